Context: an optimization exercise on an open-source flow, tuned for small area, a short achievable clock period and few clock cycles per item. The choices shown serve that exercise and are no tape-out recipe. At most, simulation tests tie the RTL to the original design; equivalence was not proved. The runs stand in the order in which they began. Some may have run side by side, so a run need not build on the results above it, and the first need not be the original design. The series may have gaps, and a smaller design here may also do less where the tests do not look. The RTL of runs 4 to 18, 22 to 24, 27, 31, 34, 35, 38 to 43, 46 and 50 was laid out without a check of its function. No activity file was given, so power comes from the tool's default toggle rates.

`design/flow/design.v`:
```
`default_nettype none
package lkvc_pkg;
  localparam int MAX_ENTRIES_DEF = 16;
  localparam int KEY_W = 32;
  localparam int VAL_W = 32;
  localparam int CAP_W = 5;
  localparam logic [CAP_W-1:0] CAP_RESET = 5'd16;
  localparam logic OP_GET = 1'b0;
  localparam logic OP_PUT = 1'b1;
  localparam logic [VAL_W-1:0] MISS_VALUE = 32'hFFFF_FFFF;
  localparam logic [VAL_W-1:0] PUT_VALUE = 32'h0000_0000;
endpackage
`default_nettype wire
`default_nettype none
import lkvc_pkg::*;
module lru_key_value_cache #(
  parameter int MAX_ENTRIES = MAX_ENTRIES_DEF
) (
  input  wire                     clk,
  input  wire                     rst_n,
  input  wire                     start,
  output logic                    busy,
  input  wire                     in_opcode,
  input  wire  signed [KEY_W-1:0] in_key,
  input  wire  signed [VAL_W-1:0] in_value,
  output logic                    out_strobe,
  output logic                    out_hit,
  output logic signed [VAL_W-1:0] out_read_value,
  input  wire                     cfg_we,
  input  wire         [CAP_W-1:0] cfg_wdata
);
  localparam int N = MAX_ENTRIES;
  logic [CAP_W-1:0] cap_r;
  logic [N-1:0]     valid_r;
  logic             full_r;
  logic             s1_vld_r;
  logic             s1_op_r;
  logic [KEY_W-1:0] s1_key_r;
  logic [VAL_W-1:0] s1_val_r;
  logic             s2_vld_r;
  logic             s2_op_r;
  logic [KEY_W-1:0] s2_key_r;
  logic [VAL_W-1:0] s2_val_r;
  logic [N-1:0]     s2_match_r;
  logic             s2_same_r;
  logic [N-1:0]     wr_prev_r;    
  logic [KEY_W-1:0] key_r [N];
  logic [VAL_W-1:0] val_r [N];
  logic             newer_r [N][N];
  logic             res_vld_r;
  logic             res_hit_r;
  logic [VAL_W-1:0] res_val_r;
  assign busy = 1'b0;
  logic [N-1:0] s1_match;
  logic         s1_same;
  always_comb begin
    for (int i = 0; i < N; i++) begin
      s1_match[i] = valid_r[i] && (key_r[i] == s1_key_r);
    end
    s1_same = (s1_key_r == s2_key_r);
  end
  logic [N-1:0] match, victim, free, miss_slot, slot, upd, wr;
  logic [N-1:0] valid_nxt;
  logic [N-1:0] cap_sel;
  logic         found, is_put, do_ins, full_nxt;
  logic [VAL_W-1:0] rd_val;
  always_comb begin
    match = (s2_match_r & ~wr_prev_r) | (wr_prev_r & {N{s2_same_r}});
    found = |match;
    for (int i = 0; i < N; i++) begin
      logic v;
      v = valid_r[i];
      for (int j = 0; j < N; j++) begin
        if (j != i) begin
          v = v && (!valid_r[j] || ((i < j) ? !newer_r[i][j] : newer_r[j][i]));
        end
      end
      victim[i] = v;
      free[i] = !valid_r[i] && ((i == 0) ? 1'b1 : valid_r[i-1]);
    end
    miss_slot = full_r ? victim : free;
    slot = found ? match : miss_slot;
    is_put = s2_op_r == OP_PUT;
    upd    = slot & {N{s2_vld_r && (found || is_put)}};
    wr     = slot & {N{s2_vld_r && is_put}};
    do_ins = s2_vld_r && is_put && !found && !full_r;
    valid_nxt = do_ins ? {valid_r[N-2:0], 1'b1} : valid_r;
    for (int i = 0; i < N; i++) begin
      cap_sel[i] = (cap_r == CAP_W'(i + 1)) || (i == 0 && cap_r == '0) ||
                   (i == N - 1 && cap_r > CAP_W'(N));
    end
    full_nxt = |(valid_nxt & cap_sel);
    rd_val = '0;
    for (int i = 0; i < N; i++) begin
      rd_val = rd_val | (val_r[i] & {VAL_W{match[i]}});
    end
  end
  always_ff @(posedge clk) begin
    if (!rst_n) begin
      s1_vld_r  <= 1'b0;
      s2_vld_r  <= 1'b0;
      res_vld_r <= 1'b0;
      wr_prev_r <= '0;
      cap_r     <= CAP_RESET;
      valid_r   <= '0;
      full_r    <= 1'b0;
    end else begin
      s1_vld_r  <= start;
      s2_vld_r  <= s1_vld_r;
      res_vld_r <= s2_vld_r;
      wr_prev_r <= wr;
      if (cfg_we) begin
        cap_r <= cfg_wdata;
      end
      valid_r <= valid_nxt;
      full_r  <= full_nxt;
    end
  end
  always_ff @(posedge clk) begin
    s1_op_r    <= in_opcode;
    s1_key_r   <= in_key;
    s1_val_r   <= in_value;
    s2_op_r    <= s1_op_r;
    s2_key_r   <= s1_key_r;
    s2_val_r   <= s1_val_r;
    s2_match_r <= s1_match;
    s2_same_r  <= s1_same;
    for (int i = 0; i < N; i++) begin
      if (wr[i]) begin
        key_r[i] <= s2_key_r;
        val_r[i] <= s2_val_r;
      end
      for (int j = i + 1; j < N; j++) begin
        if (upd[i]) begin
          newer_r[i][j] <= 1'b1;
        end else if (upd[j]) begin
          newer_r[i][j] <= 1'b0;
        end
      end
    end
    res_hit_r <= found;
    if (is_put) begin
      res_val_r <= PUT_VALUE;
    end else if (found) begin
      res_val_r <= rd_val;
    end else begin
      res_val_r <= MISS_VALUE;
    end
  end
  assign out_strobe     = res_vld_r;
  assign out_hit        = res_hit_r;
  assign out_read_value = res_val_r;
endmodule
`default_nettype wire
```
`design/flow/run.sh`:
```
#!/bin/bash
# synth_recipe.tcl (not shown) runs the flow's synth.tcl, then flattens the netlist and writes it again
# the make line also repeats each setting of config.mk as NAME=value (left out here)
make -C /OpenROAD-flow-scripts/flow DESIGN_CONFIG=/design/flow/config.mk WORK_HOME=/design/flow/orfs CLKGATE_MAP_FILE= SYNTH_SCRIPT=/design/flow/synth_recipe.tcl finish
```
`design/flow/config.mk`:
```
export PLATFORM = sky130hd
export DESIGN_NAME = lru_key_value_cache
export DESIGN_NICKNAME = lru_key_value_cache
export VERILOG_FILES = /design/flow/design.v
export SDC_FILE = /design/flow/constraint.sdc
export NUM_CORES = 4
export LEC_CHECK = 0
export CAP_MARGIN = 20
export CORE_MARGIN = 2
export CORE_UTILIZATION = 40
export SLEW_MARGIN = 20
```
`design/flow/constraint.sdc`:
```
create_clock -name core_clock -period 6.5 [get_ports {clk}]
set_input_delay 1.3000 -clock core_clock [delete_from_list [all_inputs] [get_ports {clk}]]
set_output_delay 1.3000 -clock core_clock [all_outputs]
set_load 0.01 [all_outputs]
```
==> results of run 1 <==
synthesized netlist by cell type (40+ instances only):
cell type  instances  area share [%]
a21o_1            94             1.4
edfxtp_1        1024              61
nor4_1            63            0.78
a22oi_1           81             1.2
nand4_1          127             1.6
o22ai_1           40            0.49
nand2_1           84            0.62
a22o_1           104             1.8
dfxtp_1          341              13
xnor2_1          448             7.8
nor2_1            46            0.34
xor2_1            96             1.7
a221oi_1         122             2.1
clkbuf_1         158             1.2
routing by layer:
layer / up-vias / wire [um] / part of all wire (%) / GRT usage [%]
met3: 274 / 13000 / 8.3 / 3.98
li1: 12700 / - / - / -
met2: 1581 / 71800 / 46 / 37.3
met4: 2 / 4840 / 3.1 / 7.74
met5: - / 12 / 0.0077 / 0
met1: 15600 / 67200 / 43 / 34.3
flip-flops by register name, indices dropped and copies added, names as in the netlist:
register,cells
s2_op_r,1
val_r,512
full_r,1
newer_r,120
s1_op_r,1
s2_match_r,16
s1_vld_r,1
wr_prev_r,16
s1_key_r,32
valid_r,16
key_r,512
cap_r,5
s2_key_r,32
s2_val_r,32
s2_vld_r,1
s1_val_r,32
res_hit_r,1
res_vld_r,1
s2_same_r,1
res_val_r,32
layout make-up:
type	instances	share of cell area, %
multi-input combinational	1605	20.9
tap	1650	3.50
timing repair buffer	228	3.47
clock buffer	198	6.85
clock inverter	69	1.30
sequential	1365	63.8
inverter	35	0.223
antenna	1	0.00425
how the worst max path moves through the flow:
stage	startpoint	end	slack (ns)	depth (start not counted)
floorplan	s2_same_r$_DFF_P_	key_r[0][0]$_DFFE_PP_	1.37	9
global placement	s2_same_r$_DFF_P_	val_r[10][27]$_DFFE_PP_	1.84	7
detailed placement	s2_same_r$_DFF_P_	val_r[10][11]$_DFFE_PP_	1.75	7
CTS	s2_same_r$_DFF_P_	val_r[10][24]$_DFFE_PP_	1.71	7
global route	s2_same_r$_DFF_P_	val_r[10][26]$_DFFE_PP_	1.44	7
finish	s2_same_r$_DFF_P_	val_r[10][26]$_DFFE_PP_	1.61	7
power groups by stage:
stage | Clock (mW) | Sequential [mW] | Combinational [mW]
5_1_grt | 8.68 | 9.60 | 0.637
4_1_cts | 8.36 | 9.59 | 0.610
3_3_place_gp | 0 | 9.78 | 0.606
3_5_place_dp | 0 | 9.78 | 0.607
2_1_floorplan | 0 | 9.72 | 0.289
6_report | 8.23 | 9.60 | 0.616
cells in the final DEF (no fill, tap or decap), types with 81 or more instances in the layout:
| cell type | instances |
|---|---|
| a21o_1 | 94 |
| a221oi_1 | 122 |
| a22o_1 | 104 |
| a22oi_1 | 81 |
| buf_4 | 115 |
| clkbuf_16 | 147 |
| clkdlybuf4s50_1 | 107 |
| dfxtp_1 | 337 |
| edfxtp_1 | 1024 |
| nand4_1 | 127 |
| xnor2_1 | 448 |
| xor2_1 | 96 |
worst max-delay path: stages, from the launching register on:
cell       delay [ns]
dfxtp_1          0.49
mux2_4           0.58
nand4bb_1        0.31
or4_4            0.49
nor2_4           0.59
o21ai_1          0.47
nor2_4           0.89
buf_4            0.63
cell families (layout without fill, tap and decap cells):
family,Yosys count,after routing
flops,1365,1365
compound gates,589,589
xor+xnor,544,544
simple gates,457,457
buf+inv,220,530
mux,14,14
other cells,1,2
per-stage QoR:
| step | power [mW] | util [%] | area (um^2) |
|---|---|---|---|
| 2_1_floorplan | 10.0 | - | 50600 |
| 3_3_place_gp | 10.4 | 43.1 | 54100 |
| 3_5_place_dp | 10.4 | 43.1 | 54100 |
| 4_1_cts | 18.6 | 46.9 | 58900 |
| 5_1_grt | 18.9 | 46.9 | 58900 |
| 6_report | 18.4 | 46.9 | 58900 |
==> impl_metrics.env, run 1 <==
export IMPL_status="complete, no violations"
export IMPL_syn_inst=3190
export IMPL_holdWs_ns=0.326
export IMPL_hold_depth=0
export IMPL_holdBufCountCts=0
export IMPL_die_area_mm2=0.129
export IMPL_track_usage_pct=24.0
export IMPL_die_h_um=360
export IMPL_rr_worst_depth=7
export IMPL_ff2ff_setup_slack_ns=1.61
export IMPL_max_slew_margin_pct=20.3
export IMPL_rsz0062_at_grt="false"
export IMPL_syn_to_final_growth_pct=16.5
export IMPL_drt_wl_total_um=157000
export IMPL_pin_count=109
export IMPL_dr_pass1_iters=6
export IMPL_max_clock_freq_mhz=205
export IMPL_layout_setup_ws_ns=1.61
export IMPL_required_ns=6.92
export IMPL_core_mm2=0.126
export IMPL_worstSetupPathType="flop to flop"
export IMPL_arrival_ns=5.31
export IMPL_crit_fanout=34
export IMPL_cp_start_kind="flop"
export IMPL_min_from="s1_val_r[29]$_DFF_P_"
export IMPL_cts_root_buffer="clkbuf_16"
export IMPL_reg2reg_to="val_r[10][26]$_DFFE_PP_"
export IMPL_p_sw_share_pct=22.2
export IMPL_cts_resized=0
export IMPL_finalSetupViolCount=0
export IMPL_seqCellArea_mm2=0.0376
export IMPL_pwr_share_seq_pct=52.0
export IMPL_pwr_share_comb_pct=3.3
export IMPL_grt_max_degree=65
export IMPL_ys_types=67
export IMPL_grt_pass1_vias=28700
export IMPL_clk_path_buf_depth=3
export IMPL_cts_setup_buffers=0
export IMPL_ir_worst_vdd_v=0.000311
export IMPL_clock_sinks=1365
export IMPL_num_vias=30200
export IMPL_worst_setup_path_end_kind="flop"
export IMPL_drive_above_1_share_pct=10.9
export IMPL_synth_edf_count=1024
export IMPL_skew_ns=0.0374
export IMPL_dp_cells=4882
export IMPL_finalSetupTns_ns=0
export IMPL_fin_crit_sh_pct=75.2
export IMPL_synth_simple_area_share_pct=5.05
export IMPL_grt_ovfl_total=0
export IMPL_worstSkewPairLatency_ns=0.80
export IMPL_rows=130
export IMPL_grt_pass1_wl_um=221000
export IMPL_routedWlPerCell_um=30.5
export IMPL_min_to="s2_val_r[29]$_DFF_P_"
export IMPL_synth_seq_area_share_pct=74.3
export IMPL_synth_flop_cell="edfxtp_1"
export IMPL_synthesis_nets=3264
export IMPL_pwr_share_clk_pct=44.6
export IMPL_worst_slew_pin_slew_ns=1.18
export IMPL_synth_compound_area_share_pct=9.23
export IMPL_cts_buffers=145
export IMPL_maxCapViolCount=0
export IMPL_switchingPower_mw=4.09
export IMPL_drtAntennaViolNets=0
export IMPL_start_util_pct=40.3
export IMPL_r2r_start="s2_same_r$_DFF_P_"
export IMPL_nNetsFinal=3454
export IMPL_dp_slack_ns=1.75
export IMPL_fin_cells=5151
export IMPL_cts_tree="done"
export IMPL_synth_comb_area_leader="XOR/XNOR gates"
export IMPL_syn_cell_area_mm2=0.0506
export IMPL_htree_levels=4
export IMPL_syn_avg_cell_area_um2=15.9
export IMPL_drc=0
export IMPL_clk_pin_slew_ns=0.06
export IMPL_yosysWarnings=4
export IMPL_hpwl_um=87400
export IMPL_initialDrtViolationCount=3815
export IMPL_place_gp_congestion=0.907
export IMPL_die_w_um=360
export IMPL_p_int_mw=14.4
export IMPL_multi_input_area_mm2=0.0123
export IMPL_portBuffers=107
export IMPL_power_leakage_nw=19.2
export IMPL_via_per_inst=5.86
export IMPL_finalMaxSlewViolations=0
export IMPL_finalWorstPathRequiredPeriod_ns=4.89
export IMPL_antenna_found_initial=6
export IMPL_power_density_mw_per_mm2=313
export IMPL_synthAdderAreaFrac_pct=0
export IMPL_synthMuxAreaShare_pct=0.321
export IMPL_synth_seq_cells=1365
export IMPL_async_reset_ff_share_pct=0
export IMPL_hold_viol=0
export IMPL_synth_xor_area_share_pct=9.42
export IMPL_nFillCells=10800
export IMPL_hp_class="flop to flop"
Testbench counts, summed over its fixed seeds: cycles 16,048, items 16,000.
==> run 2: changes to the inputs <==
--- a/design/flow/config.mk
+++ b/design/flow/config.mk
@@ -8,4 +8,5 @@
 export CAP_MARGIN = 20
 export CORE_MARGIN = 2
 export CORE_UTILIZATION = 40
+export SETUP_SLACK_MARGIN = 4.0
 export SLEW_MARGIN = 20
==> run 2 against run 1 <==
  * Still clean
  * Worst hold slack about the same
  * Non-clock buffer count up 315
  * Design area rose by 13%
  * Largest power group unchanged
==> impl_metrics.env, run 2 <==
export IMPL_cts_tree="done"
export IMPL_rows=130
export IMPL_nNetsFinal=3801
export IMPL_worstSkewPairLatency_ns=0.80
export IMPL_ff2ff_setup_slack_ns=3.39
export IMPL_holdBufCountCts=0
export IMPL_endpoint="val_r[2][12]$_DFFE_PP_"
export IMPL_synthesis_nets=3264
export IMPL_die_area_mm2=0.129
export IMPL_syn_cell_area_mm2=0.0506
export IMPL_worstSetupPathType="flop to flop"
export IMPL_final_cell_mix="edfxtp_1 (1024), xnor2_1 (448), dfxtp_1 (292), clkbuf_16 (182), buf_4 (131)"
export IMPL_post_dp_cell_area_mm2=0.0541
export IMPL_power_leakage_nw=22.5
export IMPL_num_vias=33700
export IMPL_numSequentialCells=1365
export IMPL_inverters_excl_clock=37
export IMPL_power_density_mw_per_mm2=280
export IMPL_arrival_ns=3.59
export IMPL_hp_class="flop to flop"
export IMPL_multi_input_area_share_pct=21.1
export IMPL_layout_commonest_cell="edfxtp_1"
export IMPL_cp_start_kind="flop"
export IMPL_synth_seq_area_share_pct=74.3
export IMPL_worst_setup_path_end_kind="flop"
export IMPL_r2r_start="s2_match_r[10]$_DFF_P_"
export IMPL_grt_ovfl_total=0
export IMPL_finalInstanceArea_mm2=0.0667
export IMPL_clock_sinks=1365
export IMPL_via_per_inst=6.12
export IMPL_initialDrtViolationCount=5235
export IMPL_max_slew_margin_pct=23.0
export IMPL_taps=1650
export IMPL_drive_above_1_share_pct=25.2
export IMPL_synthTopCellsByCount="edfxtp_1 (1024), xnor2_1 (448), dfxtp_1 (341)"
export IMPL_synth_most_common_cell="edfxtp_1"
export IMPL_grt_pass1_vias=31200
export IMPL_dr_pass1_iters=7
export IMPL_maxCapViolCount=0
export IMPL_largest_cell_class="registers"
export IMPL_crit_fanout=8
export IMPL_drt_wl_total_um=188000
export IMPL_antenna_found_initial=6
export IMPL_rsz0062_at_grt="true"
export IMPL_reg2reg_to="val_r[2][12]$_DFFE_PP_"
export IMPL_antenna_cells=7
export IMPL_ys_types=67
export IMPL_syn_inst=3190
export IMPL_final_clk_cell_share_pct=7.27
export IMPL_rr_worst_depth=12
export IMPL_nFillCells=9830
export IMPL_finalSetupViolCount=0
export IMPL_place_gp_congestion=0.921
export IMPL_hpwl_um=83900
export IMPL_max_clock_freq_mhz=321
export IMPL_seqCellArea_mm2=0.0377
export IMPL_worst_slew_pin_slew_ns=1.15
export IMPL_synth_top_area_share_pct=60.8
export IMPL_drtAntennaViolNets=0
export IMPL_async_reset_ff_share_pct=0
export IMPL_cts_root_buffer="clkbuf_16"
export IMPL_htree_levels=4
export IMPL_hold_viol=0
export IMPL_seq_area_share_pct=56.5
export IMPL_syn_avg_cell_area_um2=15.9
export IMPL_synth_area_top_cells="edfxtp_1 (61%), dfxtp_1 (13%), xnor2_1 (7.8%)"
export IMPL_required_ns=6.98
export IMPL_synth_flop_cell="edfxtp_1"
export IMPL_skew_ns=0.0437
export IMPL_die_w_um=360
export IMPL_clk_pin_slew_ns=0.06
export IMPL_drc=0
export IMPL_multi_input_gates=1637
export IMPL_clkbuf_count=195
export IMPL_start_util_pct=40.3
export IMPL_fin_crit_sh_pct=47.9
export IMPL_top_regs="key_r (512), val_r (512), newer_r (120)"
export IMPL_layout_nonclk_buf_share_pct=11.7
export IMPL_grt_pass1_wl_um=248000
export IMPL_synth_area_leader_cell="edfxtp_1"
export IMPL_startpoint="s2_match_r[10]$_DFF_P_"
export IMPL_n_all_buffers=543
export IMPL_ir_worst_vdd_v=0.000292
export IMPL_die_h_um=360
export IMPL_cts_buffers=143
export IMPL_multi_input_area_mm2=0.0141
export IMPL_finalSetupTns_ns=0
export IMPL_portBuffers=107
export IMPL_syn_to_final_growth_pct=31.8
export IMPL_track_usage_pct=27.3
export IMPL_yosysWarnings=4
export IMPL_synth_seq_cells=1365
export IMPL_pin_count=109
export IMPL_grt_max_degree=36
export IMPL_status="complete, no violations"
export IMPL_routedWlPerCell_um=34.2
export IMPL_clk_path_buf_depth=3
export IMPL_synth_edf_count=1024
export IMPL_finalWorstPathRequiredPeriod_ns=3.11
export IMPL_core_mm2=0.126
export IMPL_finalMaxSlewViolations=0
run 2: cell counts after synthesis:
No cell type changed its count.
run 2: timing repair:
item                                    4_1_cts  5_1_grt
pin swaps                                    27       55
resized for setup                           610      187
endpoints found under the setup margin     1260     1238
cloned                                       80       42
setup buffers                               179       58
run 2: worst max-delay path, stage by stage (launching register included):
cell and delay (ns):
dfxtp_1 0.39, mux2_8 0.33, nand4bb_1 0.20, or4_4 0.53
nor2_4 0.18, buf_6 0.13, buf_6 0.12, nor2_4 0.04
a31oi_4 0.21, and2_4 0.21, buf_12 0.14, buf_8 0.12
buf_16 0.15
run 2: stage by stage:
stage / hold WS [ns] / cells / worst slack [ns] / utilization [%] / total power [mW]
floorplan: 0.310 / 3190 / 3.25 / - / 10.0
global placement: 0.312 / 4872 / 2.08 / 43.1 / 10.4
CTS: 0.326 / 5397 / 3.47 / 51.4 / 18.7
global route: 0.330 / 5498 / 3.36 / 53.1 / 19.1
detailed placement: 0.313 / 4873 / 2.00 / 43.1 / 10.4
finish: 0.326 / 5504 / 3.39 / 53.1 / 18.7
run 2: worst min path at each step:
stage                                     from              endpoint  slack, ns  cells after the start
after floorplan                s1_op_r$_DFF_P_       s2_op_r$_DFF_P_       0.31                      0
after global placement    s1_val_r[17]$_DFF_P_  s2_val_r[17]$_DFF_P_       0.31                      0
after detailed placement  s1_val_r[17]$_DFF_P_  s2_val_r[17]$_DFF_P_       0.31                      0
after CTS                 s1_val_r[17]$_DFF_P_  s2_val_r[17]$_DFF_P_       0.33                      0
after global routing      s1_val_r[26]$_DFF_P_  s2_val_r[26]$_DFF_P_       0.33                      0
final                     s1_val_r[22]$_DFF_P_  s2_val_r[22]$_DFF_P_       0.33                      0
run 2: logic make-up after synthesis:
family | count (synthesis) | share of synthesized area, %
flip-flops | 1365 | 74.3
AO/OA/AOI/OAI | 589 | 9.23
XOR/XNOR | 544 | 9.42
AND/OR/NAND/NOR | 457 | 5.05
buffers and inverters | 220 | 1.73
multiplexers | 14 | 0.321
other | 1 | 0.00741
run 2: layer usage:
| metal | vias to the layer above | global-route usage [%] | routed length [um] |
|---|---|---|---|
| li1 | 13500 | - | - |
| met1 | 16900 | 37.8 | 70700 |
| met2 | 2652 | 41.6 | 83000 |
| met3 | 615 | 5.64 | 23900 |
| met4 | 0 | 12.0 | 10600 |
| met5 | - | 0 | 0 |
run 2: report_power, final:
group          total (mW)  switching [mW]  internal [mW]  leakage [nW]
registers            9.60           0.148           9.45          12.0
logic               0.689           0.419          0.270          8.09
clock network        8.41            3.51           4.90          2.39
==> run 3: changes to the inputs <==
--- a/design/flow/config.mk
+++ b/design/flow/config.mk
@@ -5,6 +5,7 @@
 export SDC_FILE = /design/flow/constraint.sdc
 export NUM_CORES = 4
 export LEC_CHECK = 0
+export ABC_CLOCK_PERIOD_IN_PS = 2500
 export CAP_MARGIN = 20
 export CORE_MARGIN = 2
 export CORE_UTILIZATION = 40
==> run 3 against run 2 <==
  * Synthesized area unchanged
  * Global-route usage unchanged
  * First-iteration DRC count unchanged
  * Clock-buffer cell count unchanged
  * Wire length unchanged
  * Setup slack unchanged
  * Critical path depth unchanged
  * Fmax unchanged
  * Cell count unchanged
  * Clock power about the same
  * Critical endpoint unchanged
  * Highest routed layer unchanged
==> impl_metrics.env, run 3 <==
export IMPL_r2r_start="s2_match_r[10]$_DFF_P_"
export IMPL_cts_tree="done"
export IMPL_synthTopCellsByCount="edfxtp_1 (1024), xnor2_1 (448), dfxtp_1 (341)"
export IMPL_fin_crit_sh_pct=47.9
export IMPL_crit_fanout=8
export IMPL_power_leakage_nw=22.5
export IMPL_syn_cell_area_mm2=0.0506
export IMPL_grt_pass1_wl_um=248000
export IMPL_drtAntennaViolNets=0
export IMPL_ys_types=67
export IMPL_top_regs="key_r (512), val_r (512), newer_r (120)"
export IMPL_ir_worst_vdd_v=0.000292
export IMPL_place_gp_congestion=0.921
export IMPL_hpwl_um=83900
export IMPL_track_usage_pct=27.3
export IMPL_arrival_ns=3.59
export IMPL_synth_seq_cells=1365
export IMPL_cts_buffers=143
export IMPL_async_reset_ff_share_pct=0
export IMPL_rr_worst_depth=12
export IMPL_syn_to_final_growth_pct=31.8
export IMPL_layout_setup_ws_ns=3.39
export IMPL_syn_inst=3190
export IMPL_finalSetupViolCount=0
export IMPL_maxCapViolCount=0
export IMPL_core_mm2=0.126
export IMPL_yosysWarnings=4
export IMPL_dr_pass1_iters=7
export IMPL_synth_seq_area_share_pct=74.3
export IMPL_worst_setup_path_end_kind="flop"
export IMPL_portBuffers=107
export IMPL_grt_ovfl_total=0
export IMPL_hold_depth=0
export IMPL_cts_root_buffer="clkbuf_16"
export IMPL_grt_max_degree=36
export IMPL_drc=0
export IMPL_die_area_mm2=0.129
export IMPL_nNetsFinal=3801
export IMPL_synth_flop_cell="edfxtp_1"
export IMPL_rsz0062_at_grt="true"
export IMPL_drive_above_1_share_pct=25.2
export IMPL_worstSetupPathType="flop to flop"
export IMPL_nFillCells=9830
export IMPL_status="complete, no violations"
export IMPL_via_per_inst=6.12
export IMPL_synthesis_nets=3264
export IMPL_required_ns=6.98
export IMPL_holdBufCountCts=0
export IMPL_max_clock_freq_mhz=321
export IMPL_pin_count=109
export IMPL_finalMaxSlewViolations=0
export IMPL_start_util_pct=40.3
export IMPL_synth_area_top_cells="edfxtp_1 (61%), dfxtp_1 (13%), xnor2_1 (7.8%)"
export IMPL_power_density_mw_per_mm2=280
export IMPL_finalWorstPathRequiredPeriod_ns=3.11
export IMPL_hp_class="flop to flop"
export IMPL_initialDrtViolationCount=5235
export IMPL_max_slew_margin_pct=23.0
export IMPL_rows=130
export IMPL_htree_levels=4
export IMPL_die_h_um=360
export IMPL_routedWlPerCell_um=34.2
export IMPL_final_cell_mix="edfxtp_1 (1024), xnor2_1 (448), dfxtp_1 (292), clkbuf_16 (182), buf_4 (131)"
export IMPL_num_vias=33700
export IMPL_final_util_pct=53.1
export IMPL_layout_commonest_cell="edfxtp_1"
export IMPL_clk_pin_slew_ns=0.06
export IMPL_worst_slew_pin_slew_ns=1.15
export IMPL_antenna_found_initial=6
export IMPL_min_from="s1_val_r[22]$_DFF_P_"
export IMPL_synth_area_leader_cell="edfxtp_1"
export IMPL_synth_most_common_cell="edfxtp_1"
export IMPL_drt_wl_total_um=188000
export IMPL_skew_ns=0.0437
export IMPL_ff2ff_setup_slack_ns=3.39
export IMPL_die_w_um=360
export IMPL_worstSkewPairLatency_ns=0.80
export IMPL_clock_sinks=1365
export IMPL_grt_pass1_vias=31200
export IMPL_clk_path_buf_depth=3
export IMPL_synth_edf_count=1024
export IMPL_dp_slack_ns=2.00
export IMPL_syn_avg_cell_area_um2=15.9
export IMPL_synth_top_area_share_pct=60.8
export IMPL_cp_start_kind="flop"
export IMPL_finalSetupTns_ns=0
export IMPL_startpoint="s2_match_r[10]$_DFF_P_"
export IMPL_hold_viol=0
run 3: cell counts in the layout (fill, tap and decap cells not counted):
Identical to the previous run, type by type.
run 3: kinds of logic after synthesis:
logic type | count (synthesis) | synth area share [%]
mux | 14 | 0.321
compound gates | 589 | 9.23
other cells | 1 | 0.00741
xor+xnor | 544 | 9.42
flops | 1365 | 74.3
buf+inv | 220 | 1.73
simple gates | 457 | 5.05
run 3: area by class of cell:
class | count | area, um^2 | share of cell area (%)
Sequential cell | 1365 | 37700 | 56.5
Clock buffer | 195 | 4150 | 6.22
Tap cell | 1650 | 2060 | 3.10
Inverter | 35 | 191 | 0.287
Antenna cell | 7 | 17.5 | 0.0263
Multi-Input combinational cell | 1637 | 14100 | 21.1
Timing Repair inverter | 2 | 32.5 | 0.0488
Timing Repair Buffer | 543 | 7800 | 11.7
Clock inverter | 70 | 704 | 1.06
run 3: what timing repair did:
action                                   CTS  global route
endpoints found under the setup margin  1260          1238
cloned                                    80            42
pin swaps                                 27            55
setup buffers                            179            58
gates resized for setup                  610           187
run 3: power breakdown:
| group | internal [mW] | total, mW | switching, mW |
|---|---|---|---|
| logic | 0.270 | 0.689 | 0.419 |
| registers | 9.45 | 9.60 | 0.148 |
| clock network | 4.90 | 8.41 | 3.51 |
| total | 14.6 | 18.7 | 4.08 |
run 3: worst paths after layout:
path / to
worst min-delay path: s2_val_r[22]$_DFF_P_
worst max-delay path: val_r[2][12]$_DFFE_PP_
worst max register to register: val_r[2][12]$_DFFE_PP_
worst min register to register: s2_val_r[22]$_DFF_P_
run 3: per-layer routing:
metal	global-route usage [%]	up-vias	part of all wire, %
met5	0	-	0
met4	12.0	0	5.6
met3	5.64	615	13
met2	41.6	2652	44
met1	37.8	16900	38
li1	-	13500	-
run 3: stage by stage:
step | instances | hold WS [ns] | total power [mW] | cell area (um^2)
finish | 5504 | 0.326 | 18.7 | 66700
global route | 5498 | 0.330 | 19.1 | 66700
CTS | 5397 | 0.326 | 18.7 | 64500
detailed placement | 4873 | 0.313 | 10.4 | 54100
global placement | 4872 | 0.312 | 10.4 | 54100
floorplan | 3190 | 0.310 | 10.0 | 50800
run 3: critical path, cell delays in order, from the launching register on:
cell,delay (ns)
dfxtp_1,0.39
mux2_8,0.33
nand4bb_1,0.20
or4_4,0.53
nor2_4,0.18
buf_6,0.13
buf_6,0.12
nor2_4,0.04
a31oi_4,0.21
and2_4,0.21
buf_12,0.14
buf_8,0.12
buf_16,0.15
==> run 4: changes to the inputs <==
--- a/design/flow/design.v
+++ b/design/flow/design.v
@@ -41,8 +41,9 @@
   logic             s2_op_r;
   logic [KEY_W-1:0] s2_key_r;
   logic [VAL_W-1:0] s2_val_r;
-  logic [N-1:0]     s2_match_r;
-  logic             s2_same_r;
+  logic [N-1:0]     s2_match_r;   
+  logic             s2_found_r;   
+  logic             s2_fwd_r;     
   logic [N-1:0]     wr_prev_r;    
   logic [KEY_W-1:0] key_r [N];
   logic [VAL_W-1:0] val_r [N];
@@ -51,39 +52,49 @@
   logic             res_hit_r;
   logic [VAL_W-1:0] res_val_r;
   assign busy = 1'b0;
-  logic [N-1:0] s1_match;
-  logic         s1_same;
+  logic [N-1:0] victim, free, miss_slot;
+  logic         s2_put, s2_wrote, s2_putmiss;
   always_comb begin
-    for (int i = 0; i < N; i++) begin
-      s1_match[i] = valid_r[i] && (key_r[i] == s1_key_r);
-    end
-    s1_same = (s1_key_r == s2_key_r);
-  end
-  logic [N-1:0] match, victim, free, miss_slot, slot, upd, wr;
-  logic [N-1:0] valid_nxt;
-  logic [N-1:0] cap_sel;
-  logic         found, is_put, do_ins, full_nxt;
-  logic [VAL_W-1:0] rd_val;
-  always_comb begin
-    match = (s2_match_r & ~wr_prev_r) | (wr_prev_r & {N{s2_same_r}});
-    found = |match;
     for (int i = 0; i < N; i++) begin
       logic v;
       v = valid_r[i];
       for (int j = 0; j < N; j++) begin
-        if (j != i) begin
-          v = v && (!valid_r[j] || ((i < j) ? !newer_r[i][j] : newer_r[j][i]));
+        if (j < i) begin
+          v = v && newer_r[j][i];
+        end else if (j > i) begin
+          v = v && (!valid_r[j] || !newer_r[i][j]);
         end
       end
       victim[i] = v;
       free[i] = !valid_r[i] && ((i == 0) ? 1'b1 : valid_r[i-1]);
     end
     miss_slot = full_r ? victim : free;
-    slot = found ? match : miss_slot;
-    is_put = s2_op_r == OP_PUT;
-    upd    = slot & {N{s2_vld_r && (found || is_put)}};
-    wr     = slot & {N{s2_vld_r && is_put}};
-    do_ins = s2_vld_r && is_put && !found && !full_r;
+    s2_put     = s2_op_r == OP_PUT;
+    s2_wrote   = s2_vld_r && s2_put;
+    s2_putmiss = s2_wrote && !s2_found_r;
+  end
+  logic [N-1:0] s1_match;
+  logic         s1_same, s1_any, s1_evict, s1_found;
+  always_comb begin
+    for (int i = 0; i < N; i++) begin
+      s1_match[i] = valid_r[i] && (key_r[i] == s1_key_r);
+    end
+    s1_same  = (s1_key_r == s2_key_r);
+    s1_any   = |s1_match;
+    s1_evict = |(s1_match & miss_slot);
+    s1_found = (s2_wrote && s1_same) || (s1_any && !(s2_putmiss && s1_evict));
+  end
+  logic [N-1:0] match, slot, upd, wr;
+  logic [N-1:0] valid_nxt;
+  logic [N-1:0] cap_sel;
+  logic         do_ins, full_nxt;
+  logic [VAL_W-1:0] rd_val;
+  always_comb begin
+    match = s2_fwd_r ? wr_prev_r : s2_match_r;
+    slot  = s2_found_r ? match : miss_slot;
+    upd   = slot & {N{s2_vld_r && (s2_found_r || s2_put)}};
+    wr    = slot & {N{s2_wrote}};
+    do_ins = s2_putmiss && !full_r;
     valid_nxt = do_ins ? {valid_r[N-2:0], 1'b1} : valid_r;
     for (int i = 0; i < N; i++) begin
       cap_sel[i] = (cap_r == CAP_W'(i + 1)) || (i == 0 && cap_r == '0) ||
@@ -100,7 +111,6 @@
       s1_vld_r  <= 1'b0;
       s2_vld_r  <= 1'b0;
       res_vld_r <= 1'b0;
-      wr_prev_r <= '0;
       cap_r     <= CAP_RESET;
       valid_r   <= '0;
       full_r    <= 1'b0;
@@ -108,7 +118,6 @@
       s1_vld_r  <= start;
       s2_vld_r  <= s1_vld_r;
       res_vld_r <= s2_vld_r;
-      wr_prev_r <= wr;
       if (cfg_we) begin
         cap_r <= cfg_wdata;
       end
@@ -124,11 +133,15 @@
     s2_key_r   <= s1_key_r;
     s2_val_r   <= s1_val_r;
     s2_match_r <= s1_match;
-    s2_same_r  <= s1_same;
+    s2_found_r <= s1_found;
+    s2_fwd_r   <= s2_wrote && s1_same;
+    wr_prev_r  <= wr;
     for (int i = 0; i < N; i++) begin
       if (wr[i]) begin
+        val_r[i] <= s2_val_r;
+      end
+      if (wr[i] && !s2_found_r) begin
         key_r[i] <= s2_key_r;
-        val_r[i] <= s2_val_r;
       end
       for (int j = i + 1; j < N; j++) begin
         if (upd[i]) begin
@@ -138,10 +151,10 @@
         end
       end
     end
-    res_hit_r <= found;
-    if (is_put) begin
+    res_hit_r <= s2_found_r;
+    if (s2_put) begin
       res_val_r <= PUT_VALUE;
-    end else if (found) begin
+    end else if (s2_found_r) begin
       res_val_r <= rd_val;
     end else begin
       res_val_r <= MISS_VALUE;
--- a/design/flow/config.mk
+++ b/design/flow/config.mk
@@ -5,7 +5,6 @@
 export SDC_FILE = /design/flow/constraint.sdc
 export NUM_CORES = 4
 export LEC_CHECK = 0
-export ABC_CLOCK_PERIOD_IN_PS = 2500
 export CAP_MARGIN = 20
 export CORE_MARGIN = 2
 export CORE_UTILIZATION = 40
==> run 4 against run 3 <==
  * Critical path type unchanged
  * Sequential share of layout area up 5.0 points
  * Setup slack better by 0.48 ns
  * Largest cell class unchanged
  * Clock skew down 0.013 ns
  * Combinational power down 2%
  * Die area down 0.44%
  * Sequential power about the same
  * Cell count down 3.8%
  * First-iteration DRC count down 29%
  * Highest routed layer unchanged
  * Design area down 8.2%
  * Core utilization down 4.2 points
  * Worst hold slack worse by 0.0063 ns
==> impl_metrics.env, run 4 <==
export IMPL_antenna_found_initial=1
export IMPL_required_ns=7.16
export IMPL_clock_sinks=1366
export IMPL_drtAntennaViolNets=0
export IMPL_worstSetupPathType="flop to flop"
export IMPL_drc=0
export IMPL_worstSkewPairLatency_ns=0.77
export IMPL_syn_avg_cell_area_um2=15.7
export IMPL_status="complete, no violations"
export IMPL_top_regs="key_r (512), val_r (512), newer_r (120)"
export IMPL_htree_levels=4
export IMPL_worst_slew_pin_slew_ns=0.993
export IMPL_hpwl_um=83400
export IMPL_min_from="s1_val_r[24]$_DFF_P_"
export IMPL_finalSetupTns_ns=0
export IMPL_synth_area_leader_cell="edfxtp_1"
export IMPL_async_reset_ff_share_pct=0
export IMPL_ys_types=55
export IMPL_synth_most_common_cell="edfxtp_1"
export IMPL_cts_setup_buffers=53
export IMPL_die_area_mm2=0.129
export IMPL_final_util_pct=48.9
export IMPL_grt_max_degree=53
export IMPL_cts_buffers=138
export IMPL_synthesis_nets=3289
export IMPL_startpoint="full_r$_SDFF_PN0_"
export IMPL_core_mm2=0.125
export IMPL_num_vias=29900
export IMPL_synth_edf_count=1024
export IMPL_final_cell_mix="edfxtp_1 (1024), xor2_1 (513), dfxtp_1 (300), a22oi_1 (205), nand2_1 (199)"
export IMPL_grt_busiest_layer="met2"
export IMPL_die_w_um=359
export IMPL_nNetsFinal=3601
export IMPL_drive_above_1_share_pct=18.7
export IMPL_met1_usage_pct=31.0
export IMPL_fin_crit_sh_pct=40.4
export IMPL_arrival_ns=3.29
export IMPL_synth_top_area_share_pct=61.0
export IMPL_via_per_inst=5.65
export IMPL_crit_fanout=33
export IMPL_hold_depth=0
export IMPL_layout_commonest_cell="edfxtp_1"
export IMPL_syn_to_final_growth_pct=21.6
export IMPL_met3_usage_pct=4.04
export IMPL_dr_pass1_iters=7
export IMPL_cts_root_buffer="clkbuf_16"
export IMPL_syn_cell_area_mm2=0.0504
export IMPL_fin_cells=5297
export IMPL_initialDrtViolationCount=3736
export IMPL_power_density_mw_per_mm2=301
export IMPL_dp_cells=4881
export IMPL_maxCapViolCount=0
export IMPL_drt_wl_total_um=154000
export IMPL_finalWorstPathRequiredPeriod_ns=2.63
export IMPL_synthTopCellsByCount="edfxtp_1 (1024), xor2_1 (513), dfxtp_1 (342)"
export IMPL_cp_start_kind="flop"
export IMPL_rows=130
export IMPL_routedWlPerCell_um=29.1
export IMPL_rsz0062_at_grt="true"
export IMPL_die_h_um=359
export IMPL_min_to="s2_val_r[24]$_DFF_P_"
export IMPL_critPathSlowestCell="nor4_2"
export IMPL_nFillCells=10600
export IMPL_max_clock_freq_mhz=381
export IMPL_hold_viol=0
export IMPL_portBuffers=107
export IMPL_critPathMaxStageDelay_ns=0.47
export IMPL_grt_pass1_wl_um=215000
export IMPL_worst_setup_path_end_kind="flop"
export IMPL_ir_worst_vdd_v=0.000314
export IMPL_rr_worst_depth=9
export IMPL_synth_seq_area_share_pct=74.6
export IMPL_pin_count=109
export IMPL_cts_tree="done"
export IMPL_yosysWarnings=4
export IMPL_ff2ff_setup_slack_ns=3.87
export IMPL_cpMostUsedCell="nor4_2"
export IMPL_grt_pass1_vias=28700
export IMPL_grt_use_met2_pct=37.8
export IMPL_synth_area_top_cells="edfxtp_1 (61%), dfxtp_1 (14%), xor2_1 (8.9%)"
export IMPL_max_slew_margin_pct=33.6
export IMPL_reg2reg_to="s2_found_r$_DFF_P_"
export IMPL_finalSetupViolCount=0
export IMPL_holdBufCountCts=0
export IMPL_grt_ovfl_total=0
export IMPL_power_leakage_nw=21.0
export IMPL_hp_class="flop to flop"
export IMPL_synth_flop_cell="edfxtp_1"
export IMPL_syn_inst=3215
export IMPL_cts_resized=373
export IMPL_place_gp_congestion=0.931
export IMPL_r2r_start="full_r$_SDFF_PN0_"
export IMPL_track_usage_pct=23.3
export IMPL_skew_ns=0.0308
export IMPL_clk_pin_slew_ns=0.06
export IMPL_path_cells="buf_12 -> nand4_1 -> nor4_2 -> a22oi_2 -> buf_4 -> nor4_2 -> a2111oi_0 -> a41o_1 -> a21o_1"
export IMPL_synth_seq_cells=1366
export IMPL_finalMaxSlewViolations=0
export IMPL_start_util_pct=40.2
export IMPL_clk_path_buf_depth=3
[run 4: cell count changes after synthesis, moves of 38 or more]
cell      previous run  this run
a22oi_1             81       206
clkbuf_1           158        79
xor2_1              96       513
xnor2_1            448        31
a222oi_1             0        38
nor4_1              63       128
a22o_1             104        19
nand3_1             22        79
buf_2               16        73
a221oi_1           122        13
a21o_1              94        47
nand2_1             84       200
nand4_1            127        82
[run 4: area by class of cell]
class	instances	area (um^2)	area share (%)
tap	1650	2060	3.37
timing repair buffer	346	3940	6.43
sequential	1366	37700	61.5
inverter	10	41.3	0.0674
antenna	2	5.00	0.00817
clock inverter	59	664	1.08
clock buffer	199	4030	6.58
multi-input combinational	1665	12800	20.9
[run 4: worst max path at each step]
stage,end,slack [ns],cells after the start
2_1_floorplan,val_r[13][0]$_DFFE_PP_,3.46,6
3_3_place_gp,val_r[1][27]$_DFFE_PP_,2.96,6
3_5_place_dp,val_r[6][25]$_DFFE_PP_,2.87,6
4_1_cts,out_read_value[19],3.94,1
5_1_grt,s2_found_r$_DFF_P_,3.70,8
6_report,s2_found_r$_DFF_P_,3.87,9
[run 4: logic make-up after synthesis]
logic type      count (synthesis)  synth area share, %
flops                        1366                 74.6
simple gates                  668                 6.80
xor+xnor                      544                 9.46
compound gates                385                 5.93
buf+inv                       195                 1.94
mux                            56                 1.24
other cells                     1              0.00744
[run 4: where the power goes]
| part | leakage, nW | total (mW) | switching [mW] | internal [mW] |
|---|---|---|---|---|
| registers | 12.0 | 9.59 | 0.137 | 9.46 |
| clock network | 2.30 | 8.14 | 3.42 | 4.72 |
| logic | 6.65 | 0.677 | 0.403 | 0.274 |
[run 4: metal layers]
| metal | up-vias | share of wire [%] |
|---|---|---|
| li1 | 12800 | - |
| met1 | 15200 | 40 |
| met2 | 1608 | 47 |
| met3 | 347 | 8.7 |
| met4 | 0 | 4.4 |
| met5 | - | 0 |
[run 4: worst max-delay path: cells and delay by family, from the launching register on]
family          cells  cell delay (ns)
buf+inv             2             0.41
simple gates        3             1.01
compound gates      4             0.75
flops               1             0.35
[run 4: through the flow]
stage / hold WS (ns) / setup WS, ns / cell area, um^2 / power (mW)
floorplan: 0.310 / 3.46 / 50500 / 10.0
global placement: 0.310 / 2.96 / 53500 / 10.3
detailed placement: 0.312 / 2.87 / 53600 / 10.3
CTS: 0.324 / 3.94 / 59900 / 18.4
global route: 0.336 / 3.70 / 61200 / 18.9
finish: 0.320 / 3.87 / 61200 / 18.4
==> run 5: changes to the inputs <==
--- a/design/flow/config.mk
+++ b/design/flow/config.mk
@@ -7,6 +7,6 @@
 export LEC_CHECK = 0
 export CAP_MARGIN = 20
 export CORE_MARGIN = 2
-export CORE_UTILIZATION = 40
+export CORE_UTILIZATION = 60
 export SETUP_SLACK_MARGIN = 4.0
 export SLEW_MARGIN = 20
==> run 5 against run 4 <==
  * Power fell by 1.6%
  * Via count rose by 1.6%
  * Sequential share of layout area rose by 1.5 points
  * Combinational power fell by 9.7%
  * Non-clock buffer count fell by 55
  * Clock power fell by 2.8%
  * Largest cell class unchanged
  * Largest power group unchanged
==> impl_metrics.env, run 5 <==
export IMPL_status="complete, no violations"
export IMPL_drtAntennaViolNets=0
export IMPL_drt_wl_total_um=156000
export IMPL_path_delay_family="simple AND/OR/NAND/NOR gates"
export IMPL_synth_compound_area_share_pct=5.93
export IMPL_synth_simple_area_share_pct=6.80
export IMPL_synth_xor_area_share_pct=9.46
export IMPL_grt_ovfl_total=0
export IMPL_pwr_share_seq_pct=53.0
export IMPL_syn_to_final_growth_pct=18.7
export IMPL_via_per_inst=6.50
export IMPL_synthTopCellsByCount="edfxtp_1 (1024), xor2_1 (513), dfxtp_1 (342)"
export IMPL_worst_slew_pin_slew_ns=1.06
export IMPL_pwr_share_clk_pct=43.6
export IMPL_ys_types=55
export IMPL_worstSetupPathType="flop to flop"
export IMPL_ir_worst_vdd_v=0.000264
export IMPL_die_area_mm2=0.0863
export IMPL_nNetsFinal=3554
export IMPL_pwr_share_comb_pct=3.4
export IMPL_track_usage_pct=36.1
export IMPL_die_w_um=294
export IMPL_cts_tree="done"
export IMPL_rsz0062_at_grt="true"
export IMPL_routedWlPerCell_um=33.4
export IMPL_pin_count=109
export IMPL_required_ns=7.13
export IMPL_worstSkewPairLatency_ns=0.76
export IMPL_cts_buffers=140
export IMPL_hpwl_um=83200
export IMPL_synthesis_nets=3289
export IMPL_p_total_mw=18.1
export IMPL_async_reset_ff_share_pct=0
export IMPL_nFillCells=5387
export IMPL_htree_levels=4
export IMPL_yosysWarnings=4
export IMPL_hp_class="flop to flop"
export IMPL_final_cell_mix="edfxtp_1 (1024), xor2_1 (513), dfxtp_1 (305), a22oi_1 (201), nand2_1 (199)"
export IMPL_top_regs="key_r (512), val_r (512), newer_r (120)"
export IMPL_rows=106
export IMPL_cts_root_buffer="clkbuf_16"
export IMPL_die_h_um=294
export IMPL_fin_cells=4677
export IMPL_ff2ff_setup_slack_ns=3.95
export IMPL_arrival_ns=3.18
export IMPL_synth_flop_cell="edfxtp_1"
export IMPL_syn_cell_area_mm2=0.0504
export IMPL_clock_sinks=1366
export IMPL_worst_setup_path_end_kind="flop"
export IMPL_finalWorstPathRequiredPeriod_ns=2.55
export IMPL_antenna_found_initial=5
export IMPL_core_mm2=0.0834
export IMPL_drive_above_1_share_pct=17.2
export IMPL_post_dp_cell_area_mm2=0.0529
export IMPL_p_int_mw=14.2
export IMPL_path_cells="buf_8 -> xor2_1 -> nor4_1 -> nand4_1 -> nor3_4 -> a2111oi_0 -> a41o_1 -> a21o_1"
export IMPL_synth_top_area_share_pct=61.0
export IMPL_synthMuxAreaShare_pct=1.24
export IMPL_power_density_mw_per_mm2=303
export IMPL_synth_area_leader_cell="edfxtp_1"
export IMPL_skew_ns=0.0435
export IMPL_synth_most_common_cell="edfxtp_1"
export IMPL_switchingPower_mw=3.93
export IMPL_hold_viol=0
export IMPL_portBuffers=107
export IMPL_max_slew_margin_pct=29.4
export IMPL_initialDrtViolationCount=4067
export IMPL_dr_pass1_iters=8
export IMPL_synth_seq_cells=1366
export IMPL_crit_fanout=11
export IMPL_num_vias=30400
export IMPL_clk_pin_slew_ns=0.06
export IMPL_grt_pass1_wl_um=218000
export IMPL_synthAdderAreaFrac_pct=0
export IMPL_cp_num_buf_inv=1
export IMPL_p_sw_share_pct=21.7
export IMPL_finalMaxSlewViolations=0
export IMPL_finalInstanceArea_mm2=0.0598
export IMPL_fin_crit_sh_pct=39.2
export IMPL_synth_area_top_cells="edfxtp_1 (61%), dfxtp_1 (14%), xor2_1 (8.9%)"
export IMPL_dp_cells=4321
export IMPL_synth_seq_area_share_pct=74.6
export IMPL_synth_edf_count=1024
export IMPL_cp_start_kind="flop"
export IMPL_finalSetupTns_ns=0
export IMPL_drc=0
export IMPL_start_util_pct=60.4
export IMPL_finalSetupViolCount=0
export IMPL_maxCapViolCount=0
export IMPL_layout_commonest_cell="edfxtp_1"
export IMPL_max_clock_freq_mhz=392
export IMPL_power_leakage_nw=20.6
export IMPL_clk_path_buf_depth=3
export IMPL_place_gp_congestion=0.912
export IMPL_grt_pass1_vias=29700
export IMPL_synth_comb_area_leader="XOR/XNOR gates"
export IMPL_critPathSlowestCell="dfxtp_4"
export IMPL_syn_inst=3215
export IMPL_grt_max_degree=36
export IMPL_critPathMaxStageDelay_ns=0.47
export IMPL_syn_avg_cell_area_um2=15.7
[run 5: changes by cell type in the layout (fill, tap and decap cells not counted), sizes merged]
cell	before	now
buf	270	213
bufbuf	1	2
bufinv	9	6
clkinv	40	41
clkinvlp	6	2
diode	2	1
inv	14	21
nor2	78	83
nor2b	39	40
[run 5: logic make-up after synthesis]
group           Yosys count
flops                  1366
simple gates            668
xor+xnor                544
compound gates          385
buf+inv                 195
mux                      56
other cells               1
[run 5: repair_timing]
item / 4_1_cts / 5_1_grt
hold buffers: 0 / 0
setup endpoints to repair: 1231 / 598
setup buffers: 60 / 11
pin swaps: 45 / 15
gates cloned: 21 / 5
gates resized for setup: 392 / 51
[run 5: metal layers]
| metal | track usage (%) | up-vias | part of all wire [%] |
|---|---|---|---|
| li1 | - | 12700 | - |
| met2 | 59.8 | 1847 | 49 |
| met1 | 46.9 | 15500 | 37 |
| met4 | 16.5 | 2 | 4.8 |
| met5 | 0 | - | 0.0083 |
| met3 | 6.53 | 383 | 9.6 |
[run 5: path summary, 6_finish.rpt]
check                       start  cells after the start                   to
min           s1_val_r[7]$_DFF_P_                      0  s2_val_r[7]$_DFF_P_
min reg2reg   s1_val_r[7]$_DFF_P_                      0  s2_val_r[7]$_DFF_P_
max          s1_key_r[23]$_DFF_P_                      8   s2_found_r$_DFF_P_
max reg2reg  s1_key_r[23]$_DFF_P_                      8   s2_found_r$_DFF_P_
[run 5: power by group through the flow]
stage	logic, mW	clock network, mW	registers (mW)
after floorplan	0.275	0	9.73
after global placement	0.550	0	9.78
after detailed placement	0.556	0	9.78
after CTS	0.596	7.97	9.60
after global routing	0.628	8.31	9.61
final	0.611	7.91	9.60
[run 5: final cells by class]
type                    count  area (um^2)  area share [%]
multi-input cells        1671        12900            21.5
repair buffers            291         3310            5.53
clock buffers             198         3920            6.56
flip-flops and latches   1366        37700            63.0
clock inverters            60          629            1.05
inverters                  10         37.5          0.0628
diodes                      1         2.50         0.00419
well taps                1080         1350            2.26
[run 5: metrics by stage]
step / hold WS (ns) / util [%] / setup WS (ns)
after floorplan: 0.310 / - / 3.46
after CTS: 0.326 / 71.1 / 3.94
after global placement: 0.311 / 63.4 / 2.95
after detailed placement: 0.312 / 63.4 / 2.96
final: 0.326 / 71.7 / 3.95
after global routing: 0.331 / 71.7 / 3.91
==> run 6: changes to the inputs <==
--- a/design/flow/design.v
+++ b/design/flow/design.v
@@ -33,10 +33,6 @@
   logic [CAP_W-1:0] cap_r;
   logic [N-1:0]     valid_r;
   logic             full_r;
-  logic             s1_vld_r;
-  logic             s1_op_r;
-  logic [KEY_W-1:0] s1_key_r;
-  logic [VAL_W-1:0] s1_val_r;
   logic             s2_vld_r;
   logic             s2_op_r;
   logic [KEY_W-1:0] s2_key_r;
@@ -77,9 +73,9 @@
   logic         s1_same, s1_any, s1_evict, s1_found;
   always_comb begin
     for (int i = 0; i < N; i++) begin
-      s1_match[i] = valid_r[i] && (key_r[i] == s1_key_r);
+      s1_match[i] = valid_r[i] && (key_r[i] == in_key);
     end
-    s1_same  = (s1_key_r == s2_key_r);
+    s1_same  = (in_key == s2_key_r);
     s1_any   = |s1_match;
     s1_evict = |(s1_match & miss_slot);
     s1_found = (s2_wrote && s1_same) || (s1_any && !(s2_putmiss && s1_evict));
@@ -108,15 +104,13 @@
   end
   always_ff @(posedge clk) begin
     if (!rst_n) begin
-      s1_vld_r  <= 1'b0;
       s2_vld_r  <= 1'b0;
       res_vld_r <= 1'b0;
       cap_r     <= CAP_RESET;
       valid_r   <= '0;
       full_r    <= 1'b0;
     end else begin
-      s1_vld_r  <= start;
-      s2_vld_r  <= s1_vld_r;
+      s2_vld_r  <= start;
       res_vld_r <= s2_vld_r;
       if (cfg_we) begin
         cap_r <= cfg_wdata;
@@ -126,12 +120,9 @@
     end
   end
   always_ff @(posedge clk) begin
-    s1_op_r    <= in_opcode;
-    s1_key_r   <= in_key;
-    s1_val_r   <= in_value;
-    s2_op_r    <= s1_op_r;
-    s2_key_r   <= s1_key_r;
-    s2_val_r   <= s1_val_r;
+    s2_op_r    <= in_opcode;
+    s2_key_r   <= in_key;
+    s2_val_r   <= in_value;
     s2_match_r <= s1_match;
     s2_found_r <= s1_found;
     s2_fwd_r   <= s2_wrote && s1_same;
==> run 6 against run 5 <==
  * Power fell by 1.8%
  * Combinational power rose by 32%
  * Register-to-register slack got worse by 0.13 ns
  * Cell count rose by 1.7%
  * Die area fell by 2.4%
  * Still clean
  * First-iteration DRC count rose by 21%
==> impl_metrics.env, run 6 <==
export IMPL_num_vias=31600
export IMPL_layout_setup_ws_ns=3.72
export IMPL_p_total_mw=17.8
export IMPL_yosysWarnings=4
export IMPL_initialDrtViolationCount=4928
export IMPL_fin_cells=4758
export IMPL_finalSetupTns_ns=0
export IMPL_synth_area_top_cells="edfxtp_1 (63%), dfxtp_1 (11%), xor2_1 (7.5%)"
export IMPL_ys_types=67
export IMPL_cts_tree="done"
export IMPL_dr_pass1_iters=9
export IMPL_finalMaxSlewViolations=0
export IMPL_top_regs="key_r (512), val_r (512), newer_r (120)"
export IMPL_cts_buffers=134
export IMPL_final_cell_mix="edfxtp_1 (1024), xor2_1 (404), dfxtp_1 (239), buf_4 (204), a22oi_1 (194)"
export IMPL_finalSetupViolCount=0
export IMPL_synth_seq_cells=1300
export IMPL_final_util_pct=75.5
export IMPL_drc=0
export IMPL_max_slew_margin_pct=26.4
export IMPL_via_per_inst=6.64
export IMPL_post_dp_cell_area_mm2=0.0518
export IMPL_htree_levels=4
export IMPL_seqCellArea_mm2=0.0363
export IMPL_die_w_um=290
export IMPL_syn_to_final_growth_pct=24.1
export IMPL_synthesis_nets=3219
export IMPL_rsz0062_at_grt="true"
export IMPL_critPathMaxStageDelay_ns=0.52
export IMPL_hold_viol=0
export IMPL_antenna_found_initial=3
export IMPL_pin_count=109
export IMPL_path_cells="buf_2 -> buf_12 -> xnor2_4 -> nand4_1 -> nor4_4 -> nand3_2 -> inv_2 -> a2111o_1 -> o41ai_2 -> a21o_1"
export IMPL_p_sw_share_pct=21.6
export IMPL_syn_inst=3145
export IMPL_rr_worst_depth=11
export IMPL_core_mm2=0.0808
export IMPL_clk_path_buf_depth=3
export IMPL_fin_crit_sh_pct=42.8
export IMPL_nFillCells=4826
export IMPL_required_ns=7.11
export IMPL_hpwl_um=90200
export IMPL_clk_pin_slew_ns=0.06
export IMPL_synth_seq_area_share_pct=73.8
export IMPL_place_gp_congestion=0.940
export IMPL_worstSkewPairLatency_ns=0.74
export IMPL_finalWorstPathRequiredPeriod_ns=2.78
export IMPL_syn_avg_cell_area_um2=15.6
export IMPL_drtAntennaViolNets=0
export IMPL_rows=104
export IMPL_hold_depth=2
export IMPL_synth_flop_cell="edfxtp_1"
export IMPL_switchingPower_mw=3.84
export IMPL_cts_root_buffer="clkbuf_16"
export IMPL_maxCapViolCount=0
export IMPL_cp_start_kind="input pin"
export IMPL_synth_top_area_share_pct=62.5
export IMPL_grt_ovfl_total=0
export IMPL_critPathSlowestCell="nor4_4"
export IMPL_track_usage_pct=38.7
export IMPL_holdBufCountCts=0
export IMPL_multi_input_area_mm2=0.0134
export IMPL_worstSetupPathType="input pin to flop"
export IMPL_pwr_share_comb_pct=4.5
export IMPL_drt_wl_total_um=168000
export IMPL_arrival_ns=3.39
export IMPL_pwr_share_clk_pct=43.6
export IMPL_grt_pass1_vias=30700
export IMPL_nNetsFinal=3659
export IMPL_dp_cells=4263
export IMPL_async_reset_ff_share_pct=0
export IMPL_finalInstanceArea_mm2=0.0610
export IMPL_synthTopCellsByCount="edfxtp_1 (1024), xor2_1 (419), dfxtp_1 (276)"
export IMPL_p_int_mw=13.9
export IMPL_die_h_um=290
export IMPL_power_leakage_nw=21.4
export IMPL_grt_pass1_wl_um=228000
export IMPL_routedWlPerCell_um=35.2
export IMPL_ir_worst_vdd_v=0.000292
export IMPL_synth_most_common_cell="edfxtp_1"
export IMPL_worst_slew_pin_slew_ns=1.10
export IMPL_power_density_mw_per_mm2=291
export IMPL_skew_ns=0.0301
export IMPL_dp_slack_ns=1.46
export IMPL_portBuffers=107
export IMPL_layout_commonest_cell="edfxtp_1"
export IMPL_holdWs_ns=0.451
export IMPL_clock_sinks=1300
export IMPL_start_util_pct=60.8
export IMPL_crit_fanout=8
export IMPL_worst_setup_path_end_kind="flop"
export IMPL_die_area_mm2=0.0842
export IMPL_grt_max_degree=41
export IMPL_status="complete, no violations"
export IMPL_synth_edf_count=1024
export IMPL_syn_cell_area_mm2=0.0492
export IMPL_hp_class="flop to flop"
export IMPL_synth_area_leader_cell="edfxtp_1"
export IMPL_max_clock_freq_mhz=360
export IMPL_pwr_share_seq_pct=51.8
export IMPL_drive_above_1_share_pct=24.2
-- run 6: cell types whose count changed after synthesis, moves of 12 or more --
| cell | before | now |
|---|---|---|
| nor4_1 | 128 | 108 |
| xnor2_1 | 31 | 121 |
| xor2_1 | 513 | 419 |
| buf_2 | 73 | 43 |
| dfxtp_1 | 342 | 276 |
| nand2b_1 | 0 | 12 |
-- run 6: cells by family (layout without fill, tap and decap cells) --
| family | after synthesis | after routing | synth area share [%] |
|---|---|---|---|
| AOI/OAI and AO/OA | 406 | 406 | 6.43 |
| xor gates and xnor gates | 541 | 541 | 9.65 |
| buffers and inverters | 188 | 726 | 2.12 |
| DFF | 1300 | 1300 | 73.8 |
| muxes | 51 | 51 | 1.16 |
| other | 1 | 2 | 0.00763 |
| and+or+nand+nor | 658 | 672 | 6.85 |
-- run 6: worst paths after layout --
check                                          startpoint                        end  slack, ns
worst max-delay path                           in_key[17]         s2_found_r$_DFF_P_       3.72
worst min register to register  newer_r[206]$_SDFFE_PP1P_  newer_r[206]$_SDFFE_PP1P_       0.45
worst min-delay path            newer_r[206]$_SDFFE_PP1P_  newer_r[206]$_SDFFE_PP1P_       0.45
worst max register to register     valid_r[14]$_SDFF_PN0_     val_r[2][17]$_DFFE_PP_       3.82
-- run 6: what timing repair did --
action,in CTS,in global routing
setup endpoints to repair,1217,628
gates resized for setup,675,117
gates cloned,24,16
setup buffers,140,66
pin swaps,107,65
-- run 6: power groups by stage --
stage / combinational (mW) / sequential (mW) / clock, mW
final: 0.804 / 9.22 / 7.76
after global routing: 0.822 / 9.23 / 8.13
after CTS: 0.738 / 9.21 / 7.77
after detailed placement: 0.620 / 9.39 / 0
after global placement: 0.613 / 9.38 / 0
after floorplan: 0.332 / 9.35 / 0
-- run 6: final cells by class --
class,count,area share [%]
flip-flops and latches,1300,59.6
multi-input cells,1671,22.0
repair buffers,462,8.92
clock buffers,189,6.26
well taps,1060,2.17
clock inverters,59,1.01
inverters,15,0.105
repair inverters,1,0.0123
diodes,1,0.00410
-- run 6: worst max-delay path: cells and delay by family --
family	cells	cell delay, ns
buf+inv	3	0.41
xor+xnor	1	0.34
compound gates	3	0.36
simple gates	3	0.97
-- run 6: per-layer routing --
layer	wire length [um]	vias up	global-route usage, %
met5	26	-	0
met4	11600	4	23.0
met3	18200	504	7.86
met2	79300	2346	62.6
met1	58400	15900	48.8
li1	-	12800	-
==> run 7: changes to the inputs <==
--- a/design/flow/design.v
+++ b/design/flow/design.v
@@ -33,6 +33,10 @@
   logic [CAP_W-1:0] cap_r;
   logic [N-1:0]     valid_r;
   logic             full_r;
+  logic             s1_vld_r;
+  logic             s1_op_r;
+  logic [KEY_W-1:0] s1_key_r;
+  logic [VAL_W-1:0] s1_val_r;
   logic             s2_vld_r;
   logic             s2_op_r;
   logic [KEY_W-1:0] s2_key_r;
@@ -73,9 +77,9 @@
   logic         s1_same, s1_any, s1_evict, s1_found;
   always_comb begin
     for (int i = 0; i < N; i++) begin
-      s1_match[i] = valid_r[i] && (key_r[i] == in_key);
+      s1_match[i] = valid_r[i] && (key_r[i] == s1_key_r);
     end
-    s1_same  = (in_key == s2_key_r);
+    s1_same  = (s1_key_r == s2_key_r);
     s1_any   = |s1_match;
     s1_evict = |(s1_match & miss_slot);
     s1_found = (s2_wrote && s1_same) || (s1_any && !(s2_putmiss && s1_evict));
@@ -104,13 +108,15 @@
   end
   always_ff @(posedge clk) begin
     if (!rst_n) begin
+      s1_vld_r  <= 1'b0;
       s2_vld_r  <= 1'b0;
       res_vld_r <= 1'b0;
       cap_r     <= CAP_RESET;
       valid_r   <= '0;
       full_r    <= 1'b0;
     end else begin
-      s2_vld_r  <= start;
+      s1_vld_r  <= start;
+      s2_vld_r  <= s1_vld_r;
       res_vld_r <= s2_vld_r;
       if (cfg_we) begin
         cap_r <= cfg_wdata;
@@ -120,9 +126,12 @@
     end
   end
   always_ff @(posedge clk) begin
-    s2_op_r    <= in_opcode;
-    s2_key_r   <= in_key;
-    s2_val_r   <= in_value;
+    s1_op_r    <= in_opcode;
+    s1_key_r   <= in_key;
+    s1_val_r   <= in_value;
+    s2_op_r    <= s1_op_r;
+    s2_key_r   <= s1_key_r;
+    s2_val_r   <= s1_val_r;
     s2_match_r <= s1_match;
     s2_found_r <= s1_found;
     s2_fwd_r   <= s2_wrote && s1_same;
--- a/design/flow/config.mk
+++ b/design/flow/config.mk
@@ -8,5 +8,6 @@
 export CAP_MARGIN = 20
 export CORE_MARGIN = 2
 export CORE_UTILIZATION = 60
+export CTS_BUF_LIST = sky130_fd_sc_hd__clkbuf_8
 export SETUP_SLACK_MARGIN = 4.0
 export SLEW_MARGIN = 20
==> run 7 against run 6 <==
  * Cell count grew 1.1%
  * Power down 3.4%
  * Setup slack better by 0.10 ns
  * Non-clock buffer count fell by 172
  * Sequential cell count grew 66
  * Wire length fell by 6.9%
  * Clock skew grew 0.0068 ns
==> impl_metrics.env, run 7 <==
export IMPL_worstSetupPathType="flop to primary output"
export IMPL_synthTopCellsByCount="edfxtp_1 (1024), xor2_1 (513), dfxtp_1 (342)"
export IMPL_power_leader="registers"
export IMPL_grt_max_degree=36
export IMPL_syn_to_final_growth_pct=17.8
export IMPL_finalSetupViolCount=0
export IMPL_portBuffers=107
export IMPL_dr_pass1_iters=8
export IMPL_seq_cell_power_mw=9.60
export IMPL_synth_seq_cells=1366
export IMPL_rows=106
export IMPL_p_clk_mw=6.96
export IMPL_nFillCells=5512
export IMPL_power_leakage_nw=20.9
export IMPL_ff2ff_setup_slack_ns=3.94
export IMPL_grt_pass1_wl_um=217000
export IMPL_grt_ovfl_total=0
export IMPL_routedWlPerCell_um=32.4
export IMPL_synthesis_nets=3289
export IMPL_min_from="s1_val_r[4]$_DFF_P_"
export IMPL_hold_viol=0
export IMPL_nNetsFinal=3620
export IMPL_cp_num_buf_inv=1
export IMPL_critPathMaxStageDelay_ns=0.37
export IMPL_drtAntennaViolNets=0
export IMPL_initialDrtViolationCount=3986
export IMPL_worst_setup_path_end_kind="primary output"
export IMPL_worst_slew_pin_slew_ns=1.04
export IMPL_p_int_mw=13.3
export IMPL_finalMaxSlewViolations=0
export IMPL_syn_cell_area_mm2=0.0504
export IMPL_finalSetupTns_ns=0
export IMPL_syn_avg_cell_area_um2=15.7
export IMPL_pwr_share_comb_pct=3.5
export IMPL_core_mm2=0.0834
export IMPL_synth_most_common_cell="edfxtp_1"
export IMPL_fin_crit_sh_pct=41.3
export IMPL_final_cell_mix="edfxtp_1 (1024), xor2_1 (513), dfxtp_1 (302), clkbuf_8 (255), a22oi_1 (201)"
export IMPL_clk_path_buf_depth=3
export IMPL_switchingPower_mw=3.86
export IMPL_startpoint="res_val_r[14]$_SDFF_PP0_"
export IMPL_rsz0062_at_grt="true"
export IMPL_status="complete, no violations"
export IMPL_die_area_mm2=0.0863
export IMPL_pwr_share_clk_pct=40.5
export IMPL_worstSkewPairLatency_ns=0.90
export IMPL_cts_tree="done"
export IMPL_arrival_ns=1.38
export IMPL_die_h_um=294
export IMPL_place_gp_congestion=0.912
export IMPL_crit_fanout=1
export IMPL_r2r_start="s1_key_r[1]$_DFF_P_"
export IMPL_ys_types=55
export IMPL_synth_area_leader_cell="edfxtp_1"
export IMPL_num_vias=30800
export IMPL_clock_sinks=1366
export IMPL_async_reset_ff_share_pct=0
export IMPL_cts_root_buffer="clkbuf_8"
export IMPL_power_density_mw_per_mm2=289
export IMPL_post_dp_cell_area_mm2=0.0529
export IMPL_syn_inst=3215
export IMPL_required_ns=5.20
export IMPL_finalInstanceArea_mm2=0.0594
export IMPL_synth_area_top_cells="edfxtp_1 (61%), dfxtp_1 (14%), xor2_1 (8.9%)"
export IMPL_drc=0
export IMPL_top_regs="key_r (512), val_r (512), newer_r (120)"
export IMPL_path_delay_family="flip-flops"
export IMPL_synth_edf_count=1024
export IMPL_critPathSlowestCell="dfxtp_4"
export IMPL_maxCapViolCount=0
export IMPL_layout_commonest_cell="edfxtp_1"
export IMPL_clk_pin_slew_ns=0.06
export IMPL_max_clock_freq_mhz=373
export IMPL_synth_seq_area_share_pct=74.6
export IMPL_skew_ns=0.0370
export IMPL_pwr_share_seq_pct=55.9
export IMPL_hpwl_um=83200
export IMPL_cts_buffers=206
export IMPL_yosysWarnings=4
export IMPL_synth_top_area_share_pct=61.0
export IMPL_finalWorstPathRequiredPeriod_ns=2.68
export IMPL_track_usage_pct=35.8
export IMPL_hp_class="flop to flop"
export IMPL_start_util_pct=60.4
export IMPL_p_sw_share_pct=22.5
export IMPL_drive_above_1_share_pct=18.9
export IMPL_antenna_found_initial=5
export IMPL_max_slew_margin_pct=30.9
export IMPL_path_cells="buf_6"
export IMPL_via_per_inst=6.40
export IMPL_synth_flop_cell="edfxtp_1"
export IMPL_die_w_um=294
export IMPL_cp_start_kind="flop"
export IMPL_grt_pass1_vias=30100
export IMPL_drt_wl_total_um=156000
export IMPL_pin_count=109
export IMPL_ir_worst_vdd_v=0.000297
export IMPL_comb_cell_power_mw=0.607
export IMPL_htree_levels=4
==> run 7: cell types whose count changed in the layout (fill, tap and decap cells not counted), moves of 30 or more <==
cell             previous run  this run
clkdlybuf4s50_1            41        73
buf_4                     204        91
xnor2_1                   116        31
buf_12                     81        41
dfxtp_1                   239       302
clkbuf_8                   15       255
nor4_2                     47        17
clkbuf_1                   34         0
nor4_1                     48       108
clkbuf_16                 149         6
xor2_1                    404       513
inv_1                      12        97
==> run 7: metrics by stage <==
stage	worst slack [ns]	std cells	power, mW	hold WS [ns]	util [%]
2_1_floorplan	3.46	3215	10.0	0.310	-
3_3_place_gp	2.95	4321	10.3	0.311	63.4
3_5_place_dp	2.96	4321	10.3	0.312	63.4
4_1_cts	3.77	4779	17.2	0.323	70.4
5_1_grt	3.77	4810	17.6	0.325	71.1
6_report	3.82	4811	17.2	0.324	71.1
==> run 7: area by class of cell <==
cell class | count | area (um^2) | share of cell area, %
repair buffers | 290 | 3250 | 5.47
flip-flops and latches | 1366 | 37700 | 63.5
inverters | 10 | 37.5 | 0.0632
clock buffers | 255 | 3510 | 5.91
clock inverters | 134 | 676 | 1.14
diodes | 4 | 10.0 | 0.0169
well taps | 1080 | 1350 | 2.28
multi-input cells | 1672 | 12800 | 21.6
==> run 7: what timing repair did <==
| item | 4_1_cts | 5_1_grt |
|---|---|---|
| hold buffers | 0 | 0 |
| setup buffers | 49 | 20 |
| pin swaps | 40 | 21 |
| gates cloned | 20 | 8 |
| gates resized for setup | 377 | 48 |
| setup endpoints to repair | 1228 | 614 |
==> run 7: final timing paths <==
| path | to | cells past startpoint |
|---|---|---|
| setup reg to reg | s2_found_r$_DFF_P_ | 8 |
| hold reg to reg | s2_val_r[4]$_DFF_P_ | 0 |
| setup / recovery | out_read_value[14] | 1 |
| hold / removal | s2_val_r[4]$_DFF_P_ | 0 |
==> run 7: per-layer routing <==
layer / vias to the layer above / routed length, um / part of all wire (%) / track usage (%)
li1: 12900 / - / - / -
met3: 426 / 14900 / 9.6 / 6.65
met4: 0 / 7390 / 4.7 / 15.3
met2: 1963 / 75700 / 49 / 59.7
met5: - / 0 / 0 / 0
met1: 15600 / 57900 / 37 / 46.5
==> run 7: kinds of logic after synthesis <==
| group | share of synthesized area, % |
|---|---|
| other | 0.00744 |
| and+or+nand+nor | 6.80 |
| buffers and inverters | 1.94 |
| muxes | 1.24 |
| AOI/OAI and AO/OA | 5.93 |
| xor gates and xnor gates | 9.46 |
| DFF | 74.6 |
==> run 8: changes to the inputs <==
--- a/design/flow/config.mk
+++ b/design/flow/config.mk
@@ -8,6 +8,7 @@
 export CAP_MARGIN = 20
 export CORE_MARGIN = 2
 export CORE_UTILIZATION = 60
-export CTS_BUF_LIST = sky130_fd_sc_hd__clkbuf_8
+export CTS_CLUSTER_DIAMETER = 60
+export CTS_CLUSTER_SIZE = 24
 export SETUP_SLACK_MARGIN = 4.0
 export SLEW_MARGIN = 20
==> run 8 against run 7 <==
  * Still clean on timing, DRC and antenna
  * Global-route usage decreased by 0.76 points
  * Non-clock buffer count increased by 6
  * Clock-buffer cell count decreased by 145
  * Via count decreased by 2.4%
  * First-iteration DRC count increased by 3.8%
  * Combinational power decreased by 1%
  * Design area decreased by 1.8%
  * Critical path type is now flop to flop
  * Largest power group unchanged
==> impl_metrics.env, run 8 <==
export IMPL_skew_ns=0.0321
export IMPL_rows=106
export IMPL_fin_crit_sh_pct=39.4
export IMPL_async_reset_ff_share_pct=0
export IMPL_cts_tree="done"
export IMPL_r2r_start="s1_key_r[9]$_DFF_P_"
export IMPL_p_total_mw=16.4
export IMPL_die_w_um=294
export IMPL_routedWlPerCell_um=33.5
export IMPL_ff2ff_setup_slack_ns=3.94
export IMPL_synth_flop_cell="edfxtp_1"
export IMPL_synth_seq_cells=1366
export IMPL_reg2reg_to="s2_found_r$_DFF_P_"
export IMPL_final_util_pct=69.9
export IMPL_track_usage_pct=35.1
export IMPL_grt_pass1_vias=28900
export IMPL_synth_area_top_cells="edfxtp_1 (61%), dfxtp_1 (14%), xor2_1 (8.9%)"
export IMPL_cp_start_kind="flop"
export IMPL_synth_top_area_share_pct=61.0
export IMPL_initialDrtViolationCount=4136
export IMPL_ys_types=55
export IMPL_power_density_mw_per_mm2=281
export IMPL_final_cell_mix="edfxtp_1 (1024), xor2_1 (513), dfxtp_1 (311), a22oi_1 (201), nand2_1 (199)"
export IMPL_grt_max_degree=36
export IMPL_syn_cell_area_mm2=0.0504
export IMPL_crit_fanout=18
export IMPL_fin_cells=4590
export IMPL_core_mm2=0.0834
export IMPL_worstSkewPairLatency_ns=0.67
export IMPL_startpoint="s1_key_r[9]$_DFF_P_"
export IMPL_clock_sinks=1366
export IMPL_critPathSlowestCell="nor4_1"
export IMPL_drive_above_1_share_pct=16.1
export IMPL_rsz0062_at_grt="true"
export IMPL_synth_simple_area_share_pct=6.80
export IMPL_p_int_mw=12.6
export IMPL_finalWorstPathRequiredPeriod_ns=2.56
export IMPL_critPathMaxStageDelay_ns=0.43
export IMPL_status="complete, no violations"
export IMPL_layout_commonest_cell="edfxtp_1"
export IMPL_synth_area_leader_cell="edfxtp_1"
export IMPL_syn_inst=3215
export IMPL_pwr_share_seq_pct=58.6
export IMPL_cp_num_buf_inv=2
export IMPL_syn_avg_cell_area_um2=15.7
export IMPL_drtAntennaViolNets=0
export IMPL_synth_xor_area_share_pct=9.46
export IMPL_htree_levels=3
export IMPL_grt_ovfl_total=0
export IMPL_finalSetupTns_ns=0
export IMPL_drc=0
export IMPL_switchingPower_mw=3.74
export IMPL_synth_seq_area_share_pct=74.6
export IMPL_die_h_um=294
export IMPL_die_area_mm2=0.0863
export IMPL_pwr_share_clk_pct=37.7
export IMPL_p_sw_share_pct=22.9
export IMPL_synth_compound_area_share_pct=5.93
export IMPL_yosysWarnings=4
export IMPL_start_util_pct=60.4
export IMPL_ir_worst_vdd_v=0.000284
export IMPL_finalMaxSlewViolations=0
export IMPL_synth_edf_count=1024
export IMPL_synth_most_common_cell="edfxtp_1"
export IMPL_synthesis_nets=3289
export IMPL_required_ns=7.06
export IMPL_worstSetupPathType="flop to flop"
export IMPL_hpwl_um=83200
export IMPL_syn_to_final_growth_pct=15.7
export IMPL_portBuffers=107
export IMPL_hold_viol=0
export IMPL_synth_comb_area_leader="XOR/XNOR gates"
export IMPL_power_leakage_nw=19.9
export IMPL_worst_slew_pin_slew_ns=0.997
export IMPL_grt_pass1_wl_um=213000
export IMPL_drt_wl_total_um=154000
export IMPL_path_delay_family="simple AND/OR/NAND/NOR gates"
export IMPL_arrival_ns=3.12
export IMPL_via_per_inst=6.55
export IMPL_rr_worst_depth=9
export IMPL_place_gp_congestion=0.912
export IMPL_synthMuxAreaShare_pct=1.24
export IMPL_nNetsFinal=3507
export IMPL_synthTopCellsByCount="edfxtp_1 (1024), xor2_1 (513), dfxtp_1 (342)"
export IMPL_clk_pin_slew_ns=0.09
export IMPL_hp_class="flop to flop"
export IMPL_synthAdderAreaFrac_pct=0
export IMPL_pwr_share_comb_pct=3.7
export IMPL_top_regs="key_r (512), val_r (512), newer_r (120)"
export IMPL_antenna_found_initial=5
export IMPL_cp_num_cells=9
export IMPL_maxCapViolCount=0
export IMPL_cts_buffers=88
export IMPL_num_vias=30100
export IMPL_clk_path_buf_depth=3
export IMPL_cts_root_buffer="clkbuf_16"
export IMPL_max_clock_freq_mhz=390
export IMPL_path_cells="buf_8 -> xor2_1 -> nor4_1 -> nand3_1 -> buf_4 -> nor4b_1 -> a2111oi_0 -> a41o_1 -> a21o_1"
export IMPL_worst_setup_path_end_kind="flop"
export IMPL_dr_pass1_iters=9
export IMPL_dp_cells=4321
export IMPL_pin_count=109
export IMPL_endpoint="s2_found_r$_DFF_P_"
export IMPL_finalSetupViolCount=0
export IMPL_max_slew_margin_pct=33.5
## run 8: how the worst min path moves through the flow
stage	from	end	cells after the start
after floorplan	s1_op_r$_DFF_P_	s2_op_r$_DFF_P_	0
after global placement	s1_val_r[7]$_DFF_P_	s2_val_r[7]$_DFF_P_	0
after detailed placement	s1_val_r[23]$_DFF_P_	s2_val_r[23]$_DFF_P_	0
after CTS	s1_val_r[7]$_DFF_P_	s2_val_r[7]$_DFF_P_	0
after global routing	s1_val_r[22]$_DFF_P_	s2_val_r[22]$_DFF_P_	0
final	s1_val_r[22]$_DFF_P_	s2_val_r[22]$_DFF_P_	0
## run 8: area by class of cell
type / instances / area (um^2)
clock inverter: 55 / 689
sequential: 1366 / 37700
timing repair buffer: 296 / 3220
tap: 1080 / 1350
inverter: 10 / 37.5
fill: 5531 / 25100
antenna: 2 / 5.00
clock buffer: 110 / 2450
multi-input combinational: 1671 / 12900
## run 8: repair_timing
item | CTS | global route
endpoints found under the setup margin | 1231 | 667
gates cloned | 17 | 13
gates resized for setup | 374 | 40
pin swaps | 42 | 19
setup buffers | 47 | 25
hold endpoints to repair | 0 | 0
hold buffers | 0 | 0
## run 8: through the flow
stage	setup slack (ns)	hold WS [ns]	cell area (um^2)
2_1_floorplan	3.46	0.310	50500
3_3_place_gp	2.95	0.311	52900
3_5_place_dp	2.96	0.312	52900
4_1_cts	3.95	0.331	57600
5_1_grt	3.86	0.330	58300
6_report	3.94	0.326	58300
## run 8: cell families after synthesis
| logic type | after synthesis |
|---|---|
| XOR/XNOR | 544 |
| AND/OR/NAND/NOR | 668 |
| other | 1 |
| buffers and inverters | 195 |
| AO/OA/AOI/OAI | 385 |
| multiplexers | 56 |
| flip-flops | 1366 |
## run 8: metal layers
layer	vias up	routed length, um	track usage (%)
li1	12600	-	-
met1	15200	57500	46.3
met2	1870	75100	59.3
met3	377	14000	4.97
met4	4	7280	13.9
met5	-	28	0
## run 8: power by group through the flow
stage / clock network [mW] / logic (mW) / registers (mW)
2_1_floorplan: 0 / 0.275 / 9.73
3_3_place_gp: 0 / 0.550 / 9.78
3_5_place_dp: 0 / 0.556 / 9.78
4_1_cts: 6.19 / 0.587 / 9.58
5_1_grt: 6.50 / 0.618 / 9.60
6_report: 6.17 / 0.599 / 9.59
==> run 9: changes to the inputs <==
==> design/flow/flow/run.sh (new file) <==
#!/bin/bash
# Standard layout, with clock tree synthesis told not to add dummy loads.
set -euo pipefail
export CTS_ARGS="-sink_clustering_enable -repair_clock_nets -dont_use_dummy_load -sink_clustering_size 24 -sink_clustering_max_diameter 60"
bash standard.sh > standard.log 2>&1
==> design/flow/standard.sh (new file) <==
#!/bin/bash
# synth_recipe.tcl (not shown) runs the flow's synth.tcl, then flattens the netlist and writes it again
# the make line also repeats each setting of config.mk as NAME=value (left out here)
make -C /OpenROAD-flow-scripts/flow DESIGN_CONFIG=/design/flow/config.mk WORK_HOME=/design/flow/orfs CLKGATE_MAP_FILE= SYNTH_SCRIPT=/design/flow/synth_recipe.tcl "${@:-finish}"
removed: design/flow/run.sh
==> run 9 against run 8 <==
  * Non-clock buffer count up 45
  * Design area shrank 0.51%
  * Wire length up 0.25%
  * Register-to-register slack about the same
  * Clock power fell by 18%
  * Fmax grew 0.54%
  * Sequential power about the same
  * Combinational power increased by 9.0%
  * Setup slack gained 0.014 ns
  * Power shrank 6.3%
  * Highest routed layer is now met4
==> impl_metrics.env, run 9 <==
export IMPL_max_slew_margin_pct=30.0
export IMPL_finalInstanceArea_mm2=0.0580
export IMPL_layout_commonest_cell="edfxtp_1"
export IMPL_numSequentialCells=1366
export IMPL_multi_input_area_share_pct=22.4
export IMPL_drt_wl_total_um=154000
export IMPL_clock_sinks=1366
export IMPL_dp_cells=4321
export IMPL_start_util_pct=60.4
export IMPL_worst_setup_path_end_kind="flop"
export IMPL_synth_area_leader_cell="edfxtp_1"
export IMPL_clk_pin_slew_ns=0.09
export IMPL_crit_fanout=16
export IMPL_switchingPower_mw=3.23
export IMPL_portBuffers=107
export IMPL_cts_tree="done"
export IMPL_layout_setup_ws_ns=3.95
export IMPL_required_ns=6.85
export IMPL_met2WireLength_um=75600
export IMPL_fin_cells=4556
export IMPL_dr_pass1_iters=7
export IMPL_top_regs="key_r (512), val_r (512), newer_r (120)"
export IMPL_yosysWarnings=4
export IMPL_layout_nonclk_buf_share_pct=6.46
export IMPL_status="complete, no violations"
export IMPL_ys_types=55
export IMPL_pwr_share_seq_pct=62.6
export IMPL_taps=1080
export IMPL_syn_cell_area_mm2=0.0504
export IMPL_worstSkewPairLatency_ns=0.67
export IMPL_hpwl_um=83200
export IMPL_grt_max_degree=36
export IMPL_finalSetupTns_ns=0
export IMPL_clkbuf_count=88
export IMPL_worstSetupPathType="flop to flop"
export IMPL_pwr_share_comb_pct=4.3
export IMPL_finalSetupViolCount=0
export IMPL_pin_count=109
export IMPL_drive_above_1_share_pct=16.3
export IMPL_routedWlPerCell_um=33.9
export IMPL_via_per_inst=6.62
export IMPL_cts_buffers=88
export IMPL_initialDrtViolationCount=4343
export IMPL_grt_pass1_vias=28800
export IMPL_final_clk_cell_share_pct=3.80
export IMPL_final_cell_mix="edfxtp_1 (1024), xor2_1 (513), dfxtp_1 (309), a22oi_1 (201), nand2_1 (199)"
export IMPL_routed_wl_met3_um=14200
export IMPL_multi_input_area_mm2=0.0130
export IMPL_seqCellArea_mm2=0.0377
export IMPL_p_total_mw=15.3
export IMPL_synthesis_nets=3289
export IMPL_holdBufCountCts=0
export IMPL_synth_top_area_share_pct=61.0
export IMPL_rsz0062_at_grt="true"
export IMPL_synthTopCellsByCount="edfxtp_1 (1024), xor2_1 (513), dfxtp_1 (342)"
export IMPL_track_usage_pct=35.1
export IMPL_max_clock_freq_mhz=392
export IMPL_grt_ovfl_total=0
export IMPL_finalMaxSlewViolations=0
export IMPL_multi_input_gates=1670
export IMPL_skew_ns=0.0650
export IMPL_rows=106
export IMPL_ir_worst_vdd_v=0.000266
export IMPL_die_w_um=294
export IMPL_p_sw_share_pct=21.1
export IMPL_holdWs_ns=0.302
export IMPL_hold_viol=0
export IMPL_wl_met1_um=58000
export IMPL_core_mm2=0.0834
export IMPL_nFillCells=5560
export IMPL_synth_most_common_cell="edfxtp_1"
export IMPL_antenna_cells=1
export IMPL_syn_inst=3215
export IMPL_arrival_ns=2.90
export IMPL_nNetsFinal=3551
export IMPL_dp_slack_ns=2.96
export IMPL_seq_area_share_pct=65.0
export IMPL_num_vias=30200
export IMPL_die_h_um=294
export IMPL_async_reset_ff_share_pct=0
export IMPL_finalWorstPathRequiredPeriod_ns=2.55
export IMPL_maxCapViolCount=0
export IMPL_hp_class="flop to flop"
export IMPL_topRoutingLayerUsed="met4"
export IMPL_largest_cell_class="registers"
export IMPL_final_util_pct=69.5
export IMPL_fin_crit_sh_pct=39.2
export IMPL_p_int_mw=12.1
export IMPL_cts_root_buffer="clkbuf_16"
export IMPL_cp_start_kind="flop"
export IMPL_n_all_buffers=341
export IMPL_power_leakage_nw=19.8
export IMPL_pwr_share_clk_pct=33.2
export IMPL_die_area_mm2=0.0863
export IMPL_synth_flop_cell="edfxtp_1"
export IMPL_synth_area_top_cells="edfxtp_1 (61%), dfxtp_1 (14%), xor2_1 (8.9%)"
export IMPL_inverters_excl_clock=10
export IMPL_synth_edf_count=1024
export IMPL_synth_seq_cells=1366
export IMPL_drc=0
export IMPL_antenna_found_initial=2
export IMPL_syn_avg_cell_area_um2=15.7
export IMPL_synth_seq_area_share_pct=74.6
export IMPL_grt_pass1_wl_um=212000
export IMPL_drtAntennaViolNets=0
export IMPL_clk_path_buf_depth=3
export IMPL_power_density_mw_per_mm2=264
export IMPL_post_dp_cell_area_mm2=0.0529
export IMPL_htree_levels=3
export IMPL_syn_to_final_growth_pct=15.1
export IMPL_worst_slew_pin_slew_ns=1.05
export IMPL_place_gp_congestion=0.912
-- run 9: changes by cell type in the layout (fill, tap and decap cells not counted), moves of 6 or more --
| cell | before | now |
|---|---|---|
| buf_12 | 33 | 57 |
| buf_4 | 91 | 133 |
| buf_6 | 38 | 19 |
| buf_8 | 20 | 11 |
| clkbuf_1 | 13 | 0 |
| clkbuf_16 | 102 | 95 |
| clkinv_4 | 6 | 0 |
| clkinv_8 | 10 | 0 |
| inv_12 | 8 | 0 |
| inv_6 | 13 | 0 |
| inv_8 | 7 | 0 |
| nor4_1 | 105 | 87 |
| nor4_2 | 19 | 37 |
-- run 9: cell families (layout without fill, tap and decap cells) --
kind of cell / Yosys count / count (layout) / synth area share, %
and+or+nand+nor: 668 / 684 / 6.80
buffers and inverters: 195 / 439 / 1.94
xor gates and xnor gates: 544 / 544 / 9.46
other: 1 / 2 / 0.00744
DFF: 1366 / 1366 / 74.6
muxes: 56 / 56 / 1.24
AOI/OAI and AO/OA: 385 / 385 / 5.93
-- run 9: critical path, cell delays in order, from the launching register on --
cell       delay (ns)
dfxtp_2          0.35
buf_6            0.17
a22oi_2          0.31
nand4_1          0.19
o31ai_4          0.25
buf_4            0.19
mux2i_2          0.14
nor2_4           0.22
buf_12           0.16
clkbuf_16        0.23
-- run 9: power by group through the flow --
stage | Combinational [mW] | Clock, mW | Sequential (mW)
2_1_floorplan | 0.275 | 0 | 9.73
3_3_place_gp | 0.550 | 0 | 9.78
5_1_grt | 0.672 | 5.39 | 9.60
6_report | 0.653 | 5.08 | 9.59
4_1_cts | 0.594 | 5.11 | 9.58
3_5_place_dp | 0.556 | 0 | 9.78
-- run 9: what timing repair did --
item	in CTS	in global routing
resized for setup	360	102
cloned	18	8
endpoints found under the setup margin	1229	633
setup buffers	52	68
pin swaps	42	35
-- run 9: metal layers --
layer,track usage [%],vias up
met5,0,-
met4,13.2,0
met3,5.66,354
met2,59.2,1813
met1,46.3,15400
li1,-,12600
-- run 9: final timing paths --
check	startpoint	endpoint	slack (ns)	cells after the start
setup / recovery	valid_r[12]$_SDFF_PN0_	val_r[1][10]$_DFFE_PP_	3.95	9
hold / removal	s1_val_r[22]$_DFF_P_	s2_val_r[22]$_DFF_P_	0.30	0
setup reg to reg	valid_r[12]$_SDFF_PN0_	val_r[1][10]$_DFFE_PP_	3.95	9
hold reg to reg	s1_val_r[22]$_DFF_P_	s2_val_r[22]$_DFF_P_	0.30	0
==> run 10: changes to the inputs <==
--- a/design/flow/design.v
+++ b/design/flow/design.v
@@ -30,8 +30,10 @@
   input  wire         [CAP_W-1:0] cfg_wdata
 );
   localparam int N = MAX_ENTRIES;
+  localparam int CNT_W = $clog2(N + 1);
+  localparam int CMP_W = (CNT_W > CAP_W) ? CNT_W : CAP_W;
   logic [CAP_W-1:0] cap_r;
-  logic [N-1:0]     valid_r;
+  logic [CNT_W-1:0] occ_r;
   logic             full_r;
   logic             s1_vld_r;
   logic             s1_op_r;
@@ -43,8 +45,6 @@
   logic [VAL_W-1:0] s2_val_r;
   logic [N-1:0]     s2_match_r;   
   logic             s2_found_r;   
-  logic             s2_fwd_r;     
-  logic [N-1:0]     wr_prev_r;    
   logic [KEY_W-1:0] key_r [N];
   logic [VAL_W-1:0] val_r [N];
   logic             newer_r [N][N];
@@ -52,58 +52,62 @@
   logic             res_hit_r;
   logic [VAL_W-1:0] res_val_r;
   assign busy = 1'b0;
-  logic [N-1:0] victim, free, miss_slot;
-  logic         s2_put, s2_wrote, s2_putmiss;
+  logic [N-1:0] valid, victim, free, miss_slot, slot, upd, wr;
+  logic         s2_put, s2_wrote, s2_putmiss, do_ins;
   always_comb begin
     for (int i = 0; i < N; i++) begin
+      valid[i] = occ_r > CNT_W'(i);
+      free[i]  = occ_r == CNT_W'(i);
+    end
+    for (int i = 0; i < N; i++) begin
       logic v;
-      v = valid_r[i];
+      v = valid[i];
       for (int j = 0; j < N; j++) begin
         if (j < i) begin
           v = v && newer_r[j][i];
         end else if (j > i) begin
-          v = v && (!valid_r[j] || !newer_r[i][j]);
+          v = v && (!valid[j] || !newer_r[i][j]);
         end
       end
       victim[i] = v;
-      free[i] = !valid_r[i] && ((i == 0) ? 1'b1 : valid_r[i-1]);
     end
     miss_slot = full_r ? victim : free;
     s2_put     = s2_op_r == OP_PUT;
     s2_wrote   = s2_vld_r && s2_put;
     s2_putmiss = s2_wrote && !s2_found_r;
+    do_ins     = s2_putmiss && !full_r;
+    slot = s2_found_r ? s2_match_r : miss_slot;
+    upd  = slot & {N{s2_vld_r && (s2_found_r || s2_put)}};
+    wr   = slot & {N{s2_wrote}};
   end
-  logic [N-1:0] s1_match;
-  logic         s1_same, s1_any, s1_evict, s1_found;
+  logic [N-1:0] s1_match, s1_match_fix;
+  logic         s1_same, s1_any, s1_evict, s1_found, s1_fwd;
   always_comb begin
     for (int i = 0; i < N; i++) begin
-      s1_match[i] = valid_r[i] && (key_r[i] == s1_key_r);
+      s1_match[i] = valid[i] && (key_r[i] == s1_key_r);
     end
     s1_same  = (s1_key_r == s2_key_r);
+    s1_fwd   = s2_wrote && s1_same;
     s1_any   = |s1_match;
     s1_evict = |(s1_match & miss_slot);
-    s1_found = (s2_wrote && s1_same) || (s1_any && !(s2_putmiss && s1_evict));
+    s1_found = s1_fwd || (s1_any && !(s2_putmiss && s1_evict));
+    s1_match_fix = s1_fwd ? slot : s1_match;
   end
-  logic [N-1:0] match, slot, upd, wr;
-  logic [N-1:0] valid_nxt;
-  logic [N-1:0] cap_sel;
-  logic         do_ins, full_nxt;
+  logic [CNT_W-1:0] occ_nxt;
+  logic [CMP_W-1:0] eff_cap;
   logic [VAL_W-1:0] rd_val;
   always_comb begin
-    match = s2_fwd_r ? wr_prev_r : s2_match_r;
-    slot  = s2_found_r ? match : miss_slot;
-    upd   = slot & {N{s2_vld_r && (s2_found_r || s2_put)}};
-    wr    = slot & {N{s2_wrote}};
-    do_ins = s2_putmiss && !full_r;
-    valid_nxt = do_ins ? {valid_r[N-2:0], 1'b1} : valid_r;
-    for (int i = 0; i < N; i++) begin
-      cap_sel[i] = (cap_r == CAP_W'(i + 1)) || (i == 0 && cap_r == '0) ||
-                   (i == N - 1 && cap_r > CAP_W'(N));
+    occ_nxt = occ_r + CNT_W'(do_ins);
+    if (cap_r == '0) begin
+      eff_cap = CMP_W'(1);
+    end else if (CMP_W'(cap_r) > CMP_W'(N)) begin
+      eff_cap = CMP_W'(N);
+    end else begin
+      eff_cap = CMP_W'(cap_r);
     end
-    full_nxt = |(valid_nxt & cap_sel);
     rd_val = '0;
     for (int i = 0; i < N; i++) begin
-      rd_val = rd_val | (val_r[i] & {VAL_W{match[i]}});
+      rd_val = rd_val | (val_r[i] & {VAL_W{s2_match_r[i]}});
     end
   end
   always_ff @(posedge clk) begin
@@ -112,7 +116,7 @@
       s2_vld_r  <= 1'b0;
       res_vld_r <= 1'b0;
       cap_r     <= CAP_RESET;
-      valid_r   <= '0;
+      occ_r     <= '0;
       full_r    <= 1'b0;
     end else begin
       s1_vld_r  <= start;
@@ -121,8 +125,8 @@
       if (cfg_we) begin
         cap_r <= cfg_wdata;
       end
-      valid_r <= valid_nxt;
-      full_r  <= full_nxt;
+      occ_r  <= occ_nxt;
+      full_r <= CMP_W'(occ_nxt) >= eff_cap;
     end
   end
   always_ff @(posedge clk) begin
@@ -132,10 +136,8 @@
     s2_op_r    <= s1_op_r;
     s2_key_r   <= s1_key_r;
     s2_val_r   <= s1_val_r;
-    s2_match_r <= s1_match;
+    s2_match_r <= s1_match_fix;
     s2_found_r <= s1_found;
-    s2_fwd_r   <= s2_wrote && s1_same;
-    wr_prev_r  <= wr;
     for (int i = 0; i < N; i++) begin
       if (wr[i]) begin
         val_r[i] <= s2_val_r;
==> run 10 against run 9 <==
  * Critical path type unchanged
  * Largest power group unchanged
  * Design area grew 7.3%
  * Clock-buffer cell count shrank 1
  * Synthesized cell count increased by 1.3%
  * Register-to-register slack worse by 0.44 ns
  * Non-clock buffer count is 245 higher
  * Die area decreased by 0.75%
  * Sequential share of layout area fell by 5.2 points
  * Power is 1.4% lower
  * Critical path depth is the same
  * First-iteration DRC count increased by 32%
==> impl_metrics.env, run 10 <==
export IMPL_status="complete, no violations"
export IMPL_synth_edf_count=1024
export IMPL_final_cell_mix="edfxtp_1 (1024), xor2_1 (338), dfxtp_1 (269), xnor2_1 (208), a22oi_1 (193)"
export IMPL_nFillCells=4756
export IMPL_cts_buffers=87
export IMPL_hpwl_um=86600
export IMPL_portBuffers=107
export IMPL_drtAntennaViolNets=0
export IMPL_finalSetupViolCount=0
export IMPL_rows=105
export IMPL_die_area_mm2=0.0857
export IMPL_p_sw_share_pct=21.4
export IMPL_crit_fanout=18
export IMPL_pin_count=109
export IMPL_rr_worst_depth=9
export IMPL_ys_types=79
export IMPL_dr_pass1_iters=12
export IMPL_switchingPower_mw=3.23
export IMPL_drc=0
export IMPL_synthesis_nets=3337
export IMPL_critPathSlowestCell="nor4_1"
export IMPL_path_delay_family="simple AND/OR/NAND/NOR gates"
export IMPL_drt_wl_total_um=174000
export IMPL_antenna_found_initial=9
export IMPL_syn_avg_cell_area_um2=15.4
export IMPL_synth_area_leader_cell="edfxtp_1"
export IMPL_via_per_inst=6.86
export IMPL_required_ns=7.01
export IMPL_fin_crit_sh_pct=46.0
export IMPL_synth_area_top_cells="edfxtp_1 (62%), dfxtp_1 (13%), xor2_1 (5.9%)"
export IMPL_top_regs="key_r (512), val_r (512), newer_r (120)"
export IMPL_synth_flop_cell="edfxtp_1"
export IMPL_hold_depth=0
export IMPL_met3_usage_pct=9.82
export IMPL_p_total_mw=15.1
export IMPL_startpoint="s1_key_r[3]$_DFF_P_"
export IMPL_reg2reg_to="s2_found_r$_DFF_P_"
export IMPL_drive_above_1_share_pct=24.1
export IMPL_worstSetupPathType="flop to flop"
export IMPL_worst_slew_pin_slew_ns=1.16
export IMPL_clk_path_buf_depth=3
export IMPL_dp_slack_ns=2.48
export IMPL_grt_pass1_wl_um=234000
export IMPL_htree_levels=3
export IMPL_finalMaxSlewViolations=0
export IMPL_path_cells="buf_6 -> xor2_1 -> nor4_1 -> and3_1 -> nand3_1 -> a2bb2oi_1 -> o2111ai_1 -> or4_4 -> a21oi_2"
export IMPL_die_w_um=293
export IMPL_critPathMaxStageDelay_ns=0.62
export IMPL_start_util_pct=60.8
export IMPL_syn_to_final_growth_pct=24.4
export IMPL_track_usage_pct=39.3
export IMPL_pwr_share_clk_pct=33.4
export IMPL_cts_tree="done"
export IMPL_grt_pass1_vias=31000
export IMPL_final_util_pct=75.6
export IMPL_num_vias=33200
export IMPL_r2r_start="s1_key_r[3]$_DFF_P_"
export IMPL_grt_use_met2_pct=61.8
export IMPL_rsz0062_at_grt="true"
export IMPL_synth_most_common_cell="edfxtp_1"
export IMPL_yosysWarnings=4
export IMPL_ff2ff_setup_slack_ns=3.51
export IMPL_post_dp_cell_area_mm2=0.0526
export IMPL_power_leakage_nw=21.5
export IMPL_seqCellArea_mm2=0.0371
export IMPL_die_h_um=293
export IMPL_synthTopCellsByCount="edfxtp_1 (1024), xor2_1 (339), dfxtp_1 (314)"
export IMPL_met1_usage_pct=51.0
export IMPL_hp_class="flop to flop"
export IMPL_syn_cell_area_mm2=0.0500
export IMPL_cp_num_cells=9
export IMPL_cp_start_kind="flop"
export IMPL_synth_seq_cells=1338
export IMPL_finalWorstPathRequiredPeriod_ns=2.99
export IMPL_grt_ovfl_total=0
export IMPL_endpoint="s2_found_r$_DFF_P_"
export IMPL_cts_root_buffer="clkbuf_16"
export IMPL_p_int_mw=11.9
export IMPL_maxCapViolCount=0
export IMPL_worst_setup_path_end_kind="flop"
export IMPL_pwr_share_comb_pct=4.4
export IMPL_routedWlPerCell_um=36.0
export IMPL_skew_ns=0.0817
export IMPL_layout_commonest_cell="edfxtp_1"
export IMPL_finalSetupTns_ns=0
export IMPL_core_mm2=0.0822
export IMPL_pwr_share_seq_pct=62.2
export IMPL_cp_num_buf_inv=1
export IMPL_async_reset_ff_share_pct=0
export IMPL_clock_sinks=1338
export IMPL_clk_pin_slew_ns=0.09
export IMPL_layout_setup_ws_ns=3.51
export IMPL_initialDrtViolationCount=5726
export IMPL_power_density_mw_per_mm2=243
export IMPL_syn_inst=3256
export IMPL_place_gp_congestion=1.02
export IMPL_worstSkewPairLatency_ns=0.69
export IMPL_max_clock_freq_mhz=335
export IMPL_max_slew_margin_pct=22.4
export IMPL_grt_busiest_layer="met2"
export IMPL_nNetsFinal=3853
export IMPL_grt_max_degree=58
export IMPL_multi_input_area_mm2=0.0138
export IMPL_synth_top_area_share_pct=61.5
export IMPL_ir_worst_vdd_v=0.000210
export IMPL_synth_seq_area_share_pct=74.1
export IMPL_hold_viol=0
export IMPL_finalInstanceArea_mm2=0.0622
export IMPL_arrival_ns=3.50
## run 10: power by group through the flow
stage / combinational (mW) / clock [mW] / sequential [mW]
final: 0.663 / 5.04 / 9.39
after detailed placement: 0.566 / 0 / 9.58
after floorplan: 0.268 / 0 / 9.53
after CTS: 0.619 / 5.01 / 9.38
after global routing: 0.678 / 5.33 / 9.40
after global placement: 0.560 / 0 / 9.58
## run 10: worst min-delay path by stage
| stage | startpoint | endpoint | slack, ns |
|---|---|---|---|
| detailed placement | s1_val_r[31]$_DFF_P_ | s2_val_r[31]$_DFF_P_ | 0.31 |
| floorplan | s1_op_r$_DFF_P_ | s2_op_r$_DFF_P_ | 0.31 |
| CTS | s1_val_r[22]$_DFF_P_ | s2_val_r[22]$_DFF_P_ | 0.33 |
| global route | s1_val_r[22]$_DFF_P_ | s2_val_r[22]$_DFF_P_ | 0.33 |
| global placement | s1_val_r[18]$_DFF_P_ | s2_val_r[18]$_DFF_P_ | 0.31 |
| finish | s1_val_r[8]$_DFF_P_ | s2_val_r[8]$_DFF_P_ | 0.32 |
## run 10: layout make-up
class                           instances  area share [%]
Antenna cell                            1         0.00402
Clock buffer                           87            3.50
Inverter                               21           0.143
Multi-Input combinational cell       1738            22.2
Sequential cell                      1338            59.7
Tap cell                             1070            2.15
Timing Repair Buffer                  586            12.3
## run 10: timing repair
| item | in CTS | in global routing |
|---|---|---|
| endpoints found under the setup margin | 1201 | 1041 |
| gates cloned | 60 | 16 |
| resized for setup | 594 | 201 |
| pin swaps | 116 | 69 |
| hold buffers | 0 | 0 |
| setup buffers | 226 | 106 |
## run 10: cell families (layout without fill, tap and decap cells)
| kind of cell | Yosys count | count (layout) | share of synthesized area [%] |
|---|---|---|---|
| buffers and inverters | 205 | 694 | 1.92 |
| flip-flops | 1338 | 1338 | 74.1 |
| adder cells (fa/ha/maj) | 7 | 7 | 0.175 |
| other | 1 | 2 | 0.00750 |
| multiplexers | 32 | 32 | 0.673 |
| AND/OR/NAND/NOR | 703 | 727 | 7.22 |
| AO/OA/AOI/OAI | 423 | 424 | 6.35 |
| XOR/XNOR | 547 | 547 | 9.58 |
## run 10: per-stage QoR
step / hold WS [ns] / instances
finish: 0.322 / 4841
global route: 0.328 / 4840
CTS: 0.327 / 4717
detailed placement: 0.312 / 4344
global placement: 0.313 / 4344
floorplan: 0.310 / 3256
## run 10: metal layers
metal  wire length (um)  vias up
met1              60100    16500
met4              12600        8
met3              22500      735
met2              79300     2759
met5                 55        -
li1                   -    13200
==> run 11: changes to the inputs <==
==> design/flow/flow/run.sh (replaced) <==
#!/bin/bash
# Standard layout, with clock tree synthesis told not to add dummy loads.
set -euo pipefail
export CTS_ARGS="-sink_clustering_enable -repair_clock_nets -dont_use_dummy_load -sink_clustering_size 32 -sink_clustering_max_diameter 70"
bash standard.sh > standard.log 2>&1
--- a/design/flow/config.mk
+++ b/design/flow/config.mk
@@ -8,7 +8,7 @@
 export CAP_MARGIN = 20
 export CORE_MARGIN = 2
 export CORE_UTILIZATION = 60
-export CTS_CLUSTER_DIAMETER = 60
-export CTS_CLUSTER_SIZE = 24
+export CTS_CLUSTER_DIAMETER = 70
+export CTS_CLUSTER_SIZE = 32
 export SETUP_SLACK_MARGIN = 4.0
 export SLEW_MARGIN = 20
==> run 11 against run 10 <==
  * Non-clock buffer count grew 62
  * Core utilization shrank 0.11 points
  * Combinational power grew 6.9%
  * Highest routed layer unchanged
  * Sequential power is essentially flat
  * Clock-buffer cell count shrank 31
==> impl_metrics.env, run 11 <==
export IMPL_status="complete, no violations"
export IMPL_grt_pass1_wl_um=235000
export IMPL_holdBufCountCts=0
export IMPL_finalMaxSlewViolations=0
export IMPL_clock_sinks=1338
export IMPL_cts_setup_buffers=277
export IMPL_final_util_pct=75.5
export IMPL_required_ns=7.01
export IMPL_grt_max_degree=58
export IMPL_fin_crit_sh_pct=45.7
export IMPL_die_w_um=293
export IMPL_finalWorstPathRequiredPeriod_ns=2.97
export IMPL_synth_top_area_share_pct=61.5
export IMPL_num_vias=33400
export IMPL_async_reset_ff_share_pct=0
export IMPL_cts_tree="done"
export IMPL_hold_depth=0
export IMPL_worstSetupPathType="flop to flop"
export IMPL_worst_setup_path_end_kind="flop"
export IMPL_synth_area_leader_cell="edfxtp_1"
export IMPL_drt_wl_total_um=174000
export IMPL_portBuffers=107
export IMPL_synth_area_top_cells="edfxtp_1 (62%), dfxtp_1 (13%), xor2_1 (5.9%)"
export IMPL_drtAntennaViolNets=0
export IMPL_core_mm2=0.0822
export IMPL_worstSkewPairLatency_ns=0.69
export IMPL_drc=0
export IMPL_ff2ff_setup_slack_ns=3.53
export IMPL_rsz0062_at_grt="true"
export IMPL_pin_count=109
export IMPL_yosysWarnings=4
export IMPL_path_delay_family="simple AND/OR/NAND/NOR gates"
export IMPL_critPathSlowestCell="nor4_1"
export IMPL_synth_edf_count=1024
export IMPL_dp_cells=4344
export IMPL_die_area_mm2=0.0857
export IMPL_post_dp_cell_area_mm2=0.0526
export IMPL_cts_buffers=56
export IMPL_layout_commonest_cell="edfxtp_1"
export IMPL_syn_inst=3256
export IMPL_htree_levels=2
export IMPL_nNetsFinal=3884
export IMPL_seqCellArea_mm2=0.0371
export IMPL_ir_worst_vdd_v=0.000309
export IMPL_finalInstanceArea_mm2=0.0621
export IMPL_hold_viol=0
export IMPL_final_cell_mix="edfxtp_1 (1024), xor2_1 (339), dfxtp_1 (259), buf_4 (226), xnor2_1 (208)"
export IMPL_clk_pin_slew_ns=0.12
export IMPL_crit_fanout=18
export IMPL_synth_seq_area_share_pct=74.1
export IMPL_syn_to_final_growth_pct=24.2
export IMPL_initialDrtViolationCount=5241
export IMPL_track_usage_pct=39.4
export IMPL_arrival_ns=3.48
export IMPL_grt_pass1_vias=30900
export IMPL_multi_input_area_mm2=0.0139
export IMPL_r2r_start="s1_key_r[3]$_DFF_P_"
export IMPL_critPathMaxStageDelay_ns=0.73
export IMPL_max_clock_freq_mhz=337
export IMPL_finalSetupViolCount=0
export IMPL_synthesis_nets=3337
export IMPL_rows=105
export IMPL_cts_resized=649
export IMPL_power_leakage_nw=21.5
export IMPL_reg2reg_to="s2_found_r$_DFF_P_"
export IMPL_synth_flop_cell="edfxtp_1"
export IMPL_max_slew_margin_pct=20.2
export IMPL_place_gp_congestion=1.02
export IMPL_min_to="s2_val_r[26]$_DFF_P_"
export IMPL_rr_worst_depth=9
export IMPL_layout_setup_ws_ns=3.53
export IMPL_synth_seq_cells=1338
export IMPL_syn_cell_area_mm2=0.0500
export IMPL_cp_start_kind="flop"
export IMPL_p_total_mw=14.1
export IMPL_grt_ovfl_total=0
export IMPL_hpwl_um=86600
export IMPL_nFillCells=4798
export IMPL_dr_pass1_iters=8
export IMPL_finalSetupTns_ns=0
export IMPL_drive_above_1_share_pct=25.5
export IMPL_top_regs="key_r (512), val_r (512), newer_r (120)"
export IMPL_antenna_found_initial=5
export IMPL_synthTopCellsByCount="edfxtp_1 (1024), xor2_1 (339), dfxtp_1 (314)"
export IMPL_maxCapViolCount=0
export IMPL_hp_class="flop to flop"
export IMPL_die_h_um=293
export IMPL_cts_root_buffer="clkbuf_16"
export IMPL_via_per_inst=6.85
export IMPL_fin_cells=4874
export IMPL_cp_num_buf_inv=1
export IMPL_syn_avg_cell_area_um2=15.4
export IMPL_worst_slew_pin_slew_ns=1.20
export IMPL_routedWlPerCell_um=35.7
export IMPL_path_cells="buf_6 -> xor2_1 -> nor4_1 -> and3_1 -> nand3_1 -> a2bb2oi_1 -> o2111ai_1 -> or4_1 -> a21oi_1"
export IMPL_synth_most_common_cell="edfxtp_1"
export IMPL_power_density_mw_per_mm2=228
export IMPL_dp_slack_ns=2.48
export IMPL_min_from="s1_val_r[26]$_DFF_P_"
export IMPL_skew_ns=0.0965
export IMPL_clk_path_buf_depth=3
export IMPL_ys_types=79
export IMPL_start_util_pct=60.8
export IMPL_holdWs_ns=0.332
run 11: changes by cell type in the layout (fill, tap and decap cells not counted), moves of 3 or more:
cell / delta
a21oi_2: -3
buf_12: +15
buf_16: +4
buf_4: +68
buf_6: -19
clkbuf_16: -32
dfxtp_1: -10
dfxtp_2: +11
mux2_2: +3
mux2_4: -3
nand2_1: -16
nand2_2: +17
run 11: area by class of cell:
cell class,instances,share of cell area (%)
diodes,3,0.0121
clock buffers,56,2.26
inverters,21,0.143
multi-input cells,1738,22.3
flip-flops and latches,1338,59.8
well taps,1070,2.16
repair buffers,648,13.3
run 11: metal layers:
metal  part of all wire (%)  wire length, um  global-route usage, %  vias to the layer above
met5                 0.0052                9                  0.113                        -
met1                     34            59700                   51.5                    16700
met4                    7.1            12400                   20.4                        2
li1                       -                -                      -                    13300
met2                     46            79700                   62.4                     2735
met3                     13            22100                   8.97                      699
run 11: worst max path at each step:
stage | depth (start not counted) | slack, ns | from | to
after floorplan | 9 | 3.72 | occ_r[2]$_SDFF_PN0_ | val_r[1][0]$_DFFE_PP_
after global placement | 9 | 2.61 | occ_r[4]$_SDFF_PN0_ | val_r[1][12]$_DFFE_PP_
after detailed placement | 9 | 2.48 | occ_r[3]$_SDFF_PN0_ | val_r[1][14]$_DFFE_PP_
after CTS | 12 | 3.65 | occ_r[4]$_SDFF_PN0_ | val_r[2][10]$_DFFE_PP_
after global routing | 13 | 3.57 | occ_r[4]$_SDFF_PN0_ | s2_found_r$_DFF_P_
final | 9 | 3.53 | s1_key_r[3]$_DFF_P_ | s2_found_r$_DFF_P_
run 11: where the power goes:
group / internal (mW) / total, mW / switching, mW / leakage [nW]
logic: 0.283 / 0.709 / 0.425 / 8.99
clock network: 1.54 / 4.03 / 2.49 / 0.690
registers: 9.26 / 9.39 / 0.134 / 11.8
run 11: cells by family (layout without fill, tap and decap cells):
logic type | Yosys count | count (layout) | share of synthesized area, %
AOI/OAI and AO/OA | 423 | 424 | 6.35
xor gates and xnor gates | 547 | 547 | 9.58
adders and majority gates | 7 | 7 | 0.175
buffers and inverters | 205 | 725 | 1.92
DFF | 1338 | 1338 | 74.1
muxes | 32 | 32 | 0.673
other | 1 | 4 | 0.00750
and+or+nand+nor | 703 | 727 | 7.22
run 11: worst reg2reg max path: stages, from the launching register on:
cell	delay [ns]
dfxtp_1	0.35
buf_6	0.34
xor2_1	0.14
nor4_1	0.73
and3_1	0.40
nand3_1	0.26
a2bb2oi_1	0.25
o2111ai_1	0.11
or4_1	0.14
a21oi_1	0.07
==> run 12: changes to the inputs <==
--- a/design/flow/design.v
+++ b/design/flow/design.v
@@ -52,47 +52,6 @@
   logic             res_hit_r;
   logic [VAL_W-1:0] res_val_r;
   assign busy = 1'b0;
-  logic [N-1:0] valid, victim, free, miss_slot, slot, upd, wr;
-  logic         s2_put, s2_wrote, s2_putmiss, do_ins;
-  always_comb begin
-    for (int i = 0; i < N; i++) begin
-      valid[i] = occ_r > CNT_W'(i);
-      free[i]  = occ_r == CNT_W'(i);
-    end
-    for (int i = 0; i < N; i++) begin
-      logic v;
-      v = valid[i];
-      for (int j = 0; j < N; j++) begin
-        if (j < i) begin
-          v = v && newer_r[j][i];
-        end else if (j > i) begin
-          v = v && (!valid[j] || !newer_r[i][j]);
-        end
-      end
-      victim[i] = v;
-    end
-    miss_slot = full_r ? victim : free;
-    s2_put     = s2_op_r == OP_PUT;
-    s2_wrote   = s2_vld_r && s2_put;
-    s2_putmiss = s2_wrote && !s2_found_r;
-    do_ins     = s2_putmiss && !full_r;
-    slot = s2_found_r ? s2_match_r : miss_slot;
-    upd  = slot & {N{s2_vld_r && (s2_found_r || s2_put)}};
-    wr   = slot & {N{s2_wrote}};
-  end
-  logic [N-1:0] s1_match, s1_match_fix;
-  logic         s1_same, s1_any, s1_evict, s1_found, s1_fwd;
-  always_comb begin
-    for (int i = 0; i < N; i++) begin
-      s1_match[i] = valid[i] && (key_r[i] == s1_key_r);
-    end
-    s1_same  = (s1_key_r == s2_key_r);
-    s1_fwd   = s2_wrote && s1_same;
-    s1_any   = |s1_match;
-    s1_evict = |(s1_match & miss_slot);
-    s1_found = s1_fwd || (s1_any && !(s2_putmiss && s1_evict));
-    s1_match_fix = s1_fwd ? slot : s1_match;
-  end
   logic [CNT_W-1:0] occ_nxt;
   logic [CMP_W-1:0] eff_cap;
   logic [VAL_W-1:0] rd_val;
@@ -110,6 +69,61 @@
       rd_val = rd_val | (val_r[i] & {VAL_W{s2_match_r[i]}});
     end
   end
+  logic [N-1:0] miss_slot_r;    
+  logic [N-1:0] valid, slot, upd, wr;
+  logic         s2_put, s2_wrote, s2_putmiss, do_ins;
+  always_comb begin
+    for (int i = 0; i < N; i++) begin
+      valid[i] = occ_r > CNT_W'(i);
+    end
+    s2_put     = s2_op_r == OP_PUT;
+    s2_wrote   = s2_vld_r && s2_put;
+    s2_putmiss = s2_wrote && !s2_found_r;
+    do_ins     = s2_putmiss && !full_r;
+    slot = s2_found_r ? s2_match_r : miss_slot_r;
+    upd  = slot & {N{s2_vld_r && (s2_found_r || s2_put)}};
+    wr   = slot & {N{s2_wrote}};
+  end
+  logic [N-1:0] valid_nxt, victim_nxt, free_nxt;
+  logic         newer_nxt [N][N];
+  logic         full_nxt;
+  always_comb begin
+    for (int i = 0; i < N; i++) begin
+      for (int j = i + 1; j < N; j++) begin
+        newer_nxt[i][j] = upd[i] || (newer_r[i][j] && !upd[j]);
+      end
+    end
+    for (int i = 0; i < N; i++) begin
+      valid_nxt[i] = occ_nxt > CNT_W'(i);
+      free_nxt[i]  = occ_nxt == CNT_W'(i);
+    end
+    for (int i = 0; i < N; i++) begin
+      logic v;
+      v = valid_nxt[i];
+      for (int j = 0; j < N; j++) begin
+        if (j < i) begin
+          v = v && newer_nxt[j][i];
+        end else if (j > i) begin
+          v = v && (!valid_nxt[j] || !newer_nxt[i][j]);
+        end
+      end
+      victim_nxt[i] = v;
+    end
+    full_nxt = CMP_W'(occ_nxt) >= eff_cap;
+  end
+  logic [N-1:0] s1_match, s1_match_fix;
+  logic         s1_same, s1_any, s1_evict, s1_found, s1_fwd;
+  always_comb begin
+    for (int i = 0; i < N; i++) begin
+      s1_match[i] = valid[i] && (key_r[i] == s1_key_r);
+    end
+    s1_same  = (s1_key_r == s2_key_r);
+    s1_fwd   = s2_wrote && s1_same;
+    s1_any   = |s1_match;
+    s1_evict = |(s1_match & miss_slot_r);
+    s1_found = s1_fwd || (s1_any && !(s2_putmiss && s1_evict));
+    s1_match_fix = s1_fwd ? slot : s1_match;
+  end
   always_ff @(posedge clk) begin
     if (!rst_n) begin
       s1_vld_r  <= 1'b0;
@@ -118,6 +132,7 @@
       cap_r     <= CAP_RESET;
       occ_r     <= '0;
       full_r    <= 1'b0;
+      miss_slot_r <= N'(1);
     end else begin
       s1_vld_r  <= start;
       s2_vld_r  <= s1_vld_r;
@@ -126,7 +141,8 @@
         cap_r <= cfg_wdata;
       end
       occ_r  <= occ_nxt;
-      full_r <= CMP_W'(occ_nxt) >= eff_cap;
+      full_r <= full_nxt;
+      miss_slot_r <= full_nxt ? victim_nxt : free_nxt;
     end
   end
   always_ff @(posedge clk) begin
@@ -146,11 +162,7 @@
         key_r[i] <= s2_key_r;
       end
       for (int j = i + 1; j < N; j++) begin
-        if (upd[i]) begin
-          newer_r[i][j] <= 1'b1;
-        end else if (upd[j]) begin
-          newer_r[i][j] <= 1'b0;
-        end
+        newer_r[i][j] <= newer_nxt[i][j];
       end
     end
     res_hit_r <= s2_found_r;
==> design/flow/flow/run.sh (replaced) <==
#!/bin/bash
# Standard layout, with clock tree synthesis told not to add dummy loads.
set -euo pipefail
export CTS_ARGS="-sink_clustering_enable -repair_clock_nets -dont_use_dummy_load -sink_clustering_size 24 -sink_clustering_max_diameter 60"
bash standard.sh > standard.log 2>&1
--- a/design/flow/config.mk
+++ b/design/flow/config.mk
@@ -8,7 +8,7 @@
 export CAP_MARGIN = 20
 export CORE_MARGIN = 2
 export CORE_UTILIZATION = 60
-export CTS_CLUSTER_DIAMETER = 70
-export CTS_CLUSTER_SIZE = 32
+export CTS_CLUSTER_DIAMETER = 60
+export CTS_CLUSTER_SIZE = 24
 export SETUP_SLACK_MARGIN = 4.0
 export SLEW_MARGIN = 20
==> run 12 against run 11 <==
  * Register-to-register slack got worse by 0.02 ns
  * Cell count fell by 3.4%
  * Worst hold slack got worse by 0.0072 ns
  * Core utilization fell by 5.8 points
  * Power rose by 7.1%
  * Sequential power rose by 0.7%
  * Non-clock buffer count fell by 275
  * Critical path type unchanged
  * Largest cell class unchanged
==> impl_metrics.env, run 12 <==
export IMPL_rows=106
export IMPL_syn_inst=3344
export IMPL_max_clock_freq_mhz=335
export IMPL_drt_wl_total_um=153000
export IMPL_synth_seq_area_share_pct=73.8
export IMPL_nFillCells=5539
export IMPL_hp_class="flop to flop"
export IMPL_ys_types=68
export IMPL_syn_to_final_growth_pct=15.0
export IMPL_pwr_share_seq_pct=62.5
export IMPL_fin_crit_sh_pct=45.9
export IMPL_grt_ovfl_total=0
export IMPL_dr_pass1_iters=6
export IMPL_arrival_ns=3.53
export IMPL_pin_count=109
export IMPL_yosysWarnings=5
export IMPL_syn_avg_cell_area_um2=15.1
export IMPL_worstSetupPathType="flop to flop"
export IMPL_maxCapViolCount=0
export IMPL_pwr_share_comb_pct=4.8
export IMPL_grt_busiest_layer="met2"
export IMPL_cp_num_buf_inv=3
export IMPL_clk_path_buf_depth=3
export IMPL_synth_most_common_cell="edfxtp_1"
export IMPL_met3_usage_pct=5.58
export IMPL_synthesis_nets=3424
export IMPL_drtAntennaViolNets=0
export IMPL_portBuffers=107
export IMPL_seqCellArea_mm2=0.0374
export IMPL_power_density_mw_per_mm2=260
export IMPL_via_per_inst=6.58
export IMPL_finalMaxSlewViolations=0
export IMPL_syn_cell_area_mm2=0.0506
export IMPL_worst_setup_path_end_kind="flop"
export IMPL_hold_viol=0
export IMPL_seq_cell_power_mw=9.46
export IMPL_path_delay_family="adder cells"
export IMPL_hpwl_um=85000
export IMPL_synth_flop_cell="edfxtp_1"
export IMPL_clk_pin_slew_ns=0.08
export IMPL_ir_worst_vdd_v=0.000246
export IMPL_htree_levels=3
export IMPL_synth_top_area_share_pct=60.8
export IMPL_p_int_mw=12.0
export IMPL_drive_above_1_share_pct=16.3
export IMPL_holdBufCountCts=0
export IMPL_required_ns=7.04
export IMPL_synth_seq_cells=1354
export IMPL_initialDrtViolationCount=4142
export IMPL_layout_commonest_cell="edfxtp_1"
export IMPL_crit_fanout=8
export IMPL_nNetsFinal=3709
export IMPL_cp_start_kind="flop"
export IMPL_skew_ns=0.0937
export IMPL_max_slew_margin_pct=35.7
export IMPL_synth_area_leader_cell="edfxtp_1"
export IMPL_grt_use_met2_pct=57.3
export IMPL_clock_sinks=1354
export IMPL_top_regs="key_r (512), val_r (512), newer_r (120)"
export IMPL_finalInstanceArea_mm2=0.0582
export IMPL_pwr_share_clk_pct=32.7
export IMPL_critPathSlowestCell="dfxtp_4"
export IMPL_synth_edf_count=1024
export IMPL_power_leakage_nw=19.6
export IMPL_p_clk_mw=4.95
export IMPL_met1_usage_pct=49.1
export IMPL_switchingPower_mw=3.15
export IMPL_comb_cell_power_mw=0.721
export IMPL_track_usage_pct=35.3
export IMPL_multi_input_area_mm2=0.0133
export IMPL_finalSetupViolCount=0
export IMPL_grt_pass1_vias=30200
export IMPL_final_cell_mix="edfxtp_1 (1024), xnor2_1 (308), dfxtp_1 (287), xor2_1 (235), a22oi_1 (193)"
export IMPL_cts_buffers=86
export IMPL_p_sw_share_pct=20.8
export IMPL_die_area_mm2=0.0867
export IMPL_critPathMaxStageDelay_ns=0.39
export IMPL_path_cells="nand2_8 -> nor3_4 -> ha_4 -> nand3_4 -> xor2_4 -> inv_4 -> ha_4 -> a21oi_4 -> o21ai_4 -> maj3_4 -> buf_12 -> buf_12 -> a21boi_1 -> nand4_1 -> o22ai_1 -> and2_1"
export IMPL_finalSetupTns_ns=0
export IMPL_grt_pass1_wl_um=215000
export IMPL_die_w_um=294
export IMPL_num_vias=31000
export IMPL_worst_slew_pin_slew_ns=0.965
export IMPL_status="complete, no violations"
export IMPL_antenna_found_initial=0
export IMPL_core_mm2=0.0836
export IMPL_grt_max_degree=49
export IMPL_start_util_pct=60.6
export IMPL_place_gp_congestion=0.914
export IMPL_power_leader="registers"
export IMPL_cts_tree="done"
export IMPL_async_reset_ff_share_pct=0
export IMPL_finalWorstPathRequiredPeriod_ns=2.99
export IMPL_drc=0
export IMPL_cts_root_buffer="clkbuf_16"
export IMPL_post_dp_cell_area_mm2=0.0534
export IMPL_worstSkewPairLatency_ns=0.67
export IMPL_synth_area_top_cells="edfxtp_1 (61%), dfxtp_1 (13%), xnor2_1 (5.4%)"
export IMPL_synthTopCellsByCount="edfxtp_1 (1024), dfxtp_1 (330), xnor2_1 (310)"
export IMPL_rsz0062_at_grt="true"
export IMPL_die_h_um=294
export IMPL_routedWlPerCell_um=32.4
## run 12: changes by cell type after synthesis, sizes merged, moves of 26 or more
cell   previous run  this run
xor2            339       238
nand2           229       129
a21oi            20        95
inv              21        99
and2             12        38
xnor2           208       310
## run 12: path summary, 6_finish.rpt
kind	start	end	slack [ns]	cells past startpoint
max reg2reg	s2_vld_r$_SDFF_PN0_	miss_slot_r[9]$_SDFF_PN0_	3.51	16
min	s1_val_r[24]$_DFF_P_	s2_val_r[24]$_DFF_P_	0.32	0
max	s2_vld_r$_SDFF_PN0_	miss_slot_r[9]$_SDFF_PN0_	3.51	16
min reg2reg	s1_val_r[24]$_DFF_P_	s2_val_r[24]$_DFF_P_	0.32	0
## run 12: layout make-up
| type | instances | area share (%) |
|---|---|---|
| diodes | 2 | 0.00860 |
| clock buffers | 86 | 3.70 |
| inverters | 99 | 0.643 |
| multi-input cells | 1715 | 22.8 |
| flip-flops and latches | 1354 | 64.3 |
| well taps | 1080 | 2.32 |
| repair buffers | 373 | 6.19 |
## run 12: what timing repair did
item	CTS	global route
setup buffers	124	20
setup endpoints to repair	548	71
cloned	4	1
endpoints found under the hold margin	0	0
pin swaps	54	30
resized for setup	411	44
## run 12: stage by stage
stage	setup slack (ns)	hold WS, ns	util, %	power (mW)	std cells
after global routing	3.37	0.330	69.7	15.5	4707
final	3.51	0.325	69.7	15.1	4709
after detailed placement	1.63	0.312	63.9	10.3	4472
after floorplan	3.42	0.310	-	9.93	3344
after global placement	1.62	0.311	63.9	10.2	4472
after CTS	3.54	0.327	69.3	15.1	4686
## run 12: cell families after synthesis
family                     after synthesis  synth area share (%)
DFF                                   1354                  73.8
and+or+nand+nor                        617                  6.46
xor gates and xnor gates               548                  9.48
AOI/OAI and AO/OA                      519                  7.25
buffers and inverters                  277                  2.41
muxes                                   21                 0.418
adders and majority gates                7                 0.168
other                                    1               0.00741
## run 12: worst register-to-register path, cell delays in order, from the launching register on
cell      delay, ns
dfxtp_4        0.39
nand2_8        0.06
nor3_4         0.25
ha_4           0.21
nand3_4        0.11
xor2_4         0.21
inv_4          0.09
ha_4           0.21
a21oi_4        0.15
o21ai_4        0.08
maj3_4         0.39
buf_12         0.16
buf_12         0.13
a21boi_1       0.12
nand4_1        0.10
o22ai_1        0.08
and2_1         0.17
## run 12: routing by layer
| metal | vias up | share of wire, % |
|---|---|---|
| met1 | 15800 | 38 |
| met5 | - | 0 |
| li1 | 13000 | - |
| met4 | 0 | 3.8 |
| met2 | 1942 | 48 |
| met3 | 292 | 10 |
==> run 13: changes to the inputs <==
==> design/flow/design.v: back to that of run 4 <==
--- a/design/flow/config.mk
+++ b/design/flow/config.mk
@@ -12,3 +12,4 @@
 export CTS_CLUSTER_SIZE = 24
 export SETUP_SLACK_MARGIN = 4.0
 export SLEW_MARGIN = 20
+export TNS_END_PERCENT = 10
==> run 13 against run 12 <==
  * Still clean
  * Sequential cell count increased by 12
  * Core utilization decreased by 2.1 points
  * Via count decreased by 5.0%
  * Design area decreased by 3.2%
  * Critical path type unchanged
  * Critical endpoint is now s2_found_r$_DFF_P_
  * Highest routed layer unchanged
==> impl_metrics.env, run 13 <==
export IMPL_hold_depth=0
export IMPL_ff2ff_setup_slack_ns=3.70
export IMPL_worstSkewPairLatency_ns=0.69
export IMPL_via_per_inst=6.60
export IMPL_start_util_pct=60.4
export IMPL_post_dp_cell_area_mm2=0.0529
export IMPL_rows=106
export IMPL_maxCapViolCount=0
export IMPL_min_to="s2_val_r[18]$_DFF_P_"
export IMPL_place_gp_congestion=0.934
export IMPL_num_vias=29500
export IMPL_htree_levels=3
export IMPL_synth_seq_area_share_pct=74.6
export IMPL_syn_inst=3215
export IMPL_p_int_mw=12.2
export IMPL_fin_crit_sh_pct=43.1
export IMPL_syn_to_final_growth_pct=11.8
export IMPL_drt_wl_total_um=150000
export IMPL_p_sw_share_pct=21.0
export IMPL_synthMuxAreaShare_pct=1.24
export IMPL_p_total_mw=15.4
export IMPL_drtAntennaViolNets=0
export IMPL_power_leakage_nw=19.1
export IMPL_drive_above_1_share_pct=11.2
export IMPL_dr_pass1_iters=6
export IMPL_synth_xor_area_share_pct=9.46
export IMPL_rsz0062_at_grt="true"
export IMPL_clk_path_buf_depth=3
export IMPL_grt_max_degree=52
export IMPL_switchingPower_mw=3.22
export IMPL_pwr_share_comb_pct=3.9
export IMPL_power_density_mw_per_mm2=273
export IMPL_finalInstanceArea_mm2=0.0563
export IMPL_cp_start_kind="flop"
export IMPL_top_regs="key_r (512), val_r (512), newer_r (120)"
export IMPL_track_usage_pct=34.4
export IMPL_layout_commonest_cell="edfxtp_1"
export IMPL_finalSetupTns_ns=0
export IMPL_arrival_ns=3.38
export IMPL_crit_fanout=12
export IMPL_cts_buffers=92
export IMPL_die_w_um=294
export IMPL_clk_pin_slew_ns=0.09
export IMPL_drc=0
export IMPL_synth_area_top_cells="edfxtp_1 (61%), dfxtp_1 (14%), xor2_1 (8.9%)"
export IMPL_rr_worst_depth=7
export IMPL_hpwl_um=82700
export IMPL_clock_sinks=1366
export IMPL_synth_compound_area_share_pct=5.93
export IMPL_initialDrtViolationCount=4144
export IMPL_cts_setup_buffers=20
export IMPL_max_clock_freq_mhz=357
export IMPL_finalMaxSlewViolations=0
export IMPL_synthesis_nets=3289
export IMPL_ys_types=55
export IMPL_finalSetupViolCount=0
export IMPL_syn_cell_area_mm2=0.0504
export IMPL_syn_avg_cell_area_um2=15.7
export IMPL_min_from="s1_val_r[18]$_DFF_P_"
export IMPL_worst_slew_pin_slew_ns=1.21
export IMPL_synth_seq_cells=1366
export IMPL_required_ns=7.08
export IMPL_synthTopCellsByCount="edfxtp_1 (1024), xor2_1 (513), dfxtp_1 (342)"
export IMPL_pwr_share_seq_pct=62.3
export IMPL_cts_tree="done"
export IMPL_grt_ovfl_total=0
export IMPL_worstSetupPathType="flop to flop"
export IMPL_synth_flop_cell="edfxtp_1"
export IMPL_synth_top_area_share_pct=61.0
export IMPL_portBuffers=107
export IMPL_max_slew_margin_pct=19.4
export IMPL_reg2reg_to="s2_found_r$_DFF_P_"
export IMPL_finalWorstPathRequiredPeriod_ns=2.80
export IMPL_routedWlPerCell_um=33.7
export IMPL_nNetsFinal=3453
export IMPL_synth_area_leader_cell="edfxtp_1"
export IMPL_skew_ns=0.0767
export IMPL_nFillCells=5702
export IMPL_grt_pass1_wl_um=208000
export IMPL_worst_setup_path_end_kind="flop"
export IMPL_antenna_found_initial=4
export IMPL_pin_count=109
export IMPL_die_h_um=294
export IMPL_die_area_mm2=0.0863
export IMPL_holdWs_ns=0.319
export IMPL_yosysWarnings=4
export IMPL_status="complete, no violations"
export IMPL_hp_class="flop to flop"
export IMPL_hold_viol=0
export IMPL_synth_comb_area_leader="XOR/XNOR gates"
export IMPL_final_cell_mix="edfxtp_1 (1024), xor2_1 (513), dfxtp_1 (324), a22oi_1 (204), nand2_1 (199)"
export IMPL_pwr_share_clk_pct=33.8
export IMPL_synth_edf_count=1024
export IMPL_cts_root_buffer="clkbuf_16"
export IMPL_async_reset_ff_share_pct=0
export IMPL_synth_most_common_cell="edfxtp_1"
export IMPL_ir_worst_vdd_v=0.000223
export IMPL_synth_simple_area_share_pct=6.80
export IMPL_core_mm2=0.0834
export IMPL_holdBufCountCts=0
export IMPL_grt_pass1_vias=28500
export IMPL_synthAdderAreaFrac_pct=0
export IMPL_cts_resized=148
export IMPL_r2r_start="s1_key_r[30]$_DFF_P_"
## run 13: cell count changes in the layout (fill, tap and decap cells not counted), moves of 51 or more
cell	change
a21oi_1	-82
buf_4	-113
inv_1	-88
nand2_1	+74
nor4_1	+51
xnor2_1	-277
xor2_1	+278
## run 13: power groups by stage
| stage | clock network [mW] | logic, mW | registers (mW) |
|---|---|---|---|
| 3_5_place_dp | 0 | 0.575 | 9.77 |
| 3_3_place_gp | 0 | 0.569 | 9.76 |
| 4_1_cts | 5.25 | 0.585 | 9.58 |
| 5_1_grt | 5.53 | 0.613 | 9.59 |
| 2_1_floorplan | 0 | 0.274 | 9.73 |
| 6_report | 5.20 | 0.596 | 9.58 |
## run 13: worst max-delay path: stages, from the launching register on
cell     delay (ns)
dfxtp_2        0.49
buf_4          0.34
xor2_1         0.11
nor4_1         0.34
nand4_1        0.16
or4_4          0.56
nor4_4         0.56
a21o_1         0.15
## run 13: layout make-up
cell class / count / area, um^2 / share of cell area, %
inverter: 10 / 37.5 / 0.0666
timing repair buffer: 242 / 2470 / 4.39
clock buffer: 92 / 2300 / 4.09
tap: 1080 / 1350 / 2.40
sequential: 1366 / 37600 / 66.8
antenna: 3 / 7.51 / 0.0133
multi-input combinational: 1667 / 12500 / 22.3
## run 13: cells by family (layout without fill, tap and decap cells)
group                  count (synthesis)  after routing
XOR/XNOR                             544            544
AND/OR/NAND/NOR                      668            681
buffers and inverters                195            344
AO/OA/AOI/OAI                        385            385
flip-flops                          1366           1366
other                                  1              4
multiplexers                          56             56
## run 13: routing by layer
layer  wire [um]  share of wire, %  track usage, %  vias up
met5           0                 0               0        -
li1            -                 -               -    12300
met3       14100               9.4            4.92      351
met1       56200                37            45.9    15000
met4        7010               4.7            14.7        0
met2       73200                49            57.1     1733
## run 13: through the flow
stage                     setup slack, ns  util, %  instances
after floorplan                      3.42        -       3215
after global placement               2.82     63.4       4316
after detailed placement             3.02     63.4       4317
after CTS                            3.72     67.0       4438
after global routing                 3.70     67.5       4457
final                                3.70     67.5       4460
## run 13: worst max-delay path by stage
stage,depth (start not counted),end,slack (ns),start
finish,7,s2_found_r$_DFF_P_,3.70,s1_key_r[30]$_DFF_P_
global route,8,s2_found_r$_DFF_P_,3.70,s1_key_r[15]$_DFF_P_
CTS,1,out_read_value[2],3.72,res_val_r[2]$_SDFF_PP0_
detailed placement,4,newer_r[1]$_SDFFE_PP1P_,3.02,s2_fwd_r$_DFF_P_
global placement,8,s2_found_r$_DFF_P_,2.82,s1_key_r[8]$_DFF_P_
floorplan,6,val_r[6][0]$_DFFE_PP_,3.42,valid_r[13]$_SDFF_PN0_
==> run 14: changes to the inputs <==
==> design/flow/design.v (replaced) <==
`default_nettype none
package lkvc_pkg;
  localparam int MAX_ENTRIES_DEF = 16;
  localparam int KEY_W = 32;
  localparam int VAL_W = 32;
  localparam int CAP_W = 5;
  localparam logic [CAP_W-1:0] CAP_RESET = 5'd16;
  localparam logic OP_GET = 1'b0;
  localparam logic OP_PUT = 1'b1;
  localparam logic [VAL_W-1:0] MISS_VALUE = 32'hFFFF_FFFF;
  localparam logic [VAL_W-1:0] PUT_VALUE = 32'h0000_0000;
endpackage
`default_nettype wire
`default_nettype none
import lkvc_pkg::*;
module lru_key_value_cache #(
  parameter int MAX_ENTRIES = MAX_ENTRIES_DEF
) (
  input  wire                     clk,
  input  wire                     rst_n,
  input  wire                     start,
  output logic                    busy,
  input  wire                     in_opcode,
  input  wire  signed [KEY_W-1:0] in_key,
  input  wire  signed [VAL_W-1:0] in_value,
  output logic                    out_strobe,
  output logic                    out_hit,
  output logic signed [VAL_W-1:0] out_read_value,
  input  wire                     cfg_we,
  input  wire         [CAP_W-1:0] cfg_wdata
);
  localparam int N = MAX_ENTRIES;
  localparam int CNT_W = $clog2(N + 1);
  localparam int CMP_W = (CNT_W > CAP_W) ? CNT_W : CAP_W;
  logic [CAP_W-1:0] cap_r;
  logic [CNT_W-1:0] occ_r;
  logic             full_r;
  logic             s1_vld_r;
  logic             s1_op_r;
  logic [KEY_W-1:0] s1_key_r;
  logic [VAL_W-1:0] s1_val_r;
  logic             s2_vld_r;
  logic             s2_op_r;
  logic [KEY_W-1:0] s2_key_r;
  logic [VAL_W-1:0] s2_val_r;
  logic [N-1:0]     s2_match_r;   
  logic             s2_found_r;   
  logic [KEY_W-1:0] key_r [N];
  logic [VAL_W-1:0] val_r [N];
  logic             newer_r [N][N];
  logic             res_vld_r;
  logic             res_hit_r;
  logic [VAL_W-1:0] res_val_r;
  assign busy = 1'b0;
  logic [CNT_W-1:0] occ_nxt;
  logic [CMP_W-1:0] eff_cap;
  logic [VAL_W-1:0] rd_val;
  always_comb begin
    occ_nxt = occ_r + CNT_W'(do_ins);
    if (cap_r == '0) begin
      eff_cap = CMP_W'(1);
    end else if (CMP_W'(cap_r) > CMP_W'(N)) begin
      eff_cap = CMP_W'(N);
    end else begin
      eff_cap = CMP_W'(cap_r);
    end
    rd_val = '0;
    for (int i = 0; i < N; i++) begin
      rd_val = rd_val | (val_r[i] & {VAL_W{s2_match_r[i]}});
    end
  end
  logic [N-1:0] miss_slot_r;    
  logic [N-1:0] valid, slot, upd, wr;
  logic         s2_put, s2_wrote, s2_putmiss, do_ins;
  always_comb begin
    for (int i = 0; i < N; i++) begin
      valid[i] = occ_r > CNT_W'(i);
    end
    s2_put     = s2_op_r == OP_PUT;
    s2_wrote   = s2_vld_r && s2_put;
    s2_putmiss = s2_wrote && !s2_found_r;
    do_ins     = s2_putmiss && !full_r;
    slot = s2_found_r ? s2_match_r : miss_slot_r;
    upd  = slot & {N{s2_vld_r && (s2_found_r || s2_put)}};
    wr   = slot & {N{s2_wrote}};
  end
  logic [N-1:0] valid_nxt, victim_nxt, free_nxt;
  logic         newer_nxt [N][N];
  logic         full_nxt;
  always_comb begin
    for (int i = 0; i < N; i++) begin
      for (int j = i + 1; j < N; j++) begin
        newer_nxt[i][j] = upd[i] || (newer_r[i][j] && !upd[j]);
      end
    end
    for (int i = 0; i < N; i++) begin
      valid_nxt[i] = occ_nxt > CNT_W'(i);
      free_nxt[i]  = occ_nxt == CNT_W'(i);
    end
    for (int i = 0; i < N; i++) begin
      logic v;
      v = valid_nxt[i];
      for (int j = 0; j < N; j++) begin
        if (j < i) begin
          v = v && newer_nxt[j][i];
        end else if (j > i) begin
          v = v && (!valid_nxt[j] || !newer_nxt[i][j]);
        end
      end
      victim_nxt[i] = v;
    end
    full_nxt = CMP_W'(occ_nxt) >= eff_cap;
  end
  logic [N-1:0] s1_eq, s1_keep, s1_match, s1_match_fix;
  logic         s1_same, s1_found, s1_fwd;
  always_comb begin
    for (int i = 0; i < N; i++) begin
      s1_eq[i]   = key_r[i] == s1_key_r;
      s1_keep[i] = valid[i] && !(s2_putmiss && miss_slot_r[i]);
    end
    s1_match = s1_eq & s1_keep;
    s1_same  = (s1_key_r == s2_key_r);
    s1_fwd   = s2_wrote && s1_same;
    s1_found = s1_fwd || (|s1_match);
    s1_match_fix = s1_fwd ? slot : s1_match;
  end
  always_ff @(posedge clk) begin
    if (!rst_n) begin
      s1_vld_r  <= 1'b0;
      s2_vld_r  <= 1'b0;
      res_vld_r <= 1'b0;
      cap_r     <= CAP_RESET;
      occ_r     <= '0;
      full_r    <= 1'b0;
      miss_slot_r <= N'(1);
    end else begin
      s1_vld_r  <= start;
      s2_vld_r  <= s1_vld_r;
      res_vld_r <= s2_vld_r;
      if (cfg_we) begin
        cap_r <= cfg_wdata;
      end
      occ_r  <= occ_nxt;
      full_r <= full_nxt;
      miss_slot_r <= full_nxt ? victim_nxt : free_nxt;
    end
  end
  always_ff @(posedge clk) begin
    s1_op_r    <= in_opcode;
    s1_key_r   <= in_key;
    s1_val_r   <= in_value;
    s2_op_r    <= s1_op_r;
    s2_key_r   <= s1_key_r;
    s2_val_r   <= s1_val_r;
    s2_match_r <= s1_match_fix;
    s2_found_r <= s1_found;
    for (int i = 0; i < N; i++) begin
      if (wr[i]) begin
        val_r[i] <= s2_val_r;
      end
      if (wr[i] && !s2_found_r) begin
        key_r[i] <= s2_key_r;
      end
      for (int j = i + 1; j < N; j++) begin
        newer_r[i][j] <= newer_nxt[i][j];
      end
    end
    res_hit_r <= s2_found_r;
    if (s2_put) begin
      res_val_r <= PUT_VALUE;
    end else if (s2_found_r) begin
      res_val_r <= rd_val;
    end else begin
      res_val_r <= MISS_VALUE;
    end
  end
  assign out_strobe     = res_vld_r;
  assign out_hit        = res_hit_r;
  assign out_read_value = res_val_r;
endmodule
`default_nettype wire
--- a/design/flow/config.mk
+++ b/design/flow/config.mk
@@ -12,4 +12,3 @@
 export CTS_CLUSTER_SIZE = 24
 export SETUP_SLACK_MARGIN = 4.0
 export SLEW_MARGIN = 20
-export TNS_END_PERCENT = 10
==> run 14 against run 13 <==
  * Still clean
  * Setup slack got worse by 0.27 ns
  * Combinational power increased by 8.1%
  * Non-clock buffer count rose by 85
  * Wire length increased by 3.8%
  * Clock skew grew 0.0048 ns
  * Critical path type unchanged
==> impl_metrics.env, run 14 <==
export IMPL_rows=106
export IMPL_hpwl_um=86700
export IMPL_synth_area_leader_cell="edfxtp_1"
export IMPL_drc=0
export IMPL_synth_edf_count=1024
export IMPL_clock_sinks=1354
export IMPL_worstSetupPathType="flop to flop"
export IMPL_rr_worst_depth=14
export IMPL_antenna_found_initial=1
export IMPL_hold_viol=0
export IMPL_worstSkewPairLatency_ns=0.69
export IMPL_worst_setup_path_end_kind="flop"
export IMPL_initialDrtViolationCount=4167
export IMPL_finalSetupTns_ns=0
export IMPL_cts_tree="done"
export IMPL_finalMaxSlewViolations=0
export IMPL_synth_top_area_share_pct=60.7
export IMPL_power_leakage_nw=19.3
export IMPL_clk_path_buf_depth=3
export IMPL_clk_pin_slew_ns=0.08
export IMPL_syn_to_final_growth_pct=13.9
export IMPL_synthTopCellsByCount="edfxtp_1 (1024), xnor2_1 (333), dfxtp_1 (330)"
export IMPL_cts_root_buffer="clkbuf_16"
export IMPL_finalWorstPathRequiredPeriod_ns=3.07
export IMPL_routedWlPerCell_um=33.1
export IMPL_die_area_mm2=0.0868
export IMPL_cpMostUsedCell="ha_4"
export IMPL_critPathSlowestCell="or4_4"
export IMPL_synth_seq_area_share_pct=73.7
export IMPL_worst_slew_pin_slew_ns=0.888
export IMPL_ff2ff_setup_slack_ns=3.43
export IMPL_num_vias=30900
export IMPL_endpoint="miss_slot_r[3]$_SDFF_PN0_"
export IMPL_max_slew_margin_pct=40.6
export IMPL_crit_fanout=7
export IMPL_top_regs="key_r (512), val_r (512), newer_r (120)"
export IMPL_yosysWarnings=5
export IMPL_grt_pass1_wl_um=219000
export IMPL_start_util_pct=60.6
export IMPL_multi_input_area_mm2=0.0132
export IMPL_portBuffers=107
export IMPL_synthesis_nets=3417
export IMPL_syn_cell_area_mm2=0.0507
export IMPL_maxCapViolCount=0
export IMPL_path_cells="buf_12 -> nand2_8 -> nor3_4 -> ha_4 -> ha_4 -> xnor2_4 -> inv_2 -> ha_4 -> nand2_2 -> o21a_1 -> maj3_2 -> nand2b_4 -> or4_4 -> o31ai_4"
export IMPL_r2r_start="s2_vld_r$_SDFF_PN0_"
export IMPL_synth_flop_cell="edfxtp_1"
export IMPL_htree_levels=3
export IMPL_layout_commonest_cell="edfxtp_1"
export IMPL_path_delay_family="adder cells"
export IMPL_cp_start_kind="flop"
export IMPL_reg2reg_to="miss_slot_r[3]$_SDFF_PN0_"
export IMPL_holdWs_ns=0.316
export IMPL_skew_ns=0.0814
export IMPL_via_per_inst=6.54
export IMPL_min_from="s1_val_r[21]$_DFF_P_"
export IMPL_ys_types=86
export IMPL_synth_area_top_cells="edfxtp_1 (61%), dfxtp_1 (13%), xnor2_1 (5.8%)"
export IMPL_drtAntennaViolNets=0
export IMPL_die_h_um=295
export IMPL_hp_class="flop to flop"
export IMPL_cp_num_buf_inv=2
export IMPL_fin_crit_sh_pct=47.2
export IMPL_nNetsFinal=3667
export IMPL_final_cell_mix="edfxtp_1 (1024), xnor2_1 (330), dfxtp_1 (284), xor2_1 (215), a22oi_1 (192)"
export IMPL_critPathMaxStageDelay_ns=0.53
export IMPL_cp_num_cells=14
export IMPL_die_w_um=295
export IMPL_p_total_mw=15.2
export IMPL_synth_seq_cells=1354
export IMPL_arrival_ns=3.61
export IMPL_grt_max_degree=51
export IMPL_pin_count=109
export IMPL_grt_pass1_vias=30200
export IMPL_drt_wl_total_um=156000
export IMPL_async_reset_ff_share_pct=0
export IMPL_seqCellArea_mm2=0.0374
export IMPL_dr_pass1_iters=5
export IMPL_grt_ovfl_total=0
export IMPL_startpoint="s2_vld_r$_SDFF_PN0_"
export IMPL_track_usage_pct=36.1
export IMPL_required_ns=7.04
export IMPL_nFillCells=5670
export IMPL_finalSetupViolCount=0
export IMPL_rsz0062_at_grt="true"
export IMPL_drive_above_1_share_pct=15.5
export IMPL_cts_buffers=91
export IMPL_ir_worst_vdd_v=0.000266
export IMPL_core_mm2=0.0837
export IMPL_power_density_mw_per_mm2=264
export IMPL_status="complete, no violations"
export IMPL_max_clock_freq_mhz=326
export IMPL_syn_avg_cell_area_um2=15.2
export IMPL_syn_inst=3337
export IMPL_place_gp_congestion=0.930
export IMPL_synth_most_common_cell="edfxtp_1"
-- run 14: cell types whose count changed after synthesis, sizes merged, moves of 35 or more --
cell,change
nand2,-88
xnor2,+303
inv,+84
and2,+38
nand4,+65
buf,-39
clkbuf,+35
nor4,-48
xor2,-298
a21oi,+109
a21o,-35
-- run 14: report_power, final --
part | total (mW) | internal, mW | switching, mW | leakage [nW]
clock | 5.13 | 2.47 | 2.66 | 1.12
combinational | 0.644 | 0.236 | 0.408 | 6.25
sequential | 9.47 | 9.36 | 0.113 | 11.9
-- run 14: final cells by class --
class	instances	area share, %
Sequential cell	1354	64.8
Multi-Input combinational cell	1718	22.8
Timing Repair Buffer	327	5.31
Clock buffer	91	3.94
Tap cell	1134	2.46
Inverter	95	0.626
Antenna cell	1	0.00433
-- run 14: logic make-up after synthesis --
family / share of synthesized area (%)
flops: 73.7
other cells: 0.00740
fa+ha+maj: 0.170
xor+xnor: 9.50
compound gates: 7.47
simple gates: 6.49
buf+inv: 2.26
mux: 0.415
-- run 14: worst min-delay path by stage --
stage,slack (ns),end,cells past startpoint
final,0.32,s2_val_r[21]$_DFF_P_,0
after global routing,0.33,s2_val_r[21]$_DFF_P_,0
after CTS,0.32,s2_val_r[21]$_DFF_P_,0
after detailed placement,0.31,s2_val_r[25]$_DFF_P_,0
after global placement,0.31,s2_val_r[13]$_DFF_P_,0
after floorplan,0.31,s2_op_r$_DFF_P_,0
-- run 14: repair_timing --
item                       4_1_cts  5_1_grt
setup endpoints to repair     1078       46
cloned                          12        2
hold buffers                     0        0
setup buffers                   82       19
pin swaps                       42       19
resized for setup              327       48
-- run 14: through the flow --
step | util (%) | cell area (um^2) | setup WS (ns) | instances
floorplan | - | 50900 | 3.36 | 3337
global placement | 64.0 | 53600 | 2.48 | 4513
detailed placement | 64.0 | 53600 | 2.44 | 4513
CTS | 68.6 | 57400 | 3.40 | 4698
global route | 69.0 | 57700 | 3.35 | 4719
finish | 69.0 | 57700 | 3.43 | 4720
-- run 14: metal layers --
metal	track usage [%]	part of all wire [%]	up-vias
li1	-	-	13000
met5	0	0	-
met3	5.42	9.5	376
met2	58.9	48	1814
met4	15.1	4.7	0
met1	48.9	38	15700
==> run 15: changes to the inputs <==
--- a/design/flow/design.v
+++ b/design/flow/design.v
@@ -30,10 +30,8 @@
   input  wire         [CAP_W-1:0] cfg_wdata
 );
   localparam int N = MAX_ENTRIES;
-  localparam int CNT_W = $clog2(N + 1);
-  localparam int CMP_W = (CNT_W > CAP_W) ? CNT_W : CAP_W;
   logic [CAP_W-1:0] cap_r;
-  logic [CNT_W-1:0] occ_r;
+  logic [N-1:0]     valid_r;      
   logic             full_r;
   logic             s1_vld_r;
   logic             s1_op_r;
@@ -52,17 +50,12 @@
   logic             res_hit_r;
   logic [VAL_W-1:0] res_val_r;
   assign busy = 1'b0;
-  logic [CNT_W-1:0] occ_nxt;
-  logic [CMP_W-1:0] eff_cap;
+  logic [N-1:0]     cap_sel;
   logic [VAL_W-1:0] rd_val;
   always_comb begin
-    occ_nxt = occ_r + CNT_W'(do_ins);
-    if (cap_r == '0) begin
-      eff_cap = CMP_W'(1);
-    end else if (CMP_W'(cap_r) > CMP_W'(N)) begin
-      eff_cap = CMP_W'(N);
-    end else begin
-      eff_cap = CMP_W'(cap_r);
+    for (int i = 0; i < N; i++) begin
+      cap_sel[i] = (cap_r == CAP_W'(i + 1)) || (i == 0 && cap_r == '0) ||
+                   (i == N - 1 && cap_r > CAP_W'(N));
     end
     rd_val = '0;
     for (int i = 0; i < N; i++) begin
@@ -73,9 +66,7 @@
   logic [N-1:0] valid, slot, upd, wr;
   logic         s2_put, s2_wrote, s2_putmiss, do_ins;
   always_comb begin
-    for (int i = 0; i < N; i++) begin
-      valid[i] = occ_r > CNT_W'(i);
-    end
+    valid = valid_r;
     s2_put     = s2_op_r == OP_PUT;
     s2_wrote   = s2_vld_r && s2_put;
     s2_putmiss = s2_wrote && !s2_found_r;
@@ -93,9 +84,9 @@
         newer_nxt[i][j] = upd[i] || (newer_r[i][j] && !upd[j]);
       end
     end
+    valid_nxt = do_ins ? {valid_r[N-2:0], 1'b1} : valid_r;
     for (int i = 0; i < N; i++) begin
-      valid_nxt[i] = occ_nxt > CNT_W'(i);
-      free_nxt[i]  = occ_nxt == CNT_W'(i);
+      free_nxt[i] = !valid_nxt[i] && ((i == 0) ? 1'b1 : valid_nxt[i-1]);
     end
     for (int i = 0; i < N; i++) begin
       logic v;
@@ -109,7 +100,7 @@
       end
       victim_nxt[i] = v;
     end
-    full_nxt = CMP_W'(occ_nxt) >= eff_cap;
+    full_nxt = |(valid_nxt & cap_sel);
   end
   logic [N-1:0] s1_eq, s1_keep, s1_match, s1_match_fix;
   logic         s1_same, s1_found, s1_fwd;
@@ -130,7 +121,7 @@
       s2_vld_r  <= 1'b0;
       res_vld_r <= 1'b0;
       cap_r     <= CAP_RESET;
-      occ_r     <= '0;
+      valid_r   <= '0;
       full_r    <= 1'b0;
       miss_slot_r <= N'(1);
     end else begin
@@ -140,7 +131,7 @@
       if (cfg_we) begin
         cap_r <= cfg_wdata;
       end
-      occ_r  <= occ_nxt;
+      valid_r <= valid_nxt;
       full_r <= full_nxt;
       miss_slot_r <= full_nxt ? victim_nxt : free_nxt;
     end
==> run 15 against run 14 <==
  * Power grew 1.2%
  * Synthesized cell count is 1.5% lower
  * Design area grew 0.28%
  * Clock-buffer cell count is 2 higher
  * Critical endpoint is now miss_slot_r[4]$_SDFF_PN0_
  * Sequential cell count increased by 11
  * Largest cell class unchanged
  * Worst hold slack better by 0.0099 ns
  * Setup slack improved by 0.34 ns
  * Core utilization rose by 0.30 points
  * Still clean on timing, DRC and antenna
==> impl_metrics.env, run 15 <==
export IMPL_syn_to_final_growth_pct=14.3
export IMPL_place_gp_congestion=0.930
export IMPL_worstSkewPairLatency_ns=0.70
export IMPL_htree_levels=3
export IMPL_cp_start_kind="flop"
export IMPL_hp_class="flop to flop"
export IMPL_num_vias=30800
export IMPL_pin_count=109
export IMPL_cts_buffers=93
export IMPL_finalWorstPathRequiredPeriod_ns=2.73
export IMPL_synth_top_area_share_pct=60.7
export IMPL_power_density_mw_per_mm2=266
export IMPL_synth_most_common_cell="edfxtp_1"
export IMPL_clk_pin_slew_ns=0.07
export IMPL_finalSetupViolCount=0
export IMPL_routedWlPerCell_um=33.6
export IMPL_met1_usage_pct=47.2
export IMPL_top_regs="key_r (512), val_r (512), newer_r (120)"
export IMPL_synth_flop_cell="edfxtp_1"
export IMPL_dp_cells=4414
export IMPL_arrival_ns=3.26
export IMPL_fin_cells=4617
export IMPL_synth_area_leader_cell="edfxtp_1"
export IMPL_die_area_mm2=0.0867
export IMPL_rsz0062_at_grt="true"
export IMPL_crit_fanout=7
export IMPL_met3_usage_pct=5.60
export IMPL_antenna_found_initial=4
export IMPL_finalMaxSlewViolations=0
export IMPL_holdBufCountCts=0
export IMPL_dr_pass1_iters=8
export IMPL_ir_worst_vdd_v=0.000266
export IMPL_holdWs_ns=0.326
export IMPL_max_slew_margin_pct=50.2
export IMPL_die_h_um=295
export IMPL_syn_inst=3286
export IMPL_fin_crit_sh_pct=42.0
export IMPL_die_w_um=295
export IMPL_synth_area_top_cells="edfxtp_1 (61%), dfxtp_1 (13%), xor2_1 (6.5%)"
export IMPL_clock_sinks=1365
export IMPL_cts_root_buffer="clkbuf_16"
export IMPL_drive_above_1_share_pct=16.3
export IMPL_worstSetupPathType="flop to flop"
export IMPL_track_usage_pct=35.6
export IMPL_worst_setup_path_end_kind="flop"
export IMPL_portBuffers=107
export IMPL_final_cell_mix="edfxtp_1 (1024), xor2_1 (374), dfxtp_1 (300), a22oi_1 (193), xnor2_1 (165)"
export IMPL_grt_pass1_vias=29900
export IMPL_synthTopCellsByCount="edfxtp_1 (1024), xor2_1 (374), dfxtp_1 (341)"
export IMPL_grt_use_met2_pct=60.0
export IMPL_nNetsFinal=3612
export IMPL_syn_cell_area_mm2=0.0506
export IMPL_drc=0
export IMPL_syn_avg_cell_area_um2=15.4
export IMPL_drtAntennaViolNets=0
export IMPL_synth_seq_area_share_pct=74.2
export IMPL_worst_slew_pin_slew_ns=0.747
export IMPL_grt_max_degree=36
export IMPL_required_ns=7.03
export IMPL_skew_ns=0.101
export IMPL_async_reset_ff_share_pct=0
export IMPL_core_mm2=0.0836
export IMPL_synthesis_nets=3360
export IMPL_layout_commonest_cell="edfxtp_1"
export IMPL_finalSetupTns_ns=0
export IMPL_status="complete, no violations"
export IMPL_start_util_pct=60.6
export IMPL_ff2ff_setup_slack_ns=3.77
export IMPL_yosysWarnings=5
export IMPL_drt_wl_total_um=155000
export IMPL_cts_tree="done"
export IMPL_synth_seq_cells=1365
export IMPL_nFillCells=5603
export IMPL_ys_types=76
export IMPL_clk_path_buf_depth=3
export IMPL_hold_viol=0
export IMPL_maxCapViolCount=0
export IMPL_rows=106
export IMPL_synth_edf_count=1024
export IMPL_max_clock_freq_mhz=367
export IMPL_power_leakage_nw=19.8
export IMPL_via_per_inst=6.68
export IMPL_grt_busiest_layer="met2"
export IMPL_initialDrtViolationCount=4263
export IMPL_grt_ovfl_total=0
export IMPL_grt_pass1_wl_um=216000
export IMPL_hpwl_um=83800
[run 15: cell types whose count changed in the layout (fill, tap and decap cells not counted), moves of 31 or more]
cell | before | now
a21oi_2 | 5 | 36
a21oi_1 | 104 | 67
xnor2_1 | 330 | 165
nand2_1 | 109 | 69
nand4_1 | 147 | 98
xor2_1 | 215 | 374
[run 15: power breakdown]
| part | internal [mW] | switching, mW | total [mW] |
|---|---|---|---|
| clock | 2.52 | 2.70 | 5.22 |
| combinational | 0.235 | 0.429 | 0.665 |
| sequential | 9.44 | 0.101 | 9.55 |
[run 15: what timing repair did]
action                                  CTS  global route
cloned                                   15             3
gates resized for setup                 379            67
setup buffers                            62            29
endpoints found under the setup margin  448            35
hold endpoints to repair                  0             0
pin swaps                                44            31
[run 15: per-stage QoR]
step	utilization [%]	area (um^2)	setup slack [ns]	power, mW
after floorplan	-	50700	3.80	10.0
after global placement	63.8	53300	2.59	10.3
after detailed placement	63.9	53400	2.63	10.3
after CTS	68.6	57300	3.85	15.4
after global routing	69.3	57900	3.75	15.8
final	69.3	57900	3.77	15.4
[run 15: path summary, 6_finish.rpt]
check / end / depth (start not counted) / startpoint
worst min-delay path: s2_val_r[30]$_DFF_P_ / 0 / s1_val_r[30]$_DFF_P_
worst max-delay path: miss_slot_r[4]$_SDFF_PN0_ / 10 / s2_found_r$_DFF_P_
worst max register to register: miss_slot_r[4]$_SDFF_PN0_ / 10 / s2_found_r$_DFF_P_
worst min register to register: s2_val_r[30]$_DFF_P_ / 0 / s1_val_r[30]$_DFF_P_
[run 15: worst max-delay path, stage by stage (launching register included)]
cell	delay, ns
dfxtp_4	0.38
buf_16	0.15
and4bb_4	0.44
mux2i_1	0.21
buf_4	0.14
buf_4	0.14
buf_6	0.14
o211ai_1	0.16
nor4_4	0.49
o2111ai_4	0.18
a21oi_2	0.15
[run 15: cell families after synthesis]
kind of cell / count (synthesis) / share of synthesized area (%)
other: 1 / 0.00740
buffers and inverters: 295 / 2.44
AO/OA/AOI/OAI: 503 / 7.21
AND/OR/NAND/NOR: 525 / 5.63
XOR/XNOR: 539 / 9.32
multiplexers: 58 / 1.20
flip-flops: 1365 / 74.2
[run 15: layer usage]
metal,vias to the layer above,part of all wire (%)
met1,15700,37
met2,1860,49
met4,6,4.3
li1,12800,-
met5,-,0.025
met3,399,9.5
[run 15: area by class of cell]
cell class                      instances  area (um^2)  area share (%)
Tap cell                             1080         1350            2.33
Clock buffer                           93         2330            4.02
Multi-Input combinational cell       1636        12900            22.3
Antenna cell                            1         2.50         0.00432
Timing Repair Buffer                  331         3240            5.59
Sequential cell                      1365        37700            65.0
Inverter                              111          423           0.730
==> run 16: changes to the inputs <==
==> design/flow/design.v: back to that of run 4 <==
==> design/flow/flow/run.sh (replaced) <==
#!/bin/bash
# Standard layout, with clock tree synthesis told not to add dummy loads and
# the port buffers started from the smallest buffer.
set -euo pipefail
export CTS_ARGS="-sink_clustering_enable -repair_clock_nets -dont_use_dummy_load -sink_clustering_size 24 -sink_clustering_max_diameter 60"
export BUFFER_PORTS_ARGS="-buffer_cell sky130_fd_sc_hd__buf_1"
bash standard.sh > standard.log 2>&1
==> run 16 against run 15 <==
  * Clock skew down 0.033 ns
  * Wire length down 3.0%
  * Non-clock buffer count down 32
  * Register-to-register slack better by 0.13 ns
  * Cell count decreased by 2.3%
  * Core utilization down 0.83 points
  * Critical endpoint is now s2_found_r$_DFF_P_
  * Design area decreased by 1.4%
  * Via count shrank 4.3%
  * Clock power decreased by 5.6%
  * Worst hold slack worse by 0.0061 ns
  * Sequential power is 0.4% higher
  * Critical path depth did not move
  * Still clean
  * Largest power group unchanged
==> impl_metrics.env, run 16 <==
export IMPL_finalWorstPathRequiredPeriod_ns=2.59
export IMPL_clk_path_buf_depth=3
export IMPL_rows=106
export IMPL_async_reset_ff_share_pct=0
export IMPL_power_leakage_nw=19.2
export IMPL_reg2reg_to="s2_found_r$_DFF_P_"
export IMPL_worst_slew_pin_slew_ns=1.18
export IMPL_arrival_ns=3.12
export IMPL_hp_class="flop to flop"
export IMPL_synth_area_leader_cell="edfxtp_1"
export IMPL_fin_crit_sh_pct=39.9
export IMPL_syn_to_final_growth_pct=13.4
export IMPL_worstSkewPairLatency_ns=0.68
export IMPL_via_per_inst=6.55
export IMPL_synth_seq_area_share_pct=74.6
export IMPL_grt_pass1_wl_um=210000
export IMPL_start_util_pct=60.4
export IMPL_cts_setup_buffers=53
export IMPL_crit_fanout=7
export IMPL_synthTopCellsByCount="edfxtp_1 (1024), xor2_1 (513), dfxtp_1 (342)"
export IMPL_final_util_pct=68.5
export IMPL_num_vias=29500
export IMPL_max_slew_margin_pct=21.0
export IMPL_clk_pin_slew_ns=0.08
export IMPL_nFillCells=5659
export IMPL_syn_cell_area_mm2=0.0504
export IMPL_drt_wl_total_um=151000
export IMPL_finalInstanceArea_mm2=0.0571
export IMPL_synth_flop_cell="edfxtp_1"
export IMPL_post_dp_cell_area_mm2=0.0522
export IMPL_drc=0
export IMPL_layout_setup_ws_ns=3.91
export IMPL_skew_ns=0.0682
export IMPL_cts_buffers=84
export IMPL_place_gp_congestion=0.912
export IMPL_holdWs_ns=0.320
export IMPL_final_cell_mix="edfxtp_1 (1024), xor2_1 (513), dfxtp_1 (314), a22oi_1 (203), nand2_1 (199)"
export IMPL_power_density_mw_per_mm2=264
export IMPL_hold_viol=0
export IMPL_initialDrtViolationCount=3641
export IMPL_clock_sinks=1366
export IMPL_min_to="s2_val_r[13]$_DFF_P_"
export IMPL_rr_worst_depth=10
export IMPL_r2r_start="valid_r[12]$_SDFF_PN0_"
export IMPL_ff2ff_setup_slack_ns=3.91
export IMPL_yosysWarnings=4
export IMPL_core_mm2=0.0834
export IMPL_syn_avg_cell_area_um2=15.7
export IMPL_rsz0062_at_grt="true"
export IMPL_synth_area_top_cells="edfxtp_1 (61%), dfxtp_1 (14%), xor2_1 (8.9%)"
export IMPL_max_clock_freq_mhz=386
export IMPL_drtAntennaViolNets=0
export IMPL_die_w_um=294
export IMPL_finalSetupTns_ns=0
export IMPL_antenna_found_initial=3
export IMPL_track_usage_pct=34.8
export IMPL_top_regs="key_r (512), val_r (512), newer_r (120)"
export IMPL_grt_pass1_vias=28500
export IMPL_synthesis_nets=3289
export IMPL_grt_ovfl_total=0
export IMPL_cts_resized=271
export IMPL_synth_most_common_cell="edfxtp_1"
export IMPL_cp_start_kind="flop"
export IMPL_drive_above_1_share_pct=13.7
export IMPL_hpwl_um=83300
export IMPL_min_from="s1_val_r[13]$_DFF_P_"
export IMPL_required_ns=7.03
export IMPL_worst_setup_path_end_kind="flop"
export IMPL_cts_root_buffer="clkbuf_16"
export IMPL_htree_levels=3
export IMPL_layout_commonest_cell="edfxtp_1"
export IMPL_ys_types=55
export IMPL_pin_count=109
export IMPL_die_h_um=294
export IMPL_nNetsFinal=3502
export IMPL_cts_tree="done"
export IMPL_finalMaxSlewViolations=0
export IMPL_synth_top_area_share_pct=61.0
export IMPL_holdBufCountCts=0
export IMPL_dp_slack_ns=2.88
export IMPL_synth_edf_count=1024
export IMPL_synth_seq_cells=1366
export IMPL_maxCapViolCount=0
export IMPL_die_area_mm2=0.0863
export IMPL_worstSetupPathType="flop to flop"
export IMPL_status="complete, no violations"
export IMPL_dr_pass1_iters=6
export IMPL_grt_max_degree=53
export IMPL_hold_depth=0
export IMPL_portBuffers=107
export IMPL_routedWlPerCell_um=33.4
export IMPL_finalSetupViolCount=0
export IMPL_syn_inst=3215
export IMPL_ir_worst_vdd_v=0.000247
## run 16: changes by cell type after synthesis, moves of 18 or more
cell,before,now
xor2_1,374,513
xnor2_1,165,31
nand2_1,72,200
a21oi_1,107,3
inv_1,109,10
clkbuf_1,116,79
a21o_1,17,47
nor2b_1,1,30
o22ai_1,32,3
buf_2,52,73
a22o_1,1,19
mux2i_1,50,32
## run 16: layout make-up
type                    count  area, um^2  area share (%)
flip-flops and latches   1366       37700            66.0
multi-input cells        1667       13000            22.7
repair buffers            299        2960            5.18
clock buffers              84        2100            3.68
well taps                1080        1350            2.37
inverters                  10        37.5          0.0657
diodes                      3        7.51          0.0131
## run 16: logic make-up (layout without fill, tap and decap cells)
kind of cell	after synthesis	in the layout	synth area share [%]
AND/OR/NAND/NOR	668	681	6.80
XOR/XNOR	544	544	9.46
buffers and inverters	195	393	1.94
other	1	4	0.00744
AO/OA/AOI/OAI	385	385	5.93
multiplexers	56	56	1.24
flip-flops	1366	1366	74.6
## run 16: metrics by stage
step                      total power [mW]  instances
final                                 15.1       4509
after global routing                  15.5       4507
after CTS                             15.1       4458
after detailed placement              10.3       4305
after global placement                10.3       4298
after floorplan                       10.0       3215
## run 16: worst max path at each step
stage	from	end	cells past startpoint
global route	s1_key_r[25]$_DFF_P_	s2_found_r$_DFF_P_	8
finish	valid_r[12]$_SDFF_PN0_	s2_found_r$_DFF_P_	10
CTS	s1_key_r[24]$_DFF_P_	s2_found_r$_DFF_P_	8
global placement	full_r$_SDFF_PN0_	val_r[6][13]$_DFFE_PP_	6
detailed placement	full_r$_SDFF_PN0_	val_r[6][13]$_DFFE_PP_	7
floorplan	full_r$_SDFF_PN0_	val_r[13][0]$_DFFE_PP_	6
## run 16: layer usage
| layer | up-vias | share of wire, % | GRT usage (%) |
|---|---|---|---|
| li1 | 12400 | - | - |
| met5 | - | 0.0086 | 0 |
| met1 | 15100 | 38 | 46.3 |
| met3 | 330 | 8.6 | 5.36 |
| met4 | 2 | 4.5 | 14.2 |
| met2 | 1595 | 49 | 57.8 |
## run 16: power by group
part	switching (mW)	leakage, nW	total (mW)	internal [mW]
Combinational	0.388	6.13	0.591	0.203
Clock	2.64	1.04	4.93	2.29
Sequential	0.142	12.0	9.59	9.44
## run 16: worst max-delay path: stages (launching register included)
cell,delay [ns]
dfxtp_2,0.33
buf_12,0.13
buf_12,0.12
a222oi_1,0.32
nand4_1,0.34
o21ai_4,0.33
buf_12,0.17
nor4b_2,0.18
a2111oi_0,0.11
a41o_1,0.28
a21o_1,0.19
==> run 17: changes to the inputs <==
==> design/flow/design.v (replaced) <==
`default_nettype none
package lkvc_pkg;
  localparam int MAX_ENTRIES_DEF = 16;
  localparam int KEY_W = 32;
  localparam int VAL_W = 32;
  localparam int CAP_W = 5;
  localparam logic [CAP_W-1:0] CAP_RESET = 5'd16;
  localparam logic OP_GET = 1'b0;
  localparam logic OP_PUT = 1'b1;
  localparam logic [VAL_W-1:0] MISS_VALUE = 32'hFFFF_FFFF;
  localparam logic [VAL_W-1:0] PUT_VALUE = 32'h0000_0000;
endpackage
`default_nettype wire
`default_nettype none
import lkvc_pkg::*;
module lru_key_value_cache #(
  parameter int MAX_ENTRIES = MAX_ENTRIES_DEF
) (
  input  wire                     clk,
  input  wire                     rst_n,
  input  wire                     start,
  output logic                    busy,
  input  wire                     in_opcode,
  input  wire  signed [KEY_W-1:0] in_key,
  input  wire  signed [VAL_W-1:0] in_value,
  output logic                    out_strobe,
  output logic                    out_hit,
  output logic signed [VAL_W-1:0] out_read_value,
  input  wire                     cfg_we,
  input  wire         [CAP_W-1:0] cfg_wdata
);
  localparam int N = MAX_ENTRIES;
  logic [CAP_W-1:0] cap_r;
  logic [N-1:0]     valid_r;      
  logic             full_r;
  logic             s1_vld_r;
  logic             s1_op_r;
  logic [KEY_W-1:0] s1_key_r;
  logic [VAL_W-1:0] s1_val_r;
  logic             s2_vld_r;
  logic             s2_op_r;
  logic [KEY_W-1:0] s2_key_r;
  logic [VAL_W-1:0] s2_val_r;
  logic [N-1:0]     s2_match_r;   
  logic             s2_found_r;   
  logic [KEY_W-1:0] key_r [N];
  logic [VAL_W-1:0] val_r [N];
  logic             newer_r [N][N];
  logic             res_vld_r;
  logic             res_hit_r;
  logic [VAL_W-1:0] res_val_r;
  assign busy = 1'b0;
  logic [N-1:0]     cap_sel;
  logic [VAL_W-1:0] rd_val;
  always_comb begin
    for (int i = 0; i < N; i++) begin
      cap_sel[i] = (cap_r == CAP_W'(i + 1)) || (i == 0 && cap_r == '0) ||
                   (i == N - 1 && cap_r > CAP_W'(N));
    end
    rd_val = '0;
    for (int i = 0; i < N; i++) begin
      rd_val = rd_val | (val_r[i] & {VAL_W{s2_match_r[i]}});
    end
  end
  logic [N-1:0] victim_r;       
  logic [N-1:0] valid, free, miss_slot, slot, upd, wr;
  logic         s2_put, s2_wrote, s2_putmiss, do_ins;
  always_comb begin
    valid = valid_r;
    for (int i = 0; i < N; i++) begin
      free[i] = !valid_r[i] && ((i == 0) ? 1'b1 : valid_r[i-1]);
    end
    miss_slot = full_r ? victim_r : free;
    s2_put     = s2_op_r == OP_PUT;
    s2_wrote   = s2_vld_r && s2_put;
    s2_putmiss = s2_wrote && !s2_found_r;
    do_ins     = s2_putmiss && !full_r;
    slot = s2_found_r ? s2_match_r : miss_slot;
    upd  = slot & {N{s2_vld_r && (s2_found_r || s2_put)}};
    wr   = slot & {N{s2_wrote}};
  end
  logic [N-1:0] valid_nxt, second, victim_nxt;
  logic         newer_nxt [N][N];
  logic         full_nxt, victim_used;
  always_comb begin
    for (int i = 0; i < N; i++) begin
      for (int j = i + 1; j < N; j++) begin
        newer_nxt[i][j] = upd[i] || (newer_r[i][j] && !upd[j]);
      end
    end
    valid_nxt = do_ins ? {valid_r[N-2:0], 1'b1} : valid_r;
    full_nxt  = |(valid_nxt & cap_sel);
    for (int i = 0; i < N; i++) begin
      logic v;
      v = valid_r[i] && !victim_r[i];
      for (int j = 0; j < N; j++) begin
        if (j < i) begin
          v = v && (newer_r[j][i] || victim_r[j]);
        end else if (j > i) begin
          v = v && (!valid_r[j] || !newer_r[i][j] || victim_r[j]);
        end
      end
      second[i] = v;
    end
    victim_used = |(upd & victim_r);
    if (victim_used) begin
      victim_nxt = second | (victim_r & {N{!valid_r[1]}});
    end else begin
      victim_nxt = victim_r | (upd & {N{!valid_r[0]}});
    end
  end
  logic [N-1:0] s1_eq, s1_keep, s1_match, s1_match_fix;
  logic         s1_same, s1_found, s1_fwd;
  always_comb begin
    for (int i = 0; i < N; i++) begin
      s1_eq[i]   = key_r[i] == s1_key_r;
      s1_keep[i] = valid[i] && !(s2_putmiss && miss_slot[i]);
    end
    s1_match = s1_eq & s1_keep;
    s1_same  = (s1_key_r == s2_key_r);
    s1_fwd   = s2_wrote && s1_same;
    s1_found = s1_fwd || (|s1_match);
    s1_match_fix = s1_fwd ? slot : s1_match;
  end
  always_ff @(posedge clk) begin
    if (!rst_n) begin
      s1_vld_r  <= 1'b0;
      s2_vld_r  <= 1'b0;
      res_vld_r <= 1'b0;
      cap_r     <= CAP_RESET;
      valid_r   <= '0;
      full_r    <= 1'b0;
      victim_r  <= '0;
    end else begin
      s1_vld_r  <= start;
      s2_vld_r  <= s1_vld_r;
      res_vld_r <= s2_vld_r;
      if (cfg_we) begin
        cap_r <= cfg_wdata;
      end
      valid_r <= valid_nxt;
      full_r <= full_nxt;
      victim_r <= victim_nxt;
    end
  end
  always_ff @(posedge clk) begin
    s1_op_r    <= in_opcode;
    s1_key_r   <= in_key;
    s1_val_r   <= in_value;
    s2_op_r    <= s1_op_r;
    s2_key_r   <= s1_key_r;
    s2_val_r   <= s1_val_r;
    s2_match_r <= s1_match_fix;
    s2_found_r <= s1_found;
    for (int i = 0; i < N; i++) begin
      if (wr[i]) begin
        val_r[i] <= s2_val_r;
      end
      if (wr[i] && !s2_found_r) begin
        key_r[i] <= s2_key_r;
      end
      for (int j = i + 1; j < N; j++) begin
        newer_r[i][j] <= newer_nxt[i][j];
      end
    end
    res_hit_r <= s2_found_r;
    if (s2_put) begin
      res_val_r <= PUT_VALUE;
    end else if (s2_found_r) begin
      res_val_r <= rd_val;
    end else begin
      res_val_r <= MISS_VALUE;
    end
  end
  assign out_strobe     = res_vld_r;
  assign out_hit        = res_hit_r;
  assign out_read_value = res_val_r;
endmodule
`default_nettype wire
==> design/flow/flow/run.sh (replaced) <==
#!/bin/bash
# Standard layout, with clock tree synthesis told not to add dummy loads.
set -euo pipefail
export CTS_ARGS="-sink_clustering_enable -repair_clock_nets -dont_use_dummy_load -sink_clustering_size 24 -sink_clustering_max_diameter 60"
bash standard.sh > standard.log 2>&1
==> run 17 against run 16 <==
  * Still clean
  * Fmax down 1.5%
  * Clock-buffer cell count up 9
  * Sequential share of layout area down 1.3 points
  * Critical endpoint unchanged
  * Largest power group unchanged
==> impl_metrics.env, run 17 <==
export IMPL_dr_pass1_iters=6
export IMPL_final_util_pct=68.6
export IMPL_clk_pin_slew_ns=0.08
export IMPL_die_area_mm2=0.0880
export IMPL_num_vias=31800
export IMPL_max_slew_margin_pct=17.9
export IMPL_die_h_um=297
export IMPL_multi_input_area_mm2=0.0135
export IMPL_antenna_found_initial=5
export IMPL_yosysWarnings=5
export IMPL_status="complete, no violations"
export IMPL_worstSkewPairLatency_ns=0.70
export IMPL_nNetsFinal=3764
export IMPL_path_delay_family="simple AND/OR/NAND/NOR gates"
export IMPL_place_gp_congestion=0.917
export IMPL_grt_pass1_vias=30600
export IMPL_finalInstanceArea_mm2=0.0583
export IMPL_ir_worst_vdd_v=0.000294
export IMPL_layout_commonest_cell="edfxtp_1"
export IMPL_power_leakage_nw=19.4
export IMPL_p_total_mw=15.5
export IMPL_path_cells="nor2b_1 -> nor2b_1 -> nor2_1 -> nor2_4 -> or4_1 -> nand4_1 -> or4_1"
export IMPL_arrival_ns=3.16
export IMPL_rsz0062_at_grt="true"
export IMPL_synthTopCellsByCount="edfxtp_1 (1024), dfxtp_1 (341), xnor2_1 (318)"
export IMPL_final_cell_mix="edfxtp_1 (1024), xnor2_1 (315), nand2_1 (309), dfxtp_1 (287), a22oi_1 (223)"
export IMPL_grt_max_degree=63
export IMPL_die_w_um=297
export IMPL_synth_flop_cell="edfxtp_1"
export IMPL_required_ns=7.03
export IMPL_seqCellArea_mm2=0.0377
export IMPL_drtAntennaViolNets=0
export IMPL_async_reset_ff_share_pct=0
export IMPL_holdBufCountCts=0
export IMPL_drc=0
export IMPL_syn_cell_area_mm2=0.0514
export IMPL_clk_path_buf_depth=3
export IMPL_cp_num_buf_inv=0
export IMPL_cts_root_buffer="clkbuf_16"
export IMPL_via_per_inst=6.58
export IMPL_hold_viol=0
export IMPL_initialDrtViolationCount=4629
export IMPL_cts_tree="done"
export IMPL_core_mm2=0.0850
export IMPL_portBuffers=107
export IMPL_critPathSlowestCell="dfxtp_1"
export IMPL_synth_area_leader_cell="edfxtp_1"
export IMPL_worstSetupPathType="flop to flop"
export IMPL_syn_inst=3461
export IMPL_start_util_pct=60.4
export IMPL_maxCapViolCount=0
export IMPL_skew_ns=0.0786
export IMPL_worst_slew_pin_slew_ns=1.23
export IMPL_grt_ovfl_total=0
export IMPL_layout_setup_ws_ns=3.87
export IMPL_crit_fanout=17
export IMPL_clock_sinks=1365
export IMPL_worst_setup_path_end_kind="flop"
export IMPL_track_usage_pct=36.0
export IMPL_synth_edf_count=1024
export IMPL_dp_slack_ns=2.83
export IMPL_ys_types=74
export IMPL_synthesis_nets=3535
export IMPL_htree_levels=3
export IMPL_synth_seq_area_share_pct=73.1
export IMPL_cp_start_kind="flop"
export IMPL_top_regs="key_r (512), val_r (512), newer_r (120)"
export IMPL_drive_above_1_share_pct=14.4
export IMPL_finalMaxSlewViolations=0
export IMPL_finalWorstPathRequiredPeriod_ns=2.63
export IMPL_pin_count=109
export IMPL_synth_seq_cells=1365
export IMPL_hp_class="flop to flop"
export IMPL_synth_area_top_cells="edfxtp_1 (60%), dfxtp_1 (13%), xnor2_1 (5.4%)"
export IMPL_hpwl_um=87200
export IMPL_rows=107
export IMPL_finalSetupViolCount=0
export IMPL_finalSetupTns_ns=0
export IMPL_syn_to_final_growth_pct=13.5
export IMPL_drt_wl_total_um=160000
export IMPL_synth_most_common_cell="edfxtp_1"
export IMPL_critPathMaxStageDelay_ns=0.56
export IMPL_fin_crit_sh_pct=40.5
export IMPL_routedWlPerCell_um=33.1
export IMPL_max_clock_freq_mhz=380
export IMPL_nFillCells=5842
export IMPL_synth_top_area_share_pct=59.9
export IMPL_post_dp_cell_area_mm2=0.0541
export IMPL_grt_pass1_wl_um=221000
export IMPL_power_density_mw_per_mm2=265
export IMPL_syn_avg_cell_area_um2=14.8
export IMPL_cts_buffers=93
==> run 17: cell types whose count changed after synthesis, moves of 24 or more <==
cell      delta
nand4_1     +47
nand3_1     -24
nor2_1      +28
nand2b_1    +30
nand2_1    +110
xor2_1     -305
a21o_1      -47
o22ai_1     +47
clkbuf_1    +52
nor4_1      -60
xnor2_1    +287
==> run 17: worst paths after layout <==
check                         from                   end  slack, ns  cells past startpoint
min           s1_val_r[20]$_DFF_P_  s2_val_r[20]$_DFF_P_       0.32                      0
min reg2reg   s1_val_r[20]$_DFF_P_  s2_val_r[20]$_DFF_P_       0.32                      0
max reg2reg  valid_r[4]$_SDFF_PN0_    s2_found_r$_DFF_P_       3.87                      7
max          valid_r[4]$_SDFF_PN0_    s2_found_r$_DFF_P_       3.87                      7
==> run 17: repair_timing <==
item	in CTS	in global routing
gates cloned	14	7
setup endpoints to repair	967	105
gates resized for setup	294	72
setup buffers	45	55
endpoints found under the hold margin	0	0
pin swaps	16	11
==> run 17: worst register-to-register path, stage by stage (launching register included) <==
cell,delay [ns]
dfxtp_1,0.56
nor2b_1,0.23
nor2b_1,0.20
nor2_1,0.20
nor2_4,0.53
or4_1,0.24
nand4_1,0.08
or4_1,0.48
==> run 17: power by group <==
group | internal (mW) | switching, mW
clock | 2.52 | 2.68
sequential | 9.45 | 0.139
combinational | 0.269 | 0.412
==> run 17: layout make-up <==
type	count	share of cell area, %
repair buffers	333	5.68
inverters	26	0.174
multi-input cells	1870	23.1
clock buffers	93	3.99
flip-flops and latches	1365	64.6
well taps	1144	2.45
repair inverters	1	0.0129
diodes	1	0.00429
==> run 17: kinds of logic (layout without fill, tap and decap cells) <==
logic type | count (synthesis) | count (layout) | synth area share, %
flops | 1365 | 1365 | 73.1
buf+inv | 239 | 453 | 2.06
compound gates | 483 | 486 | 7.14
xor+xnor | 526 | 526 | 8.97
mux | 45 | 45 | 0.960
simple gates | 802 | 812 | 7.73
other cells | 1 | 2 | 0.00730
==> run 17: routing by layer <==
metal	up-vias	wire length [um]	global-route usage [%]
li1	13400	-	-
met1	16100	59900	47.8
met2	2023	77100	59.4
met3	372	16000	6.27
met4	6	7120	14.7
met5	-	36	0
==> run 17: per-stage QoR <==
step / cells / hold WS (ns)
floorplan: 3461 / 0.310
global placement: 4618 / 0.311
detailed placement: 4618 / 0.312
CTS: 4770 / 0.324
global route: 4832 / 0.332
finish: 4833 / 0.318
==> run 18: changes to the inputs <==
==> design/flow/design.v: back to that of run 4 <==
==> design/flow/flow/run.sh (replaced) <==
#!/bin/bash
# Standard layout, with clock tree synthesis told not to add dummy loads and
# the port buffers started from the smallest buffer.
set -euo pipefail
export CTS_ARGS="-sink_clustering_enable -repair_clock_nets -dont_use_dummy_load -sink_clustering_size 24 -sink_clustering_max_diameter 60"
export BUFFER_PORTS_ARGS="-buffer_cell sky130_fd_sc_hd__buf_1"
bash standard.sh > standard.log 2>&1
--- a/design/flow/config.mk
+++ b/design/flow/config.mk
@@ -7,8 +7,9 @@
 export LEC_CHECK = 0
 export CAP_MARGIN = 20
 export CORE_MARGIN = 2
-export CORE_UTILIZATION = 60
+export CORE_UTILIZATION = 70
 export CTS_CLUSTER_DIAMETER = 60
 export CTS_CLUSTER_SIZE = 24
+export PLACE_DENSITY = 0.72
 export SETUP_SLACK_MARGIN = 4.0
 export SLEW_MARGIN = 20
==> run 18 against run 17 <==
  * Still clean on timing, DRC and antenna
  * Clock skew increased by 0.012 ns
  * Via count decreased by 4.4%
  * Wire length is 8.4% lower
  * Sequential power hardly changed
  * Design area down 3.7%
  * Synthesized area fell by 1.9%
  * Combinational power fell by 13%
  * Core utilization grew 10 points
  * Synthesized cell count down 7.1%
  * First-iteration DRC count up 0.13%
  * Register-to-register slack worse by 0.08 ns
  * Cell count shrank 9.6%
  * Critical path type unchanged
==> impl_metrics.env, run 18 <==
export IMPL_power_density_mw_per_mm2=263
export IMPL_worst_slew_pin_slew_ns=0.808
export IMPL_clk_pin_slew_ns=0.09
export IMPL_drc=0
export IMPL_drtAntennaViolNets=0
export IMPL_finalSetupTns_ns=0
export IMPL_layout_commonest_cell="edfxtp_1"
export IMPL_arrival_ns=3.24
export IMPL_die_h_um=272
export IMPL_synth_seq_area_share_pct=74.6
export IMPL_antenna_found_initial=6
export IMPL_synth_area_leader_cell="edfxtp_1"
export IMPL_nFillCells=3951
export IMPL_max_slew_margin_pct=46.0
export IMPL_grt_max_degree=53
export IMPL_syn_cell_area_mm2=0.0504
export IMPL_finalMaxSlewViolations=0
export IMPL_pin_count=109
export IMPL_cp_start_kind="flop"
export IMPL_seqCellArea_mm2=0.0377
export IMPL_async_reset_ff_share_pct=0
export IMPL_place_gp_congestion=0.939
export IMPL_rows=98
export IMPL_synth_seq_cells=1366
export IMPL_clk_path_buf_depth=3
export IMPL_hold_depth=0
export IMPL_synth_most_common_cell="edfxtp_1"
export IMPL_routedWlPerCell_um=33.6
export IMPL_reg2reg_to="s2_found_r$_DFF_P_"
export IMPL_yosysWarnings=4
export IMPL_nNetsFinal=3493
export IMPL_max_clock_freq_mhz=368
export IMPL_crit_fanout=18
export IMPL_finalSetupViolCount=0
export IMPL_synth_flop_cell="edfxtp_1"
export IMPL_initialDrtViolationCount=4635
export IMPL_clock_sinks=1366
export IMPL_r2r_start="s1_key_r[27]$_DFF_P_"
export IMPL_final_cell_mix="edfxtp_1 (1024), xor2_1 (513), dfxtp_1 (314), a22oi_1 (204), nand2_1 (199)"
export IMPL_holdWs_ns=0.299
export IMPL_ff2ff_setup_slack_ns=3.79
export IMPL_skew_ns=0.0911
export IMPL_required_ns=7.03
export IMPL_rsz0062_at_grt="true"
export IMPL_start_util_pct=70.6
export IMPL_syn_to_final_growth_pct=11.5
export IMPL_cts_root_buffer="clkbuf_16"
export IMPL_worstSkewPairLatency_ns=0.66
export IMPL_power_leakage_nw=19.0
export IMPL_cts_buffers=75
export IMPL_portBuffers=107
export IMPL_synth_top_area_share_pct=61.0
export IMPL_min_to="s2_val_r[25]$_DFF_P_"
export IMPL_rr_worst_depth=8
export IMPL_synthesis_nets=3289
export IMPL_core_mm2=0.0714
export IMPL_track_usage_pct=38.9
export IMPL_ir_worst_vdd_v=0.000254
export IMPL_syn_inst=3215
export IMPL_hpwl_um=79700
export IMPL_die_w_um=272
export IMPL_drt_wl_total_um=147000
export IMPL_holdBufCountCts=0
export IMPL_multi_input_area_mm2=0.0128
export IMPL_hp_class="flop to flop"
export IMPL_status="complete, no violations"
export IMPL_htree_levels=3
export IMPL_grt_pass1_wl_um=204000
export IMPL_synth_edf_count=1024
export IMPL_fin_crit_sh_pct=41.8
export IMPL_cts_tree="done"
export IMPL_dr_pass1_iters=7
export IMPL_grt_ovfl_total=0
export IMPL_ys_types=55
export IMPL_grt_pass1_vias=29300
export IMPL_min_from="s1_val_r[25]$_DFF_P_"
export IMPL_synthTopCellsByCount="edfxtp_1 (1024), xor2_1 (513), dfxtp_1 (342)"
export IMPL_via_per_inst=6.96
export IMPL_syn_avg_cell_area_um2=15.7
export IMPL_hold_viol=0
export IMPL_worstSetupPathType="flop to flop"
export IMPL_top_regs="key_r (512), val_r (512), newer_r (120)"
export IMPL_num_vias=30400
export IMPL_worst_setup_path_end_kind="flop"
export IMPL_drive_above_1_share_pct=12.9
export IMPL_synth_area_top_cells="edfxtp_1 (61%), dfxtp_1 (14%), xor2_1 (8.9%)"
export IMPL_die_area_mm2=0.0741
export IMPL_finalWorstPathRequiredPeriod_ns=2.71
export IMPL_maxCapViolCount=0
-- run 18: power by group --
group	total [mW]	internal (mW)	leakage, nW	switching (mW)
Sequential	9.58	9.44	12.0	0.136
Combinational	0.590	0.200	5.99	0.390
Clock	4.62	2.06	0.924	2.56
-- run 18: cell families after synthesis --
logic type | Yosys count | synth area share [%]
AOI/OAI and AO/OA | 385 | 5.93
xor gates and xnor gates | 544 | 9.46
buffers and inverters | 195 | 1.94
DFF | 1366 | 74.6
muxes | 56 | 1.24
other | 1 | 0.00744
and+or+nand+nor | 668 | 6.80
-- run 18: metal layers --
layer	vias to the layer above	GRT usage, %	part of all wire [%]
met5	-	0	0
met4	0	19.0	5.6
met3	486	7.05	12
met2	2348	63.7	48
met1	15200	51.0	34
li1	12400	-	-
-- run 18: what timing repair did --
action	CTS	global route
setup endpoints to repair	1202	695
pin swaps	22	27
cloned	14	6
setup buffers	34	61
gates resized for setup	173	87
-- run 18: worst max path at each step --
stage,startpoint,endpoint,slack [ns],cells past startpoint
6_report,s1_key_r[27]$_DFF_P_,s2_found_r$_DFF_P_,3.79,8
5_1_grt,s1_key_r[9]$_DFF_P_,s2_found_r$_DFF_P_,3.79,9
3_3_place_gp,valid_r[12]$_SDFF_PN0_,val_r[3][27]$_DFFE_PP_,2.92,5
4_1_cts,s1_key_r[9]$_DFF_P_,s2_found_r$_DFF_P_,3.82,8
2_1_floorplan,full_r$_SDFF_PN0_,val_r[13][0]$_DFFE_PP_,3.46,6
3_5_place_dp,valid_r[12]$_SDFF_PN0_,val_r[6][22]$_DFFE_PP_,3.15,6
-- run 18: layout make-up --
class                      instances  area share (%)
sequential                      1366            67.1
multi-input combinational       1669            22.7
timing repair buffer             297            4.67
clock buffer                      75            3.34
tap                              950            2.12
inverter                          10          0.0668
antenna                            2         0.00891
-- run 18: critical path: stages, from the launching register on --
cell       delay (ns)
dfxtp_1          0.32
clkbuf_8         0.24
xor2_1           0.23
nor4_1           0.47
nand3_2          0.34
nor4b_1          0.43
a2111oi_0        0.12
a41o_1           0.26
a21o_1           0.19
-- run 18: stage by stage --
stage               worst slack [ns]  std cells  utilization (%)  total power [mW]  instance area, um^2
floorplan                       3.46       3215                -              10.0                50500
global placement                2.92       4175             72.8              10.3                52000
detailed placement              3.15       4177             72.8              10.3                52000
CTS                             3.82       4300             77.2              14.7                55100
global route                    3.79       4367             78.7              15.1                56200
finish                          3.79       4369             78.7              14.8                56200
==> run 19: changes to the inputs <==
==> design/flow/design.v (replaced) <==
`default_nettype none
package lkvc_pkg;
  localparam int MAX_ENTRIES_DEF = 16;
  localparam int KEY_W = 32;
  localparam int VAL_W = 32;
  localparam int CAP_W = 5;
  localparam logic [CAP_W-1:0] CAP_RESET = 5'd16;
  localparam logic OP_GET = 1'b0;
  localparam logic OP_PUT = 1'b1;
  localparam logic [VAL_W-1:0] MISS_VALUE = 32'hFFFF_FFFF;
  localparam logic [VAL_W-1:0] PUT_VALUE = 32'h0000_0000;
endpackage
`default_nettype wire
`default_nettype none
import lkvc_pkg::*;
module lru_key_value_cache #(
  parameter int MAX_ENTRIES = MAX_ENTRIES_DEF
) (
  input  wire                     clk,
  input  wire                     rst_n,
  input  wire                     start,
  output logic                    busy,
  input  wire                     in_opcode,
  input  wire  signed [KEY_W-1:0] in_key,
  input  wire  signed [VAL_W-1:0] in_value,
  output logic                    out_strobe,
  output logic                    out_hit,
  output logic signed [VAL_W-1:0] out_read_value,
  input  wire                     cfg_we,
  input  wire         [CAP_W-1:0] cfg_wdata
);
  localparam int N = MAX_ENTRIES;
  logic [CAP_W-1:0] cap_r;
  logic [N-1:0]     valid_r;      
  logic             full_r;
  logic             s1_vld_r;
  logic             s1_op_r;
  logic [KEY_W-1:0] s1_key_r;
  logic [VAL_W-1:0] s1_val_r;
  logic [N-1:0]     s1_eq_r;      
  logic             s1_same_r;    
  logic [N-1:0]     wr_prev_r;    
  logic             s2_vld_r;
  logic             s2_op_r;
  logic [KEY_W-1:0] s2_key_r;
  logic [VAL_W-1:0] s2_val_r;
  logic [N-1:0]     s2_match_r;   
  logic             s2_found_r;   
  logic [KEY_W-1:0] key_r [N];
  logic [VAL_W-1:0] val_r [N];
  logic             newer_r [N][N];
  logic             res_vld_r;
  logic             res_hit_r;
  logic [VAL_W-1:0] res_val_r;
  assign busy = 1'b0;
  logic [N-1:0]     cap_sel;
  logic [VAL_W-1:0] rd_val;
  always_comb begin
    for (int i = 0; i < N; i++) begin
      cap_sel[i] = (cap_r == CAP_W'(i + 1)) || (i == 0 && cap_r == '0) ||
                   (i == N - 1 && cap_r > CAP_W'(N));
    end
    rd_val = '0;
    for (int i = 0; i < N; i++) begin
      rd_val = rd_val | (val_r[i] & {VAL_W{s2_match_r[i]}});
    end
  end
  logic [N-1:0] victim_r;       
  logic [N-1:0] valid, free, miss_slot, slot, upd, wr;
  logic         s2_put, s2_wrote, s2_putmiss, do_ins;
  always_comb begin
    valid = valid_r;
    for (int i = 0; i < N; i++) begin
      free[i] = !valid_r[i] && ((i == 0) ? 1'b1 : valid_r[i-1]);
    end
    miss_slot = full_r ? victim_r : free;
    s2_put     = s2_op_r == OP_PUT;
    s2_wrote   = s2_vld_r && s2_put;
    s2_putmiss = s2_wrote && !s2_found_r;
    do_ins     = s2_putmiss && !full_r;
    slot = s2_found_r ? s2_match_r : miss_slot;
    upd  = slot & {N{s2_vld_r && (s2_found_r || s2_put)}};
    wr   = slot & {N{s2_wrote}};
  end
  logic [N-1:0] valid_nxt, second, victim_nxt;
  logic         newer_nxt [N][N];
  logic         full_nxt, victim_used;
  always_comb begin
    for (int i = 0; i < N; i++) begin
      for (int j = i + 1; j < N; j++) begin
        newer_nxt[i][j] = upd[i] || (newer_r[i][j] && !upd[j]);
      end
    end
    valid_nxt = do_ins ? {valid_r[N-2:0], 1'b1} : valid_r;
    full_nxt  = |(valid_nxt & cap_sel);
    for (int i = 0; i < N; i++) begin
      logic v;
      v = valid_r[i] && !victim_r[i];
      for (int j = 0; j < N; j++) begin
        if (j < i) begin
          v = v && (newer_r[j][i] || victim_r[j]);
        end else if (j > i) begin
          v = v && (!valid_r[j] || !newer_r[i][j] || victim_r[j]);
        end
      end
      second[i] = v;
    end
    victim_used = |(upd & victim_r);
    if (victim_used) begin
      victim_nxt = second | (victim_r & {N{!valid_r[1]}});
    end else begin
      victim_nxt = victim_r | (upd & {N{!valid_r[0]}});
    end
  end
  logic [N-1:0] s0_eq;
  logic         s0_same;
  always_comb begin
    for (int i = 0; i < N; i++) begin
      s0_eq[i] = key_r[i] == in_key;
    end
    s0_same = in_key == s2_key_r;
  end
  logic [N-1:0] s1_eq, s1_keep, s1_match, s1_match_fix;
  logic         s1_same, s1_found, s1_fwd;
  always_comb begin
    s1_eq = (s1_eq_r & ~wr_prev_r) | (wr_prev_r & {N{s1_same_r}});
    for (int i = 0; i < N; i++) begin
      s1_keep[i] = valid[i] && !(s2_putmiss && miss_slot[i]);
    end
    s1_match = s1_eq & s1_keep;
    s1_same  = (s1_key_r == s2_key_r);
    s1_fwd   = s2_wrote && s1_same;
    s1_found = s1_fwd || (|s1_match);
    s1_match_fix = s1_fwd ? slot : s1_match;
  end
  always_ff @(posedge clk) begin
    if (!rst_n) begin
      s1_vld_r  <= 1'b0;
      s2_vld_r  <= 1'b0;
      res_vld_r <= 1'b0;
      cap_r     <= CAP_RESET;
      valid_r   <= '0;
      full_r    <= 1'b0;
      victim_r  <= '0;
    end else begin
      s1_vld_r  <= start;
      s2_vld_r  <= s1_vld_r;
      res_vld_r <= s2_vld_r;
      if (cfg_we) begin
        cap_r <= cfg_wdata;
      end
      valid_r <= valid_nxt;
      full_r <= full_nxt;
      victim_r <= victim_nxt;
    end
  end
  always_ff @(posedge clk) begin
    s1_op_r    <= in_opcode;
    s1_key_r   <= in_key;
    s1_val_r   <= in_value;
    s1_eq_r    <= s0_eq;
    s1_same_r  <= s0_same;
    wr_prev_r  <= wr;
    s2_op_r    <= s1_op_r;
    s2_key_r   <= s1_key_r;
    s2_val_r   <= s1_val_r;
    s2_match_r <= s1_match_fix;
    s2_found_r <= s1_found;
    for (int i = 0; i < N; i++) begin
      if (wr[i]) begin
        val_r[i] <= s2_val_r;
      end
      if (wr[i] && !s2_found_r) begin
        key_r[i] <= s2_key_r;
      end
      for (int j = i + 1; j < N; j++) begin
        newer_r[i][j] <= newer_nxt[i][j];
      end
    end
    res_hit_r <= s2_found_r;
    if (s2_put) begin
      res_val_r <= PUT_VALUE;
    end else if (s2_found_r) begin
      res_val_r <= rd_val;
    end else begin
      res_val_r <= MISS_VALUE;
    end
  end
  assign out_strobe     = res_vld_r;
  assign out_hit        = res_hit_r;
  assign out_read_value = res_val_r;
endmodule
`default_nettype wire
--- a/design/flow/config.mk
+++ b/design/flow/config.mk
@@ -7,9 +7,8 @@
 export LEC_CHECK = 0
 export CAP_MARGIN = 20
 export CORE_MARGIN = 2
-export CORE_UTILIZATION = 70
+export CORE_UTILIZATION = 60
 export CTS_CLUSTER_DIAMETER = 60
 export CTS_CLUSTER_SIZE = 24
-export PLACE_DENSITY = 0.72
 export SETUP_SLACK_MARGIN = 4.0
 export SLEW_MARGIN = 20
==> run 19 against run 18 <==
  * Still clean on timing, DRC and antenna
  * Via count increased by 6.1%
  * Clock-buffer cell count rose by 20
  * Critical path depth fell by 2
  * Die area is 22% higher
  * Power increased by 6.2%
  * Synthesized cell count is 12% higher
  * Largest power group unchanged
==> impl_metrics.env, run 19 <==
export IMPL_clk_pin_slew_ns=0.08
export IMPL_synth_seq_area_share_pct=72.6
export IMPL_start_util_pct=60.6
export IMPL_synthesis_nets=3662
export IMPL_synth_seq_cells=1398
export IMPL_synth_comb_area_leader="XOR/XNOR gates"
export IMPL_die_h_um=300
export IMPL_portBuffers=107
export IMPL_hold_depth=0
export IMPL_max_slew_margin_pct=31.3
export IMPL_layout_setup_ws_ns=3.94
export IMPL_rsz0062_at_grt="true"
export IMPL_reg2reg_to="s2_match_r[14]$_DFF_P_"
export IMPL_dp_slack_ns=3.02
export IMPL_yosysWarnings=5
export IMPL_place_gp_congestion=0.938
export IMPL_dr_pass1_iters=9
export IMPL_die_w_um=300
export IMPL_worst_setup_path_end_kind="flop"
export IMPL_synth_compound_area_share_pct=7.18
export IMPL_maxCapViolCount=0
export IMPL_synth_edf_count=1024
export IMPL_antenna_found_initial=5
export IMPL_grt_max_degree=40
export IMPL_clk_path_buf_depth=3
export IMPL_finalSetupTns_ns=0
export IMPL_syn_to_final_growth_pct=10.2
export IMPL_cts_buffers=95
export IMPL_fin_crit_sh_pct=39.3
export IMPL_syn_cell_area_mm2=0.0526
export IMPL_num_vias=32300
export IMPL_finalMaxSlewViolations=0
export IMPL_track_usage_pct=34.9
export IMPL_crit_fanout=10
export IMPL_multi_input_area_mm2=0.0140
export IMPL_routedWlPerCell_um=32.4
export IMPL_grt_pass1_vias=31300
export IMPL_pin_count=109
export IMPL_finalSetupViolCount=0
export IMPL_nFillCells=6130
export IMPL_worstSkewPairLatency_ns=0.70
export IMPL_drtAntennaViolNets=0
export IMPL_worst_slew_pin_slew_ns=1.03
export IMPL_cp_start_kind="input pin"
export IMPL_synth_top_area_share_pct=58.4
export IMPL_syn_inst=3588
export IMPL_nNetsFinal=3793
export IMPL_cts_tree="done"
export IMPL_initialDrtViolationCount=4146
export IMPL_r2r_start="s2_key_r[18]$_DFF_P_"
export IMPL_finalWorstPathRequiredPeriod_ns=2.56
export IMPL_syn_avg_cell_area_um2=14.7
export IMPL_power_density_mw_per_mm2=271
export IMPL_worstSetupPathType="input pin to flop"
export IMPL_rows=108
export IMPL_synth_flop_cell="edfxtp_1"
export IMPL_synth_simple_area_share_pct=7.68
export IMPL_max_clock_freq_mhz=391
export IMPL_dp_cells=4739
export IMPL_top_regs="key_r (512), val_r (512), newer_r (120)"
export IMPL_synth_xor_area_share_pct=9.60
export IMPL_core_mm2=0.0869
export IMPL_synthTopCellsByCount="edfxtp_1 (1024), xor2_1 (563), dfxtp_1 (374)"
export IMPL_layout_commonest_cell="edfxtp_1"
export IMPL_path_cells="buf_2 -> buf_4 -> xor2_1 -> nor4_1 -> nand4_1 -> nor2_1"
export IMPL_drt_wl_total_um=158000
export IMPL_drc=0
export IMPL_arrival_ns=3.17
export IMPL_critPathMaxStageDelay_ns=0.44
export IMPL_ff2ff_setup_slack_ns=4.03
export IMPL_skew_ns=0.0692
export IMPL_synthAdderAreaFrac_pct=0
export IMPL_drive_above_1_share_pct=11.9
export IMPL_rr_worst_depth=9
export IMPL_async_reset_ff_share_pct=0
export IMPL_min_from="s1_val_r[11]$_DFF_P_"
export IMPL_required_ns=7.12
export IMPL_hpwl_um=86800
export IMPL_post_dp_cell_area_mm2=0.0547
export IMPL_via_per_inst=6.62
export IMPL_htree_levels=3
export IMPL_ys_types=69
export IMPL_fin_cells=4874
export IMPL_hold_viol=0
export IMPL_synth_area_top_cells="edfxtp_1 (58%), dfxtp_1 (14%), xor2_1 (9.4%)"
export IMPL_ir_worst_vdd_v=0.000266
export IMPL_synth_area_leader_cell="edfxtp_1"
export IMPL_grt_pass1_wl_um=223000
export IMPL_status="complete, no violations"
export IMPL_synthMuxAreaShare_pct=1.21
export IMPL_grt_ovfl_total=0
export IMPL_power_leakage_nw=19.9
export IMPL_cts_root_buffer="clkbuf_16"
export IMPL_seqCellArea_mm2=0.0383
export IMPL_hp_class="flop to flop"
export IMPL_finalInstanceArea_mm2=0.0580
export IMPL_clock_sinks=1398
export IMPL_final_cell_mix="edfxtp_1 (1024), xor2_1 (563), dfxtp_1 (334), nand2_1 (318), a22oi_1 (230)"
export IMPL_min_to="s2_val_r[11]$_DFF_P_"
export IMPL_holdBufCountCts=0
export IMPL_die_area_mm2=0.0901
export IMPL_synth_most_common_cell="edfxtp_1"
export IMPL_critPathSlowestCell="nand4_1"
## run 19: changes by cell type after synthesis, sizes merged, moves of 32 or more
cell and delta:
nor2 +34, buf -98, o22ai +42, dfxtp +32, nand2 +119, a21o -39
xor2 +50, clkbuf +130, nand3 -33
## run 19: timing repair
action / 4_1_cts / 5_1_grt
setup buffers: 15 / 12
pin swaps: 17 / 10
gates cloned: 9 / 2
gates resized for setup: 137 / 61
setup endpoints to repair: 1214 / 280
## run 19: report_power, final
part | internal [mW] | switching (mW)
Sequential | 9.65 | 0.117
Clock | 2.57 | 2.76
Combinational | 0.181 | 0.425
## run 19: logic make-up after synthesis
kind of cell / count (synthesis)
buffers and inverters: 228
XOR/XNOR: 577
multiplexers: 61
other: 1
AO/OA/AOI/OAI: 500
flip-flops: 1398
AND/OR/NAND/NOR: 823
## run 19: routing by layer
metal / share of wire [%] / vias up / global-route usage, %
met1: 37 / 16300 / 46.1
li1: - / 13600 / -
met2: 49 / 1943 / 58.7
met4: 4.2 / 4 / 13.1
met3: 9.6 / 390 / 5.58
met5: 0.017 / - / 0
## run 19: critical path: cells and delay by family
| family | cells | cell delay [ns] |
|---|---|---|
| xor gates and xnor gates | 1 | 0.17 |
| buffers and inverters | 2 | 0.74 |
| and+or+nand+nor | 3 | 0.95 |
## run 19: per-stage QoR
step	power [mW]	hold WS [ns]	util [%]
detailed placement	10.5	0.312	62.9
finish	15.7	0.302	66.8
global placement	10.5	0.310	62.9
global route	16.1	0.303	66.8
CTS	15.7	0.301	66.4
floorplan	10.2	0.310	-
## run 19: area by class of cell
type,count,area share [%]
repair buffers,244,3.10
clock buffers,95,4.10
flip-flops and latches,1398,66.0
well taps,1155,2.49
inverters,11,0.0819
multi-input cells,1969,24.2
diodes,2,0.00862
## run 19: how the worst max path moves through the flow
stage / from / end / slack [ns] / depth (start not counted)
6_report: in_key[10] / s1_eq_r[10]$_DFF_P_ / 3.94 / 6
5_1_grt: s2_match_r[13]$_DFF_P_ / victim_r[13]$_SDFF_PN0_ / 3.96 / 8
4_1_cts: s2_op_r$_DFF_P_ / victim_r[0]$_SDFF_PN0_ / 3.93 / 6
3_5_place_dp: in_key[1] / s1_eq_r[7]$_DFF_P_ / 3.02 / 6
3_3_place_gp: s2_op_r$_DFF_P_ / s2_match_r[14]$_DFF_P_ / 2.83 / 5
2_1_floorplan: full_r$_SDFF_PN0_ / val_r[4][0]$_DFFE_PP_ / 3.57 / 5
Testbench counts for the RTL of run 19, summed over its fixed seeds: cycles 16,048, items 16,000.
==> run 20: changes to the inputs <==
--- a/design/flow/config.mk
+++ b/design/flow/config.mk
@@ -7,7 +7,7 @@
 export LEC_CHECK = 0
 export CAP_MARGIN = 20
 export CORE_MARGIN = 2
-export CORE_UTILIZATION = 60
+export CORE_UTILIZATION = 70
 export CTS_CLUSTER_DIAMETER = 60
 export CTS_CLUSTER_SIZE = 24
 export SETUP_SLACK_MARGIN = 4.0
==> run 20 against run 19 <==
  * Fmax decreased by 1.8%
  * Synthesized cell count is the same
  * Via count increased by 1.3%
  * Sequential share of layout area grew 0.80 points
  * Critical path type is now flop to flop
==> impl_metrics.env, run 20 <==
export IMPL_max_slew_margin_pct=31.1
export IMPL_status="complete, no violations"
export IMPL_dr_pass1_iters=6
export IMPL_grt_pass1_wl_um=214000
export IMPL_cts_tree="done"
export IMPL_r2r_start="s2_match_r[1]$_DFF_P_"
export IMPL_synth_xor_area_share_pct=9.60
export IMPL_cts_root_buffer="clkbuf_16"
export IMPL_die_h_um=278
export IMPL_worstSetupPathType="flop to flop"
export IMPL_final_util_pct=77.0
export IMPL_num_vias=32700
export IMPL_syn_inst=3588
export IMPL_required_ns=7.00
export IMPL_rows=100
export IMPL_layout_commonest_cell="edfxtp_1"
export IMPL_htree_levels=3
export IMPL_critPathSlowestCell="dfxtp_4"
export IMPL_endpoint="victim_r[10]$_SDFF_PN0_"
export IMPL_worst_setup_path_end_kind="flop"
export IMPL_synth_comb_area_leader="XOR/XNOR gates"
export IMPL_via_per_inst=6.99
export IMPL_hpwl_um=83100
export IMPL_drive_above_1_share_pct=10.6
export IMPL_startpoint="s2_match_r[1]$_DFF_P_"
export IMPL_max_clock_freq_mhz=384
export IMPL_synth_top_area_share_pct=58.4
export IMPL_nNetsFinal=3783
export IMPL_die_area_mm2=0.0774
export IMPL_worst_slew_pin_slew_ns=1.03
export IMPL_finalWorstPathRequiredPeriod_ns=2.60
export IMPL_grt_pass1_vias=31800
export IMPL_hold_viol=0
export IMPL_path_cells="nand2b_1 -> nand2_1 -> o2111ai_1 -> o41ai_4 -> buf_4 -> clkbuf_16 -> a221oi_1 -> a211oi_2"
export IMPL_synth_edf_count=1024
export IMPL_ys_types=69
export IMPL_synth_simple_area_share_pct=7.68
export IMPL_pin_count=109
export IMPL_antenna_found_initial=4
export IMPL_portBuffers=107
export IMPL_cp_num_buf_inv=2
export IMPL_synthesis_nets=3662
export IMPL_power_leakage_nw=19.7
export IMPL_synth_area_leader_cell="edfxtp_1"
export IMPL_grt_max_degree=39
export IMPL_async_reset_ff_share_pct=0
export IMPL_ir_worst_vdd_v=0.000252
export IMPL_syn_cell_area_mm2=0.0526
export IMPL_skew_ns=0.0657
export IMPL_routedWlPerCell_um=32.3
export IMPL_synth_compound_area_share_pct=7.18
export IMPL_synthAdderAreaFrac_pct=0
export IMPL_top_regs="key_r (512), val_r (512), newer_r (120)"
export IMPL_cp_num_cells=8
export IMPL_reg2reg_to="victim_r[10]$_SDFF_PN0_"
export IMPL_die_w_um=278
export IMPL_path_delay_family="compound AO/OA/AOI/OAI gates"
export IMPL_critPathMaxStageDelay_ns=0.72
export IMPL_clk_pin_slew_ns=0.07
export IMPL_synth_seq_area_share_pct=72.6
export IMPL_hp_class="flop to flop"
export IMPL_cts_buffers=83
export IMPL_ff2ff_setup_slack_ns=3.90
export IMPL_finalSetupViolCount=0
export IMPL_clk_path_buf_depth=3
export IMPL_crit_fanout=33
export IMPL_initialDrtViolationCount=5135
export IMPL_worstSkewPairLatency_ns=0.67
export IMPL_synth_seq_cells=1398
export IMPL_synth_most_common_cell="edfxtp_1"
export IMPL_arrival_ns=3.10
export IMPL_synth_flop_cell="edfxtp_1"
export IMPL_yosysWarnings=5
export IMPL_drc=0
export IMPL_core_mm2=0.0744
export IMPL_track_usage_pct=38.7
export IMPL_place_gp_congestion=0.982
export IMPL_finalSetupTns_ns=0
export IMPL_grt_ovfl_total=0
export IMPL_drtAntennaViolNets=0
export IMPL_fin_crit_sh_pct=40.0
export IMPL_dp_cells=4551
export IMPL_syn_avg_cell_area_um2=14.7
export IMPL_synth_area_top_cells="edfxtp_1 (58%), dfxtp_1 (14%), xor2_1 (9.4%)"
export IMPL_power_density_mw_per_mm2=266
export IMPL_synthMuxAreaShare_pct=1.21
export IMPL_syn_to_final_growth_pct=8.92
export IMPL_finalMaxSlewViolations=0
export IMPL_clock_sinks=1398
export IMPL_drt_wl_total_um=151000
export IMPL_final_cell_mix="edfxtp_1 (1024), xor2_1 (563), dfxtp_1 (337), nand2_1 (317), a22oi_1 (230)"
export IMPL_maxCapViolCount=0
export IMPL_rsz0062_at_grt="true"
export IMPL_fin_cells=4678
export IMPL_cp_start_kind="flop"
export IMPL_nFillCells=4384
export IMPL_start_util_pct=70.7
export IMPL_synthTopCellsByCount="edfxtp_1 (1024), xor2_1 (563), dfxtp_1 (374)"
export IMPL_rr_worst_depth=8
[run 20: cell counts after synthesis]
Identical to the previous run, type by type.
[run 20: what timing repair did]
item | CTS | global route
endpoints found under the hold margin | 0 | 0
hold buffers | 0 | 0
pin swaps | 14 | 14
setup endpoints to repair | 1214 | 270
resized for setup | 98 | 56
setup buffers | 8 | 26
cloned | 2 | 6
[run 20: logic make-up after synthesis]
| family | after synthesis |
|---|---|
| flip-flops | 1398 |
| AND/OR/NAND/NOR | 823 |
| XOR/XNOR | 577 |
| AO/OA/AOI/OAI | 500 |
| buffers and inverters | 228 |
| multiplexers | 61 |
| other | 1 |
[run 20: how the worst min path moves through the flow]
stage                         start                   end  slack (ns)  cells past startpoint
4_1_cts         s1_val_r[7]$_DFF_P_   s2_val_r[7]$_DFF_P_        0.32                      0
3_5_place_dp    s1_val_r[5]$_DFF_P_   s2_val_r[5]$_DFF_P_        0.31                      0
6_report        s1_val_r[7]$_DFF_P_   s2_val_r[7]$_DFF_P_        0.32                      0
2_1_floorplan       s1_op_r$_DFF_P_       s2_op_r$_DFF_P_        0.31                      0
5_1_grt         s1_val_r[7]$_DFF_P_   s2_val_r[7]$_DFF_P_        0.33                      0
3_3_place_gp   s1_val_r[28]$_DFF_P_  s2_val_r[28]$_DFF_P_        0.31                      0
[run 20: area by class of cell]
| class | instances | area, um^2 | share of cell area, % |
|---|---|---|---|
| sequential | 1398 | 38300 | 66.8 |
| multi-input combinational | 1964 | 13900 | 24.2 |
| clock buffer | 83 | 2080 | 3.62 |
| timing repair buffer | 251 | 1780 | 3.11 |
| tap | 969 | 1210 | 2.11 |
| inverter | 11 | 48.8 | 0.0851 |
| antenna | 2 | 5.00 | 0.00873 |
[run 20: stage by stage]
step / setup WS (ns) / area [um^2] / hold slack (ns) / power, mW
final: 3.90 / 57300 / 0.320 / 15.3
after global routing: 3.85 / 57300 / 0.332 / 15.6
after CTS: 3.89 / 56800 / 0.323 / 15.2
after detailed placement: 2.72 / 54400 / 0.312 / 10.5
after global placement: 2.72 / 54400 / 0.310 / 10.5
after floorplan: 3.57 / 52800 / 0.310 / 10.2
[run 20: metal layers]
| layer | share of wire, % | up-vias | global-route usage (%) |
|---|---|---|---|
| li1 | - | 13600 | - |
| met1 | 35 | 16200 | 50.2 |
| met2 | 48 | 2400 | 63.6 |
| met3 | 11 | 515 | 6.34 |
| met4 | 5.9 | 0 | 20.3 |
| met5 | 0 | - | 0 |
[run 20: power by group]
group,internal (mW),switching [mW]
logic,0.180,0.418
clock network,2.27,2.64
registers,9.64,0.112
total,12.1,3.17
==> run 21: changes to the inputs <==
--- a/design/flow/config.mk
+++ b/design/flow/config.mk
@@ -7,8 +7,8 @@
 export LEC_CHECK = 0
 export CAP_MARGIN = 20
 export CORE_MARGIN = 2
-export CORE_UTILIZATION = 70
+export CORE_UTILIZATION = 60
 export CTS_CLUSTER_DIAMETER = 60
 export CTS_CLUSTER_SIZE = 24
-export SETUP_SLACK_MARGIN = 4.0
+export SETUP_SLACK_MARGIN = 4.15
 export SLEW_MARGIN = 20
==> run 21 against run 20 <==
  * Worst hold slack got worse by 0.025 ns
  * Wire length up 6.6%
  * Setup slack improved by 0.067 ns
  * Design area increased by 2.7%
  * Critical path depth down 7
  * First-iteration DRC count down 18%
  * Clock power grew 11%
  * Global-route usage decreased by 3.1 points
  * Non-clock buffer count is 25 higher
  * Power up 3.8%
  * Core utilization fell by 9.2 points
  * Critical path type is now flop to primary output
==> impl_metrics.env, run 21 <==
export IMPL_rows=108
export IMPL_cts_tree="done"
export IMPL_drc=0
export IMPL_drive_above_1_share_pct=13.5
export IMPL_dp_cells=4740
export IMPL_start_util_pct=60.6
export IMPL_die_h_um=300
export IMPL_max_slew_margin_pct=38.2
export IMPL_synthTopCellsByCount="edfxtp_1 (1024), xor2_1 (563), dfxtp_1 (374)"
export IMPL_status="complete, no violations"
export IMPL_synth_most_common_cell="edfxtp_1"
export IMPL_nFillCells=6020
export IMPL_pwr_share_seq_pct=61.7
export IMPL_grt_ovfl_total=0
export IMPL_via_per_inst=6.61
export IMPL_synth_seq_cells=1398
export IMPL_max_clock_freq_mhz=394
export IMPL_htree_levels=3
export IMPL_grt_pass1_wl_um=227000
export IMPL_hold_viol=0
export IMPL_worst_setup_path_end_kind="primary output"
export IMPL_critPathMaxStageDelay_ns=0.41
export IMPL_clock_sinks=1398
export IMPL_antenna_found_initial=4
export IMPL_synth_flop_cell="edfxtp_1"
export IMPL_drtAntennaViolNets=0
export IMPL_maxCapViolCount=0
export IMPL_dr_pass1_iters=8
export IMPL_cts_root_buffer="clkbuf_16"
export IMPL_synth_area_top_cells="edfxtp_1 (58%), dfxtp_1 (14%), xor2_1 (9.4%)"
export IMPL_rsz0062_at_grt="true"
export IMPL_cp_num_buf_inv=1
export IMPL_syn_avg_cell_area_um2=14.7
export IMPL_synth_top_area_share_pct=58.4
export IMPL_path_delay_family="flip-flops"
export IMPL_grt_max_degree=39
export IMPL_ir_worst_vdd_v=0.000244
export IMPL_seqCellArea_mm2=0.0383
export IMPL_num_vias=32400
export IMPL_drt_wl_total_um=161000
export IMPL_finalInstanceArea_mm2=0.0589
export IMPL_final_cell_mix="edfxtp_1 (1024), xor2_1 (562), dfxtp_1 (322), nand2_1 (317), a22oi_1 (229)"
export IMPL_switchingPower_mw=3.34
export IMPL_place_gp_congestion=0.933
export IMPL_top_regs="key_r (512), val_r (512), newer_r (120)"
export IMPL_track_usage_pct=35.6
export IMPL_multi_input_area_mm2=0.0142
export IMPL_critPathSlowestCell="dfxtp_4"
export IMPL_clk_pin_slew_ns=0.09
export IMPL_clk_path_buf_depth=3
export IMPL_synth_seq_area_share_pct=72.6
export IMPL_syn_inst=3588
export IMPL_worstSkewPairLatency_ns=0.72
export IMPL_grt_pass1_vias=31800
export IMPL_arrival_ns=1.24
export IMPL_fin_cells=4911
export IMPL_finalSetupTns_ns=0
export IMPL_power_leakage_nw=20.3
export IMPL_skew_ns=0.0804
export IMPL_hpwl_um=87000
export IMPL_synth_area_leader_cell="edfxtp_1"
export IMPL_nNetsFinal=3829
export IMPL_syn_cell_area_mm2=0.0526
export IMPL_pin_count=109
export IMPL_pwr_share_clk_pct=34.4
export IMPL_cts_buffers=98
export IMPL_synthesis_nets=3662
export IMPL_cp_start_kind="flop"
export IMPL_die_w_um=300
export IMPL_syn_to_final_growth_pct=11.9
export IMPL_hp_class="flop to flop"
export IMPL_core_mm2=0.0869
export IMPL_finalSetupViolCount=0
export IMPL_worstSetupPathType="flop to primary output"
export IMPL_die_area_mm2=0.0901
export IMPL_power_density_mw_per_mm2=269
export IMPL_routedWlPerCell_um=32.8
export IMPL_fin_crit_sh_pct=39.0
export IMPL_initialDrtViolationCount=4187
export IMPL_layout_commonest_cell="edfxtp_1"
export IMPL_yosysWarnings=5
export IMPL_crit_fanout=1
export IMPL_post_dp_cell_area_mm2=0.0547
export IMPL_p_sw_share_pct=21.1
export IMPL_finalMaxSlewViolations=0
export IMPL_pwr_share_comb_pct=3.9
export IMPL_path_cells="buf_6"
export IMPL_p_int_mw=12.5
export IMPL_portBuffers=107
export IMPL_async_reset_ff_share_pct=0
export IMPL_ys_types=69
export IMPL_worst_slew_pin_slew_ns=0.927
export IMPL_finalWorstPathRequiredPeriod_ns=2.54
export IMPL_synth_edf_count=1024
export IMPL_required_ns=5.20
==> run 21: cell types whose count changed in the layout (fill, tap and decap cells not counted), sizes merged <==
| cell | previous run | this run |
|---|---|---|
| clkdlybuf4s15 | 0 | 2 |
| nor2 | 111 | 117 |
| buf | 242 | 262 |
| inv | 9 | 7 |
| clkbuf | 91 | 108 |
| clkinvlp | 1 | 2 |
| bufbuf | 1 | 2 |
| diode | 2 | 3 |
| clkinv | 1 | 2 |
==> run 21: final timing paths <==
kind	start	cells after the start	endpoint	slack [ns]
hold / removal	s1_val_r[21]$_DFF_P_	0	s2_val_r[21]$_DFF_P_	0.29
setup / recovery	res_val_r[2]$_SDFF_PP0_	1	out_read_value[2]	3.96
hold reg to reg	s1_val_r[21]$_DFF_P_	0	s2_val_r[21]$_DFF_P_	0.29
setup reg to reg	s2_found_r$_DFF_P_	10	victim_r[4]$_SDFF_PN0_	4.00
==> run 21: per-stage QoR <==
stage	util (%)	power, mW	setup WS, ns	hold WS (ns)
after floorplan	-	10.2	4.10	0.310
after detailed placement	63.0	10.5	2.82	0.312
after CTS	67.1	15.8	3.96	0.298
final	67.8	15.8	3.96	0.295
after global placement	62.9	10.5	2.84	0.310
after global routing	67.8	16.2	3.95	0.299
==> run 21: layout make-up <==
cell class	instances	area share, %
repair buffers	276	4.13
inverters	11	0.0935
flip-flops and latches	1398	65.1
clock buffers	98	4.16
multi-input cells	1970	24.1
diodes	3	0.0127
well taps	1155	2.45
==> run 21: cell families after synthesis <==
| logic type | after synthesis | synth area share [%] |
|---|---|---|
| AOI/OAI and AO/OA | 500 | 7.18 |
| xor gates and xnor gates | 577 | 9.60 |
| muxes | 61 | 1.21 |
| other | 1 | 0.00712 |
| and+or+nand+nor | 823 | 7.68 |
| DFF | 1398 | 72.6 |
| buffers and inverters | 228 | 1.69 |
==> run 21: routing by layer <==
layer / vias to the layer above / wire length, um / share of wire [%] / GRT usage (%)
met4: 2 / 7160 / 4.4 / 14.4
met5: - / 13 / 0.0081 / 0
met2: 1817 / 79900 / 50 / 60.5
met3: 383 / 13400 / 8.3 / 5.25
met1: 16600 / 60500 / 38 / 46.3
li1: 13700 / - / - / -
==> run 21: repair_timing <==
action	in CTS	in global routing
setup buffers	28	29
hold buffers	0	0
endpoints found under the setup margin	1260	358
pin swaps	23	19
resized for setup	211	88
gates cloned	13	0
==> run 21: power by group through the flow <==
stage          logic (mW)  registers [mW]  clock network, mW
2_1_floorplan       0.303            9.95                  0
3_3_place_gp        0.556            9.96                  0
3_5_place_dp        0.565            9.97                  0
4_1_cts             0.596            9.76               5.49
5_1_grt             0.647            9.78               5.78
6_report            0.624            9.77               5.44
==> run 22: changes to the inputs <==
--- a/design/flow/design.v
+++ b/design/flow/design.v
@@ -65,15 +65,24 @@
       rd_val = rd_val | (val_r[i] & {VAL_W{s2_match_r[i]}});
     end
   end
-  logic [N-1:0] victim_r;       
-  logic [N-1:0] valid, free, miss_slot, slot, upd, wr;
+  logic [N-1:0] valid, victim, free, miss_slot, slot, upd, wr;
   logic         s2_put, s2_wrote, s2_putmiss, do_ins;
   always_comb begin
     valid = valid_r;
     for (int i = 0; i < N; i++) begin
+      logic v;
+      v = valid_r[i];
+      for (int j = 0; j < N; j++) begin
+        if (j < i) begin
+          v = v && newer_r[j][i];
+        end else if (j > i) begin
+          v = v && (!valid_r[j] || !newer_r[i][j]);
+        end
+      end
+      victim[i] = v;
       free[i] = !valid_r[i] && ((i == 0) ? 1'b1 : valid_r[i-1]);
     end
-    miss_slot = full_r ? victim_r : free;
+    miss_slot = full_r ? victim : free;
     s2_put     = s2_op_r == OP_PUT;
     s2_wrote   = s2_vld_r && s2_put;
     s2_putmiss = s2_wrote && !s2_found_r;
@@ -82,9 +91,9 @@
     upd  = slot & {N{s2_vld_r && (s2_found_r || s2_put)}};
     wr   = slot & {N{s2_wrote}};
   end
-  logic [N-1:0] valid_nxt, second, victim_nxt;
+  logic [N-1:0] valid_nxt;
   logic         newer_nxt [N][N];
-  logic         full_nxt, victim_used;
+  logic         full_nxt;
   always_comb begin
     for (int i = 0; i < N; i++) begin
       for (int j = i + 1; j < N; j++) begin
@@ -93,24 +102,6 @@
     end
     valid_nxt = do_ins ? {valid_r[N-2:0], 1'b1} : valid_r;
     full_nxt  = |(valid_nxt & cap_sel);
-    for (int i = 0; i < N; i++) begin
-      logic v;
-      v = valid_r[i] && !victim_r[i];
-      for (int j = 0; j < N; j++) begin
-        if (j < i) begin
-          v = v && (newer_r[j][i] || victim_r[j]);
-        end else if (j > i) begin
-          v = v && (!valid_r[j] || !newer_r[i][j] || victim_r[j]);
-        end
-      end
-      second[i] = v;
-    end
-    victim_used = |(upd & victim_r);
-    if (victim_used) begin
-      victim_nxt = second | (victim_r & {N{!valid_r[1]}});
-    end else begin
-      victim_nxt = victim_r | (upd & {N{!valid_r[0]}});
-    end
   end
   logic [N-1:0] s0_eq;
   logic         s0_same;
@@ -141,7 +132,6 @@
       cap_r     <= CAP_RESET;
       valid_r   <= '0;
       full_r    <= 1'b0;
-      victim_r  <= '0;
     end else begin
       s1_vld_r  <= start;
       s2_vld_r  <= s1_vld_r;
@@ -151,7 +141,6 @@
       end
       valid_r <= valid_nxt;
       full_r <= full_nxt;
-      victim_r <= victim_nxt;
     end
   end
   always_ff @(posedge clk) begin
--- a/design/flow/config.mk
+++ b/design/flow/config.mk
@@ -10,5 +10,5 @@
 export CORE_UTILIZATION = 60
 export CTS_CLUSTER_DIAMETER = 60
 export CTS_CLUSTER_SIZE = 24
-export SETUP_SLACK_MARGIN = 4.15
+export SETUP_SLACK_MARGIN = 4.0
 export SLEW_MARGIN = 20
==> run 22 against run 21 <==
  * Still clean
  * Clock power decreased by 5.7%
  * Sequential cell count fell by 16
  * Worst hold slack better by 0.0070 ns
  * Cell count decreased by 5.6%
  * Design area decreased by 3.0%
  * Critical endpoint is now val_r[15][14]$_DFFE_PP_
==> impl_metrics.env, run 22 <==
export IMPL_yosysWarnings=5
export IMPL_synth_area_leader_cell="edfxtp_1"
export IMPL_cpMostUsedCell="buf_12"
export IMPL_grt_pass1_wl_um=209000
export IMPL_max_slew_margin_pct=18.9
export IMPL_rr_worst_depth=8
export IMPL_start_util_pct=60.4
export IMPL_die_w_um=296
export IMPL_async_reset_ff_share_pct=0
export IMPL_clk_path_buf_depth=3
export IMPL_multi_input_area_mm2=0.0130
export IMPL_die_h_um=296
export IMPL_crit_fanout=35
export IMPL_nNetsFinal=3568
export IMPL_rows=107
export IMPL_final_util_pct=67.3
export IMPL_ir_worst_vdd_v=0.000224
export IMPL_synth_seq_area_share_pct=74.0
export IMPL_nFillCells=5930
export IMPL_cts_buffers=90
export IMPL_synth_flop_cell="edfxtp_1"
export IMPL_cts_root_buffer="clkbuf_16"
export IMPL_syn_to_final_growth_pct=11.5
export IMPL_drtAntennaViolNets=0
export IMPL_syn_cell_area_mm2=0.0512
export IMPL_synth_seq_cells=1382
export IMPL_htree_levels=3
export IMPL_arrival_ns=2.97
export IMPL_core_mm2=0.0849
export IMPL_required_ns=6.85
export IMPL_dr_pass1_iters=9
export IMPL_path_cells="buf_12 -> nand4_1 -> or4_4 -> o21ai_4 -> mux2i_1 -> nor2_4 -> buf_12 -> clkbuf_16"
export IMPL_maxCapViolCount=0
export IMPL_syn_avg_cell_area_um2=15.5
export IMPL_synthesis_nets=3382
export IMPL_portBuffers=107
export IMPL_cp_num_buf_inv=3
export IMPL_worst_setup_path_end_kind="flop"
export IMPL_p_total_mw=15.4
export IMPL_holdBufCountCts=0
export IMPL_worstSkewPairLatency_ns=0.68
export IMPL_finalSetupTns_ns=0
export IMPL_routedWlPerCell_um=33.1
export IMPL_syn_inst=3308
export IMPL_hp_class="flop to flop"
export IMPL_synth_most_common_cell="edfxtp_1"
export IMPL_pin_count=109
export IMPL_grt_max_degree=68
export IMPL_final_cell_mix="edfxtp_1 (1024), xor2_1 (545), dfxtp_1 (322), a22oi_1 (233), nor4_1 (138)"
export IMPL_synth_area_top_cells="edfxtp_1 (60%), dfxtp_1 (14%), xor2_1 (9.3%)"
export IMPL_finalSetupViolCount=0
export IMPL_drt_wl_total_um=153000
export IMPL_grt_ovfl_total=0
export IMPL_seqCellArea_mm2=0.0380
export IMPL_initialDrtViolationCount=4245
export IMPL_via_per_inst=6.59
export IMPL_max_clock_freq_mhz=382
export IMPL_antenna_cells=0
export IMPL_layout_commonest_cell="edfxtp_1"
export IMPL_synth_top_area_share_pct=60.0
export IMPL_clk_pin_slew_ns=0.09
export IMPL_die_area_mm2=0.0877
export IMPL_num_vias=30600
export IMPL_synthTopCellsByCount="edfxtp_1 (1024), xor2_1 (545), dfxtp_1 (358)"
export IMPL_fin_crit_sh_pct=40.3
export IMPL_track_usage_pct=34.1
export IMPL_grt_pass1_vias=29500
export IMPL_top_regs="key_r (512), val_r (512), newer_r (120)"
export IMPL_status="complete, no violations"
export IMPL_clock_sinks=1382
export IMPL_cp_start_kind="flop"
export IMPL_finalMaxSlewViolations=0
export IMPL_antenna_found_initial=4
export IMPL_rsz0062_at_grt="true"
export IMPL_synth_edf_count=1024
export IMPL_worst_slew_pin_slew_ns=1.22
export IMPL_hold_viol=0
export IMPL_critPathSlowestCell="or4_4"
export IMPL_ys_types=64
export IMPL_path_delay_family="simple AND/OR/NAND/NOR gates"
export IMPL_worstSetupPathType="flop to flop"
export IMPL_hold_depth=0
export IMPL_finalWorstPathRequiredPeriod_ns=2.62
export IMPL_place_gp_congestion=0.942
export IMPL_drc=0
export IMPL_cp_num_cells=8
export IMPL_cts_tree="done"
export IMPL_critPathMaxStageDelay_ns=0.57
export IMPL_power_density_mw_per_mm2=269
export IMPL_skew_ns=0.0788
export IMPL_power_leakage_nw=19.5
export IMPL_drive_above_1_share_pct=11.9
export IMPL_hpwl_um=80700
-- run 22: cell type report --
type / instances / area share (%)
Clock buffer: 90 / 3.94
Inverter: 8 / 0.0525
Multi-Input combinational cell: 1730 / 22.8
Sequential cell: 1382 / 66.5
Tap cell: 1144 / 2.50
Timing Repair Buffer: 282 / 4.21
-- run 22: where the power goes --
| part | internal (mW) | switching [mW] |
|---|---|---|
| Sequential | 9.55 | 0.110 |
| Clock | 2.45 | 2.69 |
| Combinational | 0.182 | 0.406 |
-- run 22: what timing repair did --
action / in CTS / in global routing
endpoints found under the setup margin: 1198 / 702
setup buffers: 36 / 31
pin swaps: 25 / 18
cloned: 8 / 10
gates resized for setup: 112 / 52
-- run 22: metal layers --
layer / wire [um] / track usage [%] / vias to the layer above
met4: 7020 / 13.2 / 2
li1: - / - / 12800
met2: 74300 / 57.3 / 1807
met3: 14400 / 5.18 / 349
met1: 57600 / 45.0 / 15600
met5: 7 / 0.388 / -
-- run 22: final timing paths --
| path | end | slack [ns] | from |
|---|---|---|---|
| setup / recovery | val_r[15][14]$_DFFE_PP_ | 3.88 | full_r$_SDFF_PN0_ |
| hold / removal | s2_val_r[24]$_DFF_P_ | 0.30 | s1_val_r[24]$_DFF_P_ |
| setup reg to reg | val_r[15][14]$_DFFE_PP_ | 3.88 | full_r$_SDFF_PN0_ |
| hold reg to reg | s2_val_r[24]$_DFF_P_ | 0.30 | s1_val_r[24]$_DFF_P_ |
-- run 22: through the flow --
step	area, um^2	setup slack [ns]	hold slack (ns)	instances
after floorplan	51500	3.52	0.310	3308
after global placement	53200	3.08	0.310	4461
after detailed placement	53200	3.07	0.312	4461
after CTS	56400	3.77	0.301	4595
after global routing	57100	3.83	0.305	4636
final	57100	3.88	0.302	4636
-- run 22: kinds of logic after synthesis --
group | synth area share (%)
AND/OR/NAND/NOR | 6.52
multiplexers | 0.686
other | 0.00732
XOR/XNOR | 9.85
flip-flops | 74.0
buffers and inverters | 1.73
AO/OA/AOI/OAI | 7.21
==> run 23: changes to the inputs <==
==> design/flow/design.v (replaced) <==
`default_nettype none
package lkvc_pkg;
  localparam int MAX_ENTRIES_DEF = 16;
  localparam int KEY_W = 32;
  localparam int VAL_W = 32;
  localparam int CAP_W = 5;
  localparam logic [CAP_W-1:0] CAP_RESET = 5'd16;
  localparam logic OP_GET = 1'b0;
  localparam logic OP_PUT = 1'b1;
  localparam logic [VAL_W-1:0] MISS_VALUE = 32'hFFFF_FFFF;
  localparam logic [VAL_W-1:0] PUT_VALUE = 32'h0000_0000;
endpackage
`default_nettype wire
`default_nettype none
import lkvc_pkg::*;
module lru_key_value_cache #(
  parameter int MAX_ENTRIES = MAX_ENTRIES_DEF
) (
  input  wire                     clk,
  input  wire                     rst_n,
  input  wire                     start,
  output logic                    busy,
  input  wire                     in_opcode,
  input  wire  signed [KEY_W-1:0] in_key,
  input  wire  signed [VAL_W-1:0] in_value,
  output logic                    out_strobe,
  output logic                    out_hit,
  output logic signed [VAL_W-1:0] out_read_value,
  input  wire                     cfg_we,
  input  wire         [CAP_W-1:0] cfg_wdata
);
  localparam int N = MAX_ENTRIES;
  logic [CAP_W-1:0] cap_r;
  logic [N-1:0]     valid_r;      
  logic             full_r;
  logic             s1_vld_r;
  logic             s1_op_r;
  logic [KEY_W-1:0] s1_key_r;
  logic [VAL_W-1:0] s1_val_r;
  logic [N-1:0]     s1_eq_r;      
  logic             s1_same_r;    
  logic [N-1:0]     wr_prev_r;    
  logic [KEY_W-1:0] key_r [N];
  logic [VAL_W-1:0] val_r [N];
  logic             newer_r [N][N];
  logic             res_vld_r;
  logic             res_hit_r;
  logic [VAL_W-1:0] res_val_r;
  assign busy = 1'b0;
  logic [N-1:0] s0_eq;
  logic         s0_same;
  always_comb begin
    for (int i = 0; i < N; i++) begin
      s0_eq[i] = key_r[i] == in_key;
    end
    s0_same = in_key == s1_key_r;
  end
  logic [N-1:0] match, victim, free, miss_slot, slot, upd, wr;
  logic [N-1:0] cap_sel;
  logic         found, is_put, do_ins;
  logic [VAL_W-1:0] rd_val;
  always_comb begin
    match = ((s1_eq_r & ~wr_prev_r) | (wr_prev_r & {N{s1_same_r}})) & valid_r;
    found = |match;
    for (int i = 0; i < N; i++) begin
      logic v;
      v = valid_r[i];
      for (int j = 0; j < N; j++) begin
        if (j < i) begin
          v = v && newer_r[j][i];
        end else if (j > i) begin
          v = v && (!valid_r[j] || !newer_r[i][j]);
        end
      end
      victim[i] = v;
      free[i] = !valid_r[i] && ((i == 0) ? 1'b1 : valid_r[i-1]);
    end
    miss_slot = full_r ? victim : free;
    is_put = s1_op_r == OP_PUT;
    slot   = found ? match : miss_slot;
    upd    = slot & {N{s1_vld_r && (found || is_put)}};
    wr     = slot & {N{s1_vld_r && is_put}};
    do_ins = s1_vld_r && is_put && !found && !full_r;
    for (int i = 0; i < N; i++) begin
      cap_sel[i] = (cap_r == CAP_W'(i + 1)) || (i == 0 && cap_r == '0) ||
                   (i == N - 1 && cap_r > CAP_W'(N));
    end
    rd_val = '0;
    for (int i = 0; i < N; i++) begin
      rd_val = rd_val | (val_r[i] & {VAL_W{match[i]}});
    end
  end
  logic [N-1:0] valid_nxt;
  always_comb begin
    valid_nxt = do_ins ? {valid_r[N-2:0], 1'b1} : valid_r;
  end
  always_ff @(posedge clk) begin
    if (!rst_n) begin
      s1_vld_r  <= 1'b0;
      res_vld_r <= 1'b0;
      wr_prev_r <= '0;
      cap_r     <= CAP_RESET;
      valid_r   <= '0;
      full_r    <= 1'b0;
    end else begin
      s1_vld_r  <= start;
      res_vld_r <= s1_vld_r;
      wr_prev_r <= wr;
      if (cfg_we) begin
        cap_r <= cfg_wdata;
      end
      valid_r <= valid_nxt;
      full_r  <= |(valid_nxt & cap_sel);
    end
  end
  always_ff @(posedge clk) begin
    s1_op_r   <= in_opcode;
    s1_key_r  <= in_key;
    s1_val_r  <= in_value;
    s1_eq_r   <= s0_eq;
    s1_same_r <= s0_same;
    for (int i = 0; i < N; i++) begin
      if (wr[i]) begin
        val_r[i] <= s1_val_r;
      end
      if (wr[i] && !found) begin
        key_r[i] <= s1_key_r;
      end
      for (int j = i + 1; j < N; j++) begin
        if (upd[i]) begin
          newer_r[i][j] <= 1'b1;
        end else if (upd[j]) begin
          newer_r[i][j] <= 1'b0;
        end
      end
    end
    res_hit_r <= found;
    if (is_put) begin
      res_val_r <= PUT_VALUE;
    end else if (found) begin
      res_val_r <= rd_val;
    end else begin
      res_val_r <= MISS_VALUE;
    end
  end
  assign out_strobe     = res_vld_r;
  assign out_hit        = res_hit_r;
  assign out_read_value = res_val_r;
endmodule
`default_nettype wire
--- a/design/flow/config.mk
+++ b/design/flow/config.mk
@@ -10,5 +10,5 @@
 export CORE_UTILIZATION = 60
 export CTS_CLUSTER_DIAMETER = 60
 export CTS_CLUSTER_SIZE = 24
-export SETUP_SLACK_MARGIN = 4.0
+export SETUP_SLACK_MARGIN = 3.8
 export SLEW_MARGIN = 20
==> run 23 against run 22 <==
  * Clock power down 6.4%
  * Worst hold slack better by 0.15 ns
  * Via count down 1.2%
  * Critical path depth up 4
  * Non-clock buffer count up 125
  * First-iteration DRC count up 5.6%
  * Sequential share of layout area down 2.9 points
  * Die area down 4.1%
  * Clock skew down 0.022 ns
  * Setup slack worse by 0.30 ns
==> impl_metrics.env, run 23 <==
export IMPL_status="complete, no violations"
export IMPL_maxCapViolCount=0
export IMPL_multi_input_area_mm2=0.0128
export IMPL_power_leakage_nw=19.4
export IMPL_rsz0062_at_grt="true"
export IMPL_finalMaxSlewViolations=0
export IMPL_drt_wl_total_um=156000
export IMPL_cts_root_buffer="clkbuf_16"
export IMPL_fin_crit_sh_pct=44.8
export IMPL_worst_setup_path_end_kind="flop"
export IMPL_layout_commonest_cell="edfxtp_1"
export IMPL_reg2reg_to="val_r[13][29]$_DFFE_PP_"
export IMPL_die_area_mm2=0.0842
export IMPL_final_util_pct=70.7
export IMPL_max_slew_margin_pct=52.2
export IMPL_via_per_inst=6.74
export IMPL_hp_class="flop to flop"
export IMPL_hpwl_um=78600
export IMPL_track_usage_pct=35.1
export IMPL_finalWorstPathRequiredPeriod_ns=2.91
export IMPL_post_dp_cell_area_mm2=0.0512
export IMPL_finalSetupTns_ns=0
export IMPL_num_vias=30200
export IMPL_grt_max_degree=37
export IMPL_synth_most_common_cell="edfxtp_1"
export IMPL_dr_pass1_iters=6
export IMPL_synth_area_leader_cell="edfxtp_1"
export IMPL_skew_ns=0.0571
export IMPL_core_mm2=0.0808
export IMPL_ys_types=59
export IMPL_worst_slew_pin_slew_ns=0.717
export IMPL_max_clock_freq_mhz=343
export IMPL_nFillCells=5190
export IMPL_ff2ff_setup_slack_ns=3.59
export IMPL_drtAntennaViolNets=0
export IMPL_required_ns=6.86
export IMPL_cts_buffers=82
export IMPL_clk_path_buf_depth=3
export IMPL_grt_pass1_wl_um=209000
export IMPL_hold_viol=0
export IMPL_drive_above_1_share_pct=15.8
export IMPL_holdBufCountCts=0
export IMPL_synth_seq_cells=1299
export IMPL_synth_top_area_share_pct=62.6
export IMPL_rr_worst_depth=12
export IMPL_syn_inst=3117
export IMPL_initialDrtViolationCount=4483
export IMPL_place_gp_congestion=0.898
export IMPL_power_density_mw_per_mm2=256
export IMPL_worstSkewPairLatency_ns=0.66
export IMPL_ir_worst_vdd_v=0.000227
export IMPL_routedWlPerCell_um=34.8
export IMPL_cts_tree="done"
export IMPL_portBuffers=107
export IMPL_synth_seq_area_share_pct=73.8
export IMPL_rows=104
export IMPL_worstSetupPathType="flop to flop"
export IMPL_synthTopCellsByCount="edfxtp_1 (1024), xor2_1 (544), dfxtp_1 (275)"
export IMPL_cp_start_kind="flop"
export IMPL_min_from="newer_r[104]$_SDFFE_PP1P_"
export IMPL_die_h_um=290
export IMPL_syn_cell_area_mm2=0.0491
export IMPL_top_regs="key_r (512), val_r (512), newer_r (120)"
export IMPL_crit_fanout=8
export IMPL_clk_pin_slew_ns=0.08
export IMPL_finalInstanceArea_mm2=0.0571
export IMPL_hold_depth=2
export IMPL_min_to="newer_r[104]$_SDFFE_PP1P_"
export IMPL_start_util_pct=60.8
export IMPL_die_w_um=290
export IMPL_syn_avg_cell_area_um2=15.8
export IMPL_syn_to_final_growth_pct=16.2
export IMPL_seqCellArea_mm2=0.0363
export IMPL_p_total_mw=14.6
export IMPL_htree_levels=3
export IMPL_grt_pass1_vias=28600
export IMPL_yosysWarnings=4
export IMPL_synth_flop_cell="edfxtp_1"
export IMPL_nNetsFinal=3497
export IMPL_final_cell_mix="edfxtp_1 (1024), xor2_1 (544), dfxtp_1 (267), buf_4 (155), a22oi_1 (151)"
export IMPL_synthesis_nets=3191
export IMPL_arrival_ns=3.27
export IMPL_pin_count=109
export IMPL_grt_ovfl_total=0
export IMPL_finalSetupViolCount=0
export IMPL_holdWs_ns=0.450
export IMPL_async_reset_ff_share_pct=0
export IMPL_synth_edf_count=1024
export IMPL_clock_sinks=1299
export IMPL_synth_area_top_cells="edfxtp_1 (63%), dfxtp_1 (11%), xor2_1 (9.7%)"
export IMPL_antenna_found_initial=6
export IMPL_drc=0
export IMPL_r2r_start="s1_same_r$_DFF_P_"
## run 23: cell count changes in the layout (fill, tap and decap cells not counted), moves of 43 or more
cell      change
a22oi_1      -82
a221oi_1     +75
nand4_1      -43
dfxtp_1      -55
a22o_1       +78
a21o_1       -54
## run 23: worst max-delay path: stages (launching register included)
cell and delay, ns:
dfxtp_4 0.37, buf_12 0.13, mux2_2 0.27, a22oi_2 0.18, nand4_1 0.14, nand3b_1 0.28, buf_6 0.20, buf_8 0.13
o21bai_4 0.20, and2_4 0.20, buf_12 0.12, buf_4 0.20, clkbuf_16 0.23
## run 23: cell families after synthesis
kind of cell	Yosys count	synth area share, %
mux	41	0.958
buf+inv	213	1.90
compound gates	451	7.42
flops	1299	73.8
simple gates	568	6.22
xor+xnor	544	9.70
other cells	1	0.00763
## run 23: cell type report
cell class	count	area share (%)
flip-flops and latches	1299	63.5
multi-input cells	1616	22.5
inverters	15	0.131
well taps	1060	2.32
repair inverters	2	0.0263
clock buffers	82	3.59
diodes	1	0.00438
repair buffers	407	7.95
## run 23: how the worst max path moves through the flow
stage,to,startpoint
after CTS,key_r[13][9]$_DFFE_PP_,s1_same_r$_DFF_P_
after detailed placement,key_r[15][2]$_DFFE_PP_,valid_r[10]$_SDFF_PN0_
final,val_r[13][29]$_DFFE_PP_,s1_same_r$_DFF_P_
after global placement,key_r[15][9]$_DFFE_PP_,valid_r[10]$_SDFF_PN0_
after floorplan,key_r[15][0]$_DFFE_PP_,s1_same_r$_DFF_P_
after global routing,key_r[13][16]$_DFFE_PP_,s1_same_r$_DFF_P_
## run 23: power breakdown
group	internal [mW]	total, mW	switching [mW]
Sequential	9.05	9.19	0.134
Clock	2.24	4.80	2.56
Combinational	0.197	0.605	0.408
## run 23: what timing repair did
action / in CTS / in global routing
setup endpoints to repair: 1223 / 1050
gates resized for setup: 186 / 86
setup buffers: 80 / 50
pin swaps: 25 / 29
cloned: 25 / 35
## run 23: per-stage QoR
step	setup slack [ns]	std cells
final	3.59	4482
after global routing	3.56	4481
after CTS	3.71	4395
after detailed placement	1.82	4208
after global placement	1.93	4208
after floorplan	3.46	3117
## run 23: layer usage
metal / track usage [%] / up-vias / wire length [um]
met1: 45.9 / 15300 / 55900
li1: - / 12400 / -
met3: 5.38 / 443 / 15900
met5: 0 / - / 48
met2: 58.4 / 1998 / 74500
met4: 16.1 / 6 / 9680
==> run 24: changes to the inputs <==
--- a/design/flow/config.mk
+++ b/design/flow/config.mk
@@ -10,5 +10,5 @@
 export CORE_UTILIZATION = 60
 export CTS_CLUSTER_DIAMETER = 60
 export CTS_CLUSTER_SIZE = 24
-export SETUP_SLACK_MARGIN = 3.8
+export SETUP_SLACK_MARGIN = 4.0
 export SLEW_MARGIN = 20
==> run 24 against run 23 <==
  * Clock-buffer cell count up 4
  * Register-to-register slack worse by 0.14 ns
  * Design area up 4.3%
==> impl_metrics.env, run 24 <==
export IMPL_rows=104
export IMPL_grt_max_degree=37
export IMPL_num_vias=31700
export IMPL_synth_seq_cells=1299
export IMPL_dr_pass1_iters=6
export IMPL_routedWlPerCell_um=36.8
export IMPL_core_mm2=0.0808
export IMPL_drtAntennaViolNets=0
export IMPL_finalSetupTns_ns=0
export IMPL_syn_cell_area_mm2=0.0491
export IMPL_pwr_share_clk_pct=33.4
export IMPL_synth_top_area_share_pct=62.6
export IMPL_die_area_mm2=0.0842
export IMPL_antenna_found_initial=3
export IMPL_holdWs_ns=0.445
export IMPL_synth_edf_count=1024
export IMPL_maxCapViolCount=0
export IMPL_cts_tree="done"
export IMPL_via_per_inst=6.90
export IMPL_finalWorstPathRequiredPeriod_ns=3.06
export IMPL_syn_avg_cell_area_um2=15.8
export IMPL_synthesis_nets=3191
export IMPL_status="complete, no violations"
export IMPL_synth_most_common_cell="edfxtp_1"
export IMPL_start_util_pct=60.8
export IMPL_worst_slew_pin_slew_ns=0.908
export IMPL_nNetsFinal=3607
export IMPL_p_sw_share_pct=21.5
export IMPL_clk_pin_slew_ns=0.09
export IMPL_top_regs="key_r (512), val_r (512), newer_r (120)"
export IMPL_rsz0062_at_grt="true"
export IMPL_htree_levels=3
export IMPL_finalSetupViolCount=0
export IMPL_pin_count=109
export IMPL_max_slew_margin_pct=39.5
export IMPL_finalMaxSlewViolations=0
export IMPL_track_usage_pct=38.2
export IMPL_syn_inst=3117
export IMPL_grt_ovfl_total=0
export IMPL_grt_pass1_vias=30200
export IMPL_pwr_share_seq_pct=62.2
export IMPL_p_int_mw=11.6
export IMPL_switchingPower_mw=3.19
export IMPL_nFillCells=4787
export IMPL_worstSkewPairLatency_ns=0.69
export IMPL_power_density_mw_per_mm2=248
export IMPL_cts_root_buffer="clkbuf_16"
export IMPL_drc=0
export IMPL_final_cell_mix="edfxtp_1 (1024), xor2_1 (544), dfxtp_1 (261), a22oi_1 (155), buf_4 (143)"
export IMPL_antenna_cells=0
export IMPL_ir_worst_vdd_v=0.000183
export IMPL_drt_wl_total_um=169000
export IMPL_hp_class="flop to flop"
export IMPL_hpwl_um=78600
export IMPL_yosysWarnings=4
export IMPL_synthTopCellsByCount="edfxtp_1 (1024), xor2_1 (544), dfxtp_1 (275)"
export IMPL_place_gp_congestion=0.912
export IMPL_max_clock_freq_mhz=327
export IMPL_ys_types=59
export IMPL_layout_commonest_cell="edfxtp_1"
export IMPL_die_h_um=290
export IMPL_power_leakage_nw=20.3
export IMPL_clk_path_buf_depth=3
export IMPL_grt_pass1_wl_um=226000
export IMPL_p_total_mw=14.8
export IMPL_initialDrtViolationCount=5288
export IMPL_portBuffers=107
export IMPL_synth_seq_area_share_pct=73.8
export IMPL_die_w_um=290
export IMPL_worst_setup_path_end_kind="flop"
export IMPL_clock_sinks=1299
export IMPL_drive_above_1_share_pct=20.0
export IMPL_cp_start_kind="flop"
export IMPL_synth_area_top_cells="edfxtp_1 (63%), dfxtp_1 (11%), xor2_1 (9.7%)"
export IMPL_arrival_ns=3.41
export IMPL_syn_to_final_growth_pct=21.3
export IMPL_cts_buffers=86
export IMPL_crit_fanout=16
export IMPL_pwr_share_comb_pct=4.4
export IMPL_skew_ns=0.0831
export IMPL_fin_crit_sh_pct=47.1
export IMPL_required_ns=6.85
export IMPL_synth_area_leader_cell="edfxtp_1"
export IMPL_hold_viol=0
export IMPL_worstSetupPathType="flop to flop"
export IMPL_async_reset_ff_share_pct=0
export IMPL_synth_flop_cell="edfxtp_1"
[run 24: layout make-up]
class / instances / area (um^2) / area share (%)
repair buffers: 497 / 6260 / 10.5
multi-input cells: 1630 / 13500 / 22.6
clock buffers: 86 / 2150 / 3.61
flip-flops and latches: 1299 / 36300 / 60.9
repair inverters: 4 / 30.0 / 0.0504
well taps: 1060 / 1330 / 2.23
inverters: 15 / 75.1 / 0.126
[run 24: timing repair]
action / CTS / global route
setup buffers: 156 / 52
gates resized for setup: 341 / 108
setup endpoints to repair: 1226 / 1178
cloned: 67 / 29
hold buffers: 0 / 0
pin swaps: 44 / 63
[run 24: routing by layer]
layer,global-route usage (%),vias to the layer above,routed length (um)
li1,-,12700,-
met1,49.3,15900,58200
met3,7.53,616,20100
met5,0,-,12
met4,20.7,2,12100
met2,61.4,2495,78700
[run 24: cell families after synthesis]
| logic type | share of synthesized area, % |
|---|---|
| buffers and inverters | 1.90 |
| flip-flops | 73.8 |
| AND/OR/NAND/NOR | 6.22 |
| XOR/XNOR | 9.70 |
| AO/OA/AOI/OAI | 7.42 |
| multiplexers | 0.958 |
| other | 0.00763 |
[run 24: metrics by stage]
stage	std cells	setup slack [ns]	utilization [%]	area, um^2
floorplan	3117	3.47	-	49600
global placement	4201	2.08	63.3	51200
detailed placement	4201	1.93	63.3	51200
CTS	4510	3.71	71.7	58000
global route	4591	3.44	73.7	59600
finish	4591	3.44	73.7	59600
[run 24: critical path, cell delays in order (launching register included)]
cell and delay [ns]:
dfxtp_1 0.46, mux2_2 0.40, a22oi_2 0.16, nand4_1 0.17
nand3b_1 0.28, buf_8 0.21, buf_4 0.16, o21bai_4 0.21
and2_4 0.21, buf_12 0.15, nor2b_4 0.17, buf_12 0.17
[run 24: final timing paths]
path | to | from | slack, ns | depth (start not counted)
worst max-delay path | key_r[12][6]$_DFFE_PP_ | wr_prev_r[9]$_SDFF_PN0_ | 3.44 | 11
worst min register to register | key_r[7][23]$_DFFE_PP_ | s1_key_r[23]$_DFF_P_ | 0.45 | 0
worst max register to register | key_r[12][6]$_DFFE_PP_ | wr_prev_r[9]$_SDFF_PN0_ | 3.44 | 11
worst min-delay path | key_r[7][23]$_DFFE_PP_ | s1_key_r[23]$_DFF_P_ | 0.45 | 0
[run 24: power by group through the flow]
stage	Clock, mW	Combinational (mW)	Sequential (mW)
2_1_floorplan	0	0.305	9.34
3_3_place_gp	0	0.556	9.37
3_5_place_dp	0	0.566	9.37
4_1_cts	4.93	0.622	9.19
5_1_grt	5.22	0.678	9.20
6_report	4.94	0.656	9.20
==> run 25: changes to the inputs <==
==> design/flow/design.v: back to that of run 19 <==
--- a/design/flow/config.mk
+++ b/design/flow/config.mk
@@ -5,10 +5,10 @@
 export SDC_FILE = /design/flow/constraint.sdc
 export NUM_CORES = 4
 export LEC_CHECK = 0
-export CAP_MARGIN = 20
+export CAP_MARGIN = 10
 export CORE_MARGIN = 2
 export CORE_UTILIZATION = 60
 export CTS_CLUSTER_DIAMETER = 60
 export CTS_CLUSTER_SIZE = 24
 export SETUP_SLACK_MARGIN = 4.0
-export SLEW_MARGIN = 20
+export SLEW_MARGIN = 10
==> run 25 against run 24 <==
  * Critical path type unchanged
  * First-iteration DRC count is 21% lower
  * Sequential share of layout area increased by 5.0 points
  * Critical endpoint is now victim_r[9]$_SDFF_PN0_
  * Combinational power is 7.8% lower
  * Clock-buffer cell count grew 11
  * Setup slack better by 0.48 ns
  * Register-to-register slack better by 0.48 ns
  * Core utilization fell by 6.8 points
  * Critical path depth fell by 4
  * Clock skew shrank 0.013 ns
==> impl_metrics.env, run 25 <==
export IMPL_status="complete, no violations"
export IMPL_top_regs="key_r (512), val_r (512), newer_r (120)"
export IMPL_dp_cells=4738
export IMPL_die_w_um=300
export IMPL_pin_count=109
export IMPL_die_area_mm2=0.0901
export IMPL_finalSetupViolCount=0
export IMPL_maxCapViolCount=0
export IMPL_multi_input_area_mm2=0.0140
export IMPL_grt_max_degree=40
export IMPL_grt_pass1_wl_um=225000
export IMPL_cp_start_kind="flop"
export IMPL_routedWlPerCell_um=32.5
export IMPL_arrival_ns=3.13
export IMPL_power_density_mw_per_mm2=271
export IMPL_drt_wl_total_um=158000
export IMPL_min_from="s1_val_r[28]$_DFF_P_"
export IMPL_num_vias=32200
export IMPL_p_total_mw=15.8
export IMPL_pwr_share_clk_pct=34.3
export IMPL_fin_cells=4876
export IMPL_drc=0
export IMPL_start_util_pct=60.6
export IMPL_pwr_share_comb_pct=3.8
export IMPL_min_to="s2_val_r[28]$_DFF_P_"
export IMPL_path_cells="nor2b_1 -> buf_4 -> nor3b_1 -> nand4_1 -> a211oi_2 -> mux2i_2 -> a221oi_2"
export IMPL_track_usage_pct=35.2
export IMPL_hold_viol=0
export IMPL_worstSkewPairLatency_ns=0.71
export IMPL_synth_area_top_cells="edfxtp_1 (58%), dfxtp_1 (14%), xor2_1 (9.4%)"
export IMPL_syn_avg_cell_area_um2=14.7
export IMPL_antenna_found_initial=5
export IMPL_cts_tree="done"
export IMPL_ir_worst_vdd_v=0.000255
export IMPL_die_h_um=300
export IMPL_cts_root_buffer="clkbuf_16"
export IMPL_synth_top_area_share_pct=58.4
export IMPL_pwr_share_seq_pct=61.9
export IMPL_r2r_start="valid_r[9]$_SDFF_PN0_"
export IMPL_place_gp_congestion=0.938
export IMPL_syn_inst=3588
export IMPL_max_slew_margin_pct=29.3
export IMPL_syn_cell_area_mm2=0.0526
export IMPL_finalWorstPathRequiredPeriod_ns=2.58
export IMPL_path_delay_family="simple AND/OR/NAND/NOR gates"
export IMPL_switchingPower_mw=3.32
export IMPL_async_reset_ff_share_pct=0
export IMPL_grt_ovfl_total=0
export IMPL_ys_types=69
export IMPL_rows=108
export IMPL_clk_path_buf_depth=3
export IMPL_final_util_pct=66.9
export IMPL_layout_commonest_cell="edfxtp_1"
export IMPL_drive_above_1_share_pct=11.7
export IMPL_synthesis_nets=3662
export IMPL_yosysWarnings=5
export IMPL_clk_pin_slew_ns=0.09
export IMPL_rsz0062_at_grt="true"
export IMPL_clock_sinks=1398
export IMPL_grt_pass1_vias=31600
export IMPL_max_clock_freq_mhz=387
export IMPL_synth_most_common_cell="edfxtp_1"
export IMPL_rr_worst_depth=7
export IMPL_reg2reg_to="victim_r[9]$_SDFF_PN0_"
export IMPL_holdBufCountCts=0
export IMPL_final_cell_mix="edfxtp_1 (1024), xor2_1 (563), dfxtp_1 (337), nand2_1 (318), a22oi_1 (230)"
export IMPL_via_per_inst=6.61
export IMPL_finalSetupTns_ns=0
export IMPL_cp_num_cells=7
export IMPL_p_int_mw=12.5
export IMPL_synthTopCellsByCount="edfxtp_1 (1024), xor2_1 (563), dfxtp_1 (374)"
export IMPL_initialDrtViolationCount=4158
export IMPL_hpwl_um=86800
export IMPL_htree_levels=3
export IMPL_synth_flop_cell="edfxtp_1"
export IMPL_ff2ff_setup_slack_ns=3.92
export IMPL_crit_fanout=10
export IMPL_required_ns=7.05
export IMPL_drtAntennaViolNets=0
export IMPL_nFillCells=6118
export IMPL_worst_setup_path_end_kind="flop"
export IMPL_hp_class="flop to flop"
export IMPL_synth_seq_area_share_pct=72.6
export IMPL_cp_num_buf_inv=1
export IMPL_hold_depth=0
export IMPL_p_sw_share_pct=21.0
export IMPL_synth_seq_cells=1398
export IMPL_synth_edf_count=1024
export IMPL_dr_pass1_iters=6
export IMPL_skew_ns=0.0705
export IMPL_startpoint="valid_r[9]$_SDFF_PN0_"
export IMPL_endpoint="victim_r[9]$_SDFF_PN0_"
export IMPL_fin_crit_sh_pct=39.7
export IMPL_portBuffers=107
export IMPL_nNetsFinal=3796
export IMPL_critPathSlowestCell="dfxtp_1"
export IMPL_power_leakage_nw=20.0
export IMPL_critPathMaxStageDelay_ns=0.61
export IMPL_worstSetupPathType="flop to flop"
export IMPL_synth_area_leader_cell="edfxtp_1"
export IMPL_syn_to_final_growth_pct=10.4
export IMPL_worst_slew_pin_slew_ns=1.06
export IMPL_seqCellArea_mm2=0.0383
export IMPL_cts_buffers=97
export IMPL_finalMaxSlewViolations=0
export IMPL_core_mm2=0.0869
==> run 25: cell count changes after synthesis, sizes merged, moves of 39 or more <==
cell    previous run  this run
a22oi            158       230
o22ai              6        45
nand2            150       319
a221oi            80        13
dfxtp            275       374
clkbuf           149       210
a21o              50         8
a22o              78         7
buf               49         7
==> run 25: cell families after synthesis <==
| kind of cell | Yosys count | synth area share [%] |
|---|---|---|
| AOI/OAI and AO/OA | 500 | 7.18 |
| xor gates and xnor gates | 577 | 9.60 |
| buffers and inverters | 228 | 1.69 |
| DFF | 1398 | 72.6 |
| muxes | 61 | 1.21 |
| other | 1 | 0.00712 |
| and+or+nand+nor | 823 | 7.68 |
==> run 25: layer usage <==
| layer | global-route usage [%] | vias up | share of wire, % |
|---|---|---|---|
| met5 | 0 | - | 0.017 |
| met4 | 14.6 | 4 | 4.5 |
| li1 | - | 13600 | - |
| met2 | 58.7 | 2001 | 49 |
| met1 | 46.3 | 16200 | 37 |
| met3 | 5.74 | 390 | 9.3 |
==> run 25: cell type report <==
cell class                 count  share of cell area [%]
antenna                        1                 0.00430
clock buffer                  97                    4.17
multi-input combinational   1968                    24.1
inverter                      11                  0.0775
sequential                  1398                    65.9
tap                         1155                    2.49
timing repair buffer         246                    3.25
==> run 25: power by group through the flow <==
stage | registers, mW | clock network [mW] | logic, mW
4_1_cts | 9.76 | 5.44 | 0.589
6_report | 9.77 | 5.40 | 0.605
2_1_floorplan | 9.95 | 0 | 0.293
5_1_grt | 9.77 | 5.77 | 0.631
3_5_place_dp | 9.96 | 0 | 0.573
3_3_place_gp | 9.95 | 0 | 0.568
==> run 25: through the flow <==
step	hold slack, ns	area (um^2)	setup slack (ns)
2_1_floorplan	0.310	52800	3.57
3_3_place_gp	0.310	54700	2.83
3_5_place_dp	0.313	54700	2.68
4_1_cts	0.305	57800	3.93
5_1_grt	0.308	58100	3.89
6_report	0.296	58100	3.92
==> run 25: worst reg2reg max path: stages (launching register included) <==
cell      delay, ns
dfxtp_1        0.61
nor2b_1        0.22
buf_4          0.25
nor3b_1        0.42
nand4_1        0.18
a211oi_2       0.42
mux2i_2        0.14
a221oi_2       0.24
==> run 25: timing repair <==
action,4_1_cts,5_1_grt
setup buffers,20,10
endpoints found under the hold margin,0,0
pin swaps,18,26
gates resized for setup,132,65
endpoints found under the setup margin,1210,207
gates cloned,9,1
Testbench counts for the RTL of run 25, summed over its fixed seeds: cycles 16,048, items 16,000.
==> run 26: changes to the inputs <==
--- a/design/flow/config.mk
+++ b/design/flow/config.mk
@@ -5,10 +5,11 @@
 export SDC_FILE = /design/flow/constraint.sdc
 export NUM_CORES = 4
 export LEC_CHECK = 0
-export CAP_MARGIN = 10
+export CAP_MARGIN = 20
 export CORE_MARGIN = 2
 export CORE_UTILIZATION = 60
 export CTS_CLUSTER_DIAMETER = 60
 export CTS_CLUSTER_SIZE = 24
+export PLACE_DENSITY = 0.8
 export SETUP_SLACK_MARGIN = 4.0
-export SLEW_MARGIN = 10
+export SLEW_MARGIN = 20
==> run 26 against run 25 <==
  * Still clean
  * Core utilization decreased by 0.74 points
  * Clock power decreased by 8.9%
  * Synthesized cell count unchanged
  * Setup slack improved by 0.011 ns
  * Synthesized area unchanged
  * Wire length decreased by 6.6%
  * Design area decreased by 1.1%
  * Sequential power about the same
  * Power decreased by 3.3%
  * Worst hold slack improved by 0.023 ns
  * Combinational power decreased by 4.1%
==> impl_metrics.env, run 26 <==
export IMPL_startpoint="in_key[3]"
export IMPL_synth_most_common_cell="edfxtp_1"
export IMPL_synth_edf_count=1024
export IMPL_required_ns=7.09
export IMPL_cp_start_kind="input pin"
export IMPL_worstSkewPairLatency_ns=0.69
export IMPL_rsz0062_at_grt="true"
export IMPL_fin_cells=4848
export IMPL_synth_flop_cell="edfxtp_1"
export IMPL_hp_class="flop to flop"
export IMPL_final_util_pct=66.2
export IMPL_htree_levels=3
export IMPL_dr_pass1_iters=6
export IMPL_worst_slew_pin_slew_ns=1.15
export IMPL_top_regs="key_r (512), val_r (512), newer_r (120)"
export IMPL_max_slew_margin_pct=23.1
export IMPL_crit_fanout=18
export IMPL_synth_area_top_cells="edfxtp_1 (58%), dfxtp_1 (14%), xor2_1 (9.4%)"
export IMPL_grt_max_degree=41
export IMPL_cts_buffers=83
export IMPL_syn_avg_cell_area_um2=14.7
export IMPL_synth_top_area_share_pct=58.4
export IMPL_grt_pass1_vias=31400
export IMPL_cts_tree="done"
export IMPL_maxCapViolCount=0
export IMPL_grt_ovfl_total=0
export IMPL_synthTopCellsByCount="edfxtp_1 (1024), xor2_1 (563), dfxtp_1 (374)"
export IMPL_holdBufCountCts=0
export IMPL_core_mm2=0.0869
export IMPL_finalWorstPathRequiredPeriod_ns=2.57
export IMPL_finalSetupTns_ns=0
export IMPL_cts_root_buffer="clkbuf_16"
export IMPL_power_leakage_nw=19.6
export IMPL_die_area_mm2=0.0901
export IMPL_ir_worst_vdd_v=0.000258
export IMPL_seqCellArea_mm2=0.0383
export IMPL_drc=0
export IMPL_async_reset_ff_share_pct=0
export IMPL_place_gp_congestion=0.973
export IMPL_num_vias=32400
export IMPL_finalSetupViolCount=0
export IMPL_final_cell_mix="edfxtp_1 (1024), xor2_1 (563), dfxtp_1 (332), nand2_1 (318), a22oi_1 (229)"
export IMPL_track_usage_pct=32.5
export IMPL_finalInstanceArea_mm2=0.0575
export IMPL_hpwl_um=81600
export IMPL_rows=108
export IMPL_drtAntennaViolNets=0
export IMPL_grt_pass1_wl_um=211000
export IMPL_initialDrtViolationCount=5046
export IMPL_portBuffers=107
export IMPL_antenna_found_initial=5
export IMPL_syn_inst=3588
export IMPL_via_per_inst=6.68
export IMPL_drive_above_1_share_pct=10.6
export IMPL_syn_to_final_growth_pct=9.22
export IMPL_r2r_start="valid_r[4]$_SDFF_PN0_"
export IMPL_multi_input_area_mm2=0.0140
export IMPL_worst_setup_path_end_kind="flop"
export IMPL_synth_area_leader_cell="edfxtp_1"
export IMPL_hold_viol=0
export IMPL_clk_pin_slew_ns=0.09
export IMPL_clock_sinks=1398
export IMPL_power_density_mw_per_mm2=265
export IMPL_min_from="s1_val_r[26]$_DFF_P_"
export IMPL_synthesis_nets=3662
export IMPL_max_clock_freq_mhz=389
export IMPL_die_w_um=300
export IMPL_finalMaxSlewViolations=0
export IMPL_ys_types=69
export IMPL_synth_seq_cells=1398
export IMPL_drt_wl_total_um=148000
export IMPL_pin_count=109
export IMPL_status="complete, no violations"
export IMPL_skew_ns=0.0884
export IMPL_worstSetupPathType="input pin to flop"
export IMPL_arrival_ns=3.16
export IMPL_clk_path_buf_depth=3
export IMPL_nFillCells=5795
export IMPL_die_h_um=300
export IMPL_dp_cells=4735
export IMPL_post_dp_cell_area_mm2=0.0547
export IMPL_nNetsFinal=3767
export IMPL_synth_seq_area_share_pct=72.6
export IMPL_routedWlPerCell_um=30.5
export IMPL_fin_crit_sh_pct=39.5
export IMPL_layout_commonest_cell="edfxtp_1"
export IMPL_yosysWarnings=5
export IMPL_start_util_pct=60.6
export IMPL_syn_cell_area_mm2=0.0526
[run 26: cell counts after synthesis]
No cell type changed its count.
[run 26: power by group]
part,internal (mW),switching [mW]
logic,0.174,0.406
clock network,2.27,2.65
registers,9.64,0.115
total,12.1,3.18
[run 26: layer usage]
| layer | part of all wire, % | vias to the layer above | wire, um | global-route usage, % |
|---|---|---|---|---|
| met2 | 46 | 2553 | 68800 | 51.9 |
| met4 | 5.4 | 0 | 7940 | 15.2 |
| met3 | 13 | 518 | 18800 | 7.15 |
| met1 | 35 | 15800 | 52500 | 42.9 |
| li1 | - | 13500 | - | - |
| met5 | 0 | - | 0 | 0 |
[run 26: area by class of cell]
cell class | instances | area share [%]
sequential | 1398 | 66.7
multi-input combinational | 1968 | 24.3
clock buffer | 83 | 3.61
timing repair buffer | 231 | 2.82
tap | 1155 | 2.51
inverter | 11 | 0.0870
antenna | 2 | 0.00870
[run 26: critical path: stages]
cell      delay (ns)
clkbuf_2        0.53
xor2_1          0.35
nor4_1          0.39
nand4_1         0.38
nor2_1          0.20
[run 26: final timing paths]
| path | endpoint | slack (ns) | cells past startpoint |
|---|---|---|---|
| setup / recovery | s1_eq_r[4]$_DFF_P_ | 3.93 | 5 |
| hold / removal | s2_val_r[26]$_DFF_P_ | 0.32 | 0 |
| setup reg to reg | victim_r[4]$_SDFF_PN0_ | 3.99 | 6 |
| hold reg to reg | s2_val_r[26]$_DFF_P_ | 0.32 | 0 |
[run 26: metrics by stage]
stage	setup WS [ns]	hold WS, ns	total power, mW
floorplan	3.57	0.310	10.2
global route	3.96	0.322	15.6
CTS	3.92	0.319	15.2
global placement	3.00	0.310	10.5
detailed placement	2.98	0.312	10.5
finish	3.93	0.319	15.3
[run 26: timing repair]
| item | CTS | global route |
|---|---|---|
| setup buffers | 10 | 11 |
| cloned | 5 | 2 |
| setup endpoints to repair | 1225 | 241 |
| resized for setup | 109 | 39 |
| pin swaps | 9 | 5 |
[run 26: cells by family (layout without fill, tap and decap cells)]
kind of cell	Yosys count	count (layout)	synth area share, %
XOR/XNOR	577	577	9.60
buffers and inverters	228	325	1.69
AND/OR/NAND/NOR	823	829	7.68
AO/OA/AOI/OAI	500	500	7.18
multiplexers	61	61	1.21
flip-flops	1398	1398	72.6
other	1	3	0.00712
==> run 27: changes to the inputs <==
--- a/design/flow/design.v
+++ b/design/flow/design.v
@@ -45,6 +45,7 @@
   logic [KEY_W-1:0] s2_key_r;
   logic [VAL_W-1:0] s2_val_r;
   logic [N-1:0]     s2_match_r;   
+  logic [N-1:0]     s2_rd_r;      
   logic             s2_found_r;   
   logic [KEY_W-1:0] key_r [N];
   logic [VAL_W-1:0] val_r [N];
@@ -62,7 +63,7 @@
     end
     rd_val = '0;
     for (int i = 0; i < N; i++) begin
-      rd_val = rd_val | (val_r[i] & {VAL_W{s2_match_r[i]}});
+      rd_val = rd_val | (val_r[i] & {VAL_W{s2_rd_r[i]}});
     end
   end
   logic [N-1:0] victim_r;       
@@ -165,6 +166,7 @@
     s2_key_r   <= s1_key_r;
     s2_val_r   <= s1_val_r;
     s2_match_r <= s1_match_fix;
+    s2_rd_r    <= s1_match_fix & {N{s1_op_r == OP_GET}};
     s2_found_r <= s1_found;
     for (int i = 0; i < N; i++) begin
       if (wr[i]) begin
--- a/design/flow/config.mk
+++ b/design/flow/config.mk
@@ -10,6 +10,6 @@
 export CORE_UTILIZATION = 60
 export CTS_CLUSTER_DIAMETER = 60
 export CTS_CLUSTER_SIZE = 24
-export PLACE_DENSITY = 0.8
+export PLACE_DENSITY = 0.72
 export SETUP_SLACK_MARGIN = 4.0
 export SLEW_MARGIN = 20
==> run 27 against run 26 <==
  * Core utilization rose by 0.82 points
  * Synthesized area increased by 0.59%
  * Still clean on timing, DRC and antenna
  * Via count grew 1.2%
  * Highest routed layer is now met5
  * Wire length increased by 7.2%
  * Synthesized cell count is 0.20% lower
  * Combinational power rose by 6.2%
  * Setup slack lost 0.032 ns
  * Critical endpoint is now s2_rd_r[12]$_DFF_P_
  * Cell count up 1.1%
==> impl_metrics.env, run 27 <==
export IMPL_syn_to_final_growth_pct=10.3
export IMPL_cpMostUsedCell="buf_12"
export IMPL_top_regs="key_r (512), val_r (512), newer_r (120)"
export IMPL_syn_inst=3581
export IMPL_yosysWarnings=5
export IMPL_maxCapViolCount=0
export IMPL_critPathMaxStageDelay_ns=0.50
export IMPL_critPathSlowestCell="or3_1"
export IMPL_syn_cell_area_mm2=0.0530
export IMPL_nNetsFinal=3824
export IMPL_clk_path_buf_depth=3
export IMPL_p_total_mw=15.6
export IMPL_hold_viol=0
export IMPL_worstSetupPathType="flop to flop"
export IMPL_ff2ff_setup_slack_ns=3.90
export IMPL_max_clock_freq_mhz=384
export IMPL_pin_count=109
export IMPL_drc=0
export IMPL_place_gp_congestion=0.965
export IMPL_cp_start_kind="flop"
export IMPL_routedWlPerCell_um=32.4
export IMPL_hold_depth=0
export IMPL_worst_setup_path_end_kind="flop"
export IMPL_worstSkewPairLatency_ns=0.70
export IMPL_initialDrtViolationCount=4810
export IMPL_synth_seq_cells=1414
export IMPL_portBuffers=107
export IMPL_via_per_inst=6.69
export IMPL_skew_ns=0.0964
export IMPL_die_h_um=301
export IMPL_startpoint="s2_key_r[20]$_DFF_P_"
export IMPL_grt_pass1_vias=32100
export IMPL_syn_avg_cell_area_um2=14.8
export IMPL_die_w_um=301
export IMPL_core_mm2=0.0872
export IMPL_num_vias=32800
export IMPL_synth_edf_count=1024
export IMPL_grt_pass1_wl_um=225000
export IMPL_grt_ovfl_total=0
export IMPL_synthTopCellsByCount="edfxtp_1 (1024), xor2_1 (572), dfxtp_1 (390)"
export IMPL_ys_types=64
export IMPL_rr_worst_depth=9
export IMPL_synth_top_area_share_pct=58.1
export IMPL_synth_flop_cell="edfxtp_1"
export IMPL_max_slew_margin_pct=22.9
export IMPL_async_reset_ff_share_pct=0
export IMPL_path_delay_family="simple AND/OR/NAND/NOR gates"
export IMPL_power_density_mw_per_mm2=268
export IMPL_status="complete, no violations"
export IMPL_clock_sinks=1414
export IMPL_cp_num_cells=9
export IMPL_cts_tree="done"
export IMPL_cts_buffers=88
export IMPL_min_from="s1_val_r[18]$_DFF_P_"
export IMPL_ir_worst_vdd_v=0.000257
export IMPL_multi_input_area_mm2=0.0141
export IMPL_finalWorstPathRequiredPeriod_ns=2.60
export IMPL_antenna_found_initial=1
export IMPL_finalMaxSlewViolations=0
export IMPL_fin_crit_sh_pct=40.0
export IMPL_htree_levels=3
export IMPL_arrival_ns=3.08
export IMPL_synth_seq_area_share_pct=72.8
export IMPL_r2r_start="s2_key_r[20]$_DFF_P_"
export IMPL_final_cell_mix="edfxtp_1 (1024), xor2_1 (572), dfxtp_1 (358), nand2_1 (327), a22oi_1 (222)"
export IMPL_layout_commonest_cell="edfxtp_1"
export IMPL_rsz0062_at_grt="true"
export IMPL_grt_max_degree=37
export IMPL_nFillCells=6005
export IMPL_required_ns=6.98
export IMPL_finalSetupViolCount=0
export IMPL_min_to="s2_val_r[18]$_DFF_P_"
export IMPL_reg2reg_to="s2_rd_r[12]$_DFF_P_"
export IMPL_hpwl_um=87000
export IMPL_holdBufCountCts=0
export IMPL_drtAntennaViolNets=0
export IMPL_synth_area_top_cells="edfxtp_1 (58%), dfxtp_1 (15%), xor2_1 (9.5%)"
export IMPL_dr_pass1_iters=7
export IMPL_final_util_pct=67.0
export IMPL_die_area_mm2=0.0906
export IMPL_power_leakage_nw=20.1
export IMPL_synth_most_common_cell="edfxtp_1"
export IMPL_synthesis_nets=3655
export IMPL_rows=108
export IMPL_cts_root_buffer="clkbuf_16"
export IMPL_start_util_pct=60.8
export IMPL_clk_pin_slew_ns=0.09
export IMPL_drt_wl_total_um=159000
export IMPL_cp_num_buf_inv=3
export IMPL_drive_above_1_share_pct=11.6
export IMPL_path_cells="buf_12 -> xnor2_1 -> nand4_1 -> or3_1 -> nor3_2 -> buf_6 -> buf_12 -> mux2_2 -> nor2b_1"
export IMPL_antenna_cells=0
export IMPL_seqCellArea_mm2=0.0386
export IMPL_hp_class="flop to flop"
export IMPL_finalSetupTns_ns=0
export IMPL_track_usage_pct=34.8
export IMPL_synth_area_leader_cell="edfxtp_1"
export IMPL_worst_slew_pin_slew_ns=1.16
export IMPL_crit_fanout=5
-- run 27: cell count changes after synthesis, moves of 10 or more --
cell,change
o21a_1,+10
dfxtp_1,+16
nor2b_1,+32
clkbuf_1,-33
and2_1,-13
o21ai_0,-11
nand2b_1,-15
nand2_1,+18
xnor2_1,-10
mux2_2,+11
-- run 27: where the power goes --
group          leakage (nW)  total (mW)  internal [mW]  switching [mW]
Sequential             12.4        9.87           9.75           0.124
Clock                  1.08        5.13           2.39            2.74
Combinational          6.60       0.616          0.181           0.435
-- run 27: what timing repair did --
item / in CTS / in global routing
cloned: 14 / 2
gates resized for setup: 100 / 69
setup endpoints to repair: 894 / 365
pin swaps: 16 / 8
setup buffers: 24 / 9
-- run 27: kinds of logic after synthesis --
logic type | share of synthesized area [%]
buffers and inverters | 1.55
AND/OR/NAND/NOR | 7.73
XOR/XNOR | 9.53
other | 0.00708
multiplexers | 1.51
flip-flops | 72.8
AO/OA/AOI/OAI | 6.87
-- run 27: worst max-delay path by stage --
stage | slack [ns] | endpoint
after CTS | 3.86 | s2_found_r$_DFF_P_
final | 3.90 | s2_rd_r[12]$_DFF_P_
after global routing | 3.86 | key_r[2][16]$_DFFE_PP_
after floorplan | 3.44 | s2_rd_r[14]$_DFF_P_
after global placement | 3.15 | s2_found_r$_DFF_P_
after detailed placement | 3.24 | s1_eq_r[7]$_DFF_P_
-- run 27: metrics by stage --
step	setup slack (ns)	hold slack, ns	cell area (um^2)	std cells
2_1_floorplan	3.44	0.310	53200	3581
3_3_place_gp	3.15	0.310	55100	4764
3_5_place_dp	3.24	0.312	55100	4764
4_1_cts	3.86	0.298	58100	4890
5_1_grt	3.86	0.299	58400	4903
6_report	3.90	0.308	58400	4903
-- run 27: worst register-to-register path, delay by kind of cell, from the launching register on --
kind	cells	cell delay (ns)
simple gates	4	1.21
buf+inv	3	0.44
mux	1	0.35
flops	1	0.33
xor+xnor	1	0.14
-- run 27: area by class of cell --
cell class | instances | area share, %
Tap cell | 1155 | 2.47
Multi-Input combinational cell | 1973 | 24.1
Clock buffer | 88 | 3.77
Inverter | 11 | 0.0836
Timing Repair inverter | 1 | 0.00857
Sequential cell | 1414 | 66.1
Timing Repair Buffer | 261 | 3.42
-- run 27: per-layer routing --
metal  track usage (%)  wire length, um  vias up  share of wire (%)
li1                  -                -    13600                  -
met1              46.7            57900    16500                 36
met2              57.3            76000     2269                 48
met3              5.28            16900      432                 11
met4              14.7             7840        2                4.9
met5                 0               10        -             0.0063
==> run 28: changes to the inputs <==
--- a/design/flow/design.v
+++ b/design/flow/design.v
@@ -45,7 +45,6 @@
   logic [KEY_W-1:0] s2_key_r;
   logic [VAL_W-1:0] s2_val_r;
   logic [N-1:0]     s2_match_r;   
-  logic [N-1:0]     s2_rd_r;      
   logic             s2_found_r;   
   logic [KEY_W-1:0] key_r [N];
   logic [VAL_W-1:0] val_r [N];
@@ -63,7 +62,7 @@
     end
     rd_val = '0;
     for (int i = 0; i < N; i++) begin
-      rd_val = rd_val | (val_r[i] & {VAL_W{s2_rd_r[i]}});
+      rd_val = rd_val | (val_r[i] & {VAL_W{s2_match_r[i]}});
     end
   end
   logic [N-1:0] victim_r;       
@@ -166,7 +165,6 @@
     s2_key_r   <= s1_key_r;
     s2_val_r   <= s1_val_r;
     s2_match_r <= s1_match_fix;
-    s2_rd_r    <= s1_match_fix & {N{s1_op_r == OP_GET}};
     s2_found_r <= s1_found;
     for (int i = 0; i < N; i++) begin
       if (wr[i]) begin
==> design/flow/flow/run.sh (replaced) <==
#!/bin/bash
# Standard layout, with clock tree synthesis told not to add dummy loads and
# the port buffers started from the smallest buffer.
set -euo pipefail
export CTS_ARGS="-sink_clustering_enable -repair_clock_nets -dont_use_dummy_load -sink_clustering_size 20 -sink_clustering_max_diameter 50"
export BUFFER_PORTS_ARGS="-buffer_cell sky130_fd_sc_hd__buf_1"
bash standard.sh > standard.log 2>&1
--- a/design/flow/config.mk
+++ b/design/flow/config.mk
@@ -8,8 +8,8 @@
 export CAP_MARGIN = 20
 export CORE_MARGIN = 2
 export CORE_UTILIZATION = 60
-export CTS_CLUSTER_DIAMETER = 60
-export CTS_CLUSTER_SIZE = 24
+export CTS_CLUSTER_DIAMETER = 50
+export CTS_CLUSTER_SIZE = 20
 export PLACE_DENSITY = 0.72
 export SETUP_SLACK_MARGIN = 4.0
 export SLEW_MARGIN = 20
==> run 28 against run 27 <==
  * Critical path depth shrank 3
  * Synthesized area shrank 0.59%
  * Non-clock buffer count shrank 16
  * Register-to-register slack gained 0.099 ns
  * Design area grew 0.14%
  * Wire length shrank 0.33%
  * Worst hold slack gained 0.0096 ns
  * First-iteration DRC count shrank 4.3%
  * Clock-buffer cell count grew 29
  * Fmax grew 4.0%
==> impl_metrics.env, run 28 <==
export IMPL_status="complete, no violations"
export IMPL_die_w_um=300
export IMPL_hp_class="flop to flop"
export IMPL_die_area_mm2=0.0901
export IMPL_worstSkewPairLatency_ns=0.72
export IMPL_grt_pass1_wl_um=226000
export IMPL_rsz0062_at_grt="true"
export IMPL_finalWorstPathRequiredPeriod_ns=2.50
export IMPL_synth_area_top_cells="edfxtp_1 (58%), dfxtp_1 (14%), xor2_1 (9.4%)"
export IMPL_synth_most_common_cell="edfxtp_1"
export IMPL_hold_viol=0
export IMPL_yosysWarnings=5
export IMPL_grt_max_degree=40
export IMPL_clock_sinks=1398
export IMPL_critPathSlowestCell="clkdlybuf4s15_2"
export IMPL_dp_cells=4743
export IMPL_ys_types=69
export IMPL_drc=0
export IMPL_power_density_mw_per_mm2=280
export IMPL_finalMaxSlewViolations=0
export IMPL_worst_setup_path_end_kind="flop"
export IMPL_clk_pin_slew_ns=0.07
export IMPL_dr_pass1_iters=6
export IMPL_crit_fanout=10
export IMPL_antenna_found_initial=4
export IMPL_grt_pass1_vias=32300
export IMPL_track_usage_pct=35.2
export IMPL_path_delay_family="simple AND/OR/NAND/NOR gates"
export IMPL_final_cell_mix="edfxtp_1 (1024), xor2_1 (563), dfxtp_1 (338), nand2_1 (317), a22oi_1 (229)"
export IMPL_max_clock_freq_mhz=400
export IMPL_drive_above_1_share_pct=12.1
export IMPL_syn_to_final_growth_pct=11.1
export IMPL_worstSetupPathType="input pin to flop"
export IMPL_max_slew_margin_pct=23.1
export IMPL_required_ns=7.09
export IMPL_maxCapViolCount=0
export IMPL_synthTopCellsByCount="edfxtp_1 (1024), xor2_1 (563), dfxtp_1 (374)"
export IMPL_synth_flop_cell="edfxtp_1"
export IMPL_cp_start_kind="input pin"
export IMPL_routedWlPerCell_um=32.3
export IMPL_finalSetupViolCount=0
export IMPL_arrival_ns=3.10
export IMPL_initialDrtViolationCount=4603
export IMPL_drtAntennaViolNets=0
export IMPL_synth_area_leader_cell="edfxtp_1"
export IMPL_holdBufCountCts=0
export IMPL_pin_count=109
export IMPL_worst_slew_pin_slew_ns=1.15
export IMPL_nNetsFinal=3814
export IMPL_min_to="s2_val_r[27]$_DFF_P_"
export IMPL_skew_ns=0.0822
export IMPL_layout_commonest_cell="edfxtp_1"
export IMPL_clk_path_buf_depth=3
export IMPL_portBuffers=107
export IMPL_finalSetupTns_ns=0
export IMPL_hold_depth=0
export IMPL_min_from="s1_val_r[27]$_DFF_P_"
export IMPL_critPathMaxStageDelay_ns=0.49
export IMPL_place_gp_congestion=0.948
export IMPL_grt_ovfl_total=0
export IMPL_syn_avg_cell_area_um2=14.7
export IMPL_die_h_um=300
export IMPL_syn_inst=3588
export IMPL_synth_top_area_share_pct=58.4
export IMPL_top_regs="key_r (512), val_r (512), newer_r (120)"
export IMPL_synthesis_nets=3662
export IMPL_via_per_inst=6.67
export IMPL_async_reset_ff_share_pct=0
export IMPL_cts_root_buffer="clkbuf_16"
export IMPL_cp_num_buf_inv=2
export IMPL_rr_worst_depth=9
export IMPL_fin_cells=4895
export IMPL_syn_cell_area_mm2=0.0526
export IMPL_synth_seq_area_share_pct=72.6
export IMPL_rows=108
export IMPL_ir_worst_vdd_v=0.000339
export IMPL_core_mm2=0.0869
export IMPL_reg2reg_to="victim_r[9]$_SDFF_PN0_"
export IMPL_drt_wl_total_um=158000
export IMPL_synth_seq_cells=1398
export IMPL_htree_levels=3
export IMPL_cts_tree="done"
export IMPL_cts_buffers=117
export IMPL_num_vias=32700
export IMPL_start_util_pct=60.6
export IMPL_ff2ff_setup_slack_ns=4.00
export IMPL_synth_edf_count=1024
export IMPL_hpwl_um=89200
export IMPL_power_leakage_nw=20.2
export IMPL_path_cells="clkdlybuf4s15_2 -> buf_4 -> xor2_1 -> nor4_1 -> nand4_1 -> nor2_1"
export IMPL_r2r_start="s2_found_r$_DFF_P_"
export IMPL_fin_crit_sh_pct=38.5
[run 28: cell count changes in the layout (fill, tap and decap cells not counted), moves of 12 or more]
cell and change:
clkbuf_16 +29, dfxtp_1 -20, nor2b_1 -16, nor2b_4 -17, o21a_1 -12, xnor2_1 +12
[run 28: cell type report]
class	count	area (um^2)
Multi-Input combinational cell	1967	14000
Sequential cell	1398	38300
Clock buffer	117	2930
Fill cell	5951	28400
Timing Repair Buffer	245	1750
Antenna cell	2	5.00
Inverter	11	55.1
Tap cell	1155	1450
[run 28: logic make-up (layout without fill, tap and decap cells)]
family,count (synthesis),in the layout,share of synthesized area (%)
simple gates,823,828,7.68
other cells,1,3,0.00712
mux,61,61,1.21
compound gates,500,500,7.18
flops,1398,1398,72.6
xor+xnor,577,577,9.60
buf+inv,228,373,1.69
[run 28: report_power, final]
group	switching, mW	leakage (nW)	total [mW]	internal, mW
clock network	2.85	1.44	5.98	3.13
registers	0.115	12.3	9.77	9.65
logic	0.430	6.42	0.607	0.178
[run 28: repair_timing]
item	4_1_cts	5_1_grt
pin swaps	16	8
gates resized for setup	107	57
setup buffers	20	5
gates cloned	8	0
endpoints found under the setup margin	1220	165
[run 28: worst max path at each step]
stage	startpoint	depth (start not counted)	slack, ns	end
floorplan	full_r$_SDFF_PN0_	5	3.57	val_r[4][0]$_DFFE_PP_
global placement	s2_op_r$_DFF_P_	5	2.82	s2_match_r[14]$_DFF_P_
detailed placement	s2_found_r$_DFF_P_	5	2.83	victim_r[7]$_SDFF_PN0_
CTS	s2_found_r$_DFF_P_	9	3.92	victim_r[3]$_SDFF_PN0_
global route	valid_r[3]$_SDFF_PN0_	3	3.95	key_r[4][2]$_DFFE_PP_
finish	in_key[9]	6	4.00	s1_eq_r[5]$_DFF_P_
[run 28: per-stage QoR]
| step | power [mW] | utilization [%] | hold slack (ns) | setup slack, ns | cell area [um^2] |
|---|---|---|---|---|---|
| 3_5_place_dp | 10.5 | 63.0 | 0.313 | 2.83 | 54700 |
| 5_1_grt | 16.7 | 67.3 | 0.315 | 3.95 | 58500 |
| 2_1_floorplan | 10.2 | - | 0.310 | 3.57 | 52800 |
| 6_report | 16.4 | 67.3 | 0.318 | 4.00 | 58500 |
| 3_3_place_gp | 10.5 | 62.9 | 0.310 | 2.82 | 54700 |
| 4_1_cts | 16.4 | 67.0 | 0.319 | 3.92 | 58300 |
[run 28: per-layer routing]
metal | up-vias | wire length [um] | track usage (%)
met4 | 2 | 8500 | 17.0
met5 | - | 11 | 0
met1 | 16400 | 57400 | 46.7
met3 | 459 | 16900 | 6.16
met2 | 2191 | 75400 | 56.9
li1 | 13600 | - | -
Testbench counts for the RTL of run 28, summed over its fixed seeds: cycles 16,048, items 16,000.
==> run 29: changes to the inputs <==
==> design/flow/flow/run.sh (replaced) <==
#!/bin/bash
# Standard layout, with clock tree synthesis told not to add dummy loads and
# the port buffers started from the smallest buffer.
set -euo pipefail
export CTS_ARGS="-sink_clustering_enable -repair_clock_nets -dont_use_dummy_load -sink_clustering_size 24 -sink_clustering_max_diameter 60"
export BUFFER_PORTS_ARGS="-buffer_cell sky130_fd_sc_hd__buf_1"
bash standard.sh > standard.log 2>&1
--- a/design/flow/config.mk
+++ b/design/flow/config.mk
@@ -8,8 +8,8 @@
 export CAP_MARGIN = 20
 export CORE_MARGIN = 2
 export CORE_UTILIZATION = 60
-export CTS_CLUSTER_DIAMETER = 50
-export CTS_CLUSTER_SIZE = 20
+export CTS_CLUSTER_DIAMETER = 60
+export CTS_CLUSTER_SIZE = 24
 export PLACE_DENSITY = 0.72
 export SETUP_SLACK_MARGIN = 4.0
 export SLEW_MARGIN = 20
==> run 29 against run 28 <==
  * Still clean
  * Sequential share of layout area grew 0.52 points
  * Wire length grew 1.3%
  * Sequential power is essentially flat
  * Sequential cell count is the same
  * Clock-buffer cell count shrank 27
  * Cell count shrank 0.16%
  * Worst hold slack lost 0.014 ns
  * Fmax shrank 1.2%
  * Via count grew 0.43%
  * Setup slack lost 0.031 ns
  * Critical path depth grew 1
  * Critical endpoint is now victim_r[4]$_SDFF_PN0_
  * Largest power group unchanged
==> impl_metrics.env, run 29 <==
export IMPL_drive_above_1_share_pct=11.5
export IMPL_syn_cell_area_mm2=0.0526
export IMPL_cts_buffers=90
export IMPL_synth_seq_area_share_pct=72.6
export IMPL_hold_viol=0
export IMPL_pwr_share_clk_pct=33.3
export IMPL_grt_pass1_wl_um=226000
export IMPL_maxCapViolCount=0
export IMPL_finalMaxSlewViolations=0
export IMPL_cts_tree="done"
export IMPL_antenna_found_initial=4
export IMPL_place_gp_congestion=0.948
export IMPL_p_sw_share_pct=21.0
export IMPL_synth_area_leader_cell="edfxtp_1"
export IMPL_synth_top_area_share_pct=58.4
export IMPL_finalSetupViolCount=0
export IMPL_htree_levels=3
export IMPL_clock_sinks=1398
export IMPL_status="complete, no violations"
export IMPL_pwr_share_comb_pct=3.9
export IMPL_start_util_pct=60.6
export IMPL_arrival_ns=3.09
export IMPL_synth_seq_cells=1398
export IMPL_layout_commonest_cell="edfxtp_1"
export IMPL_clk_pin_slew_ns=0.08
export IMPL_p_int_mw=12.3
export IMPL_synth_area_top_cells="edfxtp_1 (58%), dfxtp_1 (14%), xor2_1 (9.4%)"
export IMPL_hp_class="flop to flop"
export IMPL_final_util_pct=66.8
export IMPL_synth_most_common_cell="edfxtp_1"
export IMPL_die_h_um=300
export IMPL_worst_slew_pin_slew_ns=1.04
export IMPL_nNetsFinal=3806
export IMPL_rows=108
export IMPL_top_regs="key_r (512), val_r (512), newer_r (120)"
export IMPL_drc=0
export IMPL_drtAntennaViolNets=0
export IMPL_cts_root_buffer="clkbuf_16"
export IMPL_worstSetupPathType="flop to flop"
export IMPL_clk_path_buf_depth=3
export IMPL_grt_max_degree=40
export IMPL_cp_num_buf_inv=1
export IMPL_max_slew_margin_pct=30.9
export IMPL_via_per_inst=6.71
export IMPL_synth_flop_cell="edfxtp_1"
export IMPL_critPathMaxStageDelay_ns=0.62
export IMPL_portBuffers=107
export IMPL_path_cells="nor2b_1 -> buf_4 -> a22o_1 -> a2111oi_1 -> nand4_1 -> mux2i_1 -> o221a_1"
export IMPL_syn_avg_cell_area_um2=14.7
export IMPL_routedWlPerCell_um=32.8
export IMPL_synthesis_nets=3662
export IMPL_crit_fanout=10
export IMPL_finalSetupTns_ns=0
export IMPL_syn_inst=3588
export IMPL_skew_ns=0.110
export IMPL_die_w_um=300
export IMPL_core_mm2=0.0869
export IMPL_required_ns=7.05
export IMPL_finalWorstPathRequiredPeriod_ns=2.53
export IMPL_fin_cells=4887
export IMPL_dr_pass1_iters=9
export IMPL_track_usage_pct=35.2
export IMPL_pin_count=109
export IMPL_drt_wl_total_um=160000
export IMPL_switchingPower_mw=3.27
export IMPL_num_vias=32800
export IMPL_max_clock_freq_mhz=395
export IMPL_worstSkewPairLatency_ns=0.70
export IMPL_rsz0062_at_grt="true"
export IMPL_pwr_share_seq_pct=62.8
export IMPL_final_cell_mix="edfxtp_1 (1024), xor2_1 (563), dfxtp_1 (341), nand2_1 (317), a22oi_1 (229)"
export IMPL_ys_types=69
export IMPL_power_density_mw_per_mm2=268
export IMPL_dp_cells=4743
export IMPL_synthTopCellsByCount="edfxtp_1 (1024), xor2_1 (563), dfxtp_1 (374)"
export IMPL_syn_to_final_growth_pct=10.2
export IMPL_critPathSlowestCell="dfxtp_2"
export IMPL_hpwl_um=89200
export IMPL_grt_ovfl_total=0
export IMPL_power_leakage_nw=19.9
export IMPL_initialDrtViolationCount=4599
export IMPL_async_reset_ff_share_pct=0
export IMPL_grt_pass1_vias=31800
export IMPL_worst_setup_path_end_kind="flop"
export IMPL_ir_worst_vdd_v=0.000238
export IMPL_cp_start_kind="flop"
export IMPL_die_area_mm2=0.0901
export IMPL_path_delay_family="compound AO/OA/AOI/OAI gates"
export IMPL_yosysWarnings=5
export IMPL_holdWs_ns=0.304
export IMPL_fin_crit_sh_pct=39.0
export IMPL_nFillCells=5998
export IMPL_synth_edf_count=1024
## run 29: cell counts after synthesis
Identical to the previous run, type by type.
## run 29: cell families (layout without fill, tap and decap cells)
kind of cell	count (synthesis)	count (layout)	share of synthesized area, %
simple gates	823	832	7.68
mux	61	61	1.21
other cells	1	3	0.00712
flops	1398	1398	72.6
xor+xnor	577	577	9.60
compound gates	500	500	7.18
buf+inv	228	361	1.69
## run 29: layout make-up
cell class | count | area (um^2) | share of cell area (%)
Clock buffer | 90 | 2250 | 3.88
Antenna cell | 2 | 5.00 | 0.00863
Sequential cell | 1398 | 38300 | 66.0
Multi-Input combinational cell | 1971 | 14100 | 24.2
Timing Repair Buffer | 260 | 1890 | 3.26
Tap cell | 1155 | 1450 | 2.49
Inverter | 11 | 52.6 | 0.0906
## run 29: power groups by stage
stage	combinational [mW]	clock, mW	sequential, mW
finish	0.610	5.17	9.76
global route	0.632	5.49	9.77
CTS	0.588	5.18	9.76
detailed placement	0.576	0	9.96
global placement	0.563	0	9.95
floorplan	0.293	0	9.95
## run 29: path summary, 6_finish.rpt
| check | startpoint | slack, ns | endpoint | cells past startpoint |
|---|---|---|---|---|
| worst max register to register | victim_r[9]$_SDFF_PN0_ | 3.97 | victim_r[4]$_SDFF_PN0_ | 7 |
| worst min-delay path | s1_val_r[27]$_DFF_P_ | 0.30 | s2_val_r[27]$_DFF_P_ | 0 |
| worst min register to register | s1_val_r[27]$_DFF_P_ | 0.30 | s2_val_r[27]$_DFF_P_ | 0 |
| worst max-delay path | victim_r[9]$_SDFF_PN0_ | 3.97 | victim_r[4]$_SDFF_PN0_ | 7 |
## run 29: metrics by stage
step	cell area, um^2	setup WS (ns)	power (mW)
2_1_floorplan	52800	3.57	10.2
3_3_place_gp	54700	2.82	10.5
3_5_place_dp	54700	2.83	10.5
4_1_cts	57500	3.92	15.5
5_1_grt	58000	3.95	15.9
6_report	58000	3.97	15.5
## run 29: repair_timing
action	4_1_cts	5_1_grt
gates resized for setup	107	54
endpoints found under the setup margin	1211	220
gates cloned	8	6
setup buffers	16	22
pin swaps	18	11
hold buffers	0	0
## run 29: routing by layer
metal	share of wire, %	up-vias	track usage [%]
met4	5.2	0	16.5
li1	-	13600	-
met2	48	2281	57.3
met5	0	-	0
met3	11	443	5.52
met1	36	16500	46.8
==> run 30: changes to the inputs <==
==> design/flow/flow/run.sh (replaced) <==
#!/bin/bash
# Standard layout, with clock tree synthesis told not to add dummy loads and
# the port buffers started from the smallest buffer.
set -euo pipefail
export CTS_ARGS="-sink_clustering_enable -repair_clock_nets -dont_use_dummy_load -sink_clustering_size 16 -sink_clustering_max_diameter 45 -buf_list sky130_fd_sc_hd__clkbuf_8 -root_buf sky130_fd_sc_hd__clkbuf_16"
export BUFFER_PORTS_ARGS="-buffer_cell sky130_fd_sc_hd__buf_1"
bash standard.sh > standard.log 2>&1
--- a/design/flow/config.mk
+++ b/design/flow/config.mk
@@ -8,8 +8,8 @@
 export CAP_MARGIN = 20
 export CORE_MARGIN = 2
 export CORE_UTILIZATION = 60
-export CTS_CLUSTER_DIAMETER = 60
-export CTS_CLUSTER_SIZE = 24
+export CTS_CLUSTER_DIAMETER = 45
+export CTS_CLUSTER_SIZE = 16
 export PLACE_DENSITY = 0.72
 export SETUP_SLACK_MARGIN = 4.0
 export SLEW_MARGIN = 20
==> run 30 against run 29 <==
  * Die area unchanged
  * Power decreased by 3.6%
  * Synthesized area unchanged
  * Clock power shrank 11%
  * Clock-buffer cell count rose by 48
  * Core utilization down 0.31 points
  * Largest cell class unchanged
==> impl_metrics.env, run 30 <==
export IMPL_synth_seq_area_share_pct=72.6
export IMPL_grt_ovfl_total=0
export IMPL_finalSetupTns_ns=0
export IMPL_drtAntennaViolNets=0
export IMPL_rows=108
export IMPL_min_to="s2_val_r[18]$_DFF_P_"
export IMPL_min_from="s1_val_r[18]$_DFF_P_"
export IMPL_hold_viol=0
export IMPL_grt_pass1_vias=32200
export IMPL_worst_slew_pin_slew_ns=1.02
export IMPL_start_util_pct=60.6
export IMPL_cts_buffers=138
export IMPL_power_leakage_nw=19.9
export IMPL_syn_avg_cell_area_um2=14.7
export IMPL_rr_worst_depth=4
export IMPL_die_h_um=300
export IMPL_syn_inst=3588
export IMPL_status="complete, no violations"
export IMPL_async_reset_ff_share_pct=0
export IMPL_htree_levels=4
export IMPL_pin_count=109
export IMPL_worstSkewPairLatency_ns=0.74
export IMPL_dr_pass1_iters=6
export IMPL_fin_crit_sh_pct=38.8
export IMPL_antenna_found_initial=4
export IMPL_ff2ff_setup_slack_ns=4.00
export IMPL_required_ns=5.20
export IMPL_initialDrtViolationCount=4500
export IMPL_place_gp_congestion=0.948
export IMPL_hold_depth=0
export IMPL_rsz0062_at_grt="true"
export IMPL_ys_types=69
export IMPL_hp_class="flop to flop"
export IMPL_cp_num_buf_inv=1
export IMPL_cts_tree="done"
export IMPL_syn_cell_area_mm2=0.0526
export IMPL_final_util_pct=66.5
export IMPL_synth_area_leader_cell="edfxtp_1"
export IMPL_reg2reg_to="val_r[3][12]$_DFFE_PP_"
export IMPL_max_slew_margin_pct=31.8
export IMPL_nNetsFinal=3856
export IMPL_worst_setup_path_end_kind="primary output"
export IMPL_power_density_mw_per_mm2=259
export IMPL_grt_pass1_wl_um=225000
export IMPL_skew_ns=0.114
export IMPL_maxCapViolCount=0
export IMPL_clk_pin_slew_ns=0.09
export IMPL_portBuffers=107
export IMPL_core_mm2=0.0869
export IMPL_synth_top_area_share_pct=58.4
export IMPL_synth_most_common_cell="edfxtp_1"
export IMPL_drive_above_1_share_pct=13.5
export IMPL_clock_sinks=1398
export IMPL_critPathMaxStageDelay_ns=0.37
export IMPL_synth_flop_cell="edfxtp_1"
export IMPL_top_regs="key_r (512), val_r (512), newer_r (120)"
export IMPL_finalSetupViolCount=0
export IMPL_grt_max_degree=40
export IMPL_syn_to_final_growth_pct=9.71
export IMPL_synth_seq_cells=1398
export IMPL_yosysWarnings=5
export IMPL_drt_wl_total_um=160000
export IMPL_hpwl_um=89200
export IMPL_final_cell_mix="edfxtp_1 (1024), xor2_1 (563), dfxtp_1 (335), nand2_1 (316), a22oi_1 (229)"
export IMPL_synth_area_top_cells="edfxtp_1 (58%), dfxtp_1 (14%), xor2_1 (9.4%)"
export IMPL_critPathSlowestCell="dfxtp_2"
export IMPL_synth_edf_count=1024
export IMPL_max_clock_freq_mhz=397
export IMPL_synthTopCellsByCount="edfxtp_1 (1024), xor2_1 (563), dfxtp_1 (374)"
export IMPL_drc=0
export IMPL_die_area_mm2=0.0901
export IMPL_cp_start_kind="flop"
export IMPL_cts_root_buffer="clkbuf_16"
export IMPL_arrival_ns=1.22
export IMPL_synthesis_nets=3662
export IMPL_holdBufCountCts=0
export IMPL_routedWlPerCell_um=32.5
export IMPL_r2r_start="valid_r[2]$_SDFF_PN0_"
export IMPL_finalMaxSlewViolations=0
export IMPL_dp_cells=4743
export IMPL_fin_cells=4939
export IMPL_via_per_inst=6.64
export IMPL_p_total_mw=15.0
export IMPL_crit_fanout=1
export IMPL_path_delay_family="flip-flops"
export IMPL_cp_num_cells=1
export IMPL_track_usage_pct=35.3
export IMPL_finalWorstPathRequiredPeriod_ns=2.52
export IMPL_worstSetupPathType="flop to primary output"
export IMPL_die_w_um=300
export IMPL_num_vias=32800
export IMPL_ir_worst_vdd_v=0.000225
export IMPL_layout_commonest_cell="edfxtp_1"
export IMPL_path_cells="buf_6"
export IMPL_clk_path_buf_depth=3
run 30: logic make-up after synthesis:
logic type | count (synthesis) | share of synthesized area (%)
AND/OR/NAND/NOR | 823 | 7.68
AO/OA/AOI/OAI | 500 | 7.18
buffers and inverters | 228 | 1.69
multiplexers | 61 | 1.21
XOR/XNOR | 577 | 9.60
other | 1 | 0.00712
flip-flops | 1398 | 72.6
run 30: metrics by stage:
stage	cell area, um^2	setup WS [ns]	hold WS [ns]
after floorplan	52800	3.57	0.310
after global placement	54700	2.82	0.310
after detailed placement	54700	2.83	0.313
after CTS	57200	3.86	0.305
after global routing	57700	3.90	0.312
final	57800	3.98	0.304
run 30: where the power goes:
| part | internal [mW] | total (mW) | switching (mW) |
|---|---|---|---|
| registers | 9.65 | 9.76 | 0.114 |
| clock network | 1.91 | 4.61 | 2.70 |
| logic | 0.179 | 0.610 | 0.431 |
| total | 11.7 | 15.0 | 3.25 |
run 30: final cells by class:
type	count	area, um^2
clock buffers	138	1910
inverters	11	52.6
fillers	6016	29100
well taps	1155	1450
repair buffers	263	1950
flip-flops and latches	1398	38300
multi-input cells	1970	14100
diodes	4	10.0
run 30: what timing repair did:
action                                   CTS  global route
setup buffers                             15            26
gates resized for setup                  127            65
endpoints found under the setup margin  1232           169
pin swaps                                 14            21
gates cloned                               7             6
run 30: how the worst max path moves through the flow:
| stage | to | startpoint |
|---|---|---|
| after floorplan | val_r[4][0]$_DFFE_PP_ | full_r$_SDFF_PN0_ |
| after global placement | s2_match_r[14]$_DFF_P_ | s2_op_r$_DFF_P_ |
| after detailed placement | victim_r[7]$_SDFF_PN0_ | s2_found_r$_DFF_P_ |
| after CTS | key_r[4][5]$_DFFE_PP_ | s2_found_r$_DFF_P_ |
| after global routing | victim_r[4]$_SDFF_PN0_ | valid_r[4]$_SDFF_PN0_ |
| final | out_read_value[7] | res_val_r[7]$_SDFF_PP0_ |
run 30: layer usage:
| metal | global-route usage (%) | routed length [um] | share of wire [%] |
|---|---|---|---|
| met2 | 57.1 | 76300 | 48 |
| met1 | 46.2 | 58500 | 37 |
| met5 | 0 | 13 | 0.0081 |
| met3 | 6.73 | 17200 | 11 |
| met4 | 17.4 | 8290 | 5.2 |
==> run 31: changes to the inputs <==
==> design/flow/design.v: back to that of run 22 <==
==> design/flow/flow/run.sh (replaced) <==
#!/bin/bash
# Standard layout, with clock tree synthesis told not to add dummy loads and
# the port buffers started from the smallest buffer.
set -euo pipefail
export CTS_ARGS="-sink_clustering_enable -repair_clock_nets -dont_use_dummy_load -sink_clustering_size 24 -sink_clustering_max_diameter 60"
export BUFFER_PORTS_ARGS="-buffer_cell sky130_fd_sc_hd__buf_1"
bash standard.sh > standard.log 2>&1
--- a/design/flow/config.mk
+++ b/design/flow/config.mk
@@ -8,8 +8,8 @@
 export CAP_MARGIN = 20
 export CORE_MARGIN = 2
 export CORE_UTILIZATION = 60
-export CTS_CLUSTER_DIAMETER = 45
-export CTS_CLUSTER_SIZE = 16
+export CTS_CLUSTER_DIAMETER = 60
+export CTS_CLUSTER_SIZE = 24
 export PLACE_DENSITY = 0.72
 export SETUP_SLACK_MARGIN = 4.0
 export SLEW_MARGIN = 20
==> run 31 against run 30 <==
  * Synthesized area down 2.7%
  * Largest power group unchanged
  * Still clean on timing, DRC and antenna
  * Wire length down 4.7%
  * Critical path type is now input pin to flop
  * Cell count down 6.3%
  * Non-clock buffer count up 8
==> impl_metrics.env, run 31 <==
export IMPL_status="complete, no violations"
export IMPL_grt_pass1_vias=30100
export IMPL_worst_slew_pin_slew_ns=1.16
export IMPL_synth_top_area_share_pct=60.0
export IMPL_synth_flop_cell="edfxtp_1"
export IMPL_antenna_found_initial=6
export IMPL_grt_busiest_layer="met2"
export IMPL_portBuffers=107
export IMPL_synth_comb_area_leader="XOR/XNOR gates"
export IMPL_async_reset_ff_share_pct=0
export IMPL_synth_area_top_cells="edfxtp_1 (60%), dfxtp_1 (14%), xor2_1 (9.3%)"
export IMPL_crit_fanout=11
export IMPL_synthTopCellsByCount="edfxtp_1 (1024), xor2_1 (545), dfxtp_1 (358)"
export IMPL_synthAdderAreaFrac_pct=0
export IMPL_syn_to_final_growth_pct=11.3
export IMPL_fin_crit_sh_pct=39.5
export IMPL_die_h_um=296
export IMPL_rsz0062_at_grt="true"
export IMPL_num_vias=31200
export IMPL_start_util_pct=60.4
export IMPL_final_cell_mix="edfxtp_1 (1024), xor2_1 (545), dfxtp_1 (327), a22oi_1 (232), nor4_1 (139)"
export IMPL_die_w_um=296
export IMPL_grt_ovfl_total=0
export IMPL_power_density_mw_per_mm2=268
export IMPL_power_leakage_nw=19.5
export IMPL_grt_max_degree=43
export IMPL_cts_tree="done"
export IMPL_max_clock_freq_mhz=390
export IMPL_dr_pass1_iters=7
export IMPL_synth_area_leader_cell="edfxtp_1"
export IMPL_hp_class="flop to flop"
export IMPL_cts_root_buffer="clkbuf_16"
export IMPL_seqCellArea_mm2=0.0380
export IMPL_multi_input_area_mm2=0.0132
export IMPL_arrival_ns=3.11
export IMPL_die_area_mm2=0.0877
export IMPL_syn_cell_area_mm2=0.0512
export IMPL_finalSetupTns_ns=0
export IMPL_drc=0
export IMPL_worst_setup_path_end_kind="flop"
export IMPL_required_ns=7.04
export IMPL_layout_commonest_cell="edfxtp_1"
export IMPL_finalWorstPathRequiredPeriod_ns=2.57
export IMPL_finalInstanceArea_mm2=0.0570
export IMPL_nNetsFinal=3559
export IMPL_finalMaxSlewViolations=0
export IMPL_routedWlPerCell_um=33.0
export IMPL_syn_inst=3308
export IMPL_drt_wl_total_um=153000
export IMPL_track_usage_pct=33.9
export IMPL_skew_ns=0.0846
export IMPL_core_mm2=0.0849
export IMPL_hold_viol=0
export IMPL_hpwl_um=80400
export IMPL_top_regs="key_r (512), val_r (512), newer_r (120)"
export IMPL_finalSetupViolCount=0
export IMPL_place_gp_congestion=0.991
export IMPL_via_per_inst=6.74
export IMPL_synth_edf_count=1024
export IMPL_worstSetupPathType="input pin to flop"
export IMPL_worstSkewPairLatency_ns=0.69
export IMPL_clk_pin_slew_ns=0.09
export IMPL_pin_count=109
export IMPL_met1_usage_pct=43.8
export IMPL_clock_sinks=1382
export IMPL_rows=107
export IMPL_met3_usage_pct=6.48
export IMPL_synthesis_nets=3382
export IMPL_initialDrtViolationCount=4968
export IMPL_grt_pass1_wl_um=210000
export IMPL_synth_compound_area_share_pct=7.21
export IMPL_nFillCells=5765
export IMPL_synth_seq_area_share_pct=74.0
export IMPL_layout_setup_ws_ns=3.93
export IMPL_clk_path_buf_depth=3
export IMPL_drive_above_1_share_pct=12.2
export IMPL_cts_buffers=86
export IMPL_drtAntennaViolNets=0
export IMPL_post_dp_cell_area_mm2=0.0532
export IMPL_synth_simple_area_share_pct=6.52
export IMPL_cp_start_kind="input pin"
export IMPL_synth_seq_cells=1382
export IMPL_synth_most_common_cell="edfxtp_1"
export IMPL_ys_types=64
export IMPL_synth_xor_area_share_pct=9.85
export IMPL_dp_slack_ns=2.86
export IMPL_final_util_pct=67.2
export IMPL_yosysWarnings=5
export IMPL_grt_use_met2_pct=55.9
export IMPL_maxCapViolCount=0
export IMPL_synthMuxAreaShare_pct=0.686
export IMPL_ir_worst_vdd_v=0.000253
export IMPL_htree_levels=3
export IMPL_syn_avg_cell_area_um2=15.5
export IMPL_max_slew_margin_pct=22.3
run 31: worst paths after layout:
check / start / end / slack [ns] / depth (start not counted)
worst min-delay path: s1_val_r[27]$_DFF_P_ / s2_val_r[27]$_DFF_P_ / 0.31 / 0
worst max register to register: valid_r[3]$_SDFF_PN0_ / val_r[4][18]$_DFFE_PP_ / 3.97 / 4
worst max-delay path: in_key[27] / s1_eq_r[8]$_DFF_P_ / 3.93 / 6
worst min register to register: s1_val_r[27]$_DFF_P_ / s2_val_r[27]$_DFF_P_ / 0.31 / 0
run 31: through the flow:
step	hold slack [ns]	cells	total power [mW]
5_1_grt	0.309	4627	15.6
3_5_place_dp	0.312	4460	10.4
3_3_place_gp	0.310	4459	10.4
2_1_floorplan	0.310	3308	10.1
4_1_cts	0.288	4591	15.3
6_report	0.308	4628	15.3
run 31: where the power goes:
group          switching, mW  leakage (nW)  internal [mW]
registers              0.111          12.2           9.54
clock network           2.67          1.06           2.34
logic                  0.429          6.22          0.189
run 31: cell families (layout without fill, tap and decap cells):
family | Yosys count | after routing
XOR/XNOR | 576 | 576
other | 1 | 2
flip-flops | 1382 | 1382
multiplexers | 34 | 34
AND/OR/NAND/NOR | 613 | 625
buffers and inverters | 209 | 365
AO/OA/AOI/OAI | 493 | 500
run 31: timing repair:
| action | in CTS | in global routing |
|---|---|---|
| hold endpoints to repair | 0 | 0 |
| endpoints found under the setup margin | 1188 | 723 |
| pin swaps | 23 | 17 |
| cloned | 10 | 12 |
| hold buffers | 0 | 0 |
| gates resized for setup | 131 | 58 |
| setup buffers | 35 | 24 |
run 31: layout make-up:
type	count	area share [%]
well taps	1144	2.51
repair buffers	271	3.95
diodes	1	0.00439
inverters	8	0.0527
clock buffers	86	3.77
flip-flops and latches	1382	66.6
multi-input cells	1736	23.1
run 31: per-layer routing:
metal  up-vias  wire length, um
met4         2             8800
met3       522            18100
li1      12800                -
met1     15600            53100
met5         -               10
met2      2334            72800
run 31: worst max-delay path, stage by stage:
cell,delay (ns)
buf_2,0.33
buf_6,0.30
xor2_1,0.13
nor4_1,0.28
nand4_1,0.47
nor2_1,0.28
==> run 32: changes to the inputs <==
==> design/flow/design.v: back to that of run 19 <==
--- a/design/flow/config.mk
+++ b/design/flow/config.mk
@@ -7,7 +7,7 @@
 export LEC_CHECK = 0
 export CAP_MARGIN = 20
 export CORE_MARGIN = 2
-export CORE_UTILIZATION = 60
+export CORE_UTILIZATION = 65
 export CTS_CLUSTER_DIAMETER = 60
 export CTS_CLUSTER_SIZE = 24
 export PLACE_DENSITY = 0.72
==> run 32 against run 31 <==
  * Still clean
  * Critical path depth unchanged
  * Combinational power decreased by 2%
  * Worst hold slack improved by 0.018 ns
  * Critical endpoint is now victim_r[14]$_SDFF_PN0_
  * Largest power group unchanged
==> impl_metrics.env, run 32 <==
export IMPL_final_clk_cell_share_pct=3.81
export IMPL_worst_slew_pin_slew_ns=1.04
export IMPL_seqCellArea_mm2=0.0383
export IMPL_dp_slack_ns=2.81
export IMPL_cp_start_kind="flop"
export IMPL_fin_cells=4783
export IMPL_synth_seq_area_share_pct=72.6
export IMPL_antenna_cells=0
export IMPL_multi_input_area_mm2=0.0140
export IMPL_numSequentialCells=1398
export IMPL_power_density_mw_per_mm2=268
export IMPL_synth_flop_cell="edfxtp_1"
export IMPL_clk_path_buf_depth=3
export IMPL_syn_inst=3588
export IMPL_ys_types=69
export IMPL_die_area_mm2=0.0833
export IMPL_multi_input_gates=1969
export IMPL_power_leakage_nw=19.9
export IMPL_place_gp_congestion=0.926
export IMPL_required_ns=7.07
export IMPL_track_usage_pct=38.0
export IMPL_finalWorstPathRequiredPeriod_ns=2.57
export IMPL_p_total_mw=15.5
export IMPL_clock_sinks=1398
export IMPL_syn_to_final_growth_pct=9.78
export IMPL_synth_edf_count=1024
export IMPL_synth_most_common_cell="edfxtp_1"
export IMPL_skew_ns=0.0849
export IMPL_grt_ovfl_total=0
export IMPL_worstSetupPathType="flop to flop"
export IMPL_worstSkewPairLatency_ns=0.69
export IMPL_status="complete, no violations"
export IMPL_num_vias=32700
export IMPL_rr_worst_depth=6
export IMPL_top_regs="key_r (512), val_r (512), newer_r (120)"
export IMPL_drive_above_1_share_pct=11.3
export IMPL_pin_count=109
export IMPL_clkbuf_count=88
export IMPL_synthesis_nets=3662
export IMPL_portBuffers=107
export IMPL_syn_avg_cell_area_um2=14.7
export IMPL_maxCapViolCount=0
export IMPL_inverters_excl_clock=11
export IMPL_yosysWarnings=5
export IMPL_htree_levels=3
export IMPL_dr_pass1_iters=8
export IMPL_hp_class="flop to flop"
export IMPL_max_slew_margin_pct=30.7
export IMPL_syn_cell_area_mm2=0.0526
export IMPL_die_h_um=289
export IMPL_grt_max_degree=40
export IMPL_grt_pass1_vias=31600
export IMPL_largest_cell_class="registers"
export IMPL_nFillCells=5259
export IMPL_hpwl_um=89400
export IMPL_routedWlPerCell_um=33.2
export IMPL_fin_crit_sh_pct=39.6
export IMPL_cts_root_buffer="clkbuf_16"
export IMPL_max_clock_freq_mhz=389
export IMPL_endpoint="victim_r[14]$_SDFF_PN0_"
export IMPL_antenna_found_initial=4
export IMPL_startpoint="victim_r[8]$_SDFF_PN0_"
export IMPL_rsz0062_at_grt="true"
export IMPL_cts_buffers=88
export IMPL_multi_input_area_share_pct=24.3
export IMPL_synth_seq_cells=1398
export IMPL_drc=0
export IMPL_finalSetupViolCount=0
export IMPL_synth_area_leader_cell="edfxtp_1"
export IMPL_async_reset_ff_share_pct=0
export IMPL_r2r_start="victim_r[8]$_SDFF_PN0_"
export IMPL_ir_worst_vdd_v=0.000274
export IMPL_clk_pin_slew_ns=0.06
export IMPL_reg2reg_to="victim_r[14]$_SDFF_PN0_"
export IMPL_worst_setup_path_end_kind="flop"
export IMPL_cts_tree="done"
export IMPL_layout_setup_ws_ns=3.93
export IMPL_ff2ff_setup_slack_ns=3.93
export IMPL_crit_fanout=11
export IMPL_synth_area_top_cells="edfxtp_1 (58%), dfxtp_1 (14%), xor2_1 (9.4%)"
export IMPL_n_all_buffers=257
export IMPL_layout_commonest_cell="edfxtp_1"
export IMPL_arrival_ns=3.14
export IMPL_die_w_um=289
export IMPL_synthTopCellsByCount="edfxtp_1 (1024), xor2_1 (563), dfxtp_1 (374)"
export IMPL_synth_top_area_share_pct=58.4
export IMPL_core_mm2=0.0804
export IMPL_taps=1060
export IMPL_start_util_pct=65.5
export IMPL_final_cell_mix="edfxtp_1 (1024), xor2_1 (562), dfxtp_1 (341), nand2_1 (317), a22oi_1 (230)"
export IMPL_seq_area_share_pct=66.3
export IMPL_nNetsFinal=3799
export IMPL_dp_cells=4653
export IMPL_grt_pass1_wl_um=223000
export IMPL_finalMaxSlewViolations=0
export IMPL_layout_nonclk_buf_share_pct=3.29
export IMPL_via_per_inst=6.83
export IMPL_holdBufCountCts=0
export IMPL_finalSetupTns_ns=0
export IMPL_initialDrtViolationCount=4887
export IMPL_drt_wl_total_um=159000
export IMPL_hold_viol=0
export IMPL_rows=104
export IMPL_drtAntennaViolNets=0
## run 32: cell count changes in the layout (fill, tap and decap cells not counted), sizes merged, moves of 16 or more
cell,previous run,this run
nand2,116,319
a21o,104,8
o22ai,6,45
nand4,111,81
nor2b,15,34
xor2,545,563
xnor2,31,14
dfxtp,358,374
## run 32: metrics by stage
step	cell area [um^2]	hold slack (ns)	utilization (%)
after floorplan	52800	0.310	-
after global placement	54600	0.310	67.9
after detailed placement	54600	0.312	67.9
after CTS	57600	0.326	71.6
after global routing	57800	0.337	71.9
final	57800	0.327	71.9
## run 32: routing by layer
metal  routed length (um)  track usage (%)  share of wire [%]  vias up
li1                     -                -                  -    13600
met1                57100             49.2                 36    16400
met2                76900             63.1                 48     2200
met3                16000             6.62                 10      432
met4                 8740             17.9                5.5        2
met5                   13                0             0.0082        -
## run 32: timing repair
action / in CTS / in global routing
gates resized for setup: 132 / 41
cloned: 12 / 0
pin swaps: 27 / 10
setup buffers: 24 / 6
setup endpoints to repair: 1225 / 112
## run 32: cells by family after synthesis
logic type,after synthesis,share of synthesized area [%]
xor gates and xnor gates,577,9.60
and+or+nand+nor,823,7.68
AOI/OAI and AO/OA,500,7.18
buffers and inverters,228,1.69
other,1,0.00712
DFF,1398,72.6
muxes,61,1.21
## run 32: worst min-delay path by stage
stage / start / to / slack, ns / depth (start not counted)
finish: s1_val_r[4]$_DFF_P_ / s2_val_r[4]$_DFF_P_ / 0.33 / 0
global route: s1_val_r[4]$_DFF_P_ / s2_val_r[4]$_DFF_P_ / 0.34 / 0
global placement: s1_val_r[15]$_DFF_P_ / s2_val_r[15]$_DFF_P_ / 0.31 / 0
detailed placement: s1_val_r[27]$_DFF_P_ / s2_val_r[27]$_DFF_P_ / 0.31 / 0
CTS: s1_val_r[4]$_DFF_P_ / s2_val_r[4]$_DFF_P_ / 0.33 / 0
floorplan: s1_op_r$_DFF_P_ / s2_op_r$_DFF_P_ / 0.31 / 0
## run 32: worst max-delay path, cell delays in order, from the launching register on
cell	delay, ns
dfxtp_1	0.76
o22ai_1	0.17
nor4_1	0.51
o2111ai_1	0.27
or3_1	0.43
a41oi_1	0.24
o21a_1	0.14
## run 32: where the power goes
| group | internal, mW | leakage, nW | switching, mW | total, mW |
|---|---|---|---|---|
| combinational | 0.181 | 6.50 | 0.426 | 0.608 |
| clock | 2.40 | 1.08 | 2.71 | 5.10 |
| sequential | 9.65 | 12.3 | 0.116 | 9.76 |
| total | 12.2 | 19.9 | 3.25 | 15.5 |
Testbench counts for the RTL of run 32, summed over its fixed seeds: cycles 16,048, items 16,000.
==> run 33: changes to the inputs <==
--- a/design/flow/config.mk
+++ b/design/flow/config.mk
@@ -7,9 +7,10 @@
 export LEC_CHECK = 0
 export CAP_MARGIN = 20
 export CORE_MARGIN = 2
-export CORE_UTILIZATION = 65
+export CORE_UTILIZATION = 60
 export CTS_CLUSTER_DIAMETER = 60
 export CTS_CLUSTER_SIZE = 24
+export GPL_ROUTABILITY_DRIVEN = 0
 export PLACE_DENSITY = 0.72
 export SETUP_SLACK_MARGIN = 4.0
 export SLEW_MARGIN = 20
==> run 33 against run 32 <==
  * Combinational power shrank 2%
  * Setup slack lost 0.039 ns
  * Global-route usage fell by 4.4 points
  * First-iteration DRC count is 4.8% higher
  * Clock power grew 2%
  * Clock skew down 0.020 ns
  * Worst hold slack improved by 0.00062 ns
  * Largest power group unchanged
  * Critical endpoint is now victim_r[4]$_SDFF_PN0_
  * Wire length decreased by 3.9%
  * Sequential cell count unchanged
  * Synthesized cell count unchanged
==> impl_metrics.env, run 33 <==
export IMPL_routedWlPerCell_um=31.3
export IMPL_die_w_um=300
export IMPL_syn_avg_cell_area_um2=14.7
export IMPL_worst_setup_path_end_kind="flop"
export IMPL_p_sw_share_pct=20.9
export IMPL_portBuffers=107
export IMPL_worstSkewPairLatency_ns=0.69
export IMPL_finalSetupViolCount=0
export IMPL_htree_levels=3
export IMPL_rsz0062_at_grt="true"
export IMPL_drtAntennaViolNets=0
export IMPL_final_cell_mix="edfxtp_1 (1024), xor2_1 (563), dfxtp_1 (340), nand2_1 (318), a22oi_1 (229)"
export IMPL_synth_flop_cell="edfxtp_1"
export IMPL_worstSetupPathType="flop to flop"
export IMPL_finalWorstPathRequiredPeriod_ns=2.61
export IMPL_grt_pass1_wl_um=218000
export IMPL_top_regs="key_r (512), val_r (512), newer_r (120)"
export IMPL_synth_area_leader_cell="edfxtp_1"
export IMPL_clock_sinks=1398
export IMPL_power_density_mw_per_mm2=268
export IMPL_skew_ns=0.0653
export IMPL_syn_to_final_growth_pct=9.90
export IMPL_maxCapViolCount=0
export IMPL_cts_tree="done"
export IMPL_grt_pass1_vias=32400
export IMPL_synth_area_top_cells="edfxtp_1 (58%), dfxtp_1 (14%), xor2_1 (9.4%)"
export IMPL_pin_count=109
export IMPL_synth_edf_count=1024
export IMPL_cp_start_kind="flop"
export IMPL_synth_top_area_share_pct=58.4
export IMPL_antenna_found_initial=0
export IMPL_synth_seq_area_share_pct=72.6
export IMPL_arrival_ns=3.22
export IMPL_worst_slew_pin_slew_ns=1.05
export IMPL_pwr_share_comb_pct=3.8
export IMPL_drive_above_1_share_pct=10.7
export IMPL_cts_root_buffer="clkbuf_16"
export IMPL_initialDrtViolationCount=5120
export IMPL_synth_seq_cells=1398
export IMPL_pwr_share_seq_pct=62.8
export IMPL_num_vias=32800
export IMPL_switchingPower_mw=3.24
export IMPL_finalSetupTns_ns=0
export IMPL_clk_path_buf_depth=3
export IMPL_dp_cells=4735
export IMPL_die_h_um=300
export IMPL_holdBufCountCts=0
export IMPL_via_per_inst=6.73
export IMPL_grt_max_degree=40
export IMPL_grt_ovfl_total=0
export IMPL_p_int_mw=12.3
export IMPL_cts_buffers=91
export IMPL_drc=0
export IMPL_start_util_pct=60.6
export IMPL_hold_viol=0
export IMPL_syn_cell_area_mm2=0.0526
export IMPL_hp_class="flop to flop"
export IMPL_track_usage_pct=33.6
export IMPL_fin_cells=4870
export IMPL_drt_wl_total_um=153000
export IMPL_finalMaxSlewViolations=0
export IMPL_max_slew_margin_pct=29.6
export IMPL_crit_fanout=8
export IMPL_yosysWarnings=5
export IMPL_ir_worst_vdd_v=0.000228
export IMPL_status="complete, no violations"
export IMPL_fin_crit_sh_pct=40.2
export IMPL_synthesis_nets=3662
export IMPL_synthTopCellsByCount="edfxtp_1 (1024), xor2_1 (563), dfxtp_1 (374)"
export IMPL_layout_commonest_cell="edfxtp_1"
export IMPL_final_util_pct=66.6
export IMPL_ys_types=69
export IMPL_core_mm2=0.0869
export IMPL_async_reset_ff_share_pct=0
export IMPL_die_area_mm2=0.0901
export IMPL_dr_pass1_iters=9
export IMPL_pwr_share_clk_pct=33.4
export IMPL_syn_inst=3588
export IMPL_required_ns=7.11
export IMPL_max_clock_freq_mhz=383
export IMPL_hpwl_um=84000
export IMPL_synth_most_common_cell="edfxtp_1"
export IMPL_power_leakage_nw=19.8
export IMPL_clk_pin_slew_ns=0.08
export IMPL_rows=108
export IMPL_p_total_mw=15.5
export IMPL_nNetsFinal=3790
-- run 33: path summary, 6_finish.rpt --
path	to	cells past startpoint	slack, ns	from
max	victim_r[4]$_SDFF_PN0_	6	3.89	valid_r[4]$_SDFF_PN0_
min	s2_val_r[12]$_DFF_P_	0	0.33	s1_val_r[12]$_DFF_P_
max reg2reg	victim_r[4]$_SDFF_PN0_	6	3.89	valid_r[4]$_SDFF_PN0_
min reg2reg	s2_val_r[12]$_DFF_P_	0	0.33	s1_val_r[12]$_DFF_P_
-- run 33: per-stage QoR --
step	worst slack (ns)	area, um^2	hold slack, ns
3_3_place_gp	3.09	54600	0.310
6_report	3.89	57900	0.327
2_1_floorplan	3.57	52800	0.310
3_5_place_dp	3.16	54700	0.313
4_1_cts	3.87	57600	0.327
5_1_grt	3.91	57900	0.334
-- run 33: final cells by class --
class	count	area [um^2]
inverter	11	46.3
timing repair buffer	247	1800
multi-input combinational	1967	14000
clock buffer	91	2280
antenna	1	2.50
fill	5993	29000
tap	1155	1450
sequential	1398	38300
-- run 33: power groups by stage --
stage	combinational (mW)	clock, mW	sequential (mW)
6_report	0.593	5.18	9.76
5_1_grt	0.617	5.50	9.77
3_3_place_gp	0.547	0	9.96
3_5_place_dp	0.560	0	9.96
4_1_cts	0.579	5.20	9.75
2_1_floorplan	0.293	0	9.95
-- run 33: kinds of logic after synthesis --
| group | synth area share (%) |
|---|---|
| DFF | 72.6 |
| AOI/OAI and AO/OA | 7.18 |
| buffers and inverters | 1.69 |
| and+or+nand+nor | 7.68 |
| muxes | 1.21 |
| other | 0.00712 |
| xor gates and xnor gates | 9.60 |
-- run 33: layer usage --
layer / part of all wire [%] / global-route usage, % / vias up
met4: 5.9 / 16.2 / 0
met2: 48 / 55.7 / 2327
li1: - / - / 13600
met3: 11 / 5.88 / 555
met1: 36 / 43.3 / 16300
met5: 0 / 0 / -
-- run 33: critical path, cell delays in order, from the launching register on --
cell and delay, ns:
dfxtp_1 0.65, nor2b_1 0.39, o221ai_1 0.24, a2111oi_0 0.52, nand4_1 0.36, mux2i_1 0.23
o221a_1 0.19
-- run 33: repair_timing --
action                     in CTS  in global routing
setup endpoints to repair    1188                241
setup buffers                  23                 11
resized for setup              89                 41
pin swaps                      15                 14
gates cloned                    8                  1
==> run 34: changes to the inputs <==
--- a/design/flow/design.v
+++ b/design/flow/design.v
@@ -168,10 +168,8 @@
     s2_found_r <= s1_found;
     for (int i = 0; i < N; i++) begin
       if (wr[i]) begin
+        key_r[i] <= s2_key_r;
         val_r[i] <= s2_val_r;
-      end
-      if (wr[i] && !s2_found_r) begin
-        key_r[i] <= s2_key_r;
       end
       for (int j = i + 1; j < N; j++) begin
         newer_r[i][j] <= newer_nxt[i][j];
--- a/design/flow/config.mk
+++ b/design/flow/config.mk
@@ -10,7 +10,6 @@
 export CORE_UTILIZATION = 60
 export CTS_CLUSTER_DIAMETER = 60
 export CTS_CLUSTER_SIZE = 24
-export GPL_ROUTABILITY_DRIVEN = 0
 export PLACE_DENSITY = 0.72
 export SETUP_SLACK_MARGIN = 4.0
 export SLEW_MARGIN = 20
==> run 34 against run 33 <==
  * Wire length up 5.7%
  * Highest routed layer unchanged
  * Critical path type is now input pin to flop
  * Synthesized area is 0.22% lower
  * Global-route usage increased by 1.6 points
  * Still clean
==> impl_metrics.env, run 34 <==
export IMPL_status="complete, no violations"
export IMPL_num_vias=33000
export IMPL_clock_sinks=1398
export IMPL_dr_pass1_iters=6
export IMPL_fin_crit_sh_pct=39.7
export IMPL_finalWorstPathRequiredPeriod_ns=2.58
export IMPL_maxCapViolCount=0
export IMPL_synth_flop_cell="edfxtp_1"
export IMPL_p_total_mw=15.8
export IMPL_finalSetupTns_ns=0
export IMPL_worst_slew_pin_slew_ns=1.09
export IMPL_max_slew_margin_pct=27.4
export IMPL_layout_setup_ws_ns=3.92
export IMPL_startpoint="in_key[7]"
export IMPL_track_usage_pct=35.2
export IMPL_grt_pass1_wl_um=226000
export IMPL_drt_wl_total_um=161000
export IMPL_clk_pin_slew_ns=0.08
export IMPL_drtAntennaViolNets=0
export IMPL_power_density_mw_per_mm2=270
export IMPL_hp_class="flop to flop"
export IMPL_htree_levels=3
export IMPL_cp_start_kind="input pin"
export IMPL_r2r_start="valid_r[6]$_SDFF_PN0_"
export IMPL_ir_worst_vdd_v=0.000235
export IMPL_cp_num_buf_inv=2
export IMPL_synth_seq_area_share_pct=72.8
export IMPL_path_cells="buf_2 -> buf_4 -> xor2_1 -> nor4_1 -> nand4_1 -> nor2_1"
export IMPL_top_regs="key_r (512), val_r (512), newer_r (120)"
export IMPL_pin_count=109
export IMPL_nNetsFinal=3815
export IMPL_synth_edf_count=1024
export IMPL_yosysWarnings=5
export IMPL_finalMaxSlewViolations=0
export IMPL_rr_worst_depth=6
export IMPL_final_cell_mix="edfxtp_1 (1024), xor2_1 (545), dfxtp_1 (342), nand2_1 (312), a22oi_1 (226)"
export IMPL_synthTopCellsByCount="edfxtp_1 (1024), xor2_1 (545), dfxtp_1 (374)"
export IMPL_cp_num_cells=6
export IMPL_drive_above_1_share_pct=11.7
export IMPL_endpoint="s1_eq_r[11]$_DFF_P_"
export IMPL_synth_top_area_share_pct=58.5
export IMPL_die_area_mm2=0.0899
export IMPL_cts_tree="done"
export IMPL_syn_inst=3586
export IMPL_core_mm2=0.0868
export IMPL_dp_slack_ns=2.76
export IMPL_synth_area_top_cells="edfxtp_1 (59%), dfxtp_1 (14%), xor2_1 (9.1%)"
export IMPL_routedWlPerCell_um=33.0
export IMPL_via_per_inst=6.75
export IMPL_hpwl_um=89300
export IMPL_antenna_found_initial=2
export IMPL_synthesis_nets=3660
export IMPL_nFillCells=6039
export IMPL_finalSetupViolCount=0
export IMPL_worstSkewPairLatency_ns=0.71
export IMPL_rsz0062_at_grt="true"
export IMPL_reg2reg_to="victim_r[3]$_SDFF_PN0_"
export IMPL_grt_pass1_vias=31500
export IMPL_start_util_pct=60.6
export IMPL_layout_commonest_cell="edfxtp_1"
export IMPL_power_leakage_nw=20.0
export IMPL_drc=0
export IMPL_worstSetupPathType="input pin to flop"
export IMPL_place_gp_congestion=0.943
export IMPL_cts_root_buffer="clkbuf_16"
export IMPL_required_ns=7.06
export IMPL_holdWs_ns=0.330
export IMPL_async_reset_ff_share_pct=0
export IMPL_fin_cells=4895
export IMPL_max_clock_freq_mhz=388
export IMPL_hold_viol=0
export IMPL_clk_path_buf_depth=3
export IMPL_grt_max_degree=66
export IMPL_synth_seq_cells=1398
export IMPL_ys_types=62
export IMPL_syn_cell_area_mm2=0.0525
export IMPL_cts_buffers=96
export IMPL_portBuffers=107
export IMPL_rows=108
export IMPL_initialDrtViolationCount=5322
export IMPL_die_w_um=300
export IMPL_critPathMaxStageDelay_ns=0.61
export IMPL_syn_to_final_growth_pct=11.1
export IMPL_skew_ns=0.0800
export IMPL_die_h_um=300
export IMPL_syn_avg_cell_area_um2=14.6
export IMPL_ff2ff_setup_slack_ns=3.94
export IMPL_synth_most_common_cell="edfxtp_1"
export IMPL_path_delay_family="simple AND/OR/NAND/NOR gates"
export IMPL_dp_cells=4738
export IMPL_synth_area_leader_cell="edfxtp_1"
export IMPL_arrival_ns=3.14
export IMPL_critPathSlowestCell="nor4_1"
export IMPL_crit_fanout=10
export IMPL_worst_setup_path_end_kind="flop"
export IMPL_grt_ovfl_total=0
[run 34: changes by cell type after synthesis, sizes merged, moves of 7 or more]
cell and change:
xor2 -18, xnor2 +17, mux2i -10, o31ai +9, a21o -8, nand4 +8
o21ai +8, o211ai +7
[run 34: how the worst min path moves through the flow]
stage / startpoint / end / slack, ns / cells past startpoint
CTS: s1_val_r[6]$_DFF_P_ / s2_val_r[6]$_DFF_P_ / 0.33 / 0
detailed placement: s1_val_r[23]$_DFF_P_ / s2_val_r[23]$_DFF_P_ / 0.31 / 0
floorplan: s1_op_r$_DFF_P_ / s2_op_r$_DFF_P_ / 0.31 / 0
global placement: s1_val_r[30]$_DFF_P_ / s2_val_r[30]$_DFF_P_ / 0.31 / 0
finish: s1_op_r$_DFF_P_ / s2_op_r$_DFF_P_ / 0.33 / 0
global route: s1_val_r[4]$_DFF_P_ / s2_val_r[4]$_DFF_P_ / 0.33 / 0
[run 34: cell type report]
cell class | instances | area (um^2) | area share (%)
repair buffers | 278 | 2230 | 3.81
flip-flops and latches | 1398 | 38300 | 65.6
multi-input cells | 1957 | 14000 | 23.9
inverters | 10 | 41.3 | 0.0707
well taps | 1155 | 1450 | 2.48
diodes | 1 | 2.50 | 0.00429
clock buffers | 96 | 2400 | 4.11
[run 34: cell families after synthesis]
kind of cell / share of synthesized area, %
buf+inv: 1.75
flops: 72.8
xor+xnor: 9.60
other cells: 0.00714
mux: 0.981
simple gates: 7.63
compound gates: 7.23
[run 34: power breakdown]
group	switching, mW	internal, mW
registers	0.124	9.65
logic	0.412	0.183
clock network	2.79	2.60
[run 34: layer usage]
metal | wire (um) | GRT usage, % | share of wire (%) | vias to the layer above
met5 | 0 | 0 | 0 | -
li1 | - | - | - | 13600
met2 | 72500 | 53.5 | 45 | 2524
met3 | 22400 | 8.14 | 14 | 316
met4 | 5080 | 11.0 | 3.1 | 0
met1 | 61300 | 51.0 | 38 | 16600
[run 34: stage by stage]
stage,area [um^2],utilization (%)
2_1_floorplan,52800,-
3_3_place_gp,54600,62.9
3_5_place_dp,54700,63.0
4_1_cts,57900,66.7
5_1_grt,58400,67.3
6_report,58400,67.3
[run 34: what timing repair did]
action | 4_1_cts | 5_1_grt
hold buffers | 0 | 0
gates resized for setup | 116 | 51
setup endpoints to repair | 1221 | 196
setup buffers | 33 | 15
cloned | 6 | 6
pin swaps | 16 | 6
==> run 35: changes to the inputs <==
==> design/flow/flow/run.sh (replaced) <==
#!/bin/bash
# Standard layout, with clock tree synthesis told not to add dummy loads and
# the port buffers started from the smallest buffer.
set -euo pipefail
export CTS_ARGS="-sink_clustering_enable -repair_clock_nets -dont_use_dummy_load -sink_clustering_size 16 -sink_clustering_max_diameter 45 -buf_list sky130_fd_sc_hd__clkbuf_8 -root_buf sky130_fd_sc_hd__clkbuf_16"
export BUFFER_PORTS_ARGS="-buffer_cell sky130_fd_sc_hd__buf_1"
bash standard.sh > standard.log 2>&1
--- a/design/flow/config.mk
+++ b/design/flow/config.mk
@@ -8,8 +8,8 @@
 export CAP_MARGIN = 20
 export CORE_MARGIN = 2
 export CORE_UTILIZATION = 60
-export CTS_CLUSTER_DIAMETER = 60
-export CTS_CLUSTER_SIZE = 24
+export CTS_CLUSTER_DIAMETER = 45
+export CTS_CLUSTER_SIZE = 16
 export PLACE_DENSITY = 0.72
 export SETUP_SLACK_MARGIN = 4.0
 export SLEW_MARGIN = 20
==> run 35 against run 34 <==
  * Worst hold slack got worse by 0.0017 ns
  * Clock-buffer cell count increased by 44
  * Synthesized area unchanged
  * Critical endpoint unchanged
==> impl_metrics.env, run 35 <==
export IMPL_drc=0
export IMPL_hp_class="flop to flop"
export IMPL_antenna_found_initial=6
export IMPL_skew_ns=0.0869
export IMPL_cts_tree="done"
export IMPL_hold_viol=0
export IMPL_die_w_um=300
export IMPL_grt_ovfl_total=0
export IMPL_grt_max_degree=66
export IMPL_rows=108
export IMPL_required_ns=7.06
export IMPL_synth_flop_cell="edfxtp_1"
export IMPL_clk_path_buf_depth=3
export IMPL_finalWorstPathRequiredPeriod_ns=2.55
export IMPL_syn_avg_cell_area_um2=14.6
export IMPL_fin_crit_sh_pct=39.3
export IMPL_fin_cells=4942
export IMPL_synthTopCellsByCount="edfxtp_1 (1024), xor2_1 (545), dfxtp_1 (374)"
export IMPL_status="complete, no violations"
export IMPL_routedWlPerCell_um=32.4
export IMPL_syn_cell_area_mm2=0.0525
export IMPL_finalSetupViolCount=0
export IMPL_cts_root_buffer="clkbuf_16"
export IMPL_drive_above_1_share_pct=13.5
export IMPL_grt_pass1_vias=31700
export IMPL_place_gp_congestion=0.943
export IMPL_synth_edf_count=1024
export IMPL_portBuffers=107
export IMPL_start_util_pct=60.6
export IMPL_layout_commonest_cell="edfxtp_1"
export IMPL_power_leakage_nw=19.8
export IMPL_finalMaxSlewViolations=0
export IMPL_worstSetupPathType="input pin to flop"
export IMPL_finalSetupTns_ns=0
export IMPL_synthesis_nets=3660
export IMPL_synth_seq_cells=1398
export IMPL_die_h_um=300
export IMPL_worst_setup_path_end_kind="flop"
export IMPL_ir_worst_vdd_v=0.000239
export IMPL_dr_pass1_iters=8
export IMPL_die_area_mm2=0.0899
export IMPL_dp_cells=4738
export IMPL_yosysWarnings=5
export IMPL_cp_start_kind="input pin"
export IMPL_synth_most_common_cell="edfxtp_1"
export IMPL_holdBufCountCts=0
export IMPL_syn_inst=3586
export IMPL_clk_pin_slew_ns=0.07
export IMPL_drtAntennaViolNets=0
export IMPL_syn_to_final_growth_pct=10.4
export IMPL_max_slew_margin_pct=31.5
export IMPL_initialDrtViolationCount=4956
export IMPL_final_cell_mix="edfxtp_1 (1024), xor2_1 (545), dfxtp_1 (332), nand2_1 (312), a22oi_1 (227)"
export IMPL_arrival_ns=3.12
export IMPL_post_dp_cell_area_mm2=0.0547
export IMPL_synth_area_leader_cell="edfxtp_1"
export IMPL_track_usage_pct=35.2
export IMPL_grt_pass1_wl_um=225000
export IMPL_htree_levels=4
export IMPL_num_vias=33100
export IMPL_nNetsFinal=3859
export IMPL_top_regs="key_r (512), val_r (512), newer_r (120)"
export IMPL_drt_wl_total_um=160000
export IMPL_synth_area_top_cells="edfxtp_1 (59%), dfxtp_1 (14%), xor2_1 (9.1%)"
export IMPL_cts_buffers=140
export IMPL_worstSkewPairLatency_ns=0.73
export IMPL_hpwl_um=89300
export IMPL_finalInstanceArea_mm2=0.0580
export IMPL_rsz0062_at_grt="true"
export IMPL_worst_slew_pin_slew_ns=1.03
export IMPL_via_per_inst=6.69
export IMPL_crit_fanout=10
export IMPL_async_reset_ff_share_pct=0
export IMPL_ys_types=62
export IMPL_max_clock_freq_mhz=392
export IMPL_maxCapViolCount=0
export IMPL_pin_count=109
export IMPL_clock_sinks=1398
export IMPL_core_mm2=0.0868
export IMPL_synth_top_area_share_pct=58.5
export IMPL_power_density_mw_per_mm2=259
export IMPL_synth_seq_area_share_pct=72.8
export IMPL_nFillCells=6126
[run 35: cell counts after synthesis]
No cell type changed its count.
[run 35: worst max-delay path: stages]
cell	delay, ns
buf_2	0.29
buf_4	0.34
xor2_1	0.12
nor4_1	0.59
nand4_1	0.24
nor2_1	0.22
[run 35: power breakdown]
| part | leakage [nW] | switching, mW | internal, mW | total, mW |
|---|---|---|---|---|
| logic | 6.52 | 0.412 | 0.192 | 0.603 |
| clock network | 1.01 | 2.73 | 1.93 | 4.67 |
| registers | 12.3 | 0.125 | 9.65 | 9.77 |
| total | 19.8 | 3.27 | 11.8 | 15.0 |
[run 35: cells by family (layout without fill, tap and decap cells)]
group	Yosys count	in the layout	synth area share, %
mux	49	49	0.981
simple gates	815	819	7.63
compound gates	511	511	7.23
other cells	1	5	0.00714
flops	1398	1398	72.8
buf+inv	236	429	1.75
xor+xnor	576	576	9.60
[run 35: final timing paths]
path | slack [ns] | to | cells after the start | from
worst max register to register | 3.95 | victim_r[9]$_SDFF_PN0_ | 6 | victim_r[8]$_SDFF_PN0_
worst max-delay path | 3.95 | s1_eq_r[11]$_DFF_P_ | 6 | in_key[7]
worst min register to register | 0.33 | s2_val_r[23]$_DFF_P_ | 0 | s1_val_r[23]$_DFF_P_
worst min-delay path | 0.33 | s2_val_r[23]$_DFF_P_ | 0 | s1_val_r[23]$_DFF_P_
[run 35: metrics by stage]
stage	util, %	setup slack (ns)	hold WS [ns]	power (mW)
after global placement	62.9	2.51	0.310	10.5
final	66.9	3.95	0.328	15.0
after CTS	66.2	3.98	0.330	15.0
after floorplan	-	3.47	0.310	10.2
after detailed placement	63.0	2.76	0.312	10.5
after global routing	66.8	3.93	0.334	15.4
[run 35: per-layer routing]
layer	share of wire, %	global-route usage, %
met1	38	50.2
met2	45	53.0
met3	13	8.89
met4	3.6	12.7
met5	0.020	0
[run 35: area by class of cell]
cell class                 instances  area [um^2]  share of cell area [%]
antenna                            4         10.0                  0.0173
clock buffer                     140         1940                    3.34
inverter                          10         41.3                  0.0712
multi-input combinational       1956        13900                    24.1
sequential                      1398        38300                    66.1
tap                             1155         1450                    2.49
timing repair buffer             279         2280                    3.93
[run 35: what timing repair did]
item / CTS / global route
resized for setup: 143 / 69
gates cloned: 6 / 4
setup buffers: 31 / 19
setup endpoints to repair: 1242 / 105
pin swaps: 17 / 10
==> run 36: changes to the inputs <==
--- a/design/flow/design.v
+++ b/design/flow/design.v
@@ -168,8 +168,10 @@
     s2_found_r <= s1_found;
     for (int i = 0; i < N; i++) begin
       if (wr[i]) begin
+        val_r[i] <= s2_val_r;
+      end
+      if (wr[i] && !s2_found_r) begin
         key_r[i] <= s2_key_r;
-        val_r[i] <= s2_val_r;
       end
       for (int j = i + 1; j < N; j++) begin
         newer_r[i][j] <= newer_nxt[i][j];
==> design/flow/flow/run.sh (replaced) <==
#!/bin/bash
# Standard layout, with clock tree synthesis told not to add dummy loads and
# the port buffers started from the smallest buffer.
set -euo pipefail
export CTS_ARGS="-sink_clustering_enable -repair_clock_nets -dont_use_dummy_load -sink_clustering_size 24 -sink_clustering_max_diameter 60"
export BUFFER_PORTS_ARGS="-buffer_cell sky130_fd_sc_hd__buf_1"
bash standard.sh > standard.log 2>&1
--- a/design/flow/config.mk
+++ b/design/flow/config.mk
@@ -7,9 +7,9 @@
 export LEC_CHECK = 0
 export CAP_MARGIN = 20
 export CORE_MARGIN = 2
-export CORE_UTILIZATION = 60
-export CTS_CLUSTER_DIAMETER = 45
-export CTS_CLUSTER_SIZE = 16
+export CORE_UTILIZATION = 55
+export CTS_CLUSTER_DIAMETER = 60
+export CTS_CLUSTER_SIZE = 24
 export PLACE_DENSITY = 0.72
 export SETUP_SLACK_MARGIN = 4.0
 export SLEW_MARGIN = 20
==> run 36 against run 35 <==
  * Still clean on timing, DRC and antenna
  * Largest cell class unchanged
  * Clock-buffer cell count shrank 50
  * Synthesized area increased by 0.22%
  * Via count decreased by 3.0%
  * Non-clock buffer count decreased by 45
  * First-iteration DRC count down 0.30%
==> impl_metrics.env, run 36 <==
export IMPL_die_area_mm2=0.0982
export IMPL_drc=0
export IMPL_cts_buffers=90
export IMPL_via_per_inst=6.46
export IMPL_drive_above_1_share_pct=10.8
export IMPL_top_regs="key_r (512), val_r (512), newer_r (120)"
export IMPL_rsz0062_at_grt="false"
export IMPL_crit_fanout=12
export IMPL_cp_start_kind="flop"
export IMPL_reg2reg_to="victim_r[10]$_SDFF_PN0_"
export IMPL_die_w_um=313
export IMPL_required_ns=7.07
export IMPL_syn_inst=3588
export IMPL_post_dp_cell_area_mm2=0.0548
export IMPL_cts_root_buffer="clkbuf_16"
export IMPL_finalInstanceArea_mm2=0.0578
export IMPL_final_util_pct=60.9
export IMPL_ir_worst_vdd_v=0.000217
export IMPL_finalWorstPathRequiredPeriod_ns=2.50
export IMPL_status="complete, no violations"
export IMPL_cts_tree="done"
export IMPL_hold_depth=0
export IMPL_ff2ff_setup_slack_ns=4.00
export IMPL_power_leakage_nw=19.7
export IMPL_synthesis_nets=3662
export IMPL_layout_commonest_cell="edfxtp_1"
export IMPL_r2r_start="victim_r[10]$_SDFF_PN0_"
export IMPL_hpwl_um=81100
export IMPL_synthTopCellsByCount="edfxtp_1 (1024), xor2_1 (563), dfxtp_1 (374)"
export IMPL_antenna_cells=0
export IMPL_grt_ovfl_total=0
export IMPL_worstSkewPairLatency_ns=0.69
export IMPL_place_gp_congestion=0.950
export IMPL_power_density_mw_per_mm2=268
export IMPL_finalSetupViolCount=0
export IMPL_multi_input_area_mm2=0.0140
export IMPL_min_to="s2_op_r$_DFF_P_"
export IMPL_holdWs_ns=0.308
export IMPL_grt_max_degree=40
export IMPL_fin_crit_sh_pct=38.5
export IMPL_nNetsFinal=3776
export IMPL_track_usage_pct=30.0
export IMPL_yosysWarnings=5
export IMPL_core_mm2=0.0949
export IMPL_grt_pass1_vias=30700
export IMPL_clock_sinks=1398
export IMPL_max_clock_freq_mhz=400
export IMPL_rows=113
export IMPL_syn_cell_area_mm2=0.0526
export IMPL_synth_flop_cell="edfxtp_1"
export IMPL_num_vias=32100
export IMPL_min_from="s1_op_r$_DFF_P_"
export IMPL_pin_count=109
export IMPL_synth_area_top_cells="edfxtp_1 (58%), dfxtp_1 (14%), xor2_1 (9.4%)"
export IMPL_ys_types=69
export IMPL_finalMaxSlewViolations=0
export IMPL_worstSetupPathType="flop to flop"
export IMPL_synth_seq_area_share_pct=72.6
export IMPL_rr_worst_depth=5
export IMPL_max_slew_margin_pct=29.6
export IMPL_synth_most_common_cell="edfxtp_1"
export IMPL_grt_pass1_wl_um=213000
export IMPL_hold_viol=0
export IMPL_nFillCells=6927
export IMPL_syn_to_final_growth_pct=9.79
export IMPL_drtAntennaViolNets=0
export IMPL_synth_edf_count=1024
export IMPL_worst_slew_pin_slew_ns=1.05
export IMPL_antenna_found_initial=4
export IMPL_syn_avg_cell_area_um2=14.7
export IMPL_async_reset_ff_share_pct=0
export IMPL_synth_seq_cells=1398
export IMPL_final_cell_mix="edfxtp_1 (1024), xor2_1 (563), dfxtp_1 (338), nand2_1 (318), a22oi_1 (229)"
export IMPL_routedWlPerCell_um=30.2
export IMPL_arrival_ns=3.07
export IMPL_dp_cells=4850
export IMPL_seqCellArea_mm2=0.0383
export IMPL_drt_wl_total_um=150000
export IMPL_synth_top_area_share_pct=58.4
export IMPL_clk_path_buf_depth=3
export IMPL_clk_pin_slew_ns=0.08
export IMPL_skew_ns=0.0696
export IMPL_hp_class="flop to flop"
export IMPL_worst_setup_path_end_kind="flop"
export IMPL_dr_pass1_iters=8
export IMPL_fin_cells=4965
export IMPL_start_util_pct=55.5
export IMPL_htree_levels=3
export IMPL_die_h_um=313
export IMPL_initialDrtViolationCount=4941
export IMPL_synth_area_leader_cell="edfxtp_1"
export IMPL_finalSetupTns_ns=0
export IMPL_portBuffers=107
export IMPL_maxCapViolCount=0
==> run 36: cell count changes after synthesis, sizes merged, moves of 6 or more <==
| cell | delta |
|---|---|
| o21ai | -8 |
| a21o | +8 |
| nand4 | -8 |
| mux2i | +10 |
| nand3 | +6 |
| nand2 | +6 |
| xor2 | +18 |
| xnor2 | -17 |
| o31ai | -9 |
| nor3 | -6 |
| o211ai | -7 |
==> run 36: worst max-delay path by stage <==
stage	startpoint	endpoint	slack [ns]	cells past startpoint
after floorplan	full_r$_SDFF_PN0_	val_r[4][0]$_DFFE_PP_	3.57	5
after global placement	in_key[25]	s1_eq_r[8]$_DFF_P_	3.16	5
after detailed placement	in_key[25]	s1_eq_r[8]$_DFF_P_	3.17	5
after CTS	full_r$_SDFF_PN0_	victim_r[11]$_SDFF_PN0_	3.80	6
after global routing	res_val_r[25]$_SDFF_PP0_	out_read_value[25]	4.00	1
final	victim_r[10]$_SDFF_PN0_	victim_r[10]$_SDFF_PN0_	4.00	5
==> run 36: per-stage QoR <==
stage	power [mW]	setup WS (ns)
finish	15.5	4.00
global route	15.9	4.00
CTS	15.5	3.80
detailed placement	10.5	3.17
global placement	10.5	3.16
floorplan	10.2	3.57
==> run 36: report_power, final <==
| group | switching, mW | internal, mW |
|---|---|---|
| combinational | 0.408 | 0.173 |
| sequential | 0.121 | 9.65 |
| clock | 2.72 | 2.45 |
==> run 36: critical path, stage by stage (launching register included) <==
cell	delay (ns)
dfxtp_1	0.44
nor2b_1	0.87
o221ai_1	0.32
nor4_1	0.42
a221oi_1	0.16
a211oi_2	0.20
==> run 36: cells by family after synthesis <==
group	after synthesis	share of synthesized area (%)
other	1	0.00712
AO/OA/AOI/OAI	500	7.18
buffers and inverters	228	1.69
AND/OR/NAND/NOR	823	7.68
XOR/XNOR	577	9.60
flip-flops	1398	72.6
multiplexers	61	1.21
==> run 36: metal layers <==
layer | vias to the layer above | routed length, um | global-route usage (%)
li1 | 13500 | - | -
met1 | 16000 | 56800 | 41.1
met2 | 2112 | 70700 | 48.8
met3 | 377 | 16300 | 4.94
met4 | 2 | 6020 | 10.7
met5 | - | 13 | 0
==> run 36: layout make-up <==
cell class                      instances  area share [%]
Multi-Input combinational cell       1967            24.1
Timing Repair Buffer                  234            2.84
Clock buffer                           90            3.90
Tap cell                             1265            2.74
Inverter                               11          0.0974
Sequential cell                      1398            66.3
==> run 36: repair_timing <==
item / 4_1_cts / 5_1_grt
pin swaps: 6 / 6
hold buffers: 0 / 0
gates resized for setup: 90 / 51
cloned: 4 / 2
setup buffers: 5 / 14
setup endpoints to repair: 1197 / 474
Testbench counts for the RTL of run 36, summed over its fixed seeds: cycles 16,048, items 16,000.
==> run 37: changes to the inputs <==
==> design/flow/flow/run.sh (replaced) <==
#!/bin/bash
# Standard layout, with clock tree synthesis told not to add dummy loads and
# the port buffers started from the smallest buffer.
set -euo pipefail
export CTS_ARGS="-sink_clustering_enable -repair_clock_nets -dont_use_dummy_load -sink_clustering_size 18 -sink_clustering_max_diameter 50 -buf_list sky130_fd_sc_hd__clkbuf_8 -root_buf sky130_fd_sc_hd__clkbuf_16"
export BUFFER_PORTS_ARGS="-buffer_cell sky130_fd_sc_hd__buf_1"
bash standard.sh > standard.log 2>&1
--- a/design/flow/config.mk
+++ b/design/flow/config.mk
@@ -7,9 +7,9 @@
 export LEC_CHECK = 0
 export CAP_MARGIN = 20
 export CORE_MARGIN = 2
-export CORE_UTILIZATION = 55
-export CTS_CLUSTER_DIAMETER = 60
-export CTS_CLUSTER_SIZE = 24
+export CORE_UTILIZATION = 60
+export CTS_CLUSTER_DIAMETER = 50
+export CTS_CLUSTER_SIZE = 18
 export PLACE_DENSITY = 0.72
 export SETUP_SLACK_MARGIN = 4.0
 export SLEW_MARGIN = 20
==> run 37 against run 36 <==
  * Clock-buffer cell count rose by 28
  * Still clean
  * Core utilization increased by 4.8 points
  * Wire length up 5.5%
  * Largest power group unchanged
  * Sequential share of layout area increased by 0.77 points
  * Largest cell class unchanged
  * Register-to-register slack lost 0.07 ns
  * Setup slack got worse by 0.069 ns
  * Fmax is 2.7% lower
  * Synthesized cell count did not move
  * Worst hold slack gained 0.017 ns
  * First-iteration DRC count down 6.0%
  * Non-clock buffer count unchanged
  * Highest routed layer unchanged
  * Clock skew grew 0.013 ns
==> impl_metrics.env, run 37 <==
export IMPL_status="complete, no violations"
export IMPL_antenna_found_initial=4
export IMPL_cts_tree="done"
export IMPL_power_density_mw_per_mm2=258
export IMPL_max_clock_freq_mhz=389
export IMPL_final_cell_mix="edfxtp_1 (1024), xor2_1 (563), dfxtp_1 (346), nand2_1 (317), a22oi_1 (229)"
export IMPL_finalMaxSlewViolations=0
export IMPL_synth_edf_count=1024
export IMPL_required_ns=6.78
export IMPL_cp_start_kind="flop"
export IMPL_die_w_um=300
export IMPL_clk_path_buf_depth=3
export IMPL_synthesis_nets=3662
export IMPL_hold_viol=0
export IMPL_drt_wl_total_um=158000
export IMPL_layout_setup_ws_ns=3.93
export IMPL_nNetsFinal=3807
export IMPL_critPathMaxStageDelay_ns=0.95
export IMPL_via_per_inst=6.68
export IMPL_start_util_pct=60.6
export IMPL_syn_inst=3588
export IMPL_grt_max_degree=40
export IMPL_synth_area_leader_cell="edfxtp_1"
export IMPL_synthTopCellsByCount="edfxtp_1 (1024), xor2_1 (563), dfxtp_1 (374)"
export IMPL_synth_area_top_cells="edfxtp_1 (58%), dfxtp_1 (14%), xor2_1 (9.4%)"
export IMPL_routedWlPerCell_um=32.3
export IMPL_rsz0062_at_grt="true"
export IMPL_drc=0
export IMPL_finalSetupViolCount=0
export IMPL_fin_crit_sh_pct=39.5
export IMPL_seqCellArea_mm2=0.0383
export IMPL_crit_fanout=39
export IMPL_die_area_mm2=0.0901
export IMPL_drive_above_1_share_pct=11.5
export IMPL_finalSetupTns_ns=0
export IMPL_skew_ns=0.0828
export IMPL_multi_input_area_mm2=0.0140
export IMPL_hp_class="flop to flop"
export IMPL_ir_worst_vdd_v=0.000216
export IMPL_cts_buffers=118
export IMPL_synth_seq_area_share_pct=72.6
export IMPL_dr_pass1_iters=7
export IMPL_finalWorstPathRequiredPeriod_ns=2.57
export IMPL_arrival_ns=2.85
export IMPL_htree_levels=3
export IMPL_worstSkewPairLatency_ns=0.69
export IMPL_synth_most_common_cell="edfxtp_1"
export IMPL_pin_count=109
export IMPL_worst_slew_pin_slew_ns=1.14
export IMPL_path_delay_family="simple AND/OR/NAND/NOR gates"
export IMPL_synth_top_area_share_pct=58.4
export IMPL_syn_to_final_growth_pct=8.51
export IMPL_critPathSlowestCell="nor2_4"
export IMPL_core_mm2=0.0869
export IMPL_cp_num_buf_inv=1
export IMPL_power_leakage_nw=19.5
export IMPL_portBuffers=107
export IMPL_rows=108
export IMPL_top_regs="key_r (512), val_r (512), newer_r (120)"
export IMPL_hpwl_um=89200
export IMPL_synth_flop_cell="edfxtp_1"
export IMPL_worst_setup_path_end_kind="flop"
export IMPL_place_gp_congestion=0.948
export IMPL_clk_pin_slew_ns=0.10
export IMPL_initialDrtViolationCount=4645
export IMPL_maxCapViolCount=0
export IMPL_dp_slack_ns=2.83
export IMPL_async_reset_ff_share_pct=0
export IMPL_ys_types=69
export IMPL_grt_pass1_vias=32100
export IMPL_layout_commonest_cell="edfxtp_1"
export IMPL_track_usage_pct=35.0
export IMPL_path_cells="buf_8 -> nand3_4 -> nor2_4"
export IMPL_grt_pass1_wl_um=225000
export IMPL_yosysWarnings=5
export IMPL_nFillCells=6113
export IMPL_syn_avg_cell_area_um2=14.7
export IMPL_max_slew_margin_pct=24.2
export IMPL_grt_ovfl_total=0
export IMPL_clock_sinks=1398
export IMPL_drtAntennaViolNets=0
export IMPL_synth_seq_cells=1398
export IMPL_num_vias=32700
export IMPL_cts_root_buffer="clkbuf_16"
export IMPL_die_h_um=300
export IMPL_syn_cell_area_mm2=0.0526
export IMPL_worstSetupPathType="flop to flop"
[run 37: cell type report]
class | count | area share, %
diodes | 4 | 0.0175
clock buffers | 118 | 3.02
inverters | 11 | 0.0920
multi-input cells | 1969 | 24.5
flip-flops and latches | 1398 | 67.1
well taps | 1155 | 2.53
repair buffers | 234 | 2.77
repair inverters | 1 | 0.00876
[run 37: path summary, 6_finish.rpt]
kind                        startpoint                     end  slack (ns)  cells after the start
hold reg to reg   s1_val_r[27]$_DFF_P_    s2_val_r[27]$_DFF_P_        0.32                      0
hold / removal    s1_val_r[27]$_DFF_P_    s2_val_r[27]$_DFF_P_        0.32                      0
setup / recovery       s2_op_r$_DFF_P_  key_r[4][31]$_DFFE_PP_        3.93                      3
setup reg to reg       s2_op_r$_DFF_P_  key_r[4][31]$_DFFE_PP_        3.93                      3
[run 37: repair_timing]
item	4_1_cts	5_1_grt
resized for setup	96	52
pin swaps	15	6
endpoints found under the setup margin	1211	249
hold buffers	0	0
gates cloned	7	2
setup buffers	15	1
[run 37: routing by layer]
metal  track usage, %  wire length [um]  vias up
li1                 -                 -    13600
met1             46.5             58200    16400
met2             56.8             74900     2221
met3             6.00             16500      462
met4             16.4              8380        2
met5                0                11        -
[run 37: cell families (layout without fill, tap and decap cells)]
kind of cell / Yosys count / after routing / share of synthesized area (%)
AOI/OAI and AO/OA: 500 / 500 / 7.18
other: 1 / 5 / 0.00712
and+or+nand+nor: 823 / 830 / 7.68
DFF: 1398 / 1398 / 72.6
buffers and inverters: 228 / 364 / 1.69
muxes: 61 / 61 / 1.21
xor gates and xnor gates: 577 / 577 / 9.60
[run 37: metrics by stage]
| stage | cell area (um^2) | util (%) | power, mW | cells | hold WS (ns) |
|---|---|---|---|---|---|
| final | 57100 | 65.7 | 14.8 | 4890 | 0.325 |
| after global routing | 57100 | 65.7 | 15.1 | 4887 | 0.320 |
| after CTS | 56900 | 65.5 | 14.8 | 4883 | 0.324 |
| after detailed placement | 54700 | 63.0 | 10.5 | 4743 | 0.313 |
| after global placement | 54700 | 62.9 | 10.5 | 4740 | 0.310 |
| after floorplan | 52800 | - | 10.2 | 3588 | 0.310 |
[run 37: report_power, final]
group          leakage (nW)  switching, mW  internal (mW)
logic                  6.32          0.430          0.175
registers              12.3          0.115           9.64
clock network         0.895           2.64           1.75
total                  19.5           3.19           11.6
==> run 38: changes to the inputs <==
--- a/design/flow/design.v
+++ b/design/flow/design.v
@@ -45,6 +45,7 @@
   logic [KEY_W-1:0] s2_key_r;
   logic [VAL_W-1:0] s2_val_r;
   logic [N-1:0]     s2_match_r;   
+  logic [N-1:0]     s2_rd_r;      
   logic             s2_found_r;   
   logic [KEY_W-1:0] key_r [N];
   logic [VAL_W-1:0] val_r [N];
@@ -62,18 +63,16 @@
     end
     rd_val = '0;
     for (int i = 0; i < N; i++) begin
-      rd_val = rd_val | (val_r[i] & {VAL_W{s2_match_r[i]}});
+      rd_val = rd_val | (val_r[i] & {VAL_W{s2_rd_r[i]}});
     end
   end
   logic [N-1:0] victim_r;       
-  logic [N-1:0] valid, free, miss_slot, slot, upd, wr;
+  logic [N-1:0] free_r;         
+  logic [N-1:0] valid, miss_slot, slot, upd, wr;
   logic         s2_put, s2_wrote, s2_putmiss, do_ins;
   always_comb begin
     valid = valid_r;
-    for (int i = 0; i < N; i++) begin
-      free[i] = !valid_r[i] && ((i == 0) ? 1'b1 : valid_r[i-1]);
-    end
-    miss_slot = full_r ? victim_r : free;
+    miss_slot = full_r ? victim_r : free_r;
     s2_put     = s2_op_r == OP_PUT;
     s2_wrote   = s2_vld_r && s2_put;
     s2_putmiss = s2_wrote && !s2_found_r;
@@ -140,6 +139,7 @@
       res_vld_r <= 1'b0;
       cap_r     <= CAP_RESET;
       valid_r   <= '0;
+      free_r    <= N'(1);
       full_r    <= 1'b0;
       victim_r  <= '0;
     end else begin
@@ -150,6 +150,9 @@
         cap_r <= cfg_wdata;
       end
       valid_r <= valid_nxt;
+      if (do_ins) begin
+        free_r <= {free_r[N-2:0], 1'b0};
+      end
       full_r <= full_nxt;
       victim_r <= victim_nxt;
     end
@@ -165,6 +168,7 @@
     s2_key_r   <= s1_key_r;
     s2_val_r   <= s1_val_r;
     s2_match_r <= s1_match_fix;
+    s2_rd_r    <= s1_match_fix & {N{s1_op_r == OP_GET}};
     s2_found_r <= s1_found;
     for (int i = 0; i < N; i++) begin
       if (wr[i]) begin
==> design/flow/flow/run.sh (replaced) <==
#!/bin/bash
# Standard layout, with clock tree synthesis told not to add dummy loads and
# the port buffers started from the smallest buffer.
set -euo pipefail
export CTS_ARGS="-sink_clustering_enable -repair_clock_nets -dont_use_dummy_load -sink_clustering_size 16 -sink_clustering_max_diameter 45 -buf_list sky130_fd_sc_hd__clkbuf_8 -root_buf sky130_fd_sc_hd__clkbuf_16"
export BUFFER_PORTS_ARGS="-buffer_cell sky130_fd_sc_hd__buf_1"
bash standard.sh > standard.log 2>&1
--- a/design/flow/config.mk
+++ b/design/flow/config.mk
@@ -8,8 +8,8 @@
 export CAP_MARGIN = 20
 export CORE_MARGIN = 2
 export CORE_UTILIZATION = 60
-export CTS_CLUSTER_DIAMETER = 50
-export CTS_CLUSTER_SIZE = 18
+export CTS_CLUSTER_DIAMETER = 45
+export CTS_CLUSTER_SIZE = 16
 export PLACE_DENSITY = 0.72
 export SETUP_SLACK_MARGIN = 4.0
 export SLEW_MARGIN = 20
==> run 38 against run 37 <==
  * Still clean on timing, DRC and antenna
  * Synthesized cell count up 0.45%
  * Global-route usage down 0.60 points
  * Via count about the same
  * Design area up 1.6%
  * Worst hold slack about the same
  * Non-clock buffer count up 9
  * Largest power group unchanged
==> impl_metrics.env, run 38 <==
export IMPL_status="complete, no violations"
export IMPL_drc=0
export IMPL_hp_class="flop to flop"
export IMPL_worst_setup_path_end_kind="flop"
export IMPL_synth_flop_cell="edfxtp_1"
export IMPL_critPathSlowestCell="dfxtp_4"
export IMPL_pwr_share_seq_pct=65.6
export IMPL_clk_path_buf_depth=3
export IMPL_crit_fanout=8
export IMPL_critPathMaxStageDelay_ns=0.37
export IMPL_synthesis_nets=3678
export IMPL_worstSkewPairLatency_ns=0.74
export IMPL_die_area_mm2=0.0912
export IMPL_required_ns=7.11
export IMPL_ys_types=59
export IMPL_synthTopCellsByCount="edfxtp_1 (1024), xor2_1 (549), dfxtp_1 (406)"
export IMPL_layout_setup_ws_ns=3.93
export IMPL_fin_crit_sh_pct=39.5
export IMPL_grt_busiest_layer="met2"
export IMPL_synth_top_area_share_pct=57.7
export IMPL_die_w_um=302
export IMPL_cp_num_buf_inv=5
export IMPL_dp_cells=4780
export IMPL_die_h_um=302
export IMPL_hold_viol=0
export IMPL_syn_cell_area_mm2=0.0533
export IMPL_synth_area_top_cells="edfxtp_1 (58%), dfxtp_1 (15%), xor2_1 (9.0%)"
export IMPL_p_sw_share_pct=21.7
export IMPL_pin_count=109
export IMPL_clk_pin_slew_ns=0.10
export IMPL_grt_ovfl_total=0
export IMPL_hpwl_um=87500
export IMPL_power_density_mw_per_mm2=263
export IMPL_core_mm2=0.0882
export IMPL_syn_avg_cell_area_um2=14.8
export IMPL_finalSetupTns_ns=0
export IMPL_synth_most_common_cell="edfxtp_1"
export IMPL_routedWlPerCell_um=31.8
export IMPL_max_clock_freq_mhz=390
export IMPL_clock_sinks=1430
export IMPL_arrival_ns=3.18
export IMPL_pwr_share_comb_pct=3.6
export IMPL_portBuffers=107
export IMPL_place_gp_congestion=0.926
export IMPL_p_int_mw=11.9
export IMPL_start_util_pct=60.4
export IMPL_initialDrtViolationCount=4342
export IMPL_skew_ns=0.0856
export IMPL_drive_above_1_share_pct=12.1
export IMPL_synth_area_leader_cell="edfxtp_1"
export IMPL_met1_usage_pct=44.5
export IMPL_path_cells="buf_16 -> or2_4 -> buf_6 -> buf_4 -> o211ai_1 -> nand4_1 -> o41ai_4 -> buf_6 -> buf_12 -> mux2i_1 -> o221a_2"
export IMPL_power_leakage_nw=20.0
export IMPL_cts_root_buffer="clkbuf_16"
export IMPL_path_delay_family="buffers and inverters"
export IMPL_worst_slew_pin_slew_ns=0.936
export IMPL_rows=109
export IMPL_yosysWarnings=5
export IMPL_syn_inst=3604
export IMPL_final_cell_mix="edfxtp_1 (1024), xor2_1 (549), dfxtp_1 (374), nand2_1 (343), a22oi_1 (218)"
export IMPL_worstSetupPathType="flop to flop"
export IMPL_ir_worst_vdd_v=0.000241
export IMPL_track_usage_pct=34.4
export IMPL_nNetsFinal=3871
export IMPL_grt_use_met2_pct=56.2
export IMPL_async_reset_ff_share_pct=0
export IMPL_cts_tree="done"
export IMPL_syn_to_final_growth_pct=8.94
export IMPL_rsz0062_at_grt="true"
export IMPL_drt_wl_total_um=158000
export IMPL_synth_seq_cells=1430
export IMPL_grt_pass1_vias=32300
export IMPL_htree_levels=4
export IMPL_switchingPower_mw=3.31
export IMPL_finalSetupViolCount=0
export IMPL_cp_start_kind="flop"
export IMPL_grt_pass1_wl_um=223000
export IMPL_synth_edf_count=1024
export IMPL_via_per_inst=6.59
export IMPL_dp_slack_ns=2.67
export IMPL_top_regs="key_r (512), val_r (512), newer_r (120)"
export IMPL_max_slew_margin_pct=37.0
export IMPL_pwr_share_clk_pct=30.8
export IMPL_antenna_found_initial=7
export IMPL_met3_usage_pct=6.44
export IMPL_num_vias=32700
export IMPL_fin_cells=4961
export IMPL_finalWorstPathRequiredPeriod_ns=2.57
export IMPL_dr_pass1_iters=7
export IMPL_cts_buffers=138
export IMPL_drtAntennaViolNets=0
export IMPL_synth_seq_area_share_pct=73.0
export IMPL_finalMaxSlewViolations=0
export IMPL_layout_commonest_cell="edfxtp_1"
export IMPL_cpMostUsedCell="buf_6"
export IMPL_maxCapViolCount=0
export IMPL_grt_max_degree=42
[run 38: cell count changes in the layout (fill, tap and decap cells not counted), moves of 14 or more]
cell and change:
nor4_1 -14, nand2_1 +26, and2_2 +15, nor2_4 -22, and2_4 +15, dfxtp_1 +28, a21oi_1 +16, clkbuf_8 +28
xor2_1 -14, mux2_2 +18, buf_4 +14, o21a_1 +14
[run 38: stage by stage]
stage,hold WS (ns),util [%],cell area [um^2],power (mW)
detailed placement,0.312,62.5,55200,10.7
CTS,0.322,65.4,57700,15.2
floorplan,0.310,-,53400,10.4
global route,0.320,65.8,58000,15.6
global placement,0.310,62.5,55200,10.7
finish,0.325,65.8,58000,15.2
[run 38: layout make-up]
cell class / count / area [um^2]
antenna: 1 / 2.50
clock buffer: 138 / 1910
fill: 6192 / 30200
inverter: 11 / 41.3
multi-input combinational: 1973 / 13900
sequential: 1430 / 39000
tap: 1165 / 1460
timing repair buffer: 243 / 1800
[run 38: kinds of logic after synthesis]
| family | count (synthesis) | share of synthesized area, % |
|---|---|---|
| buffers and inverters | 209 | 1.56 |
| XOR/XNOR | 576 | 9.47 |
| AND/OR/NAND/NOR | 831 | 7.63 |
| AO/OA/AOI/OAI | 480 | 6.75 |
| flip-flops | 1430 | 73.0 |
| other | 1 | 0.00704 |
| multiplexers | 77 | 1.59 |
[run 38: power by group through the flow]
stage | logic, mW | clock network, mW | registers [mW]
CTS | 0.535 | 4.71 | 9.99
detailed placement | 0.514 | 0 | 10.2
global placement | 0.506 | 0 | 10.2
global route | 0.578 | 5.03 | 10.0
finish | 0.552 | 4.69 | 9.99
floorplan | 0.297 | 0 | 10.1
[run 38: final timing paths]
kind	from	endpoint	slack (ns)	cells past startpoint
setup / recovery	s2_found_r$_DFF_P_	victim_r[4]$_SDFF_PN0_	3.93	11
hold / removal	s1_key_r[18]$_DFF_P_	s2_key_r[18]$_DFF_P_	0.32	0
setup reg to reg	s2_found_r$_DFF_P_	victim_r[4]$_SDFF_PN0_	3.93	11
hold reg to reg	s1_key_r[18]$_DFF_P_	s2_key_r[18]$_DFF_P_	0.32	0
[run 38: repair_timing]
| action | CTS | global route |
|---|---|---|
| pin swaps | 14 | 17 |
| gates cloned | 12 | 3 |
| endpoints found under the setup margin | 1141 | 86 |
| resized for setup | 131 | 33 |
| hold buffers | 0 | 0 |
| setup buffers | 16 | 11 |
[run 38: metal layers]
layer	wire length, um	vias to the layer above
met5	49	-
met4	8500	8
met3	16300	454
met1	57300	16400
li1	-	13700
met2	75600	2190
==> run 39: changes to the inputs <==
==> design/flow/flow/run.sh (replaced) <==
#!/bin/bash
# Standard layout, with clock tree synthesis told not to add dummy loads and
# the port buffers started from the smallest buffer.
set -euo pipefail
export CTS_ARGS="-sink_clustering_enable -repair_clock_nets -dont_use_dummy_load -sink_clustering_size 24 -sink_clustering_max_diameter 60"
export BUFFER_PORTS_ARGS="-buffer_cell sky130_fd_sc_hd__buf_1"
bash standard.sh > standard.log 2>&1
--- a/design/flow/config.mk
+++ b/design/flow/config.mk
@@ -8,8 +8,8 @@
 export CAP_MARGIN = 20
 export CORE_MARGIN = 2
 export CORE_UTILIZATION = 60
-export CTS_CLUSTER_DIAMETER = 45
-export CTS_CLUSTER_SIZE = 16
+export CTS_CLUSTER_DIAMETER = 60
+export CTS_CLUSTER_SIZE = 24
 export PLACE_DENSITY = 0.72
 export SETUP_SLACK_MARGIN = 4.0
 export SLEW_MARGIN = 20
==> run 39 against run 38 <==
  * Wire length is 0.91% lower
  * Largest cell class unchanged
  * Sequential power is essentially flat
  * Combinational power is 0.7% lower
  * Die area stayed put
  * Synthesized cell count stayed put
  * Still clean on timing, DRC and antenna
  * Sequential cell count unchanged
  * Clock skew fell by 0.0064 ns
==> impl_metrics.env, run 39 <==
export IMPL_pwr_share_seq_pct=63.4
export IMPL_status="complete, no violations"
export IMPL_synth_area_leader_cell="edfxtp_1"
export IMPL_num_vias=32400
export IMPL_grt_pass1_vias=31900
export IMPL_ir_worst_vdd_v=0.000327
export IMPL_synth_seq_area_share_pct=73.0
export IMPL_synth_most_common_cell="edfxtp_1"
export IMPL_max_clock_freq_mhz=386
export IMPL_pin_count=109
export IMPL_syn_inst=3604
export IMPL_track_usage_pct=34.0
export IMPL_die_w_um=302
export IMPL_crit_fanout=8
export IMPL_min_from="s1_val_r[17]$_DFF_P_"
export IMPL_max_slew_margin_pct=38.7
export IMPL_clock_sinks=1430
export IMPL_min_to="s2_val_r[17]$_DFF_P_"
export IMPL_hold_viol=0
export IMPL_arrival_ns=3.15
export IMPL_rows=109
export IMPL_ff2ff_setup_slack_ns=3.91
export IMPL_htree_levels=3
export IMPL_hpwl_um=87500
export IMPL_synth_edf_count=1024
export IMPL_routedWlPerCell_um=31.8
export IMPL_skew_ns=0.0792
export IMPL_power_density_mw_per_mm2=270
export IMPL_cts_tree="done"
export IMPL_layout_commonest_cell="edfxtp_1"
export IMPL_top_regs="key_r (512), val_r (512), newer_r (120)"
export IMPL_start_util_pct=60.4
export IMPL_cts_buffers=90
export IMPL_die_area_mm2=0.0912
export IMPL_p_sw_share_pct=20.9
export IMPL_maxCapViolCount=0
export IMPL_finalSetupTns_ns=0
export IMPL_nNetsFinal=3822
export IMPL_p_total_mw=15.8
export IMPL_clk_path_buf_depth=3
export IMPL_drive_above_1_share_pct=10.7
export IMPL_synth_flop_cell="edfxtp_1"
export IMPL_hp_class="flop to flop"
export IMPL_grt_pass1_wl_um=221000
export IMPL_drtAntennaViolNets=0
export IMPL_worstSkewPairLatency_ns=0.69
export IMPL_fin_crit_sh_pct=39.8
export IMPL_nFillCells=6144
export IMPL_finalMaxSlewViolations=0
export IMPL_p_int_mw=12.5
export IMPL_core_mm2=0.0882
export IMPL_portBuffers=107
export IMPL_worstSetupPathType="flop to flop"
export IMPL_finalSetupViolCount=0
export IMPL_dr_pass1_iters=7
export IMPL_synthTopCellsByCount="edfxtp_1 (1024), xor2_1 (549), dfxtp_1 (406)"
export IMPL_clk_pin_slew_ns=0.09
export IMPL_cts_root_buffer="clkbuf_16"
export IMPL_drc=0
export IMPL_r2r_start="s2_found_r$_DFF_P_"
export IMPL_synth_area_top_cells="edfxtp_1 (58%), dfxtp_1 (15%), xor2_1 (9.0%)"
export IMPL_rr_worst_depth=10
export IMPL_required_ns=7.06
export IMPL_final_cell_mix="edfxtp_1 (1024), xor2_1 (549), dfxtp_1 (378), nand2_1 (343), a22oi_1 (218)"
export IMPL_ys_types=59
export IMPL_worst_setup_path_end_kind="flop"
export IMPL_rsz0062_at_grt="true"
export IMPL_switchingPower_mw=3.29
export IMPL_cp_start_kind="flop"
export IMPL_place_gp_congestion=0.926
export IMPL_async_reset_ff_share_pct=0
export IMPL_reg2reg_to="victim_r[4]$_SDFF_PN0_"
export IMPL_worst_slew_pin_slew_ns=0.918
export IMPL_pwr_share_comb_pct=3.5
export IMPL_finalWorstPathRequiredPeriod_ns=2.59
export IMPL_via_per_inst=6.60
export IMPL_grt_ovfl_total=0
export IMPL_die_h_um=302
export IMPL_pwr_share_clk_pct=33.1
export IMPL_syn_cell_area_mm2=0.0533
export IMPL_synthesis_nets=3678
export IMPL_antenna_found_initial=8
export IMPL_holdBufCountCts=0
export IMPL_synth_seq_cells=1430
export IMPL_hold_depth=0
export IMPL_grt_max_degree=42
export IMPL_initialDrtViolationCount=4487
export IMPL_synth_top_area_share_pct=57.7
export IMPL_power_leakage_nw=20.0
export IMPL_drt_wl_total_um=156000
export IMPL_syn_avg_cell_area_um2=14.8
export IMPL_syn_to_final_growth_pct=9.47
export IMPL_yosysWarnings=5
-- run 39: cell type report --
class	count	area (um^2)	area share, %
antenna	4	10.0	0.0172
clock buffer	90	2250	3.86
inverter	11	41.3	0.0708
multi-input combinational	1974	13900	23.8
sequential	1430	38900	66.8
tap	1165	1460	2.50
timing repair buffer	241	1740	2.98
-- run 39: per-stage QoR --
| stage | instance area (um^2) | setup WS (ns) | utilization [%] | instances | hold WS (ns) |
|---|---|---|---|---|---|
| after floorplan | 53400 | 3.97 | - | 3604 | 0.310 |
| after global placement | 55200 | 2.63 | 62.5 | 4780 | 0.310 |
| after detailed placement | 55200 | 2.67 | 62.5 | 4780 | 0.312 |
| after CTS | 57900 | 4.00 | 65.7 | 4889 | 0.299 |
| after global routing | 58300 | 3.88 | 66.1 | 4911 | 0.304 |
| final | 58300 | 3.91 | 66.1 | 4915 | 0.297 |
-- run 39: worst max-delay path by stage --
stage,start,end,slack (ns)
finish,s2_found_r$_DFF_P_,victim_r[4]$_SDFF_PN0_,3.91
global route,s2_found_r$_DFF_P_,victim_r[5]$_SDFF_PN0_,3.88
CTS,res_val_r[17]$_SDFF_PP0_,out_read_value[17],4.00
detailed placement,s2_key_r[14]$_DFF_P_,s2_rd_r[5]$_DFF_P_,2.67
global placement,in_key[26],s1_eq_r[8]$_DFF_P_,2.63
floorplan,in_key[22],s1_eq_r[0]$_DFF_P_,3.97
-- run 39: kinds of logic after synthesis --
group	Yosys count	share of synthesized area, %
xor gates and xnor gates	576	9.47
AOI/OAI and AO/OA	480	6.75
other	1	0.00704
DFF	1430	73.0
muxes	77	1.59
and+or+nand+nor	831	7.63
buffers and inverters	209	1.56
-- run 39: repair_timing --
| action | 4_1_cts | 5_1_grt |
|---|---|---|
| gates cloned | 13 | 3 |
| setup buffers | 6 | 19 |
| pin swaps | 13 | 23 |
| setup endpoints to repair | 1118 | 79 |
| resized for setup | 100 | 46 |
-- run 39: power by group through the flow --
stage          Clock [mW]  Combinational [mW]  Sequential [mW]
3_5_place_dp            0               0.514             10.2
2_1_floorplan           0               0.297             10.1
4_1_cts              5.25               0.531             9.99
3_3_place_gp            0               0.506             10.2
6_report             5.23               0.548             9.99
5_1_grt              5.56               0.576             10.0
-- run 39: worst max-delay path, stage by stage, from the launching register on --
cell and delay [ns]:
dfxtp_4 0.38, buf_16 0.15, or2_4 0.29, buf_6 0.13, o211ai_1 0.18, nand4_1 0.20
o41ai_4 0.39, buf_6 0.20, buf_12 0.17, mux2i_1 0.20, o221a_2 0.19
-- run 39: per-layer routing --
layer	track usage, %	routed length [um]
met4	16.6	8540
met1	44.3	57200
met3	5.52	15000
met2	56.0	75500
met5	0	40
==> run 40: changes to the inputs <==
--- a/design/flow/design.v
+++ b/design/flow/design.v
@@ -45,7 +45,6 @@
   logic [KEY_W-1:0] s2_key_r;
   logic [VAL_W-1:0] s2_val_r;
   logic [N-1:0]     s2_match_r;   
-  logic [N-1:0]     s2_rd_r;      
   logic             s2_found_r;   
   logic [KEY_W-1:0] key_r [N];
   logic [VAL_W-1:0] val_r [N];
@@ -63,16 +62,18 @@
     end
     rd_val = '0;
     for (int i = 0; i < N; i++) begin
-      rd_val = rd_val | (val_r[i] & {VAL_W{s2_rd_r[i]}});
+      rd_val = rd_val | (val_r[i] & {VAL_W{s2_match_r[i]}});
     end
   end
   logic [N-1:0] victim_r;       
-  logic [N-1:0] free_r;         
-  logic [N-1:0] valid, miss_slot, slot, upd, wr;
+  logic [N-1:0] valid, free, miss_slot, slot, upd, wr;
   logic         s2_put, s2_wrote, s2_putmiss, do_ins;
   always_comb begin
     valid = valid_r;
-    miss_slot = full_r ? victim_r : free_r;
+    for (int i = 0; i < N; i++) begin
+      free[i] = !valid_r[i] && ((i == 0) ? 1'b1 : valid_r[i-1]);
+    end
+    miss_slot = full_r ? victim_r : free;
     s2_put     = s2_op_r == OP_PUT;
     s2_wrote   = s2_vld_r && s2_put;
     s2_putmiss = s2_wrote && !s2_found_r;
@@ -104,7 +105,7 @@
       end
       second[i] = v;
     end
-    victim_used = |(upd & victim_r);
+    victim_used = s2_vld_r && (s2_found_r ? |(s2_match_r & victim_r) : (s2_put && full_r));
     if (victim_used) begin
       victim_nxt = second | (victim_r & {N{!valid_r[1]}});
     end else begin
@@ -139,7 +140,6 @@
       res_vld_r <= 1'b0;
       cap_r     <= CAP_RESET;
       valid_r   <= '0;
-      free_r    <= N'(1);
       full_r    <= 1'b0;
       victim_r  <= '0;
     end else begin
@@ -150,9 +150,6 @@
         cap_r <= cfg_wdata;
       end
       valid_r <= valid_nxt;
-      if (do_ins) begin
-        free_r <= {free_r[N-2:0], 1'b0};
-      end
       full_r <= full_nxt;
       victim_r <= victim_nxt;
     end
@@ -168,7 +165,6 @@
     s2_key_r   <= s1_key_r;
     s2_val_r   <= s1_val_r;
     s2_match_r <= s1_match_fix;
-    s2_rd_r    <= s1_match_fix & {N{s1_op_r == OP_GET}};
     s2_found_r <= s1_found;
     for (int i = 0; i < N; i++) begin
       if (wr[i]) begin
==> design/flow/flow/run.sh (replaced) <==
#!/bin/bash
# Standard layout, with clock tree synthesis told not to add dummy loads and
# the port buffers started from the smallest buffer.
set -euo pipefail
export CTS_ARGS="-sink_clustering_enable -repair_clock_nets -dont_use_dummy_load -sink_clustering_size 16 -sink_clustering_max_diameter 45 -buf_list sky130_fd_sc_hd__clkbuf_8 -root_buf sky130_fd_sc_hd__clkbuf_16"
export BUFFER_PORTS_ARGS="-buffer_cell sky130_fd_sc_hd__buf_1"
bash standard.sh > standard.log 2>&1
--- a/design/flow/config.mk
+++ b/design/flow/config.mk
@@ -8,8 +8,8 @@
 export CAP_MARGIN = 20
 export CORE_MARGIN = 2
 export CORE_UTILIZATION = 60
-export CTS_CLUSTER_DIAMETER = 60
-export CTS_CLUSTER_SIZE = 24
+export CTS_CLUSTER_DIAMETER = 45
+export CTS_CLUSTER_SIZE = 16
 export PLACE_DENSITY = 0.72
 export SETUP_SLACK_MARGIN = 4.0
 export SLEW_MARGIN = 20
==> run 40 against run 39 <==
  * Design area down 2.6%
  * Sequential share of layout area up 0.66 points
  * Cell count down 0.96%
  * Core utilization down 0.53 points
  * Clock skew about the same
  * Global-route usage down 0.20 points
  * Still clean
  * Sequential cell count down 32
==> impl_metrics.env, run 40 <==
export IMPL_synthMuxAreaShare_pct=1.21
export IMPL_syn_to_final_growth_pct=8.30
export IMPL_synth_area_top_cells="edfxtp_1 (59%), dfxtp_1 (14%), xor2_1 (9.1%)"
export IMPL_synthTopCellsByCount="edfxtp_1 (1024), xor2_1 (545), dfxtp_1 (374)"
export IMPL_p_total_mw=14.9
export IMPL_dp_cells=4717
export IMPL_maxCapViolCount=0
export IMPL_crit_fanout=36
export IMPL_synthAdderAreaFrac_pct=0
export IMPL_initialDrtViolationCount=4962
export IMPL_grt_use_met2_pct=55.9
export IMPL_synth_top_area_share_pct=58.6
export IMPL_synthesis_nets=3633
export IMPL_finalWorstPathRequiredPeriod_ns=2.52
export IMPL_cts_buffers=135
export IMPL_place_gp_congestion=0.938
export IMPL_grt_busiest_layer="met2"
export IMPL_critPathSlowestCell="nor2_4"
export IMPL_holdBufCountCts=0
export IMPL_fin_crit_sh_pct=38.7
export IMPL_required_ns=6.80
export IMPL_arrival_ns=2.82
export IMPL_async_reset_ff_share_pct=0
export IMPL_power_leakage_nw=19.2
export IMPL_synth_comb_area_leader="XOR/XNOR gates"
export IMPL_synth_most_common_cell="edfxtp_1"
export IMPL_synth_compound_area_share_pct=6.95
export IMPL_max_slew_margin_pct=24.6
export IMPL_cts_tree="done"
export IMPL_startpoint="s2_op_r$_DFF_P_"
export IMPL_hold_viol=0
export IMPL_num_vias=32200
export IMPL_die_area_mm2=0.0898
export IMPL_ys_types=64
export IMPL_nFillCells=6112
export IMPL_max_clock_freq_mhz=397
export IMPL_yosysWarnings=5
export IMPL_cp_start_kind="flop"
export IMPL_worst_slew_pin_slew_ns=1.13
export IMPL_portBuffers=107
export IMPL_drive_above_1_share_pct=10.9
export IMPL_met1_usage_pct=44.7
export IMPL_finalSetupTns_ns=0
export IMPL_synth_seq_cells=1398
export IMPL_final_cell_mix="edfxtp_1 (1024), xor2_1 (545), dfxtp_1 (346), nand2_1 (316), a22oi_1 (233)"
export IMPL_clock_sinks=1398
export IMPL_fin_cells=4868
export IMPL_skew_ns=0.0795
export IMPL_grt_ovfl_total=0
export IMPL_track_usage_pct=33.8
export IMPL_syn_inst=3559
export IMPL_worstSetupPathType="flop to flop"
export IMPL_worst_setup_path_end_kind="flop"
export IMPL_synth_seq_area_share_pct=72.9
export IMPL_via_per_inst=6.61
export IMPL_r2r_start="s2_op_r$_DFF_P_"
export IMPL_dr_pass1_iters=6
export IMPL_core_mm2=0.0866
export IMPL_synth_area_leader_cell="edfxtp_1"
export IMPL_pin_count=109
export IMPL_finalMaxSlewViolations=0
export IMPL_rsz0062_at_grt="true"
export IMPL_grt_pass1_wl_um=215000
export IMPL_antenna_found_initial=4
export IMPL_ir_worst_vdd_v=0.000235
export IMPL_syn_cell_area_mm2=0.0524
export IMPL_synth_simple_area_share_pct=7.44
export IMPL_start_util_pct=60.5
export IMPL_cts_root_buffer="clkbuf_16"
export IMPL_drtAntennaViolNets=0
export IMPL_synth_edf_count=1024
export IMPL_drt_wl_total_um=154000
export IMPL_grt_max_degree=38
export IMPL_syn_avg_cell_area_um2=14.7
export IMPL_synth_xor_area_share_pct=9.62
export IMPL_die_h_um=300
export IMPL_critPathMaxStageDelay_ns=0.86
export IMPL_layout_commonest_cell="edfxtp_1"
export IMPL_top_regs="key_r (512), val_r (512), newer_r (120)"
export IMPL_min_from="s1_val_r[6]$_DFF_P_"
export IMPL_hp_class="flop to flop"
export IMPL_clk_pin_slew_ns=0.07
export IMPL_finalSetupViolCount=0
export IMPL_die_w_um=300
export IMPL_grt_pass1_vias=31400
export IMPL_path_cells="buf_12 -> nand2_2 -> or2_1 -> buf_4 -> nor2_4"
export IMPL_routedWlPerCell_um=31.6
export IMPL_drc=0
export IMPL_hpwl_um=82200
export IMPL_status="complete, no violations"
export IMPL_worstSkewPairLatency_ns=0.71
export IMPL_htree_levels=4
export IMPL_synth_flop_cell="edfxtp_1"
export IMPL_rows=108
export IMPL_clk_path_buf_depth=3
export IMPL_nNetsFinal=3788
export IMPL_power_density_mw_per_mm2=262
export IMPL_met3_usage_pct=5.63
run 40: worst paths after layout:
| kind | endpoint | slack, ns | cells after the start |
|---|---|---|---|
| worst min-delay path | s2_val_r[6]$_DFF_P_ | 0.33 | 0 |
| worst max-delay path | key_r[6][25]$_DFFE_PP_ | 3.98 | 5 |
| worst min register to register | s2_val_r[6]$_DFF_P_ | 0.33 | 0 |
| worst max register to register | key_r[6][25]$_DFFE_PP_ | 3.98 | 5 |
run 40: repair_timing:
action                      CTS  global route
setup endpoints to repair  1203           660
setup buffers                 1             5
pin swaps                    11             9
cloned                        3             5
gates resized for setup      85            38
run 40: critical path, delay by kind of cell, from the launching register on:
family / cells / cell delay (ns)
simple gates: 3 / 1.16
flops: 1 / 0.36
buf+inv: 2 / 0.53
run 40: per-layer routing:
layer,up-vias,part of all wire [%]
met3,426,11
met4,2,4.7
met5,-,0.0084
met2,2249,48
li1,13500,-
met1,16000,36
run 40: area by class of cell:
class / instances / area (um^2) / share of cell area [%]
Antenna cell: 1 / 2.50 / 0.00441
Timing Repair Buffer: 226 / 1540 / 2.70
Tap cell: 1155 / 1450 / 2.55
Sequential cell: 1398 / 38300 / 67.4
Multi-Input combinational cell: 1940 / 13600 / 23.9
Inverter: 13 / 48.8 / 0.0859
Clock buffer: 135 / 1870 / 3.29
run 40: where the power goes:
part / total [mW] / switching, mW / internal, mW
sequential: 9.75 / 0.110 / 9.64
combinational: 0.587 / 0.415 / 0.172
clock: 4.55 / 2.68 / 1.87
run 40: cells by family after synthesis:
group | count (synthesis)
AOI/OAI and AO/OA | 492
buffers and inverters | 229
muxes | 60
xor gates and xnor gates | 576
and+or+nand+nor | 803
DFF | 1398
other | 1
run 40: through the flow:
stage	hold WS (ns)	utilization, %	setup WS (ns)	cell area, um^2
3_3_place_gp	0.310	62.8	3.09	54400
2_1_floorplan	0.310	-	3.52	52500
6_report	0.328	65.6	3.98	56800
5_1_grt	0.336	65.5	3.92	56800
3_5_place_dp	0.312	62.8	3.14	54400
4_1_cts	0.330	65.3	3.82	56600
==> run 41: changes to the inputs <==
==> design/flow/flow/run.sh (replaced) <==
#!/bin/bash
# Standard layout, with clock tree synthesis told not to add dummy loads and
# the port buffers started from the smallest buffer.
set -euo pipefail
export CTS_ARGS="-sink_clustering_enable -repair_clock_nets -dont_use_dummy_load -sink_clustering_size 24 -sink_clustering_max_diameter 60"
export BUFFER_PORTS_ARGS="-buffer_cell sky130_fd_sc_hd__buf_1"
bash standard.sh > standard.log 2>&1
--- a/design/flow/config.mk
+++ b/design/flow/config.mk
@@ -8,8 +8,8 @@
 export CAP_MARGIN = 20
 export CORE_MARGIN = 2
 export CORE_UTILIZATION = 60
-export CTS_CLUSTER_DIAMETER = 45
-export CTS_CLUSTER_SIZE = 16
+export CTS_CLUSTER_DIAMETER = 60
+export CTS_CLUSTER_SIZE = 24
 export PLACE_DENSITY = 0.72
 export SETUP_SLACK_MARGIN = 4.0
 export SLEW_MARGIN = 20
==> run 41 against run 40 <==
  * Clock power is 14% higher
  * Cell count decreased by 0.70%
  * Synthesized area unchanged
  * Non-clock buffer count is 9 higher
  * First-iteration DRC count down 1.5%
==> impl_metrics.env, run 41 <==
export IMPL_track_usage_pct=33.6
export IMPL_pwr_share_clk_pct=33.3
export IMPL_synth_seq_cells=1398
export IMPL_clk_path_buf_depth=3
export IMPL_status="complete, no violations"
export IMPL_finalSetupViolCount=0
export IMPL_grt_max_degree=38
export IMPL_synth_most_common_cell="edfxtp_1"
export IMPL_synth_seq_area_share_pct=72.9
export IMPL_skew_ns=0.0725
export IMPL_finalMaxSlewViolations=0
export IMPL_synth_area_top_cells="edfxtp_1 (59%), dfxtp_1 (14%), xor2_1 (9.1%)"
export IMPL_die_w_um=300
export IMPL_path_delay_family="compound AO/OA/AOI/OAI gates"
export IMPL_final_cell_mix="edfxtp_1 (1024), xor2_1 (545), dfxtp_1 (346), nand2_1 (318), a22oi_1 (231)"
export IMPL_max_slew_margin_pct=26.0
export IMPL_power_density_mw_per_mm2=271
export IMPL_crit_fanout=36
export IMPL_ir_worst_vdd_v=0.000271
export IMPL_cp_num_buf_inv=2
export IMPL_switchingPower_mw=3.25
export IMPL_top_regs="key_r (512), val_r (512), newer_r (120)"
export IMPL_hold_viol=0
export IMPL_clk_pin_slew_ns=0.07
export IMPL_worstSetupPathType="flop to flop"
export IMPL_drive_above_1_share_pct=9.62
export IMPL_synth_edf_count=1024
export IMPL_power_leakage_nw=19.3
export IMPL_rows=108
export IMPL_holdWs_ns=0.316
export IMPL_antenna_found_initial=6
export IMPL_die_area_mm2=0.0898
export IMPL_synth_top_area_share_pct=58.6
export IMPL_yosysWarnings=5
export IMPL_worst_slew_pin_slew_ns=1.11
export IMPL_drc=0
export IMPL_nFillCells=6040
export IMPL_htree_levels=3
export IMPL_async_reset_ff_share_pct=0
export IMPL_grt_ovfl_total=0
export IMPL_hp_class="flop to flop"
export IMPL_start_util_pct=60.5
export IMPL_p_int_mw=12.3
export IMPL_path_cells="buf_12 -> nand2_2 -> or2_1 -> buf_4 -> o211ai_1 -> o21ai_0 -> a2111oi_2 -> nand4_1"
export IMPL_required_ns=7.00
export IMPL_cts_tree="done"
export IMPL_holdBufCountCts=0
export IMPL_drt_wl_total_um=154000
export IMPL_rsz0062_at_grt="true"
export IMPL_die_h_um=300
export IMPL_cts_root_buffer="clkbuf_16"
export IMPL_initialDrtViolationCount=4890
export IMPL_routedWlPerCell_um=31.9
export IMPL_core_mm2=0.0866
export IMPL_synth_area_leader_cell="edfxtp_1"
export IMPL_hpwl_um=82200
export IMPL_layout_commonest_cell="edfxtp_1"
export IMPL_drtAntennaViolNets=0
export IMPL_clock_sinks=1398
export IMPL_num_vias=32300
export IMPL_pwr_share_comb_pct=3.8
export IMPL_finalWorstPathRequiredPeriod_ns=2.54
export IMPL_p_sw_share_pct=20.9
export IMPL_fin_crit_sh_pct=39.1
export IMPL_syn_cell_area_mm2=0.0524
export IMPL_critPathSlowestCell="o211ai_1"
export IMPL_nNetsFinal=3755
export IMPL_worst_setup_path_end_kind="flop"
export IMPL_syn_to_final_growth_pct=9.08
export IMPL_cp_start_kind="flop"
export IMPL_max_clock_freq_mhz=394
export IMPL_pwr_share_seq_pct=62.9
export IMPL_dr_pass1_iters=8
export IMPL_grt_pass1_vias=31200
export IMPL_synthTopCellsByCount="edfxtp_1 (1024), xor2_1 (545), dfxtp_1 (374)"
export IMPL_pin_count=109
export IMPL_arrival_ns=3.04
export IMPL_synth_flop_cell="edfxtp_1"
export IMPL_antenna_cells=0
export IMPL_ys_types=64
export IMPL_dp_slack_ns=3.14
export IMPL_worstSkewPairLatency_ns=0.69
export IMPL_critPathMaxStageDelay_ns=0.38
export IMPL_maxCapViolCount=0
export IMPL_place_gp_congestion=0.938
export IMPL_grt_pass1_wl_um=216000
export IMPL_syn_inst=3559
export IMPL_finalSetupTns_ns=0
export IMPL_via_per_inst=6.67
export IMPL_synthesis_nets=3633
export IMPL_portBuffers=107
export IMPL_layout_setup_ws_ns=3.96
export IMPL_cts_buffers=90
export IMPL_syn_avg_cell_area_um2=14.7
-- run 41: final timing paths --
path	start	end	slack [ns]	cells after the start
max	s2_op_r$_DFF_P_	s2_found_r$_DFF_P_	3.96	8
min	s1_val_r[16]$_DFF_P_	s2_val_r[16]$_DFF_P_	0.32	0
max reg2reg	s2_op_r$_DFF_P_	s2_found_r$_DFF_P_	3.96	8
min reg2reg	s1_val_r[16]$_DFF_P_	s2_val_r[16]$_DFF_P_	0.32	0
-- run 41: cells by family (layout without fill, tap and decap cells) --
logic type | Yosys count | count (layout) | share of synthesized area [%]
mux | 60 | 60 | 1.21
other cells | 1 | 1 | 0.00715
simple gates | 803 | 814 | 7.44
buf+inv | 229 | 338 | 1.84
xor+xnor | 576 | 576 | 9.62
flops | 1398 | 1398 | 72.9
compound gates | 492 | 492 | 6.95
-- run 41: repair_timing --
action / 4_1_cts / 5_1_grt
endpoints found under the setup margin: 1186 / 615
cloned: 6 / 5
pin swaps: 13 / 6
gates resized for setup: 54 / 39
endpoints found under the hold margin: 0 / 0
setup buffers: 0 / 14
-- run 41: power groups by stage --
stage          combinational [mW]  sequential (mW)  clock, mW
6_report                    0.585             9.76       5.17
5_1_grt                     0.605             9.77       5.50
4_1_cts                     0.572             9.75       5.19
3_3_place_gp                0.555             9.94          0
3_5_place_dp                0.565             9.95          0
2_1_floorplan               0.286             9.94          0
-- run 41: final cells by class --
class	count	area [um^2]	area share, %
Sequential cell	1398	38300	67.0
Multi-Input combinational cell	1943	13600	23.8
Clock buffer	90	2250	3.94
Timing Repair Buffer	235	1560	2.72
Tap cell	1155	1450	2.53
Inverter	13	48.8	0.0853
-- run 41: through the flow --
stage | instances | utilization, % | power, mW | cell area [um^2]
after floorplan | 3559 | - | 10.2 | 52500
after global placement | 4717 | 62.8 | 10.5 | 54400
after detailed placement | 4717 | 62.8 | 10.5 | 54400
after CTS | 4813 | 65.6 | 15.5 | 56900
after global routing | 4834 | 66.0 | 15.9 | 57200
final | 4834 | 66.0 | 15.5 | 57200
-- run 41: metal layers --
layer	track usage, %	part of all wire (%)
met5	0	0.015
met4	13.3	4.6
met3	4.83	11
met2	56.2	48
met1	45.0	36
==> run 42: changes to the inputs <==
--- a/design/flow/design.v
+++ b/design/flow/design.v
@@ -109,7 +109,7 @@
     if (victim_used) begin
       victim_nxt = second | (victim_r & {N{!valid_r[1]}});
     end else begin
-      victim_nxt = victim_r | (upd & {N{!valid_r[0]}});
+      victim_nxt = victim_r | N'(do_ins && !valid_r[0]);
     end
   end
   logic [N-1:0] s0_eq;
==> design/flow/flow/run.sh (replaced) <==
#!/bin/bash
# Standard layout, with clock tree synthesis told not to add dummy loads and
# the port buffers started from the smallest buffer.
set -euo pipefail
export CTS_ARGS="-sink_clustering_enable -repair_clock_nets -dont_use_dummy_load -sink_clustering_size 16 -sink_clustering_max_diameter 45 -buf_list sky130_fd_sc_hd__clkbuf_8 -root_buf sky130_fd_sc_hd__clkbuf_16"
export BUFFER_PORTS_ARGS="-buffer_cell sky130_fd_sc_hd__buf_1"
bash standard.sh > standard.log 2>&1
--- a/design/flow/config.mk
+++ b/design/flow/config.mk
@@ -8,8 +8,8 @@
 export CAP_MARGIN = 20
 export CORE_MARGIN = 2
 export CORE_UTILIZATION = 60
-export CTS_CLUSTER_DIAMETER = 60
-export CTS_CLUSTER_SIZE = 24
+export CTS_CLUSTER_DIAMETER = 45
+export CTS_CLUSTER_SIZE = 16
 export PLACE_DENSITY = 0.72
 export SETUP_SLACK_MARGIN = 4.0
 export SLEW_MARGIN = 20
==> run 42 against run 41 <==
  * First-iteration DRC count decreased by 2.9%
  * Core utilization decreased by 0.37 points
  * Setup slack improved by 0.038 ns
  * Clock power decreased by 11%
  * Combinational power increased by 3%
  * Cell count about the same
  * Worst hold slack got worse by 0.0065 ns
  * Highest routed layer is now met4
==> impl_metrics.env, run 42 <==
export IMPL_grt_max_degree=42
export IMPL_grt_pass1_vias=31900
export IMPL_seqCellArea_mm2=0.0383
export IMPL_clk_path_buf_depth=3
export IMPL_antenna_found_initial=3
export IMPL_antenna_cells=0
export IMPL_synthTopCellsByCount="edfxtp_1 (1024), xor2_1 (575), dfxtp_1 (374)"
export IMPL_drtAntennaViolNets=0
export IMPL_worst_setup_path_end_kind="flop"
export IMPL_routedWlPerCell_um=32.3
export IMPL_synth_top_area_share_pct=58.7
export IMPL_syn_inst=3514
export IMPL_final_cell_mix="edfxtp_1 (1024), xor2_1 (575), dfxtp_1 (345), nand2_1 (295), a22oi_1 (225)"
export IMPL_drc=0
export IMPL_cts_buffers=137
export IMPL_drive_above_1_share_pct=11.5
export IMPL_max_clock_freq_mhz=400
export IMPL_synth_seq_cells=1398
export IMPL_dp_cells=4685
export IMPL_fin_crit_sh_pct=38.5
export IMPL_syn_avg_cell_area_um2=14.9
export IMPL_finalSetupTns_ns=0
export IMPL_hp_class="flop to flop"
export IMPL_place_gp_congestion=0.916
export IMPL_holdBufCountCts=0
export IMPL_syn_to_final_growth_pct=8.54
export IMPL_worst_slew_pin_slew_ns=1.13
export IMPL_grt_pass1_wl_um=222000
export IMPL_synth_area_top_cells="edfxtp_1 (59%), dfxtp_1 (14%), xor2_1 (9.6%)"
export IMPL_p_total_mw=15.0
export IMPL_drt_wl_total_um=156000
export IMPL_die_area_mm2=0.0897
export IMPL_ys_types=67
export IMPL_synth_most_common_cell="edfxtp_1"
export IMPL_layout_commonest_cell="edfxtp_1"
export IMPL_hpwl_um=85500
export IMPL_portBuffers=107
export IMPL_finalWorstPathRequiredPeriod_ns=2.50
export IMPL_crit_fanout=18
export IMPL_post_dp_cell_area_mm2=0.0544
export IMPL_syn_cell_area_mm2=0.0524
export IMPL_dr_pass1_iters=8
export IMPL_rsz0062_at_grt="true"
export IMPL_clock_sinks=1398
export IMPL_nFillCells=6048
export IMPL_status="complete, no violations"
export IMPL_hold_viol=0
export IMPL_power_density_mw_per_mm2=263
export IMPL_core_mm2=0.0866
export IMPL_worstSkewPairLatency_ns=0.72
export IMPL_holdWs_ns=0.310
export IMPL_nNetsFinal=3759
export IMPL_finalSetupViolCount=0
export IMPL_maxCapViolCount=0
export IMPL_initialDrtViolationCount=4748
export IMPL_cp_start_kind="flop"
export IMPL_finalMaxSlewViolations=0
export IMPL_arrival_ns=3.07
export IMPL_cts_root_buffer="clkbuf_16"
export IMPL_max_slew_margin_pct=24.6
export IMPL_layout_setup_ws_ns=4.00
export IMPL_dp_slack_ns=3.06
export IMPL_worstSetupPathType="flop to flop"
export IMPL_fin_cells=4838
export IMPL_yosysWarnings=5
export IMPL_synth_area_leader_cell="edfxtp_1"
export IMPL_synthesis_nets=3588
export IMPL_rows=108
export IMPL_multi_input_area_mm2=0.0135
export IMPL_ir_worst_vdd_v=0.000249
export IMPL_async_reset_ff_share_pct=0
export IMPL_via_per_inst=6.67
export IMPL_track_usage_pct=34.8
export IMPL_num_vias=32300
export IMPL_skew_ns=0.0983
export IMPL_synth_seq_area_share_pct=73.0
export IMPL_htree_levels=4
export IMPL_cts_tree="done"
export IMPL_die_w_um=300
export IMPL_top_regs="key_r (512), val_r (512), newer_r (120)"
export IMPL_pin_count=109
export IMPL_synth_flop_cell="edfxtp_1"
export IMPL_required_ns=7.06
export IMPL_clk_pin_slew_ns=0.09
export IMPL_die_h_um=300
export IMPL_grt_ovfl_total=0
export IMPL_start_util_pct=60.5
export IMPL_finalInstanceArea_mm2=0.0569
export IMPL_final_util_pct=65.6
export IMPL_power_leakage_nw=19.4
export IMPL_synth_edf_count=1024
[run 42: power by group]
group          switching, mW  leakage [nW]  internal, mW
clock                   2.71         0.990          1.89
combinational          0.428          6.13         0.176
sequential             0.110          12.3          9.65
total                   3.25          19.4          11.7
[run 42: area by class of cell]
type	count	area share, %
timing repair inverter	1	0.00880
inverter	12	0.0858
timing repair buffer	239	3.01
multi-input combinational	1896	23.7
tap	1155	2.54
clock buffer	137	3.34
sequential	1398	67.3
[run 42: kinds of logic after synthesis]
family,Yosys count,synth area share [%]
xor+xnor,576,9.63
mux,50,1.04
simple gates,783,7.54
buf+inv,221,1.85
other cells,1,0.00716
compound gates,485,6.96
flops,1398,73.0
[run 42: path summary, 6_finish.rpt]
kind                              from                    end  slack [ns]  cells after the start
setup / recovery  s2_key_r[18]$_DFF_P_  s2_match_r[1]$_DFF_P_        4.00                      8
hold / removal     s1_val_r[4]$_DFF_P_    s2_val_r[4]$_DFF_P_        0.31                      0
setup reg to reg  s2_key_r[18]$_DFF_P_  s2_match_r[1]$_DFF_P_        4.00                      8
hold reg to reg    s1_val_r[4]$_DFF_P_    s2_val_r[4]$_DFF_P_        0.31                      0
[run 42: routing by layer]
metal  vias up  GRT usage (%)  share of wire [%]
met5         -              0                  0
met4         0           16.3                4.8
met3       454           6.24                 11
met2      2320           57.4                 48
met1     16100           45.1                 36
li1      13400              -                  -
[run 42: critical path: stages (launching register included)]
cell	delay [ns]
dfxtp_1	0.34
buf_12	0.17
xor2_1	0.19
nor4_2	0.30
nand4_1	0.46
nor3_4	0.37
buf_12	0.17
buf_12	0.14
mux2i_1	0.21
[run 42: timing repair]
action	4_1_cts	5_1_grt
pin swaps	8	5
gates resized for setup	91	37
cloned	2	2
setup buffers	7	5
endpoints found under the setup margin	1134	471
==> run 43: changes to the inputs <==
==> design/flow/flow/run.sh (replaced) <==
#!/bin/bash
# Standard layout, with clock tree synthesis told not to add dummy loads and
# the port buffers started from the smallest buffer.
set -euo pipefail
export CTS_ARGS="-sink_clustering_enable -repair_clock_nets -dont_use_dummy_load -sink_clustering_size 24 -sink_clustering_max_diameter 60"
export BUFFER_PORTS_ARGS="-buffer_cell sky130_fd_sc_hd__buf_1"
bash standard.sh > standard.log 2>&1
--- a/design/flow/config.mk
+++ b/design/flow/config.mk
@@ -8,8 +8,8 @@
 export CAP_MARGIN = 20
 export CORE_MARGIN = 2
 export CORE_UTILIZATION = 60
-export CTS_CLUSTER_DIAMETER = 45
-export CTS_CLUSTER_SIZE = 16
+export CTS_CLUSTER_DIAMETER = 60
+export CTS_CLUSTER_SIZE = 24
 export PLACE_DENSITY = 0.72
 export SETUP_SLACK_MARGIN = 4.0
 export SLEW_MARGIN = 20
==> run 43 against run 42 <==
  * Highest routed layer is now met5
  * Core utilization grew 0.50 points
  * Still clean on timing, DRC and antenna
  * Die area is the same
  * Via count shrank 0.42%
  * Register-to-register slack gained 0.02 ns
==> impl_metrics.env, run 43 <==
export IMPL_syn_cell_area_mm2=0.0524
export IMPL_multi_input_area_mm2=0.0135
export IMPL_maxCapViolCount=0
export IMPL_finalSetupViolCount=0
export IMPL_rows=108
export IMPL_die_area_mm2=0.0897
export IMPL_cts_root_buffer="clkbuf_16"
export IMPL_synth_top_area_share_pct=58.7
export IMPL_power_leakage_nw=19.6
export IMPL_worst_slew_pin_slew_ns=1.08
export IMPL_worstSetupPathType="input pin to flop"
export IMPL_drt_wl_total_um=156000
export IMPL_synthTopCellsByCount="edfxtp_1 (1024), xor2_1 (575), dfxtp_1 (374)"
export IMPL_worst_setup_path_end_kind="flop"
export IMPL_async_reset_ff_share_pct=0
export IMPL_nFillCells=6005
export IMPL_grt_max_degree=42
export IMPL_core_mm2=0.0866
export IMPL_synth_most_common_cell="edfxtp_1"
export IMPL_start_util_pct=60.5
export IMPL_portBuffers=107
export IMPL_top_regs="key_r (512), val_r (512), newer_r (120)"
export IMPL_hp_class="flop to flop"
export IMPL_min_from="s1_val_r[18]$_DFF_P_"
export IMPL_reg2reg_to="s2_match_r[11]$_DFF_P_"
export IMPL_cp_start_kind="input pin"
export IMPL_grt_pass1_wl_um=222000
export IMPL_hold_depth=0
export IMPL_synthesis_nets=3588
export IMPL_syn_inst=3514
export IMPL_synth_area_top_cells="edfxtp_1 (59%), dfxtp_1 (14%), xor2_1 (9.6%)"
export IMPL_ff2ff_setup_slack_ns=4.02
export IMPL_holdBufCountCts=0
export IMPL_seqCellArea_mm2=0.0383
export IMPL_nNetsFinal=3720
export IMPL_synth_seq_cells=1398
export IMPL_hpwl_um=85500
export IMPL_met3_usage_pct=5.28
export IMPL_antenna_found_initial=6
export IMPL_via_per_inst=6.69
export IMPL_ys_types=67
export IMPL_grt_busiest_layer="met2"
export IMPL_final_cell_mix="edfxtp_1 (1024), xor2_1 (575), dfxtp_1 (344), nand2_1 (295), a22oi_1 (225)"
export IMPL_fin_crit_sh_pct=38.7
export IMPL_initialDrtViolationCount=4560
export IMPL_grt_pass1_vias=31800
export IMPL_critPathMaxStageDelay_ns=0.56
export IMPL_synth_seq_area_share_pct=73.0
export IMPL_post_dp_cell_area_mm2=0.0544
export IMPL_finalMaxSlewViolations=0
export IMPL_synth_area_leader_cell="edfxtp_1"
export IMPL_routedWlPerCell_um=32.5
export IMPL_syn_to_final_growth_pct=9.37
export IMPL_drc=0
export IMPL_crit_fanout=18
export IMPL_dp_cells=4685
export IMPL_die_h_um=300
export IMPL_worstSkewPairLatency_ns=0.70
export IMPL_drtAntennaViolNets=0
export IMPL_track_usage_pct=34.6
export IMPL_antenna_cells=0
export IMPL_met1_usage_pct=45.2
export IMPL_drive_above_1_share_pct=10.6
export IMPL_yosysWarnings=5
export IMPL_finalWorstPathRequiredPeriod_ns=2.52
export IMPL_max_clock_freq_mhz=397
export IMPL_max_slew_margin_pct=27.7
export IMPL_clk_path_buf_depth=3
export IMPL_syn_avg_cell_area_um2=14.9
export IMPL_synth_edf_count=1024
export IMPL_finalSetupTns_ns=0
export IMPL_clock_sinks=1398
export IMPL_layout_commonest_cell="edfxtp_1"
export IMPL_critPathSlowestCell="clkbuf_2"
export IMPL_rsz0062_at_grt="true"
export IMPL_hold_viol=0
export IMPL_rr_worst_depth=8
export IMPL_status="complete, no violations"
export IMPL_grt_use_met2_pct=57.4
export IMPL_p_total_mw=15.6
export IMPL_finalInstanceArea_mm2=0.0573
export IMPL_num_vias=32100
export IMPL_skew_ns=0.104
export IMPL_cts_tree="done"
export IMPL_min_to="s2_val_r[18]$_DFF_P_"
export IMPL_clk_pin_slew_ns=0.09
export IMPL_required_ns=7.10
export IMPL_power_density_mw_per_mm2=272
export IMPL_grt_ovfl_total=0
export IMPL_htree_levels=3
export IMPL_fin_cells=4799
export IMPL_pin_count=109
export IMPL_cts_buffers=91
export IMPL_arrival_ns=3.11
export IMPL_die_w_um=300
export IMPL_dr_pass1_iters=9
export IMPL_place_gp_congestion=0.916
export IMPL_r2r_start="s2_key_r[3]$_DFF_P_"
export IMPL_synth_flop_cell="edfxtp_1"
export IMPL_path_cells="clkbuf_2 -> xor2_1 -> nor4_1 -> nand4_1 -> nor2_1"
export IMPL_ir_worst_vdd_v=0.000288
## run 43: cell counts after synthesis
No cell type changed its count.
## run 43: stage by stage
step	util [%]	hold slack (ns)	worst slack, ns
floorplan	-	0.310	3.70
global placement	62.8	0.310	3.13
detailed placement	62.8	0.314	3.06
CTS	65.9	0.282	3.96
global route	66.2	0.290	3.95
finish	66.2	0.281	3.98
## run 43: worst max-delay path by stage
| stage | from | endpoint | slack [ns] | cells after the start |
|---|---|---|---|---|
| after global placement | in_key[17] | s1_eq_r[4]$_DFF_P_ | 3.13 | 5 |
| after detailed placement | in_key[17] | s1_eq_r[4]$_DFF_P_ | 3.06 | 5 |
| after global routing | full_r$_SDFF_PN0_ | newer_r[126]$_DFF_P_ | 3.95 | 6 |
| after floorplan | s2_op_r$_DFF_P_ | val_r[12][0]$_DFFE_PP_ | 3.70 | 4 |
| final | in_key[24] | s1_eq_r[14]$_DFF_P_ | 3.98 | 5 |
| after CTS | s2_op_r$_DFF_P_ | key_r[14][19]$_DFFE_PP_ | 3.96 | 3 |
## run 43: final cells by class
cell class	instances	share of cell area [%]
tap	1155	2.52
timing repair inverter	1	0.00873
clock buffer	91	3.97
sequential	1398	66.8
timing repair buffer	247	3.00
multi-input combinational	1895	23.6
inverter	12	0.0852
## run 43: critical path: cells and delay by family
family        cells  cell delay, ns
xor+xnor          1            0.35
buf+inv           1            0.56
simple gates      3            0.89
## run 43: cells by family (layout without fill, tap and decap cells)
family,after synthesis,after routing,synth area share [%]
buffers and inverters,221,351,1.85
flip-flops,1398,1398,73.0
XOR/XNOR,576,576,9.63
AND/OR/NAND/NOR,783,783,7.54
AO/OA/AOI/OAI,485,485,6.96
other,1,1,0.00716
multiplexers,50,50,1.04
## run 43: report_power, final
group | internal [mW] | switching [mW] | leakage, nW | total (mW)
clock network | 2.47 | 2.74 | 1.12 | 5.21
logic | 0.176 | 0.430 | 6.13 | 0.605
registers | 9.65 | 0.110 | 12.3 | 9.76
total | 12.3 | 3.28 | 19.6 | 15.6
## run 43: timing repair
| action | 4_1_cts | 5_1_grt |
|---|---|---|
| pin swaps | 8 | 6 |
| setup endpoints to repair | 1106 | 266 |
| gates resized for setup | 95 | 37 |
| setup buffers | 11 | 10 |
| gates cloned | 1 | 0 |
## run 43: layer usage
layer  vias up  routed length, um
li1      13300                  -
met3       486              16500
met4         2               8520
met5         -                 14
met1     16100              55700
met2      2172              75200
==> run 44: changes to the inputs <==
--- a/design/flow/design.v
+++ b/design/flow/design.v
@@ -46,6 +46,7 @@
   logic [VAL_W-1:0] s2_val_r;
   logic [N-1:0]     s2_match_r;   
   logic             s2_found_r;   
+  logic             s2_pm_r;      
   logic [KEY_W-1:0] key_r [N];
   logic [VAL_W-1:0] val_r [N];
   logic             newer_r [N][N];
@@ -76,7 +77,7 @@
     miss_slot = full_r ? victim_r : free;
     s2_put     = s2_op_r == OP_PUT;
     s2_wrote   = s2_vld_r && s2_put;
-    s2_putmiss = s2_wrote && !s2_found_r;
+    s2_putmiss = s2_pm_r;
     do_ins     = s2_putmiss && !full_r;
     slot = s2_found_r ? s2_match_r : miss_slot;
     upd  = slot & {N{s2_vld_r && (s2_found_r || s2_put)}};
@@ -137,6 +138,7 @@
     if (!rst_n) begin
       s1_vld_r  <= 1'b0;
       s2_vld_r  <= 1'b0;
+      s2_pm_r   <= 1'b0;
       res_vld_r <= 1'b0;
       cap_r     <= CAP_RESET;
       valid_r   <= '0;
@@ -145,6 +147,7 @@
     end else begin
       s1_vld_r  <= start;
       s2_vld_r  <= s1_vld_r;
+      s2_pm_r   <= s1_vld_r && (s1_op_r == OP_PUT) && !s1_found;
       res_vld_r <= s2_vld_r;
       if (cfg_we) begin
         cap_r <= cfg_wdata;
@@ -170,7 +173,7 @@
       if (wr[i]) begin
         val_r[i] <= s2_val_r;
       end
-      if (wr[i] && !s2_found_r) begin
+      if (miss_slot[i] && s2_putmiss) begin
         key_r[i] <= s2_key_r;
       end
       for (int j = i + 1; j < N; j++) begin
==> design/flow/flow/run.sh (replaced) <==
#!/bin/bash
# Standard layout, with clock tree synthesis told not to add dummy loads and
# the port buffers started from the smallest buffer.
set -euo pipefail
export CTS_ARGS="-sink_clustering_enable -repair_clock_nets -dont_use_dummy_load -sink_clustering_size 16 -sink_clustering_max_diameter 45 -buf_list sky130_fd_sc_hd__clkbuf_8 -root_buf sky130_fd_sc_hd__clkbuf_16"
export BUFFER_PORTS_ARGS="-buffer_cell sky130_fd_sc_hd__buf_1"
bash standard.sh > standard.log 2>&1
--- a/design/flow/config.mk
+++ b/design/flow/config.mk
@@ -8,8 +8,8 @@
 export CAP_MARGIN = 20
 export CORE_MARGIN = 2
 export CORE_UTILIZATION = 60
-export CTS_CLUSTER_DIAMETER = 60
-export CTS_CLUSTER_SIZE = 24
+export CTS_CLUSTER_DIAMETER = 45
+export CTS_CLUSTER_SIZE = 16
 export PLACE_DENSITY = 0.72
 export SETUP_SLACK_MARGIN = 4.0
 export SLEW_MARGIN = 20
==> run 44 against run 43 <==
  * Power decreased by 4.7%
  * Cell count up 0.33%
  * Design area shrank 1.8%
==> impl_metrics.env, run 44 <==
export IMPL_top_regs="key_r (512), val_r (512), newer_r (120)"
export IMPL_finalSetupTns_ns=0
export IMPL_die_area_mm2=0.0894
export IMPL_synthTopCellsByCount="edfxtp_1 (1024), xor2_1 (545), dfxtp_1 (375)"
export IMPL_finalMaxSlewViolations=0
export IMPL_synth_flop_cell="edfxtp_1"
export IMPL_clk_path_buf_depth=3
export IMPL_drt_wl_total_um=146000
export IMPL_topRoutingLayerUsed="met5"
export IMPL_start_util_pct=60.3
export IMPL_max_slew_margin_pct=25.6
export IMPL_nFillCells=6211
export IMPL_multi_input_area_mm2=0.0132
export IMPL_worst_setup_path_end_kind="flop"
export IMPL_hp_class="flop to flop"
export IMPL_final_cell_mix="edfxtp_1 (1024), xor2_1 (545), nand2_1 (337), dfxtp_1 (330), a22oi_1 (234)"
export IMPL_num_vias=30900
export IMPL_drive_above_1_share_pct=10.7
export IMPL_grt_ovfl_total=0
export IMPL_grt_pass1_wl_um=210000
export IMPL_maxCapViolCount=0
export IMPL_drc=0
export IMPL_syn_to_final_growth_pct=7.82
export IMPL_power_leakage_nw=19.0
export IMPL_async_reset_ff_share_pct=0
export IMPL_cts_tree="done"
export IMPL_layout_setup_ws_ns=3.97
export IMPL_routedWlPerCell_um=30.3
export IMPL_htree_levels=4
export IMPL_portBuffers=107
export IMPL_place_gp_congestion=0.932
export IMPL_initialDrtViolationCount=4188
export IMPL_dp_cells=4672
export IMPL_finalWorstPathRequiredPeriod_ns=2.53
export IMPL_cp_start_kind="input pin"
export IMPL_reg2reg_to="val_r[6][18]$_DFFE_PP_"
export IMPL_die_w_um=299
export IMPL_dr_pass1_iters=8
export IMPL_worstSetupPathType="input pin to flop"
export IMPL_fin_crit_sh_pct=39.0
export IMPL_rows=108
export IMPL_met2WireLength_um=71200
export IMPL_ys_types=48
export IMPL_syn_cell_area_mm2=0.0522
export IMPL_via_per_inst=6.42
export IMPL_yosysWarnings=5
export IMPL_required_ns=7.09
export IMPL_fin_cells=4815
export IMPL_power_density_mw_per_mm2=264
export IMPL_max_clock_freq_mhz=395
export IMPL_rsz0062_at_grt="true"
export IMPL_min_to="s2_val_r[24]$_DFF_P_"
export IMPL_drtAntennaViolNets=0
export IMPL_clock_sinks=1399
export IMPL_pin_count=109
export IMPL_rr_worst_depth=5
export IMPL_hold_viol=0
export IMPL_dp_slack_ns=3.02
export IMPL_routed_wl_met3_um=13000
export IMPL_synth_seq_cells=1399
export IMPL_cts_buffers=136
export IMPL_synth_edf_count=1024
export IMPL_post_dp_cell_area_mm2=0.0541
export IMPL_arrival_ns=3.12
export IMPL_status="complete, no violations"
export IMPL_die_h_um=299
export IMPL_synth_top_area_share_pct=58.9
export IMPL_r2r_start="valid_r[6]$_SDFF_PN0_"
export IMPL_ir_worst_vdd_v=0.000251
export IMPL_core_mm2=0.0865
export IMPL_hpwl_um=84600
export IMPL_worstSkewPairLatency_ns=0.71
export IMPL_finalInstanceArea_mm2=0.0563
export IMPL_worst_slew_pin_slew_ns=1.11
export IMPL_wl_met1_um=55800
export IMPL_seqCellArea_mm2=0.0383
export IMPL_cts_root_buffer="clkbuf_16"
export IMPL_min_from="s1_val_r[24]$_DFF_P_"
export IMPL_track_usage_pct=32.6
export IMPL_synth_most_common_cell="edfxtp_1"
export IMPL_antenna_cells=0
export IMPL_crit_fanout=18
export IMPL_syn_avg_cell_area_um2=14.8
export IMPL_ff2ff_setup_slack_ns=3.99
export IMPL_p_total_mw=14.9
export IMPL_synth_seq_area_share_pct=73.3
export IMPL_clk_pin_slew_ns=0.07
export IMPL_grt_pass1_vias=30800
export IMPL_layout_commonest_cell="edfxtp_1"
export IMPL_finalSetupViolCount=0
export IMPL_syn_inst=3520
export IMPL_synth_area_leader_cell="edfxtp_1"
export IMPL_hold_depth=0
export IMPL_skew_ns=0.0816
export IMPL_grt_max_degree=38
export IMPL_antenna_found_initial=3
export IMPL_nNetsFinal=3736
export IMPL_synthesis_nets=3594
export IMPL_synth_area_top_cells="edfxtp_1 (59%), dfxtp_1 (14%), xor2_1 (9.1%)"
## run 44: stage by stage
step                      util (%)  hold WS (ns)
after floorplan                  -         0.310
after global placement        62.5         0.310
after detailed placement      62.5         0.312
after CTS                     65.0         0.321
after global routing          65.1         0.322
final                         65.1         0.319
## run 44: what timing repair did
item,in CTS,in global routing
pin swaps,4,1
resized for setup,75,23
hold buffers,0,0
endpoints found under the setup margin,734,83
setup buffers,5,2
## run 44: worst max-delay path by stage
stage | slack [ns] | start | end | cells past startpoint
finish | 3.97 | in_key[1] | s1_eq_r[14]$_DFF_P_ | 6
global route | 3.97 | res_val_r[15]$_SDFF_PP0_ | out_read_value[15] | 1
CTS | 3.96 | res_val_r[15]$_SDFF_PP0_ | out_read_value[15] | 1
detailed placement | 3.02 | s2_op_r$_DFF_P_ | val_r[4][15]$_DFFE_PP_ | 3
global placement | 2.71 | s2_op_r$_DFF_P_ | s2_match_r[14]$_DFF_P_ | 5
floorplan | 3.72 | s2_op_r$_DFF_P_ | val_r[10][0]$_DFFE_PP_ | 4
## run 44: area by class of cell
cell class | instances | share of cell area, %
flip-flops and latches | 1399 | 68.1
inverters | 2 | 0.0133
multi-input cells | 1910 | 23.5
well taps | 1155 | 2.57
repair buffers | 213 | 2.40
clock buffers | 136 | 3.35
## run 44: power breakdown
part	internal, mW	switching (mW)
Combinational	0.170	0.340
Clock	1.88	2.67
Sequential	9.65	0.141
Total	11.7	3.15
## run 44: cells by family (layout without fill, tap and decap cells)
kind of cell | after synthesis | in the layout | share of synthesized area [%]
other | 1 | 1 | 0.00719
XOR/XNOR | 576 | 576 | 9.67
flip-flops | 1399 | 1399 | 73.3
AND/OR/NAND/NOR | 815 | 815 | 7.64
multiplexers | 54 | 54 | 1.07
AO/OA/AOI/OAI | 464 | 464 | 6.58
buffers and inverters | 211 | 351 | 1.74
## run 44: critical path, stage by stage
cell and delay, ns:
buf_1 0.07, buf_4 0.35, xor2_1 0.12, nor4_1 0.56, nand4_1 0.49, nor2_1 0.23
## run 44: layer usage
layer	global-route usage, %	up-vias
met5	0	-
met4	12.9	4
met3	4.91	314
met2	54.0	1827
met1	43.8	15500
li1	-	13300
Testbench counts for the RTL of run 44, summed over its fixed seeds: cycles 16,048, items 16,000.
==> run 45: changes to the inputs <==
==> design/flow/flow/run.sh (replaced) <==
#!/bin/bash
# Standard layout, with clock tree synthesis told not to add dummy loads and
# the port buffers started from the smallest buffer.
set -euo pipefail
export CTS_ARGS="-sink_clustering_enable -repair_clock_nets -dont_use_dummy_load -sink_clustering_size 24 -sink_clustering_max_diameter 60"
export BUFFER_PORTS_ARGS="-buffer_cell sky130_fd_sc_hd__buf_1"
bash standard.sh > standard.log 2>&1
--- a/design/flow/config.mk
+++ b/design/flow/config.mk
@@ -8,8 +8,8 @@
 export CAP_MARGIN = 20
 export CORE_MARGIN = 2
 export CORE_UTILIZATION = 60
-export CTS_CLUSTER_DIAMETER = 45
-export CTS_CLUSTER_SIZE = 16
+export CTS_CLUSTER_DIAMETER = 60
+export CTS_CLUSTER_SIZE = 24
 export PLACE_DENSITY = 0.72
 export SETUP_SLACK_MARGIN = 4.0
 export SLEW_MARGIN = 20
==> run 45 against run 44 <==
  * Still clean on timing, DRC and antenna
  * Design area up 0.58%
  * Fmax up 2.1%
  * Clock-buffer cell count fell by 47
  * First-iteration DRC count up 1.3%
  * Combinational power hardly changed
  * Global-route usage fell by 0.18 points
  * Core utilization is 0.37 points higher
  * Register-to-register slack improved by 0.06 ns
  * Critical endpoint is now s1_eq_r[8]$_DFF_P_
  * Largest power group unchanged
==> impl_metrics.env, run 45 <==
export IMPL_start_util_pct=60.3
export IMPL_core_mm2=0.0865
export IMPL_syn_to_final_growth_pct=8.44
export IMPL_worst_setup_path_end_kind="flop"
export IMPL_ys_types=48
export IMPL_met1_usage_pct=43.8
export IMPL_die_w_um=299
export IMPL_dr_pass1_iters=8
export IMPL_num_vias=30800
export IMPL_clock_sinks=1399
export IMPL_drtAntennaViolNets=0
export IMPL_portBuffers=107
export IMPL_worst_slew_pin_slew_ns=1.09
export IMPL_finalMaxSlewViolations=0
export IMPL_arrival_ns=3.09
export IMPL_drc=0
export IMPL_ir_worst_vdd_v=0.000292
export IMPL_routedWlPerCell_um=30.6
export IMPL_required_ns=7.10
export IMPL_layout_setup_ws_ns=4.02
export IMPL_max_clock_freq_mhz=403
export IMPL_clk_path_buf_depth=3
export IMPL_initialDrtViolationCount=4241
export IMPL_grt_busiest_layer="met2"
export IMPL_die_h_um=299
export IMPL_endpoint="s1_eq_r[8]$_DFF_P_"
export IMPL_worstSetupPathType="input pin to flop"
export IMPL_max_slew_margin_pct=27.0
export IMPL_finalWorstPathRequiredPeriod_ns=2.48
export IMPL_syn_cell_area_mm2=0.0522
export IMPL_cts_buffers=89
export IMPL_rr_worst_depth=5
export IMPL_nFillCells=6101
export IMPL_yosysWarnings=5
export IMPL_cts_tree="done"
export IMPL_rsz0062_at_grt="true"
export IMPL_finalSetupViolCount=0
export IMPL_synth_edf_count=1024
export IMPL_synth_area_top_cells="edfxtp_1 (59%), dfxtp_1 (14%), xor2_1 (9.1%)"
export IMPL_status="complete, no violations"
export IMPL_nNetsFinal=3690
export IMPL_ff2ff_setup_slack_ns=4.05
export IMPL_grt_use_met2_pct=54.2
export IMPL_track_usage_pct=32.4
export IMPL_worstSkewPairLatency_ns=0.69
export IMPL_grt_max_degree=38
export IMPL_drt_wl_total_um=146000
export IMPL_place_gp_congestion=0.932
export IMPL_htree_levels=3
export IMPL_multi_input_area_mm2=0.0133
export IMPL_power_leakage_nw=19.1
export IMPL_grt_pass1_vias=30700
export IMPL_startpoint="in_key[21]"
export IMPL_final_util_pct=65.4
export IMPL_via_per_inst=6.46
export IMPL_synth_most_common_cell="edfxtp_1"
export IMPL_syn_avg_cell_area_um2=14.8
export IMPL_maxCapViolCount=0
export IMPL_grt_pass1_wl_um=210000
export IMPL_synth_top_area_share_pct=58.9
export IMPL_syn_inst=3520
export IMPL_hp_class="flop to flop"
export IMPL_skew_ns=0.0827
export IMPL_synth_seq_area_share_pct=73.3
export IMPL_holdWs_ns=0.292
export IMPL_cp_start_kind="input pin"
export IMPL_cts_root_buffer="clkbuf_16"
export IMPL_final_cell_mix="edfxtp_1 (1024), xor2_1 (545), nand2_1 (337), dfxtp_1 (334), a22oi_1 (234)"
export IMPL_reg2reg_to="val_r[8][5]$_DFFE_PP_"
export IMPL_seqCellArea_mm2=0.0383
export IMPL_synthTopCellsByCount="edfxtp_1 (1024), xor2_1 (545), dfxtp_1 (375)"
export IMPL_die_area_mm2=0.0894
export IMPL_async_reset_ff_share_pct=0
export IMPL_pin_count=109
export IMPL_fin_crit_sh_pct=38.2
export IMPL_dp_slack_ns=3.02
export IMPL_crit_fanout=18
export IMPL_power_density_mw_per_mm2=272
export IMPL_layout_commonest_cell="edfxtp_1"
export IMPL_synth_seq_cells=1399
export IMPL_antenna_found_initial=3
export IMPL_hold_viol=0
export IMPL_r2r_start="victim_r[8]$_SDFFE_PN0P_"
export IMPL_met3_usage_pct=4.31
export IMPL_antenna_cells=0
export IMPL_grt_ovfl_total=0
export IMPL_clk_pin_slew_ns=0.09
export IMPL_hpwl_um=84600
export IMPL_synthesis_nets=3594
export IMPL_finalSetupTns_ns=0
export IMPL_rows=108
export IMPL_p_total_mw=15.4
export IMPL_synth_area_leader_cell="edfxtp_1"
export IMPL_top_regs="key_r (512), val_r (512), newer_r (120)"
export IMPL_synth_flop_cell="edfxtp_1"
export IMPL_drive_above_1_share_pct=9.08
## run 45: cell counts after synthesis
Identical to the previous run, type by type.
## run 45: final cells by class
| class | count | share of cell area [%] |
|---|---|---|
| tap | 1155 | 2.55 |
| multi-input combinational | 1911 | 23.5 |
| sequential | 1399 | 67.7 |
| clock buffer | 89 | 3.94 |
| inverter | 2 | 0.0133 |
| timing repair buffer | 213 | 2.31 |
## run 45: cells by family after synthesis
| group | Yosys count | share of synthesized area [%] |
|---|---|---|
| compound gates | 464 | 6.58 |
| xor+xnor | 576 | 9.67 |
| other cells | 1 | 0.00719 |
| simple gates | 815 | 7.64 |
| flops | 1399 | 73.3 |
| mux | 54 | 1.07 |
| buf+inv | 211 | 1.74 |
## run 45: timing repair
item	in CTS	in global routing
pin swaps	4	3
gates cloned	0	1
setup buffers	3	4
endpoints found under the setup margin	717	143
gates resized for setup	55	22
hold buffers	0	0
## run 45: per-stage QoR
stage          instance area [um^2]  instances
2_1_floorplan                 52200       3520
3_3_place_gp                  54000       4672
3_5_place_dp                  54100       4672
4_1_cts                       56500       4764
5_1_grt                       56600       4769
6_report                      56600       4769
## run 45: worst min-delay path by stage
stage                              start                   end  slack [ns]  cells after the start
finish              s1_val_r[24]$_DFF_P_  s2_val_r[24]$_DFF_P_        0.29                      0
floorplan            s1_val_r[0]$_DFF_P_   s2_val_r[0]$_DFF_P_        0.31                      0
global placement    s1_val_r[25]$_DFF_P_  s2_val_r[25]$_DFF_P_        0.31                      0
global route        s1_val_r[24]$_DFF_P_  s2_val_r[24]$_DFF_P_        0.30                      0
CTS                 s1_val_r[24]$_DFF_P_  s2_val_r[24]$_DFF_P_        0.29                      0
detailed placement  s1_val_r[12]$_DFF_P_  s2_val_r[12]$_DFF_P_        0.31                      0
## run 45: layer usage
metal	wire length (um)	vias to the layer above
li1	-	13200
met4	5790	4
met2	71600	1763
met5	22	-
met3	13100	317
met1	55400	15500
## run 45: worst max-delay path: stages
cell and delay [ns]:
buf_1 0.07, buf_4 0.42, xor2_1 0.16, nor4_1 0.42, nand4_1 0.42, nor2_1 0.27
## run 45: power by group
group	internal, mW	leakage [nW]	switching [mW]
registers	9.65	12.3	0.141
logic	0.168	5.64	0.342
clock network	2.42	1.10	2.69
==> run 46: changes to the inputs <==
--- a/design/flow/design.v
+++ b/design/flow/design.v
@@ -47,6 +47,7 @@
   logic [N-1:0]     s2_match_r;   
   logic             s2_found_r;   
   logic             s2_pm_r;      
+  logic             s2_ph_r;      
   logic [KEY_W-1:0] key_r [N];
   logic [VAL_W-1:0] val_r [N];
   logic             newer_r [N][N];
@@ -81,7 +82,7 @@
     do_ins     = s2_putmiss && !full_r;
     slot = s2_found_r ? s2_match_r : miss_slot;
     upd  = slot & {N{s2_vld_r && (s2_found_r || s2_put)}};
-    wr   = slot & {N{s2_wrote}};
+    wr   = (s2_match_r & {N{s2_ph_r}}) | (miss_slot & {N{s2_pm_r}});
   end
   logic [N-1:0] valid_nxt, second, victim_nxt;
   logic         newer_nxt [N][N];
@@ -139,6 +140,7 @@
       s1_vld_r  <= 1'b0;
       s2_vld_r  <= 1'b0;
       s2_pm_r   <= 1'b0;
+      s2_ph_r   <= 1'b0;
       res_vld_r <= 1'b0;
       cap_r     <= CAP_RESET;
       valid_r   <= '0;
@@ -148,6 +150,7 @@
       s1_vld_r  <= start;
       s2_vld_r  <= s1_vld_r;
       s2_pm_r   <= s1_vld_r && (s1_op_r == OP_PUT) && !s1_found;
+      s2_ph_r   <= s1_vld_r && (s1_op_r == OP_PUT) && s1_found;
       res_vld_r <= s2_vld_r;
       if (cfg_we) begin
         cap_r <= cfg_wdata;
==> run 46 against run 45 <==
  * Combinational power rose by 12%
  * Critical path depth did not move
  * Non-clock buffer count rose by 14
  * Clock-buffer cell count did not move
  * Register-to-register slack got worse by 0.07 ns
  * Cell count did not move
  * Wire length rose by 3.7%
  * Clock skew fell by 0.0037 ns
  * Design area rose by 0.59%
  * Setup slack got worse by 0.044 ns
  * Power rose by 0.29%
==> impl_metrics.env, run 46 <==
export IMPL_synth_area_top_cells="edfxtp_1 (59%), dfxtp_1 (14%), xor2_1 (9.6%)"
export IMPL_crit_fanout=5
export IMPL_path_delay_family="simple AND/OR/NAND/NOR gates"
export IMPL_nNetsFinal=3689
export IMPL_seqCellArea_mm2=0.0383
export IMPL_layout_commonest_cell="edfxtp_1"
export IMPL_cp_num_buf_inv=1
export IMPL_status="complete, no violations"
export IMPL_fin_cells=4769
export IMPL_drive_above_1_share_pct=9.91
export IMPL_htree_levels=3
export IMPL_hold_viol=0
export IMPL_fin_crit_sh_pct=38.8
export IMPL_worst_setup_path_end_kind="flop"
export IMPL_power_density_mw_per_mm2=272
export IMPL_syn_avg_cell_area_um2=14.9
export IMPL_via_per_inst=6.62
export IMPL_finalInstanceArea_mm2=0.0569
export IMPL_critPathMaxStageDelay_ns=0.65
export IMPL_nFillCells=5929
export IMPL_syn_to_final_growth_pct=9.33
export IMPL_post_dp_cell_area_mm2=0.0541
export IMPL_reg2reg_to="s2_match_r[0]$_DFF_P_"
export IMPL_finalSetupTns_ns=0
export IMPL_cts_buffers=89
export IMPL_ys_types=52
export IMPL_critPathSlowestCell="or4_4"
export IMPL_grt_pass1_vias=30800
export IMPL_arrival_ns=3.04
export IMPL_cts_tree="done"
export IMPL_worstSkewPairLatency_ns=0.69
export IMPL_routedWlPerCell_um=31.7
export IMPL_worst_slew_pin_slew_ns=1.06
export IMPL_clk_pin_slew_ns=0.09
export IMPL_worstSetupPathType="flop to flop"
export IMPL_track_usage_pct=33.6
export IMPL_ff2ff_setup_slack_ns=3.98
export IMPL_finalWorstPathRequiredPeriod_ns=2.52
export IMPL_core_mm2=0.0863
export IMPL_synth_top_area_share_pct=59.1
export IMPL_max_slew_margin_pct=28.9
export IMPL_hold_depth=0
export IMPL_rsz0062_at_grt="false"
export IMPL_synth_seq_area_share_pct=73.5
export IMPL_synthesis_nets=3567
export IMPL_dr_pass1_iters=6
export IMPL_pin_count=109
export IMPL_die_h_um=299
export IMPL_synth_most_common_cell="edfxtp_1"
export IMPL_max_clock_freq_mhz=396
export IMPL_maxCapViolCount=0
export IMPL_die_area_mm2=0.0892
export IMPL_grt_ovfl_total=0
export IMPL_portBuffers=107
export IMPL_yosysWarnings=5
export IMPL_min_to="s2_val_r[9]$_DFF_P_"
export IMPL_antenna_found_initial=6
export IMPL_holdWs_ns=0.306
export IMPL_required_ns=7.02
export IMPL_rr_worst_depth=6
export IMPL_r2r_start="s2_key_r[29]$_DFF_P_"
export IMPL_synth_flop_cell="edfxtp_1"
export IMPL_path_cells="xor2_1 -> nor4_2 -> nand4_1 -> or4_4 -> buf_12 -> mux2_2"
export IMPL_num_vias=31600
export IMPL_final_util_pct=65.9
export IMPL_power_leakage_nw=19.5
export IMPL_grt_pass1_wl_um=215000
export IMPL_async_reset_ff_share_pct=0
export IMPL_layout_setup_ws_ns=3.98
export IMPL_synth_seq_cells=1400
export IMPL_finalMaxSlewViolations=0
export IMPL_final_cell_mix="edfxtp_1 (1024), xor2_1 (570), dfxtp_1 (345), nand2_1 (314), a22oi_1 (224)"
export IMPL_initialDrtViolationCount=4724
export IMPL_clk_path_buf_depth=3
export IMPL_synth_edf_count=1024
export IMPL_grt_max_degree=47
export IMPL_cp_start_kind="flop"
export IMPL_min_from="s1_val_r[9]$_DFF_P_"
export IMPL_dp_cells=4651
export IMPL_hp_class="flop to flop"
export IMPL_place_gp_congestion=0.901
export IMPL_hpwl_um=83700
export IMPL_top_regs="key_r (512), val_r (512), newer_r (120)"
export IMPL_start_util_pct=60.3
export IMPL_skew_ns=0.0790
export IMPL_syn_cell_area_mm2=0.0521
export IMPL_drtAntennaViolNets=0
export IMPL_finalSetupViolCount=0
export IMPL_cts_root_buffer="clkbuf_16"
export IMPL_drt_wl_total_um=151000
export IMPL_ir_worst_vdd_v=0.000268
export IMPL_rows=108
export IMPL_synthTopCellsByCount="edfxtp_1 (1024), xor2_1 (571), dfxtp_1 (376)"
export IMPL_die_w_um=299
export IMPL_clock_sinks=1400
export IMPL_drc=0
export IMPL_p_total_mw=15.5
export IMPL_multi_input_area_mm2=0.0134
export IMPL_synth_area_leader_cell="edfxtp_1"
export IMPL_dp_slack_ns=2.95
export IMPL_syn_inst=3493
-- run 46: cell types whose count changed in the layout (fill, tap and decap cells not counted), sizes merged, moves of 11 or more --
cell   delta
a21o     +23
and2     -11
buf      +12
mux2     +11
nand2    -19
nand3    +17
nand4    -17
nor2b    -21
xnor2    -26
xor2     +26
-- run 46: worst reg2reg max path: stages (launching register included) --
cell,delay [ns]
dfxtp_1,0.34
xor2_1,0.18
nor4_2,0.32
nand4_1,0.44
or4_4,0.66
buf_12,0.18
mux2_2,0.26
-- run 46: layout make-up --
type / instances / area share, %
flip-flops and latches: 1400 / 67.3
well taps: 1155 / 2.54
inverters: 5 / 0.0330
repair buffers: 227 / 2.58
diodes: 1 / 0.00440
multi-input cells: 1892 / 23.6
clock buffers: 89 / 3.91
-- run 46: worst max path at each step --
stage                                         end  depth (start not counted)  slack [ns]                      from
after CTS                     newer_r[12]$_DFF_P_                          5        3.86           s2_op_r$_DFF_P_
after floorplan            val_r[14][0]$_DFFE_PP_                          6        4.01         full_r$_SDFF_PN0_
after global routing           out_read_value[10]                          1        4.00  res_val_r[10]$_SDFF_PP0_
after global placement     val_r[2][22]$_DFFE_PP_                          4        2.98        s2_pm_r$_SDFF_PN0_
after detailed placement  val_r[15][22]$_DFFE_PP_                          4        2.95        s2_pm_r$_SDFF_PN0_
final                       s2_match_r[0]$_DFF_P_                          6        3.98      s2_key_r[29]$_DFF_P_
-- run 46: metal layers --
layer | routed length, um | up-vias | global-route usage [%]
li1 | - | 13200 | -
met1 | 57600 | 15900 | 46.7
met2 | 71100 | 2117 | 53.6
met3 | 16600 | 342 | 6.01
met4 | 5900 | 0 | 12.8
met5 | 0 | - | 0
-- run 46: what timing repair did --
action | in CTS | in global routing
setup buffers | 11 | 5
pin swaps | 8 | 4
resized for setup | 71 | 34
hold buffers | 0 | 0
hold endpoints to repair | 0 | 0
setup endpoints to repair | 545 | 320
cloned | 12 | 0
-- run 46: power breakdown --
group	leakage, nW	internal (mW)	total [mW]	switching (mW)
Combinational	6.03	0.174	0.569	0.394
Clock	1.10	2.42	5.10	2.68
Sequential	12.3	9.67	9.79	0.122
-- run 46: kinds of logic after synthesis --
| logic type | count (synthesis) | share of synthesized area [%] |
|---|---|---|
| AND/OR/NAND/NOR | 767 | 7.13 |
| multiplexers | 69 | 1.39 |
| other | 1 | 0.00720 |
| AO/OA/AOI/OAI | 468 | 6.58 |
| flip-flops | 1400 | 73.5 |
| buffers and inverters | 212 | 1.69 |
| XOR/XNOR | 576 | 9.69 |
==> run 47: changes to the inputs <==
--- a/design/flow/design.v
+++ b/design/flow/design.v
@@ -47,7 +47,6 @@
   logic [N-1:0]     s2_match_r;   
   logic             s2_found_r;   
   logic             s2_pm_r;      
-  logic             s2_ph_r;      
   logic [KEY_W-1:0] key_r [N];
   logic [VAL_W-1:0] val_r [N];
   logic             newer_r [N][N];
@@ -82,7 +81,7 @@
     do_ins     = s2_putmiss && !full_r;
     slot = s2_found_r ? s2_match_r : miss_slot;
     upd  = slot & {N{s2_vld_r && (s2_found_r || s2_put)}};
-    wr   = (s2_match_r & {N{s2_ph_r}}) | (miss_slot & {N{s2_pm_r}});
+    wr   = slot & {N{s2_wrote}};
   end
   logic [N-1:0] valid_nxt, second, victim_nxt;
   logic         newer_nxt [N][N];
@@ -140,7 +139,6 @@
       s1_vld_r  <= 1'b0;
       s2_vld_r  <= 1'b0;
       s2_pm_r   <= 1'b0;
-      s2_ph_r   <= 1'b0;
       res_vld_r <= 1'b0;
       cap_r     <= CAP_RESET;
       valid_r   <= '0;
@@ -150,7 +148,6 @@
       s1_vld_r  <= start;
       s2_vld_r  <= s1_vld_r;
       s2_pm_r   <= s1_vld_r && (s1_op_r == OP_PUT) && !s1_found;
-      s2_ph_r   <= s1_vld_r && (s1_op_r == OP_PUT) && s1_found;
       res_vld_r <= s2_vld_r;
       if (cfg_we) begin
         cap_r <= cfg_wdata;
--- a/design/flow/config.mk
+++ b/design/flow/config.mk
@@ -10,6 +10,6 @@
 export CORE_UTILIZATION = 60
 export CTS_CLUSTER_DIAMETER = 60
 export CTS_CLUSTER_SIZE = 24
-export PLACE_DENSITY = 0.72
+export PLACE_DENSITY = 0.68
 export SETUP_SLACK_MARGIN = 4.0
 export SLEW_MARGIN = 20
==> run 47 against run 46 <==
  * Still clean
  * Critical path depth is the same
  * Sequential cell count decreased by 1
  * Fmax about the same
  * Setup slack gained 0.0011 ns
  * Clock-buffer cell count increased by 7
  * Wire length rose by 0.46%
  * Non-clock buffer count fell by 23
  * Critical path type is now input pin to flop
  * Critical endpoint is now s1_eq_r[0]$_DFF_P_
==> impl_metrics.env, run 47 <==
export IMPL_syn_to_final_growth_pct=8.97
export IMPL_grt_max_degree=52
export IMPL_grt_pass1_vias=30500
export IMPL_start_util_pct=60.3
export IMPL_p_int_mw=12.4
export IMPL_die_h_um=299
export IMPL_grt_pass1_wl_um=217000
export IMPL_worst_setup_path_end_kind="flop"
export IMPL_place_gp_congestion=0.913
export IMPL_synth_area_leader_cell="edfxtp_1"
export IMPL_synth_seq_cells=1399
export IMPL_skew_ns=0.0757
export IMPL_via_per_inst=6.56
export IMPL_maxCapViolCount=0
export IMPL_power_density_mw_per_mm2=276
export IMPL_layout_setup_ws_ns=3.98
export IMPL_worstSetupPathType="input pin to flop"
export IMPL_required_ns=7.10
export IMPL_finalMaxSlewViolations=0
export IMPL_portBuffers=107
export IMPL_initialDrtViolationCount=4159
export IMPL_rows=108
export IMPL_top_regs="key_r (512), val_r (512), newer_r (120)"
export IMPL_max_slew_margin_pct=24.8
export IMPL_drc=0
export IMPL_worstSkewPairLatency_ns=0.69
export IMPL_dr_pass1_iters=8
export IMPL_cts_buffers=96
export IMPL_crit_fanout=18
export IMPL_synthesis_nets=3594
export IMPL_clk_path_buf_depth=3
export IMPL_pwr_share_clk_pct=34.2
export IMPL_hpwl_um=86400
export IMPL_finalWorstPathRequiredPeriod_ns=2.52
export IMPL_finalInstanceArea_mm2=0.0569
export IMPL_drtAntennaViolNets=0
export IMPL_power_leakage_nw=19.1
export IMPL_layout_commonest_cell="edfxtp_1"
export IMPL_drt_wl_total_um=152000
export IMPL_ys_types=48
export IMPL_hold_viol=0
export IMPL_synth_seq_area_share_pct=73.3
export IMPL_cp_start_kind="input pin"
export IMPL_ir_worst_vdd_v=0.000211
export IMPL_hp_class="flop to flop"
export IMPL_max_clock_freq_mhz=396
export IMPL_pwr_share_comb_pct=3.2
export IMPL_fin_crit_sh_pct=38.8
export IMPL_syn_avg_cell_area_um2=14.8
export IMPL_pin_count=109
export IMPL_post_dp_cell_area_mm2=0.0540
export IMPL_synthTopCellsByCount="edfxtp_1 (1024), xor2_1 (545), dfxtp_1 (375)"
export IMPL_routedWlPerCell_um=31.9
export IMPL_die_area_mm2=0.0894
export IMPL_syn_inst=3520
export IMPL_rsz0062_at_grt="true"
export IMPL_track_usage_pct=33.8
export IMPL_arrival_ns=3.12
export IMPL_synth_flop_cell="edfxtp_1"
export IMPL_clock_sinks=1399
export IMPL_final_util_pct=65.8
export IMPL_cts_tree="done"
export IMPL_synth_edf_count=1024
export IMPL_pwr_share_seq_pct=62.6
export IMPL_die_w_um=299
export IMPL_syn_cell_area_mm2=0.0522
export IMPL_cts_root_buffer="clkbuf_16"
export IMPL_antenna_found_initial=4
export IMPL_finalSetupTns_ns=0
export IMPL_switchingPower_mw=3.27
export IMPL_htree_levels=3
export IMPL_grt_ovfl_total=0
export IMPL_p_total_mw=15.7
export IMPL_drive_above_1_share_pct=9.80
export IMPL_nNetsFinal=3688
export IMPL_status="complete, no violations"
export IMPL_dp_slack_ns=2.80
export IMPL_finalSetupViolCount=0
export IMPL_num_vias=31300
export IMPL_final_cell_mix="edfxtp_1 (1024), xor2_1 (545), nand2_1 (338), dfxtp_1 (325), a22oi_1 (234)"
export IMPL_synth_area_top_cells="edfxtp_1 (59%), dfxtp_1 (14%), xor2_1 (9.1%)"
export IMPL_yosysWarnings=5
export IMPL_worst_slew_pin_slew_ns=1.13
export IMPL_core_mm2=0.0865
export IMPL_synth_most_common_cell="edfxtp_1"
export IMPL_clk_pin_slew_ns=0.10
export IMPL_p_sw_share_pct=20.8
export IMPL_async_reset_ff_share_pct=0
export IMPL_synth_top_area_share_pct=58.9
## run 47: power groups by stage
| stage | logic (mW) | registers [mW] | clock network (mW) |
|---|---|---|---|
| 6_report | 0.501 | 9.82 | 5.37 |
| 5_1_grt | 0.529 | 9.83 | 5.71 |
| 4_1_cts | 0.492 | 9.82 | 5.41 |
| 3_5_place_dp | 0.470 | 10.0 | 0 |
| 3_3_place_gp | 0.464 | 10.0 | 0 |
| 2_1_floorplan | 0.285 | 9.95 | 0 |
## run 47: repair_timing
| action | in CTS | in global routing |
|---|---|---|
| setup buffers | 6 | 1 |
| gates cloned | 0 | 1 |
| gates resized for setup | 86 | 34 |
| hold buffers | 0 | 0 |
| pin swaps | 4 | 4 |
| setup endpoints to repair | 618 | 189 |
## run 47: final cells by class
type	count	area, um^2
antenna	1	2.50
clock buffer	96	2400
fill	6153	29600
inverter	2	7.51
multi-input combinational	1911	13400
sequential	1399	38300
tap	1155	1450
timing repair buffer	204	1280
## run 47: worst max-delay path: stages
cell     delay (ns)
buf_1          0.06
buf_4          0.33
xor2_1         0.15
nor4_1         0.89
nand4_1        0.24
nor2_1         0.14
## run 47: path summary, 6_finish.rpt
path | from | end | slack [ns] | depth (start not counted)
max reg2reg | s2_key_r[3]$_DFF_P_ | s2_match_r[14]$_DFF_P_ | 4.05 | 5
min reg2reg | s1_val_r[30]$_DFF_P_ | s2_val_r[30]$_DFF_P_ | 0.30 | 0
min | s1_val_r[30]$_DFF_P_ | s2_val_r[30]$_DFF_P_ | 0.30 | 0
max | in_key[28] | s1_eq_r[0]$_DFF_P_ | 3.98 | 6
## run 47: per-stage QoR
| step | std cells | hold slack [ns] |
|---|---|---|
| 2_1_floorplan | 3520 | 0.310 |
| 6_report | 4768 | 0.303 |
| 3_3_place_gp | 4663 | 0.310 |
| 5_1_grt | 4767 | 0.300 |
| 4_1_cts | 4765 | 0.304 |
| 3_5_place_dp | 4663 | 0.312 |
## run 47: metal layers
layer	wire [um]	track usage, %	part of all wire, %
met1	57700	46.0	38
met2	72700	54.9	48
met3	14500	4.95	9.6
met4	7000	14.2	4.6
met5	10	0	0.0066
## run 47: cells by family after synthesis
kind of cell | synth area share, %
buffers and inverters | 1.74
AOI/OAI and AO/OA | 6.58
DFF | 73.3
and+or+nand+nor | 7.64
muxes | 1.07
other | 0.00719
xor gates and xnor gates | 9.67
Testbench counts for the RTL of run 47, summed over its fixed seeds: cycles 16,048, items 16,000.
==> run 48: changes to the inputs <==
--- a/design/flow/config.mk
+++ b/design/flow/config.mk
@@ -10,6 +10,6 @@
 export CORE_UTILIZATION = 60
 export CTS_CLUSTER_DIAMETER = 60
 export CTS_CLUSTER_SIZE = 24
-export PLACE_DENSITY = 0.68
-export SETUP_SLACK_MARGIN = 4.0
+export PLACE_DENSITY = 0.72
+export SETUP_SLACK_MARGIN = 4.05
 export SLEW_MARGIN = 20
==> run 48 against run 47 <==
  * Critical path type unchanged
  * Sequential power about the same
  * Via count decreased by 0.47%
  * Largest cell class unchanged
  * Combinational power increased by 3%
  * Highest routed layer is now met4
  * Clock skew increased by 0.0088 ns
  * Sequential share of layout area increased by 0.14 points
==> impl_metrics.env, run 48 <==
export IMPL_num_vias=31100
export IMPL_rsz0062_at_grt="true"
export IMPL_synth_edf_count=1024
export IMPL_place_gp_congestion=0.925
export IMPL_via_per_inst=6.53
export IMPL_pwr_share_comb_pct=3.3
export IMPL_hpwl_um=84200
export IMPL_rows=108
export IMPL_p_sw_share_pct=20.8
export IMPL_synth_seq_area_share_pct=73.3
export IMPL_p_int_mw=12.2
export IMPL_clk_pin_slew_ns=0.10
export IMPL_crit_fanout=10
export IMPL_max_slew_margin_pct=28.1
export IMPL_synth_most_common_cell="edfxtp_1"
export IMPL_clk_path_buf_depth=3
export IMPL_synthesis_nets=3594
export IMPL_yosysWarnings=5
export IMPL_status="complete, no violations"
export IMPL_syn_to_final_growth_pct=8.74
export IMPL_arrival_ns=3.07
export IMPL_die_h_um=299
export IMPL_skew_ns=0.0846
export IMPL_worstSetupPathType="input pin to flop"
export IMPL_synth_seq_cells=1399
export IMPL_grt_ovfl_total=0
export IMPL_cts_root_buffer="clkbuf_16"
export IMPL_finalSetupTns_ns=0
export IMPL_ir_worst_vdd_v=0.000223
export IMPL_antenna_found_initial=1
export IMPL_worst_slew_pin_slew_ns=1.08
export IMPL_power_leakage_nw=19.1
export IMPL_synth_area_top_cells="edfxtp_1 (59%), dfxtp_1 (14%), xor2_1 (9.1%)"
export IMPL_finalSetupViolCount=0
export IMPL_power_density_mw_per_mm2=272
export IMPL_grt_max_degree=51
export IMPL_synth_area_leader_cell="edfxtp_1"
export IMPL_cts_tree="done"
export IMPL_routedWlPerCell_um=30.8
export IMPL_top_regs="key_r (512), val_r (512), newer_r (120)"
export IMPL_finalWorstPathRequiredPeriod_ns=2.47
export IMPL_pin_count=109
export IMPL_drtAntennaViolNets=0
export IMPL_startpoint="in_key[17]"
export IMPL_die_area_mm2=0.0894
export IMPL_cts_buffers=89
export IMPL_htree_levels=3
export IMPL_drt_wl_total_um=147000
export IMPL_syn_avg_cell_area_um2=14.8
export IMPL_synth_flop_cell="edfxtp_1"
export IMPL_switchingPower_mw=3.21
export IMPL_maxCapViolCount=0
export IMPL_final_cell_mix="edfxtp_1 (1024), xor2_1 (545), nand2_1 (337), dfxtp_1 (325), a22oi_1 (234)"
export IMPL_syn_cell_area_mm2=0.0522
export IMPL_syn_inst=3520
export IMPL_r2r_start="s2_key_r[22]$_DFF_P_"
export IMPL_nNetsFinal=3688
export IMPL_synthTopCellsByCount="edfxtp_1 (1024), xor2_1 (545), dfxtp_1 (375)"
export IMPL_core_mm2=0.0865
export IMPL_max_clock_freq_mhz=405
export IMPL_cp_start_kind="input pin"
export IMPL_fin_crit_sh_pct=38.0
export IMPL_drc=0
export IMPL_async_reset_ff_share_pct=0
export IMPL_p_total_mw=15.5
export IMPL_pwr_share_seq_pct=63.4
export IMPL_worstSkewPairLatency_ns=0.69
export IMPL_start_util_pct=60.3
export IMPL_drive_above_1_share_pct=10.0
export IMPL_required_ns=7.11
export IMPL_initialDrtViolationCount=4510
export IMPL_portBuffers=107
export IMPL_hp_class="flop to flop"
export IMPL_grt_pass1_wl_um=212000
export IMPL_ys_types=48
export IMPL_clock_sinks=1399
export IMPL_worst_setup_path_end_kind="flop"
export IMPL_dr_pass1_iters=9
export IMPL_holdBufCountCts=0
export IMPL_track_usage_pct=32.7
export IMPL_min_from="s1_val_r[23]$_DFF_P_"
export IMPL_pwr_share_clk_pct=33.2
export IMPL_hold_viol=0
export IMPL_finalMaxSlewViolations=0
export IMPL_synth_top_area_share_pct=58.9
export IMPL_die_w_um=299
export IMPL_antenna_cells=0
export IMPL_layout_commonest_cell="edfxtp_1"
export IMPL_grt_pass1_vias=30900
==> run 48: cell counts after synthesis <==
No cell type changed its count.
==> run 48: path summary, 6_finish.rpt <==
kind                            cells after the start                     end  slack [ns]
worst max-delay path                                6      s1_eq_r[3]$_DFF_P_        4.03
worst min-delay path                                0    s2_val_r[23]$_DFF_P_        0.31
worst max register to register                      7  s2_match_r[12]$_DFF_P_        4.10
worst min register to register                      0    s2_val_r[23]$_DFF_P_        0.31
==> run 48: cell families (layout without fill, tap and decap cells) <==
kind of cell	Yosys count	after routing	synth area share (%)
flops	1399	1399	73.3
simple gates	815	816	7.64
xor+xnor	576	576	9.67
compound gates	464	464	6.58
buf+inv	211	302	1.74
mux	54	54	1.07
other cells	1	1	0.00719
==> run 48: critical path: stages <==
cell	delay, ns
clkdlybuf4s15_2	0.39
buf_4	0.30
xor2_1	0.17
nor4_1	0.57
nand4_1	0.20
nor2_1	0.12
==> run 48: metrics by stage <==
stage | worst slack [ns] | util, % | hold slack [ns] | area [um^2] | cells
global placement | 2.63 | 62.5 | 0.310 | 54000 | 4671
detailed placement | 3.01 | 62.5 | 0.312 | 54100 | 4672
floorplan | 3.72 | - | 0.310 | 52200 | 3520
finish | 4.03 | 65.6 | 0.312 | 56700 | 4767
global route | 4.00 | 65.6 | 0.312 | 56700 | 4767
CTS | 4.00 | 65.4 | 0.313 | 56600 | 4766
==> run 48: routing by layer <==
layer / track usage, % / up-vias / wire [um]
met5: 0 / - / 0
met2: 53.1 / 1978 / 70500
met3: 4.97 / 334 / 14500
met4: 13.3 / 0 / 6350
met1: 44.8 / 15600 / 55700
li1: - / 13200 / -
==> run 48: power groups by stage <==
stage,clock (mW),sequential (mW),combinational (mW)
6_report,5.14,9.81,0.516
5_1_grt,5.49,9.82,0.544
4_1_cts,5.17,9.80,0.502
3_5_place_dp,0,10.0,0.485
3_3_place_gp,0,9.99,0.477
2_1_floorplan,0,9.95,0.285
==> run 48: cell type report <==
| type | count | area [um^2] |
|---|---|---|
| multi-input combinational | 1911 | 13300 |
| sequential | 1399 | 38300 |
| tap | 1155 | 1450 |
| inverter | 2 | 7.51 |
| clock buffer | 89 | 2230 |
| fill | 6147 | 29700 |
| timing repair buffer | 211 | 1400 |
==> run 48: timing repair <==
| action | 4_1_cts | 5_1_grt |
|---|---|---|
| pin swaps | 8 | 6 |
| resized for setup | 96 | 42 |
| setup buffers | 4 | 1 |
| cloned | 1 | 0 |
| endpoints found under the setup margin | 716 | 147 |
==> run 49: changes to the inputs <==
==> design/flow/flow/run.sh (replaced) <==
#!/bin/bash
# Standard layout, with clock tree synthesis told not to add dummy loads and
# the port buffers started from the smallest buffer.
set -euo pipefail
export CTS_ARGS="-sink_clustering_enable -repair_clock_nets -dont_use_dummy_load -sink_clustering_size 28 -sink_clustering_max_diameter 60"
export BUFFER_PORTS_ARGS="-buffer_cell sky130_fd_sc_hd__buf_1"
bash standard.sh > standard.log 2>&1
--- a/design/flow/config.mk
+++ b/design/flow/config.mk
@@ -9,7 +9,7 @@
 export CORE_MARGIN = 2
 export CORE_UTILIZATION = 60
 export CTS_CLUSTER_DIAMETER = 60
-export CTS_CLUSTER_SIZE = 24
+export CTS_CLUSTER_SIZE = 28
 export PLACE_DENSITY = 0.72
-export SETUP_SLACK_MARGIN = 4.05
+export SETUP_SLACK_MARGIN = 4.0
 export SLEW_MARGIN = 20
==> run 49 against run 48 <==
  * Worst hold slack worse by 0.030 ns
  * Critical endpoint is now val_r[9][29]$_DFFE_PP_
  * Critical path type is now flop to flop
  * Fmax is 0.75% lower
  * Register-to-register slack worse by 0.09 ns
  * Highest routed layer is now met5
==> impl_metrics.env, run 49 <==
export IMPL_clk_path_buf_depth=3
export IMPL_drtAntennaViolNets=0
export IMPL_final_cell_mix="edfxtp_1 (1024), xor2_1 (545), nand2_1 (337), dfxtp_1 (334), a22oi_1 (234)"
export IMPL_skew_ns=0.0751
export IMPL_die_w_um=299
export IMPL_max_slew_margin_pct=27.1
export IMPL_htree_levels=3
export IMPL_worst_setup_path_end_kind="flop"
export IMPL_cp_start_kind="flop"
export IMPL_power_density_mw_per_mm2=272
export IMPL_synth_seq_area_share_pct=73.3
export IMPL_cts_tree="done"
export IMPL_syn_cell_area_mm2=0.0522
export IMPL_finalWorstPathRequiredPeriod_ns=2.49
export IMPL_synth_top_area_share_pct=58.9
export IMPL_required_ns=6.78
export IMPL_clock_sinks=1399
export IMPL_pin_count=109
export IMPL_hold_viol=0
export IMPL_die_area_mm2=0.0894
export IMPL_synth_edf_count=1024
export IMPL_drive_above_1_share_pct=9.02
export IMPL_path_cells="nand2_1 -> o21ai_0 -> mux2i_1 -> nor2_4 -> buf_4"
export IMPL_power_leakage_nw=19.0
export IMPL_synthTopCellsByCount="edfxtp_1 (1024), xor2_1 (545), dfxtp_1 (375)"
export IMPL_holdBufCountCts=0
export IMPL_syn_avg_cell_area_um2=14.8
export IMPL_crit_fanout=33
export IMPL_num_vias=30800
export IMPL_worstSkewPairLatency_ns=0.69
export IMPL_grt_ovfl_total=0
export IMPL_async_reset_ff_share_pct=0
export IMPL_synth_area_top_cells="edfxtp_1 (59%), dfxtp_1 (14%), xor2_1 (9.1%)"
export IMPL_finalMaxSlewViolations=0
export IMPL_synth_seq_cells=1399
export IMPL_ir_worst_vdd_v=0.000253
export IMPL_clk_pin_slew_ns=0.09
export IMPL_rows=108
export IMPL_syn_to_final_growth_pct=8.37
export IMPL_p_total_mw=15.4
export IMPL_via_per_inst=6.45
export IMPL_dr_pass1_iters=8
export IMPL_synth_most_common_cell="edfxtp_1"
export IMPL_place_gp_congestion=0.932
export IMPL_hpwl_um=84600
export IMPL_antenna_found_initial=3
export IMPL_status="complete, no violations"
export IMPL_cts_root_buffer="clkbuf_16"
export IMPL_drt_wl_total_um=146000
export IMPL_antenna_cells=0
export IMPL_grt_pass1_wl_um=210000
export IMPL_start_util_pct=60.3
export IMPL_fin_crit_sh_pct=38.3
export IMPL_critPathSlowestCell="dfxtp_1"
export IMPL_portBuffers=107
export IMPL_worst_slew_pin_slew_ns=1.09
export IMPL_layout_commonest_cell="edfxtp_1"
export IMPL_grt_max_degree=38
export IMPL_routedWlPerCell_um=30.5
export IMPL_holdWs_ns=0.283
export IMPL_cts_buffers=89
export IMPL_grt_pass1_vias=30600
export IMPL_synth_flop_cell="edfxtp_1"
export IMPL_core_mm2=0.0865
export IMPL_ys_types=48
export IMPL_initialDrtViolationCount=4115
export IMPL_track_usage_pct=32.4
export IMPL_worstSetupPathType="flop to flop"
export IMPL_top_regs="key_r (512), val_r (512), newer_r (120)"
export IMPL_arrival_ns=2.77
export IMPL_drc=0
export IMPL_max_clock_freq_mhz=402
export IMPL_nNetsFinal=3690
export IMPL_synthesis_nets=3594
export IMPL_syn_inst=3520
export IMPL_hp_class="flop to flop"
export IMPL_maxCapViolCount=0
export IMPL_rsz0062_at_grt="false"
export IMPL_finalSetupViolCount=0
export IMPL_synth_area_leader_cell="edfxtp_1"
export IMPL_critPathMaxStageDelay_ns=0.85
export IMPL_die_h_um=299
export IMPL_finalSetupTns_ns=0
export IMPL_yosysWarnings=5
run 49: cell counts after synthesis:
No cell type changed its count.
run 49: final timing paths:
kind / startpoint / to / slack, ns / cells after the start
min reg2reg: s1_val_r[24]$_DFF_P_ / s2_val_r[24]$_DFF_P_ / 0.28 / 0
min: s1_val_r[24]$_DFF_P_ / s2_val_r[24]$_DFF_P_ / 0.28 / 0
max: victim_r[9]$_SDFFE_PN0P_ / val_r[9][29]$_DFFE_PP_ / 4.01 / 5
max reg2reg: victim_r[9]$_SDFFE_PN0P_ / val_r[9][29]$_DFFE_PP_ / 4.01 / 5
run 49: timing repair:
action                                 in CTS  in global routing
setup buffers                               5                  3
endpoints found under the hold margin       0                  0
setup endpoints to repair                 725                150
pin swaps                                   4                  1
gates cloned                                0                  0
resized for setup                          52                 19
run 49: layout make-up:
cell class	count	area, um^2
inverter	2	7.51
sequential	1399	38300
multi-input combinational	1910	13200
clock buffer	89	2230
tap	1155	1450
timing repair buffer	214	1300
fill	6122	29900
run 49: report_power, final:
group	internal [mW]	total, mW	switching, mW
sequential	9.65	9.80	0.142
clock	2.42	5.11	2.68
combinational	0.166	0.507	0.340
run 49: kinds of logic (layout without fill, tap and decap cells):
family,Yosys count,after routing,share of synthesized area [%]
other,1,1,0.00719
muxes,54,54,1.07
DFF,1399,1399,73.3
and+or+nand+nor,815,815,7.64
xor gates and xnor gates,576,576,9.67
buffers and inverters,211,305,1.74
AOI/OAI and AO/OA,464,464,6.58
run 49: stage by stage:
step	std cells	setup slack, ns	util, %	cell area, um^2
floorplan	3520	3.72	-	52200
global placement	4672	2.71	62.5	54000
detailed placement	4672	3.02	62.5	54100
CTS	4766	4.00	65.3	56500
global route	4769	4.00	65.4	56600
finish	4769	4.01	65.4	56600
run 49: worst max-delay path: cells and delay by family (launching register included):
kind	cells	cell delay, ns
multiplexers	1	0.24
buffers and inverters	1	0.58
flip-flops	1	0.85
AO/OA/AOI/OAI	1	0.18
AND/OR/NAND/NOR	2	0.21
run 49: routing by layer:
layer | GRT usage, % | part of all wire [%] | wire [um]
met5 | 0 | 0.015 | 22
met2 | 54.5 | 49 | 71600
met3 | 3.95 | 8.4 | 12200
met1 | 44.0 | 39 | 56300
met4 | 11.4 | 3.8 | 5600
==> run 50: changes to the inputs <==
--- a/design/flow/design.v
+++ b/design/flow/design.v
@@ -47,6 +47,7 @@
   logic [N-1:0]     s2_match_r;   
   logic             s2_found_r;   
   logic             s2_pm_r;      
+  logic             s2_hit_r;     
   logic [KEY_W-1:0] key_r [N];
   logic [VAL_W-1:0] val_r [N];
   logic             newer_r [N][N];
@@ -80,7 +81,7 @@
     s2_putmiss = s2_pm_r;
     do_ins     = s2_putmiss && !full_r;
     slot = s2_found_r ? s2_match_r : miss_slot;
-    upd  = slot & {N{s2_vld_r && (s2_found_r || s2_put)}};
+    upd  = (s2_match_r & {N{s2_hit_r}}) | (miss_slot & {N{s2_pm_r}});
     wr   = slot & {N{s2_wrote}};
   end
   logic [N-1:0] valid_nxt, second, victim_nxt;
@@ -106,7 +107,7 @@
       end
       second[i] = v;
     end
-    victim_used = s2_vld_r && (s2_found_r ? |(s2_match_r & victim_r) : (s2_put && full_r));
+    victim_used = (s2_hit_r && |(s2_match_r & victim_r)) || (s2_pm_r && full_r);
     if (victim_used) begin
       victim_nxt = second | (victim_r & {N{!valid_r[1]}});
     end else begin
@@ -139,6 +140,7 @@
       s1_vld_r  <= 1'b0;
       s2_vld_r  <= 1'b0;
       s2_pm_r   <= 1'b0;
+      s2_hit_r  <= 1'b0;
       res_vld_r <= 1'b0;
       cap_r     <= CAP_RESET;
       valid_r   <= '0;
@@ -148,6 +150,7 @@
       s1_vld_r  <= start;
       s2_vld_r  <= s1_vld_r;
       s2_pm_r   <= s1_vld_r && (s1_op_r == OP_PUT) && !s1_found;
+      s2_hit_r  <= s1_vld_r && s1_found;
       res_vld_r <= s2_vld_r;
       if (cfg_we) begin
         cap_r <= cfg_wdata;
==> design/flow/flow/run.sh (replaced) <==
#!/bin/bash
# Standard layout, with clock tree synthesis told not to add dummy loads and
# the port buffers started from the smallest buffer.
set -euo pipefail
export CTS_ARGS="-sink_clustering_enable -repair_clock_nets -dont_use_dummy_load -sink_clustering_size 24 -sink_clustering_max_diameter 60"
export BUFFER_PORTS_ARGS="-buffer_cell sky130_fd_sc_hd__buf_1"
bash standard.sh > standard.log 2>&1
--- a/design/flow/config.mk
+++ b/design/flow/config.mk
@@ -9,7 +9,7 @@
 export CORE_MARGIN = 2
 export CORE_UTILIZATION = 60
 export CTS_CLUSTER_DIAMETER = 60
-export CTS_CLUSTER_SIZE = 28
+export CTS_CLUSTER_SIZE = 24
 export PLACE_DENSITY = 0.72
 export SETUP_SLACK_MARGIN = 4.0
 export SLEW_MARGIN = 20
==> run 50 against run 49 <==
  * Cell count is essentially flat
  * Setup slack better by 0.012 ns
  * Synthesized area shrank 0.21%
  * Largest power group unchanged
  * Non-clock buffer count rose by 40
==> impl_metrics.env, run 50 <==
export IMPL_synthTopCellsByCount="edfxtp_1 (1024), xor2_1 (545), dfxtp_1 (376)"
export IMPL_worst_setup_path_end_kind="flop"
export IMPL_nNetsFinal=3689
export IMPL_cp_start_kind="input pin"
export IMPL_antenna_found_initial=6
export IMPL_syn_inst=3461
export IMPL_drtAntennaViolNets=0
export IMPL_dp_cells=4647
export IMPL_critPathMaxStageDelay_ns=0.53
export IMPL_fin_cells=4771
export IMPL_status="complete, no violations"
export IMPL_clock_sinks=1400
export IMPL_synth_seq_area_share_pct=73.5
export IMPL_worstSkewPairLatency_ns=0.70
export IMPL_place_gp_congestion=0.911
export IMPL_rr_worst_depth=6
export IMPL_synth_seq_cells=1400
export IMPL_track_usage_pct=34.7
export IMPL_ir_worst_vdd_v=0.000296
export IMPL_rows=108
export IMPL_syn_cell_area_mm2=0.0521
export IMPL_start_util_pct=60.3
export IMPL_final_cell_mix="edfxtp_1 (1024), xor2_1 (545), dfxtp_1 (347), nand2_1 (265), a22oi_1 (211)"
export IMPL_seqCellArea_mm2=0.0383
export IMPL_ys_types=56
export IMPL_reg2reg_to="s2_hit_r$_SDFF_PN0_"
export IMPL_finalSetupViolCount=0
export IMPL_pin_count=109
export IMPL_grt_pass1_wl_um=220000
export IMPL_cts_root_buffer="clkbuf_16"
export IMPL_synth_area_top_cells="edfxtp_1 (59%), dfxtp_1 (14%), xor2_1 (9.2%)"
export IMPL_finalWorstPathRequiredPeriod_ns=2.47
export IMPL_drive_above_1_share_pct=10.4
export IMPL_portBuffers=107
export IMPL_min_from="s1_val_r[17]$_DFF_P_"
export IMPL_syn_to_final_growth_pct=10.2
export IMPL_cts_buffers=96
export IMPL_cts_tree="done"
export IMPL_hpwl_um=86500
export IMPL_path_cells="clkdlybuf4s15_2 -> buf_4 -> xor2_1 -> nor4_1 -> nand4_1 -> nor2_1"
export IMPL_cp_num_buf_inv=2
export IMPL_critPathSlowestCell="clkdlybuf4s15_2"
export IMPL_layout_commonest_cell="edfxtp_1"
export IMPL_arrival_ns=3.04
export IMPL_initialDrtViolationCount=4539
export IMPL_crit_fanout=10
export IMPL_die_h_um=299
export IMPL_max_slew_margin_pct=35.2
export IMPL_hold_viol=0
export IMPL_clk_pin_slew_ns=0.08
export IMPL_holdBufCountCts=0
export IMPL_die_area_mm2=0.0892
export IMPL_dr_pass1_iters=6
export IMPL_drc=0
export IMPL_yosysWarnings=5
export IMPL_skew_ns=0.0720
export IMPL_maxCapViolCount=0
export IMPL_top_regs="key_r (512), val_r (512), newer_r (120)"
export IMPL_power_leakage_nw=19.5
export IMPL_worstSetupPathType="input pin to flop"
export IMPL_via_per_inst=6.66
export IMPL_grt_max_degree=53
export IMPL_async_reset_ff_share_pct=0
export IMPL_synthesis_nets=3535
export IMPL_rsz0062_at_grt="true"
export IMPL_clk_path_buf_depth=3
export IMPL_finalSetupTns_ns=0
export IMPL_htree_levels=3
export IMPL_synth_area_leader_cell="edfxtp_1"
export IMPL_grt_pass1_vias=30900
export IMPL_hp_class="flop to flop"
export IMPL_min_to="s2_val_r[17]$_DFF_P_"
export IMPL_synth_edf_count=1024
export IMPL_max_clock_freq_mhz=404
export IMPL_finalMaxSlewViolations=0
export IMPL_power_density_mw_per_mm2=274
export IMPL_worst_slew_pin_slew_ns=0.970
export IMPL_fin_crit_sh_pct=38.1
export IMPL_synth_most_common_cell="edfxtp_1"
export IMPL_multi_input_area_mm2=0.0135
export IMPL_ff2ff_setup_slack_ns=4.05
export IMPL_core_mm2=0.0863
export IMPL_nFillCells=5968
export IMPL_hold_depth=0
export IMPL_synth_top_area_share_pct=59.0
export IMPL_drt_wl_total_um=156000
export IMPL_die_w_um=299
export IMPL_synth_flop_cell="edfxtp_1"
export IMPL_r2r_start="victim_r[10]$_SDFFE_PN0P_"
export IMPL_required_ns=7.06
export IMPL_grt_ovfl_total=0
export IMPL_syn_avg_cell_area_um2=15.0
export IMPL_routedWlPerCell_um=32.7
export IMPL_path_delay_family="buffers and inverters"
export IMPL_num_vias=31800
==> run 50: cells by family after synthesis <==
| group | synth area share, % |
|---|---|
| compound gates | 6.94 |
| xor+xnor | 9.69 |
| buf+inv | 1.71 |
| flops | 73.5 |
| mux | 1.43 |
| other cells | 0.00720 |
| simple gates | 6.73 |
==> run 50: what timing repair did <==
action / 4_1_cts / 5_1_grt
setup buffers: 3 / 15
setup endpoints to repair: 1164 / 229
gates resized for setup: 52 / 18
pin swaps: 8 / 2
gates cloned: 7 / 0
==> run 50: layer usage <==
layer  part of all wire [%]  GRT usage (%)
met1                     38           48.0
met2                     47           55.8
met3                     11           5.49
met4                    4.1           13.6
met5                  0.017              0
==> run 50: how the worst max path moves through the flow <==
stage          slack (ns)                     start  cells past startpoint              endpoint
2_1_floorplan        4.00                in_key[26]                      6   s1_eq_r[12]$_DFF_P_
3_3_place_gp         2.68           s2_op_r$_DFF_P_                      6   s2_hit_r$_SDFF_PN0_
3_5_place_dp         2.86        s2_pm_r$_SDFF_PN0_                      5  newer_r[154]$_DFF_P_
4_1_cts              3.99  victim_r[8]$_SDFFE_PN0P_                      5    newer_r[8]$_DFF_P_
5_1_grt              3.92         full_r$_SDFF_PN0_                      7   s2_hit_r$_SDFF_PN0_
6_report             4.03                 in_key[4]                      6   s1_eq_r[13]$_DFF_P_
==> run 50: final cells by class <==
type,instances,area share (%)
flip-flops and latches,1400,66.8
multi-input cells,1858,23.5
clock buffers,96,4.19
repair buffers,254,3.01
well taps,1155,2.52
inverters,5,0.0327
diodes,3,0.0131
==> run 50: metrics by stage <==
stage	util [%]	cell area [um^2]	power (mW)	hold WS [ns]	setup slack, ns
floorplan	-	52200	10.2	0.310	4.00
global placement	62.9	54300	10.5	0.310	2.68
detailed placement	63.0	54400	10.5	0.312	2.86
CTS	66.1	57100	15.8	0.317	3.99
global route	66.4	57400	16.1	0.320	3.92
finish	66.4	57400	15.7	0.311	4.03
==> run 50: where the power goes <==
group	switching (mW)	total [mW]	internal [mW]
sequential	0.112	9.77	9.66
clock	2.77	5.37	2.60
combinational	0.416	0.592	0.177
total	3.30	15.7	12.4
==> run 50: worst register-to-register path, delay by kind of cell, from the launching register on <==
family	cells	cell delay [ns]
simple gates	6	1.55
flops	1	0.84

[what the ideal ports hide]
How much do the figures lean on ideal ports? The routed layouts below were timed once more, with nothing changed but the port constraints.
Step 1, drivers: a clkbuf_16 drives clk and a buf_2 each remaining input, both assumed.
Step 2 also shifts input and output timing later by t, the mid clock arrival at the registers, as if the neighbouring blocks saw the same clock.
a / b / c = ideal / step 1 / step 2; a / b = the first two.
run | t (ns) | setup slack, ns | worst setup path at the end
run 1 | 0.855 | 1.611 / 1.611 / 1.611 | register to register
run 2 | 0.850 | 3.388 / 3.388 / 3.388 | register to register
run 3 | 0.850 | 3.388 / 3.388 / 3.388 | register to register
run 4 | 0.827 | 3.872 / 3.872 / 3.616 | input to register
run 5 | 0.814 | 3.949 / 3.900 / 3.792 | input to register
run 6 | 0.803 | 3.719 / 3.772 / 2.969 | input to register
run 7 | 0.948 | 3.818 / 3.748 / 3.734 | input to register
run 8 | 0.727 | 3.937 / 3.937 / 3.762 | input to register
run 9 | 0.711 | 3.951 / 3.951 / 3.731 | input to register
run 10 | 0.722 | 3.512 / 3.512 / 3.512 | register to register
run 11 | 0.718 | 3.529 / 3.529 / 3.529 | register to register
run 12 | 0.694 | 3.513 / 3.513 / 3.513 | register to register
run 13 | 0.720 | 3.700 / 3.700 / 3.700 | register to register
run 14 | 0.723 | 3.429 / 3.429 / 3.064 | input to register
run 15 | 0.718 | 3.773 / 3.773 / 3.263 | input to register
run 16 | 0.714 | 3.907 / 3.907 / 3.907 | register to register
run 17 | 0.726 | 3.869 / 3.869 / 3.743 | input to register
run 18 | 0.684 | 3.785 / 3.785 / 3.785 | register to register
run 19 | 0.739 | 3.944 / 3.959 / 3.251 | input to register
run 20 | 0.711 | 3.898 / 3.898 / 3.286 | input to register
run 21 | 0.750 | 3.964 / 3.890 / 3.421 | input to register
run 22 | 0.708 | 3.882 / 3.882 / 3.310 | input to register
run 23 | 0.701 | 3.586 / 3.586 / 3.090 | input to register
run 24 | 0.717 | 3.441 / 3.441 / 3.338 | input to register
run 25 | 0.746 | 3.919 / 3.918 / 3.233 | input to register
run 26 | 0.714 | 3.930 / 3.948 / 3.234 | input to register
run 27 | 0.723 | 3.898 / 3.898 / 3.334 | input to register
run 28 | 0.750 | 3.997 / 3.930 / 3.298 | input to register
run 29 | 0.708 | 3.966 / 3.962 / 3.362 | input to register
run 30 | 0.755 | 3.980 / 3.909 / 3.291 | input to register
run 31 | 0.711 | 3.935 / 3.963 / 3.267 | input to register
run 32 | 0.727 | 3.926 / 3.926 / 3.272 | input to register
run 33 | 0.720 | 3.888 / 3.888 / 3.264 | input to register
run 34 | 0.744 | 3.922 / 3.939 / 3.225 | input to register
run 35 | 0.759 | 3.947 / 3.948 / 3.235 | input to register
run 36 | 0.725 | 3.998 / 3.960 / 3.343 | input to register
run 37 | 0.720 | 3.929 / 3.929 / 3.289 | input to register
run 38 | 0.760 | 3.933 / 3.899 / 3.249 | input to register
run 39 | 0.709 | 3.912 / 3.912 / 3.292 | input to register
run 40 | 0.742 | 3.983 / 3.917 / 3.294 | input to register
run 41 | 0.724 | 3.959 / 3.947 / 3.326 | input to register
run 42 | 0.742 | 3.997 / 3.933 / 3.304 | input to register
run 43 | 0.721 | 3.983 / 3.939 / 3.301 | input to register
run 44 | 0.736 | 3.967 / 3.937 / 3.273 | input to register
run 45 | 0.727 | 4.020 / 3.961 / 3.341 | input to register
run 46 | 0.723 | 3.976 / 3.971 / 3.305 | input to register
run 47 | 0.724 | 3.977 / 3.955 / 3.299 | input to register
run 48 | 0.720 | 4.032 / 3.963 / 3.362 | input to register
run 49 | 0.716 | 4.014 / 3.958 / 3.356 | input to register
run 50 | 0.732 | 4.025 / 3.958 / 3.344 | input to register
After both steps setup and hold are still met in every run listed. For run 6, which loses most, drivers alone change the setup slack by +0.053 ns; drivers and shift together by -0.750 ns.
